This is an optimization exercise on Yosys and OpenROAD, whose aim is small area, a short achievable clock period and few clock cycles per item, not a production implementation.
In this exercise RTL edits were held to simulation tests only and were not proved equivalent to the original.
The runs stand in the order in which they began. Some may have run side by side, so a run need not build on the results above it, and the first need not be the original design.
The series may have gaps, and a smaller design here may also do less where the tests do not look.
No activity file was given, so power comes from the tool's default toggle rates.

### run.sh
#!/bin/bash
# synth_recipe.tcl (not shown) runs the flow's synth.tcl, then flattens the netlist and writes it again
# the make line also repeats each setting of config.mk as NAME=value (left out here)
make -C /OpenROAD-flow-scripts/flow DESIGN_CONFIG=/design/flow/config.mk WORK_HOME=/design/flow/orfs CLKGATE_MAP_FILE= SYNTH_SCRIPT=/design/flow/synth_recipe.tcl finish
### config.mk
export PLATFORM = sky130hd
export DESIGN_NAME = dvlsi_mac_acc
export DESIGN_NICKNAME = dvlsi_mac_acc
export VERILOG_FILES = /design/flow/design.v
export SDC_FILE = /design/flow/constraint.sdc
export NUM_CORES = 4
export LEC_CHECK = 0
export CAP_MARGIN = 20
export CORE_MARGIN = 2
export CORE_UTILIZATION = 40
export SLEW_MARGIN = 20
### constraint.sdc
create_clock -name core_clock -period 10.0 [get_ports {clk_i}]
set_input_delay 2.0000 -clock core_clock [delete_from_list [all_inputs] [get_ports {clk_i}]]
set_output_delay 2.0000 -clock core_clock [all_outputs]
set_load 0.01 [all_outputs]
### design.v
package dvlsi_pkg;
  localparam logic [6:0] OPC_CUSTOM0 = 7'b0001011;
  localparam logic [2:0] ACC_MAC = 3'b000;
  localparam logic [2:0] ACC_CLR = 3'b001;
  localparam logic [2:0] ACC_RD  = 3'b010;
  typedef enum logic [1:0] {IDLE, EXEC, RESP} state_e;
endpackage
module dvlsi_acc_mul #(
  parameter int XLEN     = 64,
  parameter int MUL_BITS = 4
) (
  input  logic            clk,
  input  logic            rst,
  input  logic            i_start,
  input  logic            i_abort,
  input  logic [XLEN-1:0] i_a,
  input  logic [XLEN-1:0] i_b,
  output logic            o_done,
  output logic [XLEN-1:0] o_prod
);
  localparam int STEPS = XLEN / MUL_BITS;
  localparam int CW    = $clog2(STEPS + 1);
  logic [XLEN-1:0] r_a, r_b, r_p;
  logic [CW-1:0]   r_cnt;
  logic [XLEN-1:0] w_pp;
  assign w_pp = r_a * XLEN'(r_b[MUL_BITS-1:0]);
  always_ff @(posedge clk) begin
    if (rst || i_abort) begin
      r_a   <= '0;
      r_b   <= '0;
      r_p   <= '0;
      r_cnt <= '0;
    end else if (i_start) begin
      r_a   <= i_a;
      r_b   <= i_b;
      r_p   <= '0;
      r_cnt <= CW'(STEPS);
    end else if (r_cnt != '0) begin
      r_p   <= r_p + w_pp;
      r_a   <= r_a << MUL_BITS;
      r_b   <= r_b >> MUL_BITS;
      r_cnt <= r_cnt - CW'(1);
    end
  end
  assign o_done = r_cnt <= CW'(1);
  assign o_prod = (r_cnt == '0) ? r_p : r_p + w_pp;
endmodule
import dvlsi_pkg::*;
module dvlsi_mac_acc #(
  parameter int XLEN     = 64,
  parameter int ID_W     = 4,
  parameter int MUL_BITS = 4
) (
  input  logic            clk_i,
  input  logic            rst_i,
  input  logic            issue_valid_i,
  output logic            issue_ready_o,
  input  logic [31:0]     issue_instr_i,
  input  logic [ID_W-1:0] issue_id_i,
  input  logic [XLEN-1:0] issue_rs1_i,
  input  logic [XLEN-1:0] issue_rs2_i,
  output logic            issue_accept_o,
  output logic            issue_writeback_o,
  input  logic            commit_valid_i,
  input  logic [ID_W-1:0] commit_id_i,
  input  logic            commit_kill_i,
  output logic            result_valid_o,
  input  logic            result_ready_i,
  output logic [ID_W-1:0] result_id_o,
  output logic [4:0]      result_rd_o,
  output logic [XLEN-1:0] result_data_o,
  output logic            result_we_o
);
  dvlsi_pkg::state_e r_state, w_next;
  logic [ID_W-1:0] r_id;
  logic [4:0]      r_rd;
  logic [2:0]      r_f3;
  logic            r_cmt;
  logic [XLEN-1:0] r_acc, r_data;
  logic            w_idle, w_dec_ok, w_take, w_cm, w_cmt, w_kill, w_done, w_fin, w_rv;
  logic            w_mul_done, w_unused;
  logic [ID_W-1:0] w_cid;
  logic [2:0]      w_f3;
  logic [XLEN-1:0] w_prod, w_raw, w_sum, w_acc_next, w_rdata;
  assign w_unused = ^{issue_instr_i[31:15]};
  assign w_f3     = issue_instr_i[14:12];
  assign w_idle   = r_state == IDLE;
  assign w_dec_ok = issue_instr_i[6:0] == OPC_CUSTOM0 &&
                    (w_f3 == ACC_MAC || w_f3 == ACC_CLR || w_f3 == ACC_RD);
  assign w_take   = issue_valid_i && w_dec_ok && w_idle;
  assign w_cid    = w_idle ? issue_id_i : r_id;
  assign w_cm     = commit_valid_i && commit_id_i == w_cid;
  assign w_cmt    = r_cmt || (w_cm && !commit_kill_i);
  assign w_kill   = w_cm && commit_kill_i && r_state != RESP;
  assign w_done   = r_f3 != ACC_MAC || w_mul_done;
  assign w_fin    = r_state == EXEC && w_next == RESP;
  dvlsi_acc_mul #(.XLEN(XLEN), .MUL_BITS(MUL_BITS)) u_mul (
    .clk    (clk_i),
    .rst    (rst_i),
    .i_start(w_take && w_f3 == ACC_MAC),
    .i_abort(w_kill),
    .i_a    (issue_rs1_i),
    .i_b    (issue_rs2_i),
    .o_done (w_mul_done),
    .o_prod (w_prod)
  );
  assign w_raw = r_acc + w_prod;
  assign w_sum = w_raw;
  assign w_acc_next = r_f3 == ACC_MAC ? w_sum : r_f3 == ACC_CLR ? '0 : r_acc;
  assign w_rdata    = r_f3 == ACC_MAC ? w_sum : r_acc;
  always_ff @(posedge clk_i) begin
    if (rst_i) r_state <= IDLE;
    else       r_state <= w_next;
  end
  always_comb begin
    w_next = r_state;
    unique case (r_state)
      IDLE:    w_next = (w_take && !w_kill) ? EXEC : IDLE;
      EXEC:    w_next = w_kill ? IDLE : (w_done && w_cmt) ? RESP : EXEC;
      RESP:    w_next = result_ready_i ? IDLE : RESP;
      default: w_next = IDLE;
    endcase
  end
  always_comb begin
    w_rv              = !rst_i && r_state == RESP;
    issue_ready_o     = !rst_i && w_idle;
    issue_accept_o    = !rst_i && w_take;
    issue_writeback_o = !rst_i && w_take;
    result_valid_o    = w_rv;
    result_we_o       = w_rv;
    result_id_o       = w_rv ? r_id : '0;
    result_rd_o       = w_rv ? r_rd : '0;
    result_data_o     = w_rv ? r_data : '0;
  end
  always_ff @(posedge clk_i) begin
    if (rst_i) begin
      r_id   <= '0;
      r_rd   <= '0;
      r_f3   <= '0;
      r_cmt  <= 1'b0;
      r_acc  <= '0;
      r_data <= '0;
    end else begin
      if (w_take) begin
        r_id  <= issue_id_i;
        r_rd  <= issue_instr_i[11:7];
        r_f3  <= w_f3;
        r_cmt <= w_cm && !commit_kill_i;
      end else begin
        r_cmt <= w_cmt;
      end
      if (w_fin) begin
        r_acc  <= w_acc_next;
        r_data <= w_rdata;
      end
    end
  end
endmodule
==> results of run 1 <==
worst max path at each step:
| stage | startpoint | endpoint |
|---|---|---|
| detailed placement | u_mul.r_b[2]$_SDFFE_PP0P_ | r_acc[62]$_SDFFE_PP0P_ |
| floorplan | u_mul.r_b[1]$_SDFFE_PP0P_ | r_acc[62]$_SDFFE_PP0P_ |
| global route | u_mul.r_b[2]$_SDFFE_PP0P_ | r_data[58]$_SDFFE_PP0P_ |
| global placement | u_mul.r_b[2]$_SDFFE_PP0P_ | r_acc[62]$_SDFFE_PP0P_ |
| finish | u_mul.r_b[2]$_SDFFE_PP0P_ | r_acc[62]$_SDFFE_PP0P_ |
| CTS | u_mul.r_b[2]$_SDFFE_PP0P_ | r_acc[62]$_SDFFE_PP0P_ |
registers in the layout (all words and copies together) (netlist names):
| signal | flops |
|---|---|
| u_mul.r_cnt | 5 |
| u_mul.r_a | 64 |
| r_cmt | 1 |
| u_mul.r_b | 64 |
| r_rd | 5 |
| r_data | 64 |
| r_acc | 64 |
| u_mul.r_p | 64 |
| r_id | 4 |
| r_state | 2 |
| r_f3 | 3 |
worst max-delay path: cells and delay by family, from the launching register on:
family          cells  cell delay [ns]
xor+xnor            2             0.31
compound gates     14             3.88
fa+ha+maj           5             2.23
simple gates        9             1.28
flops               1             0.72
power by group through the flow:
stage	clock, mW	combinational [mW]	sequential, mW
after floorplan	0	1.21	1.47
after global placement	0	1.70	1.48
after detailed placement	0	1.71	1.48
after CTS	1.72	1.72	1.45
after global routing	1.76	1.88	1.46
final	1.67	1.70	1.45
cell type report:
cell class	count	area, sq um
Fill cell	6936	36600
Multi-Input combinational cell	2721	18900
Sequential cell	340	6810
Timing Repair Buffer	262	2560
Clock buffer	61	1270
Tap cell	882	1100
Inverter	284	1070
Clock inverter	16	231
cells in the mapped netlist (74+ instances only):
library cell	count	area [sq um]
a21oi_1	288	1440
fa_1	183	3660
inv_1	284	1070
dfxtp_1	340	6810
a311oi_1	132	1160
o21ai_0	107	536
clkbuf_1	197	739
nor2_1	379	1420
ha_1	132	1650
and2_1	330	2060
nand2_1	509	1910
xnor2_1	74	648
layer usage:
layer | routed length (microns) | vias up | global-route usage
met2 | 39600 | 442 | 0.390
met3 | 3250 | 87 | 0.0271
li1 | - | 12200 | -
met1 | 34700 | 11700 | 0.280
met4 | 1580 | 0 | 0.0507
met5 | 0 | - | 0
per-stage QoR:
step	instances	power, mW	utilization	hold slack (ns)
CTS	4566	4.89	0.466	0.468
detailed placement	4489	3.20	0.444	0.459
floorplan	3567	2.68	-	0.447
finish	4566	4.82	0.466	0.467
global route	4566	5.10	0.466	0.485
global placement	4489	3.18	0.444	0.455
cells by family (layout without fill, tap and decap cells):
family	count (synthesis)	in the layout	synth area share
and+or+nand+nor	1446	1446	0.247
AOI/OAI and AO/OA	811	811	0.194
buffers and inverters	506	623	0.0707
DFF	340	340	0.247
adders and majority gates	315	315	0.193
xor gates and xnor gates	128	128	0.0407
muxes	21	21	0.00790
==> results by group, run 1 <==
Detailed routing
  – Drc violations: 0
  – Detailed Routing Iterations Pass 1: 5
  – Via count: 24400
  – Initial drt markers: ~1500
  – Routed WL per cell: around 17 microns
  – Post-route antenna net violation count: 0
  – Vias/cell: 5.34
  – Drt total wl: 79100 microns

Synth
  – Avg Synthesized Cell Area: roughly 7.7 sq um
  – Post-synth EDFFs: 0
  – Cell count after synthesis: 3567
  – Yosys cell types: 85
  – Async SR Flop Fraction: 0
  – Mapped Area: about 28000 sq um
  – Seq/Total Area, Yosys: 0.247
  – Yosys warns: 2
  – Synth Flop Type: dfxtp_1
  – Yosys reg bits: 340

GRT
  – First-pass GRT wire length: between 100000 and 150000 microns
  – Largest net degree at the start of global routing: roughly 200
  – Vias in the first global route: 23400
  – GRT Overall Usage: 0.219
  – GRT overflow: 0
  – Initial antenna violation count: 0

STA
  – TNS Setup: 0 ns
  – Max-slew violation count: 0
  – Fin crit share: 0.857
  – Worst Skew: approximately 0.015 ns
  – Setup WS post-layout: 1.43 ns
  – Final setup viols: 0
  – RSZ-0062 raised after global routing: no
  – Hold violation count in the final report: 0
  – Slew HR: 0.357
  – Fmax: ~120 MHz
  – Worst-Margin Slew: between 0.9 and 1 ns
  – Final min period: 8.57 ns

Clocking
  – Cts hold-fix bufs: 0
  – Clock Sink Count: 340
  – Clock Latency Late Sink: slightly below 0.6 ns
  – Post-CTS setup buffers: 0
  – CTS clk-pin slew, worst paths: approximately 0.060 ns
  – CTS tree: done
  – CTS Root Cell: clkbuf_16
  – TritonCTS buffer count: 44
  – Clk buf depth: 3
  – H-tree depth: 2
  – CTS resizes: 0

Final layout
  – Antenna cells: 0
  – Fin area: ~32000 sq um
  – Most frequent cells in the layout: nand2_1 (509), nor2_1 (378), dfxtp_1 (336)
  – Layout cell share with drive strength beyond 1: 0.0391
  – Most common cell after layout, fill and taps aside: nand2_1
  – Nets: 4142
  – Syn-to-layout area delta: 15.8%

Power and ir drop
  – Reg power frac: 0.302
  – Comb power frac: 0.352
  – Net Sw Power: 1.88 mW
  – Switching share of total power: 0.390
  – VDD IR max: roughly 0.15 mV
  – Cell Pwr Density: 151 nW/um^2
  – Leakage power: ~14 nW
  – Clock Power Share: 0.346
  – Int Pwr: a little under 3 mW

Critical path
  – FF-to-FF Start: u_mul.r_b[2]$_SDFFE_PP0P_
  – Startpoint Class: register
  – Crit Path Max Fanout: 26
  – Nature of the critical path endpoint: register
  – Worst path max stage delay: just over 0.7 ns
  – Reg-to-reg endpoint: r_acc[62]$_SDFFE_PP0P_
  – Worst path required time: roughly 10 ns
  – Reg2reg setup slack: between 1 and 1.5 ns
  – Critical path class: register to register
  – FF-to-FF path depth: 30
  – CP arrival: ~9.1 ns
  – Slowest CP cell: dfxtp_2

Die
  – Die width: 267 microns
  – Die Y: between 200 and 300 microns
  – Io pins: 252
  – Die ar.: approximately 71000 sq um
  – Number of cell rows: between 90 and 100
  – Core footprint: about 68000 sq um
  – Initial Utilization: 0.403

Min path
  – Hold Path Depth: 2
  – Hold Path Origin: u_mul.r_b[63]$_SDFFE_PP0P_
  – Hold Path End: u_mul.r_b[63]$_SDFFE_PP0P_
  – Worst Hold Class: register to register

Placed design
  – GP Congestion: approximately 0.9
  – Placed cell area: 30400 sq um
  – DPL Wire Length: slightly below 60000 microns
  – Port bufs: roughly 230
  – DP Worst Slack: between 1.5 and 2 ns

Run status
  – Status: complete, no violations

Flow run
  – Max cap viols: 0
Testbench counts, summed over its fixed seeds: cycles 37,380, items 2,400.
## Run 2: large edit since run 1, in outline
design.v: 158 -> 4470 lines; modules unchanged: 0
  dvlsi_acc_mul: edited, 40 -> 4368 lines, shown in part
  dvlsi_mac_acc: edited, 110 -> 94 lines
==> module dvlsi_acc_mul, changes in run 2, first 56 of 4406 lines <==
@@ -1,40 +1,4368 @@
-module dvlsi_acc_mul #(
-  parameter int XLEN     = 64,
-  parameter int MUL_BITS = 4
-) (
-  input  logic            clk,
-  input  logic            rst,
-  input  logic            i_start,
-  input  logic            i_abort,
-  input  logic [XLEN-1:0] i_a,
-  input  logic [XLEN-1:0] i_b,
-  output logic            o_done,
-  output logic [XLEN-1:0] o_prod
+module dvlsi_acc_mul (
+  input  logic [63:0] a,
+  input  logic [63:0] b,
+  input  logic [63:0] c,
+  output logic [63:0] o_s,
+  output logic [63:0] o_t
 );
-  localparam int STEPS = XLEN / MUL_BITS;
-  localparam int CW    = $clog2(STEPS + 1);
-  logic [XLEN-1:0] r_a, r_b, r_p;
-  logic [CW-1:0]   r_cnt;
-  logic [XLEN-1:0] w_pp;
-  assign w_pp = r_a * XLEN'(r_b[MUL_BITS-1:0]);
-  always_ff @(posedge clk) begin
-    if (rst || i_abort) begin
-      r_a   <= '0;
-      r_b   <= '0;
-      r_p   <= '0;
-      r_cnt <= '0;
-    end else if (i_start) begin
-      r_a   <= i_a;
-      r_b   <= i_b;
-      r_p   <= '0;
-      r_cnt <= CW'(STEPS);
-    end else if (r_cnt != '0) begin
-      r_p   <= r_p + w_pp;
-      r_a   <= r_a << MUL_BITS;
-      r_b   <= r_b >> MUL_BITS;
-      r_cnt <= r_cnt - CW'(1);
-    end
+  logic [31:0] one, two, neg;
+  logic [64:0] bx;
+  assign bx = {b, 1'b0};
+  for (genvar i = 0; i < 32; i++) begin : g_enc
+    assign one[i] = bx[2*i+1] ^ bx[2*i];
+    assign two[i] = (bx[2*i+2] & ~bx[2*i+1] & ~bx[2*i]) | (~bx[2*i+2] & bx[2*i+1] & bx[2*i]);
+    assign neg[i] = bx[2*i+2];
   end
-  assign o_done = r_cnt <= CW'(1);
-  assign o_prod = (r_cnt == '0) ? r_p : r_p + w_pp;
+  logic [63:0] pp0;
+  assign pp0 = ({64{one[0]}} & a[63:0] | {64{two[0]}} & {a[62:0], 1'b0}) ^ {64{neg[0]}};
+  logic [61:0] pp1;
==> module dvlsi_mac_acc as of run 2 <==
module dvlsi_mac_acc #(
  parameter int XLEN     = 64,
  parameter int ID_W     = 4,
  parameter int MUL_BITS = 4
) (
  input  logic            clk_i,
  input  logic            rst_i,
  input  logic            issue_valid_i,
  output logic            issue_ready_o,
  input  logic [31:0]     issue_instr_i,
  input  logic [ID_W-1:0] issue_id_i,
  input  logic [XLEN-1:0] issue_rs1_i,
  input  logic [XLEN-1:0] issue_rs2_i,
  output logic            issue_accept_o,
  output logic            issue_writeback_o,
  input  logic            commit_valid_i,
  input  logic [ID_W-1:0] commit_id_i,
  input  logic            commit_kill_i,
  output logic            result_valid_o,
  input  logic            result_ready_i,
  output logic [ID_W-1:0] result_id_o,
  output logic [4:0]      result_rd_o,
  output logic [XLEN-1:0] result_data_o,
  output logic            result_we_o
);
  logic            r_busy;    
  logic            r_cmt;     
  logic            r_mac, r_clr;
  logic [ID_W-1:0] r_id;
  logic [4:0]      r_rd;
  logic [XLEN-1:0] r_acc, r_ts, r_tc;
  logic            w_unused, w_dec_ok, w_take, w_cm, w_rv, w_hs;
  logic [2:0]      w_f3;
  logic [ID_W-1:0] w_cid;
  logic [XLEN-1:0] w_ts, w_tc, w_sum;
  assign w_unused = ^{issue_instr_i[31:15]};
  assign w_f3     = issue_instr_i[14:12];
  assign w_dec_ok = issue_instr_i[6:0] == OPC_CUSTOM0 &&
                    (w_f3 == ACC_MAC || w_f3 == ACC_CLR || w_f3 == ACC_RD);
  assign w_take   = issue_valid_i && w_dec_ok && !r_busy;
  assign w_cid    = r_busy ? r_id : issue_id_i;
  assign w_cm     = commit_valid_i && commit_id_i == w_cid;
  assign w_rv     = !rst_i && r_busy && r_cmt;
  assign w_hs     = w_rv && result_ready_i;
  dvlsi_acc_mul u_mul (
    .a  (issue_rs1_i),
    .b  (issue_rs2_i),
    .c  (r_acc),
    .o_s(w_ts),
    .o_t(w_tc)
  );
  assign w_sum = r_ts + r_tc;
  always_ff @(posedge clk_i) begin
    if (rst_i) begin
      r_busy <= 1'b0;
      r_cmt  <= 1'b0;
      r_acc  <= '0;
    end else begin
      if (!r_busy) begin
        r_busy <= w_take && !(w_cm && commit_kill_i);
        r_cmt  <= w_cm && !commit_kill_i;
      end else if (!r_cmt) begin
        if (w_cm) begin
          r_busy <= !commit_kill_i;
          r_cmt  <= !commit_kill_i;
        end
      end else if (result_ready_i) begin
        r_busy <= 1'b0;
      end
      if (w_hs && r_mac) r_acc <= w_sum;
      else if (w_hs && r_clr) r_acc <= '0;
    end
  end
  always_ff @(posedge clk_i) begin
    if (!r_busy) begin
      r_id  <= issue_id_i;
      r_rd  <= issue_instr_i[11:7];
      r_mac <= w_f3 == ACC_MAC;
      r_clr <= w_f3 == ACC_CLR;
      r_ts  <= w_ts;
      r_tc  <= w_tc;
    end
  end
  always_comb begin
    issue_ready_o     = !rst_i && !r_busy;
    issue_accept_o    = !rst_i && w_take;
    issue_writeback_o = !rst_i && w_take;
    result_valid_o    = w_rv;
    result_we_o       = w_rv;
    result_id_o       = r_id;
    result_rd_o       = r_rd;
    result_data_o     = r_mac ? w_sum : r_acc;
  end
endmodule
==> run 2 against run 1 <==
Against the previous run:
- still clean
- area after synthesis rose to 2.6 times the previous value
- core utilization down 4.5 points
- flip-flop and latch count down 135
- synthesized cell count rose to 2.8 times the previous value
- global-route usage up 13 points
- sequential share of layout area down 14 points
- critical path type is now input pin to register
==> results by group, run 2 <==
Critical path
  – CP arrival: 9.24 ns (+0.19 ns)
  – Startpoint Class: input pin
  – Crit Path Max Fanout: 48 (+85%)
  – FF-to-FF path depth: 17 (-43%)
  – Worst path required time: 10.26 ns (-0.22 ns)
  – Slowest CP cell: nor2_4
  – Sum of buffers and inverters on the critical path: 4 (+4)
  – Nature of the critical path endpoint: register
  – Cell family with most CP delay: adder cells
  – Crit path cell chain: clkdlybuf4s50_1, nor2_4, a211oi_1, nor2_1, a221oi_1, fa_1, inv_1, fa_1, fa_1, inv_1, fa_1, inv_1, fa_1, fa_1, fa_1, xnor2_1, xnor2_1, xnor2_1, xnor2_1, xnor2_1, xnor2_1, xnor3_1
  – Reg2reg setup slack: 3.86 ns (+2.43 ns)
  – Crit path top cell by count: fa_1
  – Critical path class: input pin to register
  – FF-to-FF Start: r_acc[61]$_SDFFE_PP0P_
  – Worst path max stage delay: 0.95 ns (+0.23 ns)
  – Reg-to-reg endpoint: r_tc[63]$_DFFE_PN_

Final layout
  – Filler cells: 18300 (+160%)
  – Most common cell after layout, fill and taps aside: nand2_1
  – Multi-input combinational cell area: 58300 sq um (+210%)
  – Most frequent cells in the layout: nand2_1 (1230), a21oi_1 (1085), fa_1 (962)
  – Biggest regs: r_acc (64), r_tc (64), r_ts (64)
  – Layout cell share with drive strength beyond 1: 0.0549 (+0.0158)
  – Syn-to-layout area delta: 4.41%
  – Nets: 10400 (+150%)
  – FF/Latch Area: 5460 sq um (-20%)

Synth
  – Post-synth EDFFs: 135 (+135)
  – Cell count after synthesis: 9953 (+180%)
  – Synth Flop Type: edfxtp_1
  – Async SR Flop Fraction: 0 (unchanged)
  – Top post-synthesis cells by count: nand2_1 (1236), a21oi_1 (1085), clkbuf_1 (1064)
  – Yosys cell types: 80 (-5.9%)
  – Mapped Area: 72100 sq um (+160%)
  – Yosys reg bits: 205 (-40%)
  – Avg Synthesized Cell Area: 7.24 sq um (-6.3%)
  – Post-synth top area cell: fa_1
  – Top-area cell type share of the netlist area: 0.267 (+0.0202)
  – Top post-synthesis cells by area: fa_1 (27%), a21oi_1 (7.5%), nand2_1 (6.4%), a22oi_1 (5.8%), edfxtp_1 (5.6%)
  – Seq/Total Area, Yosys: 0.0757 (-0.171)
  – Yosys warns: 1 (-1)
  – Top-count cell post-synth: nand2_1

STA
  – Hold violation count in the final report: 0 (unchanged)
  – Max-slew violation count: 0 (unchanged)
  – Worst-Margin Slew: 1.16 ns (+0.199 ns)
  – Final min period: 8.98 ns (+0.404 ns)
  – Slew HR: 0.224 (-0.133)
  – RSZ-0062 raised after global routing: no
  – Final setup viols: 0 (unchanged)
  – Fmax: 111 MHz (-4.5%)
  – Worst Skew: 0.0180 ns (+0.00270 ns)
  – TNS Setup: 0 ns (unchanged)
  – WHS: 0.488 ns (+0.0211 ns)
  – Fin crit share: 0.898 (+0.0404)

GRT
  – First-pass GRT wire length: 488000 microns (+290%)
  – GRT Overall Usage: 0.351 (+0.133)
  – Initial antenna violation count: 18 (+18)
  – Largest net degree at the start of global routing: 163 (-19%)
  – GRT overflow: 0 (unchanged)
  – Vias in the first global route: 69800 (+200%)

Min path
  – Hold Path Depth: 2 (unchanged)
  – Hold Path Origin: r_acc[47]$_SDFFE_PP0P_
  – Worst Hold Class: register to register
  – Hold Path End: r_acc[47]$_SDFFE_PP0P_

Detailed routing
  – Initial drt markers: 11600 (+670%)
  – Drt total wl: 334000 microns (+320%)
  – Routed WL per cell: 28.9 microns (+67%)
  – Via count: 76300 (+210%)
  – Post-route antenna net violation count: 0 (unchanged)
  – Drc violations: 0 (unchanged)
  – Detailed Routing Iterations Pass 1: 8 (+3)
  – Vias/cell: 6.60 (+24%)

Clocking
  – CTS tree: done
  – H-tree depth: 1 (-1)
  – Clk buf depth: 3 (unchanged)
  – CTS clk-pin slew, worst paths: 0.07 ns (about the same)
  – CTS Root Cell: clkbuf_16
  – Cts hold-fix bufs: 0 (unchanged)
  – TritonCTS buffer count: 22 (-50%)
  – Clock Sink Count: 205 (-40%)
  – Post-CTS setup buffers: 0 (unchanged)
  – Clock Latency Late Sink: 0.57 ns (-0.02 ns)
  – CTS resizes: 0 (unchanged)

Die
  – Die ar.: 184000 sq um (+160%)
  – Core footprint: 179000 sq um (+160%)
  – Die width: 428 microns (+61%)
  – Number of cell rows: 155 (+61%)
  – Io pins: 252 (unchanged)
  – Initial Utilization: 0.403 (+0.000530)
  – Die Y: 428 microns (+61%)

Flow run
  – Max cap viols: 0 (unchanged)

Placed design
  – Port bufs: 234 (unchanged)
  – DPL Wire Length: 249000 microns (+320%)
  – GP Congestion: 0.988 (+10%)

Run status
  – Status: complete, no violations
## run 2: cell types whose count changed after synthesis, moves of 230 or more
cell      before   now
o21ai_0      107   671
a22oi_1        8   558
and2_1       330    49
nor2_1       379   669
dfxtp_1      340    70
fa_1         183   962
a21oi_1      288  1085
nand2_1      509  1236
clkbuf_1     197  1064
o22ai_1        1   493
inv_1        284   933
buf_1          9   239
## run 2: cell type report
type                       instances  area share
tap                             2355      0.0392
antenna                           10    0.000333
timing repair buffer             517      0.0566
inverter                         946      0.0472
clock inverter                    13     0.00204
sequential                       205      0.0725
clock buffer                      27     0.00783
multi-input combinational       7486       0.774
## run 2: through the flow
step                cells  cell area [sq um]   util  worst slack (ns)
floorplan            9953              72100      -              1.79
global placement    11500              74500  0.416             0.620
detailed placement  11500              74500  0.416             0.542
CTS                 11500              75200  0.421              1.14
global route        11600              75200  0.421             0.683
finish              11600              75300  0.421              1.02
## run 2: layer usage
metal  global-route usage  vias up  wire length [microns]
met5                    0        -                     87
met4                0.182       14                  21900
met3               0.0923      891                  42700
met2                0.523     5365                 142000
met1                0.467    37200                 128000
li1                     -    32800                      -
## run 2: worst max-delay path by stage
| stage | start | end | slack [ns] | cells past startpoint |
|---|---|---|---|---|
| final | issue_rs2_i[36] | r_tc[63]$_DFFE_PN_ | 1.02 | 22 |
| after global routing | issue_rs2_i[36] | r_tc[63]$_DFFE_PN_ | 0.68 | 22 |
| after CTS | issue_rs2_i[36] | r_tc[63]$_DFFE_PN_ | 1.14 | 22 |
| after detailed placement | issue_rs2_i[36] | r_tc[63]$_DFFE_PN_ | 0.54 | 22 |
| after global placement | issue_rs2_i[36] | r_tc[63]$_DFFE_PN_ | 0.62 | 22 |
| after floorplan | issue_rs2_i[33] | r_tc[63]$_DFFE_PN_ | 1.79 | 24 |
## run 2: logic make-up (layout without fill, tap and decap cells)
| family | Yosys count | in the layout | share of synthesized area |
|---|---|---|---|
| AOI/OAI and AO/OA | 3592 | 3592 | 0.316 |
| muxes | 43 | 43 | 0.00668 |
| and+or+nand+nor | 2275 | 2275 | 0.131 |
| DFF | 205 | 205 | 0.0757 |
| buffers and inverters | 2262 | 1503 | 0.118 |
| xor gates and xnor gates | 279 | 279 | 0.0341 |
| other | 0 | 10 | 0 |
| adders and majority gates | 1297 | 1297 | 0.318 |
## run 2: tightest hold or removal path: cells and delay by family, from the launching register on
family           cells  cell delay [ns]
AO/OA/AOI/OAI        1             0.06
AND/OR/NAND/NOR      1             0.05
flip-flops           1             0.32
Testbench counts for the RTL of run 2, summed over its fixed seeds: cycles 4,800, items 2,400.
Power of run 2 is not shown: the default activity estimate is doubtful for this run.
## Run 3: large edit since run 2, in outline
design.v: 4470 -> 5083 lines; modules unchanged: 0
  dvlsi_fa: new, 7 lines
  dvlsi_aoi22: new, 6 lines
  dvlsi_xnor2: new, 6 lines
  dvlsi_bsel: new, 8 lines
  dvlsi_xor3: new, 6 lines
  dvlsi_ha: new, 7 lines
  dvlsi_acc_mul: edited, 4368 -> 4368 lines, shown in part
  dvlsi_cpa: new, 434 lines
  dvlsi_cs2bin: new, 135 lines
  dvlsi_mac_acc: edited, 94 -> 98 lines
==> module dvlsi_fa as of run 3 <==
module dvlsi_fa (
  input  logic a, b, c,
  output logic s, co
);
  assign s  = a ^ b ^ c;
  assign co = (a & b) | (a & c) | (b & c);
endmodule
==> module dvlsi_aoi22 as of run 3 <==
module dvlsi_aoi22 (
  input  logic a, b, c, d,
  output logic y
);
  assign y = ~((a & b) | (c & d));
endmodule
==> module dvlsi_xnor2 as of run 3 <==
module dvlsi_xnor2 (
  input  logic a, b,
  output logic y
);
  assign y = ~(a ^ b);
endmodule
==> module dvlsi_bsel as of run 3 <==
module dvlsi_bsel (
  input  logic one, two, neg, a, am,
  output logic pp
);
  logic seln;
  dvlsi_aoi22 u_ao (.a(one), .b(a), .c(two), .d(am), .y(seln));
  dvlsi_xnor2 u_xn (.a(seln), .b(neg), .y(pp));
endmodule
==> module dvlsi_xor3 as of run 3 <==
module dvlsi_xor3 (
  input  logic a, b, c,
  output logic s
);
  assign s = a ^ b ^ c;
endmodule
==> module dvlsi_ha as of run 3 <==
module dvlsi_ha (
  input  logic a, b,
  output logic s, co
);
  assign s  = a ^ b;
  assign co = a & b;
endmodule
==> module dvlsi_acc_mul, changes in run 3, first 31 of 4602 lines <==
@@ -2,81 +2,1105 @@
   input  logic [63:0] a,
   input  logic [63:0] b,
   input  logic [63:0] c,
-  output logic [63:0] o_s,
-  output logic [63:0] o_t
+  output logic [127:0] o
 );
-  logic [31:0] one, two, neg;
+  logic [31:0] one, two, neg, nb;
   logic [64:0] bx;
   assign bx = {b, 1'b0};
   for (genvar i = 0; i < 32; i++) begin : g_enc
     assign one[i] = bx[2*i+1] ^ bx[2*i];
     assign two[i] = (bx[2*i+2] & ~bx[2*i+1] & ~bx[2*i]) | (~bx[2*i+2] & bx[2*i+1] & bx[2*i]);
     assign neg[i] = bx[2*i+2];
+    assign nb[i]  = bx[2*i+2];
   end
   logic [63:0] pp0;
-  assign pp0 = ({64{one[0]}} & a[63:0] | {64{two[0]}} & {a[62:0], 1'b0}) ^ {64{neg[0]}};
+  dvlsi_bsel u_s0_0 (.one(one[0]), .two(two[0]), .neg(neg[0]), .a(a[0]), .am(1'b0), .pp(pp0[0]));
+  dvlsi_bsel u_s0_1 (.one(one[0]), .two(two[0]), .neg(neg[0]), .a(a[1]), .am(a[0]), .pp(pp0[1]));
+  dvlsi_bsel u_s0_2 (.one(one[0]), .two(two[0]), .neg(neg[0]), .a(a[2]), .am(a[1]), .pp(pp0[2]));
+  dvlsi_bsel u_s0_3 (.one(one[0]), .two(two[0]), .neg(neg[0]), .a(a[3]), .am(a[2]), .pp(pp0[3]));
+  dvlsi_bsel u_s0_4 (.one(one[0]), .two(two[0]), .neg(neg[0]), .a(a[4]), .am(a[3]), .pp(pp0[4]));
+  dvlsi_bsel u_s0_5 (.one(one[0]), .two(two[0]), .neg(neg[0]), .a(a[5]), .am(a[4]), .pp(pp0[5]));
+  dvlsi_bsel u_s0_6 (.one(one[0]), .two(two[0]), .neg(neg[0]), .a(a[6]), .am(a[5]), .pp(pp0[6]));
+  dvlsi_bsel u_s0_7 (.one(one[0]), .two(two[0]), .neg(neg[0]), .a(a[7]), .am(a[6]), .pp(pp0[7]));
+  dvlsi_bsel u_s0_8 (.one(one[0]), .two(two[0]), .neg(neg[0]), .a(a[8]), .am(a[7]), .pp(pp0[8]));
+  dvlsi_bsel u_s0_9 (.one(one[0]), .two(two[0]), .neg(neg[0]), .a(a[9]), .am(a[8]), .pp(pp0[9]));
+  dvlsi_bsel u_s0_10 (.one(one[0]), .two(two[0]), .neg(neg[0]), .a(a[10]), .am(a[9]), .pp(pp0[10]));
==> module dvlsi_cpa as of run 3 <==
module dvlsi_cpa (
  input  logic [63:0] x0,
  input  logic [63:0] x1,
  output logic [63:0] y
);
  logic [63:0] g, p, cy;
  assign g = x0 & x1;
  assign p = x0 ^ x1;
  logic bg1, bp1;
  assign bg1 = g[1] | (p[1] & g[0]);
  assign bp1 = p[1] & p[0];
  logic bg2, bp2;
  assign bg2 = g[3] | (p[3] & g[2]);
  assign bp2 = p[3] & p[2];
  logic bg3, bp3;
  assign bg3 = g[5] | (p[5] & g[4]);
  assign bp3 = p[5] & p[4];
  logic bg4, bp4;
  assign bg4 = g[7] | (p[7] & g[6]);
  assign bp4 = p[7] & p[6];
  logic bg5, bp5;
  assign bg5 = g[9] | (p[9] & g[8]);
  assign bp5 = p[9] & p[8];
  logic bg6, bp6;
  assign bg6 = g[11] | (p[11] & g[10]);
  assign bp6 = p[11] & p[10];
  logic bg7, bp7;
  assign bg7 = g[13] | (p[13] & g[12]);
  assign bp7 = p[13] & p[12];
  logic bg8, bp8;
  assign bg8 = g[15] | (p[15] & g[14]);
  assign bp8 = p[15] & p[14];
  logic bg9, bp9;
  assign bg9 = g[17] | (p[17] & g[16]);
  assign bp9 = p[17] & p[16];
  logic bg10, bp10;
  assign bg10 = g[19] | (p[19] & g[18]);
  assign bp10 = p[19] & p[18];
  logic bg11, bp11;
  assign bg11 = g[21] | (p[21] & g[20]);
  assign bp11 = p[21] & p[20];
  logic bg12, bp12;
  assign bg12 = g[23] | (p[23] & g[22]);
  assign bp12 = p[23] & p[22];
  logic bg13, bp13;
  assign bg13 = g[25] | (p[25] & g[24]);
  assign bp13 = p[25] & p[24];
  logic bg14, bp14;
  assign bg14 = g[27] | (p[27] & g[26]);
  assign bp14 = p[27] & p[26];
  logic bg15, bp15;
  assign bg15 = g[29] | (p[29] & g[28]);
  assign bp15 = p[29] & p[28];
  logic bg16, bp16;
  assign bg16 = g[31] | (p[31] & g[30]);
  assign bp16 = p[31] & p[30];
  logic bg17, bp17;
  assign bg17 = g[33] | (p[33] & g[32]);
  assign bp17 = p[33] & p[32];
  logic bg18, bp18;
  assign bg18 = g[35] | (p[35] & g[34]);
  assign bp18 = p[35] & p[34];
  logic bg19, bp19;
  assign bg19 = g[37] | (p[37] & g[36]);
  assign bp19 = p[37] & p[36];
  logic bg20, bp20;
  assign bg20 = g[39] | (p[39] & g[38]);
  assign bp20 = p[39] & p[38];
  logic bg21, bp21;
  assign bg21 = g[41] | (p[41] & g[40]);
  assign bp21 = p[41] & p[40];
  logic bg22, bp22;
  assign bg22 = g[43] | (p[43] & g[42]);
  assign bp22 = p[43] & p[42];
  logic bg23, bp23;
  assign bg23 = g[45] | (p[45] & g[44]);
  assign bp23 = p[45] & p[44];
  logic bg24, bp24;
  assign bg24 = g[47] | (p[47] & g[46]);
  assign bp24 = p[47] & p[46];
  logic bg25, bp25;
  assign bg25 = g[49] | (p[49] & g[48]);
  assign bp25 = p[49] & p[48];
  logic bg26, bp26;
  assign bg26 = g[51] | (p[51] & g[50]);
  assign bp26 = p[51] & p[50];
  logic bg27, bp27;
  assign bg27 = g[53] | (p[53] & g[52]);
  assign bp27 = p[53] & p[52];
  logic bg28, bp28;
  assign bg28 = g[55] | (p[55] & g[54]);
  assign bp28 = p[55] & p[54];
  logic bg29, bp29;
  assign bg29 = g[57] | (p[57] & g[56]);
  assign bp29 = p[57] & p[56];
  logic bg30, bp30;
  assign bg30 = g[59] | (p[59] & g[58]);
  assign bp30 = p[59] & p[58];
  logic bg31, bp31;
  assign bg31 = g[61] | (p[61] & g[60]);
  assign bp31 = p[61] & p[60];
  logic bg32, bp32;
  assign bg32 = g[63] | (p[63] & g[62]);
  assign bp32 = p[63] & p[62];
  logic bg33, bp33;
  assign bg33 = bg2 | (bp2 & bg1);
  assign bp33 = bp2 & bp1;
  logic bg34, bp34;
  assign bg34 = bg4 | (bp4 & bg3);
  assign bp34 = bp4 & bp3;
  logic bg35, bp35;
  assign bg35 = bg6 | (bp6 & bg5);
  assign bp35 = bp6 & bp5;
  logic bg36, bp36;
  assign bg36 = bg8 | (bp8 & bg7);
  assign bp36 = bp8 & bp7;
  logic bg37, bp37;
  assign bg37 = bg10 | (bp10 & bg9);
  assign bp37 = bp10 & bp9;
  logic bg38, bp38;
  assign bg38 = bg12 | (bp12 & bg11);
  assign bp38 = bp12 & bp11;
  logic bg39, bp39;
  assign bg39 = bg14 | (bp14 & bg13);
  assign bp39 = bp14 & bp13;
  logic bg40, bp40;
  assign bg40 = bg16 | (bp16 & bg15);
  assign bp40 = bp16 & bp15;
  logic bg41, bp41;
  assign bg41 = bg18 | (bp18 & bg17);
  assign bp41 = bp18 & bp17;
  logic bg42, bp42;
  assign bg42 = bg20 | (bp20 & bg19);
  assign bp42 = bp20 & bp19;
  logic bg43, bp43;
  assign bg43 = bg22 | (bp22 & bg21);
  assign bp43 = bp22 & bp21;
  logic bg44, bp44;
  assign bg44 = bg24 | (bp24 & bg23);
  assign bp44 = bp24 & bp23;
  logic bg45, bp45;
  assign bg45 = bg26 | (bp26 & bg25);
  assign bp45 = bp26 & bp25;
  logic bg46, bp46;
  assign bg46 = bg28 | (bp28 & bg27);
  assign bp46 = bp28 & bp27;
  logic bg47, bp47;
  assign bg47 = bg30 | (bp30 & bg29);
  assign bp47 = bp30 & bp29;
  logic bg48, bp48;
  assign bg48 = bg32 | (bp32 & bg31);
  assign bp48 = bp32 & bp31;
  logic bg49, bp49;
  assign bg49 = bg34 | (bp34 & bg33);
  assign bp49 = bp34 & bp33;
  logic bg50, bp50;
  assign bg50 = bg36 | (bp36 & bg35);
  assign bp50 = bp36 & bp35;
  logic bg51, bp51;
  assign bg51 = bg38 | (bp38 & bg37);
  assign bp51 = bp38 & bp37;
  logic bg52, bp52;
  assign bg52 = bg40 | (bp40 & bg39);
  assign bp52 = bp40 & bp39;
  logic bg53, bp53;
  assign bg53 = bg42 | (bp42 & bg41);
  assign bp53 = bp42 & bp41;
  logic bg54, bp54;
  assign bg54 = bg44 | (bp44 & bg43);
  assign bp54 = bp44 & bp43;
  logic bg55, bp55;
  assign bg55 = bg46 | (bp46 & bg45);
  assign bp55 = bp46 & bp45;
  logic bg56, bp56;
  assign bg56 = bg48 | (bp48 & bg47);
  assign bp56 = bp48 & bp47;
  logic bg57, bp57;
  assign bg57 = bg50 | (bp50 & bg49);
  assign bp57 = bp50 & bp49;
  logic bg58, bp58;
  assign bg58 = bg52 | (bp52 & bg51);
  assign bp58 = bp52 & bp51;
  logic bg59, bp59;
  assign bg59 = bg54 | (bp54 & bg53);
  assign bp59 = bp54 & bp53;
  logic bg60, bp60;
  assign bg60 = bg56 | (bp56 & bg55);
  assign bp60 = bp56 & bp55;
  logic bg61, bp61;
  assign bg61 = bg58 | (bp58 & bg57);
  assign bp61 = bp58 & bp57;
  logic bg62, bp62;
  assign bg62 = bg60 | (bp60 & bg59);
  assign bp62 = bp60 & bp59;
  logic bg63, bp63;
  assign bg63 = bg62 | (bp62 & bg61);
  assign bp63 = bp62 & bp61;
  logic bg64, bp64;
  assign bg64 = bg59 | (bp59 & bg61);
  assign bp64 = bp59 & bp61;
  logic bg65, bp65;
  assign bg65 = bg51 | (bp51 & bg57);
  assign bp65 = bp51 & bp57;
  logic bg66, bp66;
  assign bg66 = bg53 | (bp53 & bg61);
  assign bp66 = bp53 & bp61;
  logic bg67, bp67;
  assign bg67 = bg55 | (bp55 & bg64);
  assign bp67 = bp55 & bp64;
  logic bg68, bp68;
  assign bg68 = bg35 | (bp35 & bg49);
  assign bp68 = bp35 & bp49;
  logic bg69, bp69;
  assign bg69 = bg37 | (bp37 & bg57);
  assign bp69 = bp37 & bp57;
  logic bg70, bp70;
  assign bg70 = bg39 | (bp39 & bg65);
  assign bp70 = bp39 & bp65;
  logic bg71, bp71;
  assign bg71 = bg41 | (bp41 & bg61);
  assign bp71 = bp41 & bp61;
  logic bg72, bp72;
  assign bg72 = bg43 | (bp43 & bg66);
  assign bp72 = bp43 & bp66;
  logic bg73, bp73;
  assign bg73 = bg45 | (bp45 & bg64);
  assign bp73 = bp45 & bp64;
  logic bg74, bp74;
  assign bg74 = bg47 | (bp47 & bg67);
  assign bp74 = bp47 & bp67;
  logic bg75, bp75;
  assign bg75 = bg3 | (bp3 & bg33);
  assign bp75 = bp3 & bp33;
  logic bg76, bp76;
  assign bg76 = bg5 | (bp5 & bg49);
  assign bp76 = bp5 & bp49;
  logic bg77, bp77;
  assign bg77 = bg7 | (bp7 & bg68);
  assign bp77 = bp7 & bp68;
  logic bg78, bp78;
  assign bg78 = bg9 | (bp9 & bg57);
  assign bp78 = bp9 & bp57;
  logic bg79, bp79;
  assign bg79 = bg11 | (bp11 & bg69);
  assign bp79 = bp11 & bp69;
  logic bg80, bp80;
  assign bg80 = bg13 | (bp13 & bg65);
  assign bp80 = bp13 & bp65;
  logic bg81, bp81;
  assign bg81 = bg15 | (bp15 & bg70);
  assign bp81 = bp15 & bp70;
  logic bg82, bp82;
  assign bg82 = bg17 | (bp17 & bg61);
  assign bp82 = bp17 & bp61;
  logic bg83, bp83;
  assign bg83 = bg19 | (bp19 & bg71);
  assign bp83 = bp19 & bp71;
  logic bg84, bp84;
  assign bg84 = bg21 | (bp21 & bg66);
  assign bp84 = bp21 & bp66;
  logic bg85, bp85;
  assign bg85 = bg23 | (bp23 & bg72);
  assign bp85 = bp23 & bp72;
  logic bg86, bp86;
  assign bg86 = bg25 | (bp25 & bg64);
  assign bp86 = bp25 & bp64;
  logic bg87, bp87;
  assign bg87 = bg27 | (bp27 & bg73);
  assign bp87 = bp27 & bp73;
  logic bg88, bp88;
  assign bg88 = bg29 | (bp29 & bg67);
  assign bp88 = bp29 & bp67;
  logic bg89, bp89;
  assign bg89 = bg31 | (bp31 & bg74);
  assign bp89 = bp31 & bp74;
  logic bg90, bp90;
  assign bg90 = g[2] | (p[2] & bg1);
  assign bp90 = p[2] & bp1;
  logic bg91, bp91;
  assign bg91 = g[4] | (p[4] & bg33);
  assign bp91 = p[4] & bp33;
  logic bg92, bp92;
  assign bg92 = g[6] | (p[6] & bg75);
  assign bp92 = p[6] & bp75;
  logic bg93, bp93;
  assign bg93 = g[8] | (p[8] & bg49);
  assign bp93 = p[8] & bp49;
  logic bg94, bp94;
  assign bg94 = g[10] | (p[10] & bg76);
  assign bp94 = p[10] & bp76;
  logic bg95, bp95;
  assign bg95 = g[12] | (p[12] & bg68);
  assign bp95 = p[12] & bp68;
  logic bg96, bp96;
  assign bg96 = g[14] | (p[14] & bg77);
  assign bp96 = p[14] & bp77;
  logic bg97, bp97;
  assign bg97 = g[16] | (p[16] & bg57);
  assign bp97 = p[16] & bp57;
  logic bg98, bp98;
  assign bg98 = g[18] | (p[18] & bg78);
  assign bp98 = p[18] & bp78;
  logic bg99, bp99;
  assign bg99 = g[20] | (p[20] & bg69);
  assign bp99 = p[20] & bp69;
  logic bg100, bp100;
  assign bg100 = g[22] | (p[22] & bg79);
  assign bp100 = p[22] & bp79;
  logic bg101, bp101;
  assign bg101 = g[24] | (p[24] & bg65);
  assign bp101 = p[24] & bp65;
  logic bg102, bp102;
  assign bg102 = g[26] | (p[26] & bg80);
  assign bp102 = p[26] & bp80;
  logic bg103, bp103;
  assign bg103 = g[28] | (p[28] & bg70);
  assign bp103 = p[28] & bp70;
  logic bg104, bp104;
  assign bg104 = g[30] | (p[30] & bg81);
  assign bp104 = p[30] & bp81;
  logic bg105, bp105;
  assign bg105 = g[32] | (p[32] & bg61);
  assign bp105 = p[32] & bp61;
  logic bg106, bp106;
  assign bg106 = g[34] | (p[34] & bg82);
  assign bp106 = p[34] & bp82;
  logic bg107, bp107;
  assign bg107 = g[36] | (p[36] & bg71);
  assign bp107 = p[36] & bp71;
  logic bg108, bp108;
  assign bg108 = g[38] | (p[38] & bg83);
  assign bp108 = p[38] & bp83;
  logic bg109, bp109;
  assign bg109 = g[40] | (p[40] & bg66);
  assign bp109 = p[40] & bp66;
  logic bg110, bp110;
  assign bg110 = g[42] | (p[42] & bg84);
  assign bp110 = p[42] & bp84;
  logic bg111, bp111;
  assign bg111 = g[44] | (p[44] & bg72);
  assign bp111 = p[44] & bp72;
  logic bg112, bp112;
  assign bg112 = g[46] | (p[46] & bg85);
  assign bp112 = p[46] & bp85;
  logic bg113, bp113;
  assign bg113 = g[48] | (p[48] & bg64);
  assign bp113 = p[48] & bp64;
  logic bg114, bp114;
  assign bg114 = g[50] | (p[50] & bg86);
  assign bp114 = p[50] & bp86;
  logic bg115, bp115;
  assign bg115 = g[52] | (p[52] & bg73);
  assign bp115 = p[52] & bp73;
  logic bg116, bp116;
  assign bg116 = g[54] | (p[54] & bg87);
  assign bp116 = p[54] & bp87;
  logic bg117, bp117;
  assign bg117 = g[56] | (p[56] & bg67);
  assign bp117 = p[56] & bp67;
  logic bg118, bp118;
  assign bg118 = g[58] | (p[58] & bg88);
  assign bp118 = p[58] & bp88;
  logic bg119, bp119;
  assign bg119 = g[60] | (p[60] & bg74);
  assign bp119 = p[60] & bp74;
  logic bg120, bp120;
  assign bg120 = g[62] | (p[62] & bg89);
  assign bp120 = p[62] & bp89;
  assign cy[0] = 1'b0;
  assign cy[1] = g[0];
  assign cy[2] = bg1;
  assign cy[3] = bg90;
  assign cy[4] = bg33;
  assign cy[5] = bg91;
  assign cy[6] = bg75;
  assign cy[7] = bg92;
  assign cy[8] = bg49;
  assign cy[9] = bg93;
  assign cy[10] = bg76;
  assign cy[11] = bg94;
  assign cy[12] = bg68;
  assign cy[13] = bg95;
  assign cy[14] = bg77;
  assign cy[15] = bg96;
  assign cy[16] = bg57;
  assign cy[17] = bg97;
  assign cy[18] = bg78;
  assign cy[19] = bg98;
  assign cy[20] = bg69;
  assign cy[21] = bg99;
  assign cy[22] = bg79;
  assign cy[23] = bg100;
  assign cy[24] = bg65;
  assign cy[25] = bg101;
  assign cy[26] = bg80;
  assign cy[27] = bg102;
  assign cy[28] = bg70;
  assign cy[29] = bg103;
  assign cy[30] = bg81;
  assign cy[31] = bg104;
  assign cy[32] = bg61;
  assign cy[33] = bg105;
  assign cy[34] = bg82;
  assign cy[35] = bg106;
  assign cy[36] = bg71;
  assign cy[37] = bg107;
  assign cy[38] = bg83;
  assign cy[39] = bg108;
  assign cy[40] = bg66;
  assign cy[41] = bg109;
  assign cy[42] = bg84;
  assign cy[43] = bg110;
  assign cy[44] = bg72;
  assign cy[45] = bg111;
  assign cy[46] = bg85;
  assign cy[47] = bg112;
  assign cy[48] = bg64;
  assign cy[49] = bg113;
  assign cy[50] = bg86;
  assign cy[51] = bg114;
  assign cy[52] = bg73;
  assign cy[53] = bg115;
  assign cy[54] = bg87;
  assign cy[55] = bg116;
  assign cy[56] = bg67;
  assign cy[57] = bg117;
  assign cy[58] = bg88;
  assign cy[59] = bg118;
  assign cy[60] = bg74;
  assign cy[61] = bg119;
  assign cy[62] = bg89;
  assign cy[63] = bg120;
  assign y = p ^ cy;
endmodule
==> module dvlsi_cs2bin as of run 3 <==
module dvlsi_cs2bin (
  input  logic [127:0] x,
  output logic [63:0] y
);
  logic [63:0] r0, r1;
  assign r0[0] = x[0];
  assign r1[0] = x[64];
  assign r0[1] = x[1];
  assign r1[1] = x[65];
  assign r0[2] = x[2];
  assign r1[2] = x[66];
  assign r0[3] = x[3];
  assign r1[3] = x[67];
  assign r0[4] = x[4];
  assign r1[4] = x[68];
  assign r0[5] = x[5];
  assign r1[5] = x[69];
  assign r0[6] = x[6];
  assign r1[6] = x[70];
  assign r0[7] = x[7];
  assign r1[7] = x[71];
  assign r0[8] = x[8];
  assign r1[8] = x[72];
  assign r0[9] = x[9];
  assign r1[9] = x[73];
  assign r0[10] = x[10];
  assign r1[10] = x[74];
  assign r0[11] = x[11];
  assign r1[11] = x[75];
  assign r0[12] = x[12];
  assign r1[12] = x[76];
  assign r0[13] = x[13];
  assign r1[13] = x[77];
  assign r0[14] = x[14];
  assign r1[14] = x[78];
  assign r0[15] = x[15];
  assign r1[15] = x[79];
  assign r0[16] = x[16];
  assign r1[16] = x[80];
  assign r0[17] = x[17];
  assign r1[17] = x[81];
  assign r0[18] = x[18];
  assign r1[18] = x[82];
  assign r0[19] = x[19];
  assign r1[19] = x[83];
  assign r0[20] = x[20];
  assign r1[20] = x[84];
  assign r0[21] = x[21];
  assign r1[21] = x[85];
  assign r0[22] = x[22];
  assign r1[22] = x[86];
  assign r0[23] = x[23];
  assign r1[23] = x[87];
  assign r0[24] = x[24];
  assign r1[24] = x[88];
  assign r0[25] = x[25];
  assign r1[25] = x[89];
  assign r0[26] = x[26];
  assign r1[26] = x[90];
  assign r0[27] = x[27];
  assign r1[27] = x[91];
  assign r0[28] = x[28];
  assign r1[28] = x[92];
  assign r0[29] = x[29];
  assign r1[29] = x[93];
  assign r0[30] = x[30];
  assign r1[30] = x[94];
  assign r0[31] = x[31];
  assign r1[31] = x[95];
  assign r0[32] = x[32];
  assign r1[32] = x[96];
  assign r0[33] = x[33];
  assign r1[33] = x[97];
  assign r0[34] = x[34];
  assign r1[34] = x[98];
  assign r0[35] = x[35];
  assign r1[35] = x[99];
  assign r0[36] = x[36];
  assign r1[36] = x[100];
  assign r0[37] = x[37];
  assign r1[37] = x[101];
  assign r0[38] = x[38];
  assign r1[38] = x[102];
  assign r0[39] = x[39];
  assign r1[39] = x[103];
  assign r0[40] = x[40];
  assign r1[40] = x[104];
  assign r0[41] = x[41];
  assign r1[41] = x[105];
  assign r0[42] = x[42];
  assign r1[42] = x[106];
  assign r0[43] = x[43];
  assign r1[43] = x[107];
  assign r0[44] = x[44];
  assign r1[44] = x[108];
  assign r0[45] = x[45];
  assign r1[45] = x[109];
  assign r0[46] = x[46];
  assign r1[46] = x[110];
  assign r0[47] = x[47];
  assign r1[47] = x[111];
  assign r0[48] = x[48];
  assign r1[48] = x[112];
  assign r0[49] = x[49];
  assign r1[49] = x[113];
  assign r0[50] = x[50];
  assign r1[50] = x[114];
  assign r0[51] = x[51];
  assign r1[51] = x[115];
  assign r0[52] = x[52];
  assign r1[52] = x[116];
  assign r0[53] = x[53];
  assign r1[53] = x[117];
  assign r0[54] = x[54];
  assign r1[54] = x[118];
  assign r0[55] = x[55];
  assign r1[55] = x[119];
  assign r0[56] = x[56];
  assign r1[56] = x[120];
  assign r0[57] = x[57];
  assign r1[57] = x[121];
  assign r0[58] = x[58];
  assign r1[58] = x[122];
  assign r0[59] = x[59];
  assign r1[59] = x[123];
  assign r0[60] = x[60];
  assign r1[60] = x[124];
  assign r0[61] = x[61];
  assign r1[61] = x[125];
  assign r0[62] = x[62];
  assign r1[62] = x[126];
  assign r0[63] = x[63];
  assign r1[63] = x[127];
  dvlsi_cpa u_cpa (.x0(r0), .x1(r1), .y(y));
endmodule
==> module dvlsi_mac_acc, changes in run 3 <==
@@ -28,11 +28,14 @@
   logic            r_mac, r_clr;
   logic [ID_W-1:0] r_id;
   logic [4:0]      r_rd;
-  logic [XLEN-1:0] r_acc, r_ts, r_tc;
+  localparam int ROWS = 2;
+  logic [XLEN-1:0] r_acc;
+  logic [ROWS*XLEN-1:0] r_t;     
   logic            w_unused, w_dec_ok, w_take, w_cm, w_rv, w_hs;
   logic [2:0]      w_f3;
   logic [ID_W-1:0] w_cid;
-  logic [XLEN-1:0] w_ts, w_tc, w_sum;
+  logic [ROWS*XLEN-1:0] w_t;
+  logic [XLEN-1:0] w_sum;
   assign w_unused = ^{issue_instr_i[31:15]};
   assign w_f3     = issue_instr_i[14:12];
   assign w_dec_ok = issue_instr_i[6:0] == OPC_CUSTOM0 &&
@@ -46,10 +49,12 @@
     .a  (issue_rs1_i),
     .b  (issue_rs2_i),
     .c  (r_acc),
-    .o_s(w_ts),
-    .o_t(w_tc)
+    .o  (w_t)
   );
-  assign w_sum = r_ts + r_tc;
+  dvlsi_cs2bin u_sum (
+    .x(r_t),
+    .y(w_sum)
+  );
   always_ff @(posedge clk_i) begin
     if (rst_i) begin
       r_busy <= 1'b0;
@@ -77,8 +82,7 @@
       r_rd  <= issue_instr_i[11:7];
       r_mac <= w_f3 == ACC_MAC;
       r_clr <= w_f3 == ACC_CLR;
-      r_ts  <= w_ts;
-      r_tc  <= w_tc;
+      r_t   <= w_t;
     end
   end
   always_comb begin
--- a/config.mk
+++ b/config.mk
@@ -8,4 +8,6 @@
 export CAP_MARGIN = 20
 export CORE_MARGIN = 2
 export CORE_UTILIZATION = 40
+export SETUP_SLACK_MARGIN = 3
 export SLEW_MARGIN = 20
+export SYNTH_HIERARCHICAL = 1
==> run 3 against run 2 <==
Against the previous run:
- core utilization is 5.6 points higher
- via count is 46% lower
- flip-flop and latch count did not move
- critical path depth decreased by 10
- clock-buffer cell count rose by 9
- sequential share of layout area grew 1.1 points
- final cell count decreased by 44%
- synthesized cell count decreased by 58%
- die area fell by 23%
- non-clock buffer count is 90 higher
- register-to-register slack better by 1.6 ns
- worst setup slack improved by 2.0 ns
- critical endpoint is now r_t[113]$_DFFE_PN_
- largest cell class unchanged
- highest routed layer unchanged
==> results by group, run 3 <==
Critical path
  – Worst path max stage delay: 0.59 ns (-0.36 ns)
  – CP arrival: 7.32 ns (-1.92 ns)
  – Slowest CP cell: buf_4
  – FF-to-FF path depth: 8 (-9)
  – Worst path required time: 10.35 ns (+0.09 ns)
  – Crit Path Max Fanout: 27 (-44%)
  – Critical path capture point: r_t[113]$_DFFE_PN_
  – FF-to-FF Start: r_acc[48]$_SDFFE_PP0P_
  – Reg2reg setup slack: 5.43 ns (+1.57 ns)
  – Startpoint Class: input pin
  – Nature of the critical path endpoint: register
  – Reg-to-reg endpoint: r_t[114]$_DFFE_PN_
  – CP startpoint: issue_rs1_i[19]
  – Crit path top cell by count: fa_1
  – Critical path class: input pin to register
  – Crit path cell chain: buf_2, buf_4, a22oi_2, xnor2_1, fa_1, fa_1, fa_1, fa_1, fa_1, fa_2, fa_1, ha_2

Synth
  – Yosys warns: 7 (+6)
  – Synth Flop Type: edfxtp_1
  – Top-count cell post-synth: a22oi_2
  – Post-synth EDFFs: 135 (unchanged)
  – Async SR Flop Fraction: 0 (unchanged)
  – Yosys cell types: 71 (-11%)
  – Top post-synthesis cells by area: fa_1 (36%), a22oi_2 (25%), xnor2_1 (17%), edfxtp_1 (7.3%), ha_1 (2.8%)
  – Mapped Area: 55600 sq um (-23%)
  – Top post-synthesis cells by count: a22oi_2 (1116), xnor2_1 (1074), fa_1 (993)
  – Seq/Total Area, Yosys: 0.0981 (+0.0224)
  – Avg Synthesized Cell Area: 13.2 sq um (+83%)
  – Top-area cell type share of the netlist area: 0.358 (+0.0904)
  – Yosys reg bits: 205 (unchanged)
  – Cell count after synthesis: 4202 (-58%)
  – Post-synth top area cell: fa_1

Final layout
  – Max FFs per register: ~130
  – Multi-input combinational cell area: 50700 sq um (-13%)
  – Nets: 6002 (-43%)
  – Biggest register: r_t
  – Biggest regs: r_t (128), r_acc (64), r_rd (5)
  – Most common cell after layout, fill and taps aside: a22oi_2
  – Filler cells: 12300 (-33%)
  – Layout cell share with drive strength beyond 1: 0.443 (+0.388)
  – FF/Latch Area: 5460 sq um (unchanged)
  – Syn-to-layout area delta: 18.1%
  – Most frequent cells in the layout: a22oi_2 (1116), xnor2_1 (1053), fa_1 (712)
  – Non-Filler Instances: 6530 (-44%)

Clocking
  – H-tree depth: 1 (unchanged)
  – CTS clk-pin slew, worst paths: 0.06 ns (about the same)
  – CTS Root Cell: clkbuf_16
  – Cts hold-fix bufs: 0 (unchanged)
  – Clock Sink Count: 205 (unchanged)
  – TritonCTS buffer count: 27 (+23%)
  – CTS tree: done
  – Clk buf depth: 3 (unchanged)
  – Clock Latency Late Sink: 0.61 ns (+0.04 ns)

STA
  – Fin crit share: 0.698 (-0.200)
  – Slew HR: 0.269 (+0.0447)
  – Max-slew violation count: 0 (unchanged)
  – Final min period: 6.98 ns (-2.00 ns)
  – Worst-Margin Slew: 1.10 ns (-0.0670 ns)
  – Worst Skew: 0.0185 ns (+0.000469 ns)
  – WHS: 0.502 ns (+0.0142 ns)
  – RSZ-0062 raised after global routing: yes
  – Fmax: 143 MHz (+29%)
  – TNS Setup: 0 ns (unchanged)
  – Final setup viols: 0 (unchanged)
  – Hold violation count in the final report: 0 (unchanged)

Die
  – Io pins: 252 (unchanged)
  – Die ar.: 142000 sq um (-23%)
  – Die Y: 377 microns (-12%)
  – Number of cell rows: 136 (-12%)
  – Core footprint: 138000 sq um (-23%)
  – Die width: 377 microns (-12%)
  – Initial Utilization: 0.404 (+0.000732)

GRT
  – Largest net degree at the start of global routing: 83 (-49%)
  – Initial antenna violation count: 14 (-4)
  – GRT Overall Usage: 0.309 (-0.0422)
  – First-pass GRT wire length: 319000 microns (-35%)
  – Vias in the first global route: 43700 (-37%)
  – GRT overflow: 0 (unchanged)

Placed design
  – DPL Wire Length: 158000 microns (-36%)
  – Port bufs: 234 (unchanged)
  – GP Congestion: 0.908 (-8.1%)
  – Cell count after placement: 6311 (-45%)

Detailed routing
  – Routed WL per cell: 34.0 microns (+17%)
  – Vias/cell: 6.26 (-5.2%)
  – Initial drt markers: 3902 (-66%)
  – Via count: 40900 (-46%)
  – Drc violations: 0 (unchanged)
  – Post-route antenna net violation count: 0 (unchanged)
  – Drt total wl: 222000 microns (-34%)
  – Detailed Routing Iterations Pass 1: 5 (-3)

Min path
  – Hold Path Origin: r_id[2]$_DFF_P_
  – Worst Hold Class: register to register

Run status
  – Status: complete, no violations

Flow run
  – Max cap viols: 0 (unchanged)
## run 3: changes by cell type in the layout (fill, tap and decap cells not counted), moves of 554 or more
cell     delta
a22oi_1   -554
inv_1     -872
a22oi_2  +1116
nand2_1  -1209
o21ai_0   -663
nor2_1    -572
a21oi_1  -1065
xnor2_1   +892
## run 3: what timing repair did
item | in CTS | in global routing
pin swaps | 41 | 12
endpoints found under the setup margin | 109 | 45
resized for setup | 112 | 91
setup buffers | 141 | 14
cloned | 7 | 3
## run 3: worst min path at each step
stage                             to  slack (ns)  cells after the start
2_1_floorplan  r_acc[0]$_SDFFE_PP0P_        0.49                      2
3_3_place_gp         r_id[2]$_DFF_P_        0.49                      2
5_1_grt              r_id[3]$_DFF_P_        0.53                      1
4_1_cts              r_id[2]$_DFF_P_        0.51                      2
3_5_place_dp         r_id[2]$_DFF_P_        0.50                      2
6_report             r_id[2]$_DFF_P_        0.50                      2
## run 3: cells by family after synthesis
family | Yosys count | synth area share
xor+xnor | 1155 | 0.190
fa+ha+maj | 1117 | 0.385
buf+inv | 219 | 0.0262
other cells | 1 | 0.0000675
flops | 205 | 0.0981
compound gates | 1231 | 0.266
mux | 68 | 0.0138
simple gates | 206 | 0.0202
## run 3: area by class of cell
| class | count | area share |
|---|---|---|
| Antenna cell | 5 | 0.000191 |
| Clock buffer | 36 | 0.0111 |
| Clock inverter | 13 | 0.00181 |
| Inverter | 59 | 0.00345 |
| Multi-Input combinational cell | 3811 | 0.773 |
| Sequential cell | 205 | 0.0831 |
| Tap cell | 1794 | 0.0342 |
| Timing Repair Buffer | 607 | 0.0932 |
## run 3: metal layers
layer	routed length [microns]	global-route usage	part of all wire
met1	89100	0.414	0.40
met2	100000	0.478	0.45
met3	19500	0.0576	0.088
met4	13200	0.155	0.060
met5	39	0	0.00018
## run 3: per-module statistics from Yosys, one instance, submodules excluded, excerpt
module / flops+latches / times used
dvlsi_acc_mul: 0 / 1
dvlsi_aoi22: 0 / 1056
dvlsi_cpa: 0 / 1
dvlsi_fa: 0 / 961
dvlsi_ha: 0 / 63
dvlsi_mac_acc: 205 / 1
dvlsi_xnor2: 0 / 1056
dvlsi_xor3: 0 / 31
## run 3: critical path, delay by kind of cell
kind	cells	cell delay, ns
adder cells (fa/ha/maj)	8	3.74
buffers and inverters	2	1.15
AO/OA/AOI/OAI	1	0.18
XOR/XNOR	1	0.21
## run 3: through the flow
stage | worst slack (ns) | utilization | area (sq um)
global placement | 1.61 | 0.449 | 61800
detailed placement | 1.53 | 0.450 | 62000
floorplan | 2.15 | - | 57100
finish | 3.02 | 0.477 | 65600
global route | 2.95 | 0.477 | 65600
CTS | 2.98 | 0.472 | 65000
Testbench counts for the RTL of run 3, summed over its fixed seeds: cycles 4,800, items 2,400.
Power of run 3 is not shown: the default activity estimate is doubtful for this run.
==> run 4, diff against run 3 <==
==> design.v (replaced) <==
package dvlsi_pkg;
  localparam logic [6:0] OPC_CUSTOM0 = 7'b0001011;
  localparam logic [2:0] ACC_MAC = 3'b000;
  localparam logic [2:0] ACC_CLR = 3'b001;
  localparam logic [2:0] ACC_RD  = 3'b010;
  typedef enum logic [1:0] {IDLE, EXEC, RESP} state_e;
endpackage
module dvlsi_fa #(parameter int N = 1) (
  input  logic [N-1:0] a, b, c,
  output logic [N-1:0] s, co
);
  assign s  = a ^ b ^ c;
  assign co = (a & b) | (a & c) | (b & c);
endmodule
module dvlsi_ha #(parameter int N = 1) (
  input  logic [N-1:0] a, b,
  output logic [N-1:0] s, co
);
  assign s  = a ^ b;
  assign co = a & b;
endmodule
module dvlsi_xor3 #(parameter int N = 1) (
  input  logic [N-1:0] a, b, c,
  output logic [N-1:0] y
);
  assign y = a ^ b ^ c;
endmodule
module dvlsi_xor2 #(parameter int N = 1) (
  input  logic [N-1:0] a, b,
  output logic [N-1:0] y
);
  assign y = a ^ b;
endmodule
module dvlsi_ao22 #(parameter int N = 1) (
  input  logic [N-1:0] a, b, c, d,
  output logic [N-1:0] y
);
  assign y = (a & b) | (c & d);
endmodule
module dvlsi_acc_mul (
  input  logic [63:0] a,
  input  logic [63:0] b,
  input  logic [63:0] c,
  output logic [127:0] o
);
  logic [31:0] one, two, neg, nb;
  logic [64:0] bx;
  assign bx = {b, 1'b0};
  for (genvar i = 0; i < 32; i++) begin : g_enc
    assign one[i] = bx[2*i+1] ^ bx[2*i];
    assign two[i] = (bx[2*i+2] & ~bx[2*i+1] & ~bx[2*i]) | (~bx[2*i+2] & bx[2*i+1] & bx[2*i]);
    assign neg[i] = bx[2*i+2];
    assign nb[i]  = bx[2*i+2] & ~(bx[2*i+1] & bx[2*i]);
  end
  logic [63:0] x0, pp0;
  dvlsi_xor2 #(.N(64)) u_x0 (.a(a[63:0]), .b({64{neg[0]}}), .y(x0));
  dvlsi_ao22 #(.N(64)) u_s0 (.a({64{one[0]}}), .b(x0), .c({64{two[0]}}), .d({x0[62:0], neg[0]}), .y(pp0));
  logic [61:0] x1, pp1;
  dvlsi_xor2 #(.N(62)) u_x1 (.a(a[61:0]), .b({62{neg[1]}}), .y(x1));
  dvlsi_ao22 #(.N(62)) u_s1 (.a({62{one[1]}}), .b(x1), .c({62{two[1]}}), .d({x1[60:0], neg[1]}), .y(pp1));
  logic [59:0] x2, pp2;
  dvlsi_xor2 #(.N(60)) u_x2 (.a(a[59:0]), .b({60{neg[2]}}), .y(x2));
  dvlsi_ao22 #(.N(60)) u_s2 (.a({60{one[2]}}), .b(x2), .c({60{two[2]}}), .d({x2[58:0], neg[2]}), .y(pp2));
  logic [57:0] x3, pp3;
  dvlsi_xor2 #(.N(58)) u_x3 (.a(a[57:0]), .b({58{neg[3]}}), .y(x3));
  dvlsi_ao22 #(.N(58)) u_s3 (.a({58{one[3]}}), .b(x3), .c({58{two[3]}}), .d({x3[56:0], neg[3]}), .y(pp3));
  logic [55:0] x4, pp4;
  dvlsi_xor2 #(.N(56)) u_x4 (.a(a[55:0]), .b({56{neg[4]}}), .y(x4));
  dvlsi_ao22 #(.N(56)) u_s4 (.a({56{one[4]}}), .b(x4), .c({56{two[4]}}), .d({x4[54:0], neg[4]}), .y(pp4));
  logic [53:0] x5, pp5;
  dvlsi_xor2 #(.N(54)) u_x5 (.a(a[53:0]), .b({54{neg[5]}}), .y(x5));
  dvlsi_ao22 #(.N(54)) u_s5 (.a({54{one[5]}}), .b(x5), .c({54{two[5]}}), .d({x5[52:0], neg[5]}), .y(pp5));
  logic [51:0] x6, pp6;
  dvlsi_xor2 #(.N(52)) u_x6 (.a(a[51:0]), .b({52{neg[6]}}), .y(x6));
  dvlsi_ao22 #(.N(52)) u_s6 (.a({52{one[6]}}), .b(x6), .c({52{two[6]}}), .d({x6[50:0], neg[6]}), .y(pp6));
  logic [49:0] x7, pp7;
  dvlsi_xor2 #(.N(50)) u_x7 (.a(a[49:0]), .b({50{neg[7]}}), .y(x7));
  dvlsi_ao22 #(.N(50)) u_s7 (.a({50{one[7]}}), .b(x7), .c({50{two[7]}}), .d({x7[48:0], neg[7]}), .y(pp7));
  logic [47:0] x8, pp8;
  dvlsi_xor2 #(.N(48)) u_x8 (.a(a[47:0]), .b({48{neg[8]}}), .y(x8));
  dvlsi_ao22 #(.N(48)) u_s8 (.a({48{one[8]}}), .b(x8), .c({48{two[8]}}), .d({x8[46:0], neg[8]}), .y(pp8));
  logic [45:0] x9, pp9;
  dvlsi_xor2 #(.N(46)) u_x9 (.a(a[45:0]), .b({46{neg[9]}}), .y(x9));
  dvlsi_ao22 #(.N(46)) u_s9 (.a({46{one[9]}}), .b(x9), .c({46{two[9]}}), .d({x9[44:0], neg[9]}), .y(pp9));
  logic [43:0] x10, pp10;
  dvlsi_xor2 #(.N(44)) u_x10 (.a(a[43:0]), .b({44{neg[10]}}), .y(x10));
  dvlsi_ao22 #(.N(44)) u_s10 (.a({44{one[10]}}), .b(x10), .c({44{two[10]}}), .d({x10[42:0], neg[10]}), .y(pp10));
  logic [41:0] x11, pp11;
  dvlsi_xor2 #(.N(42)) u_x11 (.a(a[41:0]), .b({42{neg[11]}}), .y(x11));
  dvlsi_ao22 #(.N(42)) u_s11 (.a({42{one[11]}}), .b(x11), .c({42{two[11]}}), .d({x11[40:0], neg[11]}), .y(pp11));
  logic [39:0] x12, pp12;
  dvlsi_xor2 #(.N(40)) u_x12 (.a(a[39:0]), .b({40{neg[12]}}), .y(x12));
  dvlsi_ao22 #(.N(40)) u_s12 (.a({40{one[12]}}), .b(x12), .c({40{two[12]}}), .d({x12[38:0], neg[12]}), .y(pp12));
  logic [37:0] x13, pp13;
  dvlsi_xor2 #(.N(38)) u_x13 (.a(a[37:0]), .b({38{neg[13]}}), .y(x13));
  dvlsi_ao22 #(.N(38)) u_s13 (.a({38{one[13]}}), .b(x13), .c({38{two[13]}}), .d({x13[36:0], neg[13]}), .y(pp13));
  logic [35:0] x14, pp14;
  dvlsi_xor2 #(.N(36)) u_x14 (.a(a[35:0]), .b({36{neg[14]}}), .y(x14));
  dvlsi_ao22 #(.N(36)) u_s14 (.a({36{one[14]}}), .b(x14), .c({36{two[14]}}), .d({x14[34:0], neg[14]}), .y(pp14));
  logic [33:0] x15, pp15;
  dvlsi_xor2 #(.N(34)) u_x15 (.a(a[33:0]), .b({34{neg[15]}}), .y(x15));
  dvlsi_ao22 #(.N(34)) u_s15 (.a({34{one[15]}}), .b(x15), .c({34{two[15]}}), .d({x15[32:0], neg[15]}), .y(pp15));
  logic [31:0] x16, pp16;
  dvlsi_xor2 #(.N(32)) u_x16 (.a(a[31:0]), .b({32{neg[16]}}), .y(x16));
  dvlsi_ao22 #(.N(32)) u_s16 (.a({32{one[16]}}), .b(x16), .c({32{two[16]}}), .d({x16[30:0], neg[16]}), .y(pp16));
  logic [29:0] x17, pp17;
  dvlsi_xor2 #(.N(30)) u_x17 (.a(a[29:0]), .b({30{neg[17]}}), .y(x17));
  dvlsi_ao22 #(.N(30)) u_s17 (.a({30{one[17]}}), .b(x17), .c({30{two[17]}}), .d({x17[28:0], neg[17]}), .y(pp17));
  logic [27:0] x18, pp18;
  dvlsi_xor2 #(.N(28)) u_x18 (.a(a[27:0]), .b({28{neg[18]}}), .y(x18));
  dvlsi_ao22 #(.N(28)) u_s18 (.a({28{one[18]}}), .b(x18), .c({28{two[18]}}), .d({x18[26:0], neg[18]}), .y(pp18));
  logic [25:0] x19, pp19;
  dvlsi_xor2 #(.N(26)) u_x19 (.a(a[25:0]), .b({26{neg[19]}}), .y(x19));
  dvlsi_ao22 #(.N(26)) u_s19 (.a({26{one[19]}}), .b(x19), .c({26{two[19]}}), .d({x19[24:0], neg[19]}), .y(pp19));
  logic [23:0] x20, pp20;
  dvlsi_xor2 #(.N(24)) u_x20 (.a(a[23:0]), .b({24{neg[20]}}), .y(x20));
  dvlsi_ao22 #(.N(24)) u_s20 (.a({24{one[20]}}), .b(x20), .c({24{two[20]}}), .d({x20[22:0], neg[20]}), .y(pp20));
  logic [21:0] x21, pp21;
  dvlsi_xor2 #(.N(22)) u_x21 (.a(a[21:0]), .b({22{neg[21]}}), .y(x21));
  dvlsi_ao22 #(.N(22)) u_s21 (.a({22{one[21]}}), .b(x21), .c({22{two[21]}}), .d({x21[20:0], neg[21]}), .y(pp21));
  logic [19:0] x22, pp22;
  dvlsi_xor2 #(.N(20)) u_x22 (.a(a[19:0]), .b({20{neg[22]}}), .y(x22));
  dvlsi_ao22 #(.N(20)) u_s22 (.a({20{one[22]}}), .b(x22), .c({20{two[22]}}), .d({x22[18:0], neg[22]}), .y(pp22));
  logic [17:0] x23, pp23;
  dvlsi_xor2 #(.N(18)) u_x23 (.a(a[17:0]), .b({18{neg[23]}}), .y(x23));
  dvlsi_ao22 #(.N(18)) u_s23 (.a({18{one[23]}}), .b(x23), .c({18{two[23]}}), .d({x23[16:0], neg[23]}), .y(pp23));
  logic [15:0] x24, pp24;
  dvlsi_xor2 #(.N(16)) u_x24 (.a(a[15:0]), .b({16{neg[24]}}), .y(x24));
  dvlsi_ao22 #(.N(16)) u_s24 (.a({16{one[24]}}), .b(x24), .c({16{two[24]}}), .d({x24[14:0], neg[24]}), .y(pp24));
  logic [13:0] x25, pp25;
  dvlsi_xor2 #(.N(14)) u_x25 (.a(a[13:0]), .b({14{neg[25]}}), .y(x25));
  dvlsi_ao22 #(.N(14)) u_s25 (.a({14{one[25]}}), .b(x25), .c({14{two[25]}}), .d({x25[12:0], neg[25]}), .y(pp25));
  logic [11:0] x26, pp26;
  dvlsi_xor2 #(.N(12)) u_x26 (.a(a[11:0]), .b({12{neg[26]}}), .y(x26));
  dvlsi_ao22 #(.N(12)) u_s26 (.a({12{one[26]}}), .b(x26), .c({12{two[26]}}), .d({x26[10:0], neg[26]}), .y(pp26));
  logic [9:0] x27, pp27;
  dvlsi_xor2 #(.N(10)) u_x27 (.a(a[9:0]), .b({10{neg[27]}}), .y(x27));
  dvlsi_ao22 #(.N(10)) u_s27 (.a({10{one[27]}}), .b(x27), .c({10{two[27]}}), .d({x27[8:0], neg[27]}), .y(pp27));
  logic [7:0] x28, pp28;
  dvlsi_xor2 #(.N(8)) u_x28 (.a(a[7:0]), .b({8{neg[28]}}), .y(x28));
  dvlsi_ao22 #(.N(8)) u_s28 (.a({8{one[28]}}), .b(x28), .c({8{two[28]}}), .d({x28[6:0], neg[28]}), .y(pp28));
  logic [5:0] x29, pp29;
  dvlsi_xor2 #(.N(6)) u_x29 (.a(a[5:0]), .b({6{neg[29]}}), .y(x29));
  dvlsi_ao22 #(.N(6)) u_s29 (.a({6{one[29]}}), .b(x29), .c({6{two[29]}}), .d({x29[4:0], neg[29]}), .y(pp29));
  logic [3:0] x30, pp30;
  dvlsi_xor2 #(.N(4)) u_x30 (.a(a[3:0]), .b({4{neg[30]}}), .y(x30));
  dvlsi_ao22 #(.N(4)) u_s30 (.a({4{one[30]}}), .b(x30), .c({4{two[30]}}), .d({x30[2:0], neg[30]}), .y(pp30));
  logic [1:0] x31, pp31;
  dvlsi_xor2 #(.N(2)) u_x31 (.a(a[1:0]), .b({2{neg[31]}}), .y(x31));
  dvlsi_ao22 #(.N(2)) u_s31 (.a({2{one[31]}}), .b(x31), .c({2{two[31]}}), .d({x31[0:0], neg[31]}), .y(pp31));
  logic [2079:0] t;    
  dvlsi_fa #(.N(351)) u_fa_l1 (.a({pp28[6], pp25[12], pp22[18], pp19[24], pp16[30], pp13[36], pp10[42], pp7[48], pp4[54], pp1[60], c[62], pp26[9], pp23[15], pp20[21], pp17[27], pp14[33], pp11[39], pp8[45], pp5[51], pp2[57], c[61], pp28[4], pp25[10], pp22[16], pp19[22], pp16[28], pp13[34], pp10[40], pp7[46], pp4[52], pp1[58], c[60], pp26[7], pp23[13], pp20[19], pp17[25], pp14[31], pp11[37], pp8[43], pp5[49], pp2[55], c[59], pp25[8], pp22[14], pp19[20], pp16[26], pp13[32], pp10[38], pp7[44], pp4[50], pp1[56], c[58], pp26[5], pp23[11], pp20[17], pp17[23], pp14[29], pp11[35], pp8[41], pp5[47], pp2[53], c[57], pp25[6], pp22[12], pp19[18], pp16[24], pp13[30], pp10[36], pp7[42], pp4[48], pp1[54], c[56], pp23[9], pp20[15], pp17[21], pp14[27], pp11[33], pp8[39], pp5[45], pp2[51], c[55], pp25[4], pp22[10], pp19[16], pp16[22], pp13[28], pp10[34], pp7[40], pp4[46], pp1[52], c[54], pp23[7], pp20[13], pp17[19], pp14[25], pp11[31], pp8[37], pp5[43], pp2[49], c[53], pp22[8], pp19[14], pp16[20], pp13[26], pp10[32], pp7[38], pp4[44], pp1[50], c[52], pp23[5], pp20[11], pp17[17], pp14[23], pp11[29], pp8[35], pp5[41], pp2[47], c[51], pp22[6], pp19[12], pp16[18], pp13[24], pp10[30], pp7[36], pp4[42], pp1[48], c[50], pp20[9], pp17[15], pp14[21], pp11[27], pp8[33], pp5[39], pp2[45], c[49], pp22[4], pp19[10], pp16[16], pp13[22], pp10[28], pp7[34], pp4[40], pp1[46], c[48], pp20[7], pp17[13], pp14[19], pp11[25], pp8[31], pp5[37], pp2[43], c[47], pp19[8], pp16[14], pp13[20], pp10[26], pp7[32], pp4[38], pp1[44], c[46], pp20[5], pp17[11], pp14[17], pp11[23], pp8[29], pp5[35], pp2[41], c[45], pp19[6], pp16[12], pp13[18], pp10[24], pp7[30], pp4[36], pp1[42], c[44], pp17[9], pp14[15], pp11[21], pp8[27], pp5[33], pp2[39], c[43], pp19[4], pp16[10], pp13[16], pp10[22], pp7[28], pp4[34], pp1[40], c[42], pp17[7], pp14[13], pp11[19], pp8[25], pp5[31], pp2[37], c[41], pp16[8], pp13[14], pp10[20], pp7[26], pp4[32], pp1[38], c[40], pp17[5], pp14[11], pp11[17], pp8[23], pp5[29], pp2[35], c[39], pp16[6], pp13[12], pp10[18], pp7[24], pp4[30], pp1[36], c[38], pp14[9], pp11[15], pp8[21], pp5[27], pp2[33], c[37], pp16[4], pp13[10], pp10[16], pp7[22], pp4[28], pp1[34], c[36], pp14[7], pp11[13], pp8[19], pp5[25], pp2[31], c[35], pp13[8], pp10[14], pp7[20], pp4[26], pp1[32], c[34], pp14[5], pp11[11], pp8[17], pp5[23], pp2[29], c[33], pp13[6], pp10[12], pp7[18], pp4[24], pp1[30], c[32], pp11[9], pp8[15], pp5[21], pp2[27], c[31], pp13[4], pp10[10], pp7[16], pp4[22], pp1[28], c[30], pp11[7], pp8[13], pp5[19], pp2[25], c[29], pp10[8], pp7[14], pp4[20], pp1[26], c[28], pp11[5], pp8[11], pp5[17], pp2[23], c[27], pp10[6], pp7[12], pp4[18], pp1[24], c[26], pp8[9], pp5[15], pp2[21], c[25], pp10[4], pp7[10], pp4[16], pp1[22], c[24], pp8[7], pp5[13], pp2[19], c[23], pp7[8], pp4[14], pp1[20], c[22], pp8[5], pp5[11], pp2[17], c[21], pp7[6], pp4[12], pp1[18], c[20], pp5[9], pp2[15], c[19], pp7[4], pp4[10], pp1[16], c[18], pp5[7], pp2[13], c[17], pp4[8], pp1[14], c[16], pp5[5], pp2[11], c[15], pp4[6], pp1[12], c[14], pp2[9], c[13], pp4[4], pp1[10], c[12], pp2[7], c[11], pp1[8], c[10], pp2[5], c[9], pp1[6], c[8], c[7], pp1[4], c[6], c[5], c[4], c[3], c[2]}), .b({pp29[4], pp26[10], pp23[16], pp20[22], pp17[28], pp14[34], pp11[40], pp8[46], pp5[52], pp2[58], nb[31], pp27[7], pp24[13], pp21[19], pp18[25], pp15[31], pp12[37], pp9[43], pp6[49], pp3[55], pp0[61], pp29[2], pp26[8], pp23[14], pp20[20], pp17[26], pp14[32], pp11[38], pp8[44], pp5[50], pp2[56], nb[30], pp27[5], pp24[11], pp21[17], pp18[23], pp15[29], pp12[35], pp9[41], pp6[47], pp3[53], pp0[59], pp26[6], pp23[12], pp20[18], pp17[24], pp14[30], pp11[36], pp8[42], pp5[48], pp2[54], nb[29], pp27[3], pp24[9], pp21[15], pp18[21], pp15[27], pp12[33], pp9[39], pp6[45], pp3[51], pp0[57], pp26[4], pp23[10], pp20[16], pp17[22], pp14[28], pp11[34], pp8[40], pp5[46], pp2[52], nb[28], pp24[7], pp21[13], pp18[19], pp15[25], pp12[31], pp9[37], pp6[43], pp3[49], pp0[55], pp26[2], pp23[8], pp20[14], pp17[20], pp14[26], pp11[32], pp8[38], pp5[44], pp2[50], nb[27], pp24[5], pp21[11], pp18[17], pp15[23], pp12[29], pp9[35], pp6[41], pp3[47], pp0[53], pp23[6], pp20[12], pp17[18], pp14[24], pp11[30], pp8[36], pp5[42], pp2[48], nb[26], pp24[3], pp21[9], pp18[15], pp15[21], pp12[27], pp9[33], pp6[39], pp3[45], pp0[51], pp23[4], pp20[10], pp17[16], pp14[22], pp11[28], pp8[34], pp5[40], pp2[46], nb[25], pp21[7], pp18[13], pp15[19], pp12[25], pp9[31], pp6[37], pp3[43], pp0[49], pp23[2], pp20[8], pp17[14], pp14[20], pp11[26], pp8[32], pp5[38], pp2[44], nb[24], pp21[5], pp18[11], pp15[17], pp12[23], pp9[29], pp6[35], pp3[41], pp0[47], pp20[6], pp17[12], pp14[18], pp11[24], pp8[30], pp5[36], pp2[42], nb[23], pp21[3], pp18[9], pp15[15], pp12[21], pp9[27], pp6[33], pp3[39], pp0[45], pp20[4], pp17[10], pp14[16], pp11[22], pp8[28], pp5[34], pp2[40], nb[22], pp18[7], pp15[13], pp12[19], pp9[25], pp6[31], pp3[37], pp0[43], pp20[2], pp17[8], pp14[14], pp11[20], pp8[26], pp5[32], pp2[38], nb[21], pp18[5], pp15[11], pp12[17], pp9[23], pp6[29], pp3[35], pp0[41], pp17[6], pp14[12], pp11[18], pp8[24], pp5[30], pp2[36], nb[20], pp18[3], pp15[9], pp12[15], pp9[21], pp6[27], pp3[33], pp0[39], pp17[4], pp14[10], pp11[16], pp8[22], pp5[28], pp2[34], nb[19], pp15[7], pp12[13], pp9[19], pp6[25], pp3[31], pp0[37], pp17[2], pp14[8], pp11[14], pp8[20], pp5[26], pp2[32], nb[18], pp15[5], pp12[11], pp9[17], pp6[23], pp3[29], pp0[35], pp14[6], pp11[12], pp8[18], pp5[24], pp2[30], nb[17], pp15[3], pp12[9], pp9[15], pp6[21], pp3[27], pp0[33], pp14[4], pp11[10], pp8[16], pp5[22], pp2[28], nb[16], pp12[7], pp9[13], pp6[19], pp3[25], pp0[31], pp14[2], pp11[8], pp8[14], pp5[20], pp2[26], nb[15], pp12[5], pp9[11], pp6[17], pp3[23], pp0[29], pp11[6], pp8[12], pp5[18], pp2[24], nb[14], pp12[3], pp9[9], pp6[15], pp3[21], pp0[27], pp11[4], pp8[10], pp5[16], pp2[22], nb[13], pp9[7], pp6[13], pp3[19], pp0[25], pp11[2], pp8[8], pp5[14], pp2[20], nb[12], pp9[5], pp6[11], pp3[17], pp0[23], pp8[6], pp5[12], pp2[18], nb[11], pp9[3], pp6[9], pp3[15], pp0[21], pp8[4], pp5[10], pp2[16], nb[10], pp6[7], pp3[13], pp0[19], pp8[2], pp5[8], pp2[14], nb[9], pp6[5], pp3[11], pp0[17], pp5[6], pp2[12], nb[8], pp6[3], pp3[9], pp0[15], pp5[4], pp2[10], nb[7], pp3[7], pp0[13], pp5[2], pp2[8], nb[6], pp3[5], pp0[11], pp2[6], nb[5], pp3[3], pp0[9], pp2[4], nb[4], pp0[7], pp2[2], nb[3], pp0[5], nb[2], pp0[3], nb[1]}), .c({pp30[2], pp27[8], pp24[14], pp21[20], pp18[26], pp15[32], pp12[38], pp9[44], pp6[50], pp3[56], pp0[62], pp28[5], pp25[11], pp22[17], pp19[23], pp16[29], pp13[35], pp10[41], pp7[47], pp4[53], pp1[59], pp30[0], pp27[6], pp24[12], pp21[18], pp18[24], pp15[30], pp12[36], pp9[42], pp6[48], pp3[54], pp0[60], pp28[3], pp25[9], pp22[15], pp19[21], pp16[27], pp13[33], pp10[39], pp7[45], pp4[51], pp1[57], pp27[4], pp24[10], pp21[16], pp18[22], pp15[28], pp12[34], pp9[40], pp6[46], pp3[52], pp0[58], pp28[1], pp25[7], pp22[13], pp19[19], pp16[25], pp13[31], pp10[37], pp7[43], pp4[49], pp1[55], pp27[2], pp24[8], pp21[14], pp18[20], pp15[26], pp12[32], pp9[38], pp6[44], pp3[50], pp0[56], pp25[5], pp22[11], pp19[17], pp16[23], pp13[29], pp10[35], pp7[41], pp4[47], pp1[53], pp27[0], pp24[6], pp21[12], pp18[18], pp15[24], pp12[30], pp9[36], pp6[42], pp3[48], pp0[54], pp25[3], pp22[9], pp19[15], pp16[21], pp13[27], pp10[33], pp7[39], pp4[45], pp1[51], pp24[4], pp21[10], pp18[16], pp15[22], pp12[28], pp9[34], pp6[40], pp3[46], pp0[52], pp25[1], pp22[7], pp19[13], pp16[19], pp13[25], pp10[31], pp7[37], pp4[43], pp1[49], pp24[2], pp21[8], pp18[14], pp15[20], pp12[26], pp9[32], pp6[38], pp3[44], pp0[50], pp22[5], pp19[11], pp16[17], pp13[23], pp10[29], pp7[35], pp4[41], pp1[47], pp24[0], pp21[6], pp18[12], pp15[18], pp12[24], pp9[30], pp6[36], pp3[42], pp0[48], pp22[3], pp19[9], pp16[15], pp13[21], pp10[27], pp7[33], pp4[39], pp1[45], pp21[4], pp18[10], pp15[16], pp12[22], pp9[28], pp6[34], pp3[40], pp0[46], pp22[1], pp19[7], pp16[13], pp13[19], pp10[25], pp7[31], pp4[37], pp1[43], pp21[2], pp18[8], pp15[14], pp12[20], pp9[26], pp6[32], pp3[38], pp0[44], pp19[5], pp16[11], pp13[17], pp10[23], pp7[29], pp4[35], pp1[41], pp21[0], pp18[6], pp15[12], pp12[18], pp9[24], pp6[30], pp3[36], pp0[42], pp19[3], pp16[9], pp13[15], pp10[21], pp7[27], pp4[33], pp1[39], pp18[4], pp15[10], pp12[16], pp9[22], pp6[28], pp3[34], pp0[40], pp19[1], pp16[7], pp13[13], pp10[19], pp7[25], pp4[31], pp1[37], pp18[2], pp15[8], pp12[14], pp9[20], pp6[26], pp3[32], pp0[38], pp16[5], pp13[11], pp10[17], pp7[23], pp4[29], pp1[35], pp18[0], pp15[6], pp12[12], pp9[18], pp6[24], pp3[30], pp0[36], pp16[3], pp13[9], pp10[15], pp7[21], pp4[27], pp1[33], pp15[4], pp12[10], pp9[16], pp6[22], pp3[28], pp0[34], pp16[1], pp13[7], pp10[13], pp7[19], pp4[25], pp1[31], pp15[2], pp12[8], pp9[14], pp6[20], pp3[26], pp0[32], pp13[5], pp10[11], pp7[17], pp4[23], pp1[29], pp15[0], pp12[6], pp9[12], pp6[18], pp3[24], pp0[30], pp13[3], pp10[9], pp7[15], pp4[21], pp1[27], pp12[4], pp9[10], pp6[16], pp3[22], pp0[28], pp13[1], pp10[7], pp7[13], pp4[19], pp1[25], pp12[2], pp9[8], pp6[14], pp3[20], pp0[26], pp10[5], pp7[11], pp4[17], pp1[23], pp12[0], pp9[6], pp6[12], pp3[18], pp0[24], pp10[3], pp7[9], pp4[15], pp1[21], pp9[4], pp6[10], pp3[16], pp0[22], pp10[1], pp7[7], pp4[13], pp1[19], pp9[2], pp6[8], pp3[14], pp0[20], pp7[5], pp4[11], pp1[17], pp9[0], pp6[6], pp3[12], pp0[18], pp7[3], pp4[9], pp1[15], pp6[4], pp3[10], pp0[16], pp7[1], pp4[7], pp1[13], pp6[2], pp3[8], pp0[14], pp4[5], pp1[11], pp6[0], pp3[6], pp0[12], pp4[3], pp1[9], pp3[4], pp0[10], pp4[1], pp1[7], pp3[2], pp0[8], pp1[5], pp3[0], pp0[6], pp1[3], pp0[4], pp1[1], pp0[2]}), .s({t[2004], t[2002], t[2000], t[1998], t[1996], t[1994], t[1992], t[1990], t[1988], t[1986], t[1984], t[1940], t[1938], t[1936], t[1934], t[1932], t[1930], t[1928], t[1926], t[1924], t[1922], t[1880], t[1878], t[1876], t[1874], t[1872], t[1870], t[1868], t[1866], t[1864], t[1862], t[1860], t[1818], t[1816], t[1814], t[1812], t[1810], t[1808], t[1806], t[1804], t[1802], t[1800], t[1758], t[1756], t[1754], t[1752], t[1750], t[1748], t[1746], t[1744], t[1742], t[1740], t[1700], t[1698], t[1696], t[1694], t[1692], t[1690], t[1688], t[1686], t[1684], t[1682], t[1642], t[1640], t[1638], t[1636], t[1634], t[1632], t[1630], t[1628], t[1626], t[1624], t[1584], t[1582], t[1580], t[1578], t[1576], t[1574], t[1572], t[1570], t[1568], t[1530], t[1528], t[1526], t[1524], t[1522], t[1520], t[1518], t[1516], t[1514], t[1512], t[1474], t[1472], t[1470], t[1468], t[1466], t[1464], t[1462], t[1460], t[1458], t[1420], t[1418], t[1416], t[1414], t[1412], t[1410], t[1408], t[1406], t[1404], t[1368], t[1366], t[1364], t[1362], t[1360], t[1358], t[1356], t[1354], t[1352], t[1316], t[1314], t[1312], t[1310], t[1308], t[1306], t[1304], t[1302], t[1300], t[1264], t[1262], t[1260], t[1258], t[1256], t[1254], t[1252], t[1250], t[1216], t[1214], t[1212], t[1210], t[1208], t[1206], t[1204], t[1202], t[1200], t[1166], t[1164], t[1162], t[1160], t[1158], t[1156], t[1154], t[1152], t[1118], t[1116], t[1114], t[1112], t[1110], t[1108], t[1106], t[1104], t[1072], t[1070], t[1068], t[1066], t[1064], t[1062], t[1060], t[1058], t[1026], t[1024], t[1022], t[1020], t[1018], t[1016], t[1014], t[1012], t[980], t[978], t[976], t[974], t[972], t[970], t[968], t[938], t[936], t[934], t[932], t[930], t[928], t[926], t[924], t[894], t[892], t[890], t[888], t[886], t[884], t[882], t[852], t[850], t[848], t[846], t[844], t[842], t[840], t[812], t[810], t[808], t[806], t[804], t[802], t[800], t[772], t[770], t[768], t[766], t[764], t[762], t[760], t[732], t[730], t[728], t[726], t[724], t[722], t[696], t[694], t[692], t[690], t[688], t[686], t[684], t[658], t[656], t[654], t[652], t[650], t[648], t[622], t[620], t[618], t[616], t[614], t[612], t[588], t[586], t[584], t[582], t[580], t[578], t[554], t[552], t[550], t[548], t[546], t[544], t[520], t[518], t[516], t[514], t[512], t[490], t[488], t[486], t[484], t[482], t[480], t[458], t[456], t[454], t[452], t[450], t[428], t[426], t[424], t[422], t[420], t[400], t[398], t[396], t[394], t[392], t[372], t[370], t[368], t[366], t[364], t[344], t[342], t[340], t[338], t[320], t[318], t[316], t[314], t[312], t[294], t[292], t[290], t[288], t[270], t[268], t[266], t[264], t[248], t[246], t[244], t[242], t[226], t[224], t[222], t[220], t[204], t[202], t[200], t[186], t[184], t[182], t[180], t[166], t[164], t[162], t[148], t[146], t[144], t[132], t[130], t[128], t[116], t[114], t[112], t[100], t[98], t[88], t[86], t[84], t[74], t[72], t[62], t[60], t[52], t[50], t[42], t[40], t[32], t[26], t[24], t[18], t[12], t[8], t[4]}), .co({t[2005], t[2003], t[2001], t[1999], t[1997], t[1995], t[1993], t[1991], t[1989], t[1987], t[1985], t[1941], t[1939], t[1937], t[1935], t[1933], t[1931], t[1929], t[1927], t[1925], t[1923], t[1881], t[1879], t[1877], t[1875], t[1873], t[1871], t[1869], t[1867], t[1865], t[1863], t[1861], t[1819], t[1817], t[1815], t[1813], t[1811], t[1809], t[1807], t[1805], t[1803], t[1801], t[1759], t[1757], t[1755], t[1753], t[1751], t[1749], t[1747], t[1745], t[1743], t[1741], t[1701], t[1699], t[1697], t[1695], t[1693], t[1691], t[1689], t[1687], t[1685], t[1683], t[1643], t[1641], t[1639], t[1637], t[1635], t[1633], t[1631], t[1629], t[1627], t[1625], t[1585], t[1583], t[1581], t[1579], t[1577], t[1575], t[1573], t[1571], t[1569], t[1531], t[1529], t[1527], t[1525], t[1523], t[1521], t[1519], t[1517], t[1515], t[1513], t[1475], t[1473], t[1471], t[1469], t[1467], t[1465], t[1463], t[1461], t[1459], t[1421], t[1419], t[1417], t[1415], t[1413], t[1411], t[1409], t[1407], t[1405], t[1369], t[1367], t[1365], t[1363], t[1361], t[1359], t[1357], t[1355], t[1353], t[1317], t[1315], t[1313], t[1311], t[1309], t[1307], t[1305], t[1303], t[1301], t[1265], t[1263], t[1261], t[1259], t[1257], t[1255], t[1253], t[1251], t[1217], t[1215], t[1213], t[1211], t[1209], t[1207], t[1205], t[1203], t[1201], t[1167], t[1165], t[1163], t[1161], t[1159], t[1157], t[1155], t[1153], t[1119], t[1117], t[1115], t[1113], t[1111], t[1109], t[1107], t[1105], t[1073], t[1071], t[1069], t[1067], t[1065], t[1063], t[1061], t[1059], t[1027], t[1025], t[1023], t[1021], t[1019], t[1017], t[1015], t[1013], t[981], t[979], t[977], t[975], t[973], t[971], t[969], t[939], t[937], t[935], t[933], t[931], t[929], t[927], t[925], t[895], t[893], t[891], t[889], t[887], t[885], t[883], t[853], t[851], t[849], t[847], t[845], t[843], t[841], t[813], t[811], t[809], t[807], t[805], t[803], t[801], t[773], t[771], t[769], t[767], t[765], t[763], t[761], t[733], t[731], t[729], t[727], t[725], t[723], t[697], t[695], t[693], t[691], t[689], t[687], t[685], t[659], t[657], t[655], t[653], t[651], t[649], t[623], t[621], t[619], t[617], t[615], t[613], t[589], t[587], t[585], t[583], t[581], t[579], t[555], t[553], t[551], t[549], t[547], t[545], t[521], t[519], t[517], t[515], t[513], t[491], t[489], t[487], t[485], t[483], t[481], t[459], t[457], t[455], t[453], t[451], t[429], t[427], t[425], t[423], t[421], t[401], t[399], t[397], t[395], t[393], t[373], t[371], t[369], t[367], t[365], t[345], t[343], t[341], t[339], t[321], t[319], t[317], t[315], t[313], t[295], t[293], t[291], t[289], t[271], t[269], t[267], t[265], t[249], t[247], t[245], t[243], t[227], t[225], t[223], t[221], t[205], t[203], t[201], t[187], t[185], t[183], t[181], t[167], t[165], t[163], t[149], t[147], t[145], t[133], t[131], t[129], t[117], t[115], t[113], t[101], t[99], t[89], t[87], t[85], t[75], t[73], t[63], t[61], t[53], t[51], t[43], t[41], t[33], t[27], t[25], t[19], t[13], t[9], t[5]}));
  dvlsi_ha #(.N(1)) u_ha_l1 (.a({c[0]}), .b({nb[0]}), .s({t[0]}), .co({t[1]}));
  dvlsi_xor3 #(.N(11)) u_xor3_l1 (.a({pp29[5], pp26[11], pp23[17], pp20[23], pp17[29], pp14[35], pp11[41], pp8[47], pp5[53], pp2[59], c[63]}), .b({pp30[3], pp27[9], pp24[15], pp21[21], pp18[27], pp15[33], pp12[39], pp9[45], pp6[51], pp3[57], pp0[63]}), .c({pp31[1], pp28[7], pp25[13], pp22[19], pp19[25], pp16[31], pp13[37], pp10[43], pp7[49], pp4[55], pp1[61]}), .y({t[2058], t[2057], t[2056], t[2055], t[2054], t[2053], t[2052], t[2051], t[2050], t[2049], t[2048]}));
  dvlsi_fa #(.N(230)) u_fa_l2 (.a({t[1998], t[1992], t[1986], t[1939], t[1933], t[1927], pp31[0], t[1932], t[1926], t[1881], t[1875], t[1869], t[1863], pp29[3], t[1876], t[1870], t[1864], t[1819], t[1813], t[1807], t[1801], t[1814], t[1808], t[1802], t[1757], t[1751], t[1745], pp29[1], t[1752], t[1746], t[1740], t[1697], t[1691], t[1685], pp28[2], t[1692], t[1686], t[1643], t[1637], t[1631], t[1625], t[1634], t[1628], t[1585], t[1579], t[1573], pp28[0], t[1580], t[1574], t[1568], t[1527], t[1521], t[1515], pp26[3], t[1524], t[1518], t[1512], t[1471], t[1465], t[1459], t[1468], t[1462], t[1421], t[1415], t[1409], pp26[1], t[1412], t[1406], t[1367], t[1361], t[1355], pp25[2], t[1364], t[1358], t[1352], t[1313], t[1307], t[1301], t[1312], t[1306], t[1300], t[1261], t[1255], pp25[0], t[1258], t[1252], t[1215], t[1209], t[1203], pp23[3], t[1208], t[1202], t[1165], t[1159], t[1153], t[1158], t[1152], t[1115], t[1109], pp23[1], t[1114], t[1108], t[1073], t[1067], t[1061], pp22[2], t[1066], t[1060], t[1025], t[1019], t[1013], t[1020], t[1014], t[979], t[973], pp22[0], t[972], t[939], t[933], t[927], pp20[3], t[934], t[928], t[895], t[889], t[883], t[890], t[884], t[851], t[845], pp20[1], t[846], t[840], t[809], t[803], pp19[2], t[804], t[773], t[767], t[761], t[764], t[733], t[727], pp19[0], t[728], t[722], t[693], t[687], pp17[3], t[690], t[684], t[655], t[649], t[652], t[623], t[617], pp17[1], t[614], t[587], t[581], pp16[2], t[584], t[578], t[551], t[545], t[550], t[544], t[517], pp16[0], t[514], t[489], t[483], pp14[3], t[482], t[457], t[451], t[450], t[425], pp14[1], t[424], t[401], t[395], pp13[2], t[394], t[371], t[365], t[366], t[343], pp13[0], t[321], t[315], pp11[3], t[316], t[295], t[289], t[290], t[269], pp11[1], t[264], t[245], pp10[2], t[227], t[221], t[205], pp10[0], t[200], t[183], pp8[3], t[180], t[163], t[149], pp8[1], t[131], pp7[2], t[128], t[113], t[112], pp7[0], t[87], pp5[3], t[73], pp5[1], t[53], pp4[2], t[41], pp4[0], pp2[3], t[19], pp2[1], pp1[2]}), .b({t[2000], t[1994], t[1988], t[1941], t[1935], t[1929], t[1923], t[1934], t[1928], t[1922], t[1877], t[1871], t[1865], pp30[1], t[1878], t[1872], t[1866], t[1860], t[1815], t[1809], t[1803], t[1816], t[1810], t[1804], t[1759], t[1753], t[1747], t[1741], t[1754], t[1748], t[1742], t[1699], t[1693], t[1687], pp29[0], t[1694], t[1688], t[1682], t[1639], t[1633], t[1627], t[1636], t[1630], t[1624], t[1581], t[1575], t[1569], t[1582], t[1576], t[1570], t[1529], t[1523], t[1517], pp27[1], t[1526], t[1520], t[1514], t[1473], t[1467], t[1461], t[1470], t[1464], t[1458], t[1417], t[1411], t[1405], t[1414], t[1408], t[1369], t[1363], t[1357], pp26[0], t[1366], t[1360], t[1354], t[1315], t[1309], t[1303], t[1314], t[1308], t[1302], t[1263], t[1257], t[1251], t[1260], t[1254], t[1217], t[1211], t[1205], pp24[1], t[1210], t[1204], t[1167], t[1161], t[1155], t[1160], t[1154], t[1117], t[1111], t[1105], t[1116], t[1110], t[1104], t[1069], t[1063], pp23[0], t[1068], t[1062], t[1027], t[1021], t[1015], t[1022], t[1016], t[981], t[975], t[969], t[974], t[968], t[935], t[929], pp21[1], t[936], t[930], t[924], t[891], t[885], t[892], t[886], t[853], t[847], t[841], t[848], t[842], t[811], t[805], pp20[0], t[806], t[800], t[769], t[763], t[766], t[760], t[729], t[723], t[730], t[724], t[695], t[689], pp18[1], t[692], t[686], t[657], t[651], t[654], t[648], t[619], t[613], t[616], t[589], t[583], pp17[0], t[586], t[580], t[553], t[547], t[552], t[546], t[519], t[513], t[516], t[491], t[485], pp15[1], t[484], t[459], t[453], t[452], t[427], t[421], t[426], t[420], t[397], pp14[0], t[396], t[373], t[367], t[368], t[345], t[339], t[338], t[317], pp12[1], t[318], t[312], t[291], t[292], t[271], t[265], t[266], t[247], pp11[0], t[242], t[223], t[220], t[201], t[202], t[185], pp9[1], t[182], t[165], t[162], t[145], t[133], pp8[0], t[130], t[115], t[114], t[99], t[89], pp6[1], t[75], t[61], t[60], pp5[0], t[43], t[33], pp3[1], t[24], t[13], pp2[0]}), .c({t[2002], t[1996], t[1990], t[1984], t[1937], t[1931], t[1925], t[1936], t[1930], t[1924], t[1879], t[1873], t[1867], t[1861], t[1880], t[1874], t[1868], t[1862], t[1817], t[1811], t[1805], t[1818], t[1812], t[1806], t[1800], t[1755], t[1749], t[1743], t[1756], t[1750], t[1744], t[1701], t[1695], t[1689], t[1683], t[1696], t[1690], t[1684], t[1641], t[1635], t[1629], t[1638], t[1632], t[1626], t[1583], t[1577], t[1571], t[1584], t[1578], t[1572], t[1531], t[1525], t[1519], t[1513], t[1528], t[1522], t[1516], t[1475], t[1469], t[1463], t[1472], t[1466], t[1460], t[1419], t[1413], t[1407], t[1416], t[1410], t[1404], t[1365], t[1359], t[1353], t[1368], t[1362], t[1356], t[1317], t[1311], t[1305], t[1316], t[1310], t[1304], t[1265], t[1259], t[1253], t[1262], t[1256], t[1250], t[1213], t[1207], t[1201], t[1212], t[1206], t[1200], t[1163], t[1157], t[1162], t[1156], t[1119], t[1113], t[1107], t[1118], t[1112], t[1106], t[1071], t[1065], t[1059], t[1070], t[1064], t[1058], t[1023], t[1017], t[1024], t[1018], t[1012], t[977], t[971], t[976], t[970], t[937], t[931], t[925], t[938], t[932], t[926], t[893], t[887], t[894], t[888], t[882], t[849], t[843], t[850], t[844], t[813], t[807], t[801], t[808], t[802], t[771], t[765], t[768], t[762], t[731], t[725], t[732], t[726], t[697], t[691], t[685], t[694], t[688], t[659], t[653], t[656], t[650], t[621], t[615], t[618], t[612], t[585], t[579], t[588], t[582], t[555], t[549], t[554], t[548], t[521], t[515], t[518], t[512], t[487], t[481], t[486], t[480], t[455], t[454], t[429], t[423], t[428], t[422], t[399], t[393], t[398], t[392], t[369], t[370], t[364], t[341], t[340], t[319], t[313], t[320], t[314], t[293], t[294], t[288], t[267], t[268], t[249], t[243], t[244], t[225], t[222], t[203], t[204], t[187], t[181], t[184], t[167], t[164], t[147], t[144], t[129], t[132], t[117], t[116], t[101], t[98], t[85], t[84], t[63], t[62], t[51], t[50], t[40], t[25], t[26], t[18], t[9]}), .s({t[2018], t[2016], t[2014], t[2012], t[2010], t[2008], t[2006], t[1954], t[1952], t[1950], t[1948], t[1946], t[1944], t[1942], t[1894], t[1892], t[1890], t[1888], t[1886], t[1884], t[1882], t[1832], t[1830], t[1828], t[1826], t[1824], t[1822], t[1820], t[1772], t[1770], t[1768], t[1766], t[1764], t[1762], t[1760], t[1712], t[1710], t[1708], t[1706], t[1704], t[1702], t[1654], t[1652], t[1650], t[1648], t[1646], t[1644], t[1598], t[1596], t[1594], t[1592], t[1590], t[1588], t[1586], t[1542], t[1540], t[1538], t[1536], t[1534], t[1532], t[1486], t[1484], t[1482], t[1480], t[1478], t[1476], t[1432], t[1430], t[1428], t[1426], t[1424], t[1422], t[1380], t[1378], t[1376], t[1374], t[1372], t[1370], t[1328], t[1326], t[1324], t[1322], t[1320], t[1318], t[1276], t[1274], t[1272], t[1270], t[1268], t[1266], t[1226], t[1224], t[1222], t[1220], t[1218], t[1176], t[1174], t[1172], t[1170], t[1168], t[1130], t[1128], t[1126], t[1124], t[1122], t[1120], t[1082], t[1080], t[1078], t[1076], t[1074], t[1036], t[1034], t[1032], t[1030], t[1028], t[990], t[988], t[986], t[984], t[982], t[948], t[946], t[944], t[942], t[940], t[904], t[902], t[900], t[898], t[896], t[862], t[860], t[858], t[856], t[854], t[820], t[818], t[816], t[814], t[780], t[778], t[776], t[774], t[742], t[740], t[738], t[736], t[734], t[704], t[702], t[700], t[698], t[666], t[664], t[662], t[660], t[630], t[628], t[626], t[624], t[596], t[594], t[592], t[590], t[562], t[560], t[558], t[556], t[528], t[526], t[524], t[522], t[496], t[494], t[492], t[464], t[462], t[460], t[436], t[434], t[432], t[430], t[406], t[404], t[402], t[378], t[376], t[374], t[350], t[348], t[346], t[326], t[324], t[322], t[300], t[298], t[296], t[276], t[274], t[272], t[252], t[250], t[230], t[228], t[210], t[208], t[206], t[190], t[188], t[170], t[168], t[152], t[150], t[136], t[134], t[120], t[118], t[104], t[102], t[90], t[76], t[66], t[64], t[54], t[44], t[34], t[28], t[20], t[14]}), .co({t[2019], t[2017], t[2015], t[2013], t[2011], t[2009], t[2007], t[1955], t[1953], t[1951], t[1949], t[1947], t[1945], t[1943], t[1895], t[1893], t[1891], t[1889], t[1887], t[1885], t[1883], t[1833], t[1831], t[1829], t[1827], t[1825], t[1823], t[1821], t[1773], t[1771], t[1769], t[1767], t[1765], t[1763], t[1761], t[1713], t[1711], t[1709], t[1707], t[1705], t[1703], t[1655], t[1653], t[1651], t[1649], t[1647], t[1645], t[1599], t[1597], t[1595], t[1593], t[1591], t[1589], t[1587], t[1543], t[1541], t[1539], t[1537], t[1535], t[1533], t[1487], t[1485], t[1483], t[1481], t[1479], t[1477], t[1433], t[1431], t[1429], t[1427], t[1425], t[1423], t[1381], t[1379], t[1377], t[1375], t[1373], t[1371], t[1329], t[1327], t[1325], t[1323], t[1321], t[1319], t[1277], t[1275], t[1273], t[1271], t[1269], t[1267], t[1227], t[1225], t[1223], t[1221], t[1219], t[1177], t[1175], t[1173], t[1171], t[1169], t[1131], t[1129], t[1127], t[1125], t[1123], t[1121], t[1083], t[1081], t[1079], t[1077], t[1075], t[1037], t[1035], t[1033], t[1031], t[1029], t[991], t[989], t[987], t[985], t[983], t[949], t[947], t[945], t[943], t[941], t[905], t[903], t[901], t[899], t[897], t[863], t[861], t[859], t[857], t[855], t[821], t[819], t[817], t[815], t[781], t[779], t[777], t[775], t[743], t[741], t[739], t[737], t[735], t[705], t[703], t[701], t[699], t[667], t[665], t[663], t[661], t[631], t[629], t[627], t[625], t[597], t[595], t[593], t[591], t[563], t[561], t[559], t[557], t[529], t[527], t[525], t[523], t[497], t[495], t[493], t[465], t[463], t[461], t[437], t[435], t[433], t[431], t[407], t[405], t[403], t[379], t[377], t[375], t[351], t[349], t[347], t[327], t[325], t[323], t[301], t[299], t[297], t[277], t[275], t[273], t[253], t[251], t[231], t[229], t[211], t[209], t[207], t[191], t[189], t[171], t[169], t[153], t[151], t[137], t[135], t[121], t[119], t[105], t[103], t[91], t[77], t[67], t[65], t[55], t[45], t[35], t[29], t[21], t[15]}));
  dvlsi_ha #(.N(1)) u_ha_l2 (.a({c[1]}), .b({t[1]}), .s({t[2]}), .co({t[3]}));
  dvlsi_xor3 #(.N(7)) u_xor3_l2 (.a({t[2055], t[2052], t[2049], t[2003], t[1997], t[1991], t[1985]}), .b({t[2056], t[2053], t[2050], t[2005], t[1999], t[1993], t[1987]}), .c({t[2057], t[2054], t[2051], t[2048], t[2001], t[1995], t[1989]}), .y({t[2065], t[2064], t[2063], t[2062], t[2061], t[2060], t[2059]}));
  dvlsi_fa #(.N(150)) u_fa_l3 (.a({t[2014], t[2008], t[1953], t[1947], t[2004], t[1948], t[1942], t[1891], t[1885], t[1938], t[1886], t[1833], t[1827], t[1821], t[1824], t[1773], t[1767], t[1761], t[1764], t[1713], t[1707], t[1758], t[1704], t[1653], t[1647], t[1698], t[1650], t[1644], t[1595], t[1589], t[1640], t[1592], t[1586], t[1539], t[1533], t[1536], t[1487], t[1481], t[1530], t[1480], t[1433], t[1427], t[1474], t[1424], t[1379], t[1373], t[1418], t[1376], t[1370], t[1325], t[1319], t[1324], t[1318], t[1273], t[1267], t[1272], t[1266], t[1223], t[1264], t[1222], t[1177], t[1171], t[1214], t[1170], t[1129], t[1123], t[1164], t[1122], t[1081], t[1075], t[1074], t[1033], t[1072], t[1028], t[987], t[1026], t[986], t[949], t[943], t[978], t[942], t[903], t[897], t[898], t[861], t[855], t[856], t[819], t[852], t[814], t[777], t[810], t[743], t[737], t[770], t[738], t[705], t[699], t[700], t[665], t[696], t[662], t[629], t[658], t[624], t[593], t[620], t[563], t[557], t[529], t[523], t[497], t[520], t[463], t[488], t[460], t[433], t[456], t[430], t[403], t[379], t[400], t[351], t[372], t[325], t[342], t[322], t[297], t[296], t[273], t[272], t[270], t[231], t[246], t[209], t[224], t[189], t[186], t[166], t[137], t[146], t[119], t[103], t[100], t[86], t[72], t[55], t[52], t[42], t[27]}), .b({t[2016], t[2010], t[1955], t[1949], t[1943], t[1950], t[1944], t[1893], t[1887], t[1940], t[1888], t[1882], t[1829], t[1823], t[1826], t[1820], t[1769], t[1763], t[1766], t[1760], t[1709], t[1703], t[1706], t[1655], t[1649], t[1700], t[1652], t[1646], t[1597], t[1591], t[1642], t[1594], t[1588], t[1541], t[1535], t[1538], t[1532], t[1483], t[1477], t[1482], t[1476], t[1429], t[1423], t[1426], t[1381], t[1375], t[1420], t[1378], t[1372], t[1327], t[1321], t[1326], t[1320], t[1275], t[1269], t[1274], t[1268], t[1225], t[1219], t[1224], t[1218], t[1173], t[1216], t[1172], t[1131], t[1125], t[1166], t[1124], t[1083], t[1077], t[1076], t[1035], t[1029], t[1030], t[989], t[983], t[988], t[982], t[945], t[980], t[944], t[905], t[899], t[900], t[863], t[857], t[858], t[821], t[815], t[816], t[779], t[812], t[774], t[739], t[772], t[740], t[734], t[701], t[702], t[667], t[661], t[664], t[631], t[625], t[626], t[595], t[622], t[590], t[559], t[556], t[525], t[522], t[493], t[465], t[490], t[462], t[435], t[458], t[432], t[405], t[402], t[375], t[374], t[347], t[327], t[344], t[324], t[299], t[298], t[275], t[274], t[251], t[250], t[248], t[211], t[226], t[191], t[169], t[151], t[150], t[148], t[121], t[105], t[91], t[88], t[74], t[64], t[45], t[35], t[32]}), .c({t[2018], t[2012], t[2006], t[1951], t[1945], t[1952], t[1946], t[1895], t[1889], t[1883], t[1890], t[1884], t[1831], t[1825], t[1828], t[1822], t[1771], t[1765], t[1768], t[1762], t[1711], t[1705], t[1708], t[1702], t[1651], t[1645], t[1654], t[1648], t[1599], t[1593], t[1587], t[1596], t[1590], t[1543], t[1537], t[1540], t[1534], t[1485], t[1479], t[1484], t[1478], t[1431], t[1425], t[1428], t[1422], t[1377], t[1371], t[1380], t[1374], t[1329], t[1323], t[1328], t[1322], t[1277], t[1271], t[1276], t[1270], t[1227], t[1221], t[1226], t[1220], t[1175], t[1169], t[1174], t[1168], t[1127], t[1121], t[1126], t[1120], t[1079], t[1078], t[1037], t[1031], t[1032], t[991], t[985], t[990], t[984], t[947], t[941], t[946], t[940], t[901], t[902], t[896], t[859], t[860], t[854], t[817], t[818], t[781], t[775], t[776], t[741], t[735], t[742], t[736], t[703], t[704], t[698], t[663], t[666], t[660], t[627], t[628], t[597], t[591], t[592], t[561], t[558], t[527], t[524], t[495], t[492], t[461], t[464], t[437], t[431], t[434], t[407], t[404], t[377], t[376], t[349], t[346], t[323], t[326], t[301], t[300], t[277], t[276], t[253], t[252], t[229], t[228], t[207], t[206], t[171], t[153], t[152], t[135], t[134], t[118], t[102], t[77], t[65], t[66], t[54], t[44], t[29]}), .s({t[2028], t[2026], t[2024], t[2022], t[2020], t[1964], t[1962], t[1960], t[1958], t[1956], t[1902], t[1900], t[1898], t[1896], t[1840], t[1838], t[1836], t[1834], t[1780], t[1778], t[1776], t[1774], t[1720], t[1718], t[1716], t[1714], t[1664], t[1662], t[1660], t[1658], t[1656], t[1606], t[1604], t[1602], t[1600], t[1550], t[1548], t[1546], t[1544], t[1494], t[1492], t[1490], t[1488], t[1440], t[1438], t[1436], t[1434], t[1388], t[1386], t[1384], t[1382], t[1336], t[1334], t[1332], t[1330], t[1284], t[1282], t[1280], t[1278], t[1234], t[1232], t[1230], t[1228], t[1184], t[1182], t[1180], t[1178], t[1136], t[1134], t[1132], t[1088], t[1086], t[1084], t[1042], t[1040], t[1038], t[998], t[996], t[994], t[992], t[954], t[952], t[950], t[910], t[908], t[906], t[868], t[866], t[864], t[826], t[824], t[822], t[786], t[784], t[782], t[748], t[746], t[744], t[710], t[708], t[706], t[672], t[670], t[668], t[636], t[634], t[632], t[600], t[598], t[566], t[564], t[532], t[530], t[500], t[498], t[470], t[468], t[466], t[440], t[438], t[410], t[408], t[382], t[380], t[354], t[352], t[330], t[328], t[304], t[302], t[280], t[278], t[256], t[254], t[234], t[232], t[212], t[192], t[172], t[156], t[154], t[138], t[122], t[106], t[92], t[78], t[68], t[56], t[46], t[36]}), .co({t[2029], t[2027], t[2025], t[2023], t[2021], t[1965], t[1963], t[1961], t[1959], t[1957], t[1903], t[1901], t[1899], t[1897], t[1841], t[1839], t[1837], t[1835], t[1781], t[1779], t[1777], t[1775], t[1721], t[1719], t[1717], t[1715], t[1665], t[1663], t[1661], t[1659], t[1657], t[1607], t[1605], t[1603], t[1601], t[1551], t[1549], t[1547], t[1545], t[1495], t[1493], t[1491], t[1489], t[1441], t[1439], t[1437], t[1435], t[1389], t[1387], t[1385], t[1383], t[1337], t[1335], t[1333], t[1331], t[1285], t[1283], t[1281], t[1279], t[1235], t[1233], t[1231], t[1229], t[1185], t[1183], t[1181], t[1179], t[1137], t[1135], t[1133], t[1089], t[1087], t[1085], t[1043], t[1041], t[1039], t[999], t[997], t[995], t[993], t[955], t[953], t[951], t[911], t[909], t[907], t[869], t[867], t[865], t[827], t[825], t[823], t[787], t[785], t[783], t[749], t[747], t[745], t[711], t[709], t[707], t[673], t[671], t[669], t[637], t[635], t[633], t[601], t[599], t[567], t[565], t[533], t[531], t[501], t[499], t[471], t[469], t[467], t[441], t[439], t[411], t[409], t[383], t[381], t[355], t[353], t[331], t[329], t[305], t[303], t[281], t[279], t[257], t[255], t[235], t[233], t[213], t[193], t[173], t[157], t[155], t[139], t[123], t[107], t[93], t[79], t[69], t[57], t[47], t[37]}));
  dvlsi_ha #(.N(2)) u_ha_l3 (.a({t[21], pp1[0]}), .b({t[28], t[3]}), .s({t[30], t[6]}), .co({t[31], t[7]}));
  dvlsi_xor3 #(.N(5)) u_xor3_l3 (.a({t[2063], t[2060], t[2017], t[2011], t[2058]}), .b({t[2064], t[2061], t[2019], t[2013], t[2007]}), .c({t[2065], t[2062], t[2059], t[2015], t[2009]}), .y({t[2070], t[2069], t[2068], t[2067], t[2066]}));
  dvlsi_fa #(.N(98)) u_fa_l4 (.a({t[2022], t[1963], t[1957], t[1958], t[1901], t[1954], t[1841], t[1837], t[1892], t[1781], t[1777], t[1830], t[1721], t[1717], t[1770], t[1714], t[1659], t[1710], t[1660], t[1656], t[1601], t[1602], t[1549], t[1598], t[1546], t[1493], t[1542], t[1490], t[1439], t[1486], t[1389], t[1385], t[1430], t[1382], t[1331], t[1330], t[1279], t[1278], t[1229], t[1228], t[1179], t[1178], t[1176], t[1087], t[1128], t[1041], t[1080], t[999], t[995], t[1034], t[955], t[951], t[911], t[948], t[906], t[904], t[864], t[862], t[787], t[820], t[747], t[778], t[744], t[707], t[673], t[669], t[637], t[633], t[632], t[630], t[567], t[594], t[533], t[560], t[501], t[526], t[469], t[494], t[439], t[436], t[406], t[378], t[352], t[348], t[303], t[279], t[255], t[233], t[230], t[208], t[188], t[168], t[139], t[136], t[120], t[104], t[90], t[67]}), .b({t[2024], t[2020], t[1959], t[1960], t[1956], t[1897], t[1898], t[1839], t[1894], t[1836], t[1779], t[1832], t[1776], t[1719], t[1772], t[1665], t[1661], t[1712], t[1662], t[1658], t[1603], t[1604], t[1600], t[1545], t[1548], t[1544], t[1489], t[1492], t[1488], t[1435], t[1436], t[1387], t[1432], t[1337], t[1333], t[1285], t[1281], t[1235], t[1231], t[1185], t[1181], t[1137], t[1133], t[1089], t[1130], t[1084], t[1082], t[1040], t[997], t[1036], t[994], t[953], t[950], t[907], t[869], t[865], t[827], t[823], t[822], t[783], t[782], t[780], t[746], t[709], t[708], t[671], t[670], t[635], t[634], t[599], t[598], t[596], t[564], t[562], t[530], t[528], t[498], t[496], t[466], t[409], t[381], t[353], t[331], t[350], t[305], t[281], t[257], t[235], t[213], t[210], t[190], t[170], t[154], t[123], t[107], t[93], t[79], t[76]}), .c({t[2026], t[1965], t[1961], t[1962], t[1903], t[1899], t[1900], t[1896], t[1835], t[1838], t[1834], t[1775], t[1778], t[1774], t[1715], t[1716], t[1663], t[1657], t[1664], t[1607], t[1605], t[1606], t[1551], t[1547], t[1550], t[1495], t[1491], t[1494], t[1441], t[1437], t[1438], t[1434], t[1383], t[1384], t[1335], t[1332], t[1283], t[1280], t[1233], t[1230], t[1183], t[1180], t[1135], t[1132], t[1085], t[1043], t[1039], t[1042], t[1038], t[993], t[996], t[992], t[952], t[909], t[908], t[867], t[866], t[825], t[824], t[785], t[749], t[745], t[748], t[711], t[710], t[706], t[672], t[668], t[636], t[601], t[600], t[565], t[566], t[531], t[532], t[499], t[471], t[467], t[441], t[411], t[383], t[355], t[354], t[329], t[328], t[302], t[278], t[254], t[232], t[193], t[173], t[155], t[156], t[138], t[122], t[106], t[92], t[78]}), .s({t[2034], t[2032], t[2030], t[1970], t[1968], t[1966], t[1908], t[1906], t[1904], t[1846], t[1844], t[1842], t[1786], t[1784], t[1782], t[1726], t[1724], t[1722], t[1670], t[1668], t[1666], t[1612], t[1610], t[1608], t[1556], t[1554], t[1552], t[1500], t[1498], t[1496], t[1446], t[1444], t[1442], t[1392], t[1390], t[1340], t[1338], t[1288], t[1286], t[1238], t[1236], t[1188], t[1186], t[1140], t[1138], t[1092], t[1090], t[1048], t[1046], t[1044], t[1002], t[1000], t[958], t[956], t[914], t[912], t[872], t[870], t[830], t[828], t[790], t[788], t[752], t[750], t[714], t[712], t[676], t[674], t[640], t[638], t[604], t[602], t[570], t[568], t[536], t[534], t[504], t[502], t[472], t[442], t[412], t[384], t[358], t[356], t[332], t[306], t[282], t[258], t[236], t[214], t[194], t[174], t[158], t[140], t[124], t[108], t[94], t[80]}), .co({t[2035], t[2033], t[2031], t[1971], t[1969], t[1967], t[1909], t[1907], t[1905], t[1847], t[1845], t[1843], t[1787], t[1785], t[1783], t[1727], t[1725], t[1723], t[1671], t[1669], t[1667], t[1613], t[1611], t[1609], t[1557], t[1555], t[1553], t[1501], t[1499], t[1497], t[1447], t[1445], t[1443], t[1393], t[1391], t[1341], t[1339], t[1289], t[1287], t[1239], t[1237], t[1189], t[1187], t[1141], t[1139], t[1093], t[1091], t[1049], t[1047], t[1045], t[1003], t[1001], t[959], t[957], t[915], t[913], t[873], t[871], t[831], t[829], t[791], t[789], t[753], t[751], t[715], t[713], t[677], t[675], t[641], t[639], t[605], t[603], t[571], t[569], t[537], t[535], t[505], t[503], t[473], t[443], t[413], t[385], t[359], t[357], t[333], t[307], t[283], t[259], t[237], t[215], t[195], t[175], t[159], t[141], t[125], t[109], t[95], t[81]}));
  dvlsi_ha #(.N(5)) u_ha_l4 (.a({t[57], t[47], t[37], t[34], t[7]}), .b({t[68], t[56], t[46], t[31], t[5]}), .s({t[70], t[58], t[48], t[38], t[10]}), .co({t[71], t[59], t[49], t[39], t[11]}));
  dvlsi_xor3 #(.N(3)) u_xor3_l4 (.a({t[2067], t[2066], t[2021]}), .b({t[2068], t[2027], t[2023]}), .c({t[2069], t[2029], t[2025]}), .y({t[2073], t[2072], t[2071]}));
  dvlsi_fa #(.N(65)) u_fa_l5 (.a({t[1971], t[2028], t[1909], t[1964], t[1904], t[1902], t[1842], t[1840], t[1782], t[1780], t[1722], t[1718], t[1613], t[1609], t[1557], t[1553], t[1501], t[1497], t[1496], t[1443], t[1393], t[1440], t[1341], t[1386], t[1289], t[1334], t[1239], t[1282], t[1189], t[1232], t[1141], t[1182], t[1138], t[1134], t[1047], t[1086], t[1001], t[998], t[954], t[910], t[868], t[826], t[788], t[784], t[713], t[675], t[639], t[603], t[569], t[535], t[503], t[500], t[468], t[438], t[408], t[380], t[333], t[330], t[304], t[280], t[256], t[234], t[212], t[192], t[157]}), .b({t[2030], t[1967], t[1966], t[1905], t[1847], t[1843], t[1787], t[1783], t[1727], t[1723], t[1669], t[1720], t[1668], t[1611], t[1610], t[1555], t[1554], t[1499], t[1498], t[1445], t[1444], t[1391], t[1390], t[1388], t[1338], t[1336], t[1286], t[1284], t[1236], t[1234], t[1186], t[1184], t[1093], t[1136], t[1090], t[1088], t[1044], t[957], t[913], t[871], t[829], t[789], t[753], t[786], t[715], t[712], t[674], t[605], t[571], t[537], t[534], t[502], t[470], t[440], t[410], t[382], t[356], t[307], t[283], t[259], t[237], t[215], t[195], t[175], t[172]}), .c({t[2032], t[1969], t[1968], t[1907], t[1906], t[1845], t[1844], t[1785], t[1784], t[1725], t[1724], t[1667], t[1670], t[1666], t[1612], t[1608], t[1556], t[1552], t[1500], t[1447], t[1446], t[1442], t[1392], t[1339], t[1340], t[1287], t[1288], t[1237], t[1238], t[1187], t[1188], t[1139], t[1140], t[1091], t[1049], t[1045], t[1003], t[959], t[915], t[873], t[831], t[791], t[790], t[751], t[750], t[677], t[641], t[638], t[602], t[568], t[505], t[473], t[443], t[413], t[385], t[357], t[358], t[332], t[306], t[282], t[258], t[236], t[214], t[194], t[174]}), .s({t[2038], t[2036], t[1974], t[1972], t[1912], t[1910], t[1850], t[1848], t[1790], t[1788], t[1730], t[1728], t[1674], t[1672], t[1616], t[1614], t[1560], t[1558], t[1504], t[1502], t[1450], t[1448], t[1396], t[1394], t[1344], t[1342], t[1292], t[1290], t[1242], t[1240], t[1192], t[1190], t[1144], t[1142], t[1096], t[1094], t[1050], t[1004], t[960], t[916], t[874], t[832], t[794], t[792], t[754], t[716], t[678], t[642], t[606], t[572], t[538], t[506], t[474], t[444], t[414], t[386], t[360], t[334], t[308], t[284], t[260], t[238], t[216], t[196], t[176]}), .co({t[2039], t[2037], t[1975], t[1973], t[1913], t[1911], t[1851], t[1849], t[1791], t[1789], t[1731], t[1729], t[1675], t[1673], t[1617], t[1615], t[1561], t[1559], t[1505], t[1503], t[1451], t[1449], t[1397], t[1395], t[1345], t[1343], t[1293], t[1291], t[1243], t[1241], t[1193], t[1191], t[1145], t[1143], t[1097], t[1095], t[1051], t[1005], t[961], t[917], t[875], t[833], t[795], t[793], t[755], t[717], t[679], t[643], t[607], t[573], t[539], t[507], t[475], t[445], t[415], t[387], t[361], t[335], t[309], t[285], t[261], t[239], t[217], t[197], t[177]}));
  dvlsi_ha #(.N(7)) u_ha_l5 (.a({t[141], t[125], t[109], t[95], t[81], t[69], t[12]}), .b({t[158], t[140], t[124], t[108], t[94], t[71], t[11]}), .s({t[160], t[142], t[126], t[110], t[96], t[82], t[16]}), .co({t[161], t[143], t[127], t[111], t[97], t[83], t[17]}));
  dvlsi_xor3 #(.N(2)) u_xor3_l5 (.a({t[2071], t[2070]}), .b({t[2035], t[2031]}), .c({t[2072], t[2033]}), .y({t[2075], t[2074]}));
  dvlsi_fa #(.N(38)) u_fa_l6 (.a({t[2034], t[1970], t[1908], t[1846], t[1786], t[1728], t[1671], t[1615], t[1559], t[1503], t[1449], t[1395], t[1343], t[1291], t[1241], t[1191], t[1143], t[1095], t[1092], t[1046], t[1000], t[956], t[912], t[870], t[828], t[755], t[752], t[714], t[676], t[640], t[604], t[570], t[536], t[504], t[472], t[442], t[412], t[359]}), .b({t[1973], t[1911], t[1849], t[1789], t[1729], t[1730], t[1726], t[1672], t[1614], t[1558], t[1451], t[1448], t[1394], t[1342], t[1290], t[1240], t[1190], t[1142], t[1094], t[1048], t[1002], t[958], t[914], t[872], t[830], t[792], t[717], t[679], t[643], t[607], t[573], t[539], t[507], t[475], t[445], t[415], t[387], t[384]}), .c({t[1975], t[1913], t[1851], t[1791], t[1731], t[1675], t[1673], t[1617], t[1561], t[1505], t[1502], t[1397], t[1345], t[1293], t[1243], t[1193], t[1145], t[1097], t[1051], t[1005], t[961], t[917], t[875], t[833], t[793], t[794], t[754], t[716], t[678], t[642], t[606], t[572], t[538], t[506], t[474], t[444], t[414], t[386]}), .s({t[2040], t[1976], t[1914], t[1852], t[1792], t[1734], t[1732], t[1676], t[1618], t[1562], t[1506], t[1452], t[1398], t[1346], t[1294], t[1244], t[1194], t[1146], t[1098], t[1052], t[1006], t[962], t[918], t[876], t[834], t[796], t[756], t[718], t[680], t[644], t[608], t[574], t[540], t[508], t[476], t[446], t[416], t[388]}), .co({t[2041], t[1977], t[1915], t[1853], t[1793], t[1735], t[1733], t[1677], t[1619], t[1563], t[1507], t[1453], t[1399], t[1347], t[1295], t[1245], t[1195], t[1147], t[1099], t[1053], t[1007], t[963], t[919], t[877], t[835], t[797], t[757], t[719], t[681], t[645], t[609], t[575], t[541], t[509], t[477], t[447], t[417], t[389]}));
  dvlsi_ha #(.N(10)) u_ha_l6 (.a({t[335], t[309], t[285], t[261], t[239], t[217], t[197], t[177], t[159], t[15]}), .b({t[360], t[334], t[308], t[284], t[260], t[238], t[216], t[196], t[161], t[17]}), .s({t[362], t[336], t[310], t[286], t[262], t[240], t[218], t[198], t[178], t[22]}), .co({t[363], t[337], t[311], t[287], t[263], t[241], t[219], t[199], t[179], t[23]}));
  dvlsi_xor3 #(.N(1)) u_xor3_l6 (.a({t[2073]}), .b({t[2037]}), .c({t[2039]}), .y({t[2076]}));
  dvlsi_fa #(.N(24)) u_fa_l7 (.a({t[2036], t[1972], t[1910], t[1848], t[1788], t[1732], t[1674], t[1616], t[1560], t[1504], t[1450], t[1396], t[1344], t[1292], t[1242], t[1192], t[1144], t[1096], t[1050], t[1004], t[960], t[916], t[874], t[795]}), .b({t[2038], t[1974], t[1912], t[1850], t[1790], t[1677], t[1619], t[1563], t[1507], t[1453], t[1399], t[1347], t[1295], t[1245], t[1195], t[1147], t[1099], t[1053], t[1007], t[963], t[919], t[877], t[835], t[832]}), .c({t[1977], t[1915], t[1853], t[1793], t[1733], t[1734], t[1676], t[1618], t[1562], t[1506], t[1452], t[1398], t[1346], t[1294], t[1244], t[1194], t[1146], t[1098], t[1052], t[1006], t[962], t[918], t[876], t[834]}), .s({t[2042], t[1978], t[1916], t[1854], t[1794], t[1736], t[1678], t[1620], t[1564], t[1508], t[1454], t[1400], t[1348], t[1296], t[1246], t[1196], t[1148], t[1100], t[1054], t[1008], t[964], t[920], t[878], t[836]}), .co({t[2043], t[1979], t[1917], t[1855], t[1795], t[1737], t[1679], t[1621], t[1565], t[1509], t[1455], t[1401], t[1349], t[1297], t[1247], t[1197], t[1149], t[1101], t[1055], t[1009], t[965], t[921], t[879], t[837]}));
  dvlsi_ha #(.N(13)) u_ha_l7 (.a({t[757], t[719], t[681], t[645], t[609], t[575], t[541], t[509], t[477], t[447], t[417], t[389], t[361]}), .b({t[796], t[756], t[718], t[680], t[644], t[608], t[574], t[540], t[508], t[476], t[446], t[416], t[363]}), .s({t[798], t[758], t[720], t[682], t[646], t[610], t[576], t[542], t[510], t[478], t[448], t[418], t[390]}), .co({t[799], t[759], t[721], t[683], t[647], t[611], t[577], t[543], t[511], t[479], t[449], t[419], t[391]}));
  dvlsi_xor3 #(.N(1)) u_xor3_l7 (.a({t[2074]}), .b({t[2075]}), .c({t[2041]}), .y({t[2077]}));
  dvlsi_fa #(.N(5)) u_fa_l8 (.a({t[2040], t[1976], t[1914], t[1852], t[1792]}), .b({t[1979], t[1917], t[1855], t[1795], t[1735]}), .c({t[2042], t[1978], t[1916], t[1854], t[1794]}), .s({t[2044], t[1980], t[1918], t[1856], t[1796]}), .co({t[2045], t[1981], t[1919], t[1857], t[1797]}));
  dvlsi_ha #(.N(19)) u_ha_l8 (.a({t[1679], t[1621], t[1565], t[1509], t[1455], t[1401], t[1349], t[1297], t[1247], t[1197], t[1149], t[1101], t[1055], t[1009], t[965], t[921], t[879], t[837], t[797]}), .b({t[1736], t[1678], t[1620], t[1564], t[1508], t[1454], t[1400], t[1348], t[1296], t[1246], t[1196], t[1148], t[1100], t[1054], t[1008], t[964], t[920], t[878], t[799]}), .s({t[1738], t[1680], t[1622], t[1566], t[1510], t[1456], t[1402], t[1350], t[1298], t[1248], t[1198], t[1150], t[1102], t[1056], t[1010], t[966], t[922], t[880], t[838]}), .co({t[1739], t[1681], t[1623], t[1567], t[1511], t[1457], t[1403], t[1351], t[1299], t[1249], t[1199], t[1151], t[1103], t[1057], t[1011], t[967], t[923], t[881], t[839]}));
  dvlsi_xor3 #(.N(1)) u_xor3_l8 (.a({t[2076]}), .b({t[2043]}), .c({t[2077]}), .y({t[2078]}));
  dvlsi_ha #(.N(5)) u_ha_l9 (.a({t[1981], t[1919], t[1857], t[1797], t[1737]}), .b({t[2044], t[1980], t[1918], t[1856], t[1739]}), .s({t[2046], t[1982], t[1920], t[1858], t[1798]}), .co({t[2047], t[1983], t[1921], t[1859], t[1799]}));
  dvlsi_xor2 #(.N(1)) u_xor2_l9 (.a({t[2045]}), .b({t[2078]}), .y({t[2079]}));
  assign o[0] = t[0];
  assign o[64] = pp0[0];
  assign o[1] = pp0[1];
  assign o[65] = t[2];
  assign o[2] = t[6];
  assign o[66] = t[4];
  assign o[3] = t[8];
  assign o[67] = t[10];
  assign o[4] = t[14];
  assign o[68] = t[16];
  assign o[5] = t[20];
  assign o[69] = t[22];
  assign o[6] = t[23];
  assign o[70] = t[30];
  assign o[7] = t[36];
  assign o[71] = t[38];
  assign o[8] = t[39];
  assign o[72] = t[48];
  assign o[9] = t[49];
  assign o[73] = t[58];
  assign o[10] = t[59];
  assign o[74] = t[70];
  assign o[11] = t[80];
  assign o[75] = t[82];
  assign o[12] = t[83];
  assign o[76] = t[96];
  assign o[13] = t[97];
  assign o[77] = t[110];
  assign o[14] = t[111];
  assign o[78] = t[126];
  assign o[15] = t[127];
  assign o[79] = t[142];
  assign o[16] = t[143];
  assign o[80] = t[160];
  assign o[17] = t[176];
  assign o[81] = t[178];
  assign o[18] = t[179];
  assign o[82] = t[198];
  assign o[19] = t[199];
  assign o[83] = t[218];
  assign o[20] = t[219];
  assign o[84] = t[240];
  assign o[21] = t[241];
  assign o[85] = t[262];
  assign o[22] = t[263];
  assign o[86] = t[286];
  assign o[23] = t[287];
  assign o[87] = t[310];
  assign o[24] = t[311];
  assign o[88] = t[336];
  assign o[25] = t[337];
  assign o[89] = t[362];
  assign o[26] = t[388];
  assign o[90] = t[390];
  assign o[27] = t[391];
  assign o[91] = t[418];
  assign o[28] = t[419];
  assign o[92] = t[448];
  assign o[29] = t[449];
  assign o[93] = t[478];
  assign o[30] = t[479];
  assign o[94] = t[510];
  assign o[31] = t[511];
  assign o[95] = t[542];
  assign o[32] = t[543];
  assign o[96] = t[576];
  assign o[33] = t[577];
  assign o[97] = t[610];
  assign o[34] = t[611];
  assign o[98] = t[646];
  assign o[35] = t[647];
  assign o[99] = t[682];
  assign o[36] = t[683];
  assign o[100] = t[720];
  assign o[37] = t[721];
  assign o[101] = t[758];
  assign o[38] = t[759];
  assign o[102] = t[798];
  assign o[39] = t[836];
  assign o[103] = t[838];
  assign o[40] = t[839];
  assign o[104] = t[880];
  assign o[41] = t[881];
  assign o[105] = t[922];
  assign o[42] = t[923];
  assign o[106] = t[966];
  assign o[43] = t[967];
  assign o[107] = t[1010];
  assign o[44] = t[1011];
  assign o[108] = t[1056];
  assign o[45] = t[1057];
  assign o[109] = t[1102];
  assign o[46] = t[1103];
  assign o[110] = t[1150];
  assign o[47] = t[1151];
  assign o[111] = t[1198];
  assign o[48] = t[1199];
  assign o[112] = t[1248];
  assign o[49] = t[1249];
  assign o[113] = t[1298];
  assign o[50] = t[1299];
  assign o[114] = t[1350];
  assign o[51] = t[1351];
  assign o[115] = t[1402];
  assign o[52] = t[1403];
  assign o[116] = t[1456];
  assign o[53] = t[1457];
  assign o[117] = t[1510];
  assign o[54] = t[1511];
  assign o[118] = t[1566];
  assign o[55] = t[1567];
  assign o[119] = t[1622];
  assign o[56] = t[1623];
  assign o[120] = t[1680];
  assign o[57] = t[1681];
  assign o[121] = t[1738];
  assign o[58] = t[1796];
  assign o[122] = t[1798];
  assign o[59] = t[1799];
  assign o[123] = t[1858];
  assign o[60] = t[1859];
  assign o[124] = t[1920];
  assign o[61] = t[1921];
  assign o[125] = t[1982];
  assign o[62] = t[1983];
  assign o[126] = t[2046];
  assign o[63] = t[2047];
  assign o[127] = t[2079];
endmodule
module dvlsi_cpa (
  input  logic [63:0] x0,
  input  logic [63:0] x1,
  output logic [63:0] y
);
  logic [63:0] g, p, cy;
  assign g = x0 & x1;
  assign p = x0 ^ x1;
  logic bg1, bp1;
  assign bg1 = g[1] | (p[1] & g[0]);
  assign bp1 = p[1] & p[0];
  logic bg2, bp2;
  assign bg2 = g[3] | (p[3] & g[2]);
  assign bp2 = p[3] & p[2];
  logic bg3, bp3;
  assign bg3 = g[5] | (p[5] & g[4]);
  assign bp3 = p[5] & p[4];
  logic bg4, bp4;
  assign bg4 = g[7] | (p[7] & g[6]);
  assign bp4 = p[7] & p[6];
  logic bg5, bp5;
  assign bg5 = g[9] | (p[9] & g[8]);
  assign bp5 = p[9] & p[8];
  logic bg6, bp6;
  assign bg6 = g[11] | (p[11] & g[10]);
  assign bp6 = p[11] & p[10];
  logic bg7, bp7;
  assign bg7 = g[13] | (p[13] & g[12]);
  assign bp7 = p[13] & p[12];
  logic bg8, bp8;
  assign bg8 = g[15] | (p[15] & g[14]);
  assign bp8 = p[15] & p[14];
  logic bg9, bp9;
  assign bg9 = g[17] | (p[17] & g[16]);
  assign bp9 = p[17] & p[16];
  logic bg10, bp10;
  assign bg10 = g[19] | (p[19] & g[18]);
  assign bp10 = p[19] & p[18];
  logic bg11, bp11;
  assign bg11 = g[21] | (p[21] & g[20]);
  assign bp11 = p[21] & p[20];
  logic bg12, bp12;
  assign bg12 = g[23] | (p[23] & g[22]);
  assign bp12 = p[23] & p[22];
  logic bg13, bp13;
  assign bg13 = g[25] | (p[25] & g[24]);
  assign bp13 = p[25] & p[24];
  logic bg14, bp14;
  assign bg14 = g[27] | (p[27] & g[26]);
  assign bp14 = p[27] & p[26];
  logic bg15, bp15;
  assign bg15 = g[29] | (p[29] & g[28]);
  assign bp15 = p[29] & p[28];
  logic bg16, bp16;
  assign bg16 = g[31] | (p[31] & g[30]);
  assign bp16 = p[31] & p[30];
  logic bg17, bp17;
  assign bg17 = g[33] | (p[33] & g[32]);
  assign bp17 = p[33] & p[32];
  logic bg18, bp18;
  assign bg18 = g[35] | (p[35] & g[34]);
  assign bp18 = p[35] & p[34];
  logic bg19, bp19;
  assign bg19 = g[37] | (p[37] & g[36]);
  assign bp19 = p[37] & p[36];
  logic bg20, bp20;
  assign bg20 = g[39] | (p[39] & g[38]);
  assign bp20 = p[39] & p[38];
  logic bg21, bp21;
  assign bg21 = g[41] | (p[41] & g[40]);
  assign bp21 = p[41] & p[40];
  logic bg22, bp22;
  assign bg22 = g[43] | (p[43] & g[42]);
  assign bp22 = p[43] & p[42];
  logic bg23, bp23;
  assign bg23 = g[45] | (p[45] & g[44]);
  assign bp23 = p[45] & p[44];
  logic bg24, bp24;
  assign bg24 = g[47] | (p[47] & g[46]);
  assign bp24 = p[47] & p[46];
  logic bg25, bp25;
  assign bg25 = g[49] | (p[49] & g[48]);
  assign bp25 = p[49] & p[48];
  logic bg26, bp26;
  assign bg26 = g[51] | (p[51] & g[50]);
  assign bp26 = p[51] & p[50];
  logic bg27, bp27;
  assign bg27 = g[53] | (p[53] & g[52]);
  assign bp27 = p[53] & p[52];
  logic bg28, bp28;
  assign bg28 = g[55] | (p[55] & g[54]);
  assign bp28 = p[55] & p[54];
  logic bg29, bp29;
  assign bg29 = g[57] | (p[57] & g[56]);
  assign bp29 = p[57] & p[56];
  logic bg30, bp30;
  assign bg30 = g[59] | (p[59] & g[58]);
  assign bp30 = p[59] & p[58];
  logic bg31, bp31;
  assign bg31 = g[61] | (p[61] & g[60]);
  assign bp31 = p[61] & p[60];
  logic bg32, bp32;
  assign bg32 = g[63] | (p[63] & g[62]);
  assign bp32 = p[63] & p[62];
  logic bg33, bp33;
  assign bg33 = bg2 | (bp2 & bg1);
  assign bp33 = bp2 & bp1;
  logic bg34, bp34;
  assign bg34 = bg4 | (bp4 & bg3);
  assign bp34 = bp4 & bp3;
  logic bg35, bp35;
  assign bg35 = bg6 | (bp6 & bg5);
  assign bp35 = bp6 & bp5;
  logic bg36, bp36;
  assign bg36 = bg8 | (bp8 & bg7);
  assign bp36 = bp8 & bp7;
  logic bg37, bp37;
  assign bg37 = bg10 | (bp10 & bg9);
  assign bp37 = bp10 & bp9;
  logic bg38, bp38;
  assign bg38 = bg12 | (bp12 & bg11);
  assign bp38 = bp12 & bp11;
  logic bg39, bp39;
  assign bg39 = bg14 | (bp14 & bg13);
  assign bp39 = bp14 & bp13;
  logic bg40, bp40;
  assign bg40 = bg16 | (bp16 & bg15);
  assign bp40 = bp16 & bp15;
  logic bg41, bp41;
  assign bg41 = bg18 | (bp18 & bg17);
  assign bp41 = bp18 & bp17;
  logic bg42, bp42;
  assign bg42 = bg20 | (bp20 & bg19);
  assign bp42 = bp20 & bp19;
  logic bg43, bp43;
  assign bg43 = bg22 | (bp22 & bg21);
  assign bp43 = bp22 & bp21;
  logic bg44, bp44;
  assign bg44 = bg24 | (bp24 & bg23);
  assign bp44 = bp24 & bp23;
  logic bg45, bp45;
  assign bg45 = bg26 | (bp26 & bg25);
  assign bp45 = bp26 & bp25;
  logic bg46, bp46;
  assign bg46 = bg28 | (bp28 & bg27);
  assign bp46 = bp28 & bp27;
  logic bg47, bp47;
  assign bg47 = bg30 | (bp30 & bg29);
  assign bp47 = bp30 & bp29;
  logic bg48, bp48;
  assign bg48 = bg32 | (bp32 & bg31);
  assign bp48 = bp32 & bp31;
  logic bg49, bp49;
  assign bg49 = bg34 | (bp34 & bg33);
  assign bp49 = bp34 & bp33;
  logic bg50, bp50;
  assign bg50 = bg36 | (bp36 & bg35);
  assign bp50 = bp36 & bp35;
  logic bg51, bp51;
  assign bg51 = bg38 | (bp38 & bg37);
  assign bp51 = bp38 & bp37;
  logic bg52, bp52;
  assign bg52 = bg40 | (bp40 & bg39);
  assign bp52 = bp40 & bp39;
  logic bg53, bp53;
  assign bg53 = bg42 | (bp42 & bg41);
  assign bp53 = bp42 & bp41;
  logic bg54, bp54;
  assign bg54 = bg44 | (bp44 & bg43);
  assign bp54 = bp44 & bp43;
  logic bg55, bp55;
  assign bg55 = bg46 | (bp46 & bg45);
  assign bp55 = bp46 & bp45;
  logic bg56, bp56;
  assign bg56 = bg48 | (bp48 & bg47);
  assign bp56 = bp48 & bp47;
  logic bg57, bp57;
  assign bg57 = bg50 | (bp50 & bg49);
  assign bp57 = bp50 & bp49;
  logic bg58, bp58;
  assign bg58 = bg52 | (bp52 & bg51);
  assign bp58 = bp52 & bp51;
  logic bg59, bp59;
  assign bg59 = bg54 | (bp54 & bg53);
  assign bp59 = bp54 & bp53;
  logic bg60, bp60;
  assign bg60 = bg56 | (bp56 & bg55);
  assign bp60 = bp56 & bp55;
  logic bg61, bp61;
  assign bg61 = bg58 | (bp58 & bg57);
  assign bp61 = bp58 & bp57;
  logic bg62, bp62;
  assign bg62 = bg60 | (bp60 & bg59);
  assign bp62 = bp60 & bp59;
  logic bg63, bp63;
  assign bg63 = bg62 | (bp62 & bg61);
  assign bp63 = bp62 & bp61;
  logic bg64, bp64;
  assign bg64 = bg59 | (bp59 & bg61);
  assign bp64 = bp59 & bp61;
  logic bg65, bp65;
  assign bg65 = bg51 | (bp51 & bg57);
  assign bp65 = bp51 & bp57;
  logic bg66, bp66;
  assign bg66 = bg53 | (bp53 & bg61);
  assign bp66 = bp53 & bp61;
  logic bg67, bp67;
  assign bg67 = bg55 | (bp55 & bg64);
  assign bp67 = bp55 & bp64;
  logic bg68, bp68;
  assign bg68 = bg35 | (bp35 & bg49);
  assign bp68 = bp35 & bp49;
  logic bg69, bp69;
  assign bg69 = bg37 | (bp37 & bg57);
  assign bp69 = bp37 & bp57;
  logic bg70, bp70;
  assign bg70 = bg39 | (bp39 & bg65);
  assign bp70 = bp39 & bp65;
  logic bg71, bp71;
  assign bg71 = bg41 | (bp41 & bg61);
  assign bp71 = bp41 & bp61;
  logic bg72, bp72;
  assign bg72 = bg43 | (bp43 & bg66);
  assign bp72 = bp43 & bp66;
  logic bg73, bp73;
  assign bg73 = bg45 | (bp45 & bg64);
  assign bp73 = bp45 & bp64;
  logic bg74, bp74;
  assign bg74 = bg47 | (bp47 & bg67);
  assign bp74 = bp47 & bp67;
  logic bg75, bp75;
  assign bg75 = bg3 | (bp3 & bg33);
  assign bp75 = bp3 & bp33;
  logic bg76, bp76;
  assign bg76 = bg5 | (bp5 & bg49);
  assign bp76 = bp5 & bp49;
  logic bg77, bp77;
  assign bg77 = bg7 | (bp7 & bg68);
  assign bp77 = bp7 & bp68;
  logic bg78, bp78;
  assign bg78 = bg9 | (bp9 & bg57);
  assign bp78 = bp9 & bp57;
  logic bg79, bp79;
  assign bg79 = bg11 | (bp11 & bg69);
  assign bp79 = bp11 & bp69;
  logic bg80, bp80;
  assign bg80 = bg13 | (bp13 & bg65);
  assign bp80 = bp13 & bp65;
  logic bg81, bp81;
  assign bg81 = bg15 | (bp15 & bg70);
  assign bp81 = bp15 & bp70;
  logic bg82, bp82;
  assign bg82 = bg17 | (bp17 & bg61);
  assign bp82 = bp17 & bp61;
  logic bg83, bp83;
  assign bg83 = bg19 | (bp19 & bg71);
  assign bp83 = bp19 & bp71;
  logic bg84, bp84;
  assign bg84 = bg21 | (bp21 & bg66);
  assign bp84 = bp21 & bp66;
  logic bg85, bp85;
  assign bg85 = bg23 | (bp23 & bg72);
  assign bp85 = bp23 & bp72;
  logic bg86, bp86;
  assign bg86 = bg25 | (bp25 & bg64);
  assign bp86 = bp25 & bp64;
  logic bg87, bp87;
  assign bg87 = bg27 | (bp27 & bg73);
  assign bp87 = bp27 & bp73;
  logic bg88, bp88;
  assign bg88 = bg29 | (bp29 & bg67);
  assign bp88 = bp29 & bp67;
  logic bg89, bp89;
  assign bg89 = bg31 | (bp31 & bg74);
  assign bp89 = bp31 & bp74;
  logic bg90, bp90;
  assign bg90 = g[2] | (p[2] & bg1);
  assign bp90 = p[2] & bp1;
  logic bg91, bp91;
  assign bg91 = g[4] | (p[4] & bg33);
  assign bp91 = p[4] & bp33;
  logic bg92, bp92;
  assign bg92 = g[6] | (p[6] & bg75);
  assign bp92 = p[6] & bp75;
  logic bg93, bp93;
  assign bg93 = g[8] | (p[8] & bg49);
  assign bp93 = p[8] & bp49;
  logic bg94, bp94;
  assign bg94 = g[10] | (p[10] & bg76);
  assign bp94 = p[10] & bp76;
  logic bg95, bp95;
  assign bg95 = g[12] | (p[12] & bg68);
  assign bp95 = p[12] & bp68;
  logic bg96, bp96;
  assign bg96 = g[14] | (p[14] & bg77);
  assign bp96 = p[14] & bp77;
  logic bg97, bp97;
  assign bg97 = g[16] | (p[16] & bg57);
  assign bp97 = p[16] & bp57;
  logic bg98, bp98;
  assign bg98 = g[18] | (p[18] & bg78);
  assign bp98 = p[18] & bp78;
  logic bg99, bp99;
  assign bg99 = g[20] | (p[20] & bg69);
  assign bp99 = p[20] & bp69;
  logic bg100, bp100;
  assign bg100 = g[22] | (p[22] & bg79);
  assign bp100 = p[22] & bp79;
  logic bg101, bp101;
  assign bg101 = g[24] | (p[24] & bg65);
  assign bp101 = p[24] & bp65;
  logic bg102, bp102;
  assign bg102 = g[26] | (p[26] & bg80);
  assign bp102 = p[26] & bp80;
  logic bg103, bp103;
  assign bg103 = g[28] | (p[28] & bg70);
  assign bp103 = p[28] & bp70;
  logic bg104, bp104;
  assign bg104 = g[30] | (p[30] & bg81);
  assign bp104 = p[30] & bp81;
  logic bg105, bp105;
  assign bg105 = g[32] | (p[32] & bg61);
  assign bp105 = p[32] & bp61;
  logic bg106, bp106;
  assign bg106 = g[34] | (p[34] & bg82);
  assign bp106 = p[34] & bp82;
  logic bg107, bp107;
  assign bg107 = g[36] | (p[36] & bg71);
  assign bp107 = p[36] & bp71;
  logic bg108, bp108;
  assign bg108 = g[38] | (p[38] & bg83);
  assign bp108 = p[38] & bp83;
  logic bg109, bp109;
  assign bg109 = g[40] | (p[40] & bg66);
  assign bp109 = p[40] & bp66;
  logic bg110, bp110;
  assign bg110 = g[42] | (p[42] & bg84);
  assign bp110 = p[42] & bp84;
  logic bg111, bp111;
  assign bg111 = g[44] | (p[44] & bg72);
  assign bp111 = p[44] & bp72;
  logic bg112, bp112;
  assign bg112 = g[46] | (p[46] & bg85);
  assign bp112 = p[46] & bp85;
  logic bg113, bp113;
  assign bg113 = g[48] | (p[48] & bg64);
  assign bp113 = p[48] & bp64;
  logic bg114, bp114;
  assign bg114 = g[50] | (p[50] & bg86);
  assign bp114 = p[50] & bp86;
  logic bg115, bp115;
  assign bg115 = g[52] | (p[52] & bg73);
  assign bp115 = p[52] & bp73;
  logic bg116, bp116;
  assign bg116 = g[54] | (p[54] & bg87);
  assign bp116 = p[54] & bp87;
  logic bg117, bp117;
  assign bg117 = g[56] | (p[56] & bg67);
  assign bp117 = p[56] & bp67;
  logic bg118, bp118;
  assign bg118 = g[58] | (p[58] & bg88);
  assign bp118 = p[58] & bp88;
  logic bg119, bp119;
  assign bg119 = g[60] | (p[60] & bg74);
  assign bp119 = p[60] & bp74;
  logic bg120, bp120;
  assign bg120 = g[62] | (p[62] & bg89);
  assign bp120 = p[62] & bp89;
  assign cy[0] = 1'b0;
  assign cy[1] = g[0];
  assign cy[2] = bg1;
  assign cy[3] = bg90;
  assign cy[4] = bg33;
  assign cy[5] = bg91;
  assign cy[6] = bg75;
  assign cy[7] = bg92;
  assign cy[8] = bg49;
  assign cy[9] = bg93;
  assign cy[10] = bg76;
  assign cy[11] = bg94;
  assign cy[12] = bg68;
  assign cy[13] = bg95;
  assign cy[14] = bg77;
  assign cy[15] = bg96;
  assign cy[16] = bg57;
  assign cy[17] = bg97;
  assign cy[18] = bg78;
  assign cy[19] = bg98;
  assign cy[20] = bg69;
  assign cy[21] = bg99;
  assign cy[22] = bg79;
  assign cy[23] = bg100;
  assign cy[24] = bg65;
  assign cy[25] = bg101;
  assign cy[26] = bg80;
  assign cy[27] = bg102;
  assign cy[28] = bg70;
  assign cy[29] = bg103;
  assign cy[30] = bg81;
  assign cy[31] = bg104;
  assign cy[32] = bg61;
  assign cy[33] = bg105;
  assign cy[34] = bg82;
  assign cy[35] = bg106;
  assign cy[36] = bg71;
  assign cy[37] = bg107;
  assign cy[38] = bg83;
  assign cy[39] = bg108;
  assign cy[40] = bg66;
  assign cy[41] = bg109;
  assign cy[42] = bg84;
  assign cy[43] = bg110;
  assign cy[44] = bg72;
  assign cy[45] = bg111;
  assign cy[46] = bg85;
  assign cy[47] = bg112;
  assign cy[48] = bg64;
  assign cy[49] = bg113;
  assign cy[50] = bg86;
  assign cy[51] = bg114;
  assign cy[52] = bg73;
  assign cy[53] = bg115;
  assign cy[54] = bg87;
  assign cy[55] = bg116;
  assign cy[56] = bg67;
  assign cy[57] = bg117;
  assign cy[58] = bg88;
  assign cy[59] = bg118;
  assign cy[60] = bg74;
  assign cy[61] = bg119;
  assign cy[62] = bg89;
  assign cy[63] = bg120;
  assign y = p ^ cy;
endmodule
module dvlsi_cs2bin (
  input  logic [127:0] x,
  output logic [63:0] y
);
  dvlsi_cpa u_cpa (.x0(x[63:0]), .x1(x[127:64]), .y(y));
endmodule
import dvlsi_pkg::*;
module dvlsi_mac_acc #(
  parameter int XLEN     = 64,
  parameter int ID_W     = 4,
  parameter int MUL_BITS = 4
) (
  input  logic            clk_i,
  input  logic            rst_i,
  input  logic            issue_valid_i,
  output logic            issue_ready_o,
  input  logic [31:0]     issue_instr_i,
  input  logic [ID_W-1:0] issue_id_i,
  input  logic [XLEN-1:0] issue_rs1_i,
  input  logic [XLEN-1:0] issue_rs2_i,
  output logic            issue_accept_o,
  output logic            issue_writeback_o,
  input  logic            commit_valid_i,
  input  logic [ID_W-1:0] commit_id_i,
  input  logic            commit_kill_i,
  output logic            result_valid_o,
  input  logic            result_ready_i,
  output logic [ID_W-1:0] result_id_o,
  output logic [4:0]      result_rd_o,
  output logic [XLEN-1:0] result_data_o,
  output logic            result_we_o
);
  logic            r_busy;    
  logic            r_cmt;     
  logic            r_mac, r_clr;
  logic [ID_W-1:0] r_id;
  logic [4:0]      r_rd;
  localparam int ROWS = 2;
  logic [XLEN-1:0] r_acc;
  logic [ROWS*XLEN-1:0] r_t;     
  logic            w_unused, w_dec_ok, w_take, w_cm, w_rv, w_hs;
  logic [2:0]      w_f3;
  logic [ID_W-1:0] w_cid;
  logic [ROWS*XLEN-1:0] w_t;
  logic [XLEN-1:0] w_sum;
  assign w_unused = ^{issue_instr_i[31:15]};
  assign w_f3     = issue_instr_i[14:12];
  assign w_dec_ok = issue_instr_i[6:0] == OPC_CUSTOM0 &&
                    (w_f3 == ACC_MAC || w_f3 == ACC_CLR || w_f3 == ACC_RD);
  assign w_take   = issue_valid_i && w_dec_ok && !r_busy;
  assign w_cid    = r_busy ? r_id : issue_id_i;
  assign w_cm     = commit_valid_i && commit_id_i == w_cid;
  assign w_rv     = !rst_i && r_busy && r_cmt;
  assign w_hs     = w_rv && result_ready_i;
  dvlsi_acc_mul u_mul (
    .a  (issue_rs1_i),
    .b  (issue_rs2_i),
    .c  (r_acc),
    .o  (w_t)
  );
  dvlsi_cs2bin u_sum (
    .x(r_t),
    .y(w_sum)
  );
  always_ff @(posedge clk_i) begin
    if (rst_i) begin
      r_busy <= 1'b0;
      r_cmt  <= 1'b0;
      r_acc  <= '0;
    end else begin
      if (!r_busy) begin
        r_busy <= w_take && !(w_cm && commit_kill_i);
        r_cmt  <= w_cm && !commit_kill_i;
      end else if (!r_cmt) begin
        if (w_cm) begin
          r_busy <= !commit_kill_i;
          r_cmt  <= !commit_kill_i;
        end
      end else if (result_ready_i) begin
        r_busy <= 1'b0;
      end
      if (w_hs && r_mac) r_acc <= w_sum;
      else if (w_hs && r_clr) r_acc <= '0;
    end
  end
  always_ff @(posedge clk_i) begin
    if (!r_busy) begin
      r_id  <= issue_id_i;
      r_rd  <= issue_instr_i[11:7];
      r_mac <= w_f3 == ACC_MAC;
      r_clr <= w_f3 == ACC_CLR;
      r_t   <= w_t;
    end
  end
  always_comb begin
    issue_ready_o     = !rst_i && !r_busy;
    issue_accept_o    = !rst_i && w_take;
    issue_writeback_o = !rst_i && w_take;
    result_valid_o    = w_rv;
    result_we_o       = w_rv;
    result_id_o       = r_id;
    result_rd_o       = r_rd;
    result_data_o     = r_mac ? w_sum : r_acc;
  end
endmodule
==> run 4 against run 3 <==
Against the previous run:
- via count down 2.3%
- largest cell class unchanged
- register-to-register slack worse by 0.08 ns
- non-clock buffer count down 160
- wire length down 8.6%
- still clean on timing, DRC and antenna
- critical path depth up 1
- hold slack better by 0.011 ns
- critical endpoint is now r_t[122]$_DFFE_PN_
==> results by group, run 4 <==
Run status
  – Status: complete, no violations

Die
  – Die ar.: 130000 sq um (-8.4%)
  – Initial Utilization: 0.404 (+0.000484)
  – Die Y: 361 microns (-4.3%)
  – Io pins: 252 (unchanged)
  – Die width: 361 microns (-4.3%)
  – Core footprint: 126000 sq um (-8.5%)
  – Number of cell rows: 130 (-4.4%)

Synth
  – Post-synth top area cell: fa_1
  – Top post-synthesis cells by area: fa_1 (39%), xor2_1 (18%), a22o_1 (18%), edfxtp_1 (8.0%), ha_1 (3.8%)
  – Yosys cell types: 66 (-7.0%)
  – Top post-synthesis cells by count: xor2_1 (1075), a22o_1 (1056), fa_1 (993)
  – Synth Flop Type: edfxtp_1
  – Async SR Flop Fraction: 0 (unchanged)
  – Top-area cell type share of the netlist area: 0.391 (+0.0330)
  – Cell count after synthesis: 4101 (-2.4%)
  – Avg Synthesized Cell Area: 12.4 sq um (-6.2%)
  – Mapped Area: 50900 sq um (-8.4%)
  – Yosys reg bits: 205 (unchanged)
  – Top-count cell post-synth: xor2_1
  – Yosys warns: 7 (unchanged)
  – Seq/Total Area, Yosys: 0.107 (+0.00904)
  – Post-synth EDFFs: 135 (unchanged)

Clocking
  – CTS Root Cell: clkbuf_16
  – CTS clk-pin slew, worst paths: 0.06 ns (about the same)
  – Cts hold-fix bufs: 0 (unchanged)
  – CTS tree: done
  – Clk buf depth: 3 (unchanged)
  – Clock Latency Late Sink: 0.64 ns (+0.03 ns)
  – Clock Sink Count: 205 (unchanged)
  – TritonCTS buffer count: 29 (+7.4%)
  – H-tree depth: 1 (unchanged)

Min path
  – Hold Path Origin: r_id[0]$_DFF_P_
  – Worst Hold Class: register to register

STA
  – Fmax: 142 MHz (-0.62%)
  – Slew HR: 0.216 (-0.0525)
  – Hold violation count in the final report: 0 (unchanged)
  – Max-slew violation count: 0 (unchanged)
  – RSZ-0062 raised after global routing: yes
  – TNS Setup: 0 ns (unchanged)
  – Worst-Margin Slew: 1.18 ns (+0.0788 ns)
  – WHS: 0.513 ns (+0.0111 ns)
  – Worst Skew: 0.0322 ns (+0.0137 ns)
  – Fin crit share: 0.702 (+0.00436)
  – Final setup viols: 0 (unchanged)
  – Final min period: 7.02 ns (+0.0436 ns)

Final layout
  – Max FFs per register: 128 (unchanged)
  – Layout cell share with drive strength beyond 1: 0.135 (-0.308)
  – Fin area: 59000 sq um (-10%)
  – Syn-to-layout area delta: 15.9%
  – Most frequent cells in the layout: xor2_1 (1069), a22o_1 (1056), fa_1 (951)
  – Biggest register: r_t
  – Nets: 5879 (-2.0%)
  – Most common cell after layout, fill and taps aside: xor2_1
  – Biggest regs: r_t (128), r_acc (64), r_rd (5)

Detailed routing
  – Post-route antenna net violation count: 0 (unchanged)
  – Drt total wl: 203000 microns (-8.6%)
  – Routed WL per cell: 32.5 microns (-4.3%)
  – Vias/cell: 6.40 (+2.3%)
  – Via count: 39900 (-2.3%)
  – Initial drt markers: 4262 (+9.2%)
  – Detailed Routing Iterations Pass 1: 7 (+2)
  – Drc violations: 0 (unchanged)

Placed design
  – DPL Wire Length: 159000 microns (+0.78%)
  – Placed cell area: 56300 sq um (-9.3%)
  – Port bufs: 234 (unchanged)
  – GP Congestion: 0.989 (+8.9%)

Critical path
  – CP arrival: 7.41 ns (+0.09 ns)
  – Startpoint Class: input pin
  – Reg2reg setup slack: 5.35 ns (-0.08 ns)
  – Critical path class: input pin to register
  – FF-to-FF Start: r_acc[58]$_SDFFE_PP0P_
  – Nature of the critical path endpoint: register
  – Worst path required time: 10.39 ns (+0.04 ns)
  – CP startpoint: issue_rs2_i[12]
  – Crit Path Max Fanout: 12 (-56%)

GRT
  – First-pass GRT wire length: 295000 microns (-7.4%)
  – GRT overflow: 0 (unchanged)
  – GRT Overall Usage: 0.309 (about the same)
  – Initial antenna violation count: 5 (-9)
  – Largest net degree at the start of global routing: 59 (-29%)
  – Vias in the first global route: 42800 (-2.1%)

Flow run
  – Max cap viols: 0 (unchanged)
## run 4: cell types whose count changed after synthesis, moves of 23 or more
cell     delta
o21ai_1    -36
ha_1       +31
a22oi_2  -1056
xor2_1   +1025
a22o_1   +1056
o21ai_0    +23
xnor2_1  -1056
buf_4     -125
nor2b_1    +35
## run 4: per-stage QoR
step / utilization / cells / worst slack [ns]
final: 0.468 / 6234 / 2.98
after detailed placement: 0.447 / 6085 / 1.55
after global routing: 0.468 / 6234 / 2.85
after CTS: 0.466 / 6218 / 2.86
after global placement: 0.447 / 6085 / 1.61
after floorplan: - / 4101 / 2.98
## run 4: what timing repair did
action	CTS	global route
setup buffers	66	12
setup endpoints to repair	108	45
pin swaps	45	20
cloned	13	0
gates resized for setup	186	116
## run 4: Yosys stat by module, one instance, submodules excluded, excerpt
module,flip-flops and latches,cells inside,copies in the design
dvlsi_mac_acc,205,460,1
dvlsi_cpa,0,314,1
dvlsi_acc_mul,0,159,1
## run 4: cell families (layout without fill, tap and decap cells)
family | count (synthesis) | after routing | synth area share
flip-flops | 205 | 205 | 0.107
AO/OA/AOI/OAI | 1237 | 1249 | 0.213
multiplexers | 68 | 68 | 0.0150
adder cells (fa/ha/maj) | 1148 | 1148 | 0.429
XOR/XNOR | 1124 | 1124 | 0.203
buffers and inverters | 88 | 554 | 0.00976
other | 0 | 4 | 0
AND/OR/NAND/NOR | 231 | 232 | 0.0241
## run 4: final timing paths
check	depth (start not counted)	endpoint
worst max register to register	9	r_t[126]$_DFFE_PN_
worst max-delay path	13	r_t[122]$_DFFE_PN_
worst min register to register	1	r_id[0]$_DFF_P_
worst min-delay path	1	r_id[0]$_DFF_P_
## run 4: critical path, cell delays in order
cell             delay (ns)
clkdlybuf4s15_2        0.41
nand2_1                0.38
o22ai_2                0.63
a22o_1                 0.24
fa_1                   0.48
fa_1                   0.46
fa_1                   0.39
fa_1                   0.50
fa_1                   0.46
fa_1                   0.50
fa_1                   0.44
ha_2                   0.23
ha_1                   0.26
## run 4: cell type report
| cell class | instances | area (sq um) |
|---|---|---|
| Tap cell | 1650 | 2060 |
| Sequential cell | 205 | 5460 |
| Timing Repair Buffer | 447 | 4120 |
| Clock inverter | 15 | 176 |
| Antenna cell | 4 | 10.0 |
| Multi-Input combinational cell | 3821 | 46100 |
| Inverter | 53 | 204 |
| Fill cell | 11600 | 66900 |
| Clock buffer | 39 | 803 |
## run 4: metal layers
layer	GRT usage	vias up	share of wire
met4	0.149	0	0.057
met2	0.493	2256	0.46
met5	0	-	0
li1	-	16200	-
met3	0.0734	506	0.093
met1	0.395	21000	0.39
Testbench counts for the RTL of run 4, summed over its fixed seeds: cycles 4,800, items 2,400.
Power of run 4 is not shown: the default activity estimate is doubtful for this run.
==> run 5, diff against run 4 <==
==> design.v (replaced) <==
package dvlsi_pkg;
  localparam logic [6:0] OPC_CUSTOM0 = 7'b0001011;
  localparam logic [2:0] ACC_MAC = 3'b000;
  localparam logic [2:0] ACC_CLR = 3'b001;
  localparam logic [2:0] ACC_RD  = 3'b010;
  typedef enum logic [1:0] {IDLE, EXEC, RESP} state_e;
endpackage
module dvlsi_fa #(parameter int N = 1) (
  input  logic [N-1:0] a, b, c,
  output logic [N-1:0] s, co
);
  assign s  = a ^ b ^ c;
  assign co = (a & b) | (a & c) | (b & c);
endmodule
module dvlsi_ha #(parameter int N = 1) (
  input  logic [N-1:0] a, b,
  output logic [N-1:0] s, co
);
  assign s  = a ^ b;
  assign co = a & b;
endmodule
module dvlsi_xor3 #(parameter int N = 1) (
  input  logic [N-1:0] a, b, c,
  output logic [N-1:0] y
);
  assign y = a ^ b ^ c;
endmodule
module dvlsi_xor2 #(parameter int N = 1) (
  input  logic [N-1:0] a, b,
  output logic [N-1:0] y
);
  assign y = a ^ b;
endmodule
module dvlsi_ao22 #(parameter int N = 1) (
  input  logic [N-1:0] a, b, c, d,
  output logic [N-1:0] y
);
  assign y = (a & b) | (c & d);
endmodule
module dvlsi_acc_mul (
  input  logic [63:0] a,
  input  logic [63:0] b,
  input  logic [63:0] c,
  output logic [127:0] o
);
  logic [31:0] one, two, neg, nb;
  logic [64:0] bx;
  assign bx = {b, 1'b0};
  for (genvar i = 0; i < 32; i++) begin : g_enc
    assign one[i] = bx[2*i+1] ^ bx[2*i];
    assign two[i] = (bx[2*i+2] & ~bx[2*i+1] & ~bx[2*i]) | (~bx[2*i+2] & bx[2*i+1] & bx[2*i]);
    assign neg[i] = bx[2*i+2];
    assign nb[i]  = bx[2*i+2] & ~(bx[2*i+1] & bx[2*i]);
  end
  logic [63:0] x0, pp0;
  dvlsi_xor2 #(.N(64)) u_x0 (.a(a[63:0]), .b({64{neg[0]}}), .y(x0));
  dvlsi_ao22 #(.N(64)) u_s0 (.a({64{one[0]}}), .b(x0), .c({64{two[0]}}), .d({x0[62:0], neg[0]}), .y(pp0));
  logic [61:0] x1, pp1;
  dvlsi_xor2 #(.N(62)) u_x1 (.a(a[61:0]), .b({62{neg[1]}}), .y(x1));
  dvlsi_ao22 #(.N(62)) u_s1 (.a({62{one[1]}}), .b(x1), .c({62{two[1]}}), .d({x1[60:0], neg[1]}), .y(pp1));
  logic [59:0] x2, pp2;
  dvlsi_xor2 #(.N(60)) u_x2 (.a(a[59:0]), .b({60{neg[2]}}), .y(x2));
  dvlsi_ao22 #(.N(60)) u_s2 (.a({60{one[2]}}), .b(x2), .c({60{two[2]}}), .d({x2[58:0], neg[2]}), .y(pp2));
  logic [57:0] x3, pp3;
  dvlsi_xor2 #(.N(58)) u_x3 (.a(a[57:0]), .b({58{neg[3]}}), .y(x3));
  dvlsi_ao22 #(.N(58)) u_s3 (.a({58{one[3]}}), .b(x3), .c({58{two[3]}}), .d({x3[56:0], neg[3]}), .y(pp3));
  logic [55:0] x4, pp4;
  dvlsi_xor2 #(.N(56)) u_x4 (.a(a[55:0]), .b({56{neg[4]}}), .y(x4));
  dvlsi_ao22 #(.N(56)) u_s4 (.a({56{one[4]}}), .b(x4), .c({56{two[4]}}), .d({x4[54:0], neg[4]}), .y(pp4));
  logic [53:0] x5, pp5;
  dvlsi_xor2 #(.N(54)) u_x5 (.a(a[53:0]), .b({54{neg[5]}}), .y(x5));
  dvlsi_ao22 #(.N(54)) u_s5 (.a({54{one[5]}}), .b(x5), .c({54{two[5]}}), .d({x5[52:0], neg[5]}), .y(pp5));
  logic [51:0] x6, pp6;
  dvlsi_xor2 #(.N(52)) u_x6 (.a(a[51:0]), .b({52{neg[6]}}), .y(x6));
  dvlsi_ao22 #(.N(52)) u_s6 (.a({52{one[6]}}), .b(x6), .c({52{two[6]}}), .d({x6[50:0], neg[6]}), .y(pp6));
  logic [49:0] x7, pp7;
  dvlsi_xor2 #(.N(50)) u_x7 (.a(a[49:0]), .b({50{neg[7]}}), .y(x7));
  dvlsi_ao22 #(.N(50)) u_s7 (.a({50{one[7]}}), .b(x7), .c({50{two[7]}}), .d({x7[48:0], neg[7]}), .y(pp7));
  logic [47:0] x8, pp8;
  dvlsi_xor2 #(.N(48)) u_x8 (.a(a[47:0]), .b({48{neg[8]}}), .y(x8));
  dvlsi_ao22 #(.N(48)) u_s8 (.a({48{one[8]}}), .b(x8), .c({48{two[8]}}), .d({x8[46:0], neg[8]}), .y(pp8));
  logic [45:0] x9, pp9;
  dvlsi_xor2 #(.N(46)) u_x9 (.a(a[45:0]), .b({46{neg[9]}}), .y(x9));
  dvlsi_ao22 #(.N(46)) u_s9 (.a({46{one[9]}}), .b(x9), .c({46{two[9]}}), .d({x9[44:0], neg[9]}), .y(pp9));
  logic [43:0] x10, pp10;
  dvlsi_xor2 #(.N(44)) u_x10 (.a(a[43:0]), .b({44{neg[10]}}), .y(x10));
  dvlsi_ao22 #(.N(44)) u_s10 (.a({44{one[10]}}), .b(x10), .c({44{two[10]}}), .d({x10[42:0], neg[10]}), .y(pp10));
  logic [41:0] x11, pp11;
  dvlsi_xor2 #(.N(42)) u_x11 (.a(a[41:0]), .b({42{neg[11]}}), .y(x11));
  dvlsi_ao22 #(.N(42)) u_s11 (.a({42{one[11]}}), .b(x11), .c({42{two[11]}}), .d({x11[40:0], neg[11]}), .y(pp11));
  logic [39:0] x12, pp12;
  dvlsi_xor2 #(.N(40)) u_x12 (.a(a[39:0]), .b({40{neg[12]}}), .y(x12));
  dvlsi_ao22 #(.N(40)) u_s12 (.a({40{one[12]}}), .b(x12), .c({40{two[12]}}), .d({x12[38:0], neg[12]}), .y(pp12));
  logic [37:0] x13, pp13;
  dvlsi_xor2 #(.N(38)) u_x13 (.a(a[37:0]), .b({38{neg[13]}}), .y(x13));
  dvlsi_ao22 #(.N(38)) u_s13 (.a({38{one[13]}}), .b(x13), .c({38{two[13]}}), .d({x13[36:0], neg[13]}), .y(pp13));
  logic [35:0] x14, pp14;
  dvlsi_xor2 #(.N(36)) u_x14 (.a(a[35:0]), .b({36{neg[14]}}), .y(x14));
  dvlsi_ao22 #(.N(36)) u_s14 (.a({36{one[14]}}), .b(x14), .c({36{two[14]}}), .d({x14[34:0], neg[14]}), .y(pp14));
  logic [33:0] x15, pp15;
  dvlsi_xor2 #(.N(34)) u_x15 (.a(a[33:0]), .b({34{neg[15]}}), .y(x15));
  dvlsi_ao22 #(.N(34)) u_s15 (.a({34{one[15]}}), .b(x15), .c({34{two[15]}}), .d({x15[32:0], neg[15]}), .y(pp15));
  logic [31:0] x16, pp16;
  dvlsi_xor2 #(.N(32)) u_x16 (.a(a[31:0]), .b({32{neg[16]}}), .y(x16));
  dvlsi_ao22 #(.N(32)) u_s16 (.a({32{one[16]}}), .b(x16), .c({32{two[16]}}), .d({x16[30:0], neg[16]}), .y(pp16));
  logic [29:0] x17, pp17;
  dvlsi_xor2 #(.N(30)) u_x17 (.a(a[29:0]), .b({30{neg[17]}}), .y(x17));
  dvlsi_ao22 #(.N(30)) u_s17 (.a({30{one[17]}}), .b(x17), .c({30{two[17]}}), .d({x17[28:0], neg[17]}), .y(pp17));
  logic [27:0] x18, pp18;
  dvlsi_xor2 #(.N(28)) u_x18 (.a(a[27:0]), .b({28{neg[18]}}), .y(x18));
  dvlsi_ao22 #(.N(28)) u_s18 (.a({28{one[18]}}), .b(x18), .c({28{two[18]}}), .d({x18[26:0], neg[18]}), .y(pp18));
  logic [25:0] x19, pp19;
  dvlsi_xor2 #(.N(26)) u_x19 (.a(a[25:0]), .b({26{neg[19]}}), .y(x19));
  dvlsi_ao22 #(.N(26)) u_s19 (.a({26{one[19]}}), .b(x19), .c({26{two[19]}}), .d({x19[24:0], neg[19]}), .y(pp19));
  logic [23:0] x20, pp20;
  dvlsi_xor2 #(.N(24)) u_x20 (.a(a[23:0]), .b({24{neg[20]}}), .y(x20));
  dvlsi_ao22 #(.N(24)) u_s20 (.a({24{one[20]}}), .b(x20), .c({24{two[20]}}), .d({x20[22:0], neg[20]}), .y(pp20));
  logic [21:0] x21, pp21;
  dvlsi_xor2 #(.N(22)) u_x21 (.a(a[21:0]), .b({22{neg[21]}}), .y(x21));
  dvlsi_ao22 #(.N(22)) u_s21 (.a({22{one[21]}}), .b(x21), .c({22{two[21]}}), .d({x21[20:0], neg[21]}), .y(pp21));
  logic [19:0] x22, pp22;
  dvlsi_xor2 #(.N(20)) u_x22 (.a(a[19:0]), .b({20{neg[22]}}), .y(x22));
  dvlsi_ao22 #(.N(20)) u_s22 (.a({20{one[22]}}), .b(x22), .c({20{two[22]}}), .d({x22[18:0], neg[22]}), .y(pp22));
  logic [17:0] x23, pp23;
  dvlsi_xor2 #(.N(18)) u_x23 (.a(a[17:0]), .b({18{neg[23]}}), .y(x23));
  dvlsi_ao22 #(.N(18)) u_s23 (.a({18{one[23]}}), .b(x23), .c({18{two[23]}}), .d({x23[16:0], neg[23]}), .y(pp23));
  logic [15:0] x24, pp24;
  dvlsi_xor2 #(.N(16)) u_x24 (.a(a[15:0]), .b({16{neg[24]}}), .y(x24));
  dvlsi_ao22 #(.N(16)) u_s24 (.a({16{one[24]}}), .b(x24), .c({16{two[24]}}), .d({x24[14:0], neg[24]}), .y(pp24));
  logic [13:0] x25, pp25;
  dvlsi_xor2 #(.N(14)) u_x25 (.a(a[13:0]), .b({14{neg[25]}}), .y(x25));
  dvlsi_ao22 #(.N(14)) u_s25 (.a({14{one[25]}}), .b(x25), .c({14{two[25]}}), .d({x25[12:0], neg[25]}), .y(pp25));
  logic [11:0] x26, pp26;
  dvlsi_xor2 #(.N(12)) u_x26 (.a(a[11:0]), .b({12{neg[26]}}), .y(x26));
  dvlsi_ao22 #(.N(12)) u_s26 (.a({12{one[26]}}), .b(x26), .c({12{two[26]}}), .d({x26[10:0], neg[26]}), .y(pp26));
  logic [9:0] x27, pp27;
  dvlsi_xor2 #(.N(10)) u_x27 (.a(a[9:0]), .b({10{neg[27]}}), .y(x27));
  dvlsi_ao22 #(.N(10)) u_s27 (.a({10{one[27]}}), .b(x27), .c({10{two[27]}}), .d({x27[8:0], neg[27]}), .y(pp27));
  logic [7:0] x28, pp28;
  dvlsi_xor2 #(.N(8)) u_x28 (.a(a[7:0]), .b({8{neg[28]}}), .y(x28));
  dvlsi_ao22 #(.N(8)) u_s28 (.a({8{one[28]}}), .b(x28), .c({8{two[28]}}), .d({x28[6:0], neg[28]}), .y(pp28));
  logic [5:0] x29, pp29;
  dvlsi_xor2 #(.N(6)) u_x29 (.a(a[5:0]), .b({6{neg[29]}}), .y(x29));
  dvlsi_ao22 #(.N(6)) u_s29 (.a({6{one[29]}}), .b(x29), .c({6{two[29]}}), .d({x29[4:0], neg[29]}), .y(pp29));
  logic [3:0] x30, pp30;
  dvlsi_xor2 #(.N(4)) u_x30 (.a(a[3:0]), .b({4{neg[30]}}), .y(x30));
  dvlsi_ao22 #(.N(4)) u_s30 (.a({4{one[30]}}), .b(x30), .c({4{two[30]}}), .d({x30[2:0], neg[30]}), .y(pp30));
  logic [1:0] x31, pp31;
  dvlsi_xor2 #(.N(2)) u_x31 (.a(a[1:0]), .b({2{neg[31]}}), .y(x31));
  dvlsi_ao22 #(.N(2)) u_s31 (.a({2{one[31]}}), .b(x31), .c({2{two[31]}}), .d({x31[0:0], neg[31]}), .y(pp31));
  logic [2079:0] t;    
  dvlsi_fa #(.N(304)) u_fa_l1 (.a({pp3[4], pp2[4], c[7], c[6], pp7[5], pp6[6], pp4[9], pp6[4], pp3[10], pp3[9], pp5[4], pp2[10], pp2[9], c[13], pp1[10], c[12], c[11], c[10], pp13[5], pp12[6], pp10[9], pp12[4], pp9[10], pp10[7], pp7[13], pp9[8], pp6[14], pp10[5], pp7[11], pp4[17], pp9[6], pp6[12], pp3[18], pp9[5], pp6[11], pp3[17], pp8[6], pp5[12], pp2[18], pp5[11], pp2[17], c[21], pp4[12], pp1[18], c[20], pp2[15], c[19], pp1[16], c[18], c[17], c[16], pp22[5], pp21[6], pp19[9], pp21[4], pp18[10], pp19[7], pp16[13], pp18[8], pp15[14], pp19[5], pp16[11], pp13[17], pp18[6], pp15[12], pp12[18], pp16[9], pp13[15], pp10[21], pp18[4], pp15[10], pp12[16], pp9[22], pp16[7], pp13[13], pp10[19], pp7[25], pp15[8], pp12[14], pp9[20], pp6[26], pp16[5], pp13[11], pp10[17], pp7[23], pp4[29], pp15[6], pp12[12], pp9[18], pp6[24], pp3[30], pp15[5], pp12[11], pp9[17], pp6[23], pp3[29], pp14[6], pp11[12], pp8[18], pp5[24], pp2[30], pp11[11], pp8[17], pp5[23], pp2[29], c[33], pp10[12], pp7[18], pp4[24], pp1[30], c[32], pp8[15], pp5[21], pp2[27], c[31], pp7[16], pp4[22], pp1[28], c[30], pp5[19], pp2[25], c[29], pp4[20], pp1[26], c[28], pp2[23], c[27], pp1[24], c[26], c[25], c[24], pp27[8], pp24[14], pp21[20], pp18[26], pp15[32], pp28[5], pp25[11], pp22[17], pp19[23], pp16[29], pp13[35], pp27[6], pp24[12], pp21[18], pp18[24], pp15[30], pp12[36], pp25[9], pp22[15], pp19[21], pp16[27], pp13[33], pp10[39], pp27[4], pp24[10], pp21[16], pp18[22], pp15[28], pp12[34], pp9[40], pp25[7], pp22[13], pp19[19], pp16[25], pp13[31], pp10[37], pp7[43], pp24[8], pp21[14], pp18[20], pp15[26], pp12[32], pp9[38], pp6[44], pp25[5], pp22[11], pp19[17], pp16[23], pp13[29], pp10[35], pp7[41], pp4[47], pp24[6], pp21[12], pp18[18], pp15[24], pp12[30], pp9[36], pp6[42], pp3[48], pp24[5], pp21[11], pp18[17], pp15[23], pp12[29], pp9[35], pp6[41], pp3[47], pp23[6], pp20[12], pp17[18], pp14[24], pp11[30], pp8[36], pp5[42], pp2[48], pp20[11], pp17[17], pp14[23], pp11[29], pp8[35], pp5[41], pp2[47], c[51], pp19[12], pp16[18], pp13[24], pp10[30], pp7[36], pp4[42], pp1[48], c[50], pp17[15], pp14[21], pp11[27], pp8[33], pp5[39], pp2[45], c[49], pp16[16], pp13[22], pp10[28], pp7[34], pp4[40], pp1[46], c[48], pp14[19], pp11[25], pp8[31], pp5[37], pp2[43], c[47], pp13[20], pp10[26], pp7[32], pp4[38], pp1[44], c[46], pp11[23], pp8[29], pp5[35], pp2[41], c[45], pp10[24], pp7[30], pp4[36], pp1[42], c[44], pp8[27], pp5[33], pp2[39], c[43], pp7[28], pp4[34], pp1[40], c[42], pp5[31], pp2[37], c[41], pp4[32], pp1[38], c[40], pp2[35], c[39], pp1[36], c[38], c[37], c[36], pp10[42], pp7[48], pp4[54], pp1[60], c[62], pp8[45], pp5[51], pp2[57], c[61], pp7[46], pp4[52], pp1[58], c[60], pp5[49], pp2[55], c[59], pp4[50], pp1[56], c[58], pp2[53], c[57], pp1[54], c[56], c[55], c[54]}), .b({pp4[2], pp3[2], pp0[7], nb[3], pp8[3], pp7[4], pp5[7], pp7[2], pp4[8], pp4[7], pp6[2], pp3[8], pp3[7], pp0[13], pp2[8], nb[6], pp0[11], nb[5], pp14[3], pp13[4], pp11[7], pp13[2], pp10[8], pp11[5], pp8[11], pp10[6], pp7[12], pp11[3], pp8[9], pp5[15], pp10[4], pp7[10], pp4[16], pp10[3], pp7[9], pp4[15], pp9[4], pp6[10], pp3[16], pp6[9], pp3[15], pp0[21], pp5[10], pp2[16], nb[10], pp3[13], pp0[19], pp2[14], nb[9], pp0[17], nb[8], pp23[3], pp22[4], pp20[7], pp22[2], pp19[8], pp20[5], pp17[11], pp19[6], pp16[12], pp20[3], pp17[9], pp14[15], pp19[4], pp16[10], pp13[16], pp17[7], pp14[13], pp11[19], pp19[2], pp16[8], pp13[14], pp10[20], pp17[5], pp14[11], pp11[17], pp8[23], pp16[6], pp13[12], pp10[18], pp7[24], pp17[3], pp14[9], pp11[15], pp8[21], pp5[27], pp16[4], pp13[10], pp10[16], pp7[22], pp4[28], pp16[3], pp13[9], pp10[15], pp7[21], pp4[27], pp15[4], pp12[10], pp9[16], pp6[22], pp3[28], pp12[9], pp9[15], pp6[21], pp3[27], pp0[33], pp11[10], pp8[16], pp5[22], pp2[28], nb[16], pp9[13], pp6[19], pp3[25], pp0[31], pp8[14], pp5[20], pp2[26], nb[15], pp6[17], pp3[23], pp0[29], pp5[18], pp2[24], nb[14], pp3[21], pp0[27], pp2[22], nb[13], pp0[25], nb[12], pp28[6], pp25[12], pp22[18], pp19[24], pp16[30], pp29[3], pp26[9], pp23[15], pp20[21], pp17[27], pp14[33], pp28[4], pp25[10], pp22[16], pp19[22], pp16[28], pp13[34], pp26[7], pp23[13], pp20[19], pp17[25], pp14[31], pp11[37], pp28[2], pp25[8], pp22[14], pp19[20], pp16[26], pp13[32], pp10[38], pp26[5], pp23[11], pp20[17], pp17[23], pp14[29], pp11[35], pp8[41], pp25[6], pp22[12], pp19[18], pp16[24], pp13[30], pp10[36], pp7[42], pp26[3], pp23[9], pp20[15], pp17[21], pp14[27], pp11[33], pp8[39], pp5[45], pp25[4], pp22[10], pp19[16], pp16[22], pp13[28], pp10[34], pp7[40], pp4[46], pp25[3], pp22[9], pp19[15], pp16[21], pp13[27], pp10[33], pp7[39], pp4[45], pp24[4], pp21[10], pp18[16], pp15[22], pp12[28], pp9[34], pp6[40], pp3[46], pp21[9], pp18[15], pp15[21], pp12[27], pp9[33], pp6[39], pp3[45], pp0[51], pp20[10], pp17[16], pp14[22], pp11[28], pp8[34], pp5[40], pp2[46], nb[25], pp18[13], pp15[19], pp12[25], pp9[31], pp6[37], pp3[43], pp0[49], pp17[14], pp14[20], pp11[26], pp8[32], pp5[38], pp2[44], nb[24], pp15[17], pp12[23], pp9[29], pp6[35], pp3[41], pp0[47], pp14[18], pp11[24], pp8[30], pp5[36], pp2[42], nb[23], pp12[21], pp9[27], pp6[33], pp3[39], pp0[45], pp11[22], pp8[28], pp5[34], pp2[40], nb[22], pp9[25], pp6[31], pp3[37], pp0[43], pp8[26], pp5[32], pp2[38], nb[21], pp6[29], pp3[35], pp0[41], pp5[30], pp2[36], nb[20], pp3[33], pp0[39], pp2[34], nb[19], pp0[37], nb[18], pp11[40], pp8[46], pp5[52], pp2[58], nb[31], pp9[43], pp6[49], pp3[55], pp0[61], pp8[44], pp5[50], pp2[56], nb[30], pp6[47], pp3[53], pp0[59], pp5[48], pp2[54], nb[29], pp3[51], pp0[57], pp2[52], nb[28], pp0[55], nb[27]}), .c({pp5[0], pp4[0], pp1[5], pp0[6], pp9[1], pp8[2], pp6[5], pp8[0], pp5[6], pp5[5], pp7[0], pp4[6], pp4[5], pp1[11], pp3[6], pp0[12], pp1[9], pp0[10], pp15[1], pp14[2], pp12[5], pp14[0], pp11[6], pp12[3], pp9[9], pp11[4], pp8[10], pp12[1], pp9[7], pp6[13], pp11[2], pp8[8], pp5[14], pp11[1], pp8[7], pp5[13], pp10[2], pp7[8], pp4[14], pp7[7], pp4[13], pp1[19], pp6[8], pp3[14], pp0[20], pp4[11], pp1[17], pp3[12], pp0[18], pp1[15], pp0[16], pp24[1], pp23[2], pp21[5], pp23[0], pp20[6], pp21[3], pp18[9], pp20[4], pp17[10], pp21[1], pp18[7], pp15[13], pp20[2], pp17[8], pp14[14], pp18[5], pp15[11], pp12[17], pp20[0], pp17[6], pp14[12], pp11[18], pp18[3], pp15[9], pp12[15], pp9[21], pp17[4], pp14[10], pp11[16], pp8[22], pp18[1], pp15[7], pp12[13], pp9[19], pp6[25], pp17[2], pp14[8], pp11[14], pp8[20], pp5[26], pp17[1], pp14[7], pp11[13], pp8[19], pp5[25], pp16[2], pp13[8], pp10[14], pp7[20], pp4[26], pp13[7], pp10[13], pp7[19], pp4[25], pp1[31], pp12[8], pp9[14], pp6[20], pp3[26], pp0[32], pp10[11], pp7[17], pp4[23], pp1[29], pp9[12], pp6[18], pp3[24], pp0[30], pp7[15], pp4[21], pp1[27], pp6[16], pp3[22], pp0[28], pp4[19], pp1[25], pp3[20], pp0[26], pp1[23], pp0[24], pp29[4], pp26[10], pp23[16], pp20[22], pp17[28], pp30[1], pp27[7], pp24[13], pp21[19], pp18[25], pp15[31], pp29[2], pp26[8], pp23[14], pp20[20], pp17[26], pp14[32], pp27[5], pp24[11], pp21[17], pp18[23], pp15[29], pp12[35], pp29[0], pp26[6], pp23[12], pp20[18], pp17[24], pp14[30], pp11[36], pp27[3], pp24[9], pp21[15], pp18[21], pp15[27], pp12[33], pp9[39], pp26[4], pp23[10], pp20[16], pp17[22], pp14[28], pp11[34], pp8[40], pp27[1], pp24[7], pp21[13], pp18[19], pp15[25], pp12[31], pp9[37], pp6[43], pp26[2], pp23[8], pp20[14], pp17[20], pp14[26], pp11[32], pp8[38], pp5[44], pp26[1], pp23[7], pp20[13], pp17[19], pp14[25], pp11[31], pp8[37], pp5[43], pp25[2], pp22[8], pp19[14], pp16[20], pp13[26], pp10[32], pp7[38], pp4[44], pp22[7], pp19[13], pp16[19], pp13[25], pp10[31], pp7[37], pp4[43], pp1[49], pp21[8], pp18[14], pp15[20], pp12[26], pp9[32], pp6[38], pp3[44], pp0[50], pp19[11], pp16[17], pp13[23], pp10[29], pp7[35], pp4[41], pp1[47], pp18[12], pp15[18], pp12[24], pp9[30], pp6[36], pp3[42], pp0[48], pp16[15], pp13[21], pp10[27], pp7[33], pp4[39], pp1[45], pp15[16], pp12[22], pp9[28], pp6[34], pp3[40], pp0[46], pp13[19], pp10[25], pp7[31], pp4[37], pp1[43], pp12[20], pp9[26], pp6[32], pp3[38], pp0[44], pp10[23], pp7[29], pp4[35], pp1[41], pp9[24], pp6[30], pp3[36], pp0[42], pp7[27], pp4[33], pp1[39], pp6[28], pp3[34], pp0[40], pp4[31], pp1[37], pp3[32], pp0[38], pp1[35], pp0[36], pp12[38], pp9[44], pp6[50], pp3[56], pp0[62], pp10[41], pp7[47], pp4[53], pp1[59], pp9[42], pp6[48], pp3[54], pp0[60], pp7[45], pp4[51], pp1[57], pp6[46], pp3[52], pp0[58], pp4[49], pp1[55], pp3[50], pp0[56], pp1[53], pp0[54]}), .s({t[1616], t[1610], t[1604], t[1600], t[1329], t[1323], t[1317], t[1313], t[1311], t[1307], t[1303], t[1301], t[1295], t[1293], t[1289], t[1287], t[1283], t[1279], t[1015], t[1007], t[999], t[993], t[991], t[985], t[983], t[977], t[975], t[971], t[969], t[967], t[963], t[961], t[959], t[957], t[955], t[953], t[949], t[947], t[945], t[939], t[937], t[935], t[931], t[929], t[927], t[923], t[921], t[917], t[915], t[911], t[907], t[729], t[717], t[705], t[695], t[693], t[683], t[681], t[671], t[669], t[661], t[659], t[657], t[649], t[647], t[645], t[637], t[635], t[633], t[627], t[625], t[623], t[621], t[615], t[613], t[611], t[609], t[603], t[601], t[599], t[597], t[593], t[591], t[589], t[587], t[585], t[581], t[579], t[577], t[575], t[573], t[571], t[569], t[567], t[565], t[563], t[559], t[557], t[555], t[553], t[551], t[545], t[543], t[541], t[539], t[537], t[533], t[531], t[529], t[527], t[525], t[521], t[519], t[517], t[515], t[511], t[509], t[507], t[505], t[501], t[499], t[497], t[493], t[491], t[489], t[485], t[483], t[479], t[477], t[473], t[469], t[446], t[444], t[442], t[440], t[438], t[430], t[428], t[426], t[424], t[422], t[420], t[412], t[410], t[408], t[406], t[404], t[402], t[394], t[392], t[390], t[388], t[386], t[384], t[378], t[376], t[374], t[372], t[370], t[368], t[366], t[360], t[358], t[356], t[354], t[352], t[350], t[348], t[342], t[340], t[338], t[336], t[334], t[332], t[330], t[326], t[324], t[322], t[320], t[318], t[316], t[314], t[312], t[308], t[306], t[304], t[302], t[300], t[298], t[296], t[294], t[292], t[290], t[288], t[286], t[284], t[282], t[280], t[278], t[274], t[272], t[270], t[268], t[266], t[264], t[262], t[260], t[254], t[252], t[250], t[248], t[246], t[244], t[242], t[240], t[236], t[234], t[232], t[230], t[228], t[226], t[224], t[222], t[218], t[216], t[214], t[212], t[210], t[208], t[206], t[202], t[200], t[198], t[196], t[194], t[192], t[190], t[186], t[184], t[182], t[180], t[178], t[176], t[172], t[170], t[168], t[166], t[164], t[162], t[158], t[156], t[154], t[152], t[150], t[146], t[144], t[142], t[140], t[138], t[134], t[132], t[130], t[128], t[124], t[122], t[120], t[118], t[114], t[112], t[110], t[106], t[104], t[102], t[98], t[96], t[92], t[90], t[86], t[82], t[68], t[66], t[64], t[62], t[60], t[56], t[54], t[52], t[50], t[46], t[44], t[42], t[40], t[36], t[34], t[32], t[28], t[26], t[24], t[20], t[18], t[14], t[12], t[8], t[4]}), .co({t[1617], t[1611], t[1605], t[1601], t[1330], t[1324], t[1318], t[1314], t[1312], t[1308], t[1304], t[1302], t[1296], t[1294], t[1290], t[1288], t[1284], t[1280], t[1016], t[1008], t[1000], t[994], t[992], t[986], t[984], t[978], t[976], t[972], t[970], t[968], t[964], t[962], t[960], t[958], t[956], t[954], t[950], t[948], t[946], t[940], t[938], t[936], t[932], t[930], t[928], t[924], t[922], t[918], t[916], t[912], t[908], t[730], t[718], t[706], t[696], t[694], t[684], t[682], t[672], t[670], t[662], t[660], t[658], t[650], t[648], t[646], t[638], t[636], t[634], t[628], t[626], t[624], t[622], t[616], t[614], t[612], t[610], t[604], t[602], t[600], t[598], t[594], t[592], t[590], t[588], t[586], t[582], t[580], t[578], t[576], t[574], t[572], t[570], t[568], t[566], t[564], t[560], t[558], t[556], t[554], t[552], t[546], t[544], t[542], t[540], t[538], t[534], t[532], t[530], t[528], t[526], t[522], t[520], t[518], t[516], t[512], t[510], t[508], t[506], t[502], t[500], t[498], t[494], t[492], t[490], t[486], t[484], t[480], t[478], t[474], t[470], t[447], t[445], t[443], t[441], t[439], t[431], t[429], t[427], t[425], t[423], t[421], t[413], t[411], t[409], t[407], t[405], t[403], t[395], t[393], t[391], t[389], t[387], t[385], t[379], t[377], t[375], t[373], t[371], t[369], t[367], t[361], t[359], t[357], t[355], t[353], t[351], t[349], t[343], t[341], t[339], t[337], t[335], t[333], t[331], t[327], t[325], t[323], t[321], t[319], t[317], t[315], t[313], t[309], t[307], t[305], t[303], t[301], t[299], t[297], t[295], t[293], t[291], t[289], t[287], t[285], t[283], t[281], t[279], t[275], t[273], t[271], t[269], t[267], t[265], t[263], t[261], t[255], t[253], t[251], t[249], t[247], t[245], t[243], t[241], t[237], t[235], t[233], t[231], t[229], t[227], t[225], t[223], t[219], t[217], t[215], t[213], t[211], t[209], t[207], t[203], t[201], t[199], t[197], t[195], t[193], t[191], t[187], t[185], t[183], t[181], t[179], t[177], t[173], t[171], t[169], t[167], t[165], t[163], t[159], t[157], t[155], t[153], t[151], t[147], t[145], t[143], t[141], t[139], t[135], t[133], t[131], t[129], t[125], t[123], t[121], t[119], t[115], t[113], t[111], t[107], t[105], t[103], t[99], t[97], t[93], t[91], t[87], t[83], t[69], t[67], t[65], t[63], t[61], t[57], t[55], t[53], t[51], t[47], t[45], t[43], t[41], t[37], t[35], t[33], t[29], t[27], t[25], t[21], t[19], t[15], t[13], t[9], t[5]}));
  dvlsi_ha #(.N(63)) u_ha_l1 (.a({c[1], c[0], c[3], c[2], pp2[3], pp1[4], c[5], c[4], pp5[3], pp4[4], pp2[7], pp1[8], c[9], c[8], pp8[5], pp7[6], pp5[9], pp4[10], pp2[13], pp1[14], c[15], c[14], pp14[5], pp13[6], pp11[9], pp10[10], pp8[13], pp7[14], pp5[17], pp4[18], pp2[21], pp1[22], c[23], c[22], pp23[5], pp22[6], pp20[9], pp19[10], pp17[13], pp16[14], pp14[17], pp13[18], pp11[21], pp10[22], pp8[25], pp7[26], pp5[29], pp4[30], pp2[33], pp1[34], c[35], c[34], pp13[36], pp11[39], pp10[40], pp8[43], pp7[44], pp5[47], pp4[48], pp2[51], pp1[52], c[53], c[52]}), .b({pp0[1], nb[0], pp0[3], nb[1], pp3[1], pp2[2], pp0[5], nb[2], pp6[1], pp5[2], pp3[5], pp2[6], pp0[9], nb[4], pp9[3], pp8[4], pp6[7], pp5[8], pp3[11], pp2[12], pp0[15], nb[7], pp15[3], pp14[4], pp12[7], pp11[8], pp9[11], pp8[12], pp6[15], pp5[16], pp3[19], pp2[20], pp0[23], nb[11], pp24[3], pp23[4], pp21[7], pp20[8], pp18[11], pp17[12], pp15[15], pp14[16], pp12[19], pp11[20], pp9[23], pp8[24], pp6[27], pp5[28], pp3[31], pp2[32], pp0[35], nb[17], pp14[34], pp12[37], pp11[38], pp9[41], pp8[42], pp6[45], pp5[46], pp3[49], pp2[50], pp0[53], nb[26]}), .s({t[1955], t[1953], t[1832], t[1830], t[1606], t[1602], t[1598], t[1596], t[1297], t[1291], t[1285], t[1281], t[1277], t[1275], t[941], t[933], t[925], t[919], t[913], t[909], t[905], t[903], t[547], t[535], t[523], t[513], t[503], t[495], t[487], t[481], t[475], t[471], t[467], t[465], t[256], t[238], t[220], t[204], t[188], t[174], t[160], t[148], t[136], t[126], t[116], t[108], t[100], t[94], t[88], t[84], t[80], t[78], t[70], t[58], t[48], t[38], t[30], t[22], t[16], t[10], t[6], t[2], t[0]}), .co({t[1956], t[1954], t[1833], t[1831], t[1607], t[1603], t[1599], t[1597], t[1298], t[1292], t[1286], t[1282], t[1278], t[1276], t[942], t[934], t[926], t[920], t[914], t[910], t[906], t[904], t[548], t[536], t[524], t[514], t[504], t[496], t[488], t[482], t[476], t[472], t[468], t[466], t[257], t[239], t[221], t[205], t[189], t[175], t[161], t[149], t[137], t[127], t[117], t[109], t[101], t[95], t[89], t[85], t[81], t[79], t[71], t[59], t[49], t[39], t[31], t[23], t[17], t[11], t[7], t[3], t[1]}));
  dvlsi_xor2 #(.N(1)) u_xor2_l1 (.a({pp14[35]}), .b({pp15[33]}), .y({t[77]}));
  dvlsi_xor3 #(.N(10)) u_xor3_l1 (.a({pp28[7], pp25[13], pp22[19], pp19[25], pp16[31], pp11[41], pp8[47], pp5[53], pp2[59], c[63]}), .b({pp29[5], pp26[11], pp23[17], pp20[23], pp17[29], pp12[39], pp9[45], pp6[51], pp3[57], pp0[63]}), .c({pp30[3], pp27[9], pp24[15], pp21[21], pp18[27], pp13[37], pp10[43], pp7[49], pp4[55], pp1[61]}), .y({t[460], t[459], t[458], t[457], t[456], t[76], t[75], t[74], t[73], t[72]}));
  dvlsi_fa #(.N(238)) u_fa_l2 (.a({t[1831], t[1830], t[1603], pp3[0], t[1597], t[1596], t[1312], t[1298], t[1290], t[1292], t[1284], pp6[0], t[1285], pp4[3], t[1278], pp3[3], t[1276], t[1275], t[1008], t[1000], t[992], t[984], t[976], t[975], t[968], t[967], t[960], t[958], t[953], t[945], pp11[0], t[935], t[928], pp10[1], t[927], t[933], pp9[2], t[918], t[920], t[912], pp9[0], t[913], pp7[3], t[906], pp6[3], t[904], t[903], t[718], t[706], t[694], t[682], t[670], t[669], t[658], t[657], t[646], t[645], t[634], t[628], t[622], t[625], t[616], t[610], t[613], t[604], t[598], t[599], t[592], t[586], t[587], t[580], t[574], t[579], t[573], t[568], t[565], t[554], t[553], t[540], pp17[0], t[539], t[532], t[526], pp16[1], t[527], t[520], t[535], pp15[2], t[515], t[508], t[514], t[505], t[498], pp15[0], t[494], t[503], pp13[3], t[486], t[488], t[478], pp13[1], t[481], pp12[2], t[472], pp12[0], t[466], t[465], t[444], t[438], t[427], t[421], t[426], t[420], t[409], t[403], t[408], t[402], t[391], t[385], t[388], t[379], t[373], t[367], t[376], t[370], t[361], t[355], t[349], t[358], t[352], t[343], t[337], t[331], t[338], t[332], t[325], t[319], t[313], t[320], t[314], t[307], t[301], t[295], t[306], t[300], t[294], t[289], t[283], t[286], t[280], t[269], t[263], t[268], t[262], t[249], t[243], pp26[0], t[248], t[242], t[235], t[229], t[223], pp25[1], t[230], t[224], t[217], t[211], t[238], pp24[2], t[212], t[206], t[199], t[193], t[205], t[196], t[190], t[183], t[177], pp24[0], t[180], t[173], t[167], t[188], pp22[3], t[166], t[159], t[153], t[161], t[152], t[145], t[139], pp22[1], t[140], t[133], t[148], pp21[2], t[128], t[121], t[127], t[118], t[111], pp21[0], t[107], t[116], pp19[3], t[99], t[101], t[91], pp19[1], t[94], pp18[2], t[85], pp18[0], t[79], t[78], t[62], t[55], t[70], pp30[2], t[50], t[43], t[49], t[40], t[33], pp30[0], t[29], t[38], pp28[3], t[21], t[23], t[13], pp28[1], t[16], pp27[2], t[7], pp27[0], t[1], t[0]}), .b({pp1[1], pp0[2], t[1606], t[1599], pp1[3], pp0[4], t[1314], t[1294], t[1293], t[1297], t[1287], t[1286], t[1280], pp5[1], t[1281], pp4[1], pp1[7], pp0[8], t[1015], t[1007], t[994], t[986], t[978], t[977], t[970], t[969], t[962], t[959], t[955], t[947], t[942], t[937], t[930], t[934], t[929], t[922], pp10[0], t[921], t[925], t[915], t[914], t[908], pp8[1], t[909], pp7[1], pp1[13], pp0[14], t[729], t[717], t[696], t[684], t[672], t[671], t[660], t[659], t[648], t[647], t[636], t[633], t[624], t[627], t[621], t[612], t[615], t[609], t[600], t[601], t[594], t[588], t[589], t[582], t[576], t[581], t[575], t[570], t[567], t[556], t[555], t[542], t[548], t[541], t[534], t[528], t[536], t[529], t[522], t[516], pp16[0], t[517], t[510], t[523], t[507], t[500], t[504], t[497], t[490], pp14[1], t[489], t[495], t[480], t[482], t[474], pp13[0], t[475], t[468], pp1[21], pp0[22], t[446], t[440], t[429], t[423], t[428], t[422], t[411], t[405], t[410], t[404], t[393], t[387], t[390], t[384], t[375], t[369], t[378], t[372], t[366], t[357], t[351], t[360], t[354], t[348], t[339], t[333], t[340], t[334], t[327], t[321], t[315], t[322], t[316], t[309], t[303], t[297], t[308], t[302], t[296], t[291], t[285], t[288], t[282], t[271], t[265], t[270], t[264], t[251], t[245], t[257], t[250], t[244], t[237], t[231], t[225], t[239], t[232], t[226], t[219], t[213], t[207], pp25[0], t[214], t[208], t[201], t[195], t[220], t[198], t[192], t[185], t[179], t[189], t[182], t[176], t[169], t[163], pp23[1], t[168], t[162], t[155], t[174], t[154], t[147], t[141], t[149], t[142], t[135], t[129], pp22[0], t[130], t[123], t[136], t[120], t[113], t[117], t[110], t[103], pp20[1], t[102], t[108], t[93], t[95], t[87], pp19[0], t[88], t[81], pp1[33], pp0[34], t[64], t[57], t[51], pp31[0], t[52], t[45], t[58], t[42], t[35], t[39], t[32], t[25], pp29[1], t[24], t[30], t[15], t[17], t[9], pp28[0], t[10], t[3], pp1[51], pp0[52]}), .c({t[1832], pp1[0], t[1601], t[1602], pp2[1], pp1[2], t[1317], t[1296], t[1295], t[1288], t[1289], t[1291], t[1283], t[1282], t[1279], t[1277], pp2[5], pp1[6], t[521], t[511], t[999], t[991], t[983], t[479], t[972], t[971], t[964], t[961], t[957], t[949], t[936], t[939], t[932], t[941], t[931], t[924], t[926], t[923], t[916], t[917], t[919], t[911], t[910], t[907], t[905], pp2[11], pp1[12], t[218], t[202], t[705], t[693], t[681], t[146], t[662], t[661], t[650], t[649], t[638], t[635], t[626], t[106], t[623], t[614], t[98], t[611], t[602], t[603], t[597], t[590], t[591], t[585], t[578], t[82], t[577], t[572], t[569], t[558], t[557], t[544], t[538], t[543], t[537], t[530], t[547], t[531], t[525], t[518], t[524], t[519], t[512], t[506], t[509], t[502], t[513], t[499], t[492], t[496], t[491], t[484], t[483], t[487], t[477], t[476], t[470], t[471], pp2[19], pp1[20], t[68], t[442], t[431], t[425], t[430], t[424], t[413], t[407], t[412], t[406], t[395], t[389], t[392], t[386], t[377], t[371], t[28], t[374], t[368], t[359], t[353], t[20], t[356], t[350], t[341], t[335], t[342], t[336], t[330], t[323], t[317], t[324], t[318], t[312], t[305], t[299], t[4], t[304], t[298], t[293], t[287], t[290], t[284], t[273], t[267], t[272], t[266], t[253], t[247], t[241], t[252], t[246], t[240], t[233], t[227], t[256], t[234], t[228], t[222], t[215], t[209], t[221], t[216], t[210], t[203], t[197], t[191], t[200], t[194], t[187], t[181], t[204], t[184], t[178], t[171], t[165], t[175], t[170], t[164], t[157], t[151], t[156], t[150], t[143], t[160], t[144], t[138], t[131], t[137], t[132], t[125], t[119], t[122], t[115], t[126], t[112], t[105], t[109], t[104], t[97], t[96], t[100], t[90], t[89], t[83], t[84], pp2[31], pp1[32], t[66], t[60], t[53], t[59], t[54], t[47], t[41], t[44], t[37], t[48], t[34], t[27], t[31], t[26], t[19], t[18], t[22], t[12], t[11], t[5], t[6], pp2[49], pp1[50]}), .s({t[1959], t[1957], t[1840], t[1838], t[1836], t[1834], t[1644], t[1632], t[1630], t[1628], t[1626], t[1624], t[1622], t[1620], t[1618], t[1614], t[1612], t[1608], t[1401], t[1395], t[1389], t[1383], t[1377], t[1373], t[1371], t[1367], t[1365], t[1361], t[1357], t[1351], t[1347], t[1345], t[1343], t[1341], t[1339], t[1337], t[1335], t[1333], t[1331], t[1327], t[1325], t[1321], t[1319], t[1315], t[1309], t[1305], t[1299], t[1159], t[1151], t[1143], t[1135], t[1127], t[1121], t[1119], t[1113], t[1111], t[1105], t[1103], t[1097], t[1095], t[1091], t[1089], t[1087], t[1083], t[1081], t[1079], t[1075], t[1073], t[1071], t[1067], t[1065], t[1063], t[1061], t[1059], t[1057], t[1053], t[1049], t[1045], t[1041], t[1039], t[1037], t[1035], t[1033], t[1031], t[1029], t[1027], t[1025], t[1023], t[1021], t[1019], t[1017], t[1013], t[1011], t[1009], t[1005], t[1003], t[1001], t[997], t[995], t[989], t[987], t[981], t[979], t[973], t[965], t[951], t[943], t[891], t[889], t[887], t[885], t[879], t[877], t[875], t[873], t[867], t[865], t[863], t[861], t[855], t[853], t[851], t[849], t[845], t[843], t[841], t[839], t[837], t[833], t[831], t[829], t[827], t[825], t[821], t[819], t[817], t[815], t[813], t[809], t[807], t[805], t[803], t[801], t[799], t[797], t[795], t[793], t[791], t[787], t[785], t[781], t[779], t[775], t[773], t[769], t[767], t[765], t[763], t[761], t[759], t[757], t[755], t[753], t[751], t[749], t[747], t[745], t[743], t[741], t[739], t[737], t[735], t[733], t[731], t[727], t[725], t[723], t[721], t[719], t[715], t[713], t[711], t[709], t[707], t[703], t[701], t[699], t[697], t[691], t[689], t[687], t[685], t[679], t[677], t[675], t[673], t[667], t[665], t[663], t[655], t[653], t[651], t[643], t[641], t[639], t[631], t[629], t[619], t[617], t[607], t[605], t[595], t[583], t[561], t[549], t[454], t[452], t[450], t[448], t[436], t[434], t[432], t[418], t[416], t[414], t[400], t[398], t[396], t[382], t[380], t[364], t[362], t[346], t[344], t[328], t[310], t[276], t[258]}), .co({t[1960], t[1958], t[1841], t[1839], t[1837], t[1835], t[1645], t[1633], t[1631], t[1629], t[1627], t[1625], t[1623], t[1621], t[1619], t[1615], t[1613], t[1609], t[1402], t[1396], t[1390], t[1384], t[1378], t[1374], t[1372], t[1368], t[1366], t[1362], t[1358], t[1352], t[1348], t[1346], t[1344], t[1342], t[1340], t[1338], t[1336], t[1334], t[1332], t[1328], t[1326], t[1322], t[1320], t[1316], t[1310], t[1306], t[1300], t[1160], t[1152], t[1144], t[1136], t[1128], t[1122], t[1120], t[1114], t[1112], t[1106], t[1104], t[1098], t[1096], t[1092], t[1090], t[1088], t[1084], t[1082], t[1080], t[1076], t[1074], t[1072], t[1068], t[1066], t[1064], t[1062], t[1060], t[1058], t[1054], t[1050], t[1046], t[1042], t[1040], t[1038], t[1036], t[1034], t[1032], t[1030], t[1028], t[1026], t[1024], t[1022], t[1020], t[1018], t[1014], t[1012], t[1010], t[1006], t[1004], t[1002], t[998], t[996], t[990], t[988], t[982], t[980], t[974], t[966], t[952], t[944], t[892], t[890], t[888], t[886], t[880], t[878], t[876], t[874], t[868], t[866], t[864], t[862], t[856], t[854], t[852], t[850], t[846], t[844], t[842], t[840], t[838], t[834], t[832], t[830], t[828], t[826], t[822], t[820], t[818], t[816], t[814], t[810], t[808], t[806], t[804], t[802], t[800], t[798], t[796], t[794], t[792], t[788], t[786], t[782], t[780], t[776], t[774], t[770], t[768], t[766], t[764], t[762], t[760], t[758], t[756], t[754], t[752], t[750], t[748], t[746], t[744], t[742], t[740], t[738], t[736], t[734], t[732], t[728], t[726], t[724], t[722], t[720], t[716], t[714], t[712], t[710], t[708], t[704], t[702], t[700], t[698], t[692], t[690], t[688], t[686], t[680], t[678], t[676], t[674], t[668], t[666], t[664], t[656], t[654], t[652], t[644], t[642], t[640], t[632], t[630], t[620], t[618], t[608], t[606], t[596], t[584], t[562], t[550], t[455], t[453], t[451], t[449], t[437], t[435], t[433], t[419], t[417], t[415], t[401], t[399], t[397], t[383], t[381], t[365], t[363], t[347], t[345], t[329], t[311], t[277], t[259]}));
  dvlsi_xor3 #(.N(7)) u_xor3_l2 (.a({t[457], t[445], t[439], t[73], t[67], t[61], pp31[1]}), .b({t[458], t[447], t[441], t[74], t[69], t[63], t[71]}), .c({t[459], t[456], t[443], t[75], t[72], t[65], t[77]}), .y({t[899], t[898], t[897], t[464], t[463], t[462], t[461]}));
  dvlsi_fa #(.N(156)) u_fa_l3 (.a({t[1604], t[1837], t[1598], pp2[0], t[1629], t[1625], t[1621], t[1617], t[1613], t[1609], t[1607], t[1372], t[1366], t[1342], t[1340], t[1336], t[1334], t[1330], t[1328], t[1324], t[1325], t[1318], t[1319], t[1313], t[1306], t[1305], t[1300], t[1299], t[1152], t[1144], t[1136], t[1128], t[1120], t[1112], t[1104], t[1096], t[1095], t[1088], t[1087], t[1080], t[1079], t[1072], t[1071], t[1064], t[1062], t[1057], t[571], t[1036], t[559], t[1033], t[1026], t[545], t[1025], t[1018], t[1016], t[1017], t[1010], t[1006], t[1002], t[998], t[501], t[990], t[993], t[987], t[985], t[979], t[473], t[963], t[952], t[948], t[467], t[938], t[889], t[880], t[874], t[877], t[868], t[862], t[865], t[856], t[850], t[851], t[844], t[838], t[839], t[832], t[826], t[827], t[820], t[814], t[815], t[808], t[802], t[805], t[801], t[796], t[793], t[292], t[764], t[758], t[274], t[757], t[750], t[744], t[254], t[745], t[738], t[732], t[730], t[733], t[726], t[720], t[721], t[712], t[708], t[709], t[700], t[186], t[697], t[688], t[695], t[680], t[685], t[683], t[668], t[673], t[656], t[134], t[642], t[124], t[630], t[637], t[618], t[606], t[92], t[593], t[562], t[560], t[80], t[546], t[437], t[448], t[419], t[56], t[399], t[46], t[381], t[394], t[363], t[345], t[14], t[326], t[277], t[275], t[2], t[255]}), .b({t[1839], t[1600], t[1835], t[1833], t[1631], t[1627], t[1624], t[1620], t[1616], t[1611], t[1605], t[1374], t[1368], t[1344], t[1343], t[1341], t[1337], t[1335], t[1331], t[1329], t[1322], t[1323], t[1316], t[1310], t[1308], t[1307], t[1302], t[1301], t[1159], t[1151], t[1143], t[1135], t[1122], t[1114], t[1106], t[1098], t[1097], t[1090], t[1089], t[1082], t[1081], t[1074], t[1073], t[1066], t[1063], t[1059], t[1040], t[1038], t[1032], t[1035], t[1028], t[1024], t[1027], t[1020], t[533], t[1019], t[1012], t[1011], t[1009], t[1003], t[1001], t[995], t[493], t[982], t[485], t[974], t[966], t[469], t[954], t[950], t[944], t[940], t[891], t[885], t[876], t[879], t[873], t[864], t[867], t[861], t[852], t[853], t[846], t[840], t[841], t[834], t[828], t[829], t[822], t[816], t[817], t[810], t[804], t[807], t[803], t[798], t[795], t[766], t[765], t[760], t[754], t[759], t[752], t[746], t[742], t[747], t[740], t[734], t[236], t[735], t[728], t[722], t[723], t[714], t[719], t[711], t[702], t[707], t[699], t[690], t[172], t[687], t[676], t[158], t[675], t[664], t[663], t[652], t[644], t[640], t[632], t[114], t[620], t[617], t[605], t[86], t[564], t[561], t[550], t[549], t[450], t[433], t[432], t[415], t[401], t[397], t[383], t[36], t[365], t[362], t[344], t[8], t[279], t[276], t[259], t[258]}), .c({t[1840], t[1838], t[1836], t[1834], t[1632], t[1628], t[1623], t[1619], t[1615], t[1612], t[1608], t[1377], t[1371], t[1346], t[1345], t[1338], t[1339], t[1332], t[1333], t[1326], t[1327], t[1320], t[1321], t[1315], t[1311], t[1309], t[1304], t[1303], t[739], t[727], t[715], t[703], t[1127], t[1119], t[1111], t[1103], t[643], t[1092], t[1091], t[1084], t[1083], t[1076], t[1075], t[1068], t[595], t[1061], t[1042], t[1039], t[1034], t[1037], t[1030], t[1031], t[1029], t[1022], t[1023], t[1021], t[1014], t[1013], t[1004], t[1005], t[996], t[997], t[988], t[989], t[980], t[981], t[973], t[965], t[956], t[951], t[946], t[943], t[454], t[887], t[878], t[436], t[875], t[866], t[418], t[863], t[854], t[855], t[849], t[842], t[843], t[837], t[830], t[831], t[825], t[818], t[819], t[813], t[806], t[809], t[328], t[800], t[797], t[768], t[767], t[762], t[756], t[761], t[755], t[748], t[753], t[749], t[743], t[736], t[741], t[737], t[731], t[724], t[725], t[716], t[710], t[713], t[704], t[698], t[701], t[692], t[686], t[689], t[678], t[674], t[677], t[666], t[665], t[654], t[653], t[651], t[641], t[639], t[629], t[608], t[596], t[584], t[566], t[563], t[552], t[551], t[452], t[435], t[434], t[417], t[416], t[414], t[398], t[396], t[380], t[347], t[329], t[311], t[281], t[278], t[261], t[260]}), .s({t[1967], t[1965], t[1963], t[1961], t[1854], t[1852], t[1850], t[1848], t[1846], t[1844], t[1842], t[1684], t[1680], t[1664], t[1662], t[1660], t[1658], t[1656], t[1654], t[1652], t[1650], t[1648], t[1646], t[1642], t[1640], t[1638], t[1636], t[1634], t[1509], t[1503], t[1497], t[1491], t[1485], t[1479], t[1473], t[1467], t[1463], t[1461], t[1457], t[1455], t[1451], t[1449], t[1445], t[1443], t[1439], t[1435], t[1425], t[1421], t[1419], t[1417], t[1415], t[1413], t[1411], t[1409], t[1407], t[1405], t[1403], t[1399], t[1397], t[1393], t[1391], t[1387], t[1385], t[1381], t[1379], t[1375], t[1369], t[1363], t[1359], t[1355], t[1353], t[1349], t[1267], t[1265], t[1263], t[1259], t[1257], t[1255], t[1251], t[1249], t[1247], t[1243], t[1241], t[1239], t[1235], t[1233], t[1231], t[1227], t[1225], t[1223], t[1219], t[1217], t[1215], t[1213], t[1211], t[1209], t[1205], t[1191], t[1187], t[1185], t[1183], t[1181], t[1179], t[1177], t[1175], t[1173], t[1171], t[1169], t[1167], t[1165], t[1163], t[1161], t[1157], t[1155], t[1153], t[1149], t[1147], t[1145], t[1141], t[1139], t[1137], t[1133], t[1131], t[1129], t[1125], t[1123], t[1117], t[1115], t[1109], t[1107], t[1101], t[1099], t[1093], t[1085], t[1077], t[1069], t[1055], t[1051], t[1047], t[1043], t[895], t[893], t[883], t[881], t[871], t[869], t[859], t[857], t[847], t[835], t[823], t[811], t[789], t[783], t[777], t[771]}), .co({t[1968], t[1966], t[1964], t[1962], t[1855], t[1853], t[1851], t[1849], t[1847], t[1845], t[1843], t[1685], t[1681], t[1665], t[1663], t[1661], t[1659], t[1657], t[1655], t[1653], t[1651], t[1649], t[1647], t[1643], t[1641], t[1639], t[1637], t[1635], t[1510], t[1504], t[1498], t[1492], t[1486], t[1480], t[1474], t[1468], t[1464], t[1462], t[1458], t[1456], t[1452], t[1450], t[1446], t[1444], t[1440], t[1436], t[1426], t[1422], t[1420], t[1418], t[1416], t[1414], t[1412], t[1410], t[1408], t[1406], t[1404], t[1400], t[1398], t[1394], t[1392], t[1388], t[1386], t[1382], t[1380], t[1376], t[1370], t[1364], t[1360], t[1356], t[1354], t[1350], t[1268], t[1266], t[1264], t[1260], t[1258], t[1256], t[1252], t[1250], t[1248], t[1244], t[1242], t[1240], t[1236], t[1234], t[1232], t[1228], t[1226], t[1224], t[1220], t[1218], t[1216], t[1214], t[1212], t[1210], t[1206], t[1192], t[1188], t[1186], t[1184], t[1182], t[1180], t[1178], t[1176], t[1174], t[1172], t[1170], t[1168], t[1166], t[1164], t[1162], t[1158], t[1156], t[1154], t[1150], t[1148], t[1146], t[1142], t[1140], t[1138], t[1134], t[1132], t[1130], t[1126], t[1124], t[1118], t[1116], t[1110], t[1108], t[1102], t[1100], t[1094], t[1086], t[1078], t[1070], t[1056], t[1052], t[1048], t[1044], t[896], t[894], t[884], t[882], t[872], t[870], t[860], t[858], t[848], t[836], t[824], t[812], t[790], t[784], t[778], t[772]}));
  dvlsi_xor3 #(.N(5)) u_xor3_l3 (.a({t[892], t[886], t[455], t[461], t[460]}), .b({t[897], t[888], t[462], t[451], t[76]}), .c({t[898], t[890], t[463], t[453], t[449]}), .y({t[1272], t[1271], t[902], t[901], t[900]}));
  dvlsi_fa #(.N(107)) u_fa_l4 (.a({t[1634], t[1630], t[1626], t[1622], t[1845], t[1614], t[1610], t[1661], t[1657], t[1653], t[1649], t[1645], t[1641], t[1637], t[1633], t[1462], t[1456], t[1450], t[1444], t[1420], t[1414], t[1412], t[1408], t[1406], t[1402], t[1400], t[1396], t[1397], t[1390], t[1391], t[1384], t[1385], t[1378], t[1379], t[1373], t[1367], t[1360], t[1359], t[1354], t[1353], t[1348], t[1347], t[1263], t[1256], t[1255], t[1248], t[1247], t[1240], t[1239], t[1232], t[1231], t[1224], t[1223], t[1216], t[823], t[1209], t[787], t[1180], t[775], t[1177], t[1170], t[763], t[1166], t[1162], t[1160], t[1158], t[1154], t[1150], t[1146], t[1142], t[1138], t[1134], t[1130], t[1126], t[691], t[1118], t[1121], t[1110], t[1113], t[1107], t[1105], t[1099], t[631], t[619], t[607], t[1065], t[1056], t[1052], t[583], t[1049], t[1044], t[1041], t[882], t[870], t[858], t[400], t[845], t[833], t[821], t[790], t[788], t[782], t[310], t[781], t[776], t[770], t[769]}), .b({t[1853], t[1851], t[1849], t[1847], t[1618], t[1843], t[1841], t[1663], t[1660], t[1656], t[1652], t[1648], t[1644], t[1640], t[1635], t[1464], t[1458], t[1452], t[1446], t[1422], t[1416], t[1415], t[1413], t[1409], t[1407], t[1403], t[1401], t[1394], t[1395], t[1388], t[1389], t[1382], t[1383], t[1376], t[1370], t[1364], t[1362], t[1361], t[1356], t[1355], t[1350], t[1349], t[1265], t[1258], t[1257], t[1250], t[1249], t[1242], t[1241], t[1234], t[1233], t[1226], t[1225], t[1218], t[1214], t[1211], t[1184], t[1183], t[1176], t[1179], t[1172], t[1168], t[1171], t[1164], t[751], t[1163], t[1156], t[1155], t[1148], t[1147], t[1140], t[1139], t[1137], t[1131], t[1129], t[1123], t[679], t[1115], t[667], t[1102], t[655], t[1094], t[1086], t[1078], t[1070], t[1067], t[1058], t[1054], t[1048], t[1051], t[1046], t[1043], t[884], t[872], t[869], t[857], t[382], t[364], t[346], t[792], t[789], t[784], t[778], t[783], t[777], t[772], t[771]}), .c({t[1854], t[1852], t[1850], t[1848], t[1846], t[1844], t[1842], t[1664], t[1659], t[1655], t[1651], t[1647], t[1643], t[1639], t[1636], t[1467], t[1461], t[1455], t[1449], t[1425], t[1419], t[1417], t[1410], t[1411], t[1404], t[1405], t[1398], t[1399], t[1392], t[1393], t[1386], t[1387], t[1380], t[1381], t[1375], t[1369], t[1365], t[1363], t[1358], t[1357], t[1352], t[1351], t[1267], t[1260], t[883], t[1252], t[871], t[1244], t[859], t[1236], t[847], t[1228], t[835], t[1220], t[1215], t[1213], t[1186], t[1182], t[1178], t[1181], t[1174], t[1175], t[1173], t[1169], t[1167], t[1165], t[1161], t[1157], t[1153], t[1149], t[1145], t[1141], t[1132], t[1133], t[1124], t[1125], t[1116], t[1117], t[1108], t[1109], t[1100], t[1101], t[1093], t[1085], t[1077], t[1069], t[1060], t[1055], t[1050], t[1053], t[1047], t[1045], t[893], t[881], t[860], t[848], t[836], t[824], t[812], t[794], t[791], t[786], t[780], t[785], t[779], t[774], t[773]}), .s({t[1981], t[1979], t[1977], t[1975], t[1973], t[1971], t[1969], t[1870], t[1868], t[1866], t[1864], t[1862], t[1860], t[1858], t[1856], t[1744], t[1740], t[1736], t[1732], t[1716], t[1712], t[1710], t[1708], t[1706], t[1704], t[1702], t[1700], t[1698], t[1696], t[1694], t[1692], t[1690], t[1688], t[1686], t[1682], t[1678], t[1676], t[1674], t[1672], t[1670], t[1668], t[1666], t[1589], t[1587], t[1583], t[1581], t[1577], t[1575], t[1571], t[1569], t[1565], t[1563], t[1559], t[1557], t[1553], t[1549], t[1533], t[1529], t[1527], t[1525], t[1523], t[1521], t[1519], t[1517], t[1515], t[1513], t[1511], t[1507], t[1505], t[1501], t[1499], t[1495], t[1493], t[1489], t[1487], t[1483], t[1481], t[1477], t[1475], t[1471], t[1469], t[1465], t[1459], t[1453], t[1447], t[1441], t[1437], t[1433], t[1431], t[1429], t[1427], t[1423], t[1269], t[1261], t[1253], t[1245], t[1237], t[1229], t[1221], t[1207], t[1203], t[1201], t[1199], t[1197], t[1195], t[1193], t[1189]}), .co({t[1982], t[1980], t[1978], t[1976], t[1974], t[1972], t[1970], t[1871], t[1869], t[1867], t[1865], t[1863], t[1861], t[1859], t[1857], t[1745], t[1741], t[1737], t[1733], t[1717], t[1713], t[1711], t[1709], t[1707], t[1705], t[1703], t[1701], t[1699], t[1697], t[1695], t[1693], t[1691], t[1689], t[1687], t[1683], t[1679], t[1677], t[1675], t[1673], t[1671], t[1669], t[1667], t[1590], t[1588], t[1584], t[1582], t[1578], t[1576], t[1572], t[1570], t[1566], t[1564], t[1560], t[1558], t[1554], t[1550], t[1534], t[1530], t[1528], t[1526], t[1524], t[1522], t[1520], t[1518], t[1516], t[1514], t[1512], t[1508], t[1506], t[1502], t[1500], t[1496], t[1494], t[1490], t[1488], t[1484], t[1482], t[1478], t[1476], t[1472], t[1470], t[1466], t[1460], t[1454], t[1448], t[1442], t[1438], t[1434], t[1432], t[1430], t[1428], t[1424], t[1270], t[1262], t[1254], t[1246], t[1238], t[1230], t[1222], t[1208], t[1204], t[1202], t[1200], t[1198], t[1196], t[1194], t[1190]}));
  dvlsi_xor3 #(.N(4)) u_xor3_l4 (.a({t[1271], t[1264], t[894], t[899]}), .b({t[1272], t[1266], t[896], t[464]}), .c({t[902], t[1268], t[901], t[900]}), .y({t[1594], t[1593], t[1274], t[1273]}));
  dvlsi_fa #(.N(73)) u_fa_l5 (.a({t[1666], t[1662], t[1658], t[1654], t[1650], t[1646], t[1857], t[1638], t[1709], t[1705], t[1701], t[1697], t[1693], t[1689], t[1685], t[1681], t[1677], t[1673], t[1669], t[1665], t[1582], t[1576], t[1570], t[1564], t[1558], t[1528], t[1522], t[1520], t[1516], t[1517], t[1510], t[1511], t[1504], t[1505], t[1498], t[1499], t[1492], t[1493], t[1486], t[1487], t[1480], t[1481], t[1474], t[1475], t[1468], t[1469], t[1463], t[1457], t[1451], t[1445], t[1438], t[1437], t[1432], t[1430], t[1426], t[1424], t[1418], t[895], t[1259], t[1251], t[1243], t[1235], t[1227], t[1217], t[1208], t[1204], t[811], t[1201], t[1196], t[799], t[1193], t[1188], t[1185]}), .b({t[1869], t[1867], t[1865], t[1863], t[1861], t[1859], t[1642], t[1855], t[1712], t[1708], t[1704], t[1700], t[1696], t[1692], t[1688], t[1684], t[1680], t[1676], t[1671], t[1667], t[1584], t[1578], t[1572], t[1566], t[1560], t[1530], t[1524], t[1523], t[1521], t[1514], t[1515], t[1508], t[1509], t[1502], t[1503], t[1496], t[1497], t[1490], t[1491], t[1484], t[1485], t[1478], t[1479], t[1472], t[1473], t[1466], t[1460], t[1454], t[1448], t[1442], t[1440], t[1439], t[1434], t[1433], t[1428], t[1427], t[1421], t[1262], t[1254], t[1246], t[1238], t[1230], t[1222], t[1219], t[1210], t[1207], t[1200], t[1203], t[1199], t[1192], t[1195], t[1191], t[1187]}), .c({t[1870], t[1868], t[1866], t[1864], t[1862], t[1860], t[1858], t[1856], t[1711], t[1707], t[1703], t[1699], t[1695], t[1691], t[1687], t[1683], t[1679], t[1675], t[1672], t[1668], t[1587], t[1581], t[1575], t[1569], t[1563], t[1533], t[1527], t[1525], t[1518], t[1519], t[1512], t[1513], t[1506], t[1507], t[1500], t[1501], t[1494], t[1495], t[1488], t[1489], t[1482], t[1483], t[1476], t[1477], t[1470], t[1471], t[1465], t[1459], t[1453], t[1447], t[1443], t[1441], t[1436], t[1435], t[1431], t[1429], t[1423], t[1269], t[1261], t[1253], t[1245], t[1237], t[1229], t[1221], t[1212], t[1206], t[1202], t[1205], t[1198], t[1194], t[1197], t[1190], t[1189]}), .s({t[1997], t[1995], t[1993], t[1991], t[1989], t[1987], t[1985], t[1983], t[1894], t[1892], t[1890], t[1888], t[1886], t[1884], t[1882], t[1880], t[1878], t[1876], t[1874], t[1872], t[1824], t[1820], t[1816], t[1812], t[1808], t[1788], t[1784], t[1782], t[1780], t[1778], t[1776], t[1774], t[1772], t[1770], t[1768], t[1766], t[1764], t[1762], t[1760], t[1758], t[1756], t[1754], t[1752], t[1750], t[1748], t[1746], t[1742], t[1738], t[1734], t[1730], t[1728], t[1726], t[1724], t[1722], t[1720], t[1718], t[1714], t[1591], t[1585], t[1579], t[1573], t[1567], t[1561], t[1555], t[1551], t[1547], t[1545], t[1543], t[1541], t[1539], t[1537], t[1535], t[1531]}), .co({t[1998], t[1996], t[1994], t[1992], t[1990], t[1988], t[1986], t[1984], t[1895], t[1893], t[1891], t[1889], t[1887], t[1885], t[1883], t[1881], t[1879], t[1877], t[1875], t[1873], t[1825], t[1821], t[1817], t[1813], t[1809], t[1789], t[1785], t[1783], t[1781], t[1779], t[1777], t[1775], t[1773], t[1771], t[1769], t[1767], t[1765], t[1763], t[1761], t[1759], t[1757], t[1755], t[1753], t[1751], t[1749], t[1747], t[1743], t[1739], t[1735], t[1731], t[1729], t[1727], t[1725], t[1723], t[1721], t[1719], t[1715], t[1592], t[1586], t[1580], t[1574], t[1568], t[1562], t[1556], t[1552], t[1548], t[1546], t[1544], t[1542], t[1540], t[1538], t[1536], t[1532]}));
  dvlsi_xor3 #(.N(2)) u_xor3_l5 (.a({t[1588], t[1273]}), .b({t[1590], t[1270]}), .c({t[1593], t[1274]}), .y({t[1828], t[1595]}));
  dvlsi_fa #(.N(45)) u_fa_l6 (.a({t[1714], t[1710], t[1706], t[1702], t[1698], t[1694], t[1690], t[1686], t[1682], t[1875], t[1674], t[1670], t[1781], t[1777], t[1773], t[1769], t[1765], t[1761], t[1757], t[1753], t[1749], t[1745], t[1741], t[1737], t[1733], t[1729], t[1725], t[1721], t[1717], t[1713], t[1589], t[1583], t[1577], t[1571], t[1565], t[1559], t[1552], t[1550], t[1546], t[1544], t[1540], t[1538], t[1534], t[1532], t[1526]}), .b({t[1893], t[1891], t[1889], t[1887], t[1885], t[1883], t[1881], t[1879], t[1877], t[1678], t[1873], t[1871], t[1784], t[1780], t[1776], t[1772], t[1768], t[1764], t[1760], t[1756], t[1752], t[1748], t[1744], t[1740], t[1736], t[1732], t[1728], t[1723], t[1720], t[1716], t[1586], t[1580], t[1574], t[1568], t[1562], t[1556], t[1554], t[1553], t[1548], t[1547], t[1542], t[1541], t[1536], t[1535], t[1529]}), .c({t[1894], t[1892], t[1890], t[1888], t[1886], t[1884], t[1882], t[1880], t[1878], t[1876], t[1874], t[1872], t[1783], t[1779], t[1775], t[1771], t[1767], t[1763], t[1759], t[1755], t[1751], t[1747], t[1743], t[1739], t[1735], t[1731], t[1727], t[1724], t[1719], t[1715], t[1591], t[1585], t[1579], t[1573], t[1567], t[1561], t[1557], t[1555], t[1551], t[1549], t[1545], t[1543], t[1539], t[1537], t[1531]}), .s({t[2021], t[2019], t[2017], t[2015], t[2013], t[2011], t[2009], t[2007], t[2005], t[2003], t[2001], t[1999], t[1930], t[1928], t[1926], t[1924], t[1922], t[1920], t[1918], t[1916], t[1914], t[1912], t[1910], t[1908], t[1906], t[1904], t[1902], t[1900], t[1898], t[1896], t[1826], t[1822], t[1818], t[1814], t[1810], t[1806], t[1804], t[1802], t[1800], t[1798], t[1796], t[1794], t[1792], t[1790], t[1786]}), .co({t[2022], t[2020], t[2018], t[2016], t[2014], t[2012], t[2010], t[2008], t[2006], t[2004], t[2002], t[2000], t[1931], t[1929], t[1927], t[1925], t[1923], t[1921], t[1919], t[1917], t[1915], t[1913], t[1911], t[1909], t[1907], t[1905], t[1903], t[1901], t[1899], t[1897], t[1827], t[1823], t[1819], t[1815], t[1811], t[1807], t[1805], t[1803], t[1801], t[1799], t[1797], t[1795], t[1793], t[1791], t[1787]}));
  dvlsi_xor3 #(.N(1)) u_xor3_l6 (.a({t[1594]}), .b({t[1592]}), .c({t[1595]}), .y({t[1829]}));
  dvlsi_fa #(.N(28)) u_fa_l7 (.a({t[1786], t[1782], t[1778], t[1774], t[1770], t[1766], t[1762], t[1758], t[1754], t[1750], t[1746], t[1742], t[1738], t[1734], t[1901], t[1726], t[1722], t[1718], t[1821], t[1817], t[1813], t[1809], t[1805], t[1801], t[1797], t[1793], t[1789], t[1785]}), .b({t[1929], t[1927], t[1925], t[1923], t[1921], t[1919], t[1917], t[1915], t[1913], t[1911], t[1909], t[1907], t[1905], t[1903], t[1730], t[1899], t[1897], t[1895], t[1824], t[1820], t[1816], t[1812], t[1808], t[1804], t[1800], t[1796], t[1792], t[1788]}), .c({t[1930], t[1928], t[1926], t[1924], t[1922], t[1920], t[1918], t[1916], t[1914], t[1912], t[1910], t[1908], t[1906], t[1904], t[1902], t[1900], t[1898], t[1896], t[1823], t[1819], t[1815], t[1811], t[1807], t[1803], t[1799], t[1795], t[1791], t[1787]}), .s({t[2057], t[2055], t[2053], t[2051], t[2049], t[2047], t[2045], t[2043], t[2041], t[2039], t[2037], t[2035], t[2033], t[2031], t[2029], t[2027], t[2025], t[2023], t[1950], t[1948], t[1946], t[1944], t[1942], t[1940], t[1938], t[1936], t[1934], t[1932]}), .co({t[2058], t[2056], t[2054], t[2052], t[2050], t[2048], t[2046], t[2044], t[2042], t[2040], t[2038], t[2036], t[2034], t[2032], t[2030], t[2028], t[2026], t[2024], t[1951], t[1949], t[1947], t[1945], t[1943], t[1941], t[1939], t[1937], t[1935], t[1933]}));
  dvlsi_xor3 #(.N(1)) u_xor3_l7 (.a({t[1825]}), .b({t[1828]}), .c({t[1827]}), .y({t[1952]}));
  dvlsi_fa #(.N(10)) u_fa_l8 (.a({t[1826], t[1822], t[1818], t[1814], t[1810], t[1806], t[1802], t[1798], t[1794], t[1790]}), .b({t[1949], t[1947], t[1945], t[1943], t[1941], t[1939], t[1937], t[1935], t[1933], t[1931]}), .c({t[1950], t[1948], t[1946], t[1944], t[1942], t[1940], t[1938], t[1936], t[1934], t[1932]}), .s({t[2077], t[2075], t[2073], t[2071], t[2069], t[2067], t[2065], t[2063], t[2061], t[2059]}), .co({t[2078], t[2076], t[2074], t[2072], t[2070], t[2068], t[2066], t[2064], t[2062], t[2060]}));
  dvlsi_xor3 #(.N(1)) u_xor3_l8 (.a({t[1829]}), .b({t[1951]}), .c({t[1952]}), .y({t[2079]}));
  assign o[0] = t[1953];
  assign o[64] = pp0[0];
  assign o[1] = t[1954];
  assign o[65] = t[1955];
  assign o[2] = t[1956];
  assign o[66] = t[1957];
  assign o[3] = t[1958];
  assign o[67] = t[1959];
  assign o[4] = t[1960];
  assign o[68] = t[1961];
  assign o[5] = t[1962];
  assign o[69] = t[1963];
  assign o[6] = t[1964];
  assign o[70] = t[1965];
  assign o[7] = t[1966];
  assign o[71] = t[1967];
  assign o[8] = t[1968];
  assign o[72] = t[1969];
  assign o[9] = t[1970];
  assign o[73] = t[1971];
  assign o[10] = t[1972];
  assign o[74] = t[1973];
  assign o[11] = t[1974];
  assign o[75] = t[1975];
  assign o[12] = t[1976];
  assign o[76] = t[1977];
  assign o[13] = t[1978];
  assign o[77] = t[1979];
  assign o[14] = t[1980];
  assign o[78] = t[1981];
  assign o[15] = t[1982];
  assign o[79] = t[1983];
  assign o[16] = t[1984];
  assign o[80] = t[1985];
  assign o[17] = t[1986];
  assign o[81] = t[1987];
  assign o[18] = t[1988];
  assign o[82] = t[1989];
  assign o[19] = t[1990];
  assign o[83] = t[1991];
  assign o[20] = t[1992];
  assign o[84] = t[1993];
  assign o[21] = t[1994];
  assign o[85] = t[1995];
  assign o[22] = t[1996];
  assign o[86] = t[1997];
  assign o[23] = t[1998];
  assign o[87] = t[1999];
  assign o[24] = t[2000];
  assign o[88] = t[2001];
  assign o[25] = t[2002];
  assign o[89] = t[2003];
  assign o[26] = t[2004];
  assign o[90] = t[2005];
  assign o[27] = t[2006];
  assign o[91] = t[2007];
  assign o[28] = t[2008];
  assign o[92] = t[2009];
  assign o[29] = t[2010];
  assign o[93] = t[2011];
  assign o[30] = t[2012];
  assign o[94] = t[2013];
  assign o[31] = t[2014];
  assign o[95] = t[2015];
  assign o[32] = t[2016];
  assign o[96] = t[2017];
  assign o[33] = t[2018];
  assign o[97] = t[2019];
  assign o[34] = t[2020];
  assign o[98] = t[2021];
  assign o[35] = t[2022];
  assign o[99] = t[2023];
  assign o[36] = t[2024];
  assign o[100] = t[2025];
  assign o[37] = t[2026];
  assign o[101] = t[2027];
  assign o[38] = t[2028];
  assign o[102] = t[2029];
  assign o[39] = t[2030];
  assign o[103] = t[2031];
  assign o[40] = t[2032];
  assign o[104] = t[2033];
  assign o[41] = t[2034];
  assign o[105] = t[2035];
  assign o[42] = t[2036];
  assign o[106] = t[2037];
  assign o[43] = t[2038];
  assign o[107] = t[2039];
  assign o[44] = t[2040];
  assign o[108] = t[2041];
  assign o[45] = t[2042];
  assign o[109] = t[2043];
  assign o[46] = t[2044];
  assign o[110] = t[2045];
  assign o[47] = t[2046];
  assign o[111] = t[2047];
  assign o[48] = t[2048];
  assign o[112] = t[2049];
  assign o[49] = t[2050];
  assign o[113] = t[2051];
  assign o[50] = t[2052];
  assign o[114] = t[2053];
  assign o[51] = t[2054];
  assign o[115] = t[2055];
  assign o[52] = t[2056];
  assign o[116] = t[2057];
  assign o[53] = t[2058];
  assign o[117] = t[2059];
  assign o[54] = t[2060];
  assign o[118] = t[2061];
  assign o[55] = t[2062];
  assign o[119] = t[2063];
  assign o[56] = t[2064];
  assign o[120] = t[2065];
  assign o[57] = t[2066];
  assign o[121] = t[2067];
  assign o[58] = t[2068];
  assign o[122] = t[2069];
  assign o[59] = t[2070];
  assign o[123] = t[2071];
  assign o[60] = t[2072];
  assign o[124] = t[2073];
  assign o[61] = t[2074];
  assign o[125] = t[2075];
  assign o[62] = t[2076];
  assign o[126] = t[2077];
  assign o[63] = t[2078];
  assign o[127] = t[2079];
endmodule
module dvlsi_cpa (
  input  logic [63:0] x0,
  input  logic [63:0] x1,
  output logic [63:0] y
);
  logic [63:0] g, p, cy;
  assign g = x0 & x1;
  assign p = x0 ^ x1;
  logic bg1, bp1;
  assign bg1 = g[1] | (p[1] & g[0]);
  assign bp1 = p[1] & p[0];
  logic bg2, bp2;
  assign bg2 = g[3] | (p[3] & g[2]);
  assign bp2 = p[3] & p[2];
  logic bg3, bp3;
  assign bg3 = g[5] | (p[5] & g[4]);
  assign bp3 = p[5] & p[4];
  logic bg4, bp4;
  assign bg4 = g[7] | (p[7] & g[6]);
  assign bp4 = p[7] & p[6];
  logic bg5, bp5;
  assign bg5 = g[9] | (p[9] & g[8]);
  assign bp5 = p[9] & p[8];
  logic bg6, bp6;
  assign bg6 = g[11] | (p[11] & g[10]);
  assign bp6 = p[11] & p[10];
  logic bg7, bp7;
  assign bg7 = g[13] | (p[13] & g[12]);
  assign bp7 = p[13] & p[12];
  logic bg8, bp8;
  assign bg8 = g[15] | (p[15] & g[14]);
  assign bp8 = p[15] & p[14];
  logic bg9, bp9;
  assign bg9 = g[17] | (p[17] & g[16]);
  assign bp9 = p[17] & p[16];
  logic bg10, bp10;
  assign bg10 = g[19] | (p[19] & g[18]);
  assign bp10 = p[19] & p[18];
  logic bg11, bp11;
  assign bg11 = g[21] | (p[21] & g[20]);
  assign bp11 = p[21] & p[20];
  logic bg12, bp12;
  assign bg12 = g[23] | (p[23] & g[22]);
  assign bp12 = p[23] & p[22];
  logic bg13, bp13;
  assign bg13 = g[25] | (p[25] & g[24]);
  assign bp13 = p[25] & p[24];
  logic bg14, bp14;
  assign bg14 = g[27] | (p[27] & g[26]);
  assign bp14 = p[27] & p[26];
  logic bg15, bp15;
  assign bg15 = g[29] | (p[29] & g[28]);
  assign bp15 = p[29] & p[28];
  logic bg16, bp16;
  assign bg16 = g[31] | (p[31] & g[30]);
  assign bp16 = p[31] & p[30];
  logic bg17, bp17;
  assign bg17 = g[33] | (p[33] & g[32]);
  assign bp17 = p[33] & p[32];
  logic bg18, bp18;
  assign bg18 = g[35] | (p[35] & g[34]);
  assign bp18 = p[35] & p[34];
  logic bg19, bp19;
  assign bg19 = g[37] | (p[37] & g[36]);
  assign bp19 = p[37] & p[36];
  logic bg20, bp20;
  assign bg20 = g[39] | (p[39] & g[38]);
  assign bp20 = p[39] & p[38];
  logic bg21, bp21;
  assign bg21 = g[41] | (p[41] & g[40]);
  assign bp21 = p[41] & p[40];
  logic bg22, bp22;
  assign bg22 = g[43] | (p[43] & g[42]);
  assign bp22 = p[43] & p[42];
  logic bg23, bp23;
  assign bg23 = g[45] | (p[45] & g[44]);
  assign bp23 = p[45] & p[44];
  logic bg24, bp24;
  assign bg24 = g[47] | (p[47] & g[46]);
  assign bp24 = p[47] & p[46];
  logic bg25, bp25;
  assign bg25 = g[49] | (p[49] & g[48]);
  assign bp25 = p[49] & p[48];
  logic bg26, bp26;
  assign bg26 = g[51] | (p[51] & g[50]);
  assign bp26 = p[51] & p[50];
  logic bg27, bp27;
  assign bg27 = g[53] | (p[53] & g[52]);
  assign bp27 = p[53] & p[52];
  logic bg28, bp28;
  assign bg28 = g[55] | (p[55] & g[54]);
  assign bp28 = p[55] & p[54];
  logic bg29, bp29;
  assign bg29 = g[57] | (p[57] & g[56]);
  assign bp29 = p[57] & p[56];
  logic bg30, bp30;
  assign bg30 = g[59] | (p[59] & g[58]);
  assign bp30 = p[59] & p[58];
  logic bg31, bp31;
  assign bg31 = g[61] | (p[61] & g[60]);
  assign bp31 = p[61] & p[60];
  logic bg32, bp32;
  assign bg32 = g[63] | (p[63] & g[62]);
  assign bp32 = p[63] & p[62];
  logic bg33, bp33;
  assign bg33 = bg2 | (bp2 & bg1);
  assign bp33 = bp2 & bp1;
  logic bg34, bp34;
  assign bg34 = bg4 | (bp4 & bg3);
  assign bp34 = bp4 & bp3;
  logic bg35, bp35;
  assign bg35 = bg6 | (bp6 & bg5);
  assign bp35 = bp6 & bp5;
  logic bg36, bp36;
  assign bg36 = bg8 | (bp8 & bg7);
  assign bp36 = bp8 & bp7;
  logic bg37, bp37;
  assign bg37 = bg10 | (bp10 & bg9);
  assign bp37 = bp10 & bp9;
  logic bg38, bp38;
  assign bg38 = bg12 | (bp12 & bg11);
  assign bp38 = bp12 & bp11;
  logic bg39, bp39;
  assign bg39 = bg14 | (bp14 & bg13);
  assign bp39 = bp14 & bp13;
  logic bg40, bp40;
  assign bg40 = bg16 | (bp16 & bg15);
  assign bp40 = bp16 & bp15;
  logic bg41, bp41;
  assign bg41 = bg18 | (bp18 & bg17);
  assign bp41 = bp18 & bp17;
  logic bg42, bp42;
  assign bg42 = bg20 | (bp20 & bg19);
  assign bp42 = bp20 & bp19;
  logic bg43, bp43;
  assign bg43 = bg22 | (bp22 & bg21);
  assign bp43 = bp22 & bp21;
  logic bg44, bp44;
  assign bg44 = bg24 | (bp24 & bg23);
  assign bp44 = bp24 & bp23;
  logic bg45, bp45;
  assign bg45 = bg26 | (bp26 & bg25);
  assign bp45 = bp26 & bp25;
  logic bg46, bp46;
  assign bg46 = bg28 | (bp28 & bg27);
  assign bp46 = bp28 & bp27;
  logic bg47, bp47;
  assign bg47 = bg30 | (bp30 & bg29);
  assign bp47 = bp30 & bp29;
  logic bg48, bp48;
  assign bg48 = bg32 | (bp32 & bg31);
  assign bp48 = bp32 & bp31;
  logic bg49, bp49;
  assign bg49 = bg34 | (bp34 & bg33);
  assign bp49 = bp34 & bp33;
  logic bg50, bp50;
  assign bg50 = bg36 | (bp36 & bg35);
  assign bp50 = bp36 & bp35;
  logic bg51, bp51;
  assign bg51 = bg38 | (bp38 & bg37);
  assign bp51 = bp38 & bp37;
  logic bg52, bp52;
  assign bg52 = bg40 | (bp40 & bg39);
  assign bp52 = bp40 & bp39;
  logic bg53, bp53;
  assign bg53 = bg42 | (bp42 & bg41);
  assign bp53 = bp42 & bp41;
  logic bg54, bp54;
  assign bg54 = bg44 | (bp44 & bg43);
  assign bp54 = bp44 & bp43;
  logic bg55, bp55;
  assign bg55 = bg46 | (bp46 & bg45);
  assign bp55 = bp46 & bp45;
  logic bg56, bp56;
  assign bg56 = bg48 | (bp48 & bg47);
  assign bp56 = bp48 & bp47;
  logic bg57, bp57;
  assign bg57 = bg50 | (bp50 & bg49);
  assign bp57 = bp50 & bp49;
  logic bg58, bp58;
  assign bg58 = bg52 | (bp52 & bg51);
  assign bp58 = bp52 & bp51;
  logic bg59, bp59;
  assign bg59 = bg54 | (bp54 & bg53);
  assign bp59 = bp54 & bp53;
  logic bg60, bp60;
  assign bg60 = bg56 | (bp56 & bg55);
  assign bp60 = bp56 & bp55;
  logic bg61, bp61;
  assign bg61 = bg58 | (bp58 & bg57);
  assign bp61 = bp58 & bp57;
  logic bg62, bp62;
  assign bg62 = bg60 | (bp60 & bg59);
  assign bp62 = bp60 & bp59;
  logic bg63, bp63;
  assign bg63 = bg62 | (bp62 & bg61);
  assign bp63 = bp62 & bp61;
  logic bg64, bp64;
  assign bg64 = bg59 | (bp59 & bg61);
  assign bp64 = bp59 & bp61;
  logic bg65, bp65;
  assign bg65 = bg51 | (bp51 & bg57);
  assign bp65 = bp51 & bp57;
  logic bg66, bp66;
  assign bg66 = bg53 | (bp53 & bg61);
  assign bp66 = bp53 & bp61;
  logic bg67, bp67;
  assign bg67 = bg55 | (bp55 & bg64);
  assign bp67 = bp55 & bp64;
  logic bg68, bp68;
  assign bg68 = bg35 | (bp35 & bg49);
  assign bp68 = bp35 & bp49;
  logic bg69, bp69;
  assign bg69 = bg37 | (bp37 & bg57);
  assign bp69 = bp37 & bp57;
  logic bg70, bp70;
  assign bg70 = bg39 | (bp39 & bg65);
  assign bp70 = bp39 & bp65;
  logic bg71, bp71;
  assign bg71 = bg41 | (bp41 & bg61);
  assign bp71 = bp41 & bp61;
  logic bg72, bp72;
  assign bg72 = bg43 | (bp43 & bg66);
  assign bp72 = bp43 & bp66;
  logic bg73, bp73;
  assign bg73 = bg45 | (bp45 & bg64);
  assign bp73 = bp45 & bp64;
  logic bg74, bp74;
  assign bg74 = bg47 | (bp47 & bg67);
  assign bp74 = bp47 & bp67;
  logic bg75, bp75;
  assign bg75 = bg3 | (bp3 & bg33);
  assign bp75 = bp3 & bp33;
  logic bg76, bp76;
  assign bg76 = bg5 | (bp5 & bg49);
  assign bp76 = bp5 & bp49;
  logic bg77, bp77;
  assign bg77 = bg7 | (bp7 & bg68);
  assign bp77 = bp7 & bp68;
  logic bg78, bp78;
  assign bg78 = bg9 | (bp9 & bg57);
  assign bp78 = bp9 & bp57;
  logic bg79, bp79;
  assign bg79 = bg11 | (bp11 & bg69);
  assign bp79 = bp11 & bp69;
  logic bg80, bp80;
  assign bg80 = bg13 | (bp13 & bg65);
  assign bp80 = bp13 & bp65;
  logic bg81, bp81;
  assign bg81 = bg15 | (bp15 & bg70);
  assign bp81 = bp15 & bp70;
  logic bg82, bp82;
  assign bg82 = bg17 | (bp17 & bg61);
  assign bp82 = bp17 & bp61;
  logic bg83, bp83;
  assign bg83 = bg19 | (bp19 & bg71);
  assign bp83 = bp19 & bp71;
  logic bg84, bp84;
  assign bg84 = bg21 | (bp21 & bg66);
  assign bp84 = bp21 & bp66;
  logic bg85, bp85;
  assign bg85 = bg23 | (bp23 & bg72);
  assign bp85 = bp23 & bp72;
  logic bg86, bp86;
  assign bg86 = bg25 | (bp25 & bg64);
  assign bp86 = bp25 & bp64;
  logic bg87, bp87;
  assign bg87 = bg27 | (bp27 & bg73);
  assign bp87 = bp27 & bp73;
  logic bg88, bp88;
  assign bg88 = bg29 | (bp29 & bg67);
  assign bp88 = bp29 & bp67;
  logic bg89, bp89;
  assign bg89 = bg31 | (bp31 & bg74);
  assign bp89 = bp31 & bp74;
  logic bg90, bp90;
  assign bg90 = g[2] | (p[2] & bg1);
  assign bp90 = p[2] & bp1;
  logic bg91, bp91;
  assign bg91 = g[4] | (p[4] & bg33);
  assign bp91 = p[4] & bp33;
  logic bg92, bp92;
  assign bg92 = g[6] | (p[6] & bg75);
  assign bp92 = p[6] & bp75;
  logic bg93, bp93;
  assign bg93 = g[8] | (p[8] & bg49);
  assign bp93 = p[8] & bp49;
  logic bg94, bp94;
  assign bg94 = g[10] | (p[10] & bg76);
  assign bp94 = p[10] & bp76;
  logic bg95, bp95;
  assign bg95 = g[12] | (p[12] & bg68);
  assign bp95 = p[12] & bp68;
  logic bg96, bp96;
  assign bg96 = g[14] | (p[14] & bg77);
  assign bp96 = p[14] & bp77;
  logic bg97, bp97;
  assign bg97 = g[16] | (p[16] & bg57);
  assign bp97 = p[16] & bp57;
  logic bg98, bp98;
  assign bg98 = g[18] | (p[18] & bg78);
  assign bp98 = p[18] & bp78;
  logic bg99, bp99;
  assign bg99 = g[20] | (p[20] & bg69);
  assign bp99 = p[20] & bp69;
  logic bg100, bp100;
  assign bg100 = g[22] | (p[22] & bg79);
  assign bp100 = p[22] & bp79;
  logic bg101, bp101;
  assign bg101 = g[24] | (p[24] & bg65);
  assign bp101 = p[24] & bp65;
  logic bg102, bp102;
  assign bg102 = g[26] | (p[26] & bg80);
  assign bp102 = p[26] & bp80;
  logic bg103, bp103;
  assign bg103 = g[28] | (p[28] & bg70);
  assign bp103 = p[28] & bp70;
  logic bg104, bp104;
  assign bg104 = g[30] | (p[30] & bg81);
  assign bp104 = p[30] & bp81;
  logic bg105, bp105;
  assign bg105 = g[32] | (p[32] & bg61);
  assign bp105 = p[32] & bp61;
  logic bg106, bp106;
  assign bg106 = g[34] | (p[34] & bg82);
  assign bp106 = p[34] & bp82;
  logic bg107, bp107;
  assign bg107 = g[36] | (p[36] & bg71);
  assign bp107 = p[36] & bp71;
  logic bg108, bp108;
  assign bg108 = g[38] | (p[38] & bg83);
  assign bp108 = p[38] & bp83;
  logic bg109, bp109;
  assign bg109 = g[40] | (p[40] & bg66);
  assign bp109 = p[40] & bp66;
  logic bg110, bp110;
  assign bg110 = g[42] | (p[42] & bg84);
  assign bp110 = p[42] & bp84;
  logic bg111, bp111;
  assign bg111 = g[44] | (p[44] & bg72);
  assign bp111 = p[44] & bp72;
  logic bg112, bp112;
  assign bg112 = g[46] | (p[46] & bg85);
  assign bp112 = p[46] & bp85;
  logic bg113, bp113;
  assign bg113 = g[48] | (p[48] & bg64);
  assign bp113 = p[48] & bp64;
  logic bg114, bp114;
  assign bg114 = g[50] | (p[50] & bg86);
  assign bp114 = p[50] & bp86;
  logic bg115, bp115;
  assign bg115 = g[52] | (p[52] & bg73);
  assign bp115 = p[52] & bp73;
  logic bg116, bp116;
  assign bg116 = g[54] | (p[54] & bg87);
  assign bp116 = p[54] & bp87;
  logic bg117, bp117;
  assign bg117 = g[56] | (p[56] & bg67);
  assign bp117 = p[56] & bp67;
  logic bg118, bp118;
  assign bg118 = g[58] | (p[58] & bg88);
  assign bp118 = p[58] & bp88;
  logic bg119, bp119;
  assign bg119 = g[60] | (p[60] & bg74);
  assign bp119 = p[60] & bp74;
  logic bg120, bp120;
  assign bg120 = g[62] | (p[62] & bg89);
  assign bp120 = p[62] & bp89;
  assign cy[0] = 1'b0;
  assign cy[1] = g[0];
  assign cy[2] = bg1;
  assign cy[3] = bg90;
  assign cy[4] = bg33;
  assign cy[5] = bg91;
  assign cy[6] = bg75;
  assign cy[7] = bg92;
  assign cy[8] = bg49;
  assign cy[9] = bg93;
  assign cy[10] = bg76;
  assign cy[11] = bg94;
  assign cy[12] = bg68;
  assign cy[13] = bg95;
  assign cy[14] = bg77;
  assign cy[15] = bg96;
  assign cy[16] = bg57;
  assign cy[17] = bg97;
  assign cy[18] = bg78;
  assign cy[19] = bg98;
  assign cy[20] = bg69;
  assign cy[21] = bg99;
  assign cy[22] = bg79;
  assign cy[23] = bg100;
  assign cy[24] = bg65;
  assign cy[25] = bg101;
  assign cy[26] = bg80;
  assign cy[27] = bg102;
  assign cy[28] = bg70;
  assign cy[29] = bg103;
  assign cy[30] = bg81;
  assign cy[31] = bg104;
  assign cy[32] = bg61;
  assign cy[33] = bg105;
  assign cy[34] = bg82;
  assign cy[35] = bg106;
  assign cy[36] = bg71;
  assign cy[37] = bg107;
  assign cy[38] = bg83;
  assign cy[39] = bg108;
  assign cy[40] = bg66;
  assign cy[41] = bg109;
  assign cy[42] = bg84;
  assign cy[43] = bg110;
  assign cy[44] = bg72;
  assign cy[45] = bg111;
  assign cy[46] = bg85;
  assign cy[47] = bg112;
  assign cy[48] = bg64;
  assign cy[49] = bg113;
  assign cy[50] = bg86;
  assign cy[51] = bg114;
  assign cy[52] = bg73;
  assign cy[53] = bg115;
  assign cy[54] = bg87;
  assign cy[55] = bg116;
  assign cy[56] = bg67;
  assign cy[57] = bg117;
  assign cy[58] = bg88;
  assign cy[59] = bg118;
  assign cy[60] = bg74;
  assign cy[61] = bg119;
  assign cy[62] = bg89;
  assign cy[63] = bg120;
  assign y = p ^ cy;
endmodule
module dvlsi_cs2bin (
  input  logic [127:0] x,
  output logic [63:0] y
);
  dvlsi_cpa u_cpa (.x0(x[63:0]), .x1(x[127:64]), .y(y));
endmodule
import dvlsi_pkg::*;
module dvlsi_mac_acc #(
  parameter int XLEN     = 64,
  parameter int ID_W     = 4,
  parameter int MUL_BITS = 4
) (
  input  logic            clk_i,
  input  logic            rst_i,
  input  logic            issue_valid_i,
  output logic            issue_ready_o,
  input  logic [31:0]     issue_instr_i,
  input  logic [ID_W-1:0] issue_id_i,
  input  logic [XLEN-1:0] issue_rs1_i,
  input  logic [XLEN-1:0] issue_rs2_i,
  output logic            issue_accept_o,
  output logic            issue_writeback_o,
  input  logic            commit_valid_i,
  input  logic [ID_W-1:0] commit_id_i,
  input  logic            commit_kill_i,
  output logic            result_valid_o,
  input  logic            result_ready_i,
  output logic [ID_W-1:0] result_id_o,
  output logic [4:0]      result_rd_o,
  output logic [XLEN-1:0] result_data_o,
  output logic            result_we_o
);
  logic            r_busy;    
  logic            r_cmt;     
  logic            r_mac, r_clr;
  logic [ID_W-1:0] r_id;
  logic [4:0]      r_rd;
  localparam int ROWS = 2;
  logic [XLEN-1:0] r_acc;
  logic [ROWS*XLEN-1:0] r_t;     
  logic            w_unused, w_dec_ok, w_take, w_cm, w_rv, w_hs;
  logic [2:0]      w_f3;
  logic [ID_W-1:0] w_cid;
  logic [ROWS*XLEN-1:0] w_t;
  logic [XLEN-1:0] w_sum;
  assign w_unused = ^{issue_instr_i[31:15]};
  assign w_f3     = issue_instr_i[14:12];
  assign w_dec_ok = issue_instr_i[6:0] == OPC_CUSTOM0 &&
                    (w_f3 == ACC_MAC || w_f3 == ACC_CLR || w_f3 == ACC_RD);
  assign w_take   = issue_valid_i && w_dec_ok && !r_busy;
  assign w_cid    = r_busy ? r_id : issue_id_i;
  assign w_cm     = commit_valid_i && commit_id_i == w_cid;
  assign w_rv     = !rst_i && r_busy && r_cmt;
  assign w_hs     = w_rv && result_ready_i;
  dvlsi_acc_mul u_mul (
    .a  (issue_rs1_i),
    .b  (issue_rs2_i),
    .c  (r_acc),
    .o  (w_t)
  );
  dvlsi_cs2bin u_sum (
    .x(r_t),
    .y(w_sum)
  );
  always_ff @(posedge clk_i) begin
    if (rst_i) begin
      r_busy <= 1'b0;
      r_cmt  <= 1'b0;
      r_acc  <= '0;
    end else begin
      if (!r_busy) begin
        r_busy <= w_take && !(w_cm && commit_kill_i);
        r_cmt  <= w_cm && !commit_kill_i;
      end else if (!r_cmt) begin
        if (w_cm) begin
          r_busy <= !commit_kill_i;
          r_cmt  <= !commit_kill_i;
        end
      end else if (result_ready_i) begin
        r_busy <= 1'b0;
      end
      if (w_hs && r_mac) r_acc <= w_sum;
      else if (w_hs && r_clr) r_acc <= '0;
    end
  end
  always_ff @(posedge clk_i) begin
    if (!r_busy) begin
      r_id  <= issue_id_i;
      r_rd  <= issue_instr_i[11:7];
      r_mac <= w_f3 == ACC_MAC;
      r_clr <= w_f3 == ACC_CLR;
      r_t   <= w_t;
    end
  end
  always_comb begin
    issue_ready_o     = !rst_i && !r_busy;
    issue_accept_o    = !rst_i && w_take;
    issue_writeback_o = !rst_i && w_take;
    result_valid_o    = w_rv;
    result_we_o       = w_rv;
    result_id_o       = r_id;
    result_rd_o       = r_rd;
    result_data_o     = r_mac ? w_sum : r_acc;
  end
endmodule
==> run 5 against run 4 <==
Against the previous run:
- register-to-register slack improved by 0.08 ns
- die area barely moved
- wire length fell by 3.2%
- global-route usage fell by 1.5 points
- non-clock buffer count fell by 46
- core utilization fell by 0.87 points
- critical path type unchanged
- largest cell class unchanged
==> results by group, run 5 <==
STA
  – Worst-Margin Slew: 1.19 ns (+0.00967 ns)
  – Max-slew violation count: 0 (unchanged)
  – Final min period: 7.00 ns (-0.0183 ns)
  – Hold violation count in the final report: 0 (unchanged)
  – TNS Setup: 0 ns (unchanged)
  – Final setup viols: 0 (unchanged)
  – Worst Skew: 0.0342 ns (+0.00197 ns)
  – Slew HR: 0.210 (-0.00645)
  – Fin crit share: 0.700 (-0.00183)
  – RSZ-0062 raised after global routing: yes
  – Fmax: 143 MHz (+0.26%)

Flow run
  – Max cap viols: 0 (unchanged)

Synth
  – Yosys cell types: 66 (unchanged)
  – Yosys warns: 7 (unchanged)
  – Avg Synthesized Cell Area: 12.4 sq um (about the same)
  – Post-synthesis mux area share: 0.0150 (about the same)
  – Top-area cell type share of the netlist area: 0.391 (about the same)
  – Seq/Total Area, Yosys: 0.107 (about the same)
  – Synth Flop Type: edfxtp_1
  – Top post-synthesis cells by count: xor2_1 (1075), a22o_1 (1056), fa_1 (993)
  – Post-synth top area cell: fa_1
  – Largest family of logic cells by synthesized area: adder cells
  – Simple-gate portion of the synthesized area: 0.0241 (about the same)
  – Top-count cell post-synth: xor2_1
  – Mapped Area: 50900 sq um (about the same)
  – Async SR Flop Fraction: 0 (unchanged)
  – Cell count after synthesis: 4099 (-0.049%)
  – Adder-Cell Fraction of Synth Area: 0.429 (about the same)
  – Top post-synthesis cells by area: fa_1 (39%), xor2_1 (19%), a22o_1 (18%), edfxtp_1 (8.0%), ha_1 (3.8%)
  – Post-synthesis compound-gate area fraction: 0.213 (about the same)
  – Post-synthesis xor/xnor area fraction: 0.203 (about the same)
  – Post-synth EDFFs: 135 (unchanged)
  – Yosys reg bits: 205 (unchanged)

Min path
  – Worst Hold Class: register to register

Final layout
  – Biggest regs: r_t (128), r_acc (64), r_rd (5)
  – Biggest register: r_t
  – Nets: 5827 (-0.88%)
  – Most frequent cells in the layout: xor2_1 (1069), a22o_1 (1056), fa_1 (987)
  – Syn-to-layout area delta: 13.7%
  – Max FFs per register: 128 (unchanged)
  – Final core utilization: 0.460 (-0.00869)
  – Most common cell after layout, fill and taps aside: xor2_1
  – Layout cell share with drive strength beyond 1: 0.106 (-0.0293)

Clocking
  – CTS Root Cell: clkbuf_16
  – Clock Latency Late Sink: 0.62 ns (-0.02 ns)
  – CTS tree: done
  – CTS clk-pin slew, worst paths: 0.06 ns (about the same)
  – Clock Sink Count: 205 (unchanged)
  – TritonCTS buffer count: 26 (-10%)
  – Clk buf depth: 3 (unchanged)
  – H-tree depth: 1 (unchanged)

Critical path
  – Worst path max stage delay: 0.98 ns (+0.35 ns)
  – Crit path cell chain: dlygate4sd2_1, buf_4, xor2_1, a22o_1, fa_1, fa_1, fa_1, fa_1, fa_1, fa_1, fa_1
  – Startpoint Class: input pin
  – Nature of the critical path endpoint: register
  – Slowest CP cell: dlygate4sd2_1
  – Worst path required time: 10.33 ns (-0.06 ns)
  – Cell family with most CP delay: adder cells
  – Critical path class: input pin to register
  – Crit Path Max Fanout: 10 (-2)
  – CP arrival: 7.34 ns (-0.07 ns)
  – Sum of buffers and inverters on the critical path: 2 (+1)
  – Crit path top cell by count: fa_1

Detailed routing
  – Drt total wl: 196000 microns (-3.2%)
  – Drc violations: 0 (unchanged)
  – Post-route antenna net violation count: 0 (unchanged)
  – Via count: 39200 (-1.7%)
  – Initial drt markers: 4355 (+2.2%)
  – Routed WL per cell: 31.7 microns (-2.4%)
  – Vias/cell: 6.35 (-0.80%)
  – Detailed Routing Iterations Pass 1: 6 (-1)

GRT
  – First-pass GRT wire length: 282000 microns (-4.5%)
  – Largest net degree at the start of global routing: 81 (+37%)
  – GRT overflow: 0 (unchanged)
  – GRT Overall Usage: 0.294 (-0.0155)
  – Vias in the first global route: 41600 (-2.7%)
  – Initial antenna violation count: 13 (+8)

Die
  – Core footprint: 126000 sq um (unchanged)
  – Io pins: 252 (unchanged)
  – Number of cell rows: 130 (unchanged)
  – Die ar.: 130000 sq um (about the same)
  – Initial Utilization: 0.404 (about the same)
  – Die Y: 361 microns (about the same)
  – Die width: 361 microns (about the same)

Placed design
  – Port bufs: 234 (unchanged)
  – DPL Wire Length: 155000 microns (-2.6%)
  – GP Congestion: 0.966 (-2.3%)

Run status
  – Status: complete, no violations
## run 5: changes by cell type after synthesis, sizes merged
cell,delta
buf,-2
## run 5: area by class of cell
cell class,instances,area (sq um)
antenna,2,5.00
sequential,205,5460
tap,1650,2060
multi-input combinational,3818,45700
inverter,53,204
clock buffer,32,683
clock inverter,16,160
timing repair buffer,401,3630
fill,11800,68000
## run 5: final timing paths
kind	from	to	slack (ns)	cells after the start
max	issue_rs1_i[26]	r_t[119]$_DFFE_PN_	3.00	11
max reg2reg	r_acc[52]$_SDFFE_PP0P_	r_t[119]$_DFFE_PN_	5.43	8
min reg2reg	r_id[3]$_DFF_P_	r_id[3]$_DFF_P_	0.51	1
min	r_id[3]$_DFF_P_	r_id[3]$_DFF_P_	0.51	1
## run 5: kinds of logic after synthesis
| family | after synthesis |
|---|---|
| flip-flops | 205 |
| AO/OA/AOI/OAI | 1237 |
| AND/OR/NAND/NOR | 231 |
| XOR/XNOR | 1124 |
| adder cells (fa/ha/maj) | 1148 |
| multiplexers | 68 |
| buffers and inverters | 86 |
## run 5: timing repair
action | CTS | global route
setup buffers | 21 | 23
setup endpoints to repair | 70 | 52
pin swaps | 21 | 18
hold buffers | 0 | 0
resized for setup | 72 | 53
cloned | 5 | 5
## run 5: modules after synthesis (local to each module, per instance), excerpt
| module | copies in the design | flip-flops and latches | area, sq um | cells |
|---|---|---|---|---|
| dvlsi_acc_mul | 1 | 0 | 1160 | 157 |
| dvlsi_cpa | 1 | 0 | 2760 | 314 |
| dvlsi_mac_acc | 1 | 205 | 7700 | 460 |
## run 5: per-stage QoR
| step | hold slack [ns] | std cells | worst slack, ns | instance area, sq um |
|---|---|---|---|---|
| final | 0.515 | 6177 | 3.00 | 57900 |
| after global placement | 0.486 | 6072 | 1.75 | 56000 |
| after CTS | 0.516 | 6146 | 2.96 | 57400 |
| after global routing | 0.548 | 6176 | 2.98 | 57900 |
| after floorplan | 0.490 | 4099 | 3.00 | 51000 |
| after detailed placement | 0.502 | 6072 | 1.77 | 56000 |
## run 5: layer usage
metal / share of wire / global-route usage / up-vias
met5: 0.00029 / 0 / -
met4: 0.052 / 0.125 / 8
li1: - / - / 16000
met2: 0.45 / 0.462 / 2142
met1: 0.41 / 0.394 / 20600
met3: 0.093 / 0.0591 / 475
Testbench counts for the RTL of run 5, summed over its fixed seeds: cycles 4,800, items 2,400.
Power of run 5 is not shown: the default activity estimate is doubtful for this run.
==> run 6, diff against run 5 <==
==> flow/run.sh (new file) <==
#!/bin/bash
set -euo pipefail
export BUFFER_PORTS_ARGS="-buffer_cell sky130_fd_sc_hd__buf_2"
bash standard.sh > standard.log 2>&1
==> standard.sh (new file) <==
#!/bin/bash
# synth_recipe.tcl (not shown) runs the flow's synth.tcl, then flattens the netlist and writes it again
# the make line also repeats each setting of config.mk as NAME=value (left out here)
make -C /OpenROAD-flow-scripts/flow DESIGN_CONFIG=/design/flow/config.mk WORK_HOME=/design/flow/orfs CLKGATE_MAP_FILE= SYNTH_SCRIPT=/design/flow/synth_recipe.tcl "${@:-finish}"
removed: run.sh
==> run 6 against run 5 <==
Against the previous run:
- still clean
- non-clock buffer count decreased by 53
- die area unchanged
- flip-flop and latch count unchanged
- hold slack got worse by 0.0049 ns
- first-iteration DRC count decreased by 11%
- maximum frequency decreased by 0.16%
- sequential share of layout area increased by 0.27 points
- final cell count decreased by 0.73%
- final area decreased by 2.8%
- clock skew decreased by 0.0049 ns
- wire length decreased by 2.7%
- critical endpoint is now result_data_o[63]
==> results by group, run 6 <==
Critical path
  – Worst path max stage delay: 0.39 ns (-0.59 ns)
  – Worst path required time: 8.00 ns (-2.33 ns)
  – Slowest CP cell: fa_2
  – Nature of the critical path endpoint: output pin
  – CP arrival: 5.01 ns (-2.33 ns)
  – Crit path cell chain: ha_1, fa_2, a21oi_4, nor2_2, o31ai_4, a21oi_4, a31oi_4, buf_12, o21ai_4, o2111ai_4, a31oi_4, a31o_1, a31o_1, fa_2, xnor2_2, buf_4, mux2_4, buf_4
  – Crit Path Max Fanout: 3 (-7)
  – Cell family with most CP delay: compound AO/OA/AOI/OAI gates
  – Sum of buffers and inverters on the critical path: 3 (+1)
  – Startpoint Class: register
  – Critical path class: register to output pin

Detailed routing
  – Vias/cell: 6.33 (-0.37%)
  – Drt total wl: 191000 microns (-2.7%)
  – Routed WL per cell: 31.1 microns (-2.0%)
  – Initial drt markers: 3889 (-11%)
  – Via count: 38800 (-1.1%)
  – Detailed Routing Iterations Pass 1: 6 (unchanged)
  – Post-route antenna net violation count: 0 (unchanged)
  – Drc violations: 0 (unchanged)

Placed design
  – Placed cell area: 54800 sq um (-2.1%)
  – GP Congestion: 0.962 (-0.42%)
  – Cell count after placement: 6042 (-0.49%)
  – DP Worst Slack: 2.20 ns (+0.425 ns)
  – DPL Wire Length: 153000 microns (-1.2%)
  – Port bufs: 234 (unchanged)

STA
  – Slew HR: 0.247 (+0.0373)
  – Worst-Margin Slew: 1.13 ns (-0.0559 ns)
  – Max-slew violation count: 0 (unchanged)
  – Fmax: 143 MHz (-0.16%)
  – Fin crit share: 0.701 (+0.00109)
  – Worst Skew: 0.0293 ns (-0.00491 ns)
  – Hold violation count in the final report: 0 (unchanged)
  – RSZ-0062 raised after global routing: yes
  – Final min period: 7.01 ns (+0.0109 ns)
  – Setup WS post-layout: 2.99 ns (-0.0109 ns)
  – TNS Setup: 0 ns (unchanged)
  – Final setup viols: 0 (unchanged)

GRT
  – GRT Overall Usage: 0.288 (-0.00587)
  – Initial antenna violation count: 24 (+11)
  – Largest net degree at the start of global routing: 81 (unchanged)
  – Vias in the first global route: 41300 (-0.71%)
  – GRT overflow: 0 (unchanged)
  – First-pass GRT wire length: 278000 microns (-1.6%)

Min path
  – Worst Hold Class: register to register

Final layout
  – Syn-to-layout area delta: 10.6%
  – Max FFs per register: 128 (unchanged)
  – Most common cell after layout, fill and taps aside: xor2_1
  – Biggest register: r_t
  – Biggest regs: r_t (128), r_acc (64), r_rd (5)
  – Layout cell share with drive strength beyond 1: 0.131 (+0.0254)
  – Most frequent cells in the layout: xor2_1 (1074), a22o_1 (1056), fa_1 (991)
  – Fin area: 56300 sq um (-2.8%)
  – Non-Filler Instances: 6132 (-0.73%)
  – Nets: 5772 (-0.94%)

Clocking
  – Clock Latency Late Sink: 0.63 ns (about the same)
  – CTS Root Cell: clkbuf_16
  – CTS clk-pin slew, worst paths: 0.06 ns (about the same)
  – Clock Sink Count: 205 (unchanged)
  – H-tree depth: 1 (unchanged)
  – CTS tree: done
  – Clk buf depth: 3 (unchanged)
  – TritonCTS buffer count: 27 (+3.8%)

Synth
  – Top post-synthesis cells by count: xor2_1 (1075), a22o_1 (1056), fa_1 (993)
  – Mapped Area: 50900 sq um (unchanged)
  – Yosys warns: 7 (unchanged)
  – Post-synthesis mux area share: 0.0150 (unchanged)
  – Yosys reg bits: 205 (unchanged)
  – Top post-synthesis cells by area: fa_1 (39%), xor2_1 (19%), a22o_1 (18%), edfxtp_1 (8.0%), ha_1 (3.8%)
  – Yosys cell types: 66 (unchanged)
  – Post-synthesis compound-gate area fraction: 0.213 (unchanged)
  – Post-synthesis xor/xnor area fraction: 0.203 (unchanged)
  – Cell count after synthesis: 4099 (unchanged)
  – Top-area cell type share of the netlist area: 0.391 (unchanged)
  – Top-count cell post-synth: xor2_1
  – Seq/Total Area, Yosys: 0.107 (unchanged)
  – Synth Flop Type: edfxtp_1
  – Post-synth EDFFs: 135 (unchanged)
  – Post-synth top area cell: fa_1
  – Async SR Flop Fraction: 0 (unchanged)
  – Adder-Cell Fraction of Synth Area: 0.429 (unchanged)
  – Largest family of logic cells by synthesized area: adder cells
  – Simple-gate portion of the synthesized area: 0.0241 (unchanged)
  – Avg Synthesized Cell Area: 12.4 sq um (unchanged)

Die
  – Initial Utilization: 0.404 (unchanged)
  – Core footprint: 126000 sq um (unchanged)
  – Number of cell rows: 130 (unchanged)
  – Io pins: 252 (unchanged)
  – Die width: 361 microns (unchanged)
  – Die Y: 361 microns (unchanged)
  – Die ar.: 130000 sq um (unchanged)

Flow run
  – Max cap viols: 0 (unchanged)

Run status
  – Status: complete, no violations
-- run 6: cell counts after synthesis --
No cell type changed its count.
-- run 6: cells by family (layout without fill, tap and decap cells) --
family | Yosys count | in the layout
muxes | 68 | 68
AOI/OAI and AO/OA | 1237 | 1243
adders and majority gates | 1148 | 1148
buffers and inverters | 86 | 451
other | 0 | 11
xor gates and xnor gates | 1124 | 1124
and+or+nand+nor | 231 | 232
DFF | 205 | 205
-- run 6: per-stage QoR --
| step | hold slack [ns] | util |
|---|---|---|
| 3_5_place_dp | 0.501 | 0.435 |
| 2_1_floorplan | 0.490 | - |
| 4_1_cts | 0.515 | 0.445 |
| 5_1_grt | 0.537 | 0.447 |
| 3_3_place_gp | 0.485 | 0.435 |
| 6_report | 0.510 | 0.447 |
-- run 6: routing by layer --
layer  global-route usage  vias to the layer above  share of wire
li1                     -                    15900              -
met1                0.386                    20600           0.41
met2                0.462                     1914           0.46
met3               0.0573                      392          0.087
met4                0.105                        8          0.041
met5                    0                        -        0.00026
-- run 6: timing repair --
action / 4_1_cts / 5_1_grt
pin swaps: 12 / 11
hold buffers: 0 / 0
endpoints found under the setup margin: 46 / 35
setup buffers: 12 / 8
gates resized for setup: 25 / 19
gates cloned: 5 / 2
-- run 6: cell type report --
class	instances	area, sq um
antenna	11	27.5
clock buffer	34	712
clock inverter	16	203
fill	11900	69600
inverter	53	204
multi-input combinational	3815	45500
sequential	205	5460
tap	1650	2060
timing repair buffer	348	2140
-- run 6: path summary, 6_finish.rpt --
path | start | end | slack [ns] | depth (start not counted)
worst max-delay path | r_t[0]$_DFFE_PN_ | result_data_o[63] | 2.99 | 18
worst min-delay path | r_id[0]$_DFF_P_ | r_id[0]$_DFF_P_ | 0.51 | 1
worst max register to register | r_acc[52]$_SDFFE_PP0P_ | r_t[118]$_DFFE_PN_ | 5.51 | 8
worst min register to register | r_id[0]$_DFF_P_ | r_id[0]$_DFF_P_ | 0.51 | 1
-- run 6: per-module statistics from Yosys, one instance, submodules excluded, excerpt --
| module | flip-flops and latches | cell area, sq um |
|---|---|---|
| dvlsi_mac_acc | 205 | 7700 |
| dvlsi_cpa | 0 | 2760 |
| dvlsi_acc_mul | 0 | 1160 |
Power of run 6 is not shown: the default activity estimate is doubtful for this run.
==> run 7, diff against run 6 <==
--- a/design.v
+++ b/design.v
@@ -296,439 +296,779 @@
   assign o[63] = t[2078];
   assign o[127] = t[2079];
 endmodule
-module dvlsi_cpa (
-  input  logic [63:0] x0,
-  input  logic [63:0] x1,
-  output logic [63:0] y
+module dvlsi_prefix (
+  input  logic [63:0] g,
+  input  logic [63:0] p,
+  output logic [63:0] cy
 );
-  logic [63:0] g, p, cy;
-  assign g = x0 & x1;
-  assign p = x0 ^ x1;
-  logic bg1, bp1;
+  logic bg1;
   assign bg1 = g[1] | (p[1] & g[0]);
-  assign bp1 = p[1] & p[0];
-  logic bg2, bp2;
+  logic bg2;
   assign bg2 = g[3] | (p[3] & g[2]);
+  logic bp2;
   assign bp2 = p[3] & p[2];
-  logic bg3, bp3;
+  logic bg3;
   assign bg3 = g[5] | (p[5] & g[4]);
+  logic bp3;
   assign bp3 = p[5] & p[4];
-  logic bg4, bp4;
+  logic bg4;
   assign bg4 = g[7] | (p[7] & g[6]);
+  logic bp4;
   assign bp4 = p[7] & p[6];
-  logic bg5, bp5;
+  logic bg5;
   assign bg5 = g[9] | (p[9] & g[8]);
+  logic bp5;
   assign bp5 = p[9] & p[8];
-  logic bg6, bp6;
+  logic bg6;
   assign bg6 = g[11] | (p[11] & g[10]);
+  logic bp6;
   assign bp6 = p[11] & p[10];
-  logic bg7, bp7;
+  logic bg7;
   assign bg7 = g[13] | (p[13] & g[12]);
+  logic bp7;
   assign bp7 = p[13] & p[12];
-  logic bg8, bp8;
+  logic bg8;
   assign bg8 = g[15] | (p[15] & g[14]);
+  logic bp8;
   assign bp8 = p[15] & p[14];
-  logic bg9, bp9;
+  logic bg9;
   assign bg9 = g[17] | (p[17] & g[16]);
+  logic bp9;
   assign bp9 = p[17] & p[16];
-  logic bg10, bp10;
+  logic bg10;
   assign bg10 = g[19] | (p[19] & g[18]);
+  logic bp10;
   assign bp10 = p[19] & p[18];
-  logic bg11, bp11;
+  logic bg11;
   assign bg11 = g[21] | (p[21] & g[20]);
+  logic bp11;
   assign bp11 = p[21] & p[20];
-  logic bg12, bp12;
+  logic bg12;
   assign bg12 = g[23] | (p[23] & g[22]);
+  logic bp12;
   assign bp12 = p[23] & p[22];
-  logic bg13, bp13;
+  logic bg13;
   assign bg13 = g[25] | (p[25] & g[24]);
+  logic bp13;
   assign bp13 = p[25] & p[24];
-  logic bg14, bp14;
+  logic bg14;
   assign bg14 = g[27] | (p[27] & g[26]);
+  logic bp14;
   assign bp14 = p[27] & p[26];
-  logic bg15, bp15;
+  logic bg15;
   assign bg15 = g[29] | (p[29] & g[28]);
+  logic bp15;
   assign bp15 = p[29] & p[28];
-  logic bg16, bp16;
+  logic bg16;
   assign bg16 = g[31] | (p[31] & g[30]);
+  logic bp16;
   assign bp16 = p[31] & p[30];
-  logic bg17, bp17;
+  logic bg17;
   assign bg17 = g[33] | (p[33] & g[32]);
+  logic bp17;
   assign bp17 = p[33] & p[32];
-  logic bg18, bp18;
+  logic bg18;
   assign bg18 = g[35] | (p[35] & g[34]);
+  logic bp18;
   assign bp18 = p[35] & p[34];
-  logic bg19, bp19;
+  logic bg19;
   assign bg19 = g[37] | (p[37] & g[36]);
+  logic bp19;
   assign bp19 = p[37] & p[36];
-  logic bg20, bp20;
+  logic bg20;
   assign bg20 = g[39] | (p[39] & g[38]);
+  logic bp20;
   assign bp20 = p[39] & p[38];
-  logic bg21, bp21;
+  logic bg21;
   assign bg21 = g[41] | (p[41] & g[40]);
+  logic bp21;
   assign bp21 = p[41] & p[40];
-  logic bg22, bp22;
+  logic bg22;
   assign bg22 = g[43] | (p[43] & g[42]);
+  logic bp22;
   assign bp22 = p[43] & p[42];
-  logic bg23, bp23;
+  logic bg23;
   assign bg23 = g[45] | (p[45] & g[44]);
+  logic bp23;
   assign bp23 = p[45] & p[44];
-  logic bg24, bp24;
+  logic bg24;
   assign bg24 = g[47] | (p[47] & g[46]);
+  logic bp24;
   assign bp24 = p[47] & p[46];
-  logic bg25, bp25;
+  logic bg25;
   assign bg25 = g[49] | (p[49] & g[48]);
+  logic bp25;
   assign bp25 = p[49] & p[48];
-  logic bg26, bp26;
+  logic bg26;
   assign bg26 = g[51] | (p[51] & g[50]);
+  logic bp26;
   assign bp26 = p[51] & p[50];
-  logic bg27, bp27;
+  logic bg27;
   assign bg27 = g[53] | (p[53] & g[52]);
+  logic bp27;
   assign bp27 = p[53] & p[52];
-  logic bg28, bp28;
+  logic bg28;
   assign bg28 = g[55] | (p[55] & g[54]);
+  logic bp28;
   assign bp28 = p[55] & p[54];
-  logic bg29, bp29;
+  logic bg29;
   assign bg29 = g[57] | (p[57] & g[56]);
+  logic bp29;
   assign bp29 = p[57] & p[56];
-  logic bg30, bp30;
+  logic bg30;
   assign bg30 = g[59] | (p[59] & g[58]);
+  logic bp30;
   assign bp30 = p[59] & p[58];
-  logic bg31, bp31;
+  logic bg31;
   assign bg31 = g[61] | (p[61] & g[60]);
+  logic bp31;
   assign bp31 = p[61] & p[60];
-  logic bg32, bp32;
+  logic bg32;
   assign bg32 = g[63] | (p[63] & g[62]);
+  logic bp32;
   assign bp32 = p[63] & p[62];
-  logic bg33, bp33;
-  assign bg33 = bg2 | (bp2 & bg1);
-  assign bp33 = bp2 & bp1;
-  logic bg34, bp34;
-  assign bg34 = bg4 | (bp4 & bg3);
-  assign bp34 = bp4 & bp3;
-  logic bg35, bp35;
-  assign bg35 = bg6 | (bp6 & bg5);
-  assign bp35 = bp6 & bp5;
-  logic bg36, bp36;
-  assign bg36 = bg8 | (bp8 & bg7);
-  assign bp36 = bp8 & bp7;
-  logic bg37, bp37;
-  assign bg37 = bg10 | (bp10 & bg9);
-  assign bp37 = bp10 & bp9;
-  logic bg38, bp38;
-  assign bg38 = bg12 | (bp12 & bg11);
-  assign bp38 = bp12 & bp11;
-  logic bg39, bp39;
-  assign bg39 = bg14 | (bp14 & bg13);
-  assign bp39 = bp14 & bp13;
-  logic bg40, bp40;
-  assign bg40 = bg16 | (bp16 & bg15);
-  assign bp40 = bp16 & bp15;
-  logic bg41, bp41;
-  assign bg41 = bg18 | (bp18 & bg17);
-  assign bp41 = bp18 & bp17;
-  logic bg42, bp42;
-  assign bg42 = bg20 | (bp20 & bg19);
-  assign bp42 = bp20 & bp19;
-  logic bg43, bp43;
+  logic bg33;
+  assign bg33 = bg32 | (bp32 & bg31);
+  logic bp33;
+  assign bp33 = bp32 & bp31;
+  logic bg34;
+  assign bg34 = bg31 | (bp31 & bg30);
+  logic bp34;
+  assign bp34 = bp31 & bp30;
+  logic bg35;
+  assign bg35 = bg30 | (bp30 & bg29);
+  logic bp35;
+  assign bp35 = bp30 & bp29;
+  logic bg36;
+  assign bg36 = bg29 | (bp29 & bg28);
+  logic bp36;
+  assign bp36 = bp29 & bp28;
+  logic bg37;
+  assign bg37 = bg28 | (bp28 & bg27);
+  logic bp37;
+  assign bp37 = bp28 & bp27;
+  logic bg38;
+  assign bg38 = bg27 | (bp27 & bg26);
+  logic bp38;
+  assign bp38 = bp27 & bp26;
+  logic bg39;
+  assign bg39 = bg26 | (bp26 & bg25);
+  logic bp39;
+  assign bp39 = bp26 & bp25;
+  logic bg40;
+  assign bg40 = bg25 | (bp25 & bg24);
+  logic bp40;
+  assign bp40 = bp25 & bp24;
+  logic bg41;
+  assign bg41 = bg24 | (bp24 & bg23);
+  logic bp41;
+  assign bp41 = bp24 & bp23;
+  logic bg42;
+  assign bg42 = bg23 | (bp23 & bg22);
+  logic bp42;
+  assign bp42 = bp23 & bp22;
+  logic bg43;
   assign bg43 = bg22 | (bp22 & bg21);
+  logic bp43;
   assign bp43 = bp22 & bp21;
-  logic bg44, bp44;
-  assign bg44 = bg24 | (bp24 & bg23);
-  assign bp44 = bp24 & bp23;
-  logic bg45, bp45;
-  assign bg45 = bg26 | (bp26 & bg25);
-  assign bp45 = bp26 & bp25;
-  logic bg46, bp46;
-  assign bg46 = bg28 | (bp28 & bg27);
-  assign bp46 = bp28 & bp27;
-  logic bg47, bp47;
-  assign bg47 = bg30 | (bp30 & bg29);
-  assign bp47 = bp30 & bp29;
-  logic bg48, bp48;
-  assign bg48 = bg32 | (bp32 & bg31);
-  assign bp48 = bp32 & bp31;
-  logic bg49, bp49;
-  assign bg49 = bg34 | (bp34 & bg33);
-  assign bp49 = bp34 & bp33;
-  logic bg50, bp50;
-  assign bg50 = bg36 | (bp36 & bg35);
-  assign bp50 = bp36 & bp35;
-  logic bg51, bp51;
-  assign bg51 = bg38 | (bp38 & bg37);
-  assign bp51 = bp38 & bp37;
-  logic bg52, bp52;
-  assign bg52 = bg40 | (bp40 & bg39);
-  assign bp52 = bp40 & bp39;
-  logic bg53, bp53;
-  assign bg53 = bg42 | (bp42 & bg41);
-  assign bp53 = bp42 & bp41;
-  logic bg54, bp54;
-  assign bg54 = bg44 | (bp44 & bg43);
-  assign bp54 = bp44 & bp43;
-  logic bg55, bp55;
-  assign bg55 = bg46 | (bp46 & bg45);
-  assign bp55 = bp46 & bp45;
-  logic bg56, bp56;
-  assign bg56 = bg48 | (bp48 & bg47);
-  assign bp56 = bp48 & bp47;
-  logic bg57, bp57;
-  assign bg57 = bg50 | (bp50 & bg49);
-  assign bp57 = bp50 & bp49;
-  logic bg58, bp58;
-  assign bg58 = bg52 | (bp52 & bg51);
-  assign bp58 = bp52 & bp51;
-  logic bg59, bp59;
-  assign bg59 = bg54 | (bp54 & bg53);
-  assign bp59 = bp54 & bp53;
-  logic bg60, bp60;
-  assign bg60 = bg56 | (bp56 & bg55);
-  assign bp60 = bp56 & bp55;
-  logic bg61, bp61;
-  assign bg61 = bg58 | (bp58 & bg57);
-  assign bp61 = bp58 & bp57;
-  logic bg62, bp62;
-  assign bg62 = bg60 | (bp60 & bg59);
-  assign bp62 = bp60 & bp59;
-  logic bg63, bp63;
-  assign bg63 = bg62 | (bp62 & bg61);
-  assign bp63 = bp62 & bp61;
-  logic bg64, bp64;
-  assign bg64 = bg59 | (bp59 & bg61);
-  assign bp64 = bp59 & bp61;
-  logic bg65, bp65;
-  assign bg65 = bg51 | (bp51 & bg57);
-  assign bp65 = bp51 & bp57;
-  logic bg66, bp66;
-  assign bg66 = bg53 | (bp53 & bg61);
-  assign bp66 = bp53 & bp61;
-  logic bg67, bp67;
-  assign bg67 = bg55 | (bp55 & bg64);
-  assign bp67 = bp55 & bp64;
-  logic bg68, bp68;
-  assign bg68 = bg35 | (bp35 & bg49);
-  assign bp68 = bp35 & bp49;
-  logic bg69, bp69;
-  assign bg69 = bg37 | (bp37 & bg57);
-  assign bp69 = bp37 & bp57;
-  logic bg70, bp70;
-  assign bg70 = bg39 | (bp39 & bg65);
-  assign bp70 = bp39 & bp65;
-  logic bg71, bp71;
-  assign bg71 = bg41 | (bp41 & bg61);
-  assign bp71 = bp41 & bp61;
-  logic bg72, bp72;
-  assign bg72 = bg43 | (bp43 & bg66);
-  assign bp72 = bp43 & bp66;
-  logic bg73, bp73;
-  assign bg73 = bg45 | (bp45 & bg64);
-  assign bp73 = bp45 & bp64;
-  logic bg74, bp74;
-  assign bg74 = bg47 | (bp47 & bg67);
-  assign bp74 = bp47 & bp67;
-  logic bg75, bp75;
-  assign bg75 = bg3 | (bp3 & bg33);
-  assign bp75 = bp3 & bp33;
-  logic bg76, bp76;
-  assign bg76 = bg5 | (bp5 & bg49);
-  assign bp76 = bp5 & bp49;
-  logic bg77, bp77;
-  assign bg77 = bg7 | (bp7 & bg68);
-  assign bp77 = bp7 & bp68;
-  logic bg78, bp78;
-  assign bg78 = bg9 | (bp9 & bg57);
-  assign bp78 = bp9 & bp57;
-  logic bg79, bp79;
-  assign bg79 = bg11 | (bp11 & bg69);
-  assign bp79 = bp11 & bp69;
-  logic bg80, bp80;
-  assign bg80 = bg13 | (bp13 & bg65);
-  assign bp80 = bp13 & bp65;
-  logic bg81, bp81;
-  assign bg81 = bg15 | (bp15 & bg70);
-  assign bp81 = bp15 & bp70;
-  logic bg82, bp82;
-  assign bg82 = bg17 | (bp17 & bg61);
-  assign bp82 = bp17 & bp61;
-  logic bg83, bp83;
-  assign bg83 = bg19 | (bp19 & bg71);
-  assign bp83 = bp19 & bp71;
-  logic bg84, bp84;
-  assign bg84 = bg21 | (bp21 & bg66);
-  assign bp84 = bp21 & bp66;
-  logic bg85, bp85;
-  assign bg85 = bg23 | (bp23 & bg72);
-  assign bp85 = bp23 & bp72;
-  logic bg86, bp86;
-  assign bg86 = bg25 | (bp25 & bg64);
-  assign bp86 = bp25 & bp64;
-  logic bg87, bp87;
-  assign bg87 = bg27 | (bp27 & bg73);
-  assign bp87 = bp27 & bp73;
-  logic bg88, bp88;
-  assign bg88 = bg29 | (bp29 & bg67);
-  assign bp88 = bp29 & bp67;
-  logic bg89, bp89;
-  assign bg89 = bg31 | (bp31 & bg74);
-  assign bp89 = bp31 & bp74;
-  logic bg90, bp90;
-  assign bg90 = g[2] | (p[2] & bg1);
-  assign bp90 = p[2] & bp1;
-  logic bg91, bp91;
-  assign bg91 = g[4] | (p[4] & bg33);
-  assign bp91 = p[4] & bp33;
-  logic bg92, bp92;
-  assign bg92 = g[6] | (p[6] & bg75);
-  assign bp92 = p[6] & bp75;
-  logic bg93, bp93;
-  assign bg93 = g[8] | (p[8] & bg49);
-  assign bp93 = p[8] & bp49;
-  logic bg94, bp94;
-  assign bg94 = g[10] | (p[10] & bg76);
-  assign bp94 = p[10] & bp76;
-  logic bg95, bp95;
-  assign bg95 = g[12] | (p[12] & bg68);
-  assign bp95 = p[12] & bp68;
-  logic bg96, bp96;
-  assign bg96 = g[14] | (p[14] & bg77);
-  assign bp96 = p[14] & bp77;
-  logic bg97, bp97;
-  assign bg97 = g[16] | (p[16] & bg57);
-  assign bp97 = p[16] & bp57;
-  logic bg98, bp98;
-  assign bg98 = g[18] | (p[18] & bg78);
-  assign bp98 = p[18] & bp78;
-  logic bg99, bp99;
-  assign bg99 = g[20] | (p[20] & bg69);
-  assign bp99 = p[20] & bp69;
-  logic bg100, bp100;
-  assign bg100 = g[22] | (p[22] & bg79);
-  assign bp100 = p[22] & bp79;
-  logic bg101, bp101;
-  assign bg101 = g[24] | (p[24] & bg65);
-  assign bp101 = p[24] & bp65;
-  logic bg102, bp102;
-  assign bg102 = g[26] | (p[26] & bg80);
-  assign bp102 = p[26] & bp80;
-  logic bg103, bp103;
-  assign bg103 = g[28] | (p[28] & bg70);
-  assign bp103 = p[28] & bp70;
-  logic bg104, bp104;
-  assign bg104 = g[30] | (p[30] & bg81);
-  assign bp104 = p[30] & bp81;
-  logic bg105, bp105;
-  assign bg105 = g[32] | (p[32] & bg61);
-  assign bp105 = p[32] & bp61;
-  logic bg106, bp106;
-  assign bg106 = g[34] | (p[34] & bg82);
-  assign bp106 = p[34] & bp82;
-  logic bg107, bp107;
-  assign bg107 = g[36] | (p[36] & bg71);
-  assign bp107 = p[36] & bp71;
-  logic bg108, bp108;
-  assign bg108 = g[38] | (p[38] & bg83);
-  assign bp108 = p[38] & bp83;
-  logic bg109, bp109;
-  assign bg109 = g[40] | (p[40] & bg66);
-  assign bp109 = p[40] & bp66;
-  logic bg110, bp110;
-  assign bg110 = g[42] | (p[42] & bg84);
-  assign bp110 = p[42] & bp84;
-  logic bg111, bp111;
-  assign bg111 = g[44] | (p[44] & bg72);
-  assign bp111 = p[44] & bp72;
-  logic bg112, bp112;
-  assign bg112 = g[46] | (p[46] & bg85);
-  assign bp112 = p[46] & bp85;
-  logic bg113, bp113;
-  assign bg113 = g[48] | (p[48] & bg64);
-  assign bp113 = p[48] & bp64;
-  logic bg114, bp114;
-  assign bg114 = g[50] | (p[50] & bg86);
-  assign bp114 = p[50] & bp86;
-  logic bg115, bp115;
-  assign bg115 = g[52] | (p[52] & bg73);
-  assign bp115 = p[52] & bp73;
-  logic bg116, bp116;
-  assign bg116 = g[54] | (p[54] & bg87);
-  assign bp116 = p[54] & bp87;
-  logic bg117, bp117;
-  assign bg117 = g[56] | (p[56] & bg67);
-  assign bp117 = p[56] & bp67;
-  logic bg118, bp118;
-  assign bg118 = g[58] | (p[58] & bg88);
-  assign bp118 = p[58] & bp88;
-  logic bg119, bp119;
-  assign bg119 = g[60] | (p[60] & bg74);
-  assign bp119 = p[60] & bp74;
-  logic bg120, bp120;
-  assign bg120 = g[62] | (p[62] & bg89);
-  assign bp120 = p[62] & bp89;
+  logic bg44;
+  assign bg44 = bg21 | (bp21 & bg20);
+  logic bp44;
+  assign bp44 = bp21 & bp20;
+  logic bg45;
+  assign bg45 = bg20 | (bp20 & bg19);
+  logic bp45;
+  assign bp45 = bp20 & bp19;
+  logic bg46;
+  assign bg46 = bg19 | (bp19 & bg18);
+  logic bp46;
+  assign bp46 = bp19 & bp18;
+  logic bg47;
+  assign bg47 = bg18 | (bp18 & bg17);
+  logic bp47;
+  assign bp47 = bp18 & bp17;
+  logic bg48;
+  assign bg48 = bg17 | (bp17 & bg16);
+  logic bp48;
+  assign bp48 = bp17 & bp16;
+  logic bg49;
+  assign bg49 = bg16 | (bp16 & bg15);
+  logic bp49;
+  assign bp49 = bp16 & bp15;
+  logic bg50;
+  assign bg50 = bg15 | (bp15 & bg14);
+  logic bp50;
+  assign bp50 = bp15 & bp14;
+  logic bg51;
+  assign bg51 = bg14 | (bp14 & bg13);
+  logic bp51;
+  assign bp51 = bp14 & bp13;
+  logic bg52;
+  assign bg52 = bg13 | (bp13 & bg12);
+  logic bp52;
+  assign bp52 = bp13 & bp12;
+  logic bg53;
+  assign bg53 = bg12 | (bp12 & bg11);
+  logic bp53;
+  assign bp53 = bp12 & bp11;
+  logic bg54;
+  assign bg54 = bg11 | (bp11 & bg10);
+  logic bp54;
+  assign bp54 = bp11 & bp10;
+  logic bg55;
+  assign bg55 = bg10 | (bp10 & bg9);
+  logic bp55;
+  assign bp55 = bp10 & bp9;
+  logic bg56;
+  assign bg56 = bg9 | (bp9 & bg8);
+  logic bp56;
+  assign bp56 = bp9 & bp8;
+  logic bg57;
+  assign bg57 = bg8 | (bp8 & bg7);
+  logic bp57;
+  assign bp57 = bp8 & bp7;
+  logic bg58;
+  assign bg58 = bg7 | (bp7 & bg6);
+  logic bp58;
+  assign bp58 = bp7 & bp6;
+  logic bg59;
+  assign bg59 = bg6 | (bp6 & bg5);
+  logic bp59;
+  assign bp59 = bp6 & bp5;
+  logic bg60;
+  assign bg60 = bg5 | (bp5 & bg4);
+  logic bp60;
+  assign bp60 = bp5 & bp4;
+  logic bg61;
+  assign bg61 = bg4 | (bp4 & bg3);
+  logic bp61;
+  assign bp61 = bp4 & bp3;
+  logic bg62;
+  assign bg62 = bg3 | (bp3 & bg2);
+  logic bp62;
+  assign bp62 = bp3 & bp2;
+  logic bg63;
+  assign bg63 = bg2 | (bp2 & bg1);
+  logic bg64;
+  assign bg64 = bg33 | (bp33 & bg35);
+  logic bp64;
+  assign bp64 = bp33 & bp35;
+  logic bg65;
+  assign bg65 = bg34 | (bp34 & bg36);
+  logic bp65;
+  assign bp65 = bp34 & bp36;
+  logic bg66;
+  assign bg66 = bg35 | (bp35 & bg37);
+  logic bp66;
+  assign bp66 = bp35 & bp37;
+  logic bg67;
+  assign bg67 = bg36 | (bp36 & bg38);
+  logic bp67;
+  assign bp67 = bp36 & bp38;
+  logic bg68;
+  assign bg68 = bg37 | (bp37 & bg39);
+  logic bp68;
+  assign bp68 = bp37 & bp39;
+  logic bg69;
+  assign bg69 = bg38 | (bp38 & bg40);
+  logic bp69;
+  assign bp69 = bp38 & bp40;
+  logic bg70;
+  assign bg70 = bg39 | (bp39 & bg41);
+  logic bp70;
+  assign bp70 = bp39 & bp41;
+  logic bg71;
+  assign bg71 = bg40 | (bp40 & bg42);
+  logic bp71;
+  assign bp71 = bp40 & bp42;
+  logic bg72;
+  assign bg72 = bg41 | (bp41 & bg43);
+  logic bp72;
+  assign bp72 = bp41 & bp43;
+  logic bg73;
+  assign bg73 = bg42 | (bp42 & bg44);
+  logic bp73;
+  assign bp73 = bp42 & bp44;
+  logic bg74;
+  assign bg74 = bg43 | (bp43 & bg45);
+  logic bp74;
+  assign bp74 = bp43 & bp45;
+  logic bg75;
+  assign bg75 = bg44 | (bp44 & bg46);
+  logic bp75;
+  assign bp75 = bp44 & bp46;
+  logic bg76;
+  assign bg76 = bg45 | (bp45 & bg47);
+  logic bp76;
+  assign bp76 = bp45 & bp47;
+  logic bg77;
+  assign bg77 = bg46 | (bp46 & bg48);
+  logic bp77;
+  assign bp77 = bp46 & bp48;
+  logic bg78;
+  assign bg78 = bg47 | (bp47 & bg49);
+  logic bp78;
+  assign bp78 = bp47 & bp49;
+  logic bg79;
+  assign bg79 = bg48 | (bp48 & bg50);
+  logic bp79;
+  assign bp79 = bp48 & bp50;
+  logic bg80;
+  assign bg80 = bg49 | (bp49 & bg51);
+  logic bp80;
+  assign bp80 = bp49 & bp51;
+  logic bg81;
+  assign bg81 = bg50 | (bp50 & bg52);
+  logic bp81;
+  assign bp81 = bp50 & bp52;
+  logic bg82;
+  assign bg82 = bg51 | (bp51 & bg53);
+  logic bp82;
+  assign bp82 = bp51 & bp53;
+  logic bg83;
+  assign bg83 = bg52 | (bp52 & bg54);
+  logic bp83;
+  assign bp83 = bp52 & bp54;
+  logic bg84;
+  assign bg84 = bg53 | (bp53 & bg55);
+  logic bp84;
+  assign bp84 = bp53 & bp55;
+  logic bg85;
+  assign bg85 = bg54 | (bp54 & bg56);
+  logic bp85;
+  assign bp85 = bp54 & bp56;
+  logic bg86;
+  assign bg86 = bg55 | (bp55 & bg57);
+  logic bp86;
+  assign bp86 = bp55 & bp57;
+  logic bg87;
+  assign bg87 = bg56 | (bp56 & bg58);
+  logic bp87;
+  assign bp87 = bp56 & bp58;
+  logic bg88;
+  assign bg88 = bg57 | (bp57 & bg59);
+  logic bp88;
+  assign bp88 = bp57 & bp59;
+  logic bg89;
+  assign bg89 = bg58 | (bp58 & bg60);
+  logic bp89;
+  assign bp89 = bp58 & bp60;
+  logic bg90;
+  assign bg90 = bg59 | (bp59 & bg61);
+  logic bp90;
+  assign bp90 = bp59 & bp61;
+  logic bg91;
+  assign bg91 = bg60 | (bp60 & bg62);
+  logic bp91;
+  assign bp91 = bp60 & bp62;
+  logic bg92;
+  assign bg92 = bg61 | (bp61 & bg63);
+  logic bp92;
+  assign bp92 = bp61 & bp2;
+  logic bg93;
+  assign bg93 = bg62 | (bp62 & bg1);
+  logic bg94;
+  assign bg94 = bg64 | (bp64 & bg68);
+  logic bp94;
+  assign bp94 = bp64 & bp68;
+  logic bg95;
+  assign bg95 = bg65 | (bp65 & bg69);
+  logic bp95;
+  assign bp95 = bp65 & bp69;
+  logic bg96;
+  assign bg96 = bg66 | (bp66 & bg70);
+  logic bp96;
+  assign bp96 = bp66 & bp70;
+  logic bg97;
+  assign bg97 = bg67 | (bp67 & bg71);
+  logic bp97;
+  assign bp97 = bp67 & bp71;
+  logic bg98;
+  assign bg98 = bg68 | (bp68 & bg72);
+  logic bp98;
+  assign bp98 = bp68 & bp72;
+  logic bg99;
+  assign bg99 = bg69 | (bp69 & bg73);
+  logic bp99;
+  assign bp99 = bp69 & bp73;
+  logic bg100;
+  assign bg100 = bg70 | (bp70 & bg74);
+  logic bp100;
+  assign bp100 = bp70 & bp74;
+  logic bg101;
+  assign bg101 = bg71 | (bp71 & bg75);
+  logic bp101;
+  assign bp101 = bp71 & bp75;
+  logic bg102;
+  assign bg102 = bg72 | (bp72 & bg76);
+  logic bp102;
+  assign bp102 = bp72 & bp76;
+  logic bg103;
+  assign bg103 = bg73 | (bp73 & bg77);
+  logic bp103;
+  assign bp103 = bp73 & bp77;
+  logic bg104;
+  assign bg104 = bg74 | (bp74 & bg78);
+  logic bp104;
+  assign bp104 = bp74 & bp78;
+  logic bg105;
+  assign bg105 = bg75 | (bp75 & bg79);
+  logic bp105;
+  assign bp105 = bp75 & bp79;
+  logic bg106;
+  assign bg106 = bg76 | (bp76 & bg80);
+  logic bp106;
+  assign bp106 = bp76 & bp80;
+  logic bg107;
+  assign bg107 = bg77 | (bp77 & bg81);
+  logic bp107;
+  assign bp107 = bp77 & bp81;
+  logic bg108;
+  assign bg108 = bg78 | (bp78 & bg82);
+  logic bp108;
+  assign bp108 = bp78 & bp82;
+  logic bg109;
+  assign bg109 = bg79 | (bp79 & bg83);
+  logic bp109;
+  assign bp109 = bp79 & bp83;
+  logic bg110;
+  assign bg110 = bg80 | (bp80 & bg84);
+  logic bp110;
+  assign bp110 = bp80 & bp84;
+  logic bg111;
+  assign bg111 = bg81 | (bp81 & bg85);
+  logic bp111;
+  assign bp111 = bp81 & bp85;
+  logic bg112;
+  assign bg112 = bg82 | (bp82 & bg86);
+  logic bp112;
+  assign bp112 = bp82 & bp86;
+  logic bg113;
+  assign bg113 = bg83 | (bp83 & bg87);
+  logic bp113;
+  assign bp113 = bp83 & bp87;
+  logic bg114;
+  assign bg114 = bg84 | (bp84 & bg88);
+  logic bp114;
+  assign bp114 = bp84 & bp88;
+  logic bg115;
+  assign bg115 = bg85 | (bp85 & bg89);
+  logic bp115;
+  assign bp115 = bp85 & bp89;
+  logic bg116;
+  assign bg116 = bg86 | (bp86 & bg90);
+  logic bp116;
+  assign bp116 = bp86 & bp90;
+  logic bg117;
+  assign bg117 = bg87 | (bp87 & bg91);
+  logic bp117;
+  assign bp117 = bp87 & bp91;
+  logic bg118;
+  assign bg118 = bg88 | (bp88 & bg92);
+  logic bp118;
+  assign bp118 = bp88 & bp92;
+  logic bg119;
+  assign bg119 = bg89 | (bp89 & bg93);
+  logic bp119;
+  assign bp119 = bp89 & bp62;
+  logic bg120;
+  assign bg120 = bg90 | (bp90 & bg63);
+  logic bp120;
+  assign bp120 = bp90 & bp2;
+  logic bg121;
+  assign bg121 = bg91 | (bp91 & bg1);
+  logic bg122;
+  assign bg122 = bg94 | (bp94 & bg102);
+  logic bp122;
+  assign bp122 = bp94 & bp102;
+  logic bg123;
+  assign bg123 = bg95 | (bp95 & bg103);
+  logic bp123;
+  assign bp123 = bp95 & bp103;
+  logic bg124;
+  assign bg124 = bg96 | (bp96 & bg104);
+  logic bp124;
+  assign bp124 = bp96 & bp104;
+  logic bg125;
+  assign bg125 = bg97 | (bp97 & bg105);
+  logic bp125;
+  assign bp125 = bp97 & bp105;
+  logic bg126;
+  assign bg126 = bg98 | (bp98 & bg106);
+  logic bp126;
+  assign bp126 = bp98 & bp106;
+  logic bg127;
+  assign bg127 = bg99 | (bp99 & bg107);
+  logic bp127;
+  assign bp127 = bp99 & bp107;
+  logic bg128;
+  assign bg128 = bg100 | (bp100 & bg108);
+  logic bp128;
+  assign bp128 = bp100 & bp108;
+  logic bg129;
+  assign bg129 = bg101 | (bp101 & bg109);
+  logic bp129;
+  assign bp129 = bp101 & bp109;
+  logic bg130;
+  assign bg130 = bg102 | (bp102 & bg110);
+  logic bp130;
+  assign bp130 = bp102 & bp110;
+  logic bg131;
+  assign bg131 = bg103 | (bp103 & bg111);
+  logic bp131;
+  assign bp131 = bp103 & bp111;
+  logic bg132;
+  assign bg132 = bg104 | (bp104 & bg112);
+  logic bp132;
+  assign bp132 = bp104 & bp112;
+  logic bg133;
+  assign bg133 = bg105 | (bp105 & bg113);
+  logic bp133;
+  assign bp133 = bp105 & bp113;
+  logic bg134;
+  assign bg134 = bg106 | (bp106 & bg114);
+  logic bp134;
+  assign bp134 = bp106 & bp114;
+  logic bg135;
+  assign bg135 = bg107 | (bp107 & bg115);
+  logic bp135;
+  assign bp135 = bp107 & bp115;
+  logic bg136;
+  assign bg136 = bg108 | (bp108 & bg116);
+  logic bp136;
+  assign bp136 = bp108 & bp116;
+  logic bg137;
+  assign bg137 = bg109 | (bp109 & bg117);
+  logic bp137;
+  assign bp137 = bp109 & bp117;
+  logic bg138;
+  assign bg138 = bg110 | (bp110 & bg118);
+  logic bp138;
+  assign bp138 = bp110 & bp118;
+  logic bg139;
+  assign bg139 = bg111 | (bp111 & bg119);
+  logic bp139;
+  assign bp139 = bp111 & bp119;
+  logic bg140;
+  assign bg140 = bg112 | (bp112 & bg120);
+  logic bp140;
+  assign bp140 = bp112 & bp120;
+  logic bg141;
+  assign bg141 = bg113 | (bp113 & bg121);
+  logic bp141;
+  assign bp141 = bp113 & bp91;
+  logic bg142;
+  assign bg142 = bg114 | (bp114 & bg92);
+  logic bp142;
+  assign bp142 = bp114 & bp92;
+  logic bg143;
+  assign bg143 = bg115 | (bp115 & bg93);
+  logic bp143;
+  assign bp143 = bp115 & bp62;
+  logic bg144;
+  assign bg144 = bg116 | (bp116 & bg63);
+  logic bp144;
+  assign bp144 = bp116 & bp2;
+  logic bg145;
+  assign bg145 = bg117 | (bp117 & bg1);
+  logic bg146;
+  assign bg146 = bg122 | (bp122 & bg138);
+  logic bp146;
+  assign bp146 = bp122 & bp138;
+  logic bg147;
+  assign bg147 = bg123 | (bp123 & bg139);
+  logic bp147;
+  assign bp147 = bp123 & bp139;
+  logic bg148;
+  assign bg148 = bg124 | (bp124 & bg140);
+  logic bp148;
+  assign bp148 = bp124 & bp140;
+  logic bg149;
+  assign bg149 = bg125 | (bp125 & bg141);
+  logic bp149;
+  assign bp149 = bp125 & bp141;
+  logic bg150;
+  assign bg150 = bg126 | (bp126 & bg142);
+  logic bp150;
+  assign bp150 = bp126 & bp142;
+  logic bg151;
+  assign bg151 = bg127 | (bp127 & bg143);
+  logic bp151;
+  assign bp151 = bp127 & bp143;
+  logic bg152;
+  assign bg152 = bg128 | (bp128 & bg144);
+  logic bp152;
+  assign bp152 = bp128 & bp144;
+  logic bg153;
+  assign bg153 = bg129 | (bp129 & bg145);
+  logic bp153;
+  assign bp153 = bp129 & bp117;
+  logic bg154;
+  assign bg154 = bg130 | (bp130 & bg118);
+  logic bp154;
+  assign bp154 = bp130 & bp118;
+  logic bg155;
+  assign bg155 = bg131 | (bp131 & bg119);
+  logic bp155;
+  assign bp155 = bp131 & bp119;
+  logic bg156;
+  assign bg156 = bg132 | (bp132 & bg120);
+  logic bp156;
+  assign bp156 = bp132 & bp120;
+  logic bg157;
+  assign bg157 = bg133 | (bp133 & bg121);
+  logic bp157;
+  assign bp157 = bp133 & bp91;
+  logic bg158;
+  assign bg158 = bg134 | (bp134 & bg92);
+  logic bp158;
+  assign bp158 = bp134 & bp92;
+  logic bg159;
+  assign bg159 = bg135 | (bp135 & bg93);
+  logic bp159;
+  assign bp159 = bp135 & bp62;
+  logic bg160;
+  assign bg160 = bg136 | (bp136 & bg63);
+  logic bp160;
+  assign bp160 = bp136 & bp2;
+  logic bg161;
+  assign bg161 = bg137 | (bp137 & bg1);
+  logic bg162;
+  assign bg162 = g[2] | (p[2] & bg1);
+  logic bg163;
+  assign bg163 = g[4] | (p[4] & bg63);
+  logic bg164;
+  assign bg164 = g[6] | (p[6] & bg93);
+  logic bg165;
+  assign bg165 = g[8] | (p[8] & bg92);
+  logic bg166;
+  assign bg166 = g[10] | (p[10] & bg121);
+  logic bg167;
+  assign bg167 = g[12] | (p[12] & bg120);
+  logic bg168;
+  assign bg168 = g[14] | (p[14] & bg119);
+  logic bg169;
+  assign bg169 = g[16] | (p[16] & bg118);
+  logic bg170;
+  assign bg170 = g[18] | (p[18] & bg145);
+  logic bg171;
+  assign bg171 = g[20] | (p[20] & bg144);
+  logic bg172;
+  assign bg172 = g[22] | (p[22] & bg143);
+  logic bg173;
+  assign bg173 = g[24] | (p[24] & bg142);
+  logic bg174;
+  assign bg174 = g[26] | (p[26] & bg141);
+  logic bg175;
+  assign bg175 = g[28] | (p[28] & bg140);
+  logic bg176;
+  assign bg176 = g[30] | (p[30] & bg139);
+  logic bg177;
+  assign bg177 = g[32] | (p[32] & bg138);
+  logic bg178;
+  assign bg178 = g[34] | (p[34] & bg161);
+  logic bg179;
+  assign bg179 = g[36] | (p[36] & bg160);
+  logic bg180;
+  assign bg180 = g[38] | (p[38] & bg159);
+  logic bg181;
+  assign bg181 = g[40] | (p[40] & bg158);
+  logic bg182;
+  assign bg182 = g[42] | (p[42] & bg157);
+  logic bg183;
+  assign bg183 = g[44] | (p[44] & bg156);
+  logic bg184;
+  assign bg184 = g[46] | (p[46] & bg155);
+  logic bg185;
+  assign bg185 = g[48] | (p[48] & bg154);
+  logic bg186;
+  assign bg186 = g[50] | (p[50] & bg153);
+  logic bg187;
+  assign bg187 = g[52] | (p[52] & bg152);
+  logic bg188;
+  assign bg188 = g[54] | (p[54] & bg151);
+  logic bg189;
+  assign bg189 = g[56] | (p[56] & bg150);
+  logic bg190;
+  assign bg190 = g[58] | (p[58] & bg149);
+  logic bg191;
+  assign bg191 = g[60] | (p[60] & bg148);
+  logic bg192;
+  assign bg192 = g[62] | (p[62] & bg147);
   assign cy[0] = 1'b0;
   assign cy[1] = g[0];
   assign cy[2] = bg1;
-  assign cy[3] = bg90;
-  assign cy[4] = bg33;
-  assign cy[5] = bg91;
-  assign cy[6] = bg75;
-  assign cy[7] = bg92;
-  assign cy[8] = bg49;
-  assign cy[9] = bg93;
-  assign cy[10] = bg76;
-  assign cy[11] = bg94;
-  assign cy[12] = bg68;
-  assign cy[13] = bg95;
-  assign cy[14] = bg77;
-  assign cy[15] = bg96;
-  assign cy[16] = bg57;
-  assign cy[17] = bg97;
-  assign cy[18] = bg78;
-  assign cy[19] = bg98;
-  assign cy[20] = bg69;
-  assign cy[21] = bg99;
-  assign cy[22] = bg79;
-  assign cy[23] = bg100;
-  assign cy[24] = bg65;
-  assign cy[25] = bg101;
-  assign cy[26] = bg80;
-  assign cy[27] = bg102;
-  assign cy[28] = bg70;
-  assign cy[29] = bg103;
-  assign cy[30] = bg81;
-  assign cy[31] = bg104;
-  assign cy[32] = bg61;
-  assign cy[33] = bg105;
-  assign cy[34] = bg82;
-  assign cy[35] = bg106;
-  assign cy[36] = bg71;
-  assign cy[37] = bg107;
-  assign cy[38] = bg83;
-  assign cy[39] = bg108;
-  assign cy[40] = bg66;
-  assign cy[41] = bg109;
-  assign cy[42] = bg84;
-  assign cy[43] = bg110;
-  assign cy[44] = bg72;
-  assign cy[45] = bg111;
-  assign cy[46] = bg85;
-  assign cy[47] = bg112;
-  assign cy[48] = bg64;
-  assign cy[49] = bg113;
-  assign cy[50] = bg86;
-  assign cy[51] = bg114;
-  assign cy[52] = bg73;
-  assign cy[53] = bg115;
-  assign cy[54] = bg87;
-  assign cy[55] = bg116;
-  assign cy[56] = bg67;
-  assign cy[57] = bg117;
-  assign cy[58] = bg88;
-  assign cy[59] = bg118;
-  assign cy[60] = bg74;
-  assign cy[61] = bg119;
-  assign cy[62] = bg89;
-  assign cy[63] = bg120;
-  assign y = p ^ cy;
+  assign cy[3] = bg162;
+  assign cy[4] = bg63;
+  assign cy[5] = bg163;
+  assign cy[6] = bg93;
+  assign cy[7] = bg164;
+  assign cy[8] = bg92;
+  assign cy[9] = bg165;
+  assign cy[10] = bg121;
+  assign cy[11] = bg166;
+  assign cy[12] = bg120;
+  assign cy[13] = bg167;
+  assign cy[14] = bg119;
+  assign cy[15] = bg168;
+  assign cy[16] = bg118;
+  assign cy[17] = bg169;
+  assign cy[18] = bg145;
+  assign cy[19] = bg170;
+  assign cy[20] = bg144;
+  assign cy[21] = bg171;
+  assign cy[22] = bg143;
+  assign cy[23] = bg172;
+  assign cy[24] = bg142;
+  assign cy[25] = bg173;
+  assign cy[26] = bg141;
+  assign cy[27] = bg174;
+  assign cy[28] = bg140;
+  assign cy[29] = bg175;
+  assign cy[30] = bg139;
+  assign cy[31] = bg176;
+  assign cy[32] = bg138;
+  assign cy[33] = bg177;
+  assign cy[34] = bg161;
+  assign cy[35] = bg178;
+  assign cy[36] = bg160;
+  assign cy[37] = bg179;
+  assign cy[38] = bg159;
+  assign cy[39] = bg180;
+  assign cy[40] = bg158;
+  assign cy[41] = bg181;
+  assign cy[42] = bg157;
+  assign cy[43] = bg182;
+  assign cy[44] = bg156;
+  assign cy[45] = bg183;
+  assign cy[46] = bg155;
+  assign cy[47] = bg184;
+  assign cy[48] = bg154;
+  assign cy[49] = bg185;
+  assign cy[50] = bg153;
+  assign cy[51] = bg186;
+  assign cy[52] = bg152;
+  assign cy[53] = bg187;
+  assign cy[54] = bg151;
+  assign cy[55] = bg188;
+  assign cy[56] = bg150;
+  assign cy[57] = bg189;
+  assign cy[58] = bg149;
+  assign cy[59] = bg190;
+  assign cy[60] = bg148;
+  assign cy[61] = bg191;
+  assign cy[62] = bg147;
+  assign cy[63] = bg192;
+endmodule
+module dvlsi_cpa (
+  input  logic [63:0] x0,
+  input  logic [63:0] x1,
+  output logic [63:0] y
+);
+  logic [63:0] g, p, cy;
+  dvlsi_ha #(.N(64)) u_pg (.a(x0), .b(x1), .s(p), .co(g));
+  dvlsi_prefix u_pre (.g(g), .p(p), .cy(cy));
+  dvlsi_xor2 #(.N(64)) u_sum (.a(p), .b(cy), .y(y));
 endmodule
 module dvlsi_cs2bin (
   input  logic [127:0] x,
--- a/config.mk
+++ b/config.mk
@@ -8,6 +8,6 @@
 export CAP_MARGIN = 20
 export CORE_MARGIN = 2
 export CORE_UTILIZATION = 40
-export SETUP_SLACK_MARGIN = 3
+export SETUP_SLACK_MARGIN = 3.5
 export SLEW_MARGIN = 20
 export SYNTH_HIERARCHICAL = 1
==> run 7 against run 6 <==
Against the previous run:
- clock skew up 0.0032 ns
- critical path depth down 8
- die area up 1.0%
- wire length up 6.7%
- critical path type is now input pin to register
- largest cell class unchanged
==> results by group, run 7 <==
Run status
  – Status: complete, no violations

Die
  – Number of cell rows: 131 (+0.77%)
  – Die width: 363 microns (+0.52%)
  – Io pins: 252 (unchanged)
  – Core footprint: 128000 sq um (+1.3%)
  – Die ar.: 131000 sq um (+1.0%)
  – Die Y: 363 microns (+0.52%)
  – Initial Utilization: 0.403 (-0.000978)

Synth
  – Async SR Flop Fraction: 0 (unchanged)
  – Simple-gate portion of the synthesized area: 0.0255 (+0.00136)
  – Top post-synthesis cells by count: xor2_1 (1124), a22o_1 (1057), fa_1 (961)
  – Cell count after synthesis: 4218 (+2.9%)
  – Yosys reg bits: 205 (unchanged)
  – Avg Synthesized Cell Area: 12.2 sq um (-1.8%)
  – Post-synth top area cell: fa_1
  – Synth Flop Type: edfxtp_1
  – Post-synthesis mux area share: 0.0149 (-0.000155)
  – Yosys warns: 7 (unchanged)
  – Top-area cell type share of the netlist area: 0.374 (-0.0165)
  – Post-synthesis xor/xnor area fraction: 0.206 (+0.00336)
  – Yosys cell types: 72 (+9.1%)
  – Seq/Total Area, Yosys: 0.106 (-0.00111)
  – Post-synthesis compound-gate area fraction: 0.219 (+0.00588)
  – Mapped Area: 51400 sq um (+1.0%)
  – Adder-Cell Fraction of Synth Area: 0.413 (-0.0162)
  – Largest family of logic cells by synthesized area: adder cells
  – Top-count cell post-synth: xor2_1
  – Top post-synthesis cells by area: fa_1 (37%), xor2_1 (19%), a22o_1 (18%), edfxtp_1 (7.9%), ha_1 (3.8%)
  – Post-synth EDFFs: 135 (unchanged)

Final layout
  – Syn-to-layout area delta: 12.5%
  – Most common cell after layout, fill and taps aside: xor2_1
  – Most frequent cells in the layout: xor2_1 (1120), a22o_1 (1057), fa_1 (900)
  – Layout cell share with drive strength beyond 1: 0.159 (+0.0280)
  – Final core utilization: 0.454 (+0.00674)
  – Nets: 5842 (+1.2%)
  – Biggest regs: r_t (128), r_acc (64), r_rd (5)
  – Max FFs per register: 128 (unchanged)
  – Biggest register: r_t

STA
  – Hold violation count in the final report: 0 (unchanged)
  – TNS Setup: 0 ns (unchanged)
  – Final setup viols: 0 (unchanged)
  – Fin crit share: 0.651 (-0.0502)
  – Worst-Margin Slew: 1.13 ns (+0.00285 ns)
  – Worst Skew: 0.0324 ns (+0.00317 ns)
  – RSZ-0062 raised after global routing: no
  – Max-slew violation count: 0 (unchanged)
  – Fmax: 154 MHz (+7.7%)
  – Final min period: 6.51 ns (-0.502 ns)
  – Slew HR: 0.245 (-0.00190)

Critical path
  – Critical path capture point: r_t[114]$_DFFE_PN_
  – Critical path class: input pin to register
  – CP arrival: 6.84 ns (+1.83 ns)
  – Nature of the critical path endpoint: register
  – Startpoint Class: input pin
  – Reg2reg setup slack: 5.55 ns (+0.04 ns)
  – Reg-to-reg endpoint: r_t[126]$_DFFE_PN_
  – FF-to-FF path depth: 8 (unchanged)
  – FF-to-FF Start: r_acc[59]$_SDFFE_PP0P_
  – Crit Path Max Fanout: 23 (+20)
  – Worst path required time: 10.33 ns (+2.33 ns)
  – CP startpoint: issue_rs1_i[19]

Clocking
  – Clk buf depth: 3 (unchanged)
  – TritonCTS buffer count: 27 (unchanged)
  – Clock Latency Late Sink: 0.60 ns (-0.03 ns)
  – Cts hold-fix bufs: 0 (unchanged)
  – CTS tree: done
  – CTS clk-pin slew, worst paths: 0.06 ns (about the same)
  – CTS Root Cell: clkbuf_16
  – H-tree depth: 1 (unchanged)
  – Clock Sink Count: 205 (unchanged)

Detailed routing
  – Drt total wl: 204000 microns (+6.7%)
  – Routed WL per cell: 32.6 microns (+4.9%)
  – Initial drt markers: 4189 (+7.7%)
  – Via count: 40100 (+3.5%)
  – Detailed Routing Iterations Pass 1: 6 (unchanged)
  – Drc violations: 0 (unchanged)
  – Vias/cell: 6.44 (+1.7%)
  – Post-route antenna net violation count: 0 (unchanged)

Placed design
  – GP Congestion: 0.976 (+1.4%)
  – DPL Wire Length: 158000 microns (+3.0%)
  – Port bufs: 234 (unchanged)

GRT
  – GRT Overall Usage: 0.302 (+0.0146)
  – Largest net degree at the start of global routing: 70 (-14%)
  – First-pass GRT wire length: 291000 microns (+4.9%)
  – Vias in the first global route: 42900 (+3.9%)
  – GRT overflow: 0 (unchanged)
  – Initial antenna violation count: 21 (-13%)

Min path
  – Worst Hold Class: register to register
  – Hold Path Depth: 2 (+1)
  – Hold Path Origin: r_id[2]$_DFF_P_

Flow run
  – Max cap viols: 0 (unchanged)
## run 7: cell count changes after synthesis, moves of 8 or more
| cell | delta |
|---|---|
| buf_4 | +64 |
| xor2_1 | +49 |
| inv_1 | -34 |
| fa_1 | -32 |
| a21oi_1 | +18 |
| xnor2_1 | -17 |
| o21ai_0 | +16 |
| a21o_1 | +15 |
| nand2_1 | +15 |
| nand4_1 | +8 |
## run 7: kinds of logic (layout without fill, tap and decap cells)
family / Yosys count / count (layout)
xor gates and xnor gates: 1156 / 1156
other: 1 / 6
muxes: 68 / 68
AOI/OAI and AO/OA: 1300 / 1312
DFF: 205 / 205
and+or+nand+nor: 253 / 254
adders and majority gates: 1119 / 1119
buffers and inverters: 116 / 455
## run 7: through the flow
stage	worst slack (ns)	hold WS (ns)	area, sq um	instances
5_1_grt	3.47	0.538	57900	6235
3_3_place_gp	2.01	0.485	55100	6106
3_5_place_dp	1.99	0.500	55100	6106
6_report	3.49	0.509	57900	6237
4_1_cts	3.50	0.513	57200	6209
2_1_floorplan	3.16	0.490	51900	4218
## run 7: cell type report
class,instances,area (sq um)
repair buffers,386,3020
multi-input cells,3910,46300
diodes,5,12.5
clock buffers,35,769
fillers,11800,69700
clock inverters,15,203
inverters,19,76.3
flip-flops and latches,205,5460
well taps,1662,2080
## run 7: worst max-delay path: stages
cell	delay (ns)
buf_2	0.77
xor2_1	0.31
a22o_1	0.29
fa_1	0.41
fa_1	0.55
fa_1	0.63
fa_2	0.48
fa_2	0.35
fa_2	0.53
fa_1	0.44
## run 7: per-module statistics from Yosys, one instance, submodules excluded, excerpt
module         flops+latches  times used  area, sq um
dvlsi_prefix               0           1         1930
dvlsi_acc_mul              0           1         1160
dvlsi_mac_acc            205           1         7700
## run 7: how the worst min path moves through the flow
stage | slack [ns] | endpoint
floorplan | 0.49 | r_acc[0]$_SDFFE_PP0P_
global placement | 0.48 | r_id[2]$_DFF_P_
detailed placement | 0.50 | r_id[2]$_DFF_P_
CTS | 0.51 | r_id[2]$_DFF_P_
global route | 0.54 | r_id[1]$_DFF_P_
finish | 0.51 | r_id[2]$_DFF_P_
## run 7: metal layers
metal / GRT usage / wire (microns) / vias to the layer above
met5: 0 / 82 / -
li1: - / - / 16300
met2: 0.478 / 92300 / 2168
met4: 0.138 / 11000 / 16
met3: 0.0782 / 20100 / 568
met1: 0.389 / 80100 / 21100
## run 7: timing repair
item,4_1_cts,5_1_grt
pin swaps,28,14
setup endpoints to repair,99,43
setup buffers,42,18
gates cloned,11,5
gates resized for setup,100,71
Testbench counts for the RTL of run 7, summed over its fixed seeds: cycles 4,800, items 2,400.
Power of run 7 is not shown: the default activity estimate is doubtful for this run.
==> run 8, diff against run 7 <==
--- a/design.v
+++ b/design.v
@@ -19,6 +19,12 @@
   assign s  = a ^ b;
   assign co = a & b;
 endmodule
+module dvlsi_maj3 #(parameter int N = 1) (
+  input  logic [N-1:0] a, b, c,
+  output logic [N-1:0] y
+);
+  assign y = (a & b) | (a & c) | (b & c);
+endmodule
 module dvlsi_xor3 #(parameter int N = 1) (
   input  logic [N-1:0] a, b, c,
   output logic [N-1:0] y
@@ -159,13 +165,17 @@
   dvlsi_xor3 #(.N(5)) u_xor3_l3 (.a({t[892], t[886], t[455], t[461], t[460]}), .b({t[897], t[888], t[462], t[451], t[76]}), .c({t[898], t[890], t[463], t[453], t[449]}), .y({t[1272], t[1271], t[902], t[901], t[900]}));
   dvlsi_fa #(.N(107)) u_fa_l4 (.a({t[1634], t[1630], t[1626], t[1622], t[1845], t[1614], t[1610], t[1661], t[1657], t[1653], t[1649], t[1645], t[1641], t[1637], t[1633], t[1462], t[1456], t[1450], t[1444], t[1420], t[1414], t[1412], t[1408], t[1406], t[1402], t[1400], t[1396], t[1397], t[1390], t[1391], t[1384], t[1385], t[1378], t[1379], t[1373], t[1367], t[1360], t[1359], t[1354], t[1353], t[1348], t[1347], t[1263], t[1256], t[1255], t[1248], t[1247], t[1240], t[1239], t[1232], t[1231], t[1224], t[1223], t[1216], t[823], t[1209], t[787], t[1180], t[775], t[1177], t[1170], t[763], t[1166], t[1162], t[1160], t[1158], t[1154], t[1150], t[1146], t[1142], t[1138], t[1134], t[1130], t[1126], t[691], t[1118], t[1121], t[1110], t[1113], t[1107], t[1105], t[1099], t[631], t[619], t[607], t[1065], t[1056], t[1052], t[583], t[1049], t[1044], t[1041], t[882], t[870], t[858], t[400], t[845], t[833], t[821], t[790], t[788], t[782], t[310], t[781], t[776], t[770], t[769]}), .b({t[1853], t[1851], t[1849], t[1847], t[1618], t[1843], t[1841], t[1663], t[1660], t[1656], t[1652], t[1648], t[1644], t[1640], t[1635], t[1464], t[1458], t[1452], t[1446], t[1422], t[1416], t[1415], t[1413], t[1409], t[1407], t[1403], t[1401], t[1394], t[1395], t[1388], t[1389], t[1382], t[1383], t[1376], t[1370], t[1364], t[1362], t[1361], t[1356], t[1355], t[1350], t[1349], t[1265], t[1258], t[1257], t[1250], t[1249], t[1242], t[1241], t[1234], t[1233], t[1226], t[1225], t[1218], t[1214], t[1211], t[1184], t[1183], t[1176], t[1179], t[1172], t[1168], t[1171], t[1164], t[751], t[1163], t[1156], t[1155], t[1148], t[1147], t[1140], t[1139], t[1137], t[1131], t[1129], t[1123], t[679], t[1115], t[667], t[1102], t[655], t[1094], t[1086], t[1078], t[1070], t[1067], t[1058], t[1054], t[1048], t[1051], t[1046], t[1043], t[884], t[872], t[869], t[857], t[382], t[364], t[346], t[792], t[789], t[784], t[778], t[783], t[777], t[772], t[771]}), .c({t[1854], t[1852], t[1850], t[1848], t[1846], t[1844], t[1842], t[1664], t[1659], t[1655], t[1651], t[1647], t[1643], t[1639], t[1636], t[1467], t[1461], t[1455], t[1449], t[1425], t[1419], t[1417], t[1410], t[1411], t[1404], t[1405], t[1398], t[1399], t[1392], t[1393], t[1386], t[1387], t[1380], t[1381], t[1375], t[1369], t[1365], t[1363], t[1358], t[1357], t[1352], t[1351], t[1267], t[1260], t[883], t[1252], t[871], t[1244], t[859], t[1236], t[847], t[1228], t[835], t[1220], t[1215], t[1213], t[1186], t[1182], t[1178], t[1181], t[1174], t[1175], t[1173], t[1169], t[1167], t[1165], t[1161], t[1157], t[1153], t[1149], t[1145], t[1141], t[1132], t[1133], t[1124], t[1125], t[1116], t[1117], t[1108], t[1109], t[1100], t[1101], t[1093], t[1085], t[1077], t[1069], t[1060], t[1055], t[1050], t[1053], t[1047], t[1045], t[893], t[881], t[860], t[848], t[836], t[824], t[812], t[794], t[791], t[786], t[780], t[785], t[779], t[774], t[773]}), .s({t[1981], t[1979], t[1977], t[1975], t[1973], t[1971], t[1969], t[1870], t[1868], t[1866], t[1864], t[1862], t[1860], t[1858], t[1856], t[1744], t[1740], t[1736], t[1732], t[1716], t[1712], t[1710], t[1708], t[1706], t[1704], t[1702], t[1700], t[1698], t[1696], t[1694], t[1692], t[1690], t[1688], t[1686], t[1682], t[1678], t[1676], t[1674], t[1672], t[1670], t[1668], t[1666], t[1589], t[1587], t[1583], t[1581], t[1577], t[1575], t[1571], t[1569], t[1565], t[1563], t[1559], t[1557], t[1553], t[1549], t[1533], t[1529], t[1527], t[1525], t[1523], t[1521], t[1519], t[1517], t[1515], t[1513], t[1511], t[1507], t[1505], t[1501], t[1499], t[1495], t[1493], t[1489], t[1487], t[1483], t[1481], t[1477], t[1475], t[1471], t[1469], t[1465], t[1459], t[1453], t[1447], t[1441], t[1437], t[1433], t[1431], t[1429], t[1427], t[1423], t[1269], t[1261], t[1253], t[1245], t[1237], t[1229], t[1221], t[1207], t[1203], t[1201], t[1199], t[1197], t[1195], t[1193], t[1189]}), .co({t[1982], t[1980], t[1978], t[1976], t[1974], t[1972], t[1970], t[1871], t[1869], t[1867], t[1865], t[1863], t[1861], t[1859], t[1857], t[1745], t[1741], t[1737], t[1733], t[1717], t[1713], t[1711], t[1709], t[1707], t[1705], t[1703], t[1701], t[1699], t[1697], t[1695], t[1693], t[1691], t[1689], t[1687], t[1683], t[1679], t[1677], t[1675], t[1673], t[1671], t[1669], t[1667], t[1590], t[1588], t[1584], t[1582], t[1578], t[1576], t[1572], t[1570], t[1566], t[1564], t[1560], t[1558], t[1554], t[1550], t[1534], t[1530], t[1528], t[1526], t[1524], t[1522], t[1520], t[1518], t[1516], t[1514], t[1512], t[1508], t[1506], t[1502], t[1500], t[1496], t[1494], t[1490], t[1488], t[1484], t[1482], t[1478], t[1476], t[1472], t[1470], t[1466], t[1460], t[1454], t[1448], t[1442], t[1438], t[1434], t[1432], t[1430], t[1428], t[1424], t[1270], t[1262], t[1254], t[1246], t[1238], t[1230], t[1222], t[1208], t[1204], t[1202], t[1200], t[1198], t[1196], t[1194], t[1190]}));
   dvlsi_xor3 #(.N(4)) u_xor3_l4 (.a({t[1271], t[1264], t[894], t[899]}), .b({t[1272], t[1266], t[896], t[464]}), .c({t[902], t[1268], t[901], t[900]}), .y({t[1594], t[1593], t[1274], t[1273]}));
-  dvlsi_fa #(.N(73)) u_fa_l5 (.a({t[1666], t[1662], t[1658], t[1654], t[1650], t[1646], t[1857], t[1638], t[1709], t[1705], t[1701], t[1697], t[1693], t[1689], t[1685], t[1681], t[1677], t[1673], t[1669], t[1665], t[1582], t[1576], t[1570], t[1564], t[1558], t[1528], t[1522], t[1520], t[1516], t[1517], t[1510], t[1511], t[1504], t[1505], t[1498], t[1499], t[1492], t[1493], t[1486], t[1487], t[1480], t[1481], t[1474], t[1475], t[1468], t[1469], t[1463], t[1457], t[1451], t[1445], t[1438], t[1437], t[1432], t[1430], t[1426], t[1424], t[1418], t[895], t[1259], t[1251], t[1243], t[1235], t[1227], t[1217], t[1208], t[1204], t[811], t[1201], t[1196], t[799], t[1193], t[1188], t[1185]}), .b({t[1869], t[1867], t[1865], t[1863], t[1861], t[1859], t[1642], t[1855], t[1712], t[1708], t[1704], t[1700], t[1696], t[1692], t[1688], t[1684], t[1680], t[1676], t[1671], t[1667], t[1584], t[1578], t[1572], t[1566], t[1560], t[1530], t[1524], t[1523], t[1521], t[1514], t[1515], t[1508], t[1509], t[1502], t[1503], t[1496], t[1497], t[1490], t[1491], t[1484], t[1485], t[1478], t[1479], t[1472], t[1473], t[1466], t[1460], t[1454], t[1448], t[1442], t[1440], t[1439], t[1434], t[1433], t[1428], t[1427], t[1421], t[1262], t[1254], t[1246], t[1238], t[1230], t[1222], t[1219], t[1210], t[1207], t[1200], t[1203], t[1199], t[1192], t[1195], t[1191], t[1187]}), .c({t[1870], t[1868], t[1866], t[1864], t[1862], t[1860], t[1858], t[1856], t[1711], t[1707], t[1703], t[1699], t[1695], t[1691], t[1687], t[1683], t[1679], t[1675], t[1672], t[1668], t[1587], t[1581], t[1575], t[1569], t[1563], t[1533], t[1527], t[1525], t[1518], t[1519], t[1512], t[1513], t[1506], t[1507], t[1500], t[1501], t[1494], t[1495], t[1488], t[1489], t[1482], t[1483], t[1476], t[1477], t[1470], t[1471], t[1465], t[1459], t[1453], t[1447], t[1443], t[1441], t[1436], t[1435], t[1431], t[1429], t[1423], t[1269], t[1261], t[1253], t[1245], t[1237], t[1229], t[1221], t[1212], t[1206], t[1202], t[1205], t[1198], t[1194], t[1197], t[1190], t[1189]}), .s({t[1997], t[1995], t[1993], t[1991], t[1989], t[1987], t[1985], t[1983], t[1894], t[1892], t[1890], t[1888], t[1886], t[1884], t[1882], t[1880], t[1878], t[1876], t[1874], t[1872], t[1824], t[1820], t[1816], t[1812], t[1808], t[1788], t[1784], t[1782], t[1780], t[1778], t[1776], t[1774], t[1772], t[1770], t[1768], t[1766], t[1764], t[1762], t[1760], t[1758], t[1756], t[1754], t[1752], t[1750], t[1748], t[1746], t[1742], t[1738], t[1734], t[1730], t[1728], t[1726], t[1724], t[1722], t[1720], t[1718], t[1714], t[1591], t[1585], t[1579], t[1573], t[1567], t[1561], t[1555], t[1551], t[1547], t[1545], t[1543], t[1541], t[1539], t[1537], t[1535], t[1531]}), .co({t[1998], t[1996], t[1994], t[1992], t[1990], t[1988], t[1986], t[1984], t[1895], t[1893], t[1891], t[1889], t[1887], t[1885], t[1883], t[1881], t[1879], t[1877], t[1875], t[1873], t[1825], t[1821], t[1817], t[1813], t[1809], t[1789], t[1785], t[1783], t[1781], t[1779], t[1777], t[1775], t[1773], t[1771], t[1769], t[1767], t[1765], t[1763], t[1761], t[1759], t[1757], t[1755], t[1753], t[1751], t[1749], t[1747], t[1743], t[1739], t[1735], t[1731], t[1729], t[1727], t[1725], t[1723], t[1721], t[1719], t[1715], t[1592], t[1586], t[1580], t[1574], t[1568], t[1562], t[1556], t[1552], t[1548], t[1546], t[1544], t[1542], t[1540], t[1538], t[1536], t[1532]}));
+  dvlsi_xor3 #(.N(73)) u_fa_l5_s (.a({t[1666], t[1662], t[1658], t[1654], t[1650], t[1646], t[1857], t[1638], t[1709], t[1705], t[1701], t[1697], t[1693], t[1689], t[1685], t[1681], t[1677], t[1673], t[1669], t[1665], t[1582], t[1576], t[1570], t[1564], t[1558], t[1528], t[1522], t[1520], t[1516], t[1517], t[1510], t[1511], t[1504], t[1505], t[1498], t[1499], t[1492], t[1493], t[1486], t[1487], t[1480], t[1481], t[1474], t[1475], t[1468], t[1469], t[1463], t[1457], t[1451], t[1445], t[1438], t[1437], t[1432], t[1430], t[1426], t[1424], t[1418], t[895], t[1259], t[1251], t[1243], t[1235], t[1227], t[1217], t[1208], t[1204], t[811], t[1201], t[1196], t[799], t[1193], t[1188], t[1185]}), .b({t[1869], t[1867], t[1865], t[1863], t[1861], t[1859], t[1642], t[1855], t[1712], t[1708], t[1704], t[1700], t[1696], t[1692], t[1688], t[1684], t[1680], t[1676], t[1671], t[1667], t[1584], t[1578], t[1572], t[1566], t[1560], t[1530], t[1524], t[1523], t[1521], t[1514], t[1515], t[1508], t[1509], t[1502], t[1503], t[1496], t[1497], t[1490], t[1491], t[1484], t[1485], t[1478], t[1479], t[1472], t[1473], t[1466], t[1460], t[1454], t[1448], t[1442], t[1440], t[1439], t[1434], t[1433], t[1428], t[1427], t[1421], t[1262], t[1254], t[1246], t[1238], t[1230], t[1222], t[1219], t[1210], t[1207], t[1200], t[1203], t[1199], t[1192], t[1195], t[1191], t[1187]}), .c({t[1870], t[1868], t[1866], t[1864], t[1862], t[1860], t[1858], t[1856], t[1711], t[1707], t[1703], t[1699], t[1695], t[1691], t[1687], t[1683], t[1679], t[1675], t[1672], t[1668], t[1587], t[1581], t[1575], t[1569], t[1563], t[1533], t[1527], t[1525], t[1518], t[1519], t[1512], t[1513], t[1506], t[1507], t[1500], t[1501], t[1494], t[1495], t[1488], t[1489], t[1482], t[1483], t[1476], t[1477], t[1470], t[1471], t[1465], t[1459], t[1453], t[1447], t[1443], t[1441], t[1436], t[1435], t[1431], t[1429], t[1423], t[1269], t[1261], t[1253], t[1245], t[1237], t[1229], t[1221], t[1212], t[1206], t[1202], t[1205], t[1198], t[1194], t[1197], t[1190], t[1189]}), .y({t[1997], t[1995], t[1993], t[1991], t[1989], t[1987], t[1985], t[1983], t[1894], t[1892], t[1890], t[1888], t[1886], t[1884], t[1882], t[1880], t[1878], t[1876], t[1874], t[1872], t[1824], t[1820], t[1816], t[1812], t[1808], t[1788], t[1784], t[1782], t[1780], t[1778], t[1776], t[1774], t[1772], t[1770], t[1768], t[1766], t[1764], t[1762], t[1760], t[1758], t[1756], t[1754], t[1752], t[1750], t[1748], t[1746], t[1742], t[1738], t[1734], t[1730], t[1728], t[1726], t[1724], t[1722], t[1720], t[1718], t[1714], t[1591], t[1585], t[1579], t[1573], t[1567], t[1561], t[1555], t[1551], t[1547], t[1545], t[1543], t[1541], t[1539], t[1537], t[1535], t[1531]}));
+  dvlsi_maj3 #(.N(73)) u_fa_l5_c (.a({t[1666], t[1662], t[1658], t[1654], t[1650], t[1646], t[1857], t[1638], t[1709], t[1705], t[1701], t[1697], t[1693], t[1689], t[1685], t[1681], t[1677], t[1673], t[1669], t[1665], t[1582], t[1576], t[1570], t[1564], t[1558], t[1528], t[1522], t[1520], t[1516], t[1517], t[1510], t[1511], t[1504], t[1505], t[1498], t[1499], t[1492], t[1493], t[1486], t[1487], t[1480], t[1481], t[1474], t[1475], t[1468], t[1469], t[1463], t[1457], t[1451], t[1445], t[1438], t[1437], t[1432], t[1430], t[1426], t[1424], t[1418], t[895], t[1259], t[1251], t[1243], t[1235], t[1227], t[1217], t[1208], t[1204], t[811], t[1201], t[1196], t[799], t[1193], t[1188], t[1185]}), .b({t[1869], t[1867], t[1865], t[1863], t[1861], t[1859], t[1642], t[1855], t[1712], t[1708], t[1704], t[1700], t[1696], t[1692], t[1688], t[1684], t[1680], t[1676], t[1671], t[1667], t[1584], t[1578], t[1572], t[1566], t[1560], t[1530], t[1524], t[1523], t[1521], t[1514], t[1515], t[1508], t[1509], t[1502], t[1503], t[1496], t[1497], t[1490], t[1491], t[1484], t[1485], t[1478], t[1479], t[1472], t[1473], t[1466], t[1460], t[1454], t[1448], t[1442], t[1440], t[1439], t[1434], t[1433], t[1428], t[1427], t[1421], t[1262], t[1254], t[1246], t[1238], t[1230], t[1222], t[1219], t[1210], t[1207], t[1200], t[1203], t[1199], t[1192], t[1195], t[1191], t[1187]}), .c({t[1870], t[1868], t[1866], t[1864], t[1862], t[1860], t[1858], t[1856], t[1711], t[1707], t[1703], t[1699], t[1695], t[1691], t[1687], t[1683], t[1679], t[1675], t[1672], t[1668], t[1587], t[1581], t[1575], t[1569], t[1563], t[1533], t[1527], t[1525], t[1518], t[1519], t[1512], t[1513], t[1506], t[1507], t[1500], t[1501], t[1494], t[1495], t[1488], t[1489], t[1482], t[1483], t[1476], t[1477], t[1470], t[1471], t[1465], t[1459], t[1453], t[1447], t[1443], t[1441], t[1436], t[1435], t[1431], t[1429], t[1423], t[1269], t[1261], t[1253], t[1245], t[1237], t[1229], t[1221], t[1212], t[1206], t[1202], t[1205], t[1198], t[1194], t[1197], t[1190], t[1189]}), .y({t[1998], t[1996], t[1994], t[1992], t[1990], t[1988], t[1986], t[1984], t[1895], t[1893], t[1891], t[1889], t[1887], t[1885], t[1883], t[1881], t[1879], t[1877], t[1875], t[1873], t[1825], t[1821], t[1817], t[1813], t[1809], t[1789], t[1785], t[1783], t[1781], t[1779], t[1777], t[1775], t[1773], t[1771], t[1769], t[1767], t[1765], t[1763], t[1761], t[1759], t[1757], t[1755], t[1753], t[1751], t[1749], t[1747], t[1743], t[1739], t[1735], t[1731], t[1729], t[1727], t[1725], t[1723], t[1721], t[1719], t[1715], t[1592], t[1586], t[1580], t[1574], t[1568], t[1562], t[1556], t[1552], t[1548], t[1546], t[1544], t[1542], t[1540], t[1538], t[1536], t[1532]}));
   dvlsi_xor3 #(.N(2)) u_xor3_l5 (.a({t[1588], t[1273]}), .b({t[1590], t[1270]}), .c({t[1593], t[1274]}), .y({t[1828], t[1595]}));
-  dvlsi_fa #(.N(45)) u_fa_l6 (.a({t[1714], t[1710], t[1706], t[1702], t[1698], t[1694], t[1690], t[1686], t[1682], t[1875], t[1674], t[1670], t[1781], t[1777], t[1773], t[1769], t[1765], t[1761], t[1757], t[1753], t[1749], t[1745], t[1741], t[1737], t[1733], t[1729], t[1725], t[1721], t[1717], t[1713], t[1589], t[1583], t[1577], t[1571], t[1565], t[1559], t[1552], t[1550], t[1546], t[1544], t[1540], t[1538], t[1534], t[1532], t[1526]}), .b({t[1893], t[1891], t[1889], t[1887], t[1885], t[1883], t[1881], t[1879], t[1877], t[1678], t[1873], t[1871], t[1784], t[1780], t[1776], t[1772], t[1768], t[1764], t[1760], t[1756], t[1752], t[1748], t[1744], t[1740], t[1736], t[1732], t[1728], t[1723], t[1720], t[1716], t[1586], t[1580], t[1574], t[1568], t[1562], t[1556], t[1554], t[1553], t[1548], t[1547], t[1542], t[1541], t[1536], t[1535], t[1529]}), .c({t[1894], t[1892], t[1890], t[1888], t[1886], t[1884], t[1882], t[1880], t[1878], t[1876], t[1874], t[1872], t[1783], t[1779], t[1775], t[1771], t[1767], t[1763], t[1759], t[1755], t[1751], t[1747], t[1743], t[1739], t[1735], t[1731], t[1727], t[1724], t[1719], t[1715], t[1591], t[1585], t[1579], t[1573], t[1567], t[1561], t[1557], t[1555], t[1551], t[1549], t[1545], t[1543], t[1539], t[1537], t[1531]}), .s({t[2021], t[2019], t[2017], t[2015], t[2013], t[2011], t[2009], t[2007], t[2005], t[2003], t[2001], t[1999], t[1930], t[1928], t[1926], t[1924], t[1922], t[1920], t[1918], t[1916], t[1914], t[1912], t[1910], t[1908], t[1906], t[1904], t[1902], t[1900], t[1898], t[1896], t[1826], t[1822], t[1818], t[1814], t[1810], t[1806], t[1804], t[1802], t[1800], t[1798], t[1796], t[1794], t[1792], t[1790], t[1786]}), .co({t[2022], t[2020], t[2018], t[2016], t[2014], t[2012], t[2010], t[2008], t[2006], t[2004], t[2002], t[2000], t[1931], t[1929], t[1927], t[1925], t[1923], t[1921], t[1919], t[1917], t[1915], t[1913], t[1911], t[1909], t[1907], t[1905], t[1903], t[1901], t[1899], t[1897], t[1827], t[1823], t[1819], t[1815], t[1811], t[1807], t[1805], t[1803], t[1801], t[1799], t[1797], t[1795], t[1793], t[1791], t[1787]}));
+  dvlsi_xor3 #(.N(45)) u_fa_l6_s (.a({t[1714], t[1710], t[1706], t[1702], t[1698], t[1694], t[1690], t[1686], t[1682], t[1875], t[1674], t[1670], t[1781], t[1777], t[1773], t[1769], t[1765], t[1761], t[1757], t[1753], t[1749], t[1745], t[1741], t[1737], t[1733], t[1729], t[1725], t[1721], t[1717], t[1713], t[1589], t[1583], t[1577], t[1571], t[1565], t[1559], t[1552], t[1550], t[1546], t[1544], t[1540], t[1538], t[1534], t[1532], t[1526]}), .b({t[1893], t[1891], t[1889], t[1887], t[1885], t[1883], t[1881], t[1879], t[1877], t[1678], t[1873], t[1871], t[1784], t[1780], t[1776], t[1772], t[1768], t[1764], t[1760], t[1756], t[1752], t[1748], t[1744], t[1740], t[1736], t[1732], t[1728], t[1723], t[1720], t[1716], t[1586], t[1580], t[1574], t[1568], t[1562], t[1556], t[1554], t[1553], t[1548], t[1547], t[1542], t[1541], t[1536], t[1535], t[1529]}), .c({t[1894], t[1892], t[1890], t[1888], t[1886], t[1884], t[1882], t[1880], t[1878], t[1876], t[1874], t[1872], t[1783], t[1779], t[1775], t[1771], t[1767], t[1763], t[1759], t[1755], t[1751], t[1747], t[1743], t[1739], t[1735], t[1731], t[1727], t[1724], t[1719], t[1715], t[1591], t[1585], t[1579], t[1573], t[1567], t[1561], t[1557], t[1555], t[1551], t[1549], t[1545], t[1543], t[1539], t[1537], t[1531]}), .y({t[2021], t[2019], t[2017], t[2015], t[2013], t[2011], t[2009], t[2007], t[2005], t[2003], t[2001], t[1999], t[1930], t[1928], t[1926], t[1924], t[1922], t[1920], t[1918], t[1916], t[1914], t[1912], t[1910], t[1908], t[1906], t[1904], t[1902], t[1900], t[1898], t[1896], t[1826], t[1822], t[1818], t[1814], t[1810], t[1806], t[1804], t[1802], t[1800], t[1798], t[1796], t[1794], t[1792], t[1790], t[1786]}));
+  dvlsi_maj3 #(.N(45)) u_fa_l6_c (.a({t[1714], t[1710], t[1706], t[1702], t[1698], t[1694], t[1690], t[1686], t[1682], t[1875], t[1674], t[1670], t[1781], t[1777], t[1773], t[1769], t[1765], t[1761], t[1757], t[1753], t[1749], t[1745], t[1741], t[1737], t[1733], t[1729], t[1725], t[1721], t[1717], t[1713], t[1589], t[1583], t[1577], t[1571], t[1565], t[1559], t[1552], t[1550], t[1546], t[1544], t[1540], t[1538], t[1534], t[1532], t[1526]}), .b({t[1893], t[1891], t[1889], t[1887], t[1885], t[1883], t[1881], t[1879], t[1877], t[1678], t[1873], t[1871], t[1784], t[1780], t[1776], t[1772], t[1768], t[1764], t[1760], t[1756], t[1752], t[1748], t[1744], t[1740], t[1736], t[1732], t[1728], t[1723], t[1720], t[1716], t[1586], t[1580], t[1574], t[1568], t[1562], t[1556], t[1554], t[1553], t[1548], t[1547], t[1542], t[1541], t[1536], t[1535], t[1529]}), .c({t[1894], t[1892], t[1890], t[1888], t[1886], t[1884], t[1882], t[1880], t[1878], t[1876], t[1874], t[1872], t[1783], t[1779], t[1775], t[1771], t[1767], t[1763], t[1759], t[1755], t[1751], t[1747], t[1743], t[1739], t[1735], t[1731], t[1727], t[1724], t[1719], t[1715], t[1591], t[1585], t[1579], t[1573], t[1567], t[1561], t[1557], t[1555], t[1551], t[1549], t[1545], t[1543], t[1539], t[1537], t[1531]}), .y({t[2022], t[2020], t[2018], t[2016], t[2014], t[2012], t[2010], t[2008], t[2006], t[2004], t[2002], t[2000], t[1931], t[1929], t[1927], t[1925], t[1923], t[1921], t[1919], t[1917], t[1915], t[1913], t[1911], t[1909], t[1907], t[1905], t[1903], t[1901], t[1899], t[1897], t[1827], t[1823], t[1819], t[1815], t[1811], t[1807], t[1805], t[1803], t[1801], t[1799], t[1797], t[1795], t[1793], t[1791], t[1787]}));
   dvlsi_xor3 #(.N(1)) u_xor3_l6 (.a({t[1594]}), .b({t[1592]}), .c({t[1595]}), .y({t[1829]}));
-  dvlsi_fa #(.N(28)) u_fa_l7 (.a({t[1786], t[1782], t[1778], t[1774], t[1770], t[1766], t[1762], t[1758], t[1754], t[1750], t[1746], t[1742], t[1738], t[1734], t[1901], t[1726], t[1722], t[1718], t[1821], t[1817], t[1813], t[1809], t[1805], t[1801], t[1797], t[1793], t[1789], t[1785]}), .b({t[1929], t[1927], t[1925], t[1923], t[1921], t[1919], t[1917], t[1915], t[1913], t[1911], t[1909], t[1907], t[1905], t[1903], t[1730], t[1899], t[1897], t[1895], t[1824], t[1820], t[1816], t[1812], t[1808], t[1804], t[1800], t[1796], t[1792], t[1788]}), .c({t[1930], t[1928], t[1926], t[1924], t[1922], t[1920], t[1918], t[1916], t[1914], t[1912], t[1910], t[1908], t[1906], t[1904], t[1902], t[1900], t[1898], t[1896], t[1823], t[1819], t[1815], t[1811], t[1807], t[1803], t[1799], t[1795], t[1791], t[1787]}), .s({t[2057], t[2055], t[2053], t[2051], t[2049], t[2047], t[2045], t[2043], t[2041], t[2039], t[2037], t[2035], t[2033], t[2031], t[2029], t[2027], t[2025], t[2023], t[1950], t[1948], t[1946], t[1944], t[1942], t[1940], t[1938], t[1936], t[1934], t[1932]}), .co({t[2058], t[2056], t[2054], t[2052], t[2050], t[2048], t[2046], t[2044], t[2042], t[2040], t[2038], t[2036], t[2034], t[2032], t[2030], t[2028], t[2026], t[2024], t[1951], t[1949], t[1947], t[1945], t[1943], t[1941], t[1939], t[1937], t[1935], t[1933]}));
+  dvlsi_xor3 #(.N(28)) u_fa_l7_s (.a({t[1786], t[1782], t[1778], t[1774], t[1770], t[1766], t[1762], t[1758], t[1754], t[1750], t[1746], t[1742], t[1738], t[1734], t[1901], t[1726], t[1722], t[1718], t[1821], t[1817], t[1813], t[1809], t[1805], t[1801], t[1797], t[1793], t[1789], t[1785]}), .b({t[1929], t[1927], t[1925], t[1923], t[1921], t[1919], t[1917], t[1915], t[1913], t[1911], t[1909], t[1907], t[1905], t[1903], t[1730], t[1899], t[1897], t[1895], t[1824], t[1820], t[1816], t[1812], t[1808], t[1804], t[1800], t[1796], t[1792], t[1788]}), .c({t[1930], t[1928], t[1926], t[1924], t[1922], t[1920], t[1918], t[1916], t[1914], t[1912], t[1910], t[1908], t[1906], t[1904], t[1902], t[1900], t[1898], t[1896], t[1823], t[1819], t[1815], t[1811], t[1807], t[1803], t[1799], t[1795], t[1791], t[1787]}), .y({t[2057], t[2055], t[2053], t[2051], t[2049], t[2047], t[2045], t[2043], t[2041], t[2039], t[2037], t[2035], t[2033], t[2031], t[2029], t[2027], t[2025], t[2023], t[1950], t[1948], t[1946], t[1944], t[1942], t[1940], t[1938], t[1936], t[1934], t[1932]}));
+  dvlsi_maj3 #(.N(28)) u_fa_l7_c (.a({t[1786], t[1782], t[1778], t[1774], t[1770], t[1766], t[1762], t[1758], t[1754], t[1750], t[1746], t[1742], t[1738], t[1734], t[1901], t[1726], t[1722], t[1718], t[1821], t[1817], t[1813], t[1809], t[1805], t[1801], t[1797], t[1793], t[1789], t[1785]}), .b({t[1929], t[1927], t[1925], t[1923], t[1921], t[1919], t[1917], t[1915], t[1913], t[1911], t[1909], t[1907], t[1905], t[1903], t[1730], t[1899], t[1897], t[1895], t[1824], t[1820], t[1816], t[1812], t[1808], t[1804], t[1800], t[1796], t[1792], t[1788]}), .c({t[1930], t[1928], t[1926], t[1924], t[1922], t[1920], t[1918], t[1916], t[1914], t[1912], t[1910], t[1908], t[1906], t[1904], t[1902], t[1900], t[1898], t[1896], t[1823], t[1819], t[1815], t[1811], t[1807], t[1803], t[1799], t[1795], t[1791], t[1787]}), .y({t[2058], t[2056], t[2054], t[2052], t[2050], t[2048], t[2046], t[2044], t[2042], t[2040], t[2038], t[2036], t[2034], t[2032], t[2030], t[2028], t[2026], t[2024], t[1951], t[1949], t[1947], t[1945], t[1943], t[1941], t[1939], t[1937], t[1935], t[1933]}));
   dvlsi_xor3 #(.N(1)) u_xor3_l7 (.a({t[1825]}), .b({t[1828]}), .c({t[1827]}), .y({t[1952]}));
-  dvlsi_fa #(.N(10)) u_fa_l8 (.a({t[1826], t[1822], t[1818], t[1814], t[1810], t[1806], t[1802], t[1798], t[1794], t[1790]}), .b({t[1949], t[1947], t[1945], t[1943], t[1941], t[1939], t[1937], t[1935], t[1933], t[1931]}), .c({t[1950], t[1948], t[1946], t[1944], t[1942], t[1940], t[1938], t[1936], t[1934], t[1932]}), .s({t[2077], t[2075], t[2073], t[2071], t[2069], t[2067], t[2065], t[2063], t[2061], t[2059]}), .co({t[2078], t[2076], t[2074], t[2072], t[2070], t[2068], t[2066], t[2064], t[2062], t[2060]}));
+  dvlsi_xor3 #(.N(10)) u_fa_l8_s (.a({t[1826], t[1822], t[1818], t[1814], t[1810], t[1806], t[1802], t[1798], t[1794], t[1790]}), .b({t[1949], t[1947], t[1945], t[1943], t[1941], t[1939], t[1937], t[1935], t[1933], t[1931]}), .c({t[1950], t[1948], t[1946], t[1944], t[1942], t[1940], t[1938], t[1936], t[1934], t[1932]}), .y({t[2077], t[2075], t[2073], t[2071], t[2069], t[2067], t[2065], t[2063], t[2061], t[2059]}));
+  dvlsi_maj3 #(.N(10)) u_fa_l8_c (.a({t[1826], t[1822], t[1818], t[1814], t[1810], t[1806], t[1802], t[1798], t[1794], t[1790]}), .b({t[1949], t[1947], t[1945], t[1943], t[1941], t[1939], t[1937], t[1935], t[1933], t[1931]}), .c({t[1950], t[1948], t[1946], t[1944], t[1942], t[1940], t[1938], t[1936], t[1934], t[1932]}), .y({t[2078], t[2076], t[2074], t[2072], t[2070], t[2068], t[2066], t[2064], t[2062], t[2060]}));
   dvlsi_xor3 #(.N(1)) u_xor3_l8 (.a({t[1829]}), .b({t[1951]}), .c({t[1952]}), .y({t[2079]}));
   assign o[0] = t[1953];
   assign o[64] = pp0[0];
--- a/config.mk
+++ b/config.mk
@@ -8,6 +8,6 @@
 export CAP_MARGIN = 20
 export CORE_MARGIN = 2
 export CORE_UTILIZATION = 40
-export SETUP_SLACK_MARGIN = 3.5
+export SETUP_SLACK_MARGIN = 4
 export SLEW_MARGIN = 20
 export SYNTH_HIERARCHICAL = 1
==> run 8 against run 7 <==
Against the previous run:
- final cell count is 5.2% higher
- wire length up 3.0%
- worst setup slack got worse by 0.040 ns
- core utilization grew 1.0 points
- final area grew 6.8%
- register-to-register slack improved by 0.36 ns
- area after synthesis rose by 4.3%
- hold slack worse by 0.0049 ns
- critical path depth is 8 higher
- first-iteration DRC count increased by 11%
==> results by group, run 8 <==
Clocking
  – Clock Latency Late Sink: 0.65 ns (+0.05 ns)
  – TritonCTS buffer count: 27 (unchanged)
  – CTS clk-pin slew, worst paths: 0.08 ns (+0.02 ns)
  – CTS Root Cell: clkbuf_16
  – Clock Sink Count: 205 (unchanged)
  – H-tree depth: 1 (unchanged)
  – Clk buf depth: 3 (unchanged)
  – Cts hold-fix bufs: 0 (unchanged)
  – CTS tree: done

Synth
  – Post-synth top area cell: fa_1
  – Top-area cell type share of the netlist area: 0.300 (-0.0737)
  – Cell count after synthesis: 4351 (+3.2%)
  – Yosys warns: 7 (unchanged)
  – Yosys cell types: 68 (-5.6%)
  – Mapped Area: 53600 sq um (+4.3%)
  – Top post-synthesis cells by area: fa_1 (30%), xor2_1 (18%), a22o_1 (17%), xor3_1 (8.3%), edfxtp_1 (7.6%)
  – Top-count cell post-synth: xor2_1
  – Async SR Flop Fraction: 0 (unchanged)
  – Avg Synthesized Cell Area: 12.3 sq um (+1.1%)
  – Top post-synthesis cells by count: xor2_1 (1124), a22o_1 (1056), fa_1 (805)
  – Synth Flop Type: edfxtp_1
  – Post-synth EDFFs: 135 (unchanged)
  – Yosys reg bits: 205 (unchanged)
  – Seq/Total Area, Yosys: 0.102 (-0.00437)

Final layout
  – Biggest register: r_t
  – Syn-to-layout area delta: 15.3%
  – Most common cell after layout, fill and taps aside: xor2_1
  – Layout cell share with drive strength beyond 1: 0.207 (+0.0482)
  – Most frequent cells in the layout: xor2_1 (1096), a22o_1 (1055), fa_1 (750)
  – Filler cells: 12200 (+3.5%)
  – Max FFs per register: 128 (unchanged)
  – FF/Latch Area: 5460 sq um (unchanged)
  – Multi-input combinational cell area: 48900 sq um (+5.8%)
  – Nets: 5901 (+1.0%)
  – Biggest regs: r_t (128), r_acc (64), r_rd (5)

Die
  – Core footprint: 133000 sq um (+4.5%)
  – Number of cell rows: 134 (+2.3%)
  – Die ar.: 137000 sq um (+4.3%)
  – Die width: 370 microns (+2.1%)
  – Die Y: 370 microns (+2.1%)
  – Io pins: 252 (unchanged)
  – Initial Utilization: 0.402 (-0.000870)

STA
  – TNS Setup: 0 ns (unchanged)
  – Setup WS post-layout: 3.45 ns (-0.0404 ns)
  – Final min period: 6.55 ns (+0.0404 ns)
  – Fin crit share: 0.655 (+0.00404)
  – Max-slew violation count: 0 (unchanged)
  – Fmax: 153 MHz (-0.62%)
  – Slew HR: 0.339 (+0.0936)
  – Final setup viols: 0 (unchanged)
  – RSZ-0062 raised after global routing: yes
  – Worst-Margin Slew: 0.992 ns (-0.140 ns)
  – Worst Skew: 0.0537 ns (+0.0212 ns)
  – Hold violation count in the final report: 0 (unchanged)

GRT
  – Met1 GRT Util: 0.397 (+0.00748)
  – Vias in the first global route: 44000 (+2.5%)
  – Initial antenna violation count: 19 (-9.5%)
  – GRT met2 Usage: 0.473 (-0.00488)
  – GRT overflow: 0 (unchanged)
  – GRT Overall Usage: 0.299 (-0.00378)
  – GRT met3 Usage: 0.0547 (-0.0235)
  – Largest net degree at the start of global routing: 76 (+8.6%)
  – GRT busiest layer: met2
  – First-pass GRT wire length: 300000 microns (+3.2%)

Critical path
  – Worst path required time: 8.00 ns (-2.33 ns)
  – Reg2reg setup slack: 5.91 ns (+0.36 ns)
  – Nature of the critical path endpoint: output pin
  – CP arrival: 4.55 ns (-2.29 ns)
  – Reg-to-reg endpoint: r_t[127]$_DFFE_PN_
  – Critical path capture point: result_data_o[55]
  – Critical path class: register to output pin
  – FF-to-FF path depth: 9 (+1)
  – Crit Path Max Fanout: 3 (-87%)
  – CP startpoint: r_t[1]$_DFFE_PN_
  – FF-to-FF Start: r_acc[59]$_SDFFE_PP0P_
  – Startpoint Class: register

Detailed routing
  – Drc violations: 0 (unchanged)
  – Vias/cell: 6.40 (-0.57%)
  – Detailed Routing Iterations Pass 1: 6 (unchanged)
  – Post-route antenna net violation count: 0 (unchanged)
  – Via count: 42000 (+4.6%)
  – Initial drt markers: 4645 (+11%)
  – Drt total wl: 210000 microns (+3.0%)
  – Routed WL per cell: 31.9 microns (-2.1%)

Placed design
  – DP Worst Slack: 2.52 ns (+0.526 ns)
  – GP Congestion: 0.944 (-3.2%)
  – Port bufs: 234 (unchanged)
  – DPL Wire Length: 160000 microns (+1.3%)

Run status
  – Status: complete, no violations

Min path
  – Worst Hold Class: register to register
  – Hold Path Origin: r_id[2]$_DFF_P_

Flow run
  – Max cap viols: 0 (unchanged)
==> run 8: cell types whose count changed in the layout (fill, tap and decap cells not counted), sizes merged, moves of 8 or more <==
cell    before  now
fa         961  805
maj3         0  156
xor3        31  187
buf        372  448
a21o        43   53
a21oi       44   34
clkbuf      49   57
inv         22   14
==> run 8: area by class of cell <==
class	instances	area share
Inverter	13	0.00103
Timing Repair Buffer	468	0.0691
Tap cell	1768	0.0358
Clock inverter	7	0.000789
Sequential cell	205	0.0883
Multi-Input combinational cell	4049	0.792
Antenna cell	9	0.000364
Clock buffer	43	0.0131
==> run 8: through the flow <==
| step | cell area, sq um | utilization | hold WS (ns) | cells |
|---|---|---|---|---|
| floorplan | 54100 | - | 0.490 | 4351 |
| global placement | 57400 | 0.431 | 0.486 | 6346 |
| detailed placement | 57400 | 0.431 | 0.497 | 6346 |
| CTS | 60900 | 0.457 | 0.510 | 6515 |
| global route | 61800 | 0.464 | 0.531 | 6559 |
| finish | 61800 | 0.464 | 0.504 | 6562 |
==> run 8: timing repair <==
action	CTS	global route
pin swaps	58	53
gates resized for setup	259	101
cloned	19	4
endpoints found under the setup margin	115	65
setup buffers	100	34
==> run 8: worst min path at each step <==
stage,end,slack (ns),cells past startpoint
6_report,r_id[2]$_DFF_P_,0.50,2
5_1_grt,r_id[0]$_DFF_P_,0.53,1
4_1_cts,r_id[2]$_DFF_P_,0.51,2
3_5_place_dp,r_id[2]$_DFF_P_,0.50,2
3_3_place_gp,r_id[0]$_DFF_P_,0.49,1
2_1_floorplan,r_acc[0]$_SDFFE_PP0P_,0.49,2
==> run 8: per-layer routing <==
layer	share of wire	wire, microns	vias to the layer above
met4	0.056	11700	8
met1	0.40	84400	22000
met2	0.45	94700	2311
li1	-	-	17100
met3	0.090	18800	538
met5	0.00025	53	-
==> run 8: cells by family (layout without fill, tap and decap cells) <==
logic type,after synthesis,after routing,synth area share
AOI/OAI and AO/OA,1289,1301,0.209
other,1,10,0.0000699
DFF,205,205,0.102
xor gates and xnor gates,1312,1312,0.267
and+or+nand+nor,247,248,0.0233
adders and majority gates,1119,1119,0.370
muxes,68,68,0.0143
buffers and inverters,110,531,0.0151
==> run 8: critical path, cell delays in order (launching register included) <==
cell and delay [ns]:
edfxtp_1 0.44, ha_4 0.26, a21o_1 0.22, a31o_4 0.24
a221o_2 0.42, a31oi_4 0.21, buf_4 0.14, buf_6 0.09
o211a_4 0.21, nor2_4 0.08, a41oi_4 0.23, buf_12 0.16
buf_12 0.11, buf_12 0.13, o21ai_2 0.09, a21o_1 0.21
xor2_2 0.20, mux2_2 0.29, buf_2 0.14
==> run 8: modules after synthesis, one instance, submodules excluded, excerpt <==
module | cells inside | flops+latches | cell area (sq um)
dvlsi_mac_acc | 460 | 205 | 7700
dvlsi_prefix | 282 | 0 | 1790
dvlsi_acc_mul | 157 | 0 | 1160
Testbench counts for the RTL of run 8, summed over its fixed seeds: cycles 4,800, items 2,400.
Power of run 8 is not shown: the default activity estimate is doubtful for this run.

## separate check: timing with driven ports
Ports are ideal in the flow. The routed layouts listed here were re-timed in OpenROAD. Step 1: set_driving_cell puts a clkbuf_16 on clk_i and a buf_2 on each other input, an assumption about the parent block. Step 2 adds t to the input delays and takes it off the output delays; t is the mean of the earliest and latest rising clock arrival at the registers after step 1. Input paths then give back, and output paths get back, about the clock's delay inside the block. Three values: no drivers, after step 1, after step 2; two values: the first two.
run | shift t [ns] | slack for setup (ns) | worst slew at a driven data input, ns
run 1 | 0.643 | 1.427 / 1.427 / 1.427 | 0.07
run 2 | 0.632 | 1.023 / 1.068 / 0.436 | 0.28
run 3 | 0.676 | 3.025 / 3.013 / 2.337 | 0.17
run 4 | 0.703 | 2.981 / 2.956 / 2.253 | 0.20
run 5 | 0.674 | 3.000 / 2.995 / 2.321 | 0.16
run 6 | 0.689 | 2.989 / 2.914 / 2.363 | 0.27
run 7 | 0.652 | 3.491 / 3.365 / 2.713 | 0.31
run 8 | 0.703 | 3.450 / 3.375 / 3.162 | 0.27
After both steps setup and hold are still met in every run listed. For run 7, which loses most, drivers alone change the setup slack by -0.126 ns; drivers and shift together by -0.778 ns.
